What follows belongs to an exercise in optimizing a design on an open flow for small area, a short achievable clock period and few clock cycles; a production flow would make more cautious choices. The RTL was checked by simulation tests, not by an equivalence proof against the original design. Runs are listed by start time; runs that overlapped did not see each other's results, and the first one shown may already differ from the original design. Some runs may be left out. An edit can pass the tests and still lose a function that they never use.

`flow/constraint.sdc`:
```
create_clock -name core_clock -period 10.0 [get_ports {clk}]
set_input_delay 2.0000 -clock core_clock [delete_from_list [all_inputs] [get_ports {clk}]]
set_output_delay 2.0000 -clock core_clock [all_outputs]
set_load 0.01 [all_outputs]
```
`flow/design.v`:
```
module conv_core
#(
  parameter int NT = 8
) (
  input  logic             clk,
  input  logic             en,
  input  logic [NT*32-1:0] taps_in,    
  input  logic [31:0]      sample_in,  
  input  logic             first,      
  input  logic [31:0]      zold,       
  output logic [31:0]      z_wdata     
);
  logic [15:0] one_q, two_q, neg_q;
  logic [31:0] tap_q [NT];
  always_ff @(posedge clk) begin
    if (en) begin
      for (int r = 0; r < 16; r++) begin
        logic b2, b1, b0;
        b2 = sample_in[2*r+1];
        b1 = sample_in[2*r];
        b0 = (r == 0) ? 1'b0 : sample_in[2*r-1];
        one_q[r] <= b1 ^ b0;
        two_q[r] <= (b2 & ~b1 & ~b0) | (~b2 & b1 & b0);
        neg_q[r] <= b2 & ~(b1 & b0);
      end
      for (int i = 0; i < NT; i++) tap_q[i] <= taps_in[i*32 +: 32];
    end
  end
  logic [31:0] lo_s [NT];
  logic [31:0] lo_c [NT];
  logic [15:0] hi_s [NT];
  logic [15:0] hi_c [NT];
  logic [31:0] lo_s_d [NT];
  logic [31:0] lo_c_d [NT];
  logic [15:0] hi_s_d [NT];
  logic [15:0] hi_c_d [NT];
  for (genvar i = 0; i < NT; i++) begin : g_tap
    logic [31:0] ls_in, lc_in;
    logic [15:0] hs_in, hc_in;
    if (i == NT - 1) begin : g_end
      assign ls_in = 32'd0;
      assign lc_in = 32'd0;
      assign hs_in = 16'd0;
      assign hc_in = 16'd0;
    end else begin : g_mid
      assign ls_in = first ? 32'd0 : lo_s[i+1];
      assign lc_in = first ? 32'd0 : lo_c[i+1];
      assign hs_in = first ? 16'd0 : hi_s[i+1];
      assign hc_in = first ? 16'd0 : hi_c[i+1];
    end
    mac_lo u_lo (
      .h   (tap_q[i]),
      .one (one_q[7:0]),
      .two (two_q[7:0]),
      .neg (neg_q[7:0]),
      .cs  (ls_in),
      .cc  (lc_in),
      .os  (lo_s_d[i]),
      .oc  (lo_c_d[i])
    );
    mac_hi u_hi (
      .h   (tap_q[i][15:0]),
      .one (one_q[15:8]),
      .two (two_q[15:8]),
      .neg (neg_q[15:8]),
      .cs  (hs_in),
      .cc  (hc_in),
      .os  (hi_s_d[i]),
      .oc  (hi_c_d[i])
    );
  end
  always_ff @(posedge clk) begin
    if (en) begin
      for (int i = 0; i < NT; i++) begin
        lo_s[i] <= lo_s_d[i];
        lo_c[i] <= lo_c_d[i];
        hi_s[i] <= hi_s_d[i];
        hi_c[i] <= hi_c_d[i];
      end
    end
  end
  logic [31:0] zr_a, zr_b, zq_a, zq_b;
  zsum u_zsum (
    .ls  (lo_s[0]),
    .lc  (lo_c[0]),
    .hs  (hi_s[0]),
    .hc  (hi_c[0]),
    .za  (zold),
    .ra  (zr_a),
    .rb  (zr_b)
  );
  always_ff @(posedge clk) begin
    if (en) begin
      zq_a <= zr_a;
      zq_b <= zr_b;
    end
  end
  assign z_wdata = zq_a + zq_b;
endmodule
module mac_lo (
  input  logic [31:0] h,
  input  logic [7:0]  one,
  input  logic [7:0]  two,
  input  logic [7:0]  neg,
  input  logic [31:0] cs,
  input  logic [31:0] cc,
  output logic [31:0] os,
  output logic [31:0] oc
);
  logic p1, p2, p3, p4, p5, p6, p7, p8, p9, p10, p11, p12, p13, p14, p15, p16;
  logic p17, p18, p19, p20, p21, p22, p23, p24, p25, p26, p27, p28, p29, p30, p31, p32;
  logic p33, p34, p35, p36, p37, p38, p39, p40, p41, p42, p43, p44, p45, p46, p47, p48;
  logic p49, p50, p51, p52, p53, p54, p55, p56, p57, p58, p59, p60, p61, p62, p63, p64;
  logic p65, p66, p67, p68, p69, p70, p71, p72, p73, p74, p75, p76, p77, p78, p79, p80;
  logic p81, p82, p83, p84, p85, p86, p87, p88, p89, p90, p91, p92, p93, p94, p95, p96;
  logic p97, p98, p99, p100, p101, p102, p103, p104, p105, p106, p107, p108, p109, p110, p111, p112;
  logic p113, p114, p115, p116, p117, p118, p119, p120, p121, p122, p123, p124, p125, p126, p127, p128;
  logic p129, p130, p131, p132, p133, p134, p135, p136, p137, p138, p139, p140, p141, p142, p143, p144;
  logic p145, p146, p147, p148, p149, p150, p151, p152, p153, p154, p155, p156, p157, p158, p159, p160;
  logic p161, p162, p163, p164, p165, p166, p167, p168, p169, p170, p171, p172, p173, p174, p175, p176;
  logic p177, p178, p179, p180, p181, p182, p183, p184, p185, p186, p187, p188, p189, p190, p191, p192;
  logic p193, p194, p195, p196, p197, p198, p199, p200;
  logic ts1, tc2, ts3, tc4, ts5, tc6, ts7, tc8, ts9, tc10, ts11, tc12, ts13, tc14, ts15, tc16;
  logic ts17, tc18, ts19, tc20, ts21, tc22, ts23, tc24, ts25, tc26, ts27, tc28, ts29, tc30, ts31, tc32;
  logic ts33, tc34, ts35, tc36, ts37, tc38, ts39, tc40, ts41, tc42, ts43, tc44, ts45, tc46, ts47, tc48;
  logic ts49, tc50, ts51, tc52, ts53, tc54, ts55, tc56, ts57, tc58, ts59, tc60, ts61, tc62, ts63, tc64;
  logic ts65, tc66, ts67, tc68, ts69, tc70, ts71, tc72, ts73, ts74, ts75, tc76, ts77, tc78, ts79, tc80;
  logic ts81, tc82, ts83, tc84, ts85, tc86, ts87, tc88, ts89, tc90, ts91, tc92, ts93, tc94, ts95, tc96;
  logic ts97, tc98, ts99, tc100, ts101, tc102, ts103, tc104, ts105, tc106, ts107, tc108, ts109, tc110, ts111, tc112;
  logic ts113, tc114, ts115, tc116, ts117, tc118, ts119, tc120, ts121, tc122, ts123, tc124, ts125, tc126, ts127, tc128;
  logic ts129, tc130, ts131, tc132, ts133, tc134, ts135, tc136, ts137, tc138, ts139, tc140, ts141, tc142, ts143, tc144;
  logic ts145, tc146, ts147, tc148, ts149, tc150, ts151, tc152, ts153, tc154, ts155, tc156, ts157, tc158, ts159, tc160;
  logic ts161, tc162, ts163, tc164, ts165, tc166, ts167, tc168, ts169, tc170, ts171, tc172, ts173, tc174, ts175, tc176;
  logic ts177, tc178, ts179, tc180, ts181, tc182, ts183, tc184, ts185, tc186, ts187, tc188, ts189, tc190, ts191, tc192;
  logic ts193, tc194, ts195, tc196, ts197, tc198, ts199, tc200, ts201, tc202, ts203, tc204, ts205, tc206, ts207, tc208;
  logic ts209, tc210, ts211, tc212, ts213, ts214, ts215, ts216, tc217, ts218, tc219, ts220, tc221, ts222, tc223, ts224;
  logic tc225, ts226, tc227, ts228, tc229, ts230, tc231, ts232, tc233, ts234, tc235, ts236, tc237, ts238, tc239, ts240;
  logic tc241, ts242, tc243, ts244, tc245, ts246, tc247, ts248, tc249, ts250, tc251, ts252, tc253, ts254, tc255, ts256;
  logic tc257, ts258, tc259, ts260, tc261, ts262, tc263, ts264, tc265, ts266, tc267, ts268, tc269, ts270, tc271, ts272;
  logic tc273, ts274, tc275, ts276, tc277, ts278, tc279, ts280, tc281, ts282, tc283, ts284, tc285, ts286, tc287, ts288;
  logic tc289, ts290, tc291, ts292, tc293, ts294, tc295, ts296, tc297, ts298, tc299, ts300, tc301, ts302, tc303, ts304;
  logic tc305, ts306, tc307, ts308, tc309, ts310, tc311, ts312, tc313, ts314, tc315, ts316, tc317, ts318, tc319, ts320;
  logic tc321, ts322, tc323, ts324, tc325, ts326, tc327, ts328, ts329, ts330, tc331, ts332, tc333, ts334, tc335, ts336;
  logic tc337, ts338, tc339, ts340, tc341, ts342, tc343, ts344, tc345, ts346, tc347, ts348, tc349, ts350, tc351, ts352;
  logic tc353, ts354, tc355, ts356, tc357, ts358, tc359, ts360, tc361, ts362, tc363, ts364, tc365, ts366, tc367, ts368;
  logic tc369, ts370, tc371, ts372, tc373, ts374, tc375, ts376, tc377, ts378, tc379, ts380, tc381, ts382, tc383, ts384;
  logic tc385, ts386, tc387, ts388, tc389, ts390, tc391, ts392, ts393, tc394, ts395, tc396, ts397, tc398, ts399, tc400;
  logic ts401, tc402, ts403, tc404, ts405, tc406, ts407, tc408, ts409, tc410, ts411, tc412, ts413, tc414, ts415, tc416;
  logic ts417, tc418, ts419, tc420, ts421, tc422, ts423, tc424, ts425, tc426, ts427, tc428, ts429, tc430, ts431, tc432;
  logic ts433, tc434, ts435, tc436, ts437, tc438, ts439, tc440, ts441, tc442, ts443, tc444, ts445, tc446, ts447, tc448;
  logic ts449, tc450, ts451, tc452, ts453, tc454, ts455;
  assign p1 = neg[0] ^ (one[0] & h[0]);
  assign p2 = neg[0] ^ ((one[0] & h[1]) | (two[0] & h[0]));
  assign p3 = neg[0] ^ ((one[0] & h[2]) | (two[0] & h[1]));
  assign p4 = neg[0] ^ ((one[0] & h[3]) | (two[0] & h[2]));
  assign p5 = neg[0] ^ ((one[0] & h[4]) | (two[0] & h[3]));
  assign p6 = neg[0] ^ ((one[0] & h[5]) | (two[0] & h[4]));
  assign p7 = neg[0] ^ ((one[0] & h[6]) | (two[0] & h[5]));
  assign p8 = neg[0] ^ ((one[0] & h[7]) | (two[0] & h[6]));
  assign p9 = neg[0] ^ ((one[0] & h[8]) | (two[0] & h[7]));
  assign p10 = neg[0] ^ ((one[0] & h[9]) | (two[0] & h[8]));
  assign p11 = neg[0] ^ ((one[0] & h[10]) | (two[0] & h[9]));
  assign p12 = neg[0] ^ ((one[0] & h[11]) | (two[0] & h[10]));
  assign p13 = neg[0] ^ ((one[0] & h[12]) | (two[0] & h[11]));
  assign p14 = neg[0] ^ ((one[0] & h[13]) | (two[0] & h[12]));
  assign p15 = neg[0] ^ ((one[0] & h[14]) | (two[0] & h[13]));
  assign p16 = neg[0] ^ ((one[0] & h[15]) | (two[0] & h[14]));
  assign p17 = neg[0] ^ ((one[0] & h[16]) | (two[0] & h[15]));
  assign p18 = neg[0] ^ ((one[0] & h[17]) | (two[0] & h[16]));
  assign p19 = neg[0] ^ ((one[0] & h[18]) | (two[0] & h[17]));
  assign p20 = neg[0] ^ ((one[0] & h[19]) | (two[0] & h[18]));
  assign p21 = neg[0] ^ ((one[0] & h[20]) | (two[0] & h[19]));
  assign p22 = neg[0] ^ ((one[0] & h[21]) | (two[0] & h[20]));
  assign p23 = neg[0] ^ ((one[0] & h[22]) | (two[0] & h[21]));
  assign p24 = neg[0] ^ ((one[0] & h[23]) | (two[0] & h[22]));
  assign p25 = neg[0] ^ ((one[0] & h[24]) | (two[0] & h[23]));
  assign p26 = neg[0] ^ ((one[0] & h[25]) | (two[0] & h[24]));
  assign p27 = neg[0] ^ ((one[0] & h[26]) | (two[0] & h[25]));
  assign p28 = neg[0] ^ ((one[0] & h[27]) | (two[0] & h[26]));
  assign p29 = neg[0] ^ ((one[0] & h[28]) | (two[0] & h[27]));
  assign p30 = neg[0] ^ ((one[0] & h[29]) | (two[0] & h[28]));
  assign p31 = neg[0] ^ ((one[0] & h[30]) | (two[0] & h[29]));
  assign p32 = neg[0] ^ ((one[0] & h[31]) | (two[0] & h[30]));
  assign p33 = neg[1] ^ (one[1] & h[0]);
  assign p34 = neg[1] ^ ((one[1] & h[1]) | (two[1] & h[0]));
  assign p35 = neg[1] ^ ((one[1] & h[2]) | (two[1] & h[1]));
  assign p36 = neg[1] ^ ((one[1] & h[3]) | (two[1] & h[2]));
  assign p37 = neg[1] ^ ((one[1] & h[4]) | (two[1] & h[3]));
  assign p38 = neg[1] ^ ((one[1] & h[5]) | (two[1] & h[4]));
  assign p39 = neg[1] ^ ((one[1] & h[6]) | (two[1] & h[5]));
  assign p40 = neg[1] ^ ((one[1] & h[7]) | (two[1] & h[6]));
  assign p41 = neg[1] ^ ((one[1] & h[8]) | (two[1] & h[7]));
  assign p42 = neg[1] ^ ((one[1] & h[9]) | (two[1] & h[8]));
  assign p43 = neg[1] ^ ((one[1] & h[10]) | (two[1] & h[9]));
  assign p44 = neg[1] ^ ((one[1] & h[11]) | (two[1] & h[10]));
  assign p45 = neg[1] ^ ((one[1] & h[12]) | (two[1] & h[11]));
  assign p46 = neg[1] ^ ((one[1] & h[13]) | (two[1] & h[12]));
  assign p47 = neg[1] ^ ((one[1] & h[14]) | (two[1] & h[13]));
  assign p48 = neg[1] ^ ((one[1] & h[15]) | (two[1] & h[14]));
  assign p49 = neg[1] ^ ((one[1] & h[16]) | (two[1] & h[15]));
  assign p50 = neg[1] ^ ((one[1] & h[17]) | (two[1] & h[16]));
  assign p51 = neg[1] ^ ((one[1] & h[18]) | (two[1] & h[17]));
  assign p52 = neg[1] ^ ((one[1] & h[19]) | (two[1] & h[18]));
  assign p53 = neg[1] ^ ((one[1] & h[20]) | (two[1] & h[19]));
  assign p54 = neg[1] ^ ((one[1] & h[21]) | (two[1] & h[20]));
  assign p55 = neg[1] ^ ((one[1] & h[22]) | (two[1] & h[21]));
  assign p56 = neg[1] ^ ((one[1] & h[23]) | (two[1] & h[22]));
  assign p57 = neg[1] ^ ((one[1] & h[24]) | (two[1] & h[23]));
  assign p58 = neg[1] ^ ((one[1] & h[25]) | (two[1] & h[24]));
  assign p59 = neg[1] ^ ((one[1] & h[26]) | (two[1] & h[25]));
  assign p60 = neg[1] ^ ((one[1] & h[27]) | (two[1] & h[26]));
  assign p61 = neg[1] ^ ((one[1] & h[28]) | (two[1] & h[27]));
  assign p62 = neg[1] ^ ((one[1] & h[29]) | (two[1] & h[28]));
  assign p63 = neg[2] ^ (one[2] & h[0]);
  assign p64 = neg[2] ^ ((one[2] & h[1]) | (two[2] & h[0]));
  assign p65 = neg[2] ^ ((one[2] & h[2]) | (two[2] & h[1]));
  assign p66 = neg[2] ^ ((one[2] & h[3]) | (two[2] & h[2]));
  assign p67 = neg[2] ^ ((one[2] & h[4]) | (two[2] & h[3]));
  assign p68 = neg[2] ^ ((one[2] & h[5]) | (two[2] & h[4]));
  assign p69 = neg[2] ^ ((one[2] & h[6]) | (two[2] & h[5]));
  assign p70 = neg[2] ^ ((one[2] & h[7]) | (two[2] & h[6]));
  assign p71 = neg[2] ^ ((one[2] & h[8]) | (two[2] & h[7]));
  assign p72 = neg[2] ^ ((one[2] & h[9]) | (two[2] & h[8]));
  assign p73 = neg[2] ^ ((one[2] & h[10]) | (two[2] & h[9]));
  assign p74 = neg[2] ^ ((one[2] & h[11]) | (two[2] & h[10]));
  assign p75 = neg[2] ^ ((one[2] & h[12]) | (two[2] & h[11]));
  assign p76 = neg[2] ^ ((one[2] & h[13]) | (two[2] & h[12]));
  assign p77 = neg[2] ^ ((one[2] & h[14]) | (two[2] & h[13]));
  assign p78 = neg[2] ^ ((one[2] & h[15]) | (two[2] & h[14]));
  assign p79 = neg[2] ^ ((one[2] & h[16]) | (two[2] & h[15]));
  assign p80 = neg[2] ^ ((one[2] & h[17]) | (two[2] & h[16]));
  assign p81 = neg[2] ^ ((one[2] & h[18]) | (two[2] & h[17]));
  assign p82 = neg[2] ^ ((one[2] & h[19]) | (two[2] & h[18]));
  assign p83 = neg[2] ^ ((one[2] & h[20]) | (two[2] & h[19]));
  assign p84 = neg[2] ^ ((one[2] & h[21]) | (two[2] & h[20]));
  assign p85 = neg[2] ^ ((one[2] & h[22]) | (two[2] & h[21]));
  assign p86 = neg[2] ^ ((one[2] & h[23]) | (two[2] & h[22]));
  assign p87 = neg[2] ^ ((one[2] & h[24]) | (two[2] & h[23]));
  assign p88 = neg[2] ^ ((one[2] & h[25]) | (two[2] & h[24]));
  assign p89 = neg[2] ^ ((one[2] & h[26]) | (two[2] & h[25]));
  assign p90 = neg[2] ^ ((one[2] & h[27]) | (two[2] & h[26]));
  assign p91 = neg[3] ^ (one[3] & h[0]);
  assign p92 = neg[3] ^ ((one[3] & h[1]) | (two[3] & h[0]));
  assign p93 = neg[3] ^ ((one[3] & h[2]) | (two[3] & h[1]));
  assign p94 = neg[3] ^ ((one[3] & h[3]) | (two[3] & h[2]));
  assign p95 = neg[3] ^ ((one[3] & h[4]) | (two[3] & h[3]));
  assign p96 = neg[3] ^ ((one[3] & h[5]) | (two[3] & h[4]));
  assign p97 = neg[3] ^ ((one[3] & h[6]) | (two[3] & h[5]));
  assign p98 = neg[3] ^ ((one[3] & h[7]) | (two[3] & h[6]));
  assign p99 = neg[3] ^ ((one[3] & h[8]) | (two[3] & h[7]));
  assign p100 = neg[3] ^ ((one[3] & h[9]) | (two[3] & h[8]));
  assign p101 = neg[3] ^ ((one[3] & h[10]) | (two[3] & h[9]));
  assign p102 = neg[3] ^ ((one[3] & h[11]) | (two[3] & h[10]));
  assign p103 = neg[3] ^ ((one[3] & h[12]) | (two[3] & h[11]));
  assign p104 = neg[3] ^ ((one[3] & h[13]) | (two[3] & h[12]));
  assign p105 = neg[3] ^ ((one[3] & h[14]) | (two[3] & h[13]));
  assign p106 = neg[3] ^ ((one[3] & h[15]) | (two[3] & h[14]));
  assign p107 = neg[3] ^ ((one[3] & h[16]) | (two[3] & h[15]));
  assign p108 = neg[3] ^ ((one[3] & h[17]) | (two[3] & h[16]));
  assign p109 = neg[3] ^ ((one[3] & h[18]) | (two[3] & h[17]));
  assign p110 = neg[3] ^ ((one[3] & h[19]) | (two[3] & h[18]));
  assign p111 = neg[3] ^ ((one[3] & h[20]) | (two[3] & h[19]));
  assign p112 = neg[3] ^ ((one[3] & h[21]) | (two[3] & h[20]));
  assign p113 = neg[3] ^ ((one[3] & h[22]) | (two[3] & h[21]));
  assign p114 = neg[3] ^ ((one[3] & h[23]) | (two[3] & h[22]));
  assign p115 = neg[3] ^ ((one[3] & h[24]) | (two[3] & h[23]));
  assign p116 = neg[3] ^ ((one[3] & h[25]) | (two[3] & h[24]));
  assign p117 = neg[4] ^ (one[4] & h[0]);
  assign p118 = neg[4] ^ ((one[4] & h[1]) | (two[4] & h[0]));
  assign p119 = neg[4] ^ ((one[4] & h[2]) | (two[4] & h[1]));
  assign p120 = neg[4] ^ ((one[4] & h[3]) | (two[4] & h[2]));
  assign p121 = neg[4] ^ ((one[4] & h[4]) | (two[4] & h[3]));
  assign p122 = neg[4] ^ ((one[4] & h[5]) | (two[4] & h[4]));
  assign p123 = neg[4] ^ ((one[4] & h[6]) | (two[4] & h[5]));
  assign p124 = neg[4] ^ ((one[4] & h[7]) | (two[4] & h[6]));
  assign p125 = neg[4] ^ ((one[4] & h[8]) | (two[4] & h[7]));
  assign p126 = neg[4] ^ ((one[4] & h[9]) | (two[4] & h[8]));
  assign p127 = neg[4] ^ ((one[4] & h[10]) | (two[4] & h[9]));
  assign p128 = neg[4] ^ ((one[4] & h[11]) | (two[4] & h[10]));
  assign p129 = neg[4] ^ ((one[4] & h[12]) | (two[4] & h[11]));
  assign p130 = neg[4] ^ ((one[4] & h[13]) | (two[4] & h[12]));
  assign p131 = neg[4] ^ ((one[4] & h[14]) | (two[4] & h[13]));
  assign p132 = neg[4] ^ ((one[4] & h[15]) | (two[4] & h[14]));
  assign p133 = neg[4] ^ ((one[4] & h[16]) | (two[4] & h[15]));
  assign p134 = neg[4] ^ ((one[4] & h[17]) | (two[4] & h[16]));
  assign p135 = neg[4] ^ ((one[4] & h[18]) | (two[4] & h[17]));
  assign p136 = neg[4] ^ ((one[4] & h[19]) | (two[4] & h[18]));
  assign p137 = neg[4] ^ ((one[4] & h[20]) | (two[4] & h[19]));
  assign p138 = neg[4] ^ ((one[4] & h[21]) | (two[4] & h[20]));
  assign p139 = neg[4] ^ ((one[4] & h[22]) | (two[4] & h[21]));
  assign p140 = neg[4] ^ ((one[4] & h[23]) | (two[4] & h[22]));
  assign p141 = neg[5] ^ (one[5] & h[0]);
  assign p142 = neg[5] ^ ((one[5] & h[1]) | (two[5] & h[0]));
  assign p143 = neg[5] ^ ((one[5] & h[2]) | (two[5] & h[1]));
  assign p144 = neg[5] ^ ((one[5] & h[3]) | (two[5] & h[2]));
  assign p145 = neg[5] ^ ((one[5] & h[4]) | (two[5] & h[3]));
  assign p146 = neg[5] ^ ((one[5] & h[5]) | (two[5] & h[4]));
  assign p147 = neg[5] ^ ((one[5] & h[6]) | (two[5] & h[5]));
  assign p148 = neg[5] ^ ((one[5] & h[7]) | (two[5] & h[6]));
  assign p149 = neg[5] ^ ((one[5] & h[8]) | (two[5] & h[7]));
  assign p150 = neg[5] ^ ((one[5] & h[9]) | (two[5] & h[8]));
  assign p151 = neg[5] ^ ((one[5] & h[10]) | (two[5] & h[9]));
  assign p152 = neg[5] ^ ((one[5] & h[11]) | (two[5] & h[10]));
  assign p153 = neg[5] ^ ((one[5] & h[12]) | (two[5] & h[11]));
  assign p154 = neg[5] ^ ((one[5] & h[13]) | (two[5] & h[12]));
  assign p155 = neg[5] ^ ((one[5] & h[14]) | (two[5] & h[13]));
  assign p156 = neg[5] ^ ((one[5] & h[15]) | (two[5] & h[14]));
  assign p157 = neg[5] ^ ((one[5] & h[16]) | (two[5] & h[15]));
  assign p158 = neg[5] ^ ((one[5] & h[17]) | (two[5] & h[16]));
  assign p159 = neg[5] ^ ((one[5] & h[18]) | (two[5] & h[17]));
  assign p160 = neg[5] ^ ((one[5] & h[19]) | (two[5] & h[18]));
  assign p161 = neg[5] ^ ((one[5] & h[20]) | (two[5] & h[19]));
  assign p162 = neg[5] ^ ((one[5] & h[21]) | (two[5] & h[20]));
  assign p163 = neg[6] ^ (one[6] & h[0]);
  assign p164 = neg[6] ^ ((one[6] & h[1]) | (two[6] & h[0]));
  assign p165 = neg[6] ^ ((one[6] & h[2]) | (two[6] & h[1]));
  assign p166 = neg[6] ^ ((one[6] & h[3]) | (two[6] & h[2]));
  assign p167 = neg[6] ^ ((one[6] & h[4]) | (two[6] & h[3]));
  assign p168 = neg[6] ^ ((one[6] & h[5]) | (two[6] & h[4]));
  assign p169 = neg[6] ^ ((one[6] & h[6]) | (two[6] & h[5]));
  assign p170 = neg[6] ^ ((one[6] & h[7]) | (two[6] & h[6]));
  assign p171 = neg[6] ^ ((one[6] & h[8]) | (two[6] & h[7]));
  assign p172 = neg[6] ^ ((one[6] & h[9]) | (two[6] & h[8]));
  assign p173 = neg[6] ^ ((one[6] & h[10]) | (two[6] & h[9]));
  assign p174 = neg[6] ^ ((one[6] & h[11]) | (two[6] & h[10]));
  assign p175 = neg[6] ^ ((one[6] & h[12]) | (two[6] & h[11]));
  assign p176 = neg[6] ^ ((one[6] & h[13]) | (two[6] & h[12]));
  assign p177 = neg[6] ^ ((one[6] & h[14]) | (two[6] & h[13]));
  assign p178 = neg[6] ^ ((one[6] & h[15]) | (two[6] & h[14]));
  assign p179 = neg[6] ^ ((one[6] & h[16]) | (two[6] & h[15]));
  assign p180 = neg[6] ^ ((one[6] & h[17]) | (two[6] & h[16]));
  assign p181 = neg[6] ^ ((one[6] & h[18]) | (two[6] & h[17]));
  assign p182 = neg[6] ^ ((one[6] & h[19]) | (two[6] & h[18]));
  assign p183 = neg[7] ^ (one[7] & h[0]);
  assign p184 = neg[7] ^ ((one[7] & h[1]) | (two[7] & h[0]));
  assign p185 = neg[7] ^ ((one[7] & h[2]) | (two[7] & h[1]));
  assign p186 = neg[7] ^ ((one[7] & h[3]) | (two[7] & h[2]));
  assign p187 = neg[7] ^ ((one[7] & h[4]) | (two[7] & h[3]));
  assign p188 = neg[7] ^ ((one[7] & h[5]) | (two[7] & h[4]));
  assign p189 = neg[7] ^ ((one[7] & h[6]) | (two[7] & h[5]));
  assign p190 = neg[7] ^ ((one[7] & h[7]) | (two[7] & h[6]));
  assign p191 = neg[7] ^ ((one[7] & h[8]) | (two[7] & h[7]));
  assign p192 = neg[7] ^ ((one[7] & h[9]) | (two[7] & h[8]));
  assign p193 = neg[7] ^ ((one[7] & h[10]) | (two[7] & h[9]));
  assign p194 = neg[7] ^ ((one[7] & h[11]) | (two[7] & h[10]));
  assign p195 = neg[7] ^ ((one[7] & h[12]) | (two[7] & h[11]));
  assign p196 = neg[7] ^ ((one[7] & h[13]) | (two[7] & h[12]));
  assign p197 = neg[7] ^ ((one[7] & h[14]) | (two[7] & h[13]));
  assign p198 = neg[7] ^ ((one[7] & h[15]) | (two[7] & h[14]));
  assign p199 = neg[7] ^ ((one[7] & h[16]) | (two[7] & h[15]));
  assign p200 = neg[7] ^ ((one[7] & h[17]) | (two[7] & h[16]));
  assign ts1 = p13 ^ p43;
  assign tc2 = p13 & p43;
  assign ts3 = p14 ^ p44;
  assign tc4 = p14 & p44;
  assign ts5 = p15 ^ p45 ^ p73;
  assign tc6 = (p15 & p45) | (p73 & (p15 ^ p45));
  assign ts7 = p99 ^ p123;
  assign tc8 = p99 & p123;
  assign ts9 = p16 ^ p46 ^ p74;
  assign tc10 = (p16 & p46) | (p74 & (p16 ^ p46));
  assign ts11 = p100 ^ p124;
  assign tc12 = p100 & p124;
  assign ts13 = p17 ^ p47 ^ p75;
  assign tc14 = (p17 & p47) | (p75 & (p17 ^ p47));
  assign ts15 = p101 ^ p125;
  assign tc16 = p101 & p125;
  assign ts17 = p18 ^ p48 ^ p76;
  assign tc18 = (p18 & p48) | (p76 & (p18 ^ p48));
  assign ts19 = p102 ^ p126;
  assign tc20 = p102 & p126;
  assign ts21 = p19 ^ p49 ^ p77;
  assign tc22 = (p19 & p49) | (p77 & (p19 ^ p49));
  assign ts23 = p103 ^ p127;
  assign tc24 = p103 & p127;
  assign ts25 = p20 ^ p50 ^ p78;
  assign tc26 = (p20 & p50) | (p78 & (p20 ^ p50));
  assign ts27 = p104 ^ p128;
  assign tc28 = p104 & p128;
  assign ts29 = p21 ^ p51 ^ p79;
  assign tc30 = (p21 & p51) | (p79 & (p21 ^ p51));
  assign ts31 = p105 ^ p129;
  assign tc32 = p105 & p129;
  assign ts33 = p22 ^ p52 ^ p80;
  assign tc34 = (p22 & p52) | (p80 & (p22 ^ p52));
  assign ts35 = p106 ^ p130;
  assign tc36 = p106 & p130;
  assign ts37 = p23 ^ p53 ^ p81;
  assign tc38 = (p23 & p53) | (p81 & (p23 ^ p53));
  assign ts39 = p107 ^ p131;
  assign tc40 = p107 & p131;
  assign ts41 = p24 ^ p54 ^ p82;
  assign tc42 = (p24 & p54) | (p82 & (p24 ^ p54));
  assign ts43 = p108 ^ p132;
  assign tc44 = p108 & p132;
  assign ts45 = p25 ^ p55 ^ p83;
  assign tc46 = (p25 & p55) | (p83 & (p25 ^ p55));
  assign ts47 = p109 ^ p133;
  assign tc48 = p109 & p133;
  assign ts49 = p26 ^ p56 ^ p84;
  assign tc50 = (p26 & p56) | (p84 & (p26 ^ p56));
  assign ts51 = p110 ^ p134;
  assign tc52 = p110 & p134;
  assign ts53 = p27 ^ p57 ^ p85;
  assign tc54 = (p27 & p57) | (p85 & (p27 ^ p57));
  assign ts55 = p111 ^ p135;
  assign tc56 = p111 & p135;
  assign ts57 = p28 ^ p58 ^ p86;
  assign tc58 = (p28 & p58) | (p86 & (p28 ^ p58));
  assign ts59 = p112 ^ p136;
  assign tc60 = p112 & p136;
  assign ts61 = p29 ^ p59 ^ p87;
  assign tc62 = (p29 & p59) | (p87 & (p29 ^ p59));
  assign ts63 = p113 ^ p137;
  assign tc64 = p113 & p137;
  assign ts65 = p30 ^ p60 ^ p88;
  assign tc66 = (p30 & p60) | (p88 & (p30 ^ p60));
  assign ts67 = p114 ^ p138;
  assign tc68 = p114 & p138;
  assign ts69 = p31 ^ p61 ^ p89;
  assign tc70 = (p31 & p61) | (p89 & (p31 ^ p61));
  assign ts71 = p115 ^ p139;
  assign tc72 = p115 & p139;
  assign ts73 = p32 ^ p62 ^ p90;
  assign ts74 = p116 ^ p140;
  assign ts75 = p7 ^ p37;
  assign tc76 = p7 & p37;
  assign ts77 = p8 ^ p38;
  assign tc78 = p8 & p38;
  assign ts79 = p9 ^ p39 ^ p67;
  assign tc80 = (p9 & p39) | (p67 & (p9 ^ p39));
  assign ts81 = p93 ^ p117;
  assign tc82 = p93 & p117;
  assign ts83 = p10 ^ p40 ^ p68;
  assign tc84 = (p10 & p40) | (p68 & (p10 ^ p40));
  assign ts85 = p94 ^ p118;
  assign tc86 = p94 & p118;
  assign ts87 = p11 ^ p41 ^ p69;
  assign tc88 = (p11 & p41) | (p69 & (p11 ^ p41));
  assign ts89 = p95 ^ p119 ^ p141;
  assign tc90 = (p95 & p119) | (p141 & (p95 ^ p119));
  assign ts91 = neg[5] ^ cs[10];
  assign tc92 = neg[5] & cs[10];
  assign ts93 = p12 ^ p42 ^ p70;
  assign tc94 = (p12 & p42) | (p70 & (p12 ^ p42));
  assign ts95 = p96 ^ p120 ^ p142;
  assign tc96 = (p96 & p120) | (p142 & (p96 ^ p120));
  assign ts97 = cs[11] ^ cc[11];
  assign tc98 = cs[11] & cc[11];
  assign ts99 = p71 ^ p97 ^ p121;
  assign tc100 = (p71 & p97) | (p121 & (p71 ^ p97));
  assign ts101 = p143 ^ p163 ^ neg[6];
  assign tc102 = (p143 & p163) | (neg[6] & (p143 ^ p163));
  assign ts103 = cs[12] ^ cc[12] ^ ts1;
  assign tc104 = (cs[12] & cc[12]) | (ts1 & (cs[12] ^ cc[12]));
  assign ts105 = p72 ^ p98 ^ p122;
  assign tc106 = (p72 & p98) | (p122 & (p72 ^ p98));
  assign ts107 = p144 ^ p164 ^ cs[13];
  assign tc108 = (p144 & p164) | (cs[13] & (p144 ^ p164));
  assign ts109 = cc[13] ^ tc2 ^ ts3;
  assign tc110 = (cc[13] & tc2) | (ts3 & (cc[13] ^ tc2));
  assign ts111 = p145 ^ p165 ^ p183;
  assign tc112 = (p145 & p165) | (p183 & (p145 ^ p165));
  assign ts113 = neg[7] ^ cs[14] ^ cc[14];
  assign tc114 = (neg[7] & cs[14]) | (cc[14] & (neg[7] ^ cs[14]));
  assign ts115 = tc4 ^ ts5 ^ ts7;
  assign tc116 = (tc4 & ts5) | (ts7 & (tc4 ^ ts5));
  assign ts117 = p146 ^ p166 ^ p184;
  assign tc118 = (p146 & p166) | (p184 & (p146 ^ p166));
  assign ts119 = cs[15] ^ cc[15] ^ tc6;
  assign tc120 = (cs[15] & cc[15]) | (tc6 & (cs[15] ^ cc[15]));
  assign ts121 = tc8 ^ ts9 ^ ts11;
  assign tc122 = (tc8 & ts9) | (ts11 & (tc8 ^ ts9));
  assign ts123 = p147 ^ p167 ^ p185;
  assign tc124 = (p147 & p167) | (p185 & (p147 ^ p167));
  assign ts125 = cs[16] ^ cc[16] ^ tc10;
  assign tc126 = (cs[16] & cc[16]) | (tc10 & (cs[16] ^ cc[16]));
  assign ts127 = tc12 ^ ts13 ^ ts15;
  assign tc128 = (tc12 & ts13) | (ts15 & (tc12 ^ ts13));
  assign ts129 = p148 ^ p168 ^ p186;
  assign tc130 = (p148 & p168) | (p186 & (p148 ^ p168));
  assign ts131 = cs[17] ^ cc[17] ^ tc14;
  assign tc132 = (cs[17] & cc[17]) | (tc14 & (cs[17] ^ cc[17]));
  assign ts133 = tc16 ^ ts17 ^ ts19;
  assign tc134 = (tc16 & ts17) | (ts19 & (tc16 ^ ts17));
  assign ts135 = p149 ^ p169 ^ p187;
  assign tc136 = (p149 & p169) | (p187 & (p149 ^ p169));
  assign ts137 = cs[18] ^ cc[18] ^ tc18;
  assign tc138 = (cs[18] & cc[18]) | (tc18 & (cs[18] ^ cc[18]));
  assign ts139 = tc20 ^ ts21 ^ ts23;
  assign tc140 = (tc20 & ts21) | (ts23 & (tc20 ^ ts21));
  assign ts141 = p150 ^ p170 ^ p188;
  assign tc142 = (p150 & p170) | (p188 & (p150 ^ p170));
  assign ts143 = cs[19] ^ cc[19] ^ tc22;
  assign tc144 = (cs[19] & cc[19]) | (tc22 & (cs[19] ^ cc[19]));
  assign ts145 = tc24 ^ ts25 ^ ts27;
  assign tc146 = (tc24 & ts25) | (ts27 & (tc24 ^ ts25));
  assign ts147 = p151 ^ p171 ^ p189;
  assign tc148 = (p151 & p171) | (p189 & (p151 ^ p171));
  assign ts149 = cs[20] ^ cc[20] ^ tc26;
  assign tc150 = (cs[20] & cc[20]) | (tc26 & (cs[20] ^ cc[20]));
  assign ts151 = tc28 ^ ts29 ^ ts31;
  assign tc152 = (tc28 & ts29) | (ts31 & (tc28 ^ ts29));
  assign ts153 = p152 ^ p172 ^ p190;
  assign tc154 = (p152 & p172) | (p190 & (p152 ^ p172));
  assign ts155 = cs[21] ^ cc[21] ^ tc30;
  assign tc156 = (cs[21] & cc[21]) | (tc30 & (cs[21] ^ cc[21]));
  assign ts157 = tc32 ^ ts33 ^ ts35;
  assign tc158 = (tc32 & ts33) | (ts35 & (tc32 ^ ts33));
  assign ts159 = p153 ^ p173 ^ p191;
  assign tc160 = (p153 & p173) | (p191 & (p153 ^ p173));
  assign ts161 = cs[22] ^ cc[22] ^ tc34;
  assign tc162 = (cs[22] & cc[22]) | (tc34 & (cs[22] ^ cc[22]));
  assign ts163 = tc36 ^ ts37 ^ ts39;
  assign tc164 = (tc36 & ts37) | (ts39 & (tc36 ^ ts37));
  assign ts165 = p154 ^ p174 ^ p192;
  assign tc166 = (p154 & p174) | (p192 & (p154 ^ p174));
  assign ts167 = cs[23] ^ cc[23] ^ tc38;
  assign tc168 = (cs[23] & cc[23]) | (tc38 & (cs[23] ^ cc[23]));
  assign ts169 = tc40 ^ ts41 ^ ts43;
  assign tc170 = (tc40 & ts41) | (ts43 & (tc40 ^ ts41));
  assign ts171 = p155 ^ p175 ^ p193;
  assign tc172 = (p155 & p175) | (p193 & (p155 ^ p175));
  assign ts173 = cs[24] ^ cc[24] ^ tc42;
  assign tc174 = (cs[24] & cc[24]) | (tc42 & (cs[24] ^ cc[24]));
  assign ts175 = tc44 ^ ts45 ^ ts47;
  assign tc176 = (tc44 & ts45) | (ts47 & (tc44 ^ ts45));
  assign ts177 = p156 ^ p176 ^ p194;
  assign tc178 = (p156 & p176) | (p194 & (p156 ^ p176));
  assign ts179 = cs[25] ^ cc[25] ^ tc46;
  assign tc180 = (cs[25] & cc[25]) | (tc46 & (cs[25] ^ cc[25]));
  assign ts181 = tc48 ^ ts49 ^ ts51;
  assign tc182 = (tc48 & ts49) | (ts51 & (tc48 ^ ts49));
  assign ts183 = p157 ^ p177 ^ p195;
  assign tc184 = (p157 & p177) | (p195 & (p157 ^ p177));
  assign ts185 = cs[26] ^ cc[26] ^ tc50;
  assign tc186 = (cs[26] & cc[26]) | (tc50 & (cs[26] ^ cc[26]));
  assign ts187 = tc52 ^ ts53 ^ ts55;
  assign tc188 = (tc52 & ts53) | (ts55 & (tc52 ^ ts53));
  assign ts189 = p158 ^ p178 ^ p196;
  assign tc190 = (p158 & p178) | (p196 & (p158 ^ p178));
  assign ts191 = cs[27] ^ cc[27] ^ tc54;
  assign tc192 = (cs[27] & cc[27]) | (tc54 & (cs[27] ^ cc[27]));
  assign ts193 = tc56 ^ ts57 ^ ts59;
  assign tc194 = (tc56 & ts57) | (ts59 & (tc56 ^ ts57));
  assign ts195 = p159 ^ p179 ^ p197;
  assign tc196 = (p159 & p179) | (p197 & (p159 ^ p179));
  assign ts197 = cs[28] ^ cc[28] ^ tc58;
  assign tc198 = (cs[28] & cc[28]) | (tc58 & (cs[28] ^ cc[28]));
  assign ts199 = tc60 ^ ts61 ^ ts63;
  assign tc200 = (tc60 & ts61) | (ts63 & (tc60 ^ ts61));
  assign ts201 = p160 ^ p180 ^ p198;
  assign tc202 = (p160 & p180) | (p198 & (p160 ^ p180));
  assign ts203 = cs[29] ^ cc[29] ^ tc62;
  assign tc204 = (cs[29] & cc[29]) | (tc62 & (cs[29] ^ cc[29]));
  assign ts205 = tc64 ^ ts65 ^ ts67;
  assign tc206 = (tc64 & ts65) | (ts67 & (tc64 ^ ts65));
  assign ts207 = p161 ^ p181 ^ p199;
  assign tc208 = (p161 & p181) | (p199 & (p161 ^ p181));
  assign ts209 = cs[30] ^ cc[30] ^ tc66;
  assign tc210 = (cs[30] & cc[30]) | (tc66 & (cs[30] ^ cc[30]));
  assign ts211 = tc68 ^ ts69 ^ ts71;
  assign tc212 = (tc68 & ts69) | (ts71 & (tc68 ^ ts69));
  assign ts213 = p162 ^ p182 ^ p200;
  assign ts214 = cs[31] ^ cc[31] ^ tc70;
  assign ts215 = tc72 ^ ts73 ^ ts74;
  assign ts216 = p3 ^ p33;
  assign tc217 = p3 & p33;
  assign ts218 = p4 ^ p34;
  assign tc219 = p4 & p34;
  assign ts220 = p5 ^ p35 ^ p63;
  assign tc221 = (p5 & p35) | (p63 & (p5 ^ p35));
  assign ts222 = neg[2] ^ cs[4];
  assign tc223 = neg[2] & cs[4];
  assign ts224 = p6 ^ p36 ^ p64;
  assign tc225 = (p6 & p36) | (p64 & (p6 ^ p36));
  assign ts226 = cs[5] ^ cc[5];
  assign tc227 = cs[5] & cc[5];
  assign ts228 = p65 ^ p91 ^ neg[3];
  assign tc229 = (p65 & p91) | (neg[3] & (p65 ^ p91));
  assign ts230 = cs[6] ^ cc[6] ^ ts75;
  assign tc231 = (cs[6] & cc[6]) | (ts75 & (cs[6] ^ cc[6]));
  assign ts232 = p66 ^ p92 ^ cs[7];
  assign tc233 = (p66 & p92) | (cs[7] & (p66 ^ p92));
  assign ts234 = cc[7] ^ tc76 ^ ts77;
  assign tc235 = (cc[7] & tc76) | (ts77 & (cc[7] ^ tc76));
  assign ts236 = neg[4] ^ cs[8] ^ cc[8];
  assign tc237 = (neg[4] & cs[8]) | (cc[8] & (neg[4] ^ cs[8]));
  assign ts238 = tc78 ^ ts79 ^ ts81;
  assign tc239 = (tc78 & ts79) | (ts81 & (tc78 ^ ts79));
  assign ts240 = cs[9] ^ cc[9] ^ tc80;
  assign tc241 = (cs[9] & cc[9]) | (tc80 & (cs[9] ^ cc[9]));
  assign ts242 = tc82 ^ ts83 ^ ts85;
  assign tc243 = (tc82 & ts83) | (ts85 & (tc82 ^ ts83));
  assign ts244 = cc[10] ^ tc84 ^ tc86;
  assign tc245 = (cc[10] & tc84) | (tc86 & (cc[10] ^ tc84));
  assign ts246 = ts87 ^ ts89 ^ ts91;
  assign tc247 = (ts87 & ts89) | (ts91 & (ts87 ^ ts89));
  assign ts248 = tc88 ^ tc90 ^ tc92;
  assign tc249 = (tc88 & tc90) | (tc92 & (tc88 ^ tc90));
  assign ts250 = ts93 ^ ts95 ^ ts97;
  assign tc251 = (ts93 & ts95) | (ts97 & (ts93 ^ ts95));
  assign ts252 = tc94 ^ tc96 ^ tc98;
  assign tc253 = (tc94 & tc96) | (tc98 & (tc94 ^ tc96));
  assign ts254 = ts99 ^ ts101 ^ ts103;
  assign tc255 = (ts99 & ts101) | (ts103 & (ts99 ^ ts101));
  assign ts256 = tc100 ^ tc102 ^ tc104;
  assign tc257 = (tc100 & tc102) | (tc104 & (tc100 ^ tc102));
  assign ts258 = ts105 ^ ts107 ^ ts109;
  assign tc259 = (ts105 & ts107) | (ts109 & (ts105 ^ ts107));
  assign ts260 = tc106 ^ tc108 ^ tc110;
  assign tc261 = (tc106 & tc108) | (tc110 & (tc106 ^ tc108));
  assign ts262 = ts111 ^ ts113 ^ ts115;
  assign tc263 = (ts111 & ts113) | (ts115 & (ts111 ^ ts113));
  assign ts264 = tc112 ^ tc114 ^ tc116;
  assign tc265 = (tc112 & tc114) | (tc116 & (tc112 ^ tc114));
  assign ts266 = ts117 ^ ts119 ^ ts121;
  assign tc267 = (ts117 & ts119) | (ts121 & (ts117 ^ ts119));
  assign ts268 = tc118 ^ tc120 ^ tc122;
  assign tc269 = (tc118 & tc120) | (tc122 & (tc118 ^ tc120));
  assign ts270 = ts123 ^ ts125 ^ ts127;
  assign tc271 = (ts123 & ts125) | (ts127 & (ts123 ^ ts125));
  assign ts272 = tc124 ^ tc126 ^ tc128;
  assign tc273 = (tc124 & tc126) | (tc128 & (tc124 ^ tc126));
  assign ts274 = ts129 ^ ts131 ^ ts133;
  assign tc275 = (ts129 & ts131) | (ts133 & (ts129 ^ ts131));
  assign ts276 = tc130 ^ tc132 ^ tc134;
  assign tc277 = (tc130 & tc132) | (tc134 & (tc130 ^ tc132));
  assign ts278 = ts135 ^ ts137 ^ ts139;
  assign tc279 = (ts135 & ts137) | (ts139 & (ts135 ^ ts137));
  assign ts280 = tc136 ^ tc138 ^ tc140;
  assign tc281 = (tc136 & tc138) | (tc140 & (tc136 ^ tc138));
  assign ts282 = ts141 ^ ts143 ^ ts145;
  assign tc283 = (ts141 & ts143) | (ts145 & (ts141 ^ ts143));
  assign ts284 = tc142 ^ tc144 ^ tc146;
  assign tc285 = (tc142 & tc144) | (tc146 & (tc142 ^ tc144));
  assign ts286 = ts147 ^ ts149 ^ ts151;
  assign tc287 = (ts147 & ts149) | (ts151 & (ts147 ^ ts149));
  assign ts288 = tc148 ^ tc150 ^ tc152;
  assign tc289 = (tc148 & tc150) | (tc152 & (tc148 ^ tc150));
  assign ts290 = ts153 ^ ts155 ^ ts157;
  assign tc291 = (ts153 & ts155) | (ts157 & (ts153 ^ ts155));
  assign ts292 = tc154 ^ tc156 ^ tc158;
  assign tc293 = (tc154 & tc156) | (tc158 & (tc154 ^ tc156));
  assign ts294 = ts159 ^ ts161 ^ ts163;
  assign tc295 = (ts159 & ts161) | (ts163 & (ts159 ^ ts161));
  assign ts296 = tc160 ^ tc162 ^ tc164;
  assign tc297 = (tc160 & tc162) | (tc164 & (tc160 ^ tc162));
  assign ts298 = ts165 ^ ts167 ^ ts169;
  assign tc299 = (ts165 & ts167) | (ts169 & (ts165 ^ ts167));
  assign ts300 = tc166 ^ tc168 ^ tc170;
  assign tc301 = (tc166 & tc168) | (tc170 & (tc166 ^ tc168));
  assign ts302 = ts171 ^ ts173 ^ ts175;
  assign tc303 = (ts171 & ts173) | (ts175 & (ts171 ^ ts173));
  assign ts304 = tc172 ^ tc174 ^ tc176;
  assign tc305 = (tc172 & tc174) | (tc176 & (tc172 ^ tc174));
  assign ts306 = ts177 ^ ts179 ^ ts181;
  assign tc307 = (ts177 & ts179) | (ts181 & (ts177 ^ ts179));
  assign ts308 = tc178 ^ tc180 ^ tc182;
  assign tc309 = (tc178 & tc180) | (tc182 & (tc178 ^ tc180));
  assign ts310 = ts183 ^ ts185 ^ ts187;
  assign tc311 = (ts183 & ts185) | (ts187 & (ts183 ^ ts185));
  assign ts312 = tc184 ^ tc186 ^ tc188;
  assign tc313 = (tc184 & tc186) | (tc188 & (tc184 ^ tc186));
  assign ts314 = ts189 ^ ts191 ^ ts193;
  assign tc315 = (ts189 & ts191) | (ts193 & (ts189 ^ ts191));
  assign ts316 = tc190 ^ tc192 ^ tc194;
  assign tc317 = (tc190 & tc192) | (tc194 & (tc190 ^ tc192));
  assign ts318 = ts195 ^ ts197 ^ ts199;
  assign tc319 = (ts195 & ts197) | (ts199 & (ts195 ^ ts197));
  assign ts320 = tc196 ^ tc198 ^ tc200;
  assign tc321 = (tc196 & tc198) | (tc200 & (tc196 ^ tc198));
  assign ts322 = ts201 ^ ts203 ^ ts205;
  assign tc323 = (ts201 & ts203) | (ts205 & (ts201 ^ ts203));
  assign ts324 = tc202 ^ tc204 ^ tc206;
  assign tc325 = (tc202 & tc204) | (tc206 & (tc202 ^ tc204));
  assign ts326 = ts207 ^ ts209 ^ ts211;
  assign tc327 = (ts207 & ts209) | (ts211 & (ts207 ^ ts209));
  assign ts328 = tc208 ^ tc210 ^ tc212;
  assign ts329 = ts213 ^ ts214 ^ ts215;
  assign ts330 = p1 ^ neg[0];
  assign tc331 = p1 & neg[0];
  assign ts332 = p2 ^ cs[1];
  assign tc333 = p2 & cs[1];
  assign ts334 = neg[1] ^ cs[2] ^ cc[2];
  assign tc335 = (neg[1] & cs[2]) | (cc[2] & (neg[1] ^ cs[2]));
  assign ts336 = cs[3] ^ cc[3] ^ tc217;
  assign tc337 = (cs[3] & cc[3]) | (tc217 & (cs[3] ^ cc[3]));
  assign ts338 = cc[4] ^ tc219 ^ ts220;
  assign tc339 = (cc[4] & tc219) | (ts220 & (cc[4] ^ tc219));
  assign ts340 = tc221 ^ tc223 ^ ts224;
  assign tc341 = (tc221 & tc223) | (ts224 & (tc221 ^ tc223));
  assign ts342 = tc225 ^ tc227 ^ ts228;
  assign tc343 = (tc225 & tc227) | (ts228 & (tc225 ^ tc227));
  assign ts344 = tc229 ^ tc231 ^ ts232;
  assign tc345 = (tc229 & tc231) | (ts232 & (tc229 ^ tc231));
  assign ts346 = tc233 ^ tc235 ^ ts236;
  assign tc347 = (tc233 & tc235) | (ts236 & (tc233 ^ tc235));
  assign ts348 = tc237 ^ tc239 ^ ts240;
  assign tc349 = (tc237 & tc239) | (ts240 & (tc237 ^ tc239));
  assign ts350 = tc241 ^ tc243 ^ ts244;
  assign tc351 = (tc241 & tc243) | (ts244 & (tc241 ^ tc243));
  assign ts352 = tc245 ^ tc247 ^ ts248;
  assign tc353 = (tc245 & tc247) | (ts248 & (tc245 ^ tc247));
  assign ts354 = tc249 ^ tc251 ^ ts252;
  assign tc355 = (tc249 & tc251) | (ts252 & (tc249 ^ tc251));
  assign ts356 = tc253 ^ tc255 ^ ts256;
  assign tc357 = (tc253 & tc255) | (ts256 & (tc253 ^ tc255));
  assign ts358 = tc257 ^ tc259 ^ ts260;
  assign tc359 = (tc257 & tc259) | (ts260 & (tc257 ^ tc259));
  assign ts360 = tc261 ^ tc263 ^ ts264;
  assign tc361 = (tc261 & tc263) | (ts264 & (tc261 ^ tc263));
  assign ts362 = tc265 ^ tc267 ^ ts268;
  assign tc363 = (tc265 & tc267) | (ts268 & (tc265 ^ tc267));
  assign ts364 = tc269 ^ tc271 ^ ts272;
  assign tc365 = (tc269 & tc271) | (ts272 & (tc269 ^ tc271));
  assign ts366 = tc273 ^ tc275 ^ ts276;
  assign tc367 = (tc273 & tc275) | (ts276 & (tc273 ^ tc275));
  assign ts368 = tc277 ^ tc279 ^ ts280;
  assign tc369 = (tc277 & tc279) | (ts280 & (tc277 ^ tc279));
  assign ts370 = tc281 ^ tc283 ^ ts284;
  assign tc371 = (tc281 & tc283) | (ts284 & (tc281 ^ tc283));
  assign ts372 = tc285 ^ tc287 ^ ts288;
  assign tc373 = (tc285 & tc287) | (ts288 & (tc285 ^ tc287));
  assign ts374 = tc289 ^ tc291 ^ ts292;
  assign tc375 = (tc289 & tc291) | (ts292 & (tc289 ^ tc291));
  assign ts376 = tc293 ^ tc295 ^ ts296;
  assign tc377 = (tc293 & tc295) | (ts296 & (tc293 ^ tc295));
  assign ts378 = tc297 ^ tc299 ^ ts300;
  assign tc379 = (tc297 & tc299) | (ts300 & (tc297 ^ tc299));
  assign ts380 = tc301 ^ tc303 ^ ts304;
  assign tc381 = (tc301 & tc303) | (ts304 & (tc301 ^ tc303));
  assign ts382 = tc305 ^ tc307 ^ ts308;
  assign tc383 = (tc305 & tc307) | (ts308 & (tc305 ^ tc307));
  assign ts384 = tc309 ^ tc311 ^ ts312;
  assign tc385 = (tc309 & tc311) | (ts312 & (tc309 ^ tc311));
  assign ts386 = tc313 ^ tc315 ^ ts316;
  assign tc387 = (tc313 & tc315) | (ts316 & (tc313 ^ tc315));
  assign ts388 = tc317 ^ tc319 ^ ts320;
  assign tc389 = (tc317 & tc319) | (ts320 & (tc317 ^ tc319));
  assign ts390 = tc321 ^ tc323 ^ ts324;
  assign tc391 = (tc321 & tc323) | (ts324 & (tc321 ^ tc323));
  assign ts392 = tc325 ^ tc327 ^ ts328;
  assign ts393 = cs[0] ^ cc[0];
  assign tc394 = cs[0] & cc[0];
  assign ts395 = cc[1] ^ tc331 ^ ts332;
  assign tc396 = (cc[1] & tc331) | (ts332 & (cc[1] ^ tc331));
  assign ts397 = ts216 ^ tc333 ^ ts334;
  assign tc398 = (ts216 & tc333) | (ts334 & (ts216 ^ tc333));
  assign ts399 = ts218 ^ tc335 ^ ts336;
  assign tc400 = (ts218 & tc335) | (ts336 & (ts218 ^ tc335));
  assign ts401 = ts222 ^ tc337 ^ ts338;
  assign tc402 = (ts222 & tc337) | (ts338 & (ts222 ^ tc337));
  assign ts403 = ts226 ^ tc339 ^ ts340;
  assign tc404 = (ts226 & tc339) | (ts340 & (ts226 ^ tc339));
  assign ts405 = ts230 ^ tc341 ^ ts342;
  assign tc406 = (ts230 & tc341) | (ts342 & (ts230 ^ tc341));
  assign ts407 = ts234 ^ tc343 ^ ts344;
  assign tc408 = (ts234 & tc343) | (ts344 & (ts234 ^ tc343));
  assign ts409 = ts238 ^ tc345 ^ ts346;
  assign tc410 = (ts238 & tc345) | (ts346 & (ts238 ^ tc345));
  assign ts411 = ts242 ^ tc347 ^ ts348;
  assign tc412 = (ts242 & tc347) | (ts348 & (ts242 ^ tc347));
  assign ts413 = ts246 ^ tc349 ^ ts350;
  assign tc414 = (ts246 & tc349) | (ts350 & (ts246 ^ tc349));
  assign ts415 = ts250 ^ tc351 ^ ts352;
  assign tc416 = (ts250 & tc351) | (ts352 & (ts250 ^ tc351));
  assign ts417 = ts254 ^ tc353 ^ ts354;
  assign tc418 = (ts254 & tc353) | (ts354 & (ts254 ^ tc353));
  assign ts419 = ts258 ^ tc355 ^ ts356;
  assign tc420 = (ts258 & tc355) | (ts356 & (ts258 ^ tc355));
  assign ts421 = ts262 ^ tc357 ^ ts358;
  assign tc422 = (ts262 & tc357) | (ts358 & (ts262 ^ tc357));
  assign ts423 = ts266 ^ tc359 ^ ts360;
  assign tc424 = (ts266 & tc359) | (ts360 & (ts266 ^ tc359));
  assign ts425 = ts270 ^ tc361 ^ ts362;
  assign tc426 = (ts270 & tc361) | (ts362 & (ts270 ^ tc361));
  assign ts427 = ts274 ^ tc363 ^ ts364;
  assign tc428 = (ts274 & tc363) | (ts364 & (ts274 ^ tc363));
  assign ts429 = ts278 ^ tc365 ^ ts366;
  assign tc430 = (ts278 & tc365) | (ts366 & (ts278 ^ tc365));
  assign ts431 = ts282 ^ tc367 ^ ts368;
  assign tc432 = (ts282 & tc367) | (ts368 & (ts282 ^ tc367));
  assign ts433 = ts286 ^ tc369 ^ ts370;
  assign tc434 = (ts286 & tc369) | (ts370 & (ts286 ^ tc369));
  assign ts435 = ts290 ^ tc371 ^ ts372;
  assign tc436 = (ts290 & tc371) | (ts372 & (ts290 ^ tc371));
  assign ts437 = ts294 ^ tc373 ^ ts374;
  assign tc438 = (ts294 & tc373) | (ts374 & (ts294 ^ tc373));
  assign ts439 = ts298 ^ tc375 ^ ts376;
  assign tc440 = (ts298 & tc375) | (ts376 & (ts298 ^ tc375));
  assign ts441 = ts302 ^ tc377 ^ ts378;
  assign tc442 = (ts302 & tc377) | (ts378 & (ts302 ^ tc377));
  assign ts443 = ts306 ^ tc379 ^ ts380;
  assign tc444 = (ts306 & tc379) | (ts380 & (ts306 ^ tc379));
  assign ts445 = ts310 ^ tc381 ^ ts382;
  assign tc446 = (ts310 & tc381) | (ts382 & (ts310 ^ tc381));
  assign ts447 = ts314 ^ tc383 ^ ts384;
  assign tc448 = (ts314 & tc383) | (ts384 & (ts314 ^ tc383));
  assign ts449 = ts318 ^ tc385 ^ ts386;
  assign tc450 = (ts318 & tc385) | (ts386 & (ts318 ^ tc385));
  assign ts451 = ts322 ^ tc387 ^ ts388;
  assign tc452 = (ts322 & tc387) | (ts388 & (ts322 ^ tc387));
  assign ts453 = ts326 ^ tc389 ^ ts390;
  assign tc454 = (ts326 & tc389) | (ts390 & (ts326 ^ tc389));
  assign ts455 = ts329 ^ tc391 ^ ts392;
  assign os = {tc454, tc452, tc450, tc448, tc446, tc444, tc442, tc440, tc438, tc436, tc434, tc432, tc430, tc428, tc426, tc424, tc422, tc420, tc418, tc416, tc414, tc412, tc410, tc408, tc406, tc404, tc402, tc400, tc398, tc396, tc394, ts330};
  assign oc = {ts455, ts453, ts451, ts449, ts447, ts445, ts443, ts441, ts439, ts437, ts435, ts433, ts431, ts429, ts427, ts425, ts423, ts421, ts419, ts417, ts415, ts413, ts411, ts409, ts407, ts405, ts403, ts401, ts399, ts397, ts395, ts393};
endmodule
module mac_hi (
  input  logic [15:0] h,
  input  logic [7:0]  one,
  input  logic [7:0]  two,
  input  logic [7:0]  neg,
  input  logic [15:0] cs,
  input  logic [15:0] cc,
  output logic [15:0] os,
  output logic [15:0] oc
);
  logic p1, p2, p3, p4, p5, p6, p7, p8, p9, p10, p11, p12, p13, p14, p15, p16;
  logic p17, p18, p19, p20, p21, p22, p23, p24, p25, p26, p27, p28, p29, p30, p31, p32;
  logic p33, p34, p35, p36, p37, p38, p39, p40, p41, p42, p43, p44, p45, p46, p47, p48;
  logic p49, p50, p51, p52, p53, p54, p55, p56, p57, p58, p59, p60, p61, p62, p63, p64;
  logic p65, p66, p67, p68, p69, p70, p71, p72;
  logic ts1, tc2, ts3, tc4, ts5, tc6, ts7, tc8, ts9, ts10, ts11, tc12, ts13, tc14, ts15, tc16;
  logic ts17, tc18, ts19, tc20, ts21, tc22, ts23, tc24, ts25, tc26, ts27, tc28, ts29, tc30, ts31, tc32;
  logic ts33, tc34, ts35, tc36, ts37, tc38, ts39, tc40, ts41, tc42, ts43, tc44, ts45, tc46, ts47, tc48;
  logic ts49, tc50, ts51, tc52, ts53, ts54, ts55, ts56, tc57, ts58, tc59, ts60, tc61, ts62, tc63, ts64;
  logic tc65, ts66, tc67, ts68, tc69, ts70, tc71, ts72, tc73, ts74, tc75, ts76, tc77, ts78, tc79, ts80;
  logic tc81, ts82, tc83, ts84, tc85, ts86, tc87, ts88, tc89, ts90, tc91, ts92, tc93, ts94, tc95, ts96;
  logic tc97, ts98, tc99, ts100, tc101, ts102, tc103, ts104, ts105, ts106, tc107, ts108, tc109, ts110, tc111, ts112;
  logic tc113, ts114, tc115, ts116, tc117, ts118, tc119, ts120, tc121, ts122, tc123, ts124, tc125, ts126, tc127, ts128;
  logic tc129, ts130, tc131, ts132, tc133, ts134, tc135, ts136, ts137, tc138, ts139, tc140, ts141, tc142, ts143, tc144;
  logic ts145, tc146, ts147, tc148, ts149, tc150, ts151, tc152, ts153, tc154, ts155, tc156, ts157, tc158, ts159, tc160;
  logic ts161, tc162, ts163, tc164, ts165, tc166, ts167;
  assign p1 = neg[0] ^ (one[0] & h[0]);
  assign p2 = neg[0] ^ ((one[0] & h[1]) | (two[0] & h[0]));
  assign p3 = neg[0] ^ ((one[0] & h[2]) | (two[0] & h[1]));
  assign p4 = neg[0] ^ ((one[0] & h[3]) | (two[0] & h[2]));
  assign p5 = neg[0] ^ ((one[0] & h[4]) | (two[0] & h[3]));
  assign p6 = neg[0] ^ ((one[0] & h[5]) | (two[0] & h[4]));
  assign p7 = neg[0] ^ ((one[0] & h[6]) | (two[0] & h[5]));
  assign p8 = neg[0] ^ ((one[0] & h[7]) | (two[0] & h[6]));
  assign p9 = neg[0] ^ ((one[0] & h[8]) | (two[0] & h[7]));
  assign p10 = neg[0] ^ ((one[0] & h[9]) | (two[0] & h[8]));
  assign p11 = neg[0] ^ ((one[0] & h[10]) | (two[0] & h[9]));
  assign p12 = neg[0] ^ ((one[0] & h[11]) | (two[0] & h[10]));
  assign p13 = neg[0] ^ ((one[0] & h[12]) | (two[0] & h[11]));
  assign p14 = neg[0] ^ ((one[0] & h[13]) | (two[0] & h[12]));
  assign p15 = neg[0] ^ ((one[0] & h[14]) | (two[0] & h[13]));
  assign p16 = neg[0] ^ ((one[0] & h[15]) | (two[0] & h[14]));
  assign p17 = neg[1] ^ (one[1] & h[0]);
  assign p18 = neg[1] ^ ((one[1] & h[1]) | (two[1] & h[0]));
  assign p19 = neg[1] ^ ((one[1] & h[2]) | (two[1] & h[1]));
  assign p20 = neg[1] ^ ((one[1] & h[3]) | (two[1] & h[2]));
  assign p21 = neg[1] ^ ((one[1] & h[4]) | (two[1] & h[3]));
  assign p22 = neg[1] ^ ((one[1] & h[5]) | (two[1] & h[4]));
  assign p23 = neg[1] ^ ((one[1] & h[6]) | (two[1] & h[5]));
  assign p24 = neg[1] ^ ((one[1] & h[7]) | (two[1] & h[6]));
  assign p25 = neg[1] ^ ((one[1] & h[8]) | (two[1] & h[7]));
  assign p26 = neg[1] ^ ((one[1] & h[9]) | (two[1] & h[8]));
  assign p27 = neg[1] ^ ((one[1] & h[10]) | (two[1] & h[9]));
  assign p28 = neg[1] ^ ((one[1] & h[11]) | (two[1] & h[10]));
  assign p29 = neg[1] ^ ((one[1] & h[12]) | (two[1] & h[11]));
  assign p30 = neg[1] ^ ((one[1] & h[13]) | (two[1] & h[12]));
  assign p31 = neg[2] ^ (one[2] & h[0]);
  assign p32 = neg[2] ^ ((one[2] & h[1]) | (two[2] & h[0]));
  assign p33 = neg[2] ^ ((one[2] & h[2]) | (two[2] & h[1]));
  assign p34 = neg[2] ^ ((one[2] & h[3]) | (two[2] & h[2]));
  assign p35 = neg[2] ^ ((one[2] & h[4]) | (two[2] & h[3]));
  assign p36 = neg[2] ^ ((one[2] & h[5]) | (two[2] & h[4]));
  assign p37 = neg[2] ^ ((one[2] & h[6]) | (two[2] & h[5]));
  assign p38 = neg[2] ^ ((one[2] & h[7]) | (two[2] & h[6]));
  assign p39 = neg[2] ^ ((one[2] & h[8]) | (two[2] & h[7]));
  assign p40 = neg[2] ^ ((one[2] & h[9]) | (two[2] & h[8]));
  assign p41 = neg[2] ^ ((one[2] & h[10]) | (two[2] & h[9]));
  assign p42 = neg[2] ^ ((one[2] & h[11]) | (two[2] & h[10]));
  assign p43 = neg[3] ^ (one[3] & h[0]);
  assign p44 = neg[3] ^ ((one[3] & h[1]) | (two[3] & h[0]));
  assign p45 = neg[3] ^ ((one[3] & h[2]) | (two[3] & h[1]));
  assign p46 = neg[3] ^ ((one[3] & h[3]) | (two[3] & h[2]));
  assign p47 = neg[3] ^ ((one[3] & h[4]) | (two[3] & h[3]));
  assign p48 = neg[3] ^ ((one[3] & h[5]) | (two[3] & h[4]));
  assign p49 = neg[3] ^ ((one[3] & h[6]) | (two[3] & h[5]));
  assign p50 = neg[3] ^ ((one[3] & h[7]) | (two[3] & h[6]));
  assign p51 = neg[3] ^ ((one[3] & h[8]) | (two[3] & h[7]));
  assign p52 = neg[3] ^ ((one[3] & h[9]) | (two[3] & h[8]));
  assign p53 = neg[4] ^ (one[4] & h[0]);
  assign p54 = neg[4] ^ ((one[4] & h[1]) | (two[4] & h[0]));
  assign p55 = neg[4] ^ ((one[4] & h[2]) | (two[4] & h[1]));
  assign p56 = neg[4] ^ ((one[4] & h[3]) | (two[4] & h[2]));
  assign p57 = neg[4] ^ ((one[4] & h[4]) | (two[4] & h[3]));
  assign p58 = neg[4] ^ ((one[4] & h[5]) | (two[4] & h[4]));
  assign p59 = neg[4] ^ ((one[4] & h[6]) | (two[4] & h[5]));
  assign p60 = neg[4] ^ ((one[4] & h[7]) | (two[4] & h[6]));
  assign p61 = neg[5] ^ (one[5] & h[0]);
  assign p62 = neg[5] ^ ((one[5] & h[1]) | (two[5] & h[0]));
  assign p63 = neg[5] ^ ((one[5] & h[2]) | (two[5] & h[1]));
  assign p64 = neg[5] ^ ((one[5] & h[3]) | (two[5] & h[2]));
  assign p65 = neg[5] ^ ((one[5] & h[4]) | (two[5] & h[3]));
  assign p66 = neg[5] ^ ((one[5] & h[5]) | (two[5] & h[4]));
  assign p67 = neg[6] ^ (one[6] & h[0]);
  assign p68 = neg[6] ^ ((one[6] & h[1]) | (two[6] & h[0]));
  assign p69 = neg[6] ^ ((one[6] & h[2]) | (two[6] & h[1]));
  assign p70 = neg[6] ^ ((one[6] & h[3]) | (two[6] & h[2]));
  assign p71 = neg[7] ^ (one[7] & h[0]);
  assign p72 = neg[7] ^ ((one[7] & h[1]) | (two[7] & h[0]));
  assign ts1 = p13 ^ p27;
  assign tc2 = p13 & p27;
  assign ts3 = p14 ^ p28;
  assign tc4 = p14 & p28;
  assign ts5 = p15 ^ p29 ^ p41;
  assign tc6 = (p15 & p29) | (p41 & (p15 ^ p29));
  assign ts7 = p51 ^ p59;
  assign tc8 = p51 & p59;
  assign ts9 = p16 ^ p30 ^ p42;
  assign ts10 = p52 ^ p60;
  assign ts11 = p7 ^ p21;
  assign tc12 = p7 & p21;
  assign ts13 = p8 ^ p22;
  assign tc14 = p8 & p22;
  assign ts15 = p9 ^ p23 ^ p35;
  assign tc16 = (p9 & p23) | (p35 & (p9 ^ p23));
  assign ts17 = p45 ^ p53;
  assign tc18 = p45 & p53;
  assign ts19 = p10 ^ p24 ^ p36;
  assign tc20 = (p10 & p24) | (p36 & (p10 ^ p24));
  assign ts21 = p46 ^ p54;
  assign tc22 = p46 & p54;
  assign ts23 = p11 ^ p25 ^ p37;
  assign tc24 = (p11 & p25) | (p37 & (p11 ^ p25));
  assign ts25 = p47 ^ p55 ^ p61;
  assign tc26 = (p47 & p55) | (p61 & (p47 ^ p55));
  assign ts27 = neg[5] ^ cs[10];
  assign tc28 = neg[5] & cs[10];
  assign ts29 = p12 ^ p26 ^ p38;
  assign tc30 = (p12 & p26) | (p38 & (p12 ^ p26));
  assign ts31 = p48 ^ p56 ^ p62;
  assign tc32 = (p48 & p56) | (p62 & (p48 ^ p56));
  assign ts33 = cs[11] ^ cc[11];
  assign tc34 = cs[11] & cc[11];
  assign ts35 = p39 ^ p49 ^ p57;
  assign tc36 = (p39 & p49) | (p57 & (p39 ^ p49));
  assign ts37 = p63 ^ p67 ^ neg[6];
  assign tc38 = (p63 & p67) | (neg[6] & (p63 ^ p67));
  assign ts39 = cs[12] ^ cc[12] ^ ts1;
  assign tc40 = (cs[12] & cc[12]) | (ts1 & (cs[12] ^ cc[12]));
  assign ts41 = p40 ^ p50 ^ p58;
  assign tc42 = (p40 & p50) | (p58 & (p40 ^ p50));
  assign ts43 = p64 ^ p68 ^ cs[13];
  assign tc44 = (p64 & p68) | (cs[13] & (p64 ^ p68));
  assign ts45 = cc[13] ^ tc2 ^ ts3;
  assign tc46 = (cc[13] & tc2) | (ts3 & (cc[13] ^ tc2));
  assign ts47 = p65 ^ p69 ^ p71;
  assign tc48 = (p65 & p69) | (p71 & (p65 ^ p69));
  assign ts49 = neg[7] ^ cs[14] ^ cc[14];
  assign tc50 = (neg[7] & cs[14]) | (cc[14] & (neg[7] ^ cs[14]));
  assign ts51 = tc4 ^ ts5 ^ ts7;
  assign tc52 = (tc4 & ts5) | (ts7 & (tc4 ^ ts5));
  assign ts53 = p66 ^ p70 ^ p72;
  assign ts54 = cs[15] ^ cc[15] ^ tc6;
  assign ts55 = tc8 ^ ts9 ^ ts10;
  assign ts56 = p3 ^ p17;
  assign tc57 = p3 & p17;
  assign ts58 = p4 ^ p18;
  assign tc59 = p4 & p18;
  assign ts60 = p5 ^ p19 ^ p31;
  assign tc61 = (p5 & p19) | (p31 & (p5 ^ p19));
  assign ts62 = neg[2] ^ cs[4];
  assign tc63 = neg[2] & cs[4];
  assign ts64 = p6 ^ p20 ^ p32;
  assign tc65 = (p6 & p20) | (p32 & (p6 ^ p20));
  assign ts66 = cs[5] ^ cc[5];
  assign tc67 = cs[5] & cc[5];
  assign ts68 = p33 ^ p43 ^ neg[3];
  assign tc69 = (p33 & p43) | (neg[3] & (p33 ^ p43));
  assign ts70 = cs[6] ^ cc[6] ^ ts11;
  assign tc71 = (cs[6] & cc[6]) | (ts11 & (cs[6] ^ cc[6]));
  assign ts72 = p34 ^ p44 ^ cs[7];
  assign tc73 = (p34 & p44) | (cs[7] & (p34 ^ p44));
  assign ts74 = cc[7] ^ tc12 ^ ts13;
  assign tc75 = (cc[7] & tc12) | (ts13 & (cc[7] ^ tc12));
  assign ts76 = neg[4] ^ cs[8] ^ cc[8];
  assign tc77 = (neg[4] & cs[8]) | (cc[8] & (neg[4] ^ cs[8]));
  assign ts78 = tc14 ^ ts15 ^ ts17;
  assign tc79 = (tc14 & ts15) | (ts17 & (tc14 ^ ts15));
  assign ts80 = cs[9] ^ cc[9] ^ tc16;
  assign tc81 = (cs[9] & cc[9]) | (tc16 & (cs[9] ^ cc[9]));
  assign ts82 = tc18 ^ ts19 ^ ts21;
  assign tc83 = (tc18 & ts19) | (ts21 & (tc18 ^ ts19));
  assign ts84 = cc[10] ^ tc20 ^ tc22;
  assign tc85 = (cc[10] & tc20) | (tc22 & (cc[10] ^ tc20));
  assign ts86 = ts23 ^ ts25 ^ ts27;
  assign tc87 = (ts23 & ts25) | (ts27 & (ts23 ^ ts25));
  assign ts88 = tc24 ^ tc26 ^ tc28;
  assign tc89 = (tc24 & tc26) | (tc28 & (tc24 ^ tc26));
  assign ts90 = ts29 ^ ts31 ^ ts33;
  assign tc91 = (ts29 & ts31) | (ts33 & (ts29 ^ ts31));
  assign ts92 = tc30 ^ tc32 ^ tc34;
  assign tc93 = (tc30 & tc32) | (tc34 & (tc30 ^ tc32));
  assign ts94 = ts35 ^ ts37 ^ ts39;
  assign tc95 = (ts35 & ts37) | (ts39 & (ts35 ^ ts37));
  assign ts96 = tc36 ^ tc38 ^ tc40;
  assign tc97 = (tc36 & tc38) | (tc40 & (tc36 ^ tc38));
  assign ts98 = ts41 ^ ts43 ^ ts45;
  assign tc99 = (ts41 & ts43) | (ts45 & (ts41 ^ ts43));
  assign ts100 = tc42 ^ tc44 ^ tc46;
  assign tc101 = (tc42 & tc44) | (tc46 & (tc42 ^ tc44));
  assign ts102 = ts47 ^ ts49 ^ ts51;
  assign tc103 = (ts47 & ts49) | (ts51 & (ts47 ^ ts49));
  assign ts104 = tc48 ^ tc50 ^ tc52;
  assign ts105 = ts53 ^ ts54 ^ ts55;
  assign ts106 = p1 ^ neg[0];
  assign tc107 = p1 & neg[0];
  assign ts108 = p2 ^ cs[1];
  assign tc109 = p2 & cs[1];
  assign ts110 = neg[1] ^ cs[2] ^ cc[2];
  assign tc111 = (neg[1] & cs[2]) | (cc[2] & (neg[1] ^ cs[2]));
  assign ts112 = cs[3] ^ cc[3] ^ tc57;
  assign tc113 = (cs[3] & cc[3]) | (tc57 & (cs[3] ^ cc[3]));
  assign ts114 = cc[4] ^ tc59 ^ ts60;
  assign tc115 = (cc[4] & tc59) | (ts60 & (cc[4] ^ tc59));
  assign ts116 = tc61 ^ tc63 ^ ts64;
  assign tc117 = (tc61 & tc63) | (ts64 & (tc61 ^ tc63));
  assign ts118 = tc65 ^ tc67 ^ ts68;
  assign tc119 = (tc65 & tc67) | (ts68 & (tc65 ^ tc67));
  assign ts120 = tc69 ^ tc71 ^ ts72;
  assign tc121 = (tc69 & tc71) | (ts72 & (tc69 ^ tc71));
  assign ts122 = tc73 ^ tc75 ^ ts76;
  assign tc123 = (tc73 & tc75) | (ts76 & (tc73 ^ tc75));
  assign ts124 = tc77 ^ tc79 ^ ts80;
  assign tc125 = (tc77 & tc79) | (ts80 & (tc77 ^ tc79));
  assign ts126 = tc81 ^ tc83 ^ ts84;
  assign tc127 = (tc81 & tc83) | (ts84 & (tc81 ^ tc83));
  assign ts128 = tc85 ^ tc87 ^ ts88;
  assign tc129 = (tc85 & tc87) | (ts88 & (tc85 ^ tc87));
  assign ts130 = tc89 ^ tc91 ^ ts92;
  assign tc131 = (tc89 & tc91) | (ts92 & (tc89 ^ tc91));
  assign ts132 = tc93 ^ tc95 ^ ts96;
  assign tc133 = (tc93 & tc95) | (ts96 & (tc93 ^ tc95));
  assign ts134 = tc97 ^ tc99 ^ ts100;
  assign tc135 = (tc97 & tc99) | (ts100 & (tc97 ^ tc99));
  assign ts136 = tc101 ^ tc103 ^ ts104;
  assign ts137 = cs[0] ^ cc[0];
  assign tc138 = cs[0] & cc[0];
  assign ts139 = cc[1] ^ tc107 ^ ts108;
  assign tc140 = (cc[1] & tc107) | (ts108 & (cc[1] ^ tc107));
  assign ts141 = ts56 ^ tc109 ^ ts110;
  assign tc142 = (ts56 & tc109) | (ts110 & (ts56 ^ tc109));
  assign ts143 = ts58 ^ tc111 ^ ts112;
  assign tc144 = (ts58 & tc111) | (ts112 & (ts58 ^ tc111));
  assign ts145 = ts62 ^ tc113 ^ ts114;
  assign tc146 = (ts62 & tc113) | (ts114 & (ts62 ^ tc113));
  assign ts147 = ts66 ^ tc115 ^ ts116;
  assign tc148 = (ts66 & tc115) | (ts116 & (ts66 ^ tc115));
  assign ts149 = ts70 ^ tc117 ^ ts118;
  assign tc150 = (ts70 & tc117) | (ts118 & (ts70 ^ tc117));
  assign ts151 = ts74 ^ tc119 ^ ts120;
  assign tc152 = (ts74 & tc119) | (ts120 & (ts74 ^ tc119));
  assign ts153 = ts78 ^ tc121 ^ ts122;
  assign tc154 = (ts78 & tc121) | (ts122 & (ts78 ^ tc121));
  assign ts155 = ts82 ^ tc123 ^ ts124;
  assign tc156 = (ts82 & tc123) | (ts124 & (ts82 ^ tc123));
  assign ts157 = ts86 ^ tc125 ^ ts126;
  assign tc158 = (ts86 & tc125) | (ts126 & (ts86 ^ tc125));
  assign ts159 = ts90 ^ tc127 ^ ts128;
  assign tc160 = (ts90 & tc127) | (ts128 & (ts90 ^ tc127));
  assign ts161 = ts94 ^ tc129 ^ ts130;
  assign tc162 = (ts94 & tc129) | (ts130 & (ts94 ^ tc129));
  assign ts163 = ts98 ^ tc131 ^ ts132;
  assign tc164 = (ts98 & tc131) | (ts132 & (ts98 ^ tc131));
  assign ts165 = ts102 ^ tc133 ^ ts134;
  assign tc166 = (ts102 & tc133) | (ts134 & (ts102 ^ tc133));
  assign ts167 = ts105 ^ tc135 ^ ts136;
  assign os = {tc166, tc164, tc162, tc160, tc158, tc156, tc154, tc152, tc150, tc148, tc146, tc144, tc142, tc140, tc138, ts106};
  assign oc = {ts167, ts165, ts163, ts161, ts159, ts157, ts155, ts153, ts151, ts149, ts147, ts145, ts143, ts141, ts139, ts137};
endmodule
module zsum (
  input  logic [31:0] ls,
  input  logic [31:0] lc,
  input  logic [15:0] hs,
  input  logic [15:0] hc,
  input  logic [31:0] za,
  output logic [31:0] ra,
  output logic [31:0] rb
);
  logic ts1, tc2, ts3, tc4, ts5, tc6, ts7, tc8, ts9, tc10, ts11, tc12, ts13, tc14, ts15, tc16;
  logic ts17, tc18, ts19, tc20, ts21, tc22, ts23, tc24, ts25, tc26, ts27, tc28, ts29, tc30, ts31, ts32;
  logic tc33, ts34, tc35, ts36, tc37, ts38, tc39, ts40, tc41, ts42, tc43, ts44, tc45, ts46, tc47, ts48;
  logic tc49, ts50, tc51, ts52, tc53, ts54, tc55, ts56, tc57, ts58, tc59, ts60, tc61, ts62, ts63, tc64;
  logic ts65, tc66, ts67, tc68, ts69, tc70, ts71, tc72, ts73, tc74, ts75, tc76, ts77, tc78, ts79, tc80;
  logic ts81, tc82, ts83, tc84, ts85, tc86, ts87, tc88, ts89, tc90, ts91, tc92, ts93, tc94, ts95, tc96;
  logic ts97, tc98, ts99, tc100, ts101, tc102, ts103, tc104, ts105, tc106, ts107, tc108, ts109, tc110, ts111, tc112;
  logic ts113, tc114, ts115, tc116, ts117, tc118, ts119, tc120, ts121, tc122, ts123, tc124, ts125;
  assign ts1 = ls[16] ^ lc[16];
  assign tc2 = ls[16] & lc[16];
  assign ts3 = ls[17] ^ lc[17] ^ za[17];
  assign tc4 = (ls[17] & lc[17]) | (za[17] & (ls[17] ^ lc[17]));
  assign ts5 = ls[18] ^ lc[18] ^ za[18];
  assign tc6 = (ls[18] & lc[18]) | (za[18] & (ls[18] ^ lc[18]));
  assign ts7 = ls[19] ^ lc[19] ^ za[19];
  assign tc8 = (ls[19] & lc[19]) | (za[19] & (ls[19] ^ lc[19]));
  assign ts9 = ls[20] ^ lc[20] ^ za[20];
  assign tc10 = (ls[20] & lc[20]) | (za[20] & (ls[20] ^ lc[20]));
  assign ts11 = ls[21] ^ lc[21] ^ za[21];
  assign tc12 = (ls[21] & lc[21]) | (za[21] & (ls[21] ^ lc[21]));
  assign ts13 = ls[22] ^ lc[22] ^ za[22];
  assign tc14 = (ls[22] & lc[22]) | (za[22] & (ls[22] ^ lc[22]));
  assign ts15 = ls[23] ^ lc[23] ^ za[23];
  assign tc16 = (ls[23] & lc[23]) | (za[23] & (ls[23] ^ lc[23]));
  assign ts17 = ls[24] ^ lc[24] ^ za[24];
  assign tc18 = (ls[24] & lc[24]) | (za[24] & (ls[24] ^ lc[24]));
  assign ts19 = ls[25] ^ lc[25] ^ za[25];
  assign tc20 = (ls[25] & lc[25]) | (za[25] & (ls[25] ^ lc[25]));
  assign ts21 = ls[26] ^ lc[26] ^ za[26];
  assign tc22 = (ls[26] & lc[26]) | (za[26] & (ls[26] ^ lc[26]));
  assign ts23 = ls[27] ^ lc[27] ^ za[27];
  assign tc24 = (ls[27] & lc[27]) | (za[27] & (ls[27] ^ lc[27]));
  assign ts25 = ls[28] ^ lc[28] ^ za[28];
  assign tc26 = (ls[28] & lc[28]) | (za[28] & (ls[28] ^ lc[28]));
  assign ts27 = ls[29] ^ lc[29] ^ za[29];
  assign tc28 = (ls[29] & lc[29]) | (za[29] & (ls[29] ^ lc[29]));
  assign ts29 = ls[30] ^ lc[30] ^ za[30];
  assign tc30 = (ls[30] & lc[30]) | (za[30] & (ls[30] ^ lc[30]));
  assign ts31 = ls[31] ^ lc[31] ^ za[31];
  assign ts32 = za[16] ^ hs[0];
  assign tc33 = za[16] & hs[0];
  assign ts34 = hs[1] ^ hc[1] ^ tc2;
  assign tc35 = (hs[1] & hc[1]) | (tc2 & (hs[1] ^ hc[1]));
  assign ts36 = hs[2] ^ hc[2] ^ tc4;
  assign tc37 = (hs[2] & hc[2]) | (tc4 & (hs[2] ^ hc[2]));
  assign ts38 = hs[3] ^ hc[3] ^ tc6;
  assign tc39 = (hs[3] & hc[3]) | (tc6 & (hs[3] ^ hc[3]));
  assign ts40 = hs[4] ^ hc[4] ^ tc8;
  assign tc41 = (hs[4] & hc[4]) | (tc8 & (hs[4] ^ hc[4]));
  assign ts42 = hs[5] ^ hc[5] ^ tc10;
  assign tc43 = (hs[5] & hc[5]) | (tc10 & (hs[5] ^ hc[5]));
  assign ts44 = hs[6] ^ hc[6] ^ tc12;
  assign tc45 = (hs[6] & hc[6]) | (tc12 & (hs[6] ^ hc[6]));
  assign ts46 = hs[7] ^ hc[7] ^ tc14;
  assign tc47 = (hs[7] & hc[7]) | (tc14 & (hs[7] ^ hc[7]));
  assign ts48 = hs[8] ^ hc[8] ^ tc16;
  assign tc49 = (hs[8] & hc[8]) | (tc16 & (hs[8] ^ hc[8]));
  assign ts50 = hs[9] ^ hc[9] ^ tc18;
  assign tc51 = (hs[9] & hc[9]) | (tc18 & (hs[9] ^ hc[9]));
  assign ts52 = hs[10] ^ hc[10] ^ tc20;
  assign tc53 = (hs[10] & hc[10]) | (tc20 & (hs[10] ^ hc[10]));
  assign ts54 = hs[11] ^ hc[11] ^ tc22;
  assign tc55 = (hs[11] & hc[11]) | (tc22 & (hs[11] ^ hc[11]));
  assign ts56 = hs[12] ^ hc[12] ^ tc24;
  assign tc57 = (hs[12] & hc[12]) | (tc24 & (hs[12] ^ hc[12]));
  assign ts58 = hs[13] ^ hc[13] ^ tc26;
  assign tc59 = (hs[13] & hc[13]) | (tc26 & (hs[13] ^ hc[13]));
  assign ts60 = hs[14] ^ hc[14] ^ tc28;
  assign tc61 = (hs[14] & hc[14]) | (tc28 & (hs[14] ^ hc[14]));
  assign ts62 = hs[15] ^ hc[15] ^ tc30;
  assign ts63 = ls[0] ^ lc[0];
  assign tc64 = ls[0] & lc[0];
  assign ts65 = ls[1] ^ lc[1] ^ za[1];
  assign tc66 = (ls[1] & lc[1]) | (za[1] & (ls[1] ^ lc[1]));
  assign ts67 = ls[2] ^ lc[2] ^ za[2];
  assign tc68 = (ls[2] & lc[2]) | (za[2] & (ls[2] ^ lc[2]));
  assign ts69 = ls[3] ^ lc[3] ^ za[3];
  assign tc70 = (ls[3] & lc[3]) | (za[3] & (ls[3] ^ lc[3]));
  assign ts71 = ls[4] ^ lc[4] ^ za[4];
  assign tc72 = (ls[4] & lc[4]) | (za[4] & (ls[4] ^ lc[4]));
  assign ts73 = ls[5] ^ lc[5] ^ za[5];
  assign tc74 = (ls[5] & lc[5]) | (za[5] & (ls[5] ^ lc[5]));
  assign ts75 = ls[6] ^ lc[6] ^ za[6];
  assign tc76 = (ls[6] & lc[6]) | (za[6] & (ls[6] ^ lc[6]));
  assign ts77 = ls[7] ^ lc[7] ^ za[7];
  assign tc78 = (ls[7] & lc[7]) | (za[7] & (ls[7] ^ lc[7]));
  assign ts79 = ls[8] ^ lc[8] ^ za[8];
  assign tc80 = (ls[8] & lc[8]) | (za[8] & (ls[8] ^ lc[8]));
  assign ts81 = ls[9] ^ lc[9] ^ za[9];
  assign tc82 = (ls[9] & lc[9]) | (za[9] & (ls[9] ^ lc[9]));
  assign ts83 = ls[10] ^ lc[10] ^ za[10];
  assign tc84 = (ls[10] & lc[10]) | (za[10] & (ls[10] ^ lc[10]));
  assign ts85 = ls[11] ^ lc[11] ^ za[11];
  assign tc86 = (ls[11] & lc[11]) | (za[11] & (ls[11] ^ lc[11]));
  assign ts87 = ls[12] ^ lc[12] ^ za[12];
  assign tc88 = (ls[12] & lc[12]) | (za[12] & (ls[12] ^ lc[12]));
  assign ts89 = ls[13] ^ lc[13] ^ za[13];
  assign tc90 = (ls[13] & lc[13]) | (za[13] & (ls[13] ^ lc[13]));
  assign ts91 = ls[14] ^ lc[14] ^ za[14];
  assign tc92 = (ls[14] & lc[14]) | (za[14] & (ls[14] ^ lc[14]));
  assign ts93 = ls[15] ^ lc[15] ^ za[15];
  assign tc94 = (ls[15] & lc[15]) | (za[15] & (ls[15] ^ lc[15]));
  assign ts95 = hc[0] ^ ts1 ^ ts32;
  assign tc96 = (hc[0] & ts1) | (ts32 & (hc[0] ^ ts1));
  assign ts97 = ts3 ^ tc33 ^ ts34;
  assign tc98 = (ts3 & tc33) | (ts34 & (ts3 ^ tc33));
  assign ts99 = ts5 ^ tc35 ^ ts36;
  assign tc100 = (ts5 & tc35) | (ts36 & (ts5 ^ tc35));
  assign ts101 = ts7 ^ tc37 ^ ts38;
  assign tc102 = (ts7 & tc37) | (ts38 & (ts7 ^ tc37));
  assign ts103 = ts9 ^ tc39 ^ ts40;
  assign tc104 = (ts9 & tc39) | (ts40 & (ts9 ^ tc39));
  assign ts105 = ts11 ^ tc41 ^ ts42;
  assign tc106 = (ts11 & tc41) | (ts42 & (ts11 ^ tc41));
  assign ts107 = ts13 ^ tc43 ^ ts44;
  assign tc108 = (ts13 & tc43) | (ts44 & (ts13 ^ tc43));
  assign ts109 = ts15 ^ tc45 ^ ts46;
  assign tc110 = (ts15 & tc45) | (ts46 & (ts15 ^ tc45));
  assign ts111 = ts17 ^ tc47 ^ ts48;
  assign tc112 = (ts17 & tc47) | (ts48 & (ts17 ^ tc47));
  assign ts113 = ts19 ^ tc49 ^ ts50;
  assign tc114 = (ts19 & tc49) | (ts50 & (ts19 ^ tc49));
  assign ts115 = ts21 ^ tc51 ^ ts52;
  assign tc116 = (ts21 & tc51) | (ts52 & (ts21 ^ tc51));
  assign ts117 = ts23 ^ tc53 ^ ts54;
  assign tc118 = (ts23 & tc53) | (ts54 & (ts23 ^ tc53));
  assign ts119 = ts25 ^ tc55 ^ ts56;
  assign tc120 = (ts25 & tc55) | (ts56 & (ts25 ^ tc55));
  assign ts121 = ts27 ^ tc57 ^ ts58;
  assign tc122 = (ts27 & tc57) | (ts58 & (ts27 ^ tc57));
  assign ts123 = ts29 ^ tc59 ^ ts60;
  assign tc124 = (ts29 & tc59) | (ts60 & (ts29 ^ tc59));
  assign ts125 = ts31 ^ tc61 ^ ts62;
  assign ra = {tc124, tc122, tc120, tc118, tc116, tc114, tc112, tc110, tc108, tc106, tc104, tc102, tc100, tc98, tc96, tc94, tc92, tc90, tc88, tc86, tc84, tc82, tc80, tc78, tc76, tc74, tc72, tc70, tc68, tc66, tc64, za[0]};
  assign rb = {ts125, ts123, ts121, ts119, ts117, ts115, ts113, ts111, ts109, ts107, ts105, ts103, ts101, ts99, ts97, ts95, ts93, ts91, ts89, ts87, ts85, ts83, ts81, ts79, ts77, ts75, ts73, ts71, ts69, ts67, ts65, ts63};
endmodule
module ip_mod_conv
#(
  parameter int DATAWIDTH = 32,
  parameter int SIZE_X    = 32,
  parameter int SIZE_Y    = 32,
  parameter int SIZE_Z    = 64,
  parameter logic [31:0] IP_ID_VAL = 32'h1000500C
) (
  input  logic                 clk,
  input  logic                 rst_a,
  input  logic                 en_s,
  input  logic [DATAWIDTH-1:0] data_in,
  output logic [DATAWIDTH-1:0] data_out,
  input  logic                 write,
  input  logic                 read,
  input  logic                 start,
  input  logic [4:0]           conf_dbus,
  output logic                 int_req
);
  localparam logic [4:0] CFG_X_MEM    = 5'd0;
  localparam logic [4:0] CFG_X_PTR    = 5'd1;
  localparam logic [4:0] CFG_Y_MEM    = 5'd2;
  localparam logic [4:0] CFG_Y_PTR    = 5'd3;
  localparam logic [4:0] CFG_Z_MEM    = 5'd4;
  localparam logic [4:0] CFG_Z_PTR    = 5'd5;
  localparam logic [4:0] CFG_CONF_MEM = 5'd6;
  localparam logic [4:0] CFG_STATUS   = 5'd30;
  localparam logic [4:0] CFG_IP_ID    = 5'd31;
  localparam int NT  = 8;           
  localparam int LNT = $clog2(NT);
  localparam int ZW  = 63;          
  localparam int PAD = NT + 2;
  logic [31:0] mem_x [32];
  logic [31:0] mem_y [32];
  logic [31:0] mem_z [ZW];
  logic [4:0]  ptr_x_reg;
  logic [4:0]  ptr_y_reg;
  logic [5:0]  ptr_z_reg;
  logic [10:0] conf_reg;
  logic        done_reg;
  logic [7:0]  mask_reg;
  logic        busy_reg;
  logic [5:0]  zlen_reg;
  logic wr_x, wr_y, wr_conf, wr_status;
  logic rd_x, rd_y, rd_z;
  always_comb begin
    wr_x      = write && (conf_dbus == CFG_X_MEM);
    wr_y      = write && (conf_dbus == CFG_Y_MEM);
    wr_conf   = write && (conf_dbus == CFG_CONF_MEM);
    wr_status = write && (conf_dbus == CFG_STATUS);
    rd_x      = read  && (conf_dbus == CFG_X_MEM);
    rd_y      = read  && (conf_dbus == CFG_Y_MEM);
    rd_z      = read  && (conf_dbus == CFG_Z_MEM);
  end
  logic [5:0] nx, ny;
  logic       shape;
  logic [4:0] off;
  always_comb begin
    nx    = (conf_reg[4:0] == 5'd0) ? 6'd32 : {1'b0, conf_reg[4:0]};
    ny    = (conf_reg[9:5] == 5'd0) ? 6'd32 : {1'b0, conf_reg[9:5]};
    shape = conf_reg[10];
    off   = shape ? 5'd0 : ny[5:1];
  end
  logic       issuing;
  logic       pend;                
  logic [5:0] pass_reg;            
  logic [6:0] j_reg;
  logic       conf_wr_d;           
  logic [5:0] bn;
  assign bn = issuing ? pass_reg + 6'(NT) : 6'd0;
  logic [6:0]    pa_t, pa_jlo, pa_a;
  logic [7:0]    pa_b;             
  logic          pa_last, pa_b0;
  logic [5:0]    pa_zb;            
  logic [NT-1:0] pa_tv;
  always_ff @(posedge clk) begin
    if (en_s) begin
      logic [6:0] rem, t;
      logic signed [7:0] d;
      rem = {1'b0, nx} - {1'b0, bn};
      t   = (rem >= 7'(NT)) ? 7'(NT) : rem;
      d   = $signed({3'b0, off}) - $signed({2'b0, bn});
      pa_t    <= t;
      pa_jlo  <= (d < 0) ? 7'd0 : d[6:0];
      pa_a    <= {1'b0, ny} + t - 7'd2;
      pa_b    <= {3'b0, off} + {2'b0, nx} - 8'd1 - {2'b0, bn};
      pa_last <= (rem <= 7'(NT));
      pa_b0   <= (bn == 6'd0);
      pa_zb   <= bn - {1'b0, off};
      for (int i = 0; i < NT; i++) pa_tv[i] <= (7'(i) < rem);
    end
  end
  logic [6:0] pb_jhi, pb_js, pb_je;
  always_comb begin
    logic signed [7:0] e;
    pb_jhi = (shape || $signed({1'b0, pa_a}) <= $signed(pa_b)) ? pa_a : pa_b[6:0];
    e      = $signed({1'b0, pa_jlo}) - $signed({1'b0, pa_t}) + 8'sd1;
    pb_js  = (e < 0) ? 7'd0 : e[6:0];
    pb_je  = (!pa_last && (pb_js + 7'(PAD) > pb_jhi)) ? pb_js + 7'(PAD) : pb_jhi;
  end
  logic [6:0]    cp_jlo, cp_jhi, cp_je;
  logic          cp_last, cp_b0, cp_first;
  logic [5:0]    cp_zb;
  logic [NT-1:0] cp_tv;
  logic start_go, load_pass, last_j;
  assign start_go  = start && !busy_reg;
  assign last_j    = (j_reg == cp_je);
  assign load_pass = (start_go && !conf_wr_d) || pend || (issuing && last_j && !cp_last);
  always_ff @(posedge clk or negedge rst_a) begin
    if (!rst_a) begin
      issuing   <= 1'b0;
      pend      <= 1'b0;
      pass_reg  <= '0;
      j_reg     <= '0;
      conf_wr_d <= 1'b0;
      cp_jlo    <= '0;
      cp_jhi    <= '0;
      cp_je     <= '0;
      cp_last   <= 1'b0;
      cp_b0     <= 1'b0;
      cp_first  <= 1'b0;
      cp_zb     <= '0;
      cp_tv     <= '0;
    end else if (en_s) begin
      conf_wr_d <= wr_conf;
      pend      <= start_go && conf_wr_d;
      if (load_pass) begin
        cp_jlo   <= pa_jlo;
        cp_jhi   <= pb_jhi;
        cp_je    <= pb_je;
        cp_last  <= pa_last;
        cp_b0    <= pa_b0;
        cp_zb    <= pa_zb;
        cp_tv    <= pa_tv;
        cp_first <= 1'b1;
        j_reg    <= pb_js;
        pass_reg <= bn;
        issuing  <= 1'b1;
      end else if (issuing) begin
        cp_first <= 1'b0;
        j_reg    <= j_reg + 7'd1;
        if (last_j) issuing <= 1'b0;
      end
    end
  end
  logic        iss_out, iss_init, iss_last, iss_sv;
  logic [5:0]  iss_zaddr;
  always_comb begin
    iss_out   = issuing && (j_reg >= cp_jlo) && (j_reg <= cp_jhi);
    iss_init  = cp_b0 || ({1'b0, j_reg} >= {2'b0, ny} - 8'd1);
    iss_last  = issuing && cp_last && last_j;
    iss_sv    = ({1'b0, j_reg} < {2'b0, ny});
    iss_zaddr = j_reg[5:0] + cp_zb;
  end
  logic [4:0]  y_addr;
  logic [31:0] y_rd;
  logic [5:0]  z_addr;
  logic [31:0] z_rd;
  logic [5:0]  s1_zaddr;
  assign y_addr = busy_reg ? j_reg[4:0] : ptr_y_reg;
  assign y_rd   = mem_y[y_addr];
  assign z_addr = busy_reg ? s1_zaddr : ptr_z_reg;
  assign z_rd   = (z_addr == 6'd63) ? 32'd0 : mem_z[z_addr];
  logic        s1_first, s1_out, s1_init, s1_last;
  logic        s2_out, s2_last;
  logic [5:0]  s2_zaddr;
  logic        s3_out, s3_last;
  logic [5:0]  s3_zaddr;
  logic [31:0] zold_reg;
  always_ff @(posedge clk or negedge rst_a) begin
    if (!rst_a) begin
      s1_first <= 1'b0; s1_out <= 1'b0; s1_init <= 1'b0; s1_last <= 1'b0;
      s2_out <= 1'b0; s2_last <= 1'b0;
      s3_out <= 1'b0; s3_last <= 1'b0;
      s1_zaddr <= '0; s2_zaddr <= '0; s3_zaddr <= '0;
    end else if (en_s) begin
      s1_first <= cp_first;
      s1_out   <= iss_out;
      s1_init  <= iss_init;
      s1_last  <= iss_last;
      s1_zaddr <= iss_zaddr;
      s2_out <= s1_out; s2_last <= s1_last; s2_zaddr <= s1_zaddr;
      s3_out <= s2_out; s3_last <= s2_last; s3_zaddr <= s2_zaddr;
    end
  end
  always_ff @(posedge clk) begin
    if (en_s) zold_reg <= s1_init ? 32'd0 : z_rd;
  end
  logic [NT*32-1:0] taps;
  always_comb begin
    for (int i = 0; i < NT; i++) begin
      logic [4:0] k;
      k = {pass_reg[4:LNT], LNT'(i)};
      taps[i*32 +: 32] = cp_tv[i] ? mem_x[k] : 32'd0;
    end
  end
  logic [31:0] z_wdata;
  conv_core #(.NT(NT)) u_core (
    .clk       (clk),
    .en        (en_s),
    .taps_in   (taps),
    .sample_in (iss_sv ? y_rd : 32'd0),
    .first     (s1_first),
    .zold      (zold_reg),
    .z_wdata   (z_wdata)
  );
  always_ff @(posedge clk) begin
    if (en_s && wr_x) mem_x[ptr_x_reg] <= data_in;
  end
  always_ff @(posedge clk) begin
    if (en_s && wr_y) mem_y[ptr_y_reg] <= data_in;
  end
  always_ff @(posedge clk) begin
    if (en_s && s3_out) mem_z[s3_zaddr] <= z_wdata;
  end
  always_ff @(posedge clk or negedge rst_a) begin
    if (!rst_a) begin
      ptr_x_reg <= '0;
      ptr_y_reg <= '0;
      ptr_z_reg <= '0;
    end else if (en_s) begin
      if (write && conf_dbus == CFG_X_PTR) ptr_x_reg <= data_in[4:0];
      else if (wr_x || rd_x)               ptr_x_reg <= ptr_x_reg + 5'd1;
      if (write && conf_dbus == CFG_Y_PTR) ptr_y_reg <= data_in[4:0];
      else if (wr_y || rd_y)               ptr_y_reg <= ptr_y_reg + 5'd1;
      if (write && conf_dbus == CFG_Z_PTR) ptr_z_reg <= data_in[5:0];
      else if (rd_z)                       ptr_z_reg <= ptr_z_reg + 6'd1;
    end
  end
  logic done_set;
  assign done_set = s3_last;
  always_ff @(posedge clk or negedge rst_a) begin
    if (!rst_a) begin
      conf_reg <= '0;
      done_reg <= 1'b0;
      mask_reg <= '0;
      busy_reg <= 1'b0;
      zlen_reg <= '0;
    end else if (en_s) begin
      if (wr_conf)   conf_reg <= data_in[10:0];
      if (wr_status) mask_reg <= data_in[23:16];
      done_reg <= done_set | (done_reg & ~(wr_status & data_in[0]));
      if (start_go) begin
        busy_reg <= 1'b1;
        zlen_reg <= shape ? 6'(nx + ny - 6'd1) : nx;
      end else if (done_set) begin
        busy_reg <= 1'b0;
      end
    end
  end
  assign int_req = ~(done_reg & mask_reg[0]);
  logic [31:0] status_word;
  always_comb begin
    status_word        = '0;
    status_word[0]     = done_reg;
    status_word[8]     = busy_reg;
    status_word[23:16] = mask_reg;
  end
  always_ff @(posedge clk or negedge rst_a) begin
    if (!rst_a) begin
      data_out <= '0;
    end else if (en_s && read) begin
      case (conf_dbus)
        CFG_X_MEM:    data_out <= mem_x[ptr_x_reg];
        CFG_X_PTR:    data_out <= {27'd0, ptr_x_reg};
        CFG_Y_MEM:    data_out <= y_rd;
        CFG_Y_PTR:    data_out <= {27'd0, ptr_y_reg};
        CFG_Z_MEM:    data_out <= (ptr_z_reg < zlen_reg) ? z_rd : 32'd0;
        CFG_Z_PTR:    data_out <= {26'd0, ptr_z_reg};
        CFG_CONF_MEM: data_out <= {21'd0, conf_reg};
        CFG_STATUS:   data_out <= status_word;
        CFG_IP_ID:    data_out <= IP_ID_VAL;
        default:      data_out <= '0;
      endcase
    end
  end
endmodule
```
`flow/config.mk`:
```
export PLATFORM = sky130hd
export DESIGN_NAME = ip_mod_conv
export DESIGN_NICKNAME = ip_mod_conv
export VERILOG_FILES = /design/flow/design.v
export SDC_FILE = /design/flow/constraint.sdc
export NUM_CORES = 4
export LEC_CHECK = 0
export CAP_MARGIN = 20
export CORE_MARGIN = 2
export CORE_UTILIZATION = 45
export PLACE_DENSITY = 0.6
export SLEW_MARGIN = 20
```
`flow/run.sh`:
```
#!/bin/bash
# synth_recipe.tcl (not shown) runs the flow's synth.tcl, then flattens the netlist and writes it again
# the make line also repeats each setting of config.mk as NAME=value (left out here)
make -C /OpenROAD-flow-scripts/flow DESIGN_CONFIG=/design/flow/config.mk WORK_HOME=/design/flow/orfs CLKGATE_MAP_FILE= SYNTH_SCRIPT=/design/flow/synth_recipe.tcl finish
```
==> impl_metrics.tcl, run 1 <==
set metrics [dict create \
    status "no timing/DRC/antenna violations" \
    cts_resized 0 \
    dp_hpwl_um 641000 \
    vias 200000 \
    start_util_pct 45.2 \
    required_ns 10.96 \
    area_delta_synth_final_pct 9.89 \
    largest_reg_flops 2016 \
    drtIter0Drc 28900 \
    std_cell_rows 306 \
    min_period_ns 6.29 \
    slew_headroom_pct 15.0 \
    cts_buffer_depth 4 \
    synth_area_leaders "edfxtp_1 50%, fa_1 13%, mux4_2 7.3%" \
    cp-end-kind "flop" \
    core_mm2 0.695 \
    hold_buffers 0 \
    synth_edf_count 5271 \
    antenna_left 0 \
    via_per_inst 6.30 \
    worstSetupPathType "reg2reg" \
    numPortBuffers 75 \
    postSynthCellCount 22700 \
    htreeDepth 6 \
    grt_max_degree 190 \
    rsz0062_at_grt "no" \
    postCtsSetupBuffers 0 \
    synth_seq_cells 5426 \
    timing.setup.tns_ns 0 \
    largestRegisters "mem_z x2016, mem_x x1024, mem_y x1024" \
    hold_class "reg2reg" \
    gp_congestion 0.920 \
    first_pass_iters 9 \
    detail_route.wl_per_cell_um 32.8 \
    grt_usage_pct 29.2 \
    start_kind "flop" \
    crit_path_max_incr_delay_ns 1.05 \
    maxCapViolations 0 \
    synth_warnings 16 \
    insertion_delay_ns 1.14 \
    die_y_um 840 \
    die_width_um 840 \
    regMostFlops "mem_z" \
    synth_largest_area_cell "edfxtp_1" \
    io_pins 76 \
    reg2reg_from "busy_reg" \
    ys.flop_type "edfxtp_1" \
    postSynthAreaPerCell_um2 13.9 \
    netlist_area_mm2 0.314 \
    cts_buffers 592 \
    cts_tree "done" \
    crit_path_max_fanout 170 \
    synth.distinct_cells 95 \
    grt.overflow.total 0 \
    antenna_found_initial 66 \
    cp.arrival_ns 7.25 \
    path_cells "buf_12 > mux2i_4 > buf_4 > buf_4 > mux4_2 > nand2_1 > a31oi_1 > a21oi_1 > a221oi_1 > a21oi_1 > o21ai_0 > a22o_1" \
    slowest_stage "a21oi_1" \
    skew_ns 0.108 \
    grt_pass1_vias 202000 \
    finalHoldViolations 0 \
    setup_viol 0 \
    startpoint "busy_reg" \
    max_freq_mhz 159 \
    n_fill_cell 58900 \
    synth-async-reset-ratio_pct 2.86 \
    hold_start "pa_tv[7]" \
    cts.clk_slew.worst_paths_ns 0.06 \
    fin_crit_sh_pct 62.9 \
    maxSlewViolCount 0 \
    cts-root-buf "clkbuf_16" \
    drive_above_1_share_pct 12.5 \
    wirelength_um 1050000 \
    grt_pass1_wl_um 1490000 \
    clkSinkCount 5426 \
    fin_util_pct 49.7 \
    post-route-drc-count 0 \
    nets 24700 \
    yosysTopAreaCellShare_pct 50.4 \
    dieArea_mm2 0.705 \
    worst_slew_pin_slew_ns 1.28 \
    ys_seq_area_share_pct 51.6 \
]
## cells in the mapped netlist, types with 55 or more instances
master	instances
inv_1	2257
nor2_1	357
xnor2_1	1301
buf_2	211
nor3_1	66
edfxtp_1	5271
clkbuf_1	1307
xor2_1	1129
nor2b_1	374
mux4_2	1015
a211oi_1	97
and2_1	271
o211ai_1	192
mux2_2	68
nand3_1	264
ha_1	591
nand2_1	1056
a31oi_1	145
buf_1	289
nand4_1	55
o21ai_0	442
a21oi_1	368
fa_1	1978
buf_4	69
mux2i_1	91
o22ai_1	75
dfrtp_1	155
nand2b_1	368
a22oi_1	2202
## worst paths after layout
kind	end	slack [ns]	cells past startpoint
max in group asynchronous	s1_first	7.32	2
hold reg to reg	cp_tv[7]	0.48	1
setup / recovery	data_out[29]	3.71	12
setup reg to reg	data_out[29]	3.71	12
min in group asynchronous	j_reg[3]	0.98	1
hold / removal	cp_tv[7]	0.48	1
## layout by cell type, fill, tap and decap left out, drive strengths merged, types with 40 or more instances in the layout
cell and n:
a211oi 97, a21oi 370, a221oi 51, a22oi 2202, a31oi 146, and2 274
buf 679, bufinv 40, clkbuf 739, clkdlybuf4s50 41, clkinv 250, dfrtp 155
edfxtp 5271, fa 1978, ha 591, inv 2282, mux2 70, mux2i 94
mux4 1032, nand2 1057, nand2b 368, nand3 264, nand4 55, nor2 357
nor2b 374, nor3 66, o2111ai 49, o211ai 192, o21ai 445, o22ai 75
o31ai 44, xnor2 1301, xor2 1129
## worst max-delay path, delay by kind of cell, from the launching register on
kind,cells,cell delay [ns]
simple gates,1,0.08
buf+inv,3,1.74
mux,2,1.10
compound gates,6,2.22
flops,1,0.68
## cell type report
type,count,area [µm²],area share (%)
sequential,5426,162000,47.0
antenna,21,52.6,0.0152
clock buffer,738,15600,4.51
tap,9240,11600,3.35
timing repair buffer,721,6450,1.87
inverter,2264,8510,2.46
multi-input combinational,13100,137000,39.8
clock inverter,329,3510,1.02
## cells by family (layout without fill, tap and decap cells)
kind of cell / count (synthesis) / after routing / share of synthesized area, %
flops: 5426 / 5426 / 51.6
buf+inv: 4156 / 4052 / 5.16
mux: 1196 / 1196 / 7.98
simple gates: 2911 / 2911 / 4.57
other cells: 2 / 28 / 0.00239
fa+ha+maj: 2569 / 2569 / 15.0
xor+xnor: 2430 / 2430 / 6.77
compound gates: 3984 / 3984 / 8.95
## layer usage
layer | track usage [%] | vias to the layer above | wire, µm
met4 | 12.8 | 20 | 54300
met2 | 42.2 | 12400 | 450000
met1 | 41.4 | 105000 | 413000
met5 | 0 | - | 146
met3 | 8.05 | 2061 | 128000
li1 | - | 80600 | -
## metrics by stage
| step | cells | hold slack, ns | cell area (µm²) | setup WS [ns] |
|---|---|---|---|---|
| after CTS | 31800 | 0.476 | 345000 | 3.85 |
| final | 31800 | 0.476 | 345000 | 3.71 |
| after global routing | 31800 | 0.496 | 345000 | 3.76 |
| after detailed placement | 30700 | 0.465 | 326000 | 2.72 |
| after global placement | 30700 | 0.461 | 326000 | 2.66 |
| after floorplan | 22700 | 0.400 | 314000 | 5.10 |
Testbench counts, summed over its fixed seeds: cycles 10,818.
Power of run 1 is left out: the tool's default activity adds up to more than one toggle a clock period on the data nets, which glitch-free logic cannot reach.
==> run 2, diff against run 1 <==
--- a/flow/config.mk
+++ b/flow/config.mk
@@ -9,4 +9,5 @@
 export CORE_MARGIN = 2
 export CORE_UTILIZATION = 45
 export PLACE_DENSITY = 0.6
+export SETUP_SLACK_MARGIN = 5
 export SLEW_MARGIN = 20
==> impl_metrics.tcl, run 2 <==
set metrics [dict create \
    die_width_um 840 \
    yosys-top-cells-count "5271 x edfxtp_1, 2257 x inv_1, 2202 x a22oi_1" \
    cp-end-kind "flop" \
    synth-async-reset-ratio_pct 2.86 \
    gp_congestion 0.920 \
    core_mm2 0.695 \
    cts.clk_slew.worst_paths_ns 0.06 \
    hold_class "reg2reg" \
    slew_headroom_pct 15.8 \
    synth_area_leaders "edfxtp_1 50%, fa_1 13%, mux4_2 7.3%" \
    fin_crit_sh_pct 50.6 \
    synth.distinct_cells 95 \
    vias 201000 \
    post-route-drc-count 0 \
    nets 24800 \
    grt_pass1_vias 203000 \
    drtIter0Drc 29100 \
    via_per_inst 6.31 \
    clkSinkCount 5426 \
    cp.arrival_ns 5.86 \
    min_period_ns 5.06 \
    largest_reg_flops 2016 \
    area_delta_synth_final_pct 10.2 \
    final_area_mm2 0.346 \
    grt_pass1_wl_um 1500000 \
    postSynthAreaPerCell_um2 13.9 \
    synth_warnings 16 \
    ys_seq_area_share_pct 51.6 \
    antenna_found_initial 68 \
    start_util_pct 45.2 \
    whs_endpoint "cp_tv[7]" \
    hold_depth 1 \
    reg2reg_depth 12 \
    netlist_area_mm2 0.314 \
    antenna_left 0 \
    crit_buf_inv 1 \
    slowest_stage "edfxtp_1" \
    detail_route.wl_per_cell_um 33.1 \
    die_y_um 840 \
    maxSlewViolCount 0 \
    r2r_end "u_core.lo_c[6][31]" \
    cp_top_family "adder cells" \
    worstSetupPathType "reg2reg" \
    largestRegisters "mem_z x2016, mem_x x1024, mem_y x1024" \
    setup_viol 0 \
    cts_buffer_depth 4 \
    n_fill_cell 58800 \
    cts_buffers 592 \
    insertion_delay_ns 1.15 \
    maxCapViolations 0 \
    rsz0062_at_grt "yes" \
    htreeDepth 6 \
    synth_edf_count 5271 \
    start_kind "flop" \
    required_ns 10.80 \
    postSynthCellCount 22700 \
    crit_path_max_fanout 121 \
    regMostFlops "mem_z" \
    cpMostUsedCell "xnor2_1" \
    place_area_mm2 0.326 \
    grt_usage_pct 29.5 \
    first_pass_iters 8 \
    cts-root-buf "clkbuf_16" \
    path_cells "clkbuf_16 > a22oi_2 > xor2_1 > fa_1 > fa_1 > fa_1 > fa_1 > xnor2_1 > xnor2_1 > xnor2_1 > xnor2_1 > xnor2_1" \
    reg2reg_from "u_core.one_q[0]" \
    dieArea_mm2 0.705 \
    status "no timing/DRC/antenna violations" \
    timing.setup.tns_ns 0 \
    cts_tree "done" \
    hold_start "pa_tv[7]" \
    synth_largest_area_cell "edfxtp_1" \
    crit_path_max_incr_delay_ns 0.59 \
    drive_above_1_share_pct 12.9 \
    yosysMostFrequentCell "edfxtp_1" \
    dp_hpwl_um 641000 \
    skew_ns 0.107 \
    yosysTopAreaCellShare_pct 50.4 \
    synth_seq_cells 5426 \
    hold_buffers 0 \
    rrSetupSlack_ns 4.94 \
    worst_slew_pin_slew_ns 1.26 \
    layout_common_cells "5271 x edfxtp_1, 2255 x inv_1, 2200 x a22oi_1" \
    max_freq_mhz 198 \
    io_pins 76 \
    numPortBuffers 75 \
    wirelength_um 1060000 \
    ys.flop_type "edfxtp_1" \
    finalHoldViolations 0 \
    final_common_cell "edfxtp_1" \
    std_cell_rows 306 \
    grt.overflow.total 0 \
    grt_max_degree 190 \
]
-- run 2: kinds of logic (layout without fill, tap and decap cells) --
group / after synthesis / count (layout) / synth area share, %
AOI/OAI and AO/OA: 3984 / 3984 / 8.95
buffers and inverters: 4156 / 4081 / 5.16
other: 2 / 33 / 0.00239
xor gates and xnor gates: 2430 / 2430 / 6.77
muxes: 1196 / 1199 / 7.98
adders and majority gates: 2569 / 2569 / 15.0
DFF: 5426 / 5426 / 51.6
and+or+nand+nor: 2911 / 2941 / 4.57
-- run 2: timing repair --
| item | CTS | global route |
|---|---|---|
| pin swaps | 17 | 3 |
| setup buffers | 20 | 19 |
| endpoints found under the hold margin | 0 | 0 |
| resized for setup | 91 | 39 |
| cloned | 35 | 3 |
| endpoints found under the setup margin | 2179 | 538 |
-- run 2: metal layers --
layer	vias up	part of all wire, %	track usage, %
met5	-	0.014	0
met2	12600	43	42.7
li1	80800	-	-
met3	2140	13	8.41
met1	106000	39	41.5
met4	22	5.3	13.1
-- run 2: layout make-up --
type	count	area, µm²	share of cell area, %
Timing Repair Buffer	750	6870	1.98
Multi-Input combinational cell	13100	138000	39.8
Antenna cell	26	65.1	0.0188
Clock buffer	738	15600	4.50
Inverter	2264	8510	2.46
Clock inverter	329	3510	1.01
Tap cell	9240	11600	3.34
Sequential cell	5426	162000	46.8
-- run 2: worst max path at each step --
stage                         start                 end  slack [ns]  cells past startpoint
global route                issuing             pa_a[6]        4.81                     21
floorplan                      en_s        mem_z[24][0]        5.10                      5
detailed placement     conf_dbus[4]        mem_y[0][16]        2.72                      6
global placement       conf_dbus[4]        mem_y[1][22]        2.66                      6
finish              u_core.one_q[0]  u_core.lo_c[6][31]        4.94                     12
CTS                 u_core.two_q[1]  u_core.lo_c[7][31]        4.92                     14
-- run 2: stage by stage --
step / setup slack [ns] / utilization [%] / std cells / hold slack, ns
CTS: 4.92 / 49.8 / 31900 / 0.476
detailed placement: 2.72 / 46.9 / 30700 / 0.465
global placement: 2.66 / 46.9 / 30700 / 0.461
finish: 4.94 / 49.8 / 31900 / 0.478
global route: 4.81 / 49.8 / 31900 / 0.496
floorplan: 5.10 / - / 22700 / 0.400
Power of run 2 is left out for the same reason.
--- run 3: outline of the changes from run 2 ---
flow/design.v: 1499 -> 1671 lines; modules unchanged: 0
  conv_core: edited, 99 -> 122 lines
  mac_g0: new, 591 lines, shown in part
  mac_g1: new, 305 lines, not shown
  mac_g2: new, 124 lines
  zsum: edited, 145 -> 205 lines
  ip_mod_conv: edited, 277 -> 324 lines
  removed: mac_lo, mac_hi
==> module conv_core as of run 3 <==
module conv_core
#(
  parameter int NT = 8
) (
  input  logic             clk,
  input  logic             en,
  input  logic [NT*32-1:0] taps_in,    
  input  logic [31:0]      sample_in,  
  input  logic             first,      
  input  logic [31:0]      zold,       
  output logic [31:0]      z_wdata     
);
  logic [15:0] one_q, two_q, neg_q;
  logic [31:0] tap_q [NT];
  always_ff @(posedge clk) begin
    if (en) begin
      for (int r = 0; r < 16; r++) begin
        logic b2, b1, b0;
        b2 = sample_in[2*r+1];
        b1 = sample_in[2*r];
        b0 = (r == 0) ? 1'b0 : sample_in[2*r-1];
        one_q[r] <= b1 ^ b0;
        two_q[r] <= (b2 & ~b1 & ~b0) | (~b2 & b1 & b0);
        neg_q[r] <= b2 & ~(b1 & b0);
      end
      for (int i = 0; i < NT; i++) tap_q[i] <= taps_in[i*32 +: 32];
    end
  end
  logic [31:0] g0_s [NT];
  logic [31:0] g0_c [NT];
  logic [31:0] g0_sd [NT];
  logic [31:0] g0_cd [NT];
  logic [19:0] g1_s [NT];
  logic [19:0] g1_c [NT];
  logic [19:0] g1_sd [NT];
  logic [19:0] g1_cd [NT];
  logic [9:0] g2_s [NT];
  logic [9:0] g2_c [NT];
  logic [9:0] g2_sd [NT];
  logic [9:0] g2_cd [NT];
  for (genvar i = 0; i < NT; i++) begin : g_tap
    logic [31:0] s0_in, c0_in;
    logic [19:0] s1_in, c1_in;
    logic [9:0] s2_in, c2_in;
    if (i == NT - 1) begin : g_end
      assign s0_in = '0;
      assign c0_in = '0;
      assign s1_in = '0;
      assign c1_in = '0;
      assign s2_in = '0;
      assign c2_in = '0;
    end else begin : g_mid
      assign s0_in = first ? '0 : g0_s[i+1];
      assign c0_in = first ? '0 : g0_c[i+1];
      assign s1_in = first ? '0 : g1_s[i+1];
      assign c1_in = first ? '0 : g1_c[i+1];
      assign s2_in = first ? '0 : g2_s[i+1];
      assign c2_in = first ? '0 : g2_c[i+1];
    end
    mac_g0 u_g0 (
      .h   (tap_q[i][31:0]),
      .one (one_q[5:0]),
      .two (two_q[5:0]),
      .neg (neg_q[5:0]),
      .cs  (s0_in),
      .cc  (c0_in),
      .os  (g0_sd[i]),
      .oc  (g0_cd[i])
    );
    mac_g1 u_g1 (
      .h   (tap_q[i][19:0]),
      .one (one_q[10:6]),
      .two (two_q[10:6]),
      .neg (neg_q[10:6]),
      .cs  (s1_in),
      .cc  (c1_in),
      .os  (g1_sd[i]),
      .oc  (g1_cd[i])
    );
    mac_g2 u_g2 (
      .h   (tap_q[i][9:0]),
      .one (one_q[15:11]),
      .two (two_q[15:11]),
      .neg (neg_q[15:11]),
      .cs  (s2_in),
      .cc  (c2_in),
      .os  (g2_sd[i]),
      .oc  (g2_cd[i])
    );
  end
  always_ff @(posedge clk) begin
    if (en) begin
      for (int i = 0; i < NT; i++) begin
        g0_s[i] <= g0_sd[i];
        g0_c[i] <= g0_cd[i];
        g1_s[i] <= g1_sd[i];
        g1_c[i] <= g1_cd[i];
        g2_s[i] <= g2_sd[i];
        g2_c[i] <= g2_cd[i];
      end
    end
  end
  logic [31:0] zr_a, zr_b, zq_a, zq_b;
  zsum u_zsum (
    .s0  (g0_s[0]),
    .c0  (g0_c[0]),
    .s1  (g1_s[0]),
    .c1  (g1_c[0]),
    .s2  (g2_s[0]),
    .c2  (g2_c[0]),
    .za  (zold),
    .ra  (zr_a),
    .rb  (zr_b)
  );
  always_ff @(posedge clk) begin
    if (en) begin
      zq_a <= zr_a;
      zq_b <= zr_b;
    end
  end
  assign z_wdata = zq_a + zq_b;
endmodule
==> module mac_g0 as of run 3, first 27 of 591 lines <==
module mac_g0 (
  input  logic [31:0] h,
  input  logic [5:0]  one,
  input  logic [5:0]  two,
  input  logic [5:0]  neg,
  input  logic [31:0] cs,
  input  logic [31:0] cc,
  output logic [31:0] os,
  output logic [31:0] oc
);
  logic p1, p2, p3, p4, p5, p6, p7, p8, p9, p10, p11, p12, p13, p14, p15, p16;
  logic p17, p18, p19, p20, p21, p22, p23, p24, p25, p26, p27, p28, p29, p30, p31, p32;
  logic p33, p34, p35, p36, p37, p38, p39, p40, p41, p42, p43, p44, p45, p46, p47, p48;
  logic p49, p50, p51, p52, p53, p54, p55, p56, p57, p58, p59, p60, p61, p62, p63, p64;
  logic p65, p66, p67, p68, p69, p70, p71, p72, p73, p74, p75, p76, p77, p78, p79, p80;
  logic p81, p82, p83, p84, p85, p86, p87, p88, p89, p90, p91, p92, p93, p94, p95, p96;
  logic p97, p98, p99, p100, p101, p102, p103, p104, p105, p106, p107, p108, p109, p110, p111, p112;
  logic p113, p114, p115, p116, p117, p118, p119, p120, p121, p122, p123, p124, p125, p126, p127, p128;
  logic p129, p130, p131, p132, p133, p134, p135, p136, p137, p138, p139, p140, p141, p142, p143, p144;
  logic p145, p146, p147, p148, p149, p150, p151, p152, p153, p154, p155, p156, p157, p158, p159, p160;
  logic p161, p162;
  logic ts1, tc2, ts3, tc4, ts5, tc6, ts7, tc8, ts9, tc10, ts11, tc12, ts13, tc14, ts15, tc16;
  logic ts17, tc18, ts19, tc20, ts21, tc22, ts23, tc24, ts25, tc26, ts27, tc28, ts29, tc30, ts31, tc32;
  logic ts33, tc34, ts35, tc36, ts37, tc38, ts39, tc40, ts41, tc42, ts43, tc44, ts45, tc46, ts47, tc48;
  logic ts49, tc50, ts51, tc52, ts53, tc54, ts55, tc56, ts57, tc58, ts59, tc60, ts61, tc62, ts63, tc64;
  logic ts65, tc66, ts67, tc68, ts69, tc70, ts71, tc72, ts73, tc74, ts75, tc76, ts77, tc78, ts79, tc80;
  logic ts81, tc82, ts83, tc84, ts85, tc86, ts87, tc88, ts89, tc90, ts91, tc92, ts93, tc94, ts95, tc96;
==> module mac_g2 as of run 3 <==
module mac_g2 (
  input  logic [9:0] h,
  input  logic [4:0]  one,
  input  logic [4:0]  two,
  input  logic [4:0]  neg,
  input  logic [9:0] cs,
  input  logic [9:0] cc,
  output logic [9:0] os,
  output logic [9:0] oc
);
  logic p1, p2, p3, p4, p5, p6, p7, p8, p9, p10, p11, p12, p13, p14, p15, p16;
  logic p17, p18, p19, p20, p21, p22, p23, p24, p25, p26, p27, p28, p29, p30;
  logic ts1, tc2, ts3, tc4, ts5, tc6, ts7, tc8, ts9, ts10, ts11, tc12, ts13, tc14, ts15, tc16;
  logic ts17, tc18, ts19, tc20, ts21, tc22, ts23, tc24, ts25, tc26, ts27, tc28, ts29, tc30, ts31, tc32;
  logic ts33, tc34, ts35, ts36, ts37, tc38, ts39, tc40, ts41, tc42, ts43, tc44, ts45, tc46, ts47, tc48;
  logic ts49, tc50, ts51, tc52, ts53, tc54, ts55, ts56, tc57, ts58, tc59, ts60, tc61, ts62, tc63, ts64;
  logic tc65, ts66, tc67, ts68, tc69, ts70, tc71, ts72, tc73, ts74;
  assign p1 = neg[0] ^ (one[0] & h[0]);
  assign p2 = neg[0] ^ ((one[0] & h[1]) | (two[0] & h[0]));
  assign p3 = neg[0] ^ ((one[0] & h[2]) | (two[0] & h[1]));
  assign p4 = neg[0] ^ ((one[0] & h[3]) | (two[0] & h[2]));
  assign p5 = neg[0] ^ ((one[0] & h[4]) | (two[0] & h[3]));
  assign p6 = neg[0] ^ ((one[0] & h[5]) | (two[0] & h[4]));
  assign p7 = neg[0] ^ ((one[0] & h[6]) | (two[0] & h[5]));
  assign p8 = neg[0] ^ ((one[0] & h[7]) | (two[0] & h[6]));
  assign p9 = neg[0] ^ ((one[0] & h[8]) | (two[0] & h[7]));
  assign p10 = neg[0] ^ ((one[0] & h[9]) | (two[0] & h[8]));
  assign p11 = neg[1] ^ (one[1] & h[0]);
  assign p12 = neg[1] ^ ((one[1] & h[1]) | (two[1] & h[0]));
  assign p13 = neg[1] ^ ((one[1] & h[2]) | (two[1] & h[1]));
  assign p14 = neg[1] ^ ((one[1] & h[3]) | (two[1] & h[2]));
  assign p15 = neg[1] ^ ((one[1] & h[4]) | (two[1] & h[3]));
  assign p16 = neg[1] ^ ((one[1] & h[5]) | (two[1] & h[4]));
  assign p17 = neg[1] ^ ((one[1] & h[6]) | (two[1] & h[5]));
  assign p18 = neg[1] ^ ((one[1] & h[7]) | (two[1] & h[6]));
  assign p19 = neg[2] ^ (one[2] & h[0]);
  assign p20 = neg[2] ^ ((one[2] & h[1]) | (two[2] & h[0]));
  assign p21 = neg[2] ^ ((one[2] & h[2]) | (two[2] & h[1]));
  assign p22 = neg[2] ^ ((one[2] & h[3]) | (two[2] & h[2]));
  assign p23 = neg[2] ^ ((one[2] & h[4]) | (two[2] & h[3]));
  assign p24 = neg[2] ^ ((one[2] & h[5]) | (two[2] & h[4]));
  assign p25 = neg[3] ^ (one[3] & h[0]);
  assign p26 = neg[3] ^ ((one[3] & h[1]) | (two[3] & h[0]));
  assign p27 = neg[3] ^ ((one[3] & h[2]) | (two[3] & h[1]));
  assign p28 = neg[3] ^ ((one[3] & h[3]) | (two[3] & h[2]));
  assign p29 = neg[4] ^ (one[4] & h[0]);
  assign p30 = neg[4] ^ ((one[4] & h[1]) | (two[4] & h[0]));
  assign ts1 = p7 ^ p15;
  assign tc2 = p7 & p15;
  assign ts3 = p8 ^ p16;
  assign tc4 = p8 & p16;
  assign ts5 = p9 ^ p17 ^ p23;
  assign tc6 = (p9 & p17) | (p23 & (p9 ^ p17));
  assign ts7 = p27 ^ p29;
  assign tc8 = p27 & p29;
  assign ts9 = p10 ^ p18 ^ p24;
  assign ts10 = p28 ^ p30;
  assign ts11 = p3 ^ p11;
  assign tc12 = p3 & p11;
  assign ts13 = p4 ^ p12;
  assign tc14 = p4 & p12;
  assign ts15 = p5 ^ p13 ^ p19;
  assign tc16 = (p5 & p13) | (p19 & (p5 ^ p13));
  assign ts17 = neg[2] ^ cs[4];
  assign tc18 = neg[2] & cs[4];
  assign ts19 = p6 ^ p14 ^ p20;
  assign tc20 = (p6 & p14) | (p20 & (p6 ^ p14));
  assign ts21 = cs[5] ^ cc[5];
  assign tc22 = cs[5] & cc[5];
  assign ts23 = p21 ^ p25 ^ neg[3];
  assign tc24 = (p21 & p25) | (neg[3] & (p21 ^ p25));
  assign ts25 = cs[6] ^ cc[6] ^ ts1;
  assign tc26 = (cs[6] & cc[6]) | (ts1 & (cs[6] ^ cc[6]));
  assign ts27 = p22 ^ p26 ^ cs[7];
  assign tc28 = (p22 & p26) | (cs[7] & (p22 ^ p26));
  assign ts29 = cc[7] ^ tc2 ^ ts3;
  assign tc30 = (cc[7] & tc2) | (ts3 & (cc[7] ^ tc2));
  assign ts31 = neg[4] ^ cs[8] ^ cc[8];
  assign tc32 = (neg[4] & cs[8]) | (cc[8] & (neg[4] ^ cs[8]));
  assign ts33 = tc4 ^ ts5 ^ ts7;
  assign tc34 = (tc4 & ts5) | (ts7 & (tc4 ^ ts5));
  assign ts35 = cs[9] ^ cc[9] ^ tc6;
  assign ts36 = tc8 ^ ts9 ^ ts10;
  assign ts37 = p1 ^ neg[0];
  assign tc38 = p1 & neg[0];
  assign ts39 = p2 ^ cs[1];
  assign tc40 = p2 & cs[1];
  assign ts41 = neg[1] ^ cs[2] ^ cc[2];
  assign tc42 = (neg[1] & cs[2]) | (cc[2] & (neg[1] ^ cs[2]));
  assign ts43 = cs[3] ^ cc[3] ^ tc12;
  assign tc44 = (cs[3] & cc[3]) | (tc12 & (cs[3] ^ cc[3]));
  assign ts45 = cc[4] ^ tc14 ^ ts15;
  assign tc46 = (cc[4] & tc14) | (ts15 & (cc[4] ^ tc14));
  assign ts47 = tc16 ^ tc18 ^ ts19;
  assign tc48 = (tc16 & tc18) | (ts19 & (tc16 ^ tc18));
  assign ts49 = tc20 ^ tc22 ^ ts23;
  assign tc50 = (tc20 & tc22) | (ts23 & (tc20 ^ tc22));
  assign ts51 = tc24 ^ tc26 ^ ts27;
  assign tc52 = (tc24 & tc26) | (ts27 & (tc24 ^ tc26));
  assign ts53 = tc28 ^ tc30 ^ ts31;
  assign tc54 = (tc28 & tc30) | (ts31 & (tc28 ^ tc30));
  assign ts55 = tc32 ^ tc34 ^ ts35;
  assign ts56 = cs[0] ^ cc[0];
  assign tc57 = cs[0] & cc[0];
  assign ts58 = cc[1] ^ tc38 ^ ts39;
  assign tc59 = (cc[1] & tc38) | (ts39 & (cc[1] ^ tc38));
  assign ts60 = ts11 ^ tc40 ^ ts41;
  assign tc61 = (ts11 & tc40) | (ts41 & (ts11 ^ tc40));
  assign ts62 = ts13 ^ tc42 ^ ts43;
  assign tc63 = (ts13 & tc42) | (ts43 & (ts13 ^ tc42));
  assign ts64 = ts17 ^ tc44 ^ ts45;
  assign tc65 = (ts17 & tc44) | (ts45 & (ts17 ^ tc44));
  assign ts66 = ts21 ^ tc46 ^ ts47;
  assign tc67 = (ts21 & tc46) | (ts47 & (ts21 ^ tc46));
  assign ts68 = ts25 ^ tc48 ^ ts49;
  assign tc69 = (ts25 & tc48) | (ts49 & (ts25 ^ tc48));
  assign ts70 = ts29 ^ tc50 ^ ts51;
  assign tc71 = (ts29 & tc50) | (ts51 & (ts29 ^ tc50));
  assign ts72 = ts33 ^ tc52 ^ ts53;
  assign tc73 = (ts33 & tc52) | (ts53 & (ts33 ^ tc52));
  assign ts74 = ts36 ^ tc54 ^ ts55;
  assign os = {tc73, tc71, tc69, tc67, tc65, tc63, tc61, tc59, tc57, ts37};
  assign oc = {ts74, ts72, ts70, ts68, ts66, ts64, ts62, ts60, ts58, ts56};
endmodule
==> module zsum as of run 3 <==
module zsum (
  input  logic [31:0] s0,
  input  logic [31:0] c0,
  input  logic [19:0] s1,
  input  logic [19:0] c1,
  input  logic [9:0] s2,
  input  logic [9:0] c2,
  input  logic [31:0] za,
  output logic [31:0] ra,
  output logic [31:0] rb
);
  logic ts1, tc2, ts3, tc4, ts5, tc6, ts7, tc8, ts9, tc10, ts11, tc12, ts13, tc14, ts15, tc16;
  logic ts17, tc18, ts19, ts20, tc21, ts22, tc23, ts24, tc25, ts26, tc27, ts28, tc29, ts30, tc31, ts32;
  logic tc33, ts34, tc35, ts36, tc37, ts38, tc39, ts40, tc41, ts42, tc43, ts44, tc45, ts46, tc47, ts48;
  logic tc49, ts50, tc51, ts52, tc53, ts54, tc55, ts56, tc57, ts58, tc59, ts60, tc61, ts62, tc63, ts64;
  logic tc65, ts66, tc67, ts68, tc69, ts70, tc71, ts72, tc73, ts74, tc75, ts76, ts77, ts78, tc79, ts80;
  logic tc81, ts82, tc83, ts84, tc85, ts86, tc87, ts88, tc89, ts90, tc91, ts92, tc93, ts94, tc95, ts96;
  logic tc97, ts98, tc99, ts100, tc101, ts102, tc103, ts104, tc105, ts106, tc107, ts108, tc109, ts110, tc111, ts112;
  logic tc113, ts114, tc115, ts116, ts117, tc118, ts119, tc120, ts121, tc122, ts123, tc124, ts125, tc126, ts127, tc128;
  logic ts129, tc130, ts131, tc132, ts133, tc134, ts135, tc136, ts137, tc138, ts139, tc140, ts141, tc142, ts143, tc144;
  logic ts145, tc146, ts147, tc148, ts149, tc150, ts151, tc152, ts153, tc154, ts155, tc156, ts157, tc158, ts159, tc160;
  logic ts161, tc162, ts163, tc164, ts165, tc166, ts167, tc168, ts169, tc170, ts171, tc172, ts173, tc174, ts175, tc176;
  logic ts177, tc178, ts179;
  assign ts1 = za[22] ^ s0[22];
  assign tc2 = za[22] & s0[22];
  assign ts3 = za[23] ^ s0[23] ^ c0[23];
  assign tc4 = (za[23] & s0[23]) | (c0[23] & (za[23] ^ s0[23]));
  assign ts5 = za[24] ^ s0[24] ^ c0[24];
  assign tc6 = (za[24] & s0[24]) | (c0[24] & (za[24] ^ s0[24]));
  assign ts7 = za[25] ^ s0[25] ^ c0[25];
  assign tc8 = (za[25] & s0[25]) | (c0[25] & (za[25] ^ s0[25]));
  assign ts9 = za[26] ^ s0[26] ^ c0[26];
  assign tc10 = (za[26] & s0[26]) | (c0[26] & (za[26] ^ s0[26]));
  assign ts11 = za[27] ^ s0[27] ^ c0[27];
  assign tc12 = (za[27] & s0[27]) | (c0[27] & (za[27] ^ s0[27]));
  assign ts13 = za[28] ^ s0[28] ^ c0[28];
  assign tc14 = (za[28] & s0[28]) | (c0[28] & (za[28] ^ s0[28]));
  assign ts15 = za[29] ^ s0[29] ^ c0[29];
  assign tc16 = (za[29] & s0[29]) | (c0[29] & (za[29] ^ s0[29]));
  assign ts17 = za[30] ^ s0[30] ^ c0[30];
  assign tc18 = (za[30] & s0[30]) | (c0[30] & (za[30] ^ s0[30]));
  assign ts19 = za[31] ^ s0[31] ^ c0[31];
  assign ts20 = za[12] ^ s0[12];
  assign tc21 = za[12] & s0[12];
  assign ts22 = za[13] ^ s0[13] ^ c0[13];
  assign tc23 = (za[13] & s0[13]) | (c0[13] & (za[13] ^ s0[13]));
  assign ts24 = za[14] ^ s0[14] ^ c0[14];
  assign tc25 = (za[14] & s0[14]) | (c0[14] & (za[14] ^ s0[14]));
  assign ts26 = za[15] ^ s0[15] ^ c0[15];
  assign tc27 = (za[15] & s0[15]) | (c0[15] & (za[15] ^ s0[15]));
  assign ts28 = za[16] ^ s0[16] ^ c0[16];
  assign tc29 = (za[16] & s0[16]) | (c0[16] & (za[16] ^ s0[16]));
  assign ts30 = za[17] ^ s0[17] ^ c0[17];
  assign tc31 = (za[17] & s0[17]) | (c0[17] & (za[17] ^ s0[17]));
  assign ts32 = za[18] ^ s0[18] ^ c0[18];
  assign tc33 = (za[18] & s0[18]) | (c0[18] & (za[18] ^ s0[18]));
  assign ts34 = za[19] ^ s0[19] ^ c0[19];
  assign tc35 = (za[19] & s0[19]) | (c0[19] & (za[19] ^ s0[19]));
  assign ts36 = za[20] ^ s0[20] ^ c0[20];
  assign tc37 = (za[20] & s0[20]) | (c0[20] & (za[20] ^ s0[20]));
  assign ts38 = za[21] ^ s0[21] ^ c0[21];
  assign tc39 = (za[21] & s0[21]) | (c0[21] & (za[21] ^ s0[21]));
  assign ts40 = c0[22] ^ s1[10] ^ c1[10];
  assign tc41 = (c0[22] & s1[10]) | (c1[10] & (c0[22] ^ s1[10]));
  assign ts42 = s2[0] ^ c2[0];
  assign tc43 = s2[0] & c2[0];
  assign ts44 = s1[11] ^ c1[11] ^ s2[1];
  assign tc45 = (s1[11] & c1[11]) | (s2[1] & (s1[11] ^ c1[11]));
  assign ts46 = c2[1] ^ tc2 ^ ts3;
  assign tc47 = (c2[1] & tc2) | (ts3 & (c2[1] ^ tc2));
  assign ts48 = s1[12] ^ c1[12] ^ s2[2];
  assign tc49 = (s1[12] & c1[12]) | (s2[2] & (s1[12] ^ c1[12]));
  assign ts50 = c2[2] ^ tc4 ^ ts5;
  assign tc51 = (c2[2] & tc4) | (ts5 & (c2[2] ^ tc4));
  assign ts52 = s1[13] ^ c1[13] ^ s2[3];
  assign tc53 = (s1[13] & c1[13]) | (s2[3] & (s1[13] ^ c1[13]));
  assign ts54 = c2[3] ^ tc6 ^ ts7;
  assign tc55 = (c2[3] & tc6) | (ts7 & (c2[3] ^ tc6));
  assign ts56 = s1[14] ^ c1[14] ^ s2[4];
  assign tc57 = (s1[14] & c1[14]) | (s2[4] & (s1[14] ^ c1[14]));
  assign ts58 = c2[4] ^ tc8 ^ ts9;
  assign tc59 = (c2[4] & tc8) | (ts9 & (c2[4] ^ tc8));
  assign ts60 = s1[15] ^ c1[15] ^ s2[5];
  assign tc61 = (s1[15] & c1[15]) | (s2[5] & (s1[15] ^ c1[15]));
  assign ts62 = c2[5] ^ tc10 ^ ts11;
  assign tc63 = (c2[5] & tc10) | (ts11 & (c2[5] ^ tc10));
  assign ts64 = s1[16] ^ c1[16] ^ s2[6];
  assign tc65 = (s1[16] & c1[16]) | (s2[6] & (s1[16] ^ c1[16]));
  assign ts66 = c2[6] ^ tc12 ^ ts13;
  assign tc67 = (c2[6] & tc12) | (ts13 & (c2[6] ^ tc12));
  assign ts68 = s1[17] ^ c1[17] ^ s2[7];
  assign tc69 = (s1[17] & c1[17]) | (s2[7] & (s1[17] ^ c1[17]));
  assign ts70 = c2[7] ^ tc14 ^ ts15;
  assign tc71 = (c2[7] & tc14) | (ts15 & (c2[7] ^ tc14));
  assign ts72 = s1[18] ^ c1[18] ^ s2[8];
  assign tc73 = (s1[18] & c1[18]) | (s2[8] & (s1[18] ^ c1[18]));
  assign ts74 = c2[8] ^ tc16 ^ ts17;
  assign tc75 = (c2[8] & tc16) | (ts17 & (c2[8] ^ tc16));
  assign ts76 = s1[19] ^ c1[19] ^ s2[9];
  assign ts77 = c2[9] ^ tc18 ^ ts19;
  assign ts78 = c0[12] ^ s1[0];
  assign tc79 = c0[12] & s1[0];
  assign ts80 = s1[1] ^ c1[1] ^ tc21;
  assign tc81 = (s1[1] & c1[1]) | (tc21 & (s1[1] ^ c1[1]));
  assign ts82 = s1[2] ^ c1[2] ^ tc23;
  assign tc83 = (s1[2] & c1[2]) | (tc23 & (s1[2] ^ c1[2]));
  assign ts84 = s1[3] ^ c1[3] ^ tc25;
  assign tc85 = (s1[3] & c1[3]) | (tc25 & (s1[3] ^ c1[3]));
  assign ts86 = s1[4] ^ c1[4] ^ tc27;
  assign tc87 = (s1[4] & c1[4]) | (tc27 & (s1[4] ^ c1[4]));
  assign ts88 = s1[5] ^ c1[5] ^ tc29;
  assign tc89 = (s1[5] & c1[5]) | (tc29 & (s1[5] ^ c1[5]));
  assign ts90 = s1[6] ^ c1[6] ^ tc31;
  assign tc91 = (s1[6] & c1[6]) | (tc31 & (s1[6] ^ c1[6]));
  assign ts92 = s1[7] ^ c1[7] ^ tc33;
  assign tc93 = (s1[7] & c1[7]) | (tc33 & (s1[7] ^ c1[7]));
  assign ts94 = s1[8] ^ c1[8] ^ tc35;
  assign tc95 = (s1[8] & c1[8]) | (tc35 & (s1[8] ^ c1[8]));
  assign ts96 = s1[9] ^ c1[9] ^ tc37;
  assign tc97 = (s1[9] & c1[9]) | (tc37 & (s1[9] ^ c1[9]));
  assign ts98 = ts1 ^ tc39 ^ ts40;
  assign tc99 = (ts1 & tc39) | (ts40 & (ts1 ^ tc39));
  assign ts100 = tc41 ^ tc43 ^ ts44;
  assign tc101 = (tc41 & tc43) | (ts44 & (tc41 ^ tc43));
  assign ts102 = tc45 ^ tc47 ^ ts48;
  assign tc103 = (tc45 & tc47) | (ts48 & (tc45 ^ tc47));
  assign ts104 = tc49 ^ tc51 ^ ts52;
  assign tc105 = (tc49 & tc51) | (ts52 & (tc49 ^ tc51));
  assign ts106 = tc53 ^ tc55 ^ ts56;
  assign tc107 = (tc53 & tc55) | (ts56 & (tc53 ^ tc55));
  assign ts108 = tc57 ^ tc59 ^ ts60;
  assign tc109 = (tc57 & tc59) | (ts60 & (tc57 ^ tc59));
  assign ts110 = tc61 ^ tc63 ^ ts64;
  assign tc111 = (tc61 & tc63) | (ts64 & (tc61 ^ tc63));
  assign ts112 = tc65 ^ tc67 ^ ts68;
  assign tc113 = (tc65 & tc67) | (ts68 & (tc65 ^ tc67));
  assign ts114 = tc69 ^ tc71 ^ ts72;
  assign tc115 = (tc69 & tc71) | (ts72 & (tc69 ^ tc71));
  assign ts116 = tc73 ^ tc75 ^ ts76;
  assign ts117 = za[0] ^ s0[0];
  assign tc118 = za[0] & s0[0];
  assign ts119 = za[1] ^ s0[1] ^ c0[1];
  assign tc120 = (za[1] & s0[1]) | (c0[1] & (za[1] ^ s0[1]));
  assign ts121 = za[2] ^ s0[2] ^ c0[2];
  assign tc122 = (za[2] & s0[2]) | (c0[2] & (za[2] ^ s0[2]));
  assign ts123 = za[3] ^ s0[3] ^ c0[3];
  assign tc124 = (za[3] & s0[3]) | (c0[3] & (za[3] ^ s0[3]));
  assign ts125 = za[4] ^ s0[4] ^ c0[4];
  assign tc126 = (za[4] & s0[4]) | (c0[4] & (za[4] ^ s0[4]));
  assign ts127 = za[5] ^ s0[5] ^ c0[5];
  assign tc128 = (za[5] & s0[5]) | (c0[5] & (za[5] ^ s0[5]));
  assign ts129 = za[6] ^ s0[6] ^ c0[6];
  assign tc130 = (za[6] & s0[6]) | (c0[6] & (za[6] ^ s0[6]));
  assign ts131 = za[7] ^ s0[7] ^ c0[7];
  assign tc132 = (za[7] & s0[7]) | (c0[7] & (za[7] ^ s0[7]));
  assign ts133 = za[8] ^ s0[8] ^ c0[8];
  assign tc134 = (za[8] & s0[8]) | (c0[8] & (za[8] ^ s0[8]));
  assign ts135 = za[9] ^ s0[9] ^ c0[9];
  assign tc136 = (za[9] & s0[9]) | (c0[9] & (za[9] ^ s0[9]));
  assign ts137 = za[10] ^ s0[10] ^ c0[10];
  assign tc138 = (za[10] & s0[10]) | (c0[10] & (za[10] ^ s0[10]));
  assign ts139 = za[11] ^ s0[11] ^ c0[11];
  assign tc140 = (za[11] & s0[11]) | (c0[11] & (za[11] ^ s0[11]));
  assign ts141 = c1[0] ^ ts20 ^ ts78;
  assign tc142 = (c1[0] & ts20) | (ts78 & (c1[0] ^ ts20));
  assign ts143 = ts22 ^ tc79 ^ ts80;
  assign tc144 = (ts22 & tc79) | (ts80 & (ts22 ^ tc79));
  assign ts145 = ts24 ^ tc81 ^ ts82;
  assign tc146 = (ts24 & tc81) | (ts82 & (ts24 ^ tc81));
  assign ts147 = ts26 ^ tc83 ^ ts84;
  assign tc148 = (ts26 & tc83) | (ts84 & (ts26 ^ tc83));
  assign ts149 = ts28 ^ tc85 ^ ts86;
  assign tc150 = (ts28 & tc85) | (ts86 & (ts28 ^ tc85));
  assign ts151 = ts30 ^ tc87 ^ ts88;
  assign tc152 = (ts30 & tc87) | (ts88 & (ts30 ^ tc87));
  assign ts153 = ts32 ^ tc89 ^ ts90;
  assign tc154 = (ts32 & tc89) | (ts90 & (ts32 ^ tc89));
  assign ts155 = ts34 ^ tc91 ^ ts92;
  assign tc156 = (ts34 & tc91) | (ts92 & (ts34 ^ tc91));
  assign ts157 = ts36 ^ tc93 ^ ts94;
  assign tc158 = (ts36 & tc93) | (ts94 & (ts36 ^ tc93));
  assign ts159 = ts38 ^ tc95 ^ ts96;
  assign tc160 = (ts38 & tc95) | (ts96 & (ts38 ^ tc95));
  assign ts161 = ts42 ^ tc97 ^ ts98;
  assign tc162 = (ts42 & tc97) | (ts98 & (ts42 ^ tc97));
  assign ts163 = ts46 ^ tc99 ^ ts100;
  assign tc164 = (ts46 & tc99) | (ts100 & (ts46 ^ tc99));
  assign ts165 = ts50 ^ tc101 ^ ts102;
  assign tc166 = (ts50 & tc101) | (ts102 & (ts50 ^ tc101));
  assign ts167 = ts54 ^ tc103 ^ ts104;
  assign tc168 = (ts54 & tc103) | (ts104 & (ts54 ^ tc103));
  assign ts169 = ts58 ^ tc105 ^ ts106;
  assign tc170 = (ts58 & tc105) | (ts106 & (ts58 ^ tc105));
  assign ts171 = ts62 ^ tc107 ^ ts108;
  assign tc172 = (ts62 & tc107) | (ts108 & (ts62 ^ tc107));
  assign ts173 = ts66 ^ tc109 ^ ts110;
  assign tc174 = (ts66 & tc109) | (ts110 & (ts66 ^ tc109));
  assign ts175 = ts70 ^ tc111 ^ ts112;
  assign tc176 = (ts70 & tc111) | (ts112 & (ts70 ^ tc111));
  assign ts177 = ts74 ^ tc113 ^ ts114;
  assign tc178 = (ts74 & tc113) | (ts114 & (ts74 ^ tc113));
  assign ts179 = ts77 ^ tc115 ^ ts116;
  assign ra = {tc178, tc176, tc174, tc172, tc170, tc168, tc166, tc164, tc162, tc160, tc158, tc156, tc154, tc152, tc150, tc148, tc146, tc144, tc142, tc140, tc138, tc136, tc134, tc132, tc130, tc128, tc126, tc124, tc122, tc120, tc118, c0[0]};
  assign rb = {ts179, ts177, ts175, ts173, ts171, ts169, ts167, ts165, ts163, ts161, ts159, ts157, ts155, ts153, ts151, ts149, ts147, ts145, ts143, ts141, ts139, ts137, ts135, ts133, ts131, ts129, ts127, ts125, ts123, ts121, ts119, ts117};
endmodule
==> module ip_mod_conv, changes in run 3 <==
@@ -66,8 +66,7 @@
   logic [5:0] pass_reg;            
   logic [6:0] j_reg;
   logic       conf_wr_d;           
-  logic [5:0] bn;
-  assign bn = issuing ? pass_reg + 6'(NT) : 6'd0;
+  logic [5:0] bn;                  
   logic [6:0]    pa_t, pa_jlo, pa_a;
   logic [7:0]    pa_b;             
   logic          pa_last, pa_b0;
@@ -121,6 +120,7 @@
       cp_first  <= 1'b0;
       cp_zb     <= '0;
       cp_tv     <= '0;
+      bn        <= '0;
     end else if (en_s) begin
       conf_wr_d <= wr_conf;
       pend      <= start_go && conf_wr_d;
@@ -135,11 +135,15 @@
         cp_first <= 1'b1;
         j_reg    <= pb_js;
         pass_reg <= bn;
+        bn       <= bn + 6'(NT);
         issuing  <= 1'b1;
       end else if (issuing) begin
         cp_first <= 1'b0;
         j_reg    <= j_reg + 7'd1;
-        if (last_j) issuing <= 1'b0;
+        if (last_j) begin
+          issuing <= 1'b0;
+          bn      <= 6'd0;
+        end
       end
     end
   end
@@ -155,11 +159,43 @@
   logic [4:0]  y_addr;
   logic [31:0] y_rd;
   logic [5:0]  z_addr;
+  logic [4-LNT:0] x_grp;
+  logic [31:0] x_rd;
   logic [31:0] z_rd;
   logic [5:0]  s1_zaddr;
-  assign y_addr = busy_reg ? j_reg[4:0] : ptr_y_reg;
+  logic [6:0] j_nx;
+  logic [4:0] ptr_x_nx, ptr_y_nx;
+  logic [5:0] pass_nx;
+  logic [5:0] ptr_z_nx;
+  logic       busy_nx;
+  always_comb begin
+    j_nx = j_reg;
+    if (load_pass)    j_nx = pb_js;
+    else if (issuing) j_nx = j_reg + 7'd1;
+    pass_nx = load_pass ? bn : pass_reg;
+    ptr_x_nx = ptr_x_reg;
+    if (write && conf_dbus == CFG_X_PTR) ptr_x_nx = data_in[4:0];
+    else if (wr_x || rd_x)               ptr_x_nx = ptr_x_reg + 5'd1;
+    ptr_y_nx = ptr_y_reg;
+    if (write && conf_dbus == CFG_Y_PTR) ptr_y_nx = data_in[4:0];
+    else if (wr_y || rd_y)               ptr_y_nx = ptr_y_reg + 5'd1;
+    ptr_z_nx = ptr_z_reg;
+    if (write && conf_dbus == CFG_Z_PTR) ptr_z_nx = data_in[5:0];
+    else if (rd_z)                       ptr_z_nx = ptr_z_reg + 6'd1;
+    busy_nx = start_go || (busy_reg && !done_set);
+  end
+  always_ff @(posedge clk or negedge rst_a) begin
+    if (!rst_a) begin
+      y_addr <= '0;
+      z_addr <= '0;
+      x_grp  <= '0;
+    end else if (en_s) begin
+      x_grp  <= busy_nx ? pass_nx[4:LNT] : ptr_x_nx[4:LNT];
+      y_addr <= busy_nx ? j_nx[4:0] : ptr_y_nx;
+      z_addr <= busy_nx ? iss_zaddr : ptr_z_nx;
+    end
+  end
   assign y_rd   = mem_y[y_addr];
-  assign z_addr = busy_reg ? s1_zaddr : ptr_z_reg;
   assign z_rd   = (z_addr == 6'd63) ? 32'd0 : mem_z[z_addr];
   logic        s1_first, s1_out, s1_init, s1_last;
   logic        s2_out, s2_last;
@@ -186,14 +222,15 @@
   always_ff @(posedge clk) begin
     if (en_s) zold_reg <= s1_init ? 32'd0 : z_rd;
   end
+  logic [NT*32-1:0] x_words;
   logic [NT*32-1:0] taps;
   always_comb begin
     for (int i = 0; i < NT; i++) begin
-      logic [4:0] k;
-      k = {pass_reg[4:LNT], LNT'(i)};
-      taps[i*32 +: 32] = cp_tv[i] ? mem_x[k] : 32'd0;
+      x_words[i*32 +: 32] = mem_x[{x_grp, LNT'(i)}];
+      taps[i*32 +: 32]    = cp_tv[i] ? x_words[i*32 +: 32] : 32'd0;
     end
   end
+  assign x_rd = x_words[ptr_x_reg[LNT-1:0]*32 +: 32];
   logic [31:0] z_wdata;
   conv_core #(.NT(NT)) u_core (
     .clk       (clk),
@@ -228,7 +265,7 @@
     end
   end
   logic done_set;
-  assign done_set = s3_last;
+  assign done_set = s2_last;
   always_ff @(posedge clk or negedge rst_a) begin
     if (!rst_a) begin
       conf_reg <= '0;
@@ -248,7 +285,16 @@
       end
     end
   end
-  assign int_req = ~(done_reg & mask_reg[0]);
+  logic int_req_reg;
+  always_ff @(posedge clk or negedge rst_a) begin
+    if (!rst_a) begin
+      int_req_reg <= 1'b1;
+    end else if (en_s) begin
+      int_req_reg <= ~((done_set | (done_reg & ~(wr_status & data_in[0]))) &
+                       (wr_status ? data_in[16] : mask_reg[0]));
+    end
+  end
+  assign int_req = int_req_reg;
   logic [31:0] status_word;
   always_comb begin
     status_word        = '0;
@@ -261,11 +307,12 @@
       data_out <= '0;
     end else if (en_s && read) begin
       case (conf_dbus)
-        CFG_X_MEM:    data_out <= mem_x[ptr_x_reg];
+        CFG_X_MEM:    data_out <= x_rd;
         CFG_X_PTR:    data_out <= {27'd0, ptr_x_reg};
         CFG_Y_MEM:    data_out <= y_rd;
         CFG_Y_PTR:    data_out <= {27'd0, ptr_y_reg};
-        CFG_Z_MEM:    data_out <= (ptr_z_reg < zlen_reg) ? z_rd : 32'd0;
+        CFG_Z_MEM:    data_out <= (ptr_z_reg >= zlen_reg) ? 32'd0 :
+                                  (s3_out && ptr_z_reg == s3_zaddr) ? z_wdata : z_rd;
         CFG_Z_PTR:    data_out <= {26'd0, ptr_z_reg};
         CFG_CONF_MEM: data_out <= {21'd0, conf_reg};
         CFG_STATUS:   data_out <= status_word;
removed: flow/run.sh
==> flow/flow/run.sh (new file) <==
#!/bin/bash
# Standard layout (standard.sh: standard synthesis, floorplan, place,
# CTS, route, finish), with the timing repair after CTS and global routing
# aiming at a setup slack of SETUP_SLACK_MARGIN ns at the design's clock.
set -euo pipefail
bash standard.sh SETUP_SLACK_MARGIN=6 finish > flow_make.log 2>&1
==> flow/standard.sh (new file) <==
#!/bin/bash
# synth_recipe.tcl (not shown) runs the flow's synth.tcl, then flattens the netlist and writes it again
# the make line also repeats each setting of config.mk as NAME=value (left out here)
make -C /OpenROAD-flow-scripts/flow DESIGN_CONFIG=/design/flow/config.mk WORK_HOME=/design/flow/orfs CLKGATE_MAP_FILE= SYNTH_SCRIPT=/design/flow/synth_recipe.tcl "${@:-finish}"
==> impl_metrics.tcl, run 3 <==
set metrics [dict create \
    status "failed layout checks" \
    so_faults "antenna violations" \
    grt_max_degree 119 \
    synth_area_leaders "edfxtp_1 52%, fa_1 13%, mux4_2 7.4%" \
    whs_endpoint "u_core.zq_a[0]" \
    reg2reg_from "pa_jlo[1]" \
    cts_buffer_depth 4 \
    crit_path_max_fanout 4 \
    instances_no_fill 31500 \
    required_ns 11.01 \
    hold_start "u_core.g0_c[0][0]" \
    skew_ns 0.0794 \
    finalHoldViolations 0 \
    maxCapViolations 0 \
    reg2reg_depth 25 \
    drive_above_1_share_pct 15.5 \
    die_y_um 842 \
    cts.clk_slew.worst_paths_ns 0.06 \
    cts_tree "done" \
    synth_warnings 22 \
    final_area_mm2 0.357 \
    dp_hpwl_um 620000 \
    start_util_pct 45.2 \
    antenna_found_initial 80 \
    synth.distinct_cells 89 \
    ys.flop_type "edfxtp_1" \
    setup_ws_ns 5.80 \
    gp_congestion 0.894 \
    insertion_delay_ns 1.17 \
    ys_seq_area_share_pct 53.5 \
    setup_viol 0 \
    vias 196000 \
    fin_crit_sh_pct 42.0 \
    die_width_um 842 \
    std_cell_rows 307 \
    regMostFlops "mem_z" \
    area_delta_synth_final_pct 13.1 \
    grt.overflow.total 0 \
    antenna_left 1 \
    core_mm2 0.699 \
    dieArea_mm2 0.709 \
    clkSinkCount 5659 \
    synth_edf_count 5492 \
    dp_slack_ns 4.26 \
    nets 24400 \
    place_area_mm2 0.328 \
    numPortBuffers 75 \
    synth-async-reset-ratio_pct 2.95 \
    grt_usage_pct 29.9 \
    crit_path_max_incr_delay_ns 0.39 \
    start_kind "flop" \
    layout_common_cells "5492 x edfxtp_1, 2570 x inv_1, 2091 x a22oi_1" \
    grt_pass1_wl_um 1520000 \
    yosysMostFrequentCell "edfxtp_1" \
    netlist_area_mm2 0.316 \
    yosys-top-cells-count "5492 x edfxtp_1, 2577 x inv_1, 2102 x a22oi_1" \
    rsz0062_at_grt "yes" \
    htreeDepth 6 \
    worst_slew_pin_slew_ns 1.23 \
    post-route-drc-count 0 \
    largestRegisters "mem_z x2016, mem_x x1024, mem_y x1024" \
    postSynthAreaPerCell_um2 14.6 \
    worstSetupPathType "reg2reg" \
    grt_pass1_vias 195000 \
    r2r_end "cp_je[1]" \
    maxSlewViolCount 0 \
    first_pass_iters 8 \
    synth_seq_cells 5659 \
    hold_depth 0 \
    drtIter0Drc 28300 \
    dp.cells 29900 \
    cts_buffers 609 \
    detail_route.wl_per_cell_um 35.4 \
    cp.arrival_ns 5.22 \
    rrSetupSlack_ns 5.80 \
    cts-root-buf "clkbuf_16" \
    hold_class "reg2reg" \
    max_freq_mhz 238 \
    io_pins 76 \
    yosysTopAreaCellShare_pct 52.2 \
    via_per_inst 6.23 \
    wirelength_um 1110000 \
    timing.setup.tns_ns 0 \
    final_common_cell "edfxtp_1" \
    min_period_ns 4.20 \
    postSynthCellCount 21700 \
    slew_headroom_pct 17.5 \
    cp-end-kind "flop" \
    largest_reg_flops 2016 \
    synth_largest_area_cell "edfxtp_1" \
    slowest_stage "edfxtp_1" \
]
==> run 3: logic make-up after synthesis <==
family | share of synthesized area [%]
multiplexers | 8.69
XOR/XNOR | 6.81
buffers and inverters | 5.21
AND/OR/NAND/NOR | 3.87
adder cells (fa/ha/maj) | 15.3
AO/OA/AOI/OAI | 6.58
flip-flops | 53.5
other | 0.00238
==> run 3: critical path, delay by kind of cell, from the launching register on <==
| kind | cells | cell delay, ns |
|---|---|---|
| adders and majority gates | 5 | 1.17 |
| buffers and inverters | 7 | 0.62 |
| AOI/OAI and AO/OA | 7 | 0.98 |
| xor gates and xnor gates | 1 | 0.15 |
| muxes | 2 | 0.40 |
| DFF | 1 | 0.39 |
| and+or+nand+nor | 3 | 0.40 |
==> run 3: cell type report <==
| class | count | area (µm²) |
|---|---|---|
| well taps | 9270 | 11600 |
| repair buffers | 1038 | 13600 |
| flip-flops and latches | 5659 | 169000 |
| repair inverters | 3 | 25.0 |
| inverters | 2585 | 9750 |
| clock inverters | 365 | 3980 |
| diodes | 50 | 125 |
| multi-input cells | 11800 | 133000 |
| fillers | 58000 | 342000 |
| clock buffers | 743 | 15800 |
==> run 3: metal layers <==
layer	GRT usage, %	up-vias	wire length (µm)
li1	-	77400	-
met1	41.6	103000	423000
met2	45.6	13100	496000
met3	7.42	2425	136000
met4	11.7	40	59100
met5	0	-	457
==> run 3: repair_timing <==
action / 4_1_cts / 5_1_grt
resized for setup: 454 / 169
pin swaps: 77 / 20
endpoints found under the hold margin: 0 / 0
setup buffers: 149 / 123
setup endpoints to repair: 3519 / 1164
hold buffers: 0 / 0
gates cloned: 107 / 58
==> run 3: worst max path at each step <==
stage / cells after the start / slack, ns / startpoint / endpoint
CTS: 7 / 5.80 / conf_dbus[0] / mem_y[28][0]
floorplan: 7 / 5.63 / conf_dbus[0] / mem_y[13][0]
global placement: 9 / 4.31 / en_s / data_out[1]
global route: 25 / 5.62 / pa_jlo[1] / cp_je[1]
finish: 25 / 5.80 / pa_jlo[1] / cp_je[1]
detailed placement: 9 / 4.26 / en_s / data_out[1]
==> run 3: per-stage QoR <==
step | util, % | hold slack, ns
3_3_place_gp | 46.9 | 0.419
6_report | 51.1 | 0.422
2_1_floorplan | - | 0.400
5_1_grt | 51.1 | 0.450
3_5_place_dp | 47.0 | 0.411
4_1_cts | 50.6 | 0.425
Testbench counts for the RTL of run 3, summed over its fixed seeds: cycles 10,722.
Power of run 3 is left out for the same reason.
==> run 4, diff against run 3 <==
==> flow/design.v (replaced) <==
module conv_core
#(
  parameter int NT = 8
) (
  input  logic             clk,
  input  logic             en,
  input  logic [NT*32-1:0] taps_in,    
  input  logic [31:0]      sample_in,  
  input  logic             first,      
  input  logic [31:0]      zold,       
  output logic [31:0]      z_wdata     
);
  logic [15:0] one_q, two_q, neg_q;
  logic [31:0] tap_q [NT];
  always_ff @(posedge clk) begin
    if (en) begin
      for (int r = 0; r < 16; r++) begin
        logic b2, b1, b0;
        b2 = sample_in[2*r+1];
        b1 = sample_in[2*r];
        b0 = (r == 0) ? 1'b0 : sample_in[2*r-1];
        one_q[r] <= b1 ^ b0;
        two_q[r] <= (b2 & ~b1 & ~b0) | (~b2 & b1 & b0);
        neg_q[r] <= b2 & ~(b1 & b0);
      end
      for (int i = 0; i < NT; i++) tap_q[i] <= taps_in[i*32 +: 32];
    end
  end
  logic [31:0] g0_s [NT];
  logic [31:0] g0_c [NT];
  logic [31:0] g0_sd [NT];
  logic [31:0] g0_cd [NT];
  logic [15:0] g1_s [NT];
  logic [15:0] g1_c [NT];
  logic [15:0] g1_sd [NT];
  logic [15:0] g1_cd [NT];
  for (genvar i = 0; i < NT; i++) begin : g_tap
    logic [31:0] s0_in, c0_in;
    logic [15:0] s1_in, c1_in;
    if (i == NT - 1) begin : g_end
      assign s0_in = '0;
      assign c0_in = '0;
      assign s1_in = '0;
      assign c1_in = '0;
    end else begin : g_mid
      assign s0_in = first ? '0 : g0_s[i+1];
      assign c0_in = first ? '0 : g0_c[i+1];
      assign s1_in = first ? '0 : g1_s[i+1];
      assign c1_in = first ? '0 : g1_c[i+1];
    end
    mac_g0 u_g0 (
      .h   (tap_q[i][31:0]),
      .one (one_q[7:0]),
      .two (two_q[7:0]),
      .neg (neg_q[7:0]),
      .cs  (s0_in),
      .cc  (c0_in),
      .os  (g0_sd[i]),
      .oc  (g0_cd[i])
    );
    mac_g1 u_g1 (
      .h   (tap_q[i][15:0]),
      .one (one_q[15:8]),
      .two (two_q[15:8]),
      .neg (neg_q[15:8]),
      .cs  (s1_in),
      .cc  (c1_in),
      .os  (g1_sd[i]),
      .oc  (g1_cd[i])
    );
  end
  always_ff @(posedge clk) begin
    if (en) begin
      for (int i = 0; i < NT; i++) begin
        g0_s[i] <= g0_sd[i];
        g0_c[i] <= g0_cd[i];
        g1_s[i] <= g1_sd[i];
        g1_c[i] <= g1_cd[i];
      end
    end
  end
  logic [31:0] zr_a, zr_b, zq_a, zq_b;
  zsum u_zsum (
    .s0  (g0_s[0]),
    .c0  (g0_c[0]),
    .s1  (g1_s[0]),
    .c1  (g1_c[0]),
    .za  (zold),
    .ra  (zr_a),
    .rb  (zr_b)
  );
  always_ff @(posedge clk) begin
    if (en) begin
      zq_a <= zr_a;
      zq_b <= zr_b;
    end
  end
  assign z_wdata = zq_a + zq_b;
endmodule
module mac_g0 (
  input  logic [31:0] h,
  input  logic [7:0]  one,
  input  logic [7:0]  two,
  input  logic [7:0]  neg,
  input  logic [31:0] cs,
  input  logic [31:0] cc,
  output logic [31:0] os,
  output logic [31:0] oc
);
  logic p1, p2, p3, p4, p5, p6, p7, p8, p9, p10, p11, p12, p13, p14, p15, p16;
  logic p17, p18, p19, p20, p21, p22, p23, p24, p25, p26, p27, p28, p29, p30, p31, p32;
  logic p33, p34, p35, p36, p37, p38, p39, p40, p41, p42, p43, p44, p45, p46, p47, p48;
  logic p49, p50, p51, p52, p53, p54, p55, p56, p57, p58, p59, p60, p61, p62, p63, p64;
  logic p65, p66, p67, p68, p69, p70, p71, p72, p73, p74, p75, p76, p77, p78, p79, p80;
  logic p81, p82, p83, p84, p85, p86, p87, p88, p89, p90, p91, p92, p93, p94, p95, p96;
  logic p97, p98, p99, p100, p101, p102, p103, p104, p105, p106, p107, p108, p109, p110, p111, p112;
  logic p113, p114, p115, p116, p117, p118, p119, p120, p121, p122, p123, p124, p125, p126, p127, p128;
  logic p129, p130, p131, p132, p133, p134, p135, p136, p137, p138, p139, p140, p141, p142, p143, p144;
  logic p145, p146, p147, p148, p149, p150, p151, p152, p153, p154, p155, p156, p157, p158, p159, p160;
  logic p161, p162, p163, p164, p165, p166, p167, p168, p169, p170, p171, p172, p173, p174, p175, p176;
  logic p177, p178, p179, p180, p181, p182, p183, p184, p185, p186, p187, p188, p189, p190, p191, p192;
  logic p193, p194, p195, p196, p197, p198, p199, p200;
  logic ts1, tc2, ts3, tc4, ts5, tc6, ts7, tc8, ts9, tc10, ts11, tc12, ts13, tc14, ts15, tc16;
  logic ts17, tc18, ts19, tc20, ts21, tc22, ts23, tc24, ts25, tc26, ts27, tc28, ts29, tc30, ts31, tc32;
  logic ts33, tc34, ts35, tc36, ts37, tc38, ts39, tc40, ts41, tc42, ts43, tc44, ts45, tc46, ts47, tc48;
  logic ts49, tc50, ts51, tc52, ts53, tc54, ts55, tc56, ts57, tc58, ts59, tc60, ts61, tc62, ts63, tc64;
  logic ts65, tc66, ts67, tc68, ts69, tc70, ts71, tc72, ts73, ts74, ts75, tc76, ts77, tc78, ts79, tc80;
  logic ts81, tc82, ts83, tc84, ts85, tc86, ts87, tc88, ts89, tc90, ts91, tc92, ts93, tc94, ts95, tc96;
  logic ts97, tc98, ts99, tc100, ts101, tc102, ts103, tc104, ts105, tc106, ts107, tc108, ts109, tc110, ts111, tc112;
  logic ts113, tc114, ts115, tc116, ts117, tc118, ts119, tc120, ts121, tc122, ts123, tc124, ts125, tc126, ts127, tc128;
  logic ts129, tc130, ts131, tc132, ts133, tc134, ts135, tc136, ts137, tc138, ts139, tc140, ts141, tc142, ts143, tc144;
  logic ts145, tc146, ts147, tc148, ts149, tc150, ts151, tc152, ts153, tc154, ts155, tc156, ts157, tc158, ts159, tc160;
  logic ts161, tc162, ts163, tc164, ts165, tc166, ts167, tc168, ts169, tc170, ts171, tc172, ts173, tc174, ts175, tc176;
  logic ts177, tc178, ts179, tc180, ts181, tc182, ts183, tc184, ts185, tc186, ts187, tc188, ts189, tc190, ts191, tc192;
  logic ts193, tc194, ts195, tc196, ts197, tc198, ts199, tc200, ts201, tc202, ts203, tc204, ts205, tc206, ts207, tc208;
  logic ts209, tc210, ts211, tc212, ts213, ts214, ts215, ts216, tc217, ts218, tc219, ts220, tc221, ts222, tc223, ts224;
  logic tc225, ts226, tc227, ts228, tc229, ts230, tc231, ts232, tc233, ts234, tc235, ts236, tc237, ts238, tc239, ts240;
  logic tc241, ts242, tc243, ts244, tc245, ts246, tc247, ts248, tc249, ts250, tc251, ts252, tc253, ts254, tc255, ts256;
  logic tc257, ts258, tc259, ts260, tc261, ts262, tc263, ts264, tc265, ts266, tc267, ts268, tc269, ts270, tc271, ts272;
  logic tc273, ts274, tc275, ts276, tc277, ts278, tc279, ts280, tc281, ts282, tc283, ts284, tc285, ts286, tc287, ts288;
  logic tc289, ts290, tc291, ts292, tc293, ts294, tc295, ts296, tc297, ts298, tc299, ts300, tc301, ts302, tc303, ts304;
  logic tc305, ts306, tc307, ts308, tc309, ts310, tc311, ts312, tc313, ts314, tc315, ts316, tc317, ts318, tc319, ts320;
  logic tc321, ts322, tc323, ts324, tc325, ts326, tc327, ts328, ts329, ts330, tc331, ts332, tc333, ts334, tc335, ts336;
  logic tc337, ts338, tc339, ts340, tc341, ts342, tc343, ts344, tc345, ts346, tc347, ts348, tc349, ts350, tc351, ts352;
  logic tc353, ts354, tc355, ts356, tc357, ts358, tc359, ts360, tc361, ts362, tc363, ts364, tc365, ts366, tc367, ts368;
  logic tc369, ts370, tc371, ts372, tc373, ts374, tc375, ts376, tc377, ts378, tc379, ts380, tc381, ts382, tc383, ts384;
  logic tc385, ts386, tc387, ts388, tc389, ts390, tc391, ts392, ts393, tc394, ts395, tc396, ts397, tc398, ts399, tc400;
  logic ts401, tc402, ts403, tc404, ts405, tc406, ts407, tc408, ts409, tc410, ts411, tc412, ts413, tc414, ts415, tc416;
  logic ts417, tc418, ts419, tc420, ts421, tc422, ts423, tc424, ts425, tc426, ts427, tc428, ts429, tc430, ts431, tc432;
  logic ts433, tc434, ts435, tc436, ts437, tc438, ts439, tc440, ts441, tc442, ts443, tc444, ts445, tc446, ts447, tc448;
  logic ts449, tc450, ts451, tc452, ts453, tc454, ts455;
  assign p1 = neg[0] ^ (one[0] & h[0]);
  assign p2 = neg[0] ^ ((one[0] & h[1]) | (two[0] & h[0]));
  assign p3 = neg[0] ^ ((one[0] & h[2]) | (two[0] & h[1]));
  assign p4 = neg[0] ^ ((one[0] & h[3]) | (two[0] & h[2]));
  assign p5 = neg[0] ^ ((one[0] & h[4]) | (two[0] & h[3]));
  assign p6 = neg[0] ^ ((one[0] & h[5]) | (two[0] & h[4]));
  assign p7 = neg[0] ^ ((one[0] & h[6]) | (two[0] & h[5]));
  assign p8 = neg[0] ^ ((one[0] & h[7]) | (two[0] & h[6]));
  assign p9 = neg[0] ^ ((one[0] & h[8]) | (two[0] & h[7]));
  assign p10 = neg[0] ^ ((one[0] & h[9]) | (two[0] & h[8]));
  assign p11 = neg[0] ^ ((one[0] & h[10]) | (two[0] & h[9]));
  assign p12 = neg[0] ^ ((one[0] & h[11]) | (two[0] & h[10]));
  assign p13 = neg[0] ^ ((one[0] & h[12]) | (two[0] & h[11]));
  assign p14 = neg[0] ^ ((one[0] & h[13]) | (two[0] & h[12]));
  assign p15 = neg[0] ^ ((one[0] & h[14]) | (two[0] & h[13]));
  assign p16 = neg[0] ^ ((one[0] & h[15]) | (two[0] & h[14]));
  assign p17 = neg[0] ^ ((one[0] & h[16]) | (two[0] & h[15]));
  assign p18 = neg[0] ^ ((one[0] & h[17]) | (two[0] & h[16]));
  assign p19 = neg[0] ^ ((one[0] & h[18]) | (two[0] & h[17]));
  assign p20 = neg[0] ^ ((one[0] & h[19]) | (two[0] & h[18]));
  assign p21 = neg[0] ^ ((one[0] & h[20]) | (two[0] & h[19]));
  assign p22 = neg[0] ^ ((one[0] & h[21]) | (two[0] & h[20]));
  assign p23 = neg[0] ^ ((one[0] & h[22]) | (two[0] & h[21]));
  assign p24 = neg[0] ^ ((one[0] & h[23]) | (two[0] & h[22]));
  assign p25 = neg[0] ^ ((one[0] & h[24]) | (two[0] & h[23]));
  assign p26 = neg[0] ^ ((one[0] & h[25]) | (two[0] & h[24]));
  assign p27 = neg[0] ^ ((one[0] & h[26]) | (two[0] & h[25]));
  assign p28 = neg[0] ^ ((one[0] & h[27]) | (two[0] & h[26]));
  assign p29 = neg[0] ^ ((one[0] & h[28]) | (two[0] & h[27]));
  assign p30 = neg[0] ^ ((one[0] & h[29]) | (two[0] & h[28]));
  assign p31 = neg[0] ^ ((one[0] & h[30]) | (two[0] & h[29]));
  assign p32 = neg[0] ^ ((one[0] & h[31]) | (two[0] & h[30]));
  assign p33 = neg[1] ^ (one[1] & h[0]);
  assign p34 = neg[1] ^ ((one[1] & h[1]) | (two[1] & h[0]));
  assign p35 = neg[1] ^ ((one[1] & h[2]) | (two[1] & h[1]));
  assign p36 = neg[1] ^ ((one[1] & h[3]) | (two[1] & h[2]));
  assign p37 = neg[1] ^ ((one[1] & h[4]) | (two[1] & h[3]));
  assign p38 = neg[1] ^ ((one[1] & h[5]) | (two[1] & h[4]));
  assign p39 = neg[1] ^ ((one[1] & h[6]) | (two[1] & h[5]));
  assign p40 = neg[1] ^ ((one[1] & h[7]) | (two[1] & h[6]));
  assign p41 = neg[1] ^ ((one[1] & h[8]) | (two[1] & h[7]));
  assign p42 = neg[1] ^ ((one[1] & h[9]) | (two[1] & h[8]));
  assign p43 = neg[1] ^ ((one[1] & h[10]) | (two[1] & h[9]));
  assign p44 = neg[1] ^ ((one[1] & h[11]) | (two[1] & h[10]));
  assign p45 = neg[1] ^ ((one[1] & h[12]) | (two[1] & h[11]));
  assign p46 = neg[1] ^ ((one[1] & h[13]) | (two[1] & h[12]));
  assign p47 = neg[1] ^ ((one[1] & h[14]) | (two[1] & h[13]));
  assign p48 = neg[1] ^ ((one[1] & h[15]) | (two[1] & h[14]));
  assign p49 = neg[1] ^ ((one[1] & h[16]) | (two[1] & h[15]));
  assign p50 = neg[1] ^ ((one[1] & h[17]) | (two[1] & h[16]));
  assign p51 = neg[1] ^ ((one[1] & h[18]) | (two[1] & h[17]));
  assign p52 = neg[1] ^ ((one[1] & h[19]) | (two[1] & h[18]));
  assign p53 = neg[1] ^ ((one[1] & h[20]) | (two[1] & h[19]));
  assign p54 = neg[1] ^ ((one[1] & h[21]) | (two[1] & h[20]));
  assign p55 = neg[1] ^ ((one[1] & h[22]) | (two[1] & h[21]));
  assign p56 = neg[1] ^ ((one[1] & h[23]) | (two[1] & h[22]));
  assign p57 = neg[1] ^ ((one[1] & h[24]) | (two[1] & h[23]));
  assign p58 = neg[1] ^ ((one[1] & h[25]) | (two[1] & h[24]));
  assign p59 = neg[1] ^ ((one[1] & h[26]) | (two[1] & h[25]));
  assign p60 = neg[1] ^ ((one[1] & h[27]) | (two[1] & h[26]));
  assign p61 = neg[1] ^ ((one[1] & h[28]) | (two[1] & h[27]));
  assign p62 = neg[1] ^ ((one[1] & h[29]) | (two[1] & h[28]));
  assign p63 = neg[2] ^ (one[2] & h[0]);
  assign p64 = neg[2] ^ ((one[2] & h[1]) | (two[2] & h[0]));
  assign p65 = neg[2] ^ ((one[2] & h[2]) | (two[2] & h[1]));
  assign p66 = neg[2] ^ ((one[2] & h[3]) | (two[2] & h[2]));
  assign p67 = neg[2] ^ ((one[2] & h[4]) | (two[2] & h[3]));
  assign p68 = neg[2] ^ ((one[2] & h[5]) | (two[2] & h[4]));
  assign p69 = neg[2] ^ ((one[2] & h[6]) | (two[2] & h[5]));
  assign p70 = neg[2] ^ ((one[2] & h[7]) | (two[2] & h[6]));
  assign p71 = neg[2] ^ ((one[2] & h[8]) | (two[2] & h[7]));
  assign p72 = neg[2] ^ ((one[2] & h[9]) | (two[2] & h[8]));
  assign p73 = neg[2] ^ ((one[2] & h[10]) | (two[2] & h[9]));
  assign p74 = neg[2] ^ ((one[2] & h[11]) | (two[2] & h[10]));
  assign p75 = neg[2] ^ ((one[2] & h[12]) | (two[2] & h[11]));
  assign p76 = neg[2] ^ ((one[2] & h[13]) | (two[2] & h[12]));
  assign p77 = neg[2] ^ ((one[2] & h[14]) | (two[2] & h[13]));
  assign p78 = neg[2] ^ ((one[2] & h[15]) | (two[2] & h[14]));
  assign p79 = neg[2] ^ ((one[2] & h[16]) | (two[2] & h[15]));
  assign p80 = neg[2] ^ ((one[2] & h[17]) | (two[2] & h[16]));
  assign p81 = neg[2] ^ ((one[2] & h[18]) | (two[2] & h[17]));
  assign p82 = neg[2] ^ ((one[2] & h[19]) | (two[2] & h[18]));
  assign p83 = neg[2] ^ ((one[2] & h[20]) | (two[2] & h[19]));
  assign p84 = neg[2] ^ ((one[2] & h[21]) | (two[2] & h[20]));
  assign p85 = neg[2] ^ ((one[2] & h[22]) | (two[2] & h[21]));
  assign p86 = neg[2] ^ ((one[2] & h[23]) | (two[2] & h[22]));
  assign p87 = neg[2] ^ ((one[2] & h[24]) | (two[2] & h[23]));
  assign p88 = neg[2] ^ ((one[2] & h[25]) | (two[2] & h[24]));
  assign p89 = neg[2] ^ ((one[2] & h[26]) | (two[2] & h[25]));
  assign p90 = neg[2] ^ ((one[2] & h[27]) | (two[2] & h[26]));
  assign p91 = neg[3] ^ (one[3] & h[0]);
  assign p92 = neg[3] ^ ((one[3] & h[1]) | (two[3] & h[0]));
  assign p93 = neg[3] ^ ((one[3] & h[2]) | (two[3] & h[1]));
  assign p94 = neg[3] ^ ((one[3] & h[3]) | (two[3] & h[2]));
  assign p95 = neg[3] ^ ((one[3] & h[4]) | (two[3] & h[3]));
  assign p96 = neg[3] ^ ((one[3] & h[5]) | (two[3] & h[4]));
  assign p97 = neg[3] ^ ((one[3] & h[6]) | (two[3] & h[5]));
  assign p98 = neg[3] ^ ((one[3] & h[7]) | (two[3] & h[6]));
  assign p99 = neg[3] ^ ((one[3] & h[8]) | (two[3] & h[7]));
  assign p100 = neg[3] ^ ((one[3] & h[9]) | (two[3] & h[8]));
  assign p101 = neg[3] ^ ((one[3] & h[10]) | (two[3] & h[9]));
  assign p102 = neg[3] ^ ((one[3] & h[11]) | (two[3] & h[10]));
  assign p103 = neg[3] ^ ((one[3] & h[12]) | (two[3] & h[11]));
  assign p104 = neg[3] ^ ((one[3] & h[13]) | (two[3] & h[12]));
  assign p105 = neg[3] ^ ((one[3] & h[14]) | (two[3] & h[13]));
  assign p106 = neg[3] ^ ((one[3] & h[15]) | (two[3] & h[14]));
  assign p107 = neg[3] ^ ((one[3] & h[16]) | (two[3] & h[15]));
  assign p108 = neg[3] ^ ((one[3] & h[17]) | (two[3] & h[16]));
  assign p109 = neg[3] ^ ((one[3] & h[18]) | (two[3] & h[17]));
  assign p110 = neg[3] ^ ((one[3] & h[19]) | (two[3] & h[18]));
  assign p111 = neg[3] ^ ((one[3] & h[20]) | (two[3] & h[19]));
  assign p112 = neg[3] ^ ((one[3] & h[21]) | (two[3] & h[20]));
  assign p113 = neg[3] ^ ((one[3] & h[22]) | (two[3] & h[21]));
  assign p114 = neg[3] ^ ((one[3] & h[23]) | (two[3] & h[22]));
  assign p115 = neg[3] ^ ((one[3] & h[24]) | (two[3] & h[23]));
  assign p116 = neg[3] ^ ((one[3] & h[25]) | (two[3] & h[24]));
  assign p117 = neg[4] ^ (one[4] & h[0]);
  assign p118 = neg[4] ^ ((one[4] & h[1]) | (two[4] & h[0]));
  assign p119 = neg[4] ^ ((one[4] & h[2]) | (two[4] & h[1]));
  assign p120 = neg[4] ^ ((one[4] & h[3]) | (two[4] & h[2]));
  assign p121 = neg[4] ^ ((one[4] & h[4]) | (two[4] & h[3]));
  assign p122 = neg[4] ^ ((one[4] & h[5]) | (two[4] & h[4]));
  assign p123 = neg[4] ^ ((one[4] & h[6]) | (two[4] & h[5]));
  assign p124 = neg[4] ^ ((one[4] & h[7]) | (two[4] & h[6]));
  assign p125 = neg[4] ^ ((one[4] & h[8]) | (two[4] & h[7]));
  assign p126 = neg[4] ^ ((one[4] & h[9]) | (two[4] & h[8]));
  assign p127 = neg[4] ^ ((one[4] & h[10]) | (two[4] & h[9]));
  assign p128 = neg[4] ^ ((one[4] & h[11]) | (two[4] & h[10]));
  assign p129 = neg[4] ^ ((one[4] & h[12]) | (two[4] & h[11]));
  assign p130 = neg[4] ^ ((one[4] & h[13]) | (two[4] & h[12]));
  assign p131 = neg[4] ^ ((one[4] & h[14]) | (two[4] & h[13]));
  assign p132 = neg[4] ^ ((one[4] & h[15]) | (two[4] & h[14]));
  assign p133 = neg[4] ^ ((one[4] & h[16]) | (two[4] & h[15]));
  assign p134 = neg[4] ^ ((one[4] & h[17]) | (two[4] & h[16]));
  assign p135 = neg[4] ^ ((one[4] & h[18]) | (two[4] & h[17]));
  assign p136 = neg[4] ^ ((one[4] & h[19]) | (two[4] & h[18]));
  assign p137 = neg[4] ^ ((one[4] & h[20]) | (two[4] & h[19]));
  assign p138 = neg[4] ^ ((one[4] & h[21]) | (two[4] & h[20]));
  assign p139 = neg[4] ^ ((one[4] & h[22]) | (two[4] & h[21]));
  assign p140 = neg[4] ^ ((one[4] & h[23]) | (two[4] & h[22]));
  assign p141 = neg[5] ^ (one[5] & h[0]);
  assign p142 = neg[5] ^ ((one[5] & h[1]) | (two[5] & h[0]));
  assign p143 = neg[5] ^ ((one[5] & h[2]) | (two[5] & h[1]));
  assign p144 = neg[5] ^ ((one[5] & h[3]) | (two[5] & h[2]));
  assign p145 = neg[5] ^ ((one[5] & h[4]) | (two[5] & h[3]));
  assign p146 = neg[5] ^ ((one[5] & h[5]) | (two[5] & h[4]));
  assign p147 = neg[5] ^ ((one[5] & h[6]) | (two[5] & h[5]));
  assign p148 = neg[5] ^ ((one[5] & h[7]) | (two[5] & h[6]));
  assign p149 = neg[5] ^ ((one[5] & h[8]) | (two[5] & h[7]));
  assign p150 = neg[5] ^ ((one[5] & h[9]) | (two[5] & h[8]));
  assign p151 = neg[5] ^ ((one[5] & h[10]) | (two[5] & h[9]));
  assign p152 = neg[5] ^ ((one[5] & h[11]) | (two[5] & h[10]));
  assign p153 = neg[5] ^ ((one[5] & h[12]) | (two[5] & h[11]));
  assign p154 = neg[5] ^ ((one[5] & h[13]) | (two[5] & h[12]));
  assign p155 = neg[5] ^ ((one[5] & h[14]) | (two[5] & h[13]));
  assign p156 = neg[5] ^ ((one[5] & h[15]) | (two[5] & h[14]));
  assign p157 = neg[5] ^ ((one[5] & h[16]) | (two[5] & h[15]));
  assign p158 = neg[5] ^ ((one[5] & h[17]) | (two[5] & h[16]));
  assign p159 = neg[5] ^ ((one[5] & h[18]) | (two[5] & h[17]));
  assign p160 = neg[5] ^ ((one[5] & h[19]) | (two[5] & h[18]));
  assign p161 = neg[5] ^ ((one[5] & h[20]) | (two[5] & h[19]));
  assign p162 = neg[5] ^ ((one[5] & h[21]) | (two[5] & h[20]));
  assign p163 = neg[6] ^ (one[6] & h[0]);
  assign p164 = neg[6] ^ ((one[6] & h[1]) | (two[6] & h[0]));
  assign p165 = neg[6] ^ ((one[6] & h[2]) | (two[6] & h[1]));
  assign p166 = neg[6] ^ ((one[6] & h[3]) | (two[6] & h[2]));
  assign p167 = neg[6] ^ ((one[6] & h[4]) | (two[6] & h[3]));
  assign p168 = neg[6] ^ ((one[6] & h[5]) | (two[6] & h[4]));
  assign p169 = neg[6] ^ ((one[6] & h[6]) | (two[6] & h[5]));
  assign p170 = neg[6] ^ ((one[6] & h[7]) | (two[6] & h[6]));
  assign p171 = neg[6] ^ ((one[6] & h[8]) | (two[6] & h[7]));
  assign p172 = neg[6] ^ ((one[6] & h[9]) | (two[6] & h[8]));
  assign p173 = neg[6] ^ ((one[6] & h[10]) | (two[6] & h[9]));
  assign p174 = neg[6] ^ ((one[6] & h[11]) | (two[6] & h[10]));
  assign p175 = neg[6] ^ ((one[6] & h[12]) | (two[6] & h[11]));
  assign p176 = neg[6] ^ ((one[6] & h[13]) | (two[6] & h[12]));
  assign p177 = neg[6] ^ ((one[6] & h[14]) | (two[6] & h[13]));
  assign p178 = neg[6] ^ ((one[6] & h[15]) | (two[6] & h[14]));
  assign p179 = neg[6] ^ ((one[6] & h[16]) | (two[6] & h[15]));
  assign p180 = neg[6] ^ ((one[6] & h[17]) | (two[6] & h[16]));
  assign p181 = neg[6] ^ ((one[6] & h[18]) | (two[6] & h[17]));
  assign p182 = neg[6] ^ ((one[6] & h[19]) | (two[6] & h[18]));
  assign p183 = neg[7] ^ (one[7] & h[0]);
  assign p184 = neg[7] ^ ((one[7] & h[1]) | (two[7] & h[0]));
  assign p185 = neg[7] ^ ((one[7] & h[2]) | (two[7] & h[1]));
  assign p186 = neg[7] ^ ((one[7] & h[3]) | (two[7] & h[2]));
  assign p187 = neg[7] ^ ((one[7] & h[4]) | (two[7] & h[3]));
  assign p188 = neg[7] ^ ((one[7] & h[5]) | (two[7] & h[4]));
  assign p189 = neg[7] ^ ((one[7] & h[6]) | (two[7] & h[5]));
  assign p190 = neg[7] ^ ((one[7] & h[7]) | (two[7] & h[6]));
  assign p191 = neg[7] ^ ((one[7] & h[8]) | (two[7] & h[7]));
  assign p192 = neg[7] ^ ((one[7] & h[9]) | (two[7] & h[8]));
  assign p193 = neg[7] ^ ((one[7] & h[10]) | (two[7] & h[9]));
  assign p194 = neg[7] ^ ((one[7] & h[11]) | (two[7] & h[10]));
  assign p195 = neg[7] ^ ((one[7] & h[12]) | (two[7] & h[11]));
  assign p196 = neg[7] ^ ((one[7] & h[13]) | (two[7] & h[12]));
  assign p197 = neg[7] ^ ((one[7] & h[14]) | (two[7] & h[13]));
  assign p198 = neg[7] ^ ((one[7] & h[15]) | (two[7] & h[14]));
  assign p199 = neg[7] ^ ((one[7] & h[16]) | (two[7] & h[15]));
  assign p200 = neg[7] ^ ((one[7] & h[17]) | (two[7] & h[16]));
  assign ts1 = p13 ^ p43;
  assign tc2 = p13 & p43;
  assign ts3 = p14 ^ p44;
  assign tc4 = p14 & p44;
  assign ts5 = p15 ^ p45 ^ p73;
  assign tc6 = (p15 & p45) | (p73 & (p15 ^ p45));
  assign ts7 = p99 ^ p123;
  assign tc8 = p99 & p123;
  assign ts9 = p16 ^ p46 ^ p74;
  assign tc10 = (p16 & p46) | (p74 & (p16 ^ p46));
  assign ts11 = p100 ^ p124;
  assign tc12 = p100 & p124;
  assign ts13 = p17 ^ p47 ^ p75;
  assign tc14 = (p17 & p47) | (p75 & (p17 ^ p47));
  assign ts15 = p101 ^ p125;
  assign tc16 = p101 & p125;
  assign ts17 = p18 ^ p48 ^ p76;
  assign tc18 = (p18 & p48) | (p76 & (p18 ^ p48));
  assign ts19 = p102 ^ p126;
  assign tc20 = p102 & p126;
  assign ts21 = p19 ^ p49 ^ p77;
  assign tc22 = (p19 & p49) | (p77 & (p19 ^ p49));
  assign ts23 = p103 ^ p127;
  assign tc24 = p103 & p127;
  assign ts25 = p20 ^ p50 ^ p78;
  assign tc26 = (p20 & p50) | (p78 & (p20 ^ p50));
  assign ts27 = p104 ^ p128;
  assign tc28 = p104 & p128;
  assign ts29 = p21 ^ p51 ^ p79;
  assign tc30 = (p21 & p51) | (p79 & (p21 ^ p51));
  assign ts31 = p105 ^ p129;
  assign tc32 = p105 & p129;
  assign ts33 = p22 ^ p52 ^ p80;
  assign tc34 = (p22 & p52) | (p80 & (p22 ^ p52));
  assign ts35 = p106 ^ p130;
  assign tc36 = p106 & p130;
  assign ts37 = p23 ^ p53 ^ p81;
  assign tc38 = (p23 & p53) | (p81 & (p23 ^ p53));
  assign ts39 = p107 ^ p131;
  assign tc40 = p107 & p131;
  assign ts41 = p24 ^ p54 ^ p82;
  assign tc42 = (p24 & p54) | (p82 & (p24 ^ p54));
  assign ts43 = p108 ^ p132;
  assign tc44 = p108 & p132;
  assign ts45 = p25 ^ p55 ^ p83;
  assign tc46 = (p25 & p55) | (p83 & (p25 ^ p55));
  assign ts47 = p109 ^ p133;
  assign tc48 = p109 & p133;
  assign ts49 = p26 ^ p56 ^ p84;
  assign tc50 = (p26 & p56) | (p84 & (p26 ^ p56));
  assign ts51 = p110 ^ p134;
  assign tc52 = p110 & p134;
  assign ts53 = p27 ^ p57 ^ p85;
  assign tc54 = (p27 & p57) | (p85 & (p27 ^ p57));
  assign ts55 = p111 ^ p135;
  assign tc56 = p111 & p135;
  assign ts57 = p28 ^ p58 ^ p86;
  assign tc58 = (p28 & p58) | (p86 & (p28 ^ p58));
  assign ts59 = p112 ^ p136;
  assign tc60 = p112 & p136;
  assign ts61 = p29 ^ p59 ^ p87;
  assign tc62 = (p29 & p59) | (p87 & (p29 ^ p59));
  assign ts63 = p113 ^ p137;
  assign tc64 = p113 & p137;
  assign ts65 = p30 ^ p60 ^ p88;
  assign tc66 = (p30 & p60) | (p88 & (p30 ^ p60));
  assign ts67 = p114 ^ p138;
  assign tc68 = p114 & p138;
  assign ts69 = p31 ^ p61 ^ p89;
  assign tc70 = (p31 & p61) | (p89 & (p31 ^ p61));
  assign ts71 = p115 ^ p139;
  assign tc72 = p115 & p139;
  assign ts73 = p32 ^ p62 ^ p90;
  assign ts74 = p116 ^ p140;
  assign ts75 = p7 ^ p37;
  assign tc76 = p7 & p37;
  assign ts77 = p8 ^ p38;
  assign tc78 = p8 & p38;
  assign ts79 = p9 ^ p39 ^ p67;
  assign tc80 = (p9 & p39) | (p67 & (p9 ^ p39));
  assign ts81 = p93 ^ p117;
  assign tc82 = p93 & p117;
  assign ts83 = p10 ^ p40 ^ p68;
  assign tc84 = (p10 & p40) | (p68 & (p10 ^ p40));
  assign ts85 = p94 ^ p118;
  assign tc86 = p94 & p118;
  assign ts87 = p11 ^ p41 ^ p69;
  assign tc88 = (p11 & p41) | (p69 & (p11 ^ p41));
  assign ts89 = p95 ^ p119 ^ p141;
  assign tc90 = (p95 & p119) | (p141 & (p95 ^ p119));
  assign ts91 = neg[5] ^ cs[10];
  assign tc92 = neg[5] & cs[10];
  assign ts93 = p12 ^ p42 ^ p70;
  assign tc94 = (p12 & p42) | (p70 & (p12 ^ p42));
  assign ts95 = p96 ^ p120 ^ p142;
  assign tc96 = (p96 & p120) | (p142 & (p96 ^ p120));
  assign ts97 = cs[11] ^ cc[11];
  assign tc98 = cs[11] & cc[11];
  assign ts99 = p71 ^ p97 ^ p121;
  assign tc100 = (p71 & p97) | (p121 & (p71 ^ p97));
  assign ts101 = p143 ^ p163 ^ neg[6];
  assign tc102 = (p143 & p163) | (neg[6] & (p143 ^ p163));
  assign ts103 = cs[12] ^ cc[12] ^ ts1;
  assign tc104 = (cs[12] & cc[12]) | (ts1 & (cs[12] ^ cc[12]));
  assign ts105 = p72 ^ p98 ^ p122;
  assign tc106 = (p72 & p98) | (p122 & (p72 ^ p98));
  assign ts107 = p144 ^ p164 ^ cs[13];
  assign tc108 = (p144 & p164) | (cs[13] & (p144 ^ p164));
  assign ts109 = cc[13] ^ tc2 ^ ts3;
  assign tc110 = (cc[13] & tc2) | (ts3 & (cc[13] ^ tc2));
  assign ts111 = p145 ^ p165 ^ p183;
  assign tc112 = (p145 & p165) | (p183 & (p145 ^ p165));
  assign ts113 = neg[7] ^ cs[14] ^ cc[14];
  assign tc114 = (neg[7] & cs[14]) | (cc[14] & (neg[7] ^ cs[14]));
  assign ts115 = tc4 ^ ts5 ^ ts7;
  assign tc116 = (tc4 & ts5) | (ts7 & (tc4 ^ ts5));
  assign ts117 = p146 ^ p166 ^ p184;
  assign tc118 = (p146 & p166) | (p184 & (p146 ^ p166));
  assign ts119 = cs[15] ^ cc[15] ^ tc6;
  assign tc120 = (cs[15] & cc[15]) | (tc6 & (cs[15] ^ cc[15]));
  assign ts121 = tc8 ^ ts9 ^ ts11;
  assign tc122 = (tc8 & ts9) | (ts11 & (tc8 ^ ts9));
  assign ts123 = p147 ^ p167 ^ p185;
  assign tc124 = (p147 & p167) | (p185 & (p147 ^ p167));
  assign ts125 = cs[16] ^ cc[16] ^ tc10;
  assign tc126 = (cs[16] & cc[16]) | (tc10 & (cs[16] ^ cc[16]));
  assign ts127 = tc12 ^ ts13 ^ ts15;
  assign tc128 = (tc12 & ts13) | (ts15 & (tc12 ^ ts13));
  assign ts129 = p148 ^ p168 ^ p186;
  assign tc130 = (p148 & p168) | (p186 & (p148 ^ p168));
  assign ts131 = cs[17] ^ cc[17] ^ tc14;
  assign tc132 = (cs[17] & cc[17]) | (tc14 & (cs[17] ^ cc[17]));
  assign ts133 = tc16 ^ ts17 ^ ts19;
  assign tc134 = (tc16 & ts17) | (ts19 & (tc16 ^ ts17));
  assign ts135 = p149 ^ p169 ^ p187;
  assign tc136 = (p149 & p169) | (p187 & (p149 ^ p169));
  assign ts137 = cs[18] ^ cc[18] ^ tc18;
  assign tc138 = (cs[18] & cc[18]) | (tc18 & (cs[18] ^ cc[18]));
  assign ts139 = tc20 ^ ts21 ^ ts23;
  assign tc140 = (tc20 & ts21) | (ts23 & (tc20 ^ ts21));
  assign ts141 = p150 ^ p170 ^ p188;
  assign tc142 = (p150 & p170) | (p188 & (p150 ^ p170));
  assign ts143 = cs[19] ^ cc[19] ^ tc22;
  assign tc144 = (cs[19] & cc[19]) | (tc22 & (cs[19] ^ cc[19]));
  assign ts145 = tc24 ^ ts25 ^ ts27;
  assign tc146 = (tc24 & ts25) | (ts27 & (tc24 ^ ts25));
  assign ts147 = p151 ^ p171 ^ p189;
  assign tc148 = (p151 & p171) | (p189 & (p151 ^ p171));
  assign ts149 = cs[20] ^ cc[20] ^ tc26;
  assign tc150 = (cs[20] & cc[20]) | (tc26 & (cs[20] ^ cc[20]));
  assign ts151 = tc28 ^ ts29 ^ ts31;
  assign tc152 = (tc28 & ts29) | (ts31 & (tc28 ^ ts29));
  assign ts153 = p152 ^ p172 ^ p190;
  assign tc154 = (p152 & p172) | (p190 & (p152 ^ p172));
  assign ts155 = cs[21] ^ cc[21] ^ tc30;
  assign tc156 = (cs[21] & cc[21]) | (tc30 & (cs[21] ^ cc[21]));
  assign ts157 = tc32 ^ ts33 ^ ts35;
  assign tc158 = (tc32 & ts33) | (ts35 & (tc32 ^ ts33));
  assign ts159 = p153 ^ p173 ^ p191;
  assign tc160 = (p153 & p173) | (p191 & (p153 ^ p173));
  assign ts161 = cs[22] ^ cc[22] ^ tc34;
  assign tc162 = (cs[22] & cc[22]) | (tc34 & (cs[22] ^ cc[22]));
  assign ts163 = tc36 ^ ts37 ^ ts39;
  assign tc164 = (tc36 & ts37) | (ts39 & (tc36 ^ ts37));
  assign ts165 = p154 ^ p174 ^ p192;
  assign tc166 = (p154 & p174) | (p192 & (p154 ^ p174));
  assign ts167 = cs[23] ^ cc[23] ^ tc38;
  assign tc168 = (cs[23] & cc[23]) | (tc38 & (cs[23] ^ cc[23]));
  assign ts169 = tc40 ^ ts41 ^ ts43;
  assign tc170 = (tc40 & ts41) | (ts43 & (tc40 ^ ts41));
  assign ts171 = p155 ^ p175 ^ p193;
  assign tc172 = (p155 & p175) | (p193 & (p155 ^ p175));
  assign ts173 = cs[24] ^ cc[24] ^ tc42;
  assign tc174 = (cs[24] & cc[24]) | (tc42 & (cs[24] ^ cc[24]));
  assign ts175 = tc44 ^ ts45 ^ ts47;
  assign tc176 = (tc44 & ts45) | (ts47 & (tc44 ^ ts45));
  assign ts177 = p156 ^ p176 ^ p194;
  assign tc178 = (p156 & p176) | (p194 & (p156 ^ p176));
  assign ts179 = cs[25] ^ cc[25] ^ tc46;
  assign tc180 = (cs[25] & cc[25]) | (tc46 & (cs[25] ^ cc[25]));
  assign ts181 = tc48 ^ ts49 ^ ts51;
  assign tc182 = (tc48 & ts49) | (ts51 & (tc48 ^ ts49));
  assign ts183 = p157 ^ p177 ^ p195;
  assign tc184 = (p157 & p177) | (p195 & (p157 ^ p177));
  assign ts185 = cs[26] ^ cc[26] ^ tc50;
  assign tc186 = (cs[26] & cc[26]) | (tc50 & (cs[26] ^ cc[26]));
  assign ts187 = tc52 ^ ts53 ^ ts55;
  assign tc188 = (tc52 & ts53) | (ts55 & (tc52 ^ ts53));
  assign ts189 = p158 ^ p178 ^ p196;
  assign tc190 = (p158 & p178) | (p196 & (p158 ^ p178));
  assign ts191 = cs[27] ^ cc[27] ^ tc54;
  assign tc192 = (cs[27] & cc[27]) | (tc54 & (cs[27] ^ cc[27]));
  assign ts193 = tc56 ^ ts57 ^ ts59;
  assign tc194 = (tc56 & ts57) | (ts59 & (tc56 ^ ts57));
  assign ts195 = p159 ^ p179 ^ p197;
  assign tc196 = (p159 & p179) | (p197 & (p159 ^ p179));
  assign ts197 = cs[28] ^ cc[28] ^ tc58;
  assign tc198 = (cs[28] & cc[28]) | (tc58 & (cs[28] ^ cc[28]));
  assign ts199 = tc60 ^ ts61 ^ ts63;
  assign tc200 = (tc60 & ts61) | (ts63 & (tc60 ^ ts61));
  assign ts201 = p160 ^ p180 ^ p198;
  assign tc202 = (p160 & p180) | (p198 & (p160 ^ p180));
  assign ts203 = cs[29] ^ cc[29] ^ tc62;
  assign tc204 = (cs[29] & cc[29]) | (tc62 & (cs[29] ^ cc[29]));
  assign ts205 = tc64 ^ ts65 ^ ts67;
  assign tc206 = (tc64 & ts65) | (ts67 & (tc64 ^ ts65));
  assign ts207 = p161 ^ p181 ^ p199;
  assign tc208 = (p161 & p181) | (p199 & (p161 ^ p181));
  assign ts209 = cs[30] ^ cc[30] ^ tc66;
  assign tc210 = (cs[30] & cc[30]) | (tc66 & (cs[30] ^ cc[30]));
  assign ts211 = tc68 ^ ts69 ^ ts71;
  assign tc212 = (tc68 & ts69) | (ts71 & (tc68 ^ ts69));
  assign ts213 = p162 ^ p182 ^ p200;
  assign ts214 = cs[31] ^ cc[31] ^ tc70;
  assign ts215 = tc72 ^ ts73 ^ ts74;
  assign ts216 = p3 ^ p33;
  assign tc217 = p3 & p33;
  assign ts218 = p4 ^ p34;
  assign tc219 = p4 & p34;
  assign ts220 = p5 ^ p35 ^ p63;
  assign tc221 = (p5 & p35) | (p63 & (p5 ^ p35));
  assign ts222 = neg[2] ^ cs[4];
  assign tc223 = neg[2] & cs[4];
  assign ts224 = p6 ^ p36 ^ p64;
  assign tc225 = (p6 & p36) | (p64 & (p6 ^ p36));
  assign ts226 = cs[5] ^ cc[5];
  assign tc227 = cs[5] & cc[5];
  assign ts228 = p65 ^ p91 ^ neg[3];
  assign tc229 = (p65 & p91) | (neg[3] & (p65 ^ p91));
  assign ts230 = cs[6] ^ cc[6] ^ ts75;
  assign tc231 = (cs[6] & cc[6]) | (ts75 & (cs[6] ^ cc[6]));
  assign ts232 = p66 ^ p92 ^ cs[7];
  assign tc233 = (p66 & p92) | (cs[7] & (p66 ^ p92));
  assign ts234 = cc[7] ^ tc76 ^ ts77;
  assign tc235 = (cc[7] & tc76) | (ts77 & (cc[7] ^ tc76));
  assign ts236 = neg[4] ^ cs[8] ^ cc[8];
  assign tc237 = (neg[4] & cs[8]) | (cc[8] & (neg[4] ^ cs[8]));
  assign ts238 = tc78 ^ ts79 ^ ts81;
  assign tc239 = (tc78 & ts79) | (ts81 & (tc78 ^ ts79));
  assign ts240 = cs[9] ^ cc[9] ^ tc80;
  assign tc241 = (cs[9] & cc[9]) | (tc80 & (cs[9] ^ cc[9]));
  assign ts242 = tc82 ^ ts83 ^ ts85;
  assign tc243 = (tc82 & ts83) | (ts85 & (tc82 ^ ts83));
  assign ts244 = cc[10] ^ tc84 ^ tc86;
  assign tc245 = (cc[10] & tc84) | (tc86 & (cc[10] ^ tc84));
  assign ts246 = ts87 ^ ts89 ^ ts91;
  assign tc247 = (ts87 & ts89) | (ts91 & (ts87 ^ ts89));
  assign ts248 = tc88 ^ tc90 ^ tc92;
  assign tc249 = (tc88 & tc90) | (tc92 & (tc88 ^ tc90));
  assign ts250 = ts93 ^ ts95 ^ ts97;
  assign tc251 = (ts93 & ts95) | (ts97 & (ts93 ^ ts95));
  assign ts252 = tc94 ^ tc96 ^ tc98;
  assign tc253 = (tc94 & tc96) | (tc98 & (tc94 ^ tc96));
  assign ts254 = ts99 ^ ts101 ^ ts103;
  assign tc255 = (ts99 & ts101) | (ts103 & (ts99 ^ ts101));
  assign ts256 = tc100 ^ tc102 ^ tc104;
  assign tc257 = (tc100 & tc102) | (tc104 & (tc100 ^ tc102));
  assign ts258 = ts105 ^ ts107 ^ ts109;
  assign tc259 = (ts105 & ts107) | (ts109 & (ts105 ^ ts107));
  assign ts260 = tc106 ^ tc108 ^ tc110;
  assign tc261 = (tc106 & tc108) | (tc110 & (tc106 ^ tc108));
  assign ts262 = ts111 ^ ts113 ^ ts115;
  assign tc263 = (ts111 & ts113) | (ts115 & (ts111 ^ ts113));
  assign ts264 = tc112 ^ tc114 ^ tc116;
  assign tc265 = (tc112 & tc114) | (tc116 & (tc112 ^ tc114));
  assign ts266 = ts117 ^ ts119 ^ ts121;
  assign tc267 = (ts117 & ts119) | (ts121 & (ts117 ^ ts119));
  assign ts268 = tc118 ^ tc120 ^ tc122;
  assign tc269 = (tc118 & tc120) | (tc122 & (tc118 ^ tc120));
  assign ts270 = ts123 ^ ts125 ^ ts127;
  assign tc271 = (ts123 & ts125) | (ts127 & (ts123 ^ ts125));
  assign ts272 = tc124 ^ tc126 ^ tc128;
  assign tc273 = (tc124 & tc126) | (tc128 & (tc124 ^ tc126));
  assign ts274 = ts129 ^ ts131 ^ ts133;
  assign tc275 = (ts129 & ts131) | (ts133 & (ts129 ^ ts131));
  assign ts276 = tc130 ^ tc132 ^ tc134;
  assign tc277 = (tc130 & tc132) | (tc134 & (tc130 ^ tc132));
  assign ts278 = ts135 ^ ts137 ^ ts139;
  assign tc279 = (ts135 & ts137) | (ts139 & (ts135 ^ ts137));
  assign ts280 = tc136 ^ tc138 ^ tc140;
  assign tc281 = (tc136 & tc138) | (tc140 & (tc136 ^ tc138));
  assign ts282 = ts141 ^ ts143 ^ ts145;
  assign tc283 = (ts141 & ts143) | (ts145 & (ts141 ^ ts143));
  assign ts284 = tc142 ^ tc144 ^ tc146;
  assign tc285 = (tc142 & tc144) | (tc146 & (tc142 ^ tc144));
  assign ts286 = ts147 ^ ts149 ^ ts151;
  assign tc287 = (ts147 & ts149) | (ts151 & (ts147 ^ ts149));
  assign ts288 = tc148 ^ tc150 ^ tc152;
  assign tc289 = (tc148 & tc150) | (tc152 & (tc148 ^ tc150));
  assign ts290 = ts153 ^ ts155 ^ ts157;
  assign tc291 = (ts153 & ts155) | (ts157 & (ts153 ^ ts155));
  assign ts292 = tc154 ^ tc156 ^ tc158;
  assign tc293 = (tc154 & tc156) | (tc158 & (tc154 ^ tc156));
  assign ts294 = ts159 ^ ts161 ^ ts163;
  assign tc295 = (ts159 & ts161) | (ts163 & (ts159 ^ ts161));
  assign ts296 = tc160 ^ tc162 ^ tc164;
  assign tc297 = (tc160 & tc162) | (tc164 & (tc160 ^ tc162));
  assign ts298 = ts165 ^ ts167 ^ ts169;
  assign tc299 = (ts165 & ts167) | (ts169 & (ts165 ^ ts167));
  assign ts300 = tc166 ^ tc168 ^ tc170;
  assign tc301 = (tc166 & tc168) | (tc170 & (tc166 ^ tc168));
  assign ts302 = ts171 ^ ts173 ^ ts175;
  assign tc303 = (ts171 & ts173) | (ts175 & (ts171 ^ ts173));
  assign ts304 = tc172 ^ tc174 ^ tc176;
  assign tc305 = (tc172 & tc174) | (tc176 & (tc172 ^ tc174));
  assign ts306 = ts177 ^ ts179 ^ ts181;
  assign tc307 = (ts177 & ts179) | (ts181 & (ts177 ^ ts179));
  assign ts308 = tc178 ^ tc180 ^ tc182;
  assign tc309 = (tc178 & tc180) | (tc182 & (tc178 ^ tc180));
  assign ts310 = ts183 ^ ts185 ^ ts187;
  assign tc311 = (ts183 & ts185) | (ts187 & (ts183 ^ ts185));
  assign ts312 = tc184 ^ tc186 ^ tc188;
  assign tc313 = (tc184 & tc186) | (tc188 & (tc184 ^ tc186));
  assign ts314 = ts189 ^ ts191 ^ ts193;
  assign tc315 = (ts189 & ts191) | (ts193 & (ts189 ^ ts191));
  assign ts316 = tc190 ^ tc192 ^ tc194;
  assign tc317 = (tc190 & tc192) | (tc194 & (tc190 ^ tc192));
  assign ts318 = ts195 ^ ts197 ^ ts199;
  assign tc319 = (ts195 & ts197) | (ts199 & (ts195 ^ ts197));
  assign ts320 = tc196 ^ tc198 ^ tc200;
  assign tc321 = (tc196 & tc198) | (tc200 & (tc196 ^ tc198));
  assign ts322 = ts201 ^ ts203 ^ ts205;
  assign tc323 = (ts201 & ts203) | (ts205 & (ts201 ^ ts203));
  assign ts324 = tc202 ^ tc204 ^ tc206;
  assign tc325 = (tc202 & tc204) | (tc206 & (tc202 ^ tc204));
  assign ts326 = ts207 ^ ts209 ^ ts211;
  assign tc327 = (ts207 & ts209) | (ts211 & (ts207 ^ ts209));
  assign ts328 = tc208 ^ tc210 ^ tc212;
  assign ts329 = ts213 ^ ts214 ^ ts215;
  assign ts330 = p1 ^ neg[0];
  assign tc331 = p1 & neg[0];
  assign ts332 = p2 ^ cs[1];
  assign tc333 = p2 & cs[1];
  assign ts334 = neg[1] ^ cs[2] ^ cc[2];
  assign tc335 = (neg[1] & cs[2]) | (cc[2] & (neg[1] ^ cs[2]));
  assign ts336 = cs[3] ^ cc[3] ^ tc217;
  assign tc337 = (cs[3] & cc[3]) | (tc217 & (cs[3] ^ cc[3]));
  assign ts338 = cc[4] ^ tc219 ^ ts220;
  assign tc339 = (cc[4] & tc219) | (ts220 & (cc[4] ^ tc219));
  assign ts340 = tc221 ^ tc223 ^ ts224;
  assign tc341 = (tc221 & tc223) | (ts224 & (tc221 ^ tc223));
  assign ts342 = tc225 ^ tc227 ^ ts228;
  assign tc343 = (tc225 & tc227) | (ts228 & (tc225 ^ tc227));
  assign ts344 = tc229 ^ tc231 ^ ts232;
  assign tc345 = (tc229 & tc231) | (ts232 & (tc229 ^ tc231));
  assign ts346 = tc233 ^ tc235 ^ ts236;
  assign tc347 = (tc233 & tc235) | (ts236 & (tc233 ^ tc235));
  assign ts348 = tc237 ^ tc239 ^ ts240;
  assign tc349 = (tc237 & tc239) | (ts240 & (tc237 ^ tc239));
  assign ts350 = tc241 ^ tc243 ^ ts244;
  assign tc351 = (tc241 & tc243) | (ts244 & (tc241 ^ tc243));
  assign ts352 = tc245 ^ tc247 ^ ts248;
  assign tc353 = (tc245 & tc247) | (ts248 & (tc245 ^ tc247));
  assign ts354 = tc249 ^ tc251 ^ ts252;
  assign tc355 = (tc249 & tc251) | (ts252 & (tc249 ^ tc251));
  assign ts356 = tc253 ^ tc255 ^ ts256;
  assign tc357 = (tc253 & tc255) | (ts256 & (tc253 ^ tc255));
  assign ts358 = tc257 ^ tc259 ^ ts260;
  assign tc359 = (tc257 & tc259) | (ts260 & (tc257 ^ tc259));
  assign ts360 = tc261 ^ tc263 ^ ts264;
  assign tc361 = (tc261 & tc263) | (ts264 & (tc261 ^ tc263));
  assign ts362 = tc265 ^ tc267 ^ ts268;
  assign tc363 = (tc265 & tc267) | (ts268 & (tc265 ^ tc267));
  assign ts364 = tc269 ^ tc271 ^ ts272;
  assign tc365 = (tc269 & tc271) | (ts272 & (tc269 ^ tc271));
  assign ts366 = tc273 ^ tc275 ^ ts276;
  assign tc367 = (tc273 & tc275) | (ts276 & (tc273 ^ tc275));
  assign ts368 = tc277 ^ tc279 ^ ts280;
  assign tc369 = (tc277 & tc279) | (ts280 & (tc277 ^ tc279));
  assign ts370 = tc281 ^ tc283 ^ ts284;
  assign tc371 = (tc281 & tc283) | (ts284 & (tc281 ^ tc283));
  assign ts372 = tc285 ^ tc287 ^ ts288;
  assign tc373 = (tc285 & tc287) | (ts288 & (tc285 ^ tc287));
  assign ts374 = tc289 ^ tc291 ^ ts292;
  assign tc375 = (tc289 & tc291) | (ts292 & (tc289 ^ tc291));
  assign ts376 = tc293 ^ tc295 ^ ts296;
  assign tc377 = (tc293 & tc295) | (ts296 & (tc293 ^ tc295));
  assign ts378 = tc297 ^ tc299 ^ ts300;
  assign tc379 = (tc297 & tc299) | (ts300 & (tc297 ^ tc299));
  assign ts380 = tc301 ^ tc303 ^ ts304;
  assign tc381 = (tc301 & tc303) | (ts304 & (tc301 ^ tc303));
  assign ts382 = tc305 ^ tc307 ^ ts308;
  assign tc383 = (tc305 & tc307) | (ts308 & (tc305 ^ tc307));
  assign ts384 = tc309 ^ tc311 ^ ts312;
  assign tc385 = (tc309 & tc311) | (ts312 & (tc309 ^ tc311));
  assign ts386 = tc313 ^ tc315 ^ ts316;
  assign tc387 = (tc313 & tc315) | (ts316 & (tc313 ^ tc315));
  assign ts388 = tc317 ^ tc319 ^ ts320;
  assign tc389 = (tc317 & tc319) | (ts320 & (tc317 ^ tc319));
  assign ts390 = tc321 ^ tc323 ^ ts324;
  assign tc391 = (tc321 & tc323) | (ts324 & (tc321 ^ tc323));
  assign ts392 = tc325 ^ tc327 ^ ts328;
  assign ts393 = cs[0] ^ cc[0];
  assign tc394 = cs[0] & cc[0];
  assign ts395 = cc[1] ^ tc331 ^ ts332;
  assign tc396 = (cc[1] & tc331) | (ts332 & (cc[1] ^ tc331));
  assign ts397 = ts216 ^ tc333 ^ ts334;
  assign tc398 = (ts216 & tc333) | (ts334 & (ts216 ^ tc333));
  assign ts399 = ts218 ^ tc335 ^ ts336;
  assign tc400 = (ts218 & tc335) | (ts336 & (ts218 ^ tc335));
  assign ts401 = ts222 ^ tc337 ^ ts338;
  assign tc402 = (ts222 & tc337) | (ts338 & (ts222 ^ tc337));
  assign ts403 = ts226 ^ tc339 ^ ts340;
  assign tc404 = (ts226 & tc339) | (ts340 & (ts226 ^ tc339));
  assign ts405 = ts230 ^ tc341 ^ ts342;
  assign tc406 = (ts230 & tc341) | (ts342 & (ts230 ^ tc341));
  assign ts407 = ts234 ^ tc343 ^ ts344;
  assign tc408 = (ts234 & tc343) | (ts344 & (ts234 ^ tc343));
  assign ts409 = ts238 ^ tc345 ^ ts346;
  assign tc410 = (ts238 & tc345) | (ts346 & (ts238 ^ tc345));
  assign ts411 = ts242 ^ tc347 ^ ts348;
  assign tc412 = (ts242 & tc347) | (ts348 & (ts242 ^ tc347));
  assign ts413 = ts246 ^ tc349 ^ ts350;
  assign tc414 = (ts246 & tc349) | (ts350 & (ts246 ^ tc349));
  assign ts415 = ts250 ^ tc351 ^ ts352;
  assign tc416 = (ts250 & tc351) | (ts352 & (ts250 ^ tc351));
  assign ts417 = ts254 ^ tc353 ^ ts354;
  assign tc418 = (ts254 & tc353) | (ts354 & (ts254 ^ tc353));
  assign ts419 = ts258 ^ tc355 ^ ts356;
  assign tc420 = (ts258 & tc355) | (ts356 & (ts258 ^ tc355));
  assign ts421 = ts262 ^ tc357 ^ ts358;
  assign tc422 = (ts262 & tc357) | (ts358 & (ts262 ^ tc357));
  assign ts423 = ts266 ^ tc359 ^ ts360;
  assign tc424 = (ts266 & tc359) | (ts360 & (ts266 ^ tc359));
  assign ts425 = ts270 ^ tc361 ^ ts362;
  assign tc426 = (ts270 & tc361) | (ts362 & (ts270 ^ tc361));
  assign ts427 = ts274 ^ tc363 ^ ts364;
  assign tc428 = (ts274 & tc363) | (ts364 & (ts274 ^ tc363));
  assign ts429 = ts278 ^ tc365 ^ ts366;
  assign tc430 = (ts278 & tc365) | (ts366 & (ts278 ^ tc365));
  assign ts431 = ts282 ^ tc367 ^ ts368;
  assign tc432 = (ts282 & tc367) | (ts368 & (ts282 ^ tc367));
  assign ts433 = ts286 ^ tc369 ^ ts370;
  assign tc434 = (ts286 & tc369) | (ts370 & (ts286 ^ tc369));
  assign ts435 = ts290 ^ tc371 ^ ts372;
  assign tc436 = (ts290 & tc371) | (ts372 & (ts290 ^ tc371));
  assign ts437 = ts294 ^ tc373 ^ ts374;
  assign tc438 = (ts294 & tc373) | (ts374 & (ts294 ^ tc373));
  assign ts439 = ts298 ^ tc375 ^ ts376;
  assign tc440 = (ts298 & tc375) | (ts376 & (ts298 ^ tc375));
  assign ts441 = ts302 ^ tc377 ^ ts378;
  assign tc442 = (ts302 & tc377) | (ts378 & (ts302 ^ tc377));
  assign ts443 = ts306 ^ tc379 ^ ts380;
  assign tc444 = (ts306 & tc379) | (ts380 & (ts306 ^ tc379));
  assign ts445 = ts310 ^ tc381 ^ ts382;
  assign tc446 = (ts310 & tc381) | (ts382 & (ts310 ^ tc381));
  assign ts447 = ts314 ^ tc383 ^ ts384;
  assign tc448 = (ts314 & tc383) | (ts384 & (ts314 ^ tc383));
  assign ts449 = ts318 ^ tc385 ^ ts386;
  assign tc450 = (ts318 & tc385) | (ts386 & (ts318 ^ tc385));
  assign ts451 = ts322 ^ tc387 ^ ts388;
  assign tc452 = (ts322 & tc387) | (ts388 & (ts322 ^ tc387));
  assign ts453 = ts326 ^ tc389 ^ ts390;
  assign tc454 = (ts326 & tc389) | (ts390 & (ts326 ^ tc389));
  assign ts455 = ts329 ^ tc391 ^ ts392;
  assign os = {tc454, tc452, tc450, tc448, tc446, tc444, tc442, tc440, tc438, tc436, tc434, tc432, tc430, tc428, tc426, tc424, tc422, tc420, tc418, tc416, tc414, tc412, tc410, tc408, tc406, tc404, tc402, tc400, tc398, tc396, tc394, ts330};
  assign oc = {ts455, ts453, ts451, ts449, ts447, ts445, ts443, ts441, ts439, ts437, ts435, ts433, ts431, ts429, ts427, ts425, ts423, ts421, ts419, ts417, ts415, ts413, ts411, ts409, ts407, ts405, ts403, ts401, ts399, ts397, ts395, ts393};
endmodule
module mac_g1 (
  input  logic [15:0] h,
  input  logic [7:0]  one,
  input  logic [7:0]  two,
  input  logic [7:0]  neg,
  input  logic [15:0] cs,
  input  logic [15:0] cc,
  output logic [15:0] os,
  output logic [15:0] oc
);
  logic p1, p2, p3, p4, p5, p6, p7, p8, p9, p10, p11, p12, p13, p14, p15, p16;
  logic p17, p18, p19, p20, p21, p22, p23, p24, p25, p26, p27, p28, p29, p30, p31, p32;
  logic p33, p34, p35, p36, p37, p38, p39, p40, p41, p42, p43, p44, p45, p46, p47, p48;
  logic p49, p50, p51, p52, p53, p54, p55, p56, p57, p58, p59, p60, p61, p62, p63, p64;
  logic p65, p66, p67, p68, p69, p70, p71, p72;
  logic ts1, tc2, ts3, tc4, ts5, tc6, ts7, tc8, ts9, ts10, ts11, tc12, ts13, tc14, ts15, tc16;
  logic ts17, tc18, ts19, tc20, ts21, tc22, ts23, tc24, ts25, tc26, ts27, tc28, ts29, tc30, ts31, tc32;
  logic ts33, tc34, ts35, tc36, ts37, tc38, ts39, tc40, ts41, tc42, ts43, tc44, ts45, tc46, ts47, tc48;
  logic ts49, tc50, ts51, tc52, ts53, ts54, ts55, ts56, tc57, ts58, tc59, ts60, tc61, ts62, tc63, ts64;
  logic tc65, ts66, tc67, ts68, tc69, ts70, tc71, ts72, tc73, ts74, tc75, ts76, tc77, ts78, tc79, ts80;
  logic tc81, ts82, tc83, ts84, tc85, ts86, tc87, ts88, tc89, ts90, tc91, ts92, tc93, ts94, tc95, ts96;
  logic tc97, ts98, tc99, ts100, tc101, ts102, tc103, ts104, ts105, ts106, tc107, ts108, tc109, ts110, tc111, ts112;
  logic tc113, ts114, tc115, ts116, tc117, ts118, tc119, ts120, tc121, ts122, tc123, ts124, tc125, ts126, tc127, ts128;
  logic tc129, ts130, tc131, ts132, tc133, ts134, tc135, ts136, ts137, tc138, ts139, tc140, ts141, tc142, ts143, tc144;
  logic ts145, tc146, ts147, tc148, ts149, tc150, ts151, tc152, ts153, tc154, ts155, tc156, ts157, tc158, ts159, tc160;
  logic ts161, tc162, ts163, tc164, ts165, tc166, ts167;
  assign p1 = neg[0] ^ (one[0] & h[0]);
  assign p2 = neg[0] ^ ((one[0] & h[1]) | (two[0] & h[0]));
  assign p3 = neg[0] ^ ((one[0] & h[2]) | (two[0] & h[1]));
  assign p4 = neg[0] ^ ((one[0] & h[3]) | (two[0] & h[2]));
  assign p5 = neg[0] ^ ((one[0] & h[4]) | (two[0] & h[3]));
  assign p6 = neg[0] ^ ((one[0] & h[5]) | (two[0] & h[4]));
  assign p7 = neg[0] ^ ((one[0] & h[6]) | (two[0] & h[5]));
  assign p8 = neg[0] ^ ((one[0] & h[7]) | (two[0] & h[6]));
  assign p9 = neg[0] ^ ((one[0] & h[8]) | (two[0] & h[7]));
  assign p10 = neg[0] ^ ((one[0] & h[9]) | (two[0] & h[8]));
  assign p11 = neg[0] ^ ((one[0] & h[10]) | (two[0] & h[9]));
  assign p12 = neg[0] ^ ((one[0] & h[11]) | (two[0] & h[10]));
  assign p13 = neg[0] ^ ((one[0] & h[12]) | (two[0] & h[11]));
  assign p14 = neg[0] ^ ((one[0] & h[13]) | (two[0] & h[12]));
  assign p15 = neg[0] ^ ((one[0] & h[14]) | (two[0] & h[13]));
  assign p16 = neg[0] ^ ((one[0] & h[15]) | (two[0] & h[14]));
  assign p17 = neg[1] ^ (one[1] & h[0]);
  assign p18 = neg[1] ^ ((one[1] & h[1]) | (two[1] & h[0]));
  assign p19 = neg[1] ^ ((one[1] & h[2]) | (two[1] & h[1]));
  assign p20 = neg[1] ^ ((one[1] & h[3]) | (two[1] & h[2]));
  assign p21 = neg[1] ^ ((one[1] & h[4]) | (two[1] & h[3]));
  assign p22 = neg[1] ^ ((one[1] & h[5]) | (two[1] & h[4]));
  assign p23 = neg[1] ^ ((one[1] & h[6]) | (two[1] & h[5]));
  assign p24 = neg[1] ^ ((one[1] & h[7]) | (two[1] & h[6]));
  assign p25 = neg[1] ^ ((one[1] & h[8]) | (two[1] & h[7]));
  assign p26 = neg[1] ^ ((one[1] & h[9]) | (two[1] & h[8]));
  assign p27 = neg[1] ^ ((one[1] & h[10]) | (two[1] & h[9]));
  assign p28 = neg[1] ^ ((one[1] & h[11]) | (two[1] & h[10]));
  assign p29 = neg[1] ^ ((one[1] & h[12]) | (two[1] & h[11]));
  assign p30 = neg[1] ^ ((one[1] & h[13]) | (two[1] & h[12]));
  assign p31 = neg[2] ^ (one[2] & h[0]);
  assign p32 = neg[2] ^ ((one[2] & h[1]) | (two[2] & h[0]));
  assign p33 = neg[2] ^ ((one[2] & h[2]) | (two[2] & h[1]));
  assign p34 = neg[2] ^ ((one[2] & h[3]) | (two[2] & h[2]));
  assign p35 = neg[2] ^ ((one[2] & h[4]) | (two[2] & h[3]));
  assign p36 = neg[2] ^ ((one[2] & h[5]) | (two[2] & h[4]));
  assign p37 = neg[2] ^ ((one[2] & h[6]) | (two[2] & h[5]));
  assign p38 = neg[2] ^ ((one[2] & h[7]) | (two[2] & h[6]));
  assign p39 = neg[2] ^ ((one[2] & h[8]) | (two[2] & h[7]));
  assign p40 = neg[2] ^ ((one[2] & h[9]) | (two[2] & h[8]));
  assign p41 = neg[2] ^ ((one[2] & h[10]) | (two[2] & h[9]));
  assign p42 = neg[2] ^ ((one[2] & h[11]) | (two[2] & h[10]));
  assign p43 = neg[3] ^ (one[3] & h[0]);
  assign p44 = neg[3] ^ ((one[3] & h[1]) | (two[3] & h[0]));
  assign p45 = neg[3] ^ ((one[3] & h[2]) | (two[3] & h[1]));
  assign p46 = neg[3] ^ ((one[3] & h[3]) | (two[3] & h[2]));
  assign p47 = neg[3] ^ ((one[3] & h[4]) | (two[3] & h[3]));
  assign p48 = neg[3] ^ ((one[3] & h[5]) | (two[3] & h[4]));
  assign p49 = neg[3] ^ ((one[3] & h[6]) | (two[3] & h[5]));
  assign p50 = neg[3] ^ ((one[3] & h[7]) | (two[3] & h[6]));
  assign p51 = neg[3] ^ ((one[3] & h[8]) | (two[3] & h[7]));
  assign p52 = neg[3] ^ ((one[3] & h[9]) | (two[3] & h[8]));
  assign p53 = neg[4] ^ (one[4] & h[0]);
  assign p54 = neg[4] ^ ((one[4] & h[1]) | (two[4] & h[0]));
  assign p55 = neg[4] ^ ((one[4] & h[2]) | (two[4] & h[1]));
  assign p56 = neg[4] ^ ((one[4] & h[3]) | (two[4] & h[2]));
  assign p57 = neg[4] ^ ((one[4] & h[4]) | (two[4] & h[3]));
  assign p58 = neg[4] ^ ((one[4] & h[5]) | (two[4] & h[4]));
  assign p59 = neg[4] ^ ((one[4] & h[6]) | (two[4] & h[5]));
  assign p60 = neg[4] ^ ((one[4] & h[7]) | (two[4] & h[6]));
  assign p61 = neg[5] ^ (one[5] & h[0]);
  assign p62 = neg[5] ^ ((one[5] & h[1]) | (two[5] & h[0]));
  assign p63 = neg[5] ^ ((one[5] & h[2]) | (two[5] & h[1]));
  assign p64 = neg[5] ^ ((one[5] & h[3]) | (two[5] & h[2]));
  assign p65 = neg[5] ^ ((one[5] & h[4]) | (two[5] & h[3]));
  assign p66 = neg[5] ^ ((one[5] & h[5]) | (two[5] & h[4]));
  assign p67 = neg[6] ^ (one[6] & h[0]);
  assign p68 = neg[6] ^ ((one[6] & h[1]) | (two[6] & h[0]));
  assign p69 = neg[6] ^ ((one[6] & h[2]) | (two[6] & h[1]));
  assign p70 = neg[6] ^ ((one[6] & h[3]) | (two[6] & h[2]));
  assign p71 = neg[7] ^ (one[7] & h[0]);
  assign p72 = neg[7] ^ ((one[7] & h[1]) | (two[7] & h[0]));
  assign ts1 = p13 ^ p27;
  assign tc2 = p13 & p27;
  assign ts3 = p14 ^ p28;
  assign tc4 = p14 & p28;
  assign ts5 = p15 ^ p29 ^ p41;
  assign tc6 = (p15 & p29) | (p41 & (p15 ^ p29));
  assign ts7 = p51 ^ p59;
  assign tc8 = p51 & p59;
  assign ts9 = p16 ^ p30 ^ p42;
  assign ts10 = p52 ^ p60;
  assign ts11 = p7 ^ p21;
  assign tc12 = p7 & p21;
  assign ts13 = p8 ^ p22;
  assign tc14 = p8 & p22;
  assign ts15 = p9 ^ p23 ^ p35;
  assign tc16 = (p9 & p23) | (p35 & (p9 ^ p23));
  assign ts17 = p45 ^ p53;
  assign tc18 = p45 & p53;
  assign ts19 = p10 ^ p24 ^ p36;
  assign tc20 = (p10 & p24) | (p36 & (p10 ^ p24));
  assign ts21 = p46 ^ p54;
  assign tc22 = p46 & p54;
  assign ts23 = p11 ^ p25 ^ p37;
  assign tc24 = (p11 & p25) | (p37 & (p11 ^ p25));
  assign ts25 = p47 ^ p55 ^ p61;
  assign tc26 = (p47 & p55) | (p61 & (p47 ^ p55));
  assign ts27 = neg[5] ^ cs[10];
  assign tc28 = neg[5] & cs[10];
  assign ts29 = p12 ^ p26 ^ p38;
  assign tc30 = (p12 & p26) | (p38 & (p12 ^ p26));
  assign ts31 = p48 ^ p56 ^ p62;
  assign tc32 = (p48 & p56) | (p62 & (p48 ^ p56));
  assign ts33 = cs[11] ^ cc[11];
  assign tc34 = cs[11] & cc[11];
  assign ts35 = p39 ^ p49 ^ p57;
  assign tc36 = (p39 & p49) | (p57 & (p39 ^ p49));
  assign ts37 = p63 ^ p67 ^ neg[6];
  assign tc38 = (p63 & p67) | (neg[6] & (p63 ^ p67));
  assign ts39 = cs[12] ^ cc[12] ^ ts1;
  assign tc40 = (cs[12] & cc[12]) | (ts1 & (cs[12] ^ cc[12]));
  assign ts41 = p40 ^ p50 ^ p58;
  assign tc42 = (p40 & p50) | (p58 & (p40 ^ p50));
  assign ts43 = p64 ^ p68 ^ cs[13];
  assign tc44 = (p64 & p68) | (cs[13] & (p64 ^ p68));
  assign ts45 = cc[13] ^ tc2 ^ ts3;
  assign tc46 = (cc[13] & tc2) | (ts3 & (cc[13] ^ tc2));
  assign ts47 = p65 ^ p69 ^ p71;
  assign tc48 = (p65 & p69) | (p71 & (p65 ^ p69));
  assign ts49 = neg[7] ^ cs[14] ^ cc[14];
  assign tc50 = (neg[7] & cs[14]) | (cc[14] & (neg[7] ^ cs[14]));
  assign ts51 = tc4 ^ ts5 ^ ts7;
  assign tc52 = (tc4 & ts5) | (ts7 & (tc4 ^ ts5));
  assign ts53 = p66 ^ p70 ^ p72;
  assign ts54 = cs[15] ^ cc[15] ^ tc6;
  assign ts55 = tc8 ^ ts9 ^ ts10;
  assign ts56 = p3 ^ p17;
  assign tc57 = p3 & p17;
  assign ts58 = p4 ^ p18;
  assign tc59 = p4 & p18;
  assign ts60 = p5 ^ p19 ^ p31;
  assign tc61 = (p5 & p19) | (p31 & (p5 ^ p19));
  assign ts62 = neg[2] ^ cs[4];
  assign tc63 = neg[2] & cs[4];
  assign ts64 = p6 ^ p20 ^ p32;
  assign tc65 = (p6 & p20) | (p32 & (p6 ^ p20));
  assign ts66 = cs[5] ^ cc[5];
  assign tc67 = cs[5] & cc[5];
  assign ts68 = p33 ^ p43 ^ neg[3];
  assign tc69 = (p33 & p43) | (neg[3] & (p33 ^ p43));
  assign ts70 = cs[6] ^ cc[6] ^ ts11;
  assign tc71 = (cs[6] & cc[6]) | (ts11 & (cs[6] ^ cc[6]));
  assign ts72 = p34 ^ p44 ^ cs[7];
  assign tc73 = (p34 & p44) | (cs[7] & (p34 ^ p44));
  assign ts74 = cc[7] ^ tc12 ^ ts13;
  assign tc75 = (cc[7] & tc12) | (ts13 & (cc[7] ^ tc12));
  assign ts76 = neg[4] ^ cs[8] ^ cc[8];
  assign tc77 = (neg[4] & cs[8]) | (cc[8] & (neg[4] ^ cs[8]));
  assign ts78 = tc14 ^ ts15 ^ ts17;
  assign tc79 = (tc14 & ts15) | (ts17 & (tc14 ^ ts15));
  assign ts80 = cs[9] ^ cc[9] ^ tc16;
  assign tc81 = (cs[9] & cc[9]) | (tc16 & (cs[9] ^ cc[9]));
  assign ts82 = tc18 ^ ts19 ^ ts21;
  assign tc83 = (tc18 & ts19) | (ts21 & (tc18 ^ ts19));
  assign ts84 = cc[10] ^ tc20 ^ tc22;
  assign tc85 = (cc[10] & tc20) | (tc22 & (cc[10] ^ tc20));
  assign ts86 = ts23 ^ ts25 ^ ts27;
  assign tc87 = (ts23 & ts25) | (ts27 & (ts23 ^ ts25));
  assign ts88 = tc24 ^ tc26 ^ tc28;
  assign tc89 = (tc24 & tc26) | (tc28 & (tc24 ^ tc26));
  assign ts90 = ts29 ^ ts31 ^ ts33;
  assign tc91 = (ts29 & ts31) | (ts33 & (ts29 ^ ts31));
  assign ts92 = tc30 ^ tc32 ^ tc34;
  assign tc93 = (tc30 & tc32) | (tc34 & (tc30 ^ tc32));
  assign ts94 = ts35 ^ ts37 ^ ts39;
  assign tc95 = (ts35 & ts37) | (ts39 & (ts35 ^ ts37));
  assign ts96 = tc36 ^ tc38 ^ tc40;
  assign tc97 = (tc36 & tc38) | (tc40 & (tc36 ^ tc38));
  assign ts98 = ts41 ^ ts43 ^ ts45;
  assign tc99 = (ts41 & ts43) | (ts45 & (ts41 ^ ts43));
  assign ts100 = tc42 ^ tc44 ^ tc46;
  assign tc101 = (tc42 & tc44) | (tc46 & (tc42 ^ tc44));
  assign ts102 = ts47 ^ ts49 ^ ts51;
  assign tc103 = (ts47 & ts49) | (ts51 & (ts47 ^ ts49));
  assign ts104 = tc48 ^ tc50 ^ tc52;
  assign ts105 = ts53 ^ ts54 ^ ts55;
  assign ts106 = p1 ^ neg[0];
  assign tc107 = p1 & neg[0];
  assign ts108 = p2 ^ cs[1];
  assign tc109 = p2 & cs[1];
  assign ts110 = neg[1] ^ cs[2] ^ cc[2];
  assign tc111 = (neg[1] & cs[2]) | (cc[2] & (neg[1] ^ cs[2]));
  assign ts112 = cs[3] ^ cc[3] ^ tc57;
  assign tc113 = (cs[3] & cc[3]) | (tc57 & (cs[3] ^ cc[3]));
  assign ts114 = cc[4] ^ tc59 ^ ts60;
  assign tc115 = (cc[4] & tc59) | (ts60 & (cc[4] ^ tc59));
  assign ts116 = tc61 ^ tc63 ^ ts64;
  assign tc117 = (tc61 & tc63) | (ts64 & (tc61 ^ tc63));
  assign ts118 = tc65 ^ tc67 ^ ts68;
  assign tc119 = (tc65 & tc67) | (ts68 & (tc65 ^ tc67));
  assign ts120 = tc69 ^ tc71 ^ ts72;
  assign tc121 = (tc69 & tc71) | (ts72 & (tc69 ^ tc71));
  assign ts122 = tc73 ^ tc75 ^ ts76;
  assign tc123 = (tc73 & tc75) | (ts76 & (tc73 ^ tc75));
  assign ts124 = tc77 ^ tc79 ^ ts80;
  assign tc125 = (tc77 & tc79) | (ts80 & (tc77 ^ tc79));
  assign ts126 = tc81 ^ tc83 ^ ts84;
  assign tc127 = (tc81 & tc83) | (ts84 & (tc81 ^ tc83));
  assign ts128 = tc85 ^ tc87 ^ ts88;
  assign tc129 = (tc85 & tc87) | (ts88 & (tc85 ^ tc87));
  assign ts130 = tc89 ^ tc91 ^ ts92;
  assign tc131 = (tc89 & tc91) | (ts92 & (tc89 ^ tc91));
  assign ts132 = tc93 ^ tc95 ^ ts96;
  assign tc133 = (tc93 & tc95) | (ts96 & (tc93 ^ tc95));
  assign ts134 = tc97 ^ tc99 ^ ts100;
  assign tc135 = (tc97 & tc99) | (ts100 & (tc97 ^ tc99));
  assign ts136 = tc101 ^ tc103 ^ ts104;
  assign ts137 = cs[0] ^ cc[0];
  assign tc138 = cs[0] & cc[0];
  assign ts139 = cc[1] ^ tc107 ^ ts108;
  assign tc140 = (cc[1] & tc107) | (ts108 & (cc[1] ^ tc107));
  assign ts141 = ts56 ^ tc109 ^ ts110;
  assign tc142 = (ts56 & tc109) | (ts110 & (ts56 ^ tc109));
  assign ts143 = ts58 ^ tc111 ^ ts112;
  assign tc144 = (ts58 & tc111) | (ts112 & (ts58 ^ tc111));
  assign ts145 = ts62 ^ tc113 ^ ts114;
  assign tc146 = (ts62 & tc113) | (ts114 & (ts62 ^ tc113));
  assign ts147 = ts66 ^ tc115 ^ ts116;
  assign tc148 = (ts66 & tc115) | (ts116 & (ts66 ^ tc115));
  assign ts149 = ts70 ^ tc117 ^ ts118;
  assign tc150 = (ts70 & tc117) | (ts118 & (ts70 ^ tc117));
  assign ts151 = ts74 ^ tc119 ^ ts120;
  assign tc152 = (ts74 & tc119) | (ts120 & (ts74 ^ tc119));
  assign ts153 = ts78 ^ tc121 ^ ts122;
  assign tc154 = (ts78 & tc121) | (ts122 & (ts78 ^ tc121));
  assign ts155 = ts82 ^ tc123 ^ ts124;
  assign tc156 = (ts82 & tc123) | (ts124 & (ts82 ^ tc123));
  assign ts157 = ts86 ^ tc125 ^ ts126;
  assign tc158 = (ts86 & tc125) | (ts126 & (ts86 ^ tc125));
  assign ts159 = ts90 ^ tc127 ^ ts128;
  assign tc160 = (ts90 & tc127) | (ts128 & (ts90 ^ tc127));
  assign ts161 = ts94 ^ tc129 ^ ts130;
  assign tc162 = (ts94 & tc129) | (ts130 & (ts94 ^ tc129));
  assign ts163 = ts98 ^ tc131 ^ ts132;
  assign tc164 = (ts98 & tc131) | (ts132 & (ts98 ^ tc131));
  assign ts165 = ts102 ^ tc133 ^ ts134;
  assign tc166 = (ts102 & tc133) | (ts134 & (ts102 ^ tc133));
  assign ts167 = ts105 ^ tc135 ^ ts136;
  assign os = {tc166, tc164, tc162, tc160, tc158, tc156, tc154, tc152, tc150, tc148, tc146, tc144, tc142, tc140, tc138, ts106};
  assign oc = {ts167, ts165, ts163, ts161, ts159, ts157, ts155, ts153, ts151, ts149, ts147, ts145, ts143, ts141, ts139, ts137};
endmodule
module zsum (
  input  logic [31:0] s0,
  input  logic [31:0] c0,
  input  logic [15:0] s1,
  input  logic [15:0] c1,
  input  logic [31:0] za,
  output logic [31:0] ra,
  output logic [31:0] rb
);
  logic ts1, tc2, ts3, tc4, ts5, tc6, ts7, tc8, ts9, tc10, ts11, tc12, ts13, tc14, ts15, tc16;
  logic ts17, tc18, ts19, tc20, ts21, tc22, ts23, tc24, ts25, tc26, ts27, tc28, ts29, tc30, ts31, ts32;
  logic tc33, ts34, tc35, ts36, tc37, ts38, tc39, ts40, tc41, ts42, tc43, ts44, tc45, ts46, tc47, ts48;
  logic tc49, ts50, tc51, ts52, tc53, ts54, tc55, ts56, tc57, ts58, tc59, ts60, tc61, ts62, ts63, tc64;
  logic ts65, tc66, ts67, tc68, ts69, tc70, ts71, tc72, ts73, tc74, ts75, tc76, ts77, tc78, ts79, tc80;
  logic ts81, tc82, ts83, tc84, ts85, tc86, ts87, tc88, ts89, tc90, ts91, tc92, ts93, tc94, ts95, tc96;
  logic ts97, tc98, ts99, tc100, ts101, tc102, ts103, tc104, ts105, tc106, ts107, tc108, ts109, tc110, ts111, tc112;
  logic ts113, tc114, ts115, tc116, ts117, tc118, ts119, tc120, ts121, tc122, ts123, tc124, ts125;
  assign ts1 = za[16] ^ s0[16];
  assign tc2 = za[16] & s0[16];
  assign ts3 = za[17] ^ s0[17] ^ c0[17];
  assign tc4 = (za[17] & s0[17]) | (c0[17] & (za[17] ^ s0[17]));
  assign ts5 = za[18] ^ s0[18] ^ c0[18];
  assign tc6 = (za[18] & s0[18]) | (c0[18] & (za[18] ^ s0[18]));
  assign ts7 = za[19] ^ s0[19] ^ c0[19];
  assign tc8 = (za[19] & s0[19]) | (c0[19] & (za[19] ^ s0[19]));
  assign ts9 = za[20] ^ s0[20] ^ c0[20];
  assign tc10 = (za[20] & s0[20]) | (c0[20] & (za[20] ^ s0[20]));
  assign ts11 = za[21] ^ s0[21] ^ c0[21];
  assign tc12 = (za[21] & s0[21]) | (c0[21] & (za[21] ^ s0[21]));
  assign ts13 = za[22] ^ s0[22] ^ c0[22];
  assign tc14 = (za[22] & s0[22]) | (c0[22] & (za[22] ^ s0[22]));
  assign ts15 = za[23] ^ s0[23] ^ c0[23];
  assign tc16 = (za[23] & s0[23]) | (c0[23] & (za[23] ^ s0[23]));
  assign ts17 = za[24] ^ s0[24] ^ c0[24];
  assign tc18 = (za[24] & s0[24]) | (c0[24] & (za[24] ^ s0[24]));
  assign ts19 = za[25] ^ s0[25] ^ c0[25];
  assign tc20 = (za[25] & s0[25]) | (c0[25] & (za[25] ^ s0[25]));
  assign ts21 = za[26] ^ s0[26] ^ c0[26];
  assign tc22 = (za[26] & s0[26]) | (c0[26] & (za[26] ^ s0[26]));
  assign ts23 = za[27] ^ s0[27] ^ c0[27];
  assign tc24 = (za[27] & s0[27]) | (c0[27] & (za[27] ^ s0[27]));
  assign ts25 = za[28] ^ s0[28] ^ c0[28];
  assign tc26 = (za[28] & s0[28]) | (c0[28] & (za[28] ^ s0[28]));
  assign ts27 = za[29] ^ s0[29] ^ c0[29];
  assign tc28 = (za[29] & s0[29]) | (c0[29] & (za[29] ^ s0[29]));
  assign ts29 = za[30] ^ s0[30] ^ c0[30];
  assign tc30 = (za[30] & s0[30]) | (c0[30] & (za[30] ^ s0[30]));
  assign ts31 = za[31] ^ s0[31] ^ c0[31];
  assign ts32 = c0[16] ^ s1[0];
  assign tc33 = c0[16] & s1[0];
  assign ts34 = s1[1] ^ c1[1] ^ tc2;
  assign tc35 = (s1[1] & c1[1]) | (tc2 & (s1[1] ^ c1[1]));
  assign ts36 = s1[2] ^ c1[2] ^ tc4;
  assign tc37 = (s1[2] & c1[2]) | (tc4 & (s1[2] ^ c1[2]));
  assign ts38 = s1[3] ^ c1[3] ^ tc6;
  assign tc39 = (s1[3] & c1[3]) | (tc6 & (s1[3] ^ c1[3]));
  assign ts40 = s1[4] ^ c1[4] ^ tc8;
  assign tc41 = (s1[4] & c1[4]) | (tc8 & (s1[4] ^ c1[4]));
  assign ts42 = s1[5] ^ c1[5] ^ tc10;
  assign tc43 = (s1[5] & c1[5]) | (tc10 & (s1[5] ^ c1[5]));
  assign ts44 = s1[6] ^ c1[6] ^ tc12;
  assign tc45 = (s1[6] & c1[6]) | (tc12 & (s1[6] ^ c1[6]));
  assign ts46 = s1[7] ^ c1[7] ^ tc14;
  assign tc47 = (s1[7] & c1[7]) | (tc14 & (s1[7] ^ c1[7]));
  assign ts48 = s1[8] ^ c1[8] ^ tc16;
  assign tc49 = (s1[8] & c1[8]) | (tc16 & (s1[8] ^ c1[8]));
  assign ts50 = s1[9] ^ c1[9] ^ tc18;
  assign tc51 = (s1[9] & c1[9]) | (tc18 & (s1[9] ^ c1[9]));
  assign ts52 = s1[10] ^ c1[10] ^ tc20;
  assign tc53 = (s1[10] & c1[10]) | (tc20 & (s1[10] ^ c1[10]));
  assign ts54 = s1[11] ^ c1[11] ^ tc22;
  assign tc55 = (s1[11] & c1[11]) | (tc22 & (s1[11] ^ c1[11]));
  assign ts56 = s1[12] ^ c1[12] ^ tc24;
  assign tc57 = (s1[12] & c1[12]) | (tc24 & (s1[12] ^ c1[12]));
  assign ts58 = s1[13] ^ c1[13] ^ tc26;
  assign tc59 = (s1[13] & c1[13]) | (tc26 & (s1[13] ^ c1[13]));
  assign ts60 = s1[14] ^ c1[14] ^ tc28;
  assign tc61 = (s1[14] & c1[14]) | (tc28 & (s1[14] ^ c1[14]));
  assign ts62 = s1[15] ^ c1[15] ^ tc30;
  assign ts63 = za[0] ^ s0[0];
  assign tc64 = za[0] & s0[0];
  assign ts65 = za[1] ^ s0[1] ^ c0[1];
  assign tc66 = (za[1] & s0[1]) | (c0[1] & (za[1] ^ s0[1]));
  assign ts67 = za[2] ^ s0[2] ^ c0[2];
  assign tc68 = (za[2] & s0[2]) | (c0[2] & (za[2] ^ s0[2]));
  assign ts69 = za[3] ^ s0[3] ^ c0[3];
  assign tc70 = (za[3] & s0[3]) | (c0[3] & (za[3] ^ s0[3]));
  assign ts71 = za[4] ^ s0[4] ^ c0[4];
  assign tc72 = (za[4] & s0[4]) | (c0[4] & (za[4] ^ s0[4]));
  assign ts73 = za[5] ^ s0[5] ^ c0[5];
  assign tc74 = (za[5] & s0[5]) | (c0[5] & (za[5] ^ s0[5]));
  assign ts75 = za[6] ^ s0[6] ^ c0[6];
  assign tc76 = (za[6] & s0[6]) | (c0[6] & (za[6] ^ s0[6]));
  assign ts77 = za[7] ^ s0[7] ^ c0[7];
  assign tc78 = (za[7] & s0[7]) | (c0[7] & (za[7] ^ s0[7]));
  assign ts79 = za[8] ^ s0[8] ^ c0[8];
  assign tc80 = (za[8] & s0[8]) | (c0[8] & (za[8] ^ s0[8]));
  assign ts81 = za[9] ^ s0[9] ^ c0[9];
  assign tc82 = (za[9] & s0[9]) | (c0[9] & (za[9] ^ s0[9]));
  assign ts83 = za[10] ^ s0[10] ^ c0[10];
  assign tc84 = (za[10] & s0[10]) | (c0[10] & (za[10] ^ s0[10]));
  assign ts85 = za[11] ^ s0[11] ^ c0[11];
  assign tc86 = (za[11] & s0[11]) | (c0[11] & (za[11] ^ s0[11]));
  assign ts87 = za[12] ^ s0[12] ^ c0[12];
  assign tc88 = (za[12] & s0[12]) | (c0[12] & (za[12] ^ s0[12]));
  assign ts89 = za[13] ^ s0[13] ^ c0[13];
  assign tc90 = (za[13] & s0[13]) | (c0[13] & (za[13] ^ s0[13]));
  assign ts91 = za[14] ^ s0[14] ^ c0[14];
  assign tc92 = (za[14] & s0[14]) | (c0[14] & (za[14] ^ s0[14]));
  assign ts93 = za[15] ^ s0[15] ^ c0[15];
  assign tc94 = (za[15] & s0[15]) | (c0[15] & (za[15] ^ s0[15]));
  assign ts95 = c1[0] ^ ts1 ^ ts32;
  assign tc96 = (c1[0] & ts1) | (ts32 & (c1[0] ^ ts1));
  assign ts97 = ts3 ^ tc33 ^ ts34;
  assign tc98 = (ts3 & tc33) | (ts34 & (ts3 ^ tc33));
  assign ts99 = ts5 ^ tc35 ^ ts36;
  assign tc100 = (ts5 & tc35) | (ts36 & (ts5 ^ tc35));
  assign ts101 = ts7 ^ tc37 ^ ts38;
  assign tc102 = (ts7 & tc37) | (ts38 & (ts7 ^ tc37));
  assign ts103 = ts9 ^ tc39 ^ ts40;
  assign tc104 = (ts9 & tc39) | (ts40 & (ts9 ^ tc39));
  assign ts105 = ts11 ^ tc41 ^ ts42;
  assign tc106 = (ts11 & tc41) | (ts42 & (ts11 ^ tc41));
  assign ts107 = ts13 ^ tc43 ^ ts44;
  assign tc108 = (ts13 & tc43) | (ts44 & (ts13 ^ tc43));
  assign ts109 = ts15 ^ tc45 ^ ts46;
  assign tc110 = (ts15 & tc45) | (ts46 & (ts15 ^ tc45));
  assign ts111 = ts17 ^ tc47 ^ ts48;
  assign tc112 = (ts17 & tc47) | (ts48 & (ts17 ^ tc47));
  assign ts113 = ts19 ^ tc49 ^ ts50;
  assign tc114 = (ts19 & tc49) | (ts50 & (ts19 ^ tc49));
  assign ts115 = ts21 ^ tc51 ^ ts52;
  assign tc116 = (ts21 & tc51) | (ts52 & (ts21 ^ tc51));
  assign ts117 = ts23 ^ tc53 ^ ts54;
  assign tc118 = (ts23 & tc53) | (ts54 & (ts23 ^ tc53));
  assign ts119 = ts25 ^ tc55 ^ ts56;
  assign tc120 = (ts25 & tc55) | (ts56 & (ts25 ^ tc55));
  assign ts121 = ts27 ^ tc57 ^ ts58;
  assign tc122 = (ts27 & tc57) | (ts58 & (ts27 ^ tc57));
  assign ts123 = ts29 ^ tc59 ^ ts60;
  assign tc124 = (ts29 & tc59) | (ts60 & (ts29 ^ tc59));
  assign ts125 = ts31 ^ tc61 ^ ts62;
  assign ra = {tc124, tc122, tc120, tc118, tc116, tc114, tc112, tc110, tc108, tc106, tc104, tc102, tc100, tc98, tc96, tc94, tc92, tc90, tc88, tc86, tc84, tc82, tc80, tc78, tc76, tc74, tc72, tc70, tc68, tc66, tc64, c0[0]};
  assign rb = {ts125, ts123, ts121, ts119, ts117, ts115, ts113, ts111, ts109, ts107, ts105, ts103, ts101, ts99, ts97, ts95, ts93, ts91, ts89, ts87, ts85, ts83, ts81, ts79, ts77, ts75, ts73, ts71, ts69, ts67, ts65, ts63};
endmodule
module ip_mod_conv
#(
  parameter int DATAWIDTH = 32,
  parameter int SIZE_X    = 32,
  parameter int SIZE_Y    = 32,
  parameter int SIZE_Z    = 64,
  parameter logic [31:0] IP_ID_VAL = 32'h1000500C
) (
  input  logic                 clk,
  input  logic                 rst_a,
  input  logic                 en_s,
  input  logic [DATAWIDTH-1:0] data_in,
  output logic [DATAWIDTH-1:0] data_out,
  input  logic                 write,
  input  logic                 read,
  input  logic                 start,
  input  logic [4:0]           conf_dbus,
  output logic                 int_req
);
  localparam logic [4:0] CFG_X_MEM    = 5'd0;
  localparam logic [4:0] CFG_X_PTR    = 5'd1;
  localparam logic [4:0] CFG_Y_MEM    = 5'd2;
  localparam logic [4:0] CFG_Y_PTR    = 5'd3;
  localparam logic [4:0] CFG_Z_MEM    = 5'd4;
  localparam logic [4:0] CFG_Z_PTR    = 5'd5;
  localparam logic [4:0] CFG_CONF_MEM = 5'd6;
  localparam logic [4:0] CFG_STATUS   = 5'd30;
  localparam logic [4:0] CFG_IP_ID    = 5'd31;
  localparam int NT  = 8;           
  localparam int LNT = $clog2(NT);
  localparam int ZW  = 63;          
  localparam int PAD = NT + 2;
  logic [31:0] mem_x [32];
  logic [31:0] mem_y [32];
  logic [31:0] mem_z [ZW];
  logic [4:0]  ptr_x_reg;
  logic [4:0]  ptr_y_reg;
  logic [5:0]  ptr_z_reg;
  logic [10:0] conf_reg;
  logic        done_reg;
  logic [7:0]  mask_reg;
  logic        busy_reg;
  logic [5:0]  zlen_reg;
  logic wr_x, wr_y, wr_conf, wr_status;
  logic rd_x, rd_y, rd_z;
  always_comb begin
    wr_x      = write && (conf_dbus == CFG_X_MEM);
    wr_y      = write && (conf_dbus == CFG_Y_MEM);
    wr_conf   = write && (conf_dbus == CFG_CONF_MEM);
    wr_status = write && (conf_dbus == CFG_STATUS);
    rd_x      = read  && (conf_dbus == CFG_X_MEM);
    rd_y      = read  && (conf_dbus == CFG_Y_MEM);
    rd_z      = read  && (conf_dbus == CFG_Z_MEM);
  end
  logic [5:0] nx, ny;
  logic       shape;
  logic [4:0] off;
  always_comb begin
    nx    = (conf_reg[4:0] == 5'd0) ? 6'd32 : {1'b0, conf_reg[4:0]};
    ny    = (conf_reg[9:5] == 5'd0) ? 6'd32 : {1'b0, conf_reg[9:5]};
    shape = conf_reg[10];
    off   = shape ? 5'd0 : ny[5:1];
  end
  logic       issuing;
  logic       pend;                
  logic [5:0] pass_reg;            
  logic [6:0] j_reg;
  logic       conf_wr_d;           
  logic [5:0] bn;                  
  logic [6:0]    pa_t, pa_jlo, pa_a;
  logic [7:0]    pa_b;             
  logic          pa_last, pa_b0;
  logic [5:0]    pa_zb;            
  logic [NT-1:0] pa_tv;
  always_ff @(posedge clk) begin
    if (en_s) begin
      logic [6:0] rem, t;
      logic signed [7:0] d;
      rem = {1'b0, nx} - {1'b0, bn};
      t   = (rem >= 7'(NT)) ? 7'(NT) : rem;
      d   = $signed({3'b0, off}) - $signed({2'b0, bn});
      pa_t    <= t;
      pa_jlo  <= (d < 0) ? 7'd0 : d[6:0];
      pa_a    <= {1'b0, ny} + t - 7'd2;
      pa_b    <= {3'b0, off} + {2'b0, nx} - 8'd1 - {2'b0, bn};
      pa_last <= (rem <= 7'(NT));
      pa_b0   <= (bn == 6'd0);
      pa_zb   <= bn - {1'b0, off};
      for (int i = 0; i < NT; i++) pa_tv[i] <= (7'(i) < rem);
    end
  end
  logic [6:0] pb_jhi, pb_js, pb_je;
  always_comb begin
    logic signed [7:0] e;
    pb_jhi = (shape || $signed({1'b0, pa_a}) <= $signed(pa_b)) ? pa_a : pa_b[6:0];
    e      = $signed({1'b0, pa_jlo}) - $signed({1'b0, pa_t}) + 8'sd1;
    pb_js  = (e < 0) ? 7'd0 : e[6:0];
    pb_je  = (!pa_last && (pb_js + 7'(PAD) > pb_jhi)) ? pb_js + 7'(PAD) : pb_jhi;
  end
  logic [6:0]    cp_jlo, cp_jhi, cp_je;
  logic          cp_last, cp_b0, cp_first;
  logic [5:0]    cp_zb;
  logic [NT-1:0] cp_tv;
  logic start_go, load_pass, last_j;
  assign start_go  = start && !busy_reg;
  assign last_j    = (j_reg == cp_je);
  assign load_pass = (start_go && !conf_wr_d) || pend || (issuing && last_j && !cp_last);
  always_ff @(posedge clk or negedge rst_a) begin
    if (!rst_a) begin
      issuing   <= 1'b0;
      pend      <= 1'b0;
      pass_reg  <= '0;
      j_reg     <= '0;
      conf_wr_d <= 1'b0;
      cp_jlo    <= '0;
      cp_jhi    <= '0;
      cp_je     <= '0;
      cp_last   <= 1'b0;
      cp_b0     <= 1'b0;
      cp_first  <= 1'b0;
      cp_zb     <= '0;
      cp_tv     <= '0;
      bn        <= '0;
    end else if (en_s) begin
      conf_wr_d <= wr_conf;
      pend      <= start_go && conf_wr_d;
      if (load_pass) begin
        cp_jlo   <= pa_jlo;
        cp_jhi   <= pb_jhi;
        cp_je    <= pb_je;
        cp_last  <= pa_last;
        cp_b0    <= pa_b0;
        cp_zb    <= pa_zb;
        cp_tv    <= pa_tv;
        cp_first <= 1'b1;
        j_reg    <= pb_js;
        pass_reg <= bn;
        bn       <= bn + 6'(NT);
        issuing  <= 1'b1;
      end else if (issuing) begin
        cp_first <= 1'b0;
        j_reg    <= j_reg + 7'd1;
        if (last_j) begin
          issuing <= 1'b0;
          bn      <= 6'd0;
        end
      end
    end
  end
  logic        iss_out, iss_init, iss_last, iss_sv;
  logic [5:0]  iss_zaddr;
  always_comb begin
    iss_out   = issuing && (j_reg >= cp_jlo) && (j_reg <= cp_jhi);
    iss_init  = cp_b0 || ({1'b0, j_reg} >= {2'b0, ny} - 8'd1);
    iss_last  = issuing && cp_last && last_j;
    iss_sv    = ({1'b0, j_reg} < {2'b0, ny});
    iss_zaddr = j_reg[5:0] + cp_zb;
  end
  logic [4:0]  y_addr;
  logic [31:0] y_rd;
  logic [5:0]  z_addr;
  logic [4-LNT:0] x_grp;
  logic [31:0] x_rd;
  logic [31:0] z_rd;
  logic [5:0]  s1_zaddr;
  logic [6:0] j_nx;
  logic [4:0] ptr_x_nx, ptr_y_nx;
  logic [5:0] pass_nx;
  logic [5:0] ptr_z_nx;
  logic       busy_nx;
  always_comb begin
    j_nx = j_reg;
    if (load_pass)    j_nx = pb_js;
    else if (issuing) j_nx = j_reg + 7'd1;
    pass_nx = load_pass ? bn : pass_reg;
    ptr_x_nx = ptr_x_reg;
    if (write && conf_dbus == CFG_X_PTR) ptr_x_nx = data_in[4:0];
    else if (wr_x || rd_x)               ptr_x_nx = ptr_x_reg + 5'd1;
    ptr_y_nx = ptr_y_reg;
    if (write && conf_dbus == CFG_Y_PTR) ptr_y_nx = data_in[4:0];
    else if (wr_y || rd_y)               ptr_y_nx = ptr_y_reg + 5'd1;
    ptr_z_nx = ptr_z_reg;
    if (write && conf_dbus == CFG_Z_PTR) ptr_z_nx = data_in[5:0];
    else if (rd_z)                       ptr_z_nx = ptr_z_reg + 6'd1;
    busy_nx = start_go || (busy_reg && !done_set);
  end
  always_ff @(posedge clk or negedge rst_a) begin
    if (!rst_a) begin
      y_addr <= '0;
      z_addr <= '0;
      x_grp  <= '0;
    end else if (en_s) begin
      x_grp  <= busy_nx ? pass_nx[4:LNT] : ptr_x_nx[4:LNT];
      y_addr <= busy_nx ? j_nx[4:0] : ptr_y_nx;
      z_addr <= busy_nx ? iss_zaddr : ptr_z_nx;
    end
  end
  assign y_rd   = mem_y[y_addr];
  assign z_rd   = (z_addr == 6'd63) ? 32'd0 : mem_z[z_addr];
  logic        s1_first, s1_out, s1_init, s1_last;
  logic        s2_out, s2_last;
  logic [5:0]  s2_zaddr;
  logic        s3_out, s3_last;
  logic [5:0]  s3_zaddr;
  logic [31:0] zold_reg;
  always_ff @(posedge clk or negedge rst_a) begin
    if (!rst_a) begin
      s1_first <= 1'b0; s1_out <= 1'b0; s1_init <= 1'b0; s1_last <= 1'b0;
      s2_out <= 1'b0; s2_last <= 1'b0;
      s3_out <= 1'b0; s3_last <= 1'b0;
      s1_zaddr <= '0; s2_zaddr <= '0; s3_zaddr <= '0;
    end else if (en_s) begin
      s1_first <= cp_first;
      s1_out   <= iss_out;
      s1_init  <= iss_init;
      s1_last  <= iss_last;
      s1_zaddr <= iss_zaddr;
      s2_out <= s1_out; s2_last <= s1_last; s2_zaddr <= s1_zaddr;
      s3_out <= s2_out; s3_last <= s2_last; s3_zaddr <= s2_zaddr;
    end
  end
  always_ff @(posedge clk) begin
    if (en_s) zold_reg <= s1_init ? 32'd0 : z_rd;
  end
  logic [NT*32-1:0] x_words;
  logic [NT*32-1:0] taps;
  always_comb begin
    for (int i = 0; i < NT; i++) begin
      x_words[i*32 +: 32] = mem_x[{x_grp, LNT'(i)}];
      taps[i*32 +: 32]    = cp_tv[i] ? x_words[i*32 +: 32] : 32'd0;
    end
  end
  assign x_rd = x_words[ptr_x_reg[LNT-1:0]*32 +: 32];
  logic [31:0] z_wdata;
  conv_core #(.NT(NT)) u_core (
    .clk       (clk),
    .en        (en_s),
    .taps_in   (taps),
    .sample_in (iss_sv ? y_rd : 32'd0),
    .first     (s1_first),
    .zold      (zold_reg),
    .z_wdata   (z_wdata)
  );
  always_ff @(posedge clk) begin
    if (en_s && wr_x) mem_x[ptr_x_reg] <= data_in;
  end
  always_ff @(posedge clk) begin
    if (en_s && wr_y) mem_y[ptr_y_reg] <= data_in;
  end
  always_ff @(posedge clk) begin
    if (en_s && s3_out) mem_z[s3_zaddr] <= z_wdata;
  end
  always_ff @(posedge clk or negedge rst_a) begin
    if (!rst_a) begin
      ptr_x_reg <= '0;
      ptr_y_reg <= '0;
      ptr_z_reg <= '0;
    end else if (en_s) begin
      if (write && conf_dbus == CFG_X_PTR) ptr_x_reg <= data_in[4:0];
      else if (wr_x || rd_x)               ptr_x_reg <= ptr_x_reg + 5'd1;
      if (write && conf_dbus == CFG_Y_PTR) ptr_y_reg <= data_in[4:0];
      else if (wr_y || rd_y)               ptr_y_reg <= ptr_y_reg + 5'd1;
      if (write && conf_dbus == CFG_Z_PTR) ptr_z_reg <= data_in[5:0];
      else if (rd_z)                       ptr_z_reg <= ptr_z_reg + 6'd1;
    end
  end
  logic done_set;
  assign done_set = s2_last;
  always_ff @(posedge clk or negedge rst_a) begin
    if (!rst_a) begin
      conf_reg <= '0;
      done_reg <= 1'b0;
      mask_reg <= '0;
      busy_reg <= 1'b0;
      zlen_reg <= '0;
    end else if (en_s) begin
      if (wr_conf)   conf_reg <= data_in[10:0];
      if (wr_status) mask_reg <= data_in[23:16];
      done_reg <= done_set | (done_reg & ~(wr_status & data_in[0]));
      if (start_go) begin
        busy_reg <= 1'b1;
        zlen_reg <= shape ? 6'(nx + ny - 6'd1) : nx;
      end else if (done_set) begin
        busy_reg <= 1'b0;
      end
    end
  end
  logic int_req_reg;
  always_ff @(posedge clk or negedge rst_a) begin
    if (!rst_a) begin
      int_req_reg <= 1'b1;
    end else if (en_s) begin
      int_req_reg <= ~((done_set | (done_reg & ~(wr_status & data_in[0]))) &
                       (wr_status ? data_in[16] : mask_reg[0]));
    end
  end
  assign int_req = int_req_reg;
  logic [31:0] status_word;
  always_comb begin
    status_word        = '0;
    status_word[0]     = done_reg;
    status_word[8]     = busy_reg;
    status_word[23:16] = mask_reg;
  end
  always_ff @(posedge clk or negedge rst_a) begin
    if (!rst_a) begin
      data_out <= '0;
    end else if (en_s && read) begin
      case (conf_dbus)
        CFG_X_MEM:    data_out <= x_rd;
        CFG_X_PTR:    data_out <= {27'd0, ptr_x_reg};
        CFG_Y_MEM:    data_out <= y_rd;
        CFG_Y_PTR:    data_out <= {27'd0, ptr_y_reg};
        CFG_Z_MEM:    data_out <= (ptr_z_reg >= zlen_reg) ? 32'd0 :
                                  (s3_out && ptr_z_reg == s3_zaddr) ? z_wdata : z_rd;
        CFG_Z_PTR:    data_out <= {26'd0, ptr_z_reg};
        CFG_CONF_MEM: data_out <= {21'd0, conf_reg};
        CFG_STATUS:   data_out <= status_word;
        CFG_IP_ID:    data_out <= IP_ID_VAL;
        default:      data_out <= '0;
      endcase
    end
  end
endmodule
==> impl_metrics.tcl, run 4 <==
set metrics [dict create \
    synth.distinct_cells 83 \
    grt_pass1_wl_um 1490000 \
    yosys-top-cells-count "5271 x edfxtp_1, 2198 x inv_1, 2092 x a22oi_1" \
    top_layer "met5" \
    ys_seq_area_share_pct 53.2 \
    postSynthCellCount 20700 \
    crit_path_max_incr_delay_ns 0.48 \
    cts_buffers 590 \
    wl_met2_um 471000 \
    rsz0062_at_grt "yes" \
    final_common_cell "edfxtp_1" \
    die_width_um 828 \
    hold_buffers 0 \
    numPortBuffers 75 \
    nets 23600 \
    gp_congestion 0.899 \
    cp-end-kind "flop" \
    met1_length_um 417000 \
    setup_viol 0 \
    dieArea_mm2 0.685 \
    yosysTopAreaCellShare_pct 51.9 \
    ys.flop_type "edfxtp_1" \
    grt_max_degree 149 \
    fin_worst_hold_slack_ns 0.420 \
    first_pass_iters 6 \
    grt_usage_pct 30.7 \
    worst_slew_pin_slew_ns 1.34 \
    worstSetupPathType "reg2reg" \
    via_per_inst 6.25 \
    wl_met3_um 132000 \
    status "no timing/DRC/antenna violations" \
    crit_buf_inv 6 \
    cts-root-buf "clkbuf_16" \
    grt.overflow.total 0 \
    postSynthAreaPerCell_um2 14.7 \
    synth_seq_cells 5438 \
    maxCapViolations 0 \
    yosysMostFrequentCell "edfxtp_1" \
    path_cells "inv_2 > ha_4 > inv_2 > ha_4 > inv_2 > fa_2 > nor2b_1 > o21a_1 > o21a_1 > o311ai_4 > buf_6 > and2_4 > ha_4 > o21ai_2 > xnor2_1 > nand2b_4 > inv_4 > ha_4 > nand3_2 > o21bai_4 > a211oi_2 > buf_4 > mux2_4 > o21ai_2" \
    fin_crit_sh_pct 43.2 \
    cts.clk_slew.worst_paths_ns 0.06 \
    clkSinkCount 5438 \
    area.sequential_mm2 0.163 \
    die_y_um 828 \
    vias 190000 \
    area_delta_synth_final_pct 15.6 \
    largest_reg_flops 2016 \
    cp_top_family "compound AO/OA/AOI/OAI gates" \
    crit_path_max_fanout 5 \
    synth_area_leaders "edfxtp_1 52%, fa_1 13%, mux4_2 7.6%" \
    cp.arrival_ns 5.34 \
    finalHoldViolations 0 \
    core_mm2 0.676 \
    n_fill_cell 54900 \
    synth_largest_area_cell "edfxtp_1" \
    max_freq_mhz 231 \
    cpMostUsedCell "ha_4" \
    skew_ns 0.0800 \
    antenna_found_initial 69 \
    regMostFlops "mem_z" \
    cts_tree "done" \
    maxSlewViolCount 0 \
    htreeDepth 6 \
    hold_class "reg2reg" \
    slew_headroom_pct 10.6 \
    post-route-drc-count 0 \
    insertion_delay_ns 1.15 \
    drive_above_1_share_pct 22.4 \
    io_pins 76 \
    netlist_area_mm2 0.305 \
    layout_common_cells "5271 x edfxtp_1, 1996 x inv_1, 1707 x a22oi_1" \
    grt_pass1_vias 191000 \
    start_util_pct 45.1 \
    wirelength_um 1080000 \
    synth_edf_count 5271 \
    cts_buffer_depth 4 \
    synth-async-reset-ratio_pct 3.07 \
    detail_route.wl_per_cell_um 35.4 \
    synth_warnings 16 \
    rrSetupSlack_ns 5.68 \
    largestRegisters "mem_z x2016, mem_x x1024, mem_y x1024" \
    timing.setup.tns_ns 0 \
    dp_hpwl_um 600000 \
    std_cell_rows 302 \
    slowest_stage "edfxtp_1" \
    antenna_left 0 \
    required_ns 11.02 \
    multi_input_comb_area_mm2 0.135 \
    drtIter0Drc 25900 \
    start_kind "flop" \
    min_period_ns 4.32 \
]
==> run 4: cell types whose count changed after synthesis, sizes merged, moves of 27 or more <==
cell | previous run | this run
a21oi | 165 | 203
a32oi | 56 | 22
edfxtp | 5492 | 5271
ha | 707 | 587
inv | 2583 | 2205
mux2i | 302 | 380
nand2 | 559 | 499
nand2b | 214 | 358
nand3 | 73 | 46
nor2 | 382 | 352
nor2b | 664 | 357
o22ai | 15 | 53
xnor2 | 1171 | 1297
xor2 | 1285 | 1143
==> run 4: cell type report <==
cell class / count / area share, %
Inverter: 2208 / 2.36
Antenna cell: 40 / 0.0284
Multi-Input combinational cell: 11500 / 38.2
Clock inverter: 309 / 0.830
Tap cell: 8968 / 3.18
Sequential cell: 5438 / 46.1
Timing Repair inverter: 1 / 0.00248
Timing Repair Buffer: 1255 / 4.92
Clock buffer: 753 / 4.43
==> run 4: metrics by stage <==
| step | utilization, % | instance area [µm²] | std cells | worst slack, ns |
|---|---|---|---|---|
| floorplan | - | 307000 | 20700 | 5.44 |
| global placement | 47.0 | 317000 | 28700 | 4.09 |
| detailed placement | 47.0 | 318000 | 28700 | 3.99 |
| CTS | 51.5 | 348000 | 30200 | 5.71 |
| global route | 52.2 | 353000 | 30400 | 5.48 |
| finish | 52.2 | 353000 | 30500 | 5.68 |
==> run 4: worst paths after layout <==
path	end	from	cells after the start
hold / removal	u_core.zq_a[0]	u_core.g0_c[0][0]	0
setup reg to reg	cp_je[5]	pa_jlo[1]	24
setup / recovery	cp_je[5]	pa_jlo[1]	24
min in group asynchronous	mask_reg[1]	rst_a	1
max in group asynchronous	y_addr[1]	rst_a	3
hold reg to reg	u_core.zq_a[0]	u_core.g0_c[0][0]	0
==> run 4: metal layers <==
metal	track usage (%)	vias up
li1	-	75000
met1	42.9	101000
met2	45.0	12300
met3	8.65	2237
met4	13.6	30
met5	0	-
==> run 4: cells by family (layout without fill, tap and decap cells) <==
family / count (synthesis) / in the layout / synth area share [%]
adder cells (fa/ha/maj): 2563 / 2563 / 15.4
other: 2 / 51 / 0.00246
multiplexers: 1488 / 1488 / 9.12
AND/OR/NAND/NOR: 2043 / 2084 / 3.49
AO/OA/AOI/OAI: 2905 / 2905 / 6.91
XOR/XNOR: 2440 / 2441 / 7.00
flip-flops: 5438 / 5438 / 53.2
buffers and inverters: 3839 / 4526 / 4.88
==> run 4: what timing repair did <==
action                                   CTS  global route
setup buffers                            235           141
pin swaps                                641           515
cloned                                   196            39
resized for setup                       1346           766
endpoints found under the setup margin  3829          1479
==> run 4: worst register-to-register path: cells and delay by family (launching register included) <==
kind | cells | cell delay (ns)
AO/OA/AOI/OAI | 7 | 1.14
flip-flops | 1 | 0.48
XOR/XNOR | 1 | 0.13
AND/OR/NAND/NOR | 4 | 0.50
adder cells (fa/ha/maj) | 5 | 1.07
buffers and inverters | 6 | 0.60
multiplexers | 1 | 0.31
Testbench counts for the RTL of run 4, summed over its fixed seeds: cycles 10,722.
Power of run 4 is left out for the same reason.
==> run 5, diff against run 4 <==
--- a/flow/design.v
+++ b/flow/design.v
@@ -11,17 +11,24 @@
   output logic [31:0]      z_wdata     
 );
   logic [15:0] one_q, two_q, neg_q;
+  logic [15:0] one_n, two_n, neg_n;
   logic [31:0] tap_q [NT];
   always_ff @(posedge clk) begin
     if (en) begin
       for (int r = 0; r < 16; r++) begin
-        logic b2, b1, b0;
+        logic b2, b1, b0, d1, d2, dn;
         b2 = sample_in[2*r+1];
         b1 = sample_in[2*r];
         b0 = (r == 0) ? 1'b0 : sample_in[2*r-1];
-        one_q[r] <= b1 ^ b0;
-        two_q[r] <= (b2 & ~b1 & ~b0) | (~b2 & b1 & b0);
-        neg_q[r] <= b2 & ~(b1 & b0);
+        d1 = b1 ^ b0;
+        d2 = (b2 & ~b1 & ~b0) | (~b2 & b1 & b0);
+        dn = b2 & ~(b1 & b0);
+        one_q[r] <= d1;
+        two_q[r] <= d2;
+        neg_q[r] <= dn;
+        one_n[r] <= ~d1;
+        two_n[r] <= ~d2;
+        neg_n[r] <= ~dn;
       end
       for (int i = 0; i < NT; i++) tap_q[i] <= taps_in[i*32 +: 32];
     end
@@ -48,11 +55,15 @@
       assign s1_in = first ? '0 : g1_s[i+1];
       assign c1_in = first ? '0 : g1_c[i+1];
     end
+    logic [15:0] one_i, two_i, neg_i;
+    assign one_i = (i < NT / 2) ? one_q : ~one_n;
+    assign two_i = (i < NT / 2) ? two_q : ~two_n;
+    assign neg_i = (i < NT / 2) ? neg_q : ~neg_n;
     mac_g0 u_g0 (
       .h   (tap_q[i][31:0]),
-      .one (one_q[7:0]),
-      .two (two_q[7:0]),
-      .neg (neg_q[7:0]),
+      .one (one_i[7:0]),
+      .two (two_i[7:0]),
+      .neg (neg_i[7:0]),
       .cs  (s0_in),
       .cc  (c0_in),
       .os  (g0_sd[i]),
@@ -60,9 +71,9 @@
     );
     mac_g1 u_g1 (
       .h   (tap_q[i][15:0]),
-      .one (one_q[15:8]),
-      .two (two_q[15:8]),
-      .neg (neg_q[15:8]),
+      .one (one_i[15:8]),
+      .two (two_i[15:8]),
+      .neg (neg_i[15:8]),
       .cs  (s1_in),
       .cc  (c1_in),
       .os  (g1_sd[i]),
@@ -1287,7 +1298,9 @@
   logic       pend;                
   logic [5:0] pass_reg;            
   logic [6:0] j_reg;
-  logic       conf_wr_d;           
+  logic       cw1, cw2;            
+  logic       fresh;               
+  assign fresh = !cw1 && !cw2;
   logic [5:0] bn;                  
   logic [6:0]    pa_t, pa_jlo, pa_a;
   logic [7:0]    pa_b;             
@@ -1311,14 +1324,24 @@
       for (int i = 0; i < NT; i++) pa_tv[i] <= (7'(i) < rem);
     end
   end
-  logic [6:0] pb_jhi, pb_js, pb_je;
-  always_comb begin
-    logic signed [7:0] e;
-    pb_jhi = (shape || $signed({1'b0, pa_a}) <= $signed(pa_b)) ? pa_a : pa_b[6:0];
-    e      = $signed({1'b0, pa_jlo}) - $signed({1'b0, pa_t}) + 8'sd1;
-    pb_js  = (e < 0) ? 7'd0 : e[6:0];
-    pb_je  = (!pa_last && (pb_js + 7'(PAD) > pb_jhi)) ? pb_js + 7'(PAD) : pb_jhi;
+  logic [6:0]    pb_jhi, pb_js, pb_jlo, pb_je;
+  logic          pb_last, pb_b0;
+  logic [5:0]    pb_zb;
+  logic [NT-1:0] pb_tv;
+  always_ff @(posedge clk) begin
+    if (en_s) begin
+      logic signed [7:0] e;
+      e       = $signed({1'b0, pa_jlo}) - $signed({1'b0, pa_t}) + 8'sd1;
+      pb_jhi  <= (shape || $signed({1'b0, pa_a}) <= $signed(pa_b)) ? pa_a : pa_b[6:0];
+      pb_js   <= (e < 0) ? 7'd0 : e[6:0];
+      pb_jlo  <= pa_jlo;
+      pb_last <= pa_last;
+      pb_b0   <= pa_b0;
+      pb_zb   <= pa_zb;
+      pb_tv   <= pa_tv;
+    end
   end
+  assign pb_je = (!pb_last && (pb_js + 7'(PAD) > pb_jhi)) ? pb_js + 7'(PAD) : pb_jhi;
   logic [6:0]    cp_jlo, cp_jhi, cp_je;
   logic          cp_last, cp_b0, cp_first;
   logic [5:0]    cp_zb;
@@ -1326,14 +1349,15 @@
   logic start_go, load_pass, last_j;
   assign start_go  = start && !busy_reg;
   assign last_j    = (j_reg == cp_je);
-  assign load_pass = (start_go && !conf_wr_d) || pend || (issuing && last_j && !cp_last);
+  assign load_pass = ((start_go || pend) && fresh) || (issuing && last_j && !cp_last);
   always_ff @(posedge clk or negedge rst_a) begin
     if (!rst_a) begin
       issuing   <= 1'b0;
       pend      <= 1'b0;
       pass_reg  <= '0;
       j_reg     <= '0;
-      conf_wr_d <= 1'b0;
+      cw1       <= 1'b0;
+      cw2       <= 1'b0;
       cp_jlo    <= '0;
       cp_jhi    <= '0;
       cp_je     <= '0;
@@ -1344,16 +1368,17 @@
       cp_tv     <= '0;
       bn        <= '0;
     end else if (en_s) begin
-      conf_wr_d <= wr_conf;
-      pend      <= start_go && conf_wr_d;
+      cw1       <= wr_conf;
+      cw2       <= cw1;
+      pend      <= (start_go || pend) && !fresh;
       if (load_pass) begin
-        cp_jlo   <= pa_jlo;
+        cp_jlo   <= pb_jlo;
         cp_jhi   <= pb_jhi;
         cp_je    <= pb_je;
-        cp_last  <= pa_last;
-        cp_b0    <= pa_b0;
-        cp_zb    <= pa_zb;
-        cp_tv    <= pa_tv;
+        cp_last  <= pb_last;
+        cp_b0    <= pb_b0;
+        cp_zb    <= pb_zb;
+        cp_tv    <= pb_tv;
         cp_first <= 1'b1;
         j_reg    <= pb_js;
         pass_reg <= bn;
==> flow/flow/run.sh (replaced) <==
#!/bin/bash
# Standard layout (standard.sh: standard synthesis, floorplan, place,
# CTS, route, finish) with:
#  - timing repair after CTS and global routing aiming at a setup slack of
#    SETUP_SLACK_MARGIN ns at the design's clock,
#  - ports buffered with buf_4 instead of the default delay-cell buffer,
#  - clock sinks clustered by up to 30 per leaf buffer.
set -euo pipefail
bash standard.sh \
  SETUP_SLACK_MARGIN=6.3 \
  "BUFFER_PORTS_ARGS=-buffer_cell sky130_fd_sc_hd__buf_4" \
  CTS_CLUSTER_SIZE=30 \
  finish > flow_make.log 2>&1
==> impl_metrics.tcl, run 5 <==
set metrics [dict create \
    cts_buffer_depth 4 \
    final_common_cell "edfxtp_1" \
    maxCapViolations 0 \
    worst_slew_pin_slew_ns 1.25 \
    drtIter0Drc 27700 \
    crit_buf_inv 8 \
    finalHoldViolations 0 \
    regMostFlops "mem_z" \
    area_delta_synth_final_pct 17.8 \
    detail_route.wl_per_cell_um 34.3 \
    yosysTopAreaCellShare_pct 52.3 \
    dieArea_mm2 0.689 \
    numPortBuffers 75 \
    synth.area.mux_share_pct 9.21 \
    io_pins 76 \
    netlist_area_mm2 0.307 \
    crit_path_max_incr_delay_ns 0.55 \
    htreeDepth 6 \
    grt_max_degree 155 \
    use_met1_pct 41.7 \
    ys_seq_area_share_pct 53.7 \
    hold_class "reg2reg" \
    hold_depth 0 \
    dp_hpwl_um 608000 \
    yosys-top-cells-count "5356 x edfxtp_1, 2346 x inv_1, 1976 x fa_1" \
    slowest_stage "fa_2" \
    cp-end-kind "flop" \
    drive_above_1_share_pct 25.1 \
    cp_top_family "adder cells" \
    grt_pass1_vias 192000 \
    ys.flop_type "edfxtp_1" \
    synth_xor_area_share_pct 7.01 \
    wirelength_um 1060000 \
    synth_comb_area_leader "adder cells" \
    cts-root-buf "clkbuf_16" \
    min_period_ns 4.09 \
    core_mm2 0.681 \
    start_util_pct 45.1 \
    synth_edf_count 5356 \
    antenna_found_initial 63 \
    whs_endpoint "pb_tv[2]" \
    cts.clk_slew.worst_paths_ns 0.06 \
    slew_headroom_pct 16.7 \
    grt-busiest-layer "met2" \
    clkSinkCount 5524 \
    maxSlewViolCount 0 \
    synth-async-reset-ratio_pct 3.04 \
    post-route-drc-count 0 \
    rrSetupSlack_ns 5.91 \
    skew_ns 0.134 \
    die_width_um 830 \
    status "no timing/DRC/antenna violations" \
    hold_buffers 0 \
    vias 192000 \
    synthSimpleGateAreaFrac_pct 3.49 \
    antenna_left 0 \
    largestRegisters "mem_z x2016, mem_x x1024, mem_y x1024" \
    synth_area_leaders "edfxtp_1 52%, fa_1 13%, mux4_2 8.0%" \
    synth.distinct_cells 87 \
    grt_use_met2_pct 44.5 \
    rsz0062_at_grt "yes" \
    r2r_end "u_core.g0_c[6][15]" \
    yosysMostFrequentCell "edfxtp_1" \
    nets 23900 \
    cts_buffers 598 \
    dp_slack_ns 4.41 \
    fin_worst_hold_slack_ns 0.385 \
    setup_ws_ns 5.91 \
    timing.setup.tns_ns 0 \
    start_kind "flop" \
    required_ns 10.87 \
    reg2reg_depth 15 \
    cts_tree "done" \
    first_pass_iters 9 \
    fin_crit_sh_pct 40.9 \
    postSynthAreaPerCell_um2 14.7 \
    worstSetupPathType "reg2reg" \
    via_per_inst 6.21 \
    gp_congestion 0.884 \
    setup_viol 0 \
    insertion_delay_ns 1.15 \
    reg2reg_from "u_core.two_n[2]" \
    path_cells "buf_12 > buf_16 > buf_12 > buf_16 > buf_12 > o22ai_4 > xnor2_2 > fa_1 > fa_2 > inv_2 > fa_2 > inv_2 > fa_1 > inv_1 > fa_2" \
    grt_pass1_wl_um 1470000 \
    hold_start "pa_tv[2]" \
    synth_seq_cells 5524 \
    max_freq_mhz 245 \
    cp.arrival_ns 4.96 \
    use_met3_pct 8.12 \
    layout_common_cells "5356 x edfxtp_1, 2082 x inv_1, 1436 x xnor2_1" \
    fin_util_pct 53.2 \
    grt.overflow.total 0 \
    largest_reg_flops 2016 \
    std_cell_rows 303 \
    grt_usage_pct 29.8 \
    synth_compound_area_share_pct 6.26 \
    crit_path_max_fanout 6 \
    die_y_um 830 \
    synth_largest_area_cell "edfxtp_1" \
    postSynthCellCount 20900 \
    synth_warnings 16 \
    synthAdderAreaFrac_pct 15.3 \
]
-- run 5: cell count changes after synthesis, sizes merged, moves of 41 or more --
cell / before / now
buf: 428 / 542
edfxtp: 5271 / 5356
nand2: 499 / 458
a22oi: 2092 / 1075
nor2b: 357 / 296
nor2: 352 / 404
inv: 2205 / 2361
nand2b: 358 / 412
xor2: 1143 / 860
clkbuf: 1203 / 1032
mux2i: 380 / 234
mux4: 1025 / 1090
xnor2: 1297 / 1598
o22ai: 53 / 1055
-- run 5: what timing repair did --
| item | CTS | global route |
|---|---|---|
| pin swaps | 670 | 593 |
| gates resized for setup | 1687 | 835 |
| setup endpoints to repair | 4090 | 1322 |
| setup buffers | 374 | 160 |
| gates cloned | 170 | 38 |
-- run 5: stage by stage --
step	std cells	instance area, µm²
after floorplan	20900	312000
after detailed placement	29000	322000
final	30900	362000
after global routing	30800	362000
after global placement	28900	321000
after CTS	30600	356000
-- run 5: kinds of logic after synthesis --
kind of cell             after synthesis
XOR/XNOR                            2458
multiplexers                        1443
buffers and inverters               3969
AO/OA/AOI/OAI                       2833
flip-flops                          5524
adder cells (fa/ha/maj)             2563
other                                  2
AND/OR/NAND/NOR                     2071
-- run 5: worst max-delay path by stage --
stage | start | end | slack [ns] | cells past startpoint
after floorplan | en_s | mem_z[8][0] | 5.64 | 5
after global placement | en_s | mem_z[56][5] | 4.42 | 6
after detailed placement | en_s | mem_z[56][7] | 4.41 | 6
after CTS | z_addr[1] | data_out[14] | 5.90 | 9
after global routing | u_core.two_n[2] | u_core.g0_c[7][29] | 5.83 | 13
final | u_core.two_n[2] | u_core.g0_c[6][15] | 5.91 | 15
-- run 5: layer usage --
metal,vias to the layer above,wire length (µm)
met2,11800,473000
met3,2199,123000
met4,30,48700
li1,76000,-
met1,102000,413000
met5,-,460
-- run 5: cell type report --
type,count,area (µm²)
inverters,2395,9240
clock inverters,345,3720
repair inverters,7,66.3
diodes,42,105
well taps,8997,11300
flip-flops and latches,5524,165000
multi-input cells,11400,136000
clock buffers,741,15700
fillers,54700,318000
repair buffers,1426,20700
Testbench counts for the RTL of run 5, summed over its fixed seeds: cycles 10,818.
Power of run 5 is left out for the same reason.
==> run 6, diff against run 5 <==
--- a/flow/design.v
+++ b/flow/design.v
@@ -90,7 +90,10 @@
       end
     end
   end
-  logic [31:0] zr_a, zr_b, zq_a, zq_b;
+  logic [31:0] zr_a, zr_b;
+  logic [16:0] lo_sum;
+  logic [15:0] zq_lo, zq_ah, zq_bh;
+  logic        zq_c;
   zsum u_zsum (
     .s0  (g0_s[0]),
     .c0  (g0_c[0]),
@@ -100,13 +103,16 @@
     .ra  (zr_a),
     .rb  (zr_b)
   );
+  assign lo_sum = {1'b0, zr_a[15:0]} + {1'b0, zr_b[15:0]};
   always_ff @(posedge clk) begin
     if (en) begin
-      zq_a <= zr_a;
-      zq_b <= zr_b;
+      zq_lo <= lo_sum[15:0];
+      zq_c  <= lo_sum[16];
+      zq_ah <= zr_a[31:16];
+      zq_bh <= zr_b[31:16];
     end
   end
-  assign z_wdata = zq_a + zq_b;
+  assign z_wdata = {zq_ah + zq_bh + {15'd0, zq_c}, zq_lo};
 endmodule
 module mac_g0 (
   input  logic [31:0] h,
@@ -1406,6 +1412,8 @@
   logic [4:0]  y_addr;
   logic [31:0] y_rd;
   logic [5:0]  z_addr;
+  logic [5:0]  z_addr_n;          
+  logic        zok_r, zfw_r;      
   logic [4-LNT:0] x_grp;
   logic [31:0] x_rd;
   logic [31:0] z_rd;
@@ -1415,6 +1423,7 @@
   logic [5:0] pass_nx;
   logic [5:0] ptr_z_nx;
   logic       busy_nx;
+  logic [5:0] zlen_nx;
   always_comb begin
     j_nx = j_reg;
     if (load_pass)    j_nx = pb_js;
@@ -1430,21 +1439,29 @@
     if (write && conf_dbus == CFG_Z_PTR) ptr_z_nx = data_in[5:0];
     else if (rd_z)                       ptr_z_nx = ptr_z_reg + 6'd1;
     busy_nx = start_go || (busy_reg && !done_set);
+    zlen_nx = start_go ? (shape ? 6'(nx + ny - 6'd1) : nx) : zlen_reg;
   end
   always_ff @(posedge clk or negedge rst_a) begin
     if (!rst_a) begin
-      y_addr <= '0;
-      z_addr <= '0;
-      x_grp  <= '0;
+      y_addr   <= '0;
+      z_addr   <= '0;
+      z_addr_n <= '1;
+      x_grp    <= '0;
+      zok_r    <= 1'b0;
+      zfw_r    <= 1'b0;
     end else if (en_s) begin
-      x_grp  <= busy_nx ? pass_nx[4:LNT] : ptr_x_nx[4:LNT];
-      y_addr <= busy_nx ? j_nx[4:0] : ptr_y_nx;
-      z_addr <= busy_nx ? iss_zaddr : ptr_z_nx;
+      x_grp    <= busy_nx ? pass_nx[4:LNT] : ptr_x_nx[4:LNT];
+      y_addr   <= busy_nx ? j_nx[4:0] : ptr_y_nx;
+      z_addr   <= busy_nx ? iss_zaddr : ptr_z_nx;
+      z_addr_n <= ~(busy_nx ? iss_zaddr : ptr_z_nx);
+      zok_r    <= (ptr_z_nx < zlen_nx);
+      zfw_r    <= s2_out && (ptr_z_nx == s2_zaddr);
     end
   end
-  assign y_rd   = mem_y[y_addr];
-  assign z_rd   = (z_addr == 6'd63) ? 32'd0 : mem_z[z_addr];
-  logic        s1_first, s1_out, s1_init, s1_last;
+  assign y_rd          = mem_y[y_addr];
+  assign z_rd[15:0]    = mem_z[z_addr][15:0];
+  assign z_rd[31:16]   = mem_z[~z_addr_n][31:16];
+  logic        s1_first, s1_out, s1_zkill, s1_last;
   logic        s2_out, s2_last;
   logic [5:0]  s2_zaddr;
   logic        s3_out, s3_last;
@@ -1452,14 +1469,14 @@
   logic [31:0] zold_reg;
   always_ff @(posedge clk or negedge rst_a) begin
     if (!rst_a) begin
-      s1_first <= 1'b0; s1_out <= 1'b0; s1_init <= 1'b0; s1_last <= 1'b0;
+      s1_first <= 1'b0; s1_out <= 1'b0; s1_zkill <= 1'b0; s1_last <= 1'b0;
       s2_out <= 1'b0; s2_last <= 1'b0;
       s3_out <= 1'b0; s3_last <= 1'b0;
       s1_zaddr <= '0; s2_zaddr <= '0; s3_zaddr <= '0;
     end else if (en_s) begin
       s1_first <= cp_first;
       s1_out   <= iss_out;
-      s1_init  <= iss_init;
+      s1_zkill <= iss_init || (iss_zaddr == 6'd63);
       s1_last  <= iss_last;
       s1_zaddr <= iss_zaddr;
       s2_out <= s1_out; s2_last <= s1_last; s2_zaddr <= s1_zaddr;
@@ -1467,7 +1484,7 @@
     end
   end
   always_ff @(posedge clk) begin
-    if (en_s) zold_reg <= s1_init ? 32'd0 : z_rd;
+    if (en_s) zold_reg <= s1_zkill ? 32'd0 : z_rd;
   end
   logic [NT*32-1:0] x_words;
   logic [NT*32-1:0] taps;
@@ -1558,8 +1575,7 @@
         CFG_X_PTR:    data_out <= {27'd0, ptr_x_reg};
         CFG_Y_MEM:    data_out <= y_rd;
         CFG_Y_PTR:    data_out <= {27'd0, ptr_y_reg};
-        CFG_Z_MEM:    data_out <= (ptr_z_reg >= zlen_reg) ? 32'd0 :
-                                  (s3_out && ptr_z_reg == s3_zaddr) ? z_wdata : z_rd;
+        CFG_Z_MEM:    data_out <= !zok_r ? 32'd0 : zfw_r ? z_wdata : z_rd;
         CFG_Z_PTR:    data_out <= {26'd0, ptr_z_reg};
         CFG_CONF_MEM: data_out <= {21'd0, conf_reg};
         CFG_STATUS:   data_out <= status_word;
==> flow/flow/run.sh (replaced) <==
#!/bin/bash
# Standard layout (standard.sh: standard synthesis, floorplan, place,
# CTS, route, finish) with:
#  - timing repair after CTS and global routing aiming at a setup slack of
#    SETUP_SLACK_MARGIN ns at the design's clock, on the worst
#    TNS_END_PERCENT % of the endpoints,
#  - ports buffered with buf_4 instead of the default delay-cell buffer,
#  - up to 10 antenna repair passes after detailed routing.
set -euo pipefail
bash standard.sh \
  SETUP_SLACK_MARGIN=6.1 \
  TNS_END_PERCENT=20 \
  "BUFFER_PORTS_ARGS=-buffer_cell sky130_fd_sc_hd__buf_4" \
  MAX_REPAIR_ANTENNAS_ITER_DRT=10 \
  finish > flow_make.log 2>&1
==> impl_metrics.tcl, run 6 <==
set metrics [dict create \
    hold_class "reg2reg" \
    start_util_pct 45.1 \
    layout_common_cells "5341 x edfxtp_1, 2291 x inv_1, 1868 x fa_1" \
    largest_reg_flops 2016 \
    maxSlewViolCount 4 \
    clkSinkCount 5517 \
    postSynthAreaPerCell_um2 14.8 \
    rsz0062_at_grt "yes" \
    htreeDepth 6 \
    worst_slew_pin_slew_ns 1.50 \
    wl_met3_um 115000 \
    synth_edf_count 5341 \
    netlist_area_mm2 0.307 \
    final_common_cell "edfxtp_1" \
    maxCapViolations 1 \
    yosys-top-cells-count "5341 x edfxtp_1, 2348 x inv_1, 1979 x fa_1" \
    synth-async-reset-ratio_pct 3.19 \
    core_mm2 0.680 \
    hold_buffers 0 \
    first_pass_iters 8 \
    antenna_found_initial 68 \
    grt_pass1_wl_um 1450000 \
    die_y_um 830 \
    multi_input_comb_area_mm2 0.129 \
    so_faults "max-capacitance violations, max-slew violations" \
    detail_route.wl_per_cell_um 34.0 \
    gp_congestion 0.884 \
    post-route-drc-count 0 \
    cts.clk_slew.worst_paths_ns 0.06 \
    min_period_ns 4.26 \
    slew_headroom_pct -0.215 \
    wl_met2_um 470000 \
    die_width_um 830 \
    postSynthCellCount 20800 \
    fin_worst_hold_slack_ns 0.418 \
    synth_largest_area_cell "edfxtp_1" \
    required_ns 10.73 \
    grt_usage_pct 29.4 \
    status "failed layout checks" \
    wirelength_um 1030000 \
    cts_buffers 587 \
    io_pins 76 \
    synth.distinct_cells 92 \
    grt_pass1_vias 191000 \
    cts_tree "done" \
    dieArea_mm2 0.688 \
    antenna_left 0 \
    via_per_inst 6.19 \
    synth_area_leaders "edfxtp_1 52%, fa_1 13%, mux4_2 8.1%" \
    cp.arrival_ns 4.99 \
    std_cell_rows 303 \
    yosysTopAreaCellShare_pct 52.3 \
    drtIter0Drc 25200 \
    reg2reg_depth 14 \
    worstSetupPathType "in2reg" \
    timing.setup.tns_ns 0 \
    max_freq_mhz 235 \
    synth_seq_cells 5517 \
    grt.overflow.total 0 \
    vias 188000 \
    dp_hpwl_um 605000 \
    top_layer "met5" \
    grt_max_degree 176 \
    largestRegisters "mem_z x2016, mem_x x1024, mem_y x1024" \
    cp-end-kind "flop" \
    regMostFlops "mem_z" \
    insertion_delay_ns 1.14 \
    fin_crit_sh_pct 42.6 \
    synth_warnings 16 \
    setup_viol 0 \
    drive_above_1_share_pct 17.3 \
    area_delta_synth_final_pct 13.1 \
    cts_buffer_depth 4 \
    met1_length_um 393000 \
    hold_depth 0 \
    cts-root-buf "clkbuf_16" \
    crit_path_max_fanout 25 \
    skew_ns 0.0681 \
    nets 23500 \
    ys_seq_area_share_pct 53.7 \
    start_kind "input port" \
    yosysMostFrequentCell "edfxtp_1" \
    area.sequential_mm2 0.165 \
    numPortBuffers 75 \
    finalHoldViolations 0 \
    n_fill_cell 56600 \
    ys.flop_type "edfxtp_1" \
]
-- run 6: worst paths after layout --
path                                       to  slack (ns)       startpoint
setup / recovery                 mem_z[9][24]        5.74             en_s
hold / removal                       pb_tv[7]        0.42         pa_tv[7]
setup reg to reg           u_core.g0_c[2][16]        5.91  u_core.two_q[2]
hold reg to reg                      pb_tv[7]        0.42         pa_tv[7]
max in group asynchronous           z_addr[0]        7.60            rst_a
min in group asynchronous           y_addr[3]        0.91            rst_a
-- run 6: cells by family after synthesis --
logic type / Yosys count / share of synthesized area [%]
flip-flops: 5517 / 53.7
buffers and inverters: 3952 / 5.04
AO/OA/AOI/OAI: 2788 / 6.21
adder cells (fa/ha/maj): 2566 / 15.3
XOR/XNOR: 2453 / 7.00
AND/OR/NAND/NOR: 2053 / 3.45
multiplexers: 1440 / 9.25
other: 2 / 0.00245
-- run 6: per-layer routing --
layer | vias up | global-route usage (%)
met5 | - | 0.0276
met4 | 32 | 13.1
met3 | 2320 | 7.32
met2 | 11500 | 45.4
met1 | 99600 | 39.8
li1 | 74900 | -
-- run 6: metrics by stage --
step                setup WS, ns  utilization (%)  instance area (µm²)  std cells
floorplan                   5.69                -               308000      20800
global placement            4.49             46.8               318000      28900
detailed placement          4.39             46.8               318000      28900
CTS                         5.76             50.8               345000      30300
global route                5.78             51.0               347000      30400
finish                      5.74             51.0               347000      30400
-- run 6: critical path: stages --
cell and delay [ns]:
buf_16 0.15, inv_1 0.07, buf_4 0.25, nor2_1 0.29, nand2_1 0.70, nor2_4 0.74
buf_4 0.54
-- run 6: layout make-up --
type / count / area share (%)
sequential: 5517 / 47.5
multi-input combinational: 11300 / 37.3
clock buffer: 762 / 4.56
timing repair buffer: 1050 / 3.89
tap: 8997 / 3.25
inverter: 2399 / 2.64
clock inverter: 293 / 0.754
antenna: 59 / 0.0426
timing repair inverter: 6 / 0.0173
-- run 6: repair_timing --
| action | 4_1_cts | 5_1_grt |
|---|---|---|
| gates cloned | 121 | 12 |
| gates resized for setup | 767 | 67 |
| setup buffers | 237 | 54 |
| setup endpoints to repair | 2087 | 1795 |
| pin swaps | 272 | 34 |
Testbench counts for the RTL of run 6, summed over its fixed seeds: cycles 10,818.
Power of run 6 is left out for the same reason.
==> run 7, diff against run 6 <==
==> flow/flow/run.sh (replaced) <==
#!/bin/bash
# Standard layout (standard.sh: standard synthesis, floorplan, place,
# CTS, route, finish) with:
#  - timing repair after CTS and global routing aiming at a setup slack of
#    SETUP_SLACK_MARGIN ns at the design's clock,
#  - ports buffered with buf_4 instead of the default delay-cell buffer,
#  - up to 10 antenna repair passes after detailed routing.
set -euo pipefail
bash standard.sh \
  SETUP_SLACK_MARGIN=6.3 \
  "BUFFER_PORTS_ARGS=-buffer_cell sky130_fd_sc_hd__buf_4" \
  MAX_REPAIR_ANTENNAS_ITER_DRT=10 \
  finish > flow_make.log 2>&1
==> impl_metrics.tcl, run 7 <==
set metrics [dict create \
    status "no timing/DRC/antenna violations" \
    min_period_ns 4.13 \
    layout_common_cells "5341 x edfxtp_1, 2039 x inv_1, 1406 x xnor2_1" \
    cp-end-kind "flop" \
    netlist_area_mm2 0.307 \
    std_cell_rows 303 \
    startpoint "u_core.one_q[1]" \
    slew_headroom_pct 18.5 \
    grt_pass1_wl_um 1500000 \
    clkSinkCount 5517 \
    htreeDepth 6 \
    grt_usage_pct 30.5 \
    setup_ws_ns 5.87 \
    dp_slack_ns 4.36 \
    numPortBuffers 75 \
    path_cells "buf_8 > buf_16 > a22oi_2 > xor2_2 > fa_1 > fa_2 > inv_1 > fa_1 > inv_1 > fa_1 > inv_2 > fa_1" \
    first_pass_iters 8 \
    max_freq_mhz 242 \
    required_ns 10.79 \
    die_y_um 830 \
    maxSlewViolCount 0 \
    worst_slew_pin_slew_ns 1.22 \
    synth_edf_count 5341 \
    setup_viol 0 \
    slowest_stage "fa_2" \
    area_delta_synth_final_pct 17.4 \
    postSynthAreaPerCell_um2 14.8 \
    reg2reg_from "u_core.one_q[1]" \
    hold_start "pa_tv[7]" \
    dp.cells 28900 \
    insertion_delay_ns 1.14 \
    reg2reg_depth 12 \
    multi_input_comb_area_mm2 0.136 \
    area.sequential_mm2 0.165 \
    cts_buffer_depth 4 \
    grt_max_degree 173 \
    cpMostUsedCell "fa_1" \
    postSynthCellCount 20800 \
    cts.clk_slew.worst_paths_ns 0.06 \
    antenna_left 0 \
    cp.arrival_ns 4.92 \
    grt.overflow.total 0 \
    largestRegisters "mem_z x2016, mem_x x1024, mem_y x1024" \
    antenna_found_initial 84 \
    vias 192000 \
    regMostFlops "mem_z" \
    worstSetupPathType "reg2reg" \
    rsz0062_at_grt "yes" \
    instances_no_fill 30800 \
    cts-root-buf "clkbuf_16" \
    yosysMostFrequentCell "edfxtp_1" \
    post-route-drc-count 0 \
    n_fill_cell 55100 \
    whs_endpoint "pb_tv[7]" \
    dp_hpwl_um 605000 \
    start_util_pct 45.1 \
    synth_warnings 16 \
    start_kind "flop" \
    via_per_inst 6.24 \
    r2r_end "u_core.g0_c[3][24]" \
    ys.flop_type "edfxtp_1" \
    hold_class "reg2reg" \
    skew_ns 0.0861 \
    largest_reg_flops 2016 \
    crit_path_max_incr_delay_ns 0.57 \
    synth_seq_cells 5517 \
    core_mm2 0.680 \
    synth_largest_area_cell "edfxtp_1" \
    drtIter0Drc 26700 \
    wirelength_um 1090000 \
    cts_buffers 589 \
    drive_above_1_share_pct 25.0 \
    ys_seq_area_share_pct 53.7 \
    crit_path_max_fanout 7 \
    io_pins 76 \
    dieArea_mm2 0.688 \
    fin_crit_sh_pct 41.3 \
    synth-async-reset-ratio_pct 3.19 \
    rrSetupSlack_ns 5.87 \
    yosys-top-cells-count "5341 x edfxtp_1, 2348 x inv_1, 1979 x fa_1" \
    die_width_um 830 \
    nets 23900 \
    synth.distinct_cells 92 \
    detail_route.wl_per_cell_um 35.4 \
    final_common_cell "edfxtp_1" \
    finalHoldViolations 0 \
    synth_area_leaders "edfxtp_1 52%, fa_1 13%, mux4_2 8.1%" \
    gp_congestion 0.904 \
    grt_pass1_vias 193000 \
    yosysTopAreaCellShare_pct 52.3 \
    cts_tree "done" \
    timing.setup.tns_ns 0 \
    hold_depth 0 \
    maxCapViolations 0 \
]
-- run 7: worst max-delay path, delay by kind of cell (launching register included) --
family	cells	cell delay [ns]
adder cells (fa/ha/maj)	5	2.31
AO/OA/AOI/OAI	1	0.23
XOR/XNOR	1	0.20
flip-flops	1	0.47
buffers and inverters	5	0.60
-- run 7: worst max path at each step --
stage | end | slack [ns] | depth (start not counted)
2_1_floorplan | zok_r | 5.69 | 12
6_report | u_core.g0_c[3][24] | 5.87 | 12
3_5_place_dp | mem_y[30][6] | 4.36 | 7
3_3_place_gp | mem_y[30][0] | 4.45 | 7
5_1_grt | u_core.g0_c[3][23] | 5.86 | 12
4_1_cts | int_req | 5.98 | 1
-- run 7: cell type report --
cell class / instances / share of cell area [%]
clock inverters: 292 / 0.755
inverters: 2399 / 2.58
repair buffers: 1385 / 5.47
multi-input cells: 11300 / 37.8
repair inverters: 8 / 0.0254
well taps: 8997 / 3.13
diodes: 57 / 0.0396
flip-flops and latches: 5517 / 45.8
clock buffers: 758 / 4.38
-- run 7: cell families (layout without fill, tap and decap cells) --
logic type / count (synthesis) / after routing / share of synthesized area [%]
flops: 5517 / 5517 / 53.7
mux: 1440 / 1440 / 9.25
other cells: 2 / 68 / 0.00245
xor+xnor: 2453 / 2453 / 7.00
compound gates: 2788 / 2788 / 6.21
simple gates: 2053 / 2085 / 3.45
buf+inv: 3952 / 4842 / 5.04
fa+ha+maj: 2566 / 2566 / 15.3
-- run 7: per-stage QoR --
stage	hold slack (ns)	utilization (%)	area, µm²
after detailed placement	0.407	47.1	320000
after floorplan	0.400	-	311000
final	0.420	53.0	360000
after CTS	0.421	52.0	354000
after global placement	0.402	47.1	320000
after global routing	0.423	52.9	360000
-- run 7: layer usage --
layer	share of wire [%]	routed length [µm]	track usage, %	up-vias
li1	-	-	-	75600
met5	0.029	316	0	-
met4	6.0	65300	14.9	36
met2	45	488000	46.4	12200
met3	12	130000	8.25	2652
met1	37	406000	40.9	101000
-- run 7: timing repair --
action,in CTS,in global routing
pin swaps,606,626
setup endpoints to repair,3397,2422
resized for setup,1534,930
gates cloned,199,50
hold buffers,0,0
endpoints found under the hold margin,0,0
setup buffers,354,180
Power of run 7 is left out for the same reason.

==> afterwards: timing with drivers on the ports <==
Ports are ideal in the flow. The routed layouts listed here were re-timed in OpenROAD.
Step 1 assumes that a clkbuf_16 drives the clock port and a buf_2 every other input.
Step 2 moves the port delays by t, midway between the first and last clock arrival at a register: inputs arrive t later, outputs are due t later. That takes back most of the time a late clock gives input paths.
Three values: ideal ports, drivers, drivers and shift; two values: the first two.
| run | t (ns) | setup WS [ns] | clock arrival spread, ns |
|---|---|---|---|
| run 1 | 1.229 | 3.710 / 3.710 / 3.043 | 0.120 / 0.120 |
| run 2 | 1.225 | 4.945 / 4.945 / 3.911 | 0.119 / 0.119 |
| run 3 | 1.256 | 5.797 / 5.797 / 4.754 | 0.080 / 0.079 |
| run 4 | 1.244 | 5.679 / 5.679 / 4.631 | 0.095 / 0.095 |
| run 5 | 1.199 | 5.912 / 5.912 / 5.005 | 0.140 / 0.140 |
| run 6 | 1.253 | 5.740 / 5.788 / 4.535 | 0.078 / 0.078 |
| run 7 | 1.254 | 5.874 / 5.874 / 4.973 | 0.096 / 0.096 |
For run 6, which loses most, drivers alone change the setup slack by +0.048 ns; drivers and shift together by -1.205 ns.
